Context: an optimization exercise on an open-source flow, tuned for small area, a short achievable clock period and few clock cycles per item. The choices shown serve that exercise and are no tape-out recipe. Where RTL was checked, it was by simulation tests only, not by an equivalence proof against the original. Runs are listed by start time; runs that overlapped did not see each other's results, and the first one shown may already differ from the original design. Some runs may be left out. An edit can pass the tests and still lose a function that they never use. For runs 3 to 14, 18, 19, 23, 27 and 36, only the layout was checked, not whether the RTL still works.

File: run.sh
#!/bin/bash
# synth_recipe.tcl (not shown) runs the flow's synth.tcl, then flattens the netlist and writes it again
# the make line also repeats each setting of config.mk as NAME=value (left out here)
make -C /OpenROAD-flow-scripts/flow DESIGN_CONFIG=/design/flow/config.mk WORK_HOME=/design/flow/orfs CLKGATE_MAP_FILE= SYNTH_SCRIPT=/design/flow/synth_recipe.tcl finish
File: config.mk
export PLATFORM = sky130hd
export DESIGN_NAME = frequency_ordered_list_top
export DESIGN_NICKNAME = frequency_ordered_list_top
export VERILOG_FILES = /design/flow/design.v
export SDC_FILE = /design/flow/constraint.sdc
export NUM_CORES = 4
export LEC_CHECK = 0
export CAP_MARGIN = 20
export CORE_MARGIN = 2
export CORE_UTILIZATION = 40
export SETUP_SLACK_MARGIN = 0.3
export SLEW_MARGIN = 20
File: constraint.sdc
create_clock -name core_clock -period 5.0 [get_ports {clk_i}]
set_input_delay 1.0000 -clock core_clock [delete_from_list [all_inputs] [get_ports {clk_i}]]
set_output_delay 1.0000 -clock core_clock [all_outputs]
set_load 0.01 [all_outputs]
File: design.v
package fol_pkg;
  localparam int unsigned KEY_W       = 8;
  localparam int unsigned POS_W       = 3;
  localparam int unsigned HIT_COUNT_W = 16;
  typedef enum logic [2:0] {
    S_IDLE = 3'b001,
    S_FIND = 3'b010,
    S_MOVE = 3'b100
  } state_e;
  typedef struct packed {
    logic load_key;
    logic find_en;
    logic move_en;
  } cmd_t;
endpackage
module fol_ctrl (
  input  logic          clk_i,
  input  logic          rst_ni,
  input  logic          in_valid_i,
  output logic          in_ready_o,
  output logic          out_valid_o,
  input  logic          out_ready_i,
  output fol_pkg::cmd_t cmd_o
);
  fol_pkg::state_e state_q, state_d;
  logic            out_valid_q, out_valid_d;
  logic            out_free;
  logic            accept;
  assign out_free   = !out_valid_q || out_ready_i;
  assign in_ready_o = (state_q == fol_pkg::S_IDLE) ||
                      ((state_q == fol_pkg::S_MOVE) && out_free);
  assign accept     = in_valid_i && in_ready_o;
  assign cmd_o.load_key = accept;
  assign cmd_o.find_en  = (state_q == fol_pkg::S_FIND);
  assign cmd_o.move_en  = (state_q == fol_pkg::S_MOVE) && out_free;
  always_comb begin
    state_d = state_q;
    case (state_q)
      fol_pkg::S_IDLE: begin
        if (accept) state_d = fol_pkg::S_FIND;
      end
      fol_pkg::S_FIND: begin
        state_d = fol_pkg::S_MOVE;
      end
      fol_pkg::S_MOVE: begin
        if (out_free) state_d = accept ? fol_pkg::S_FIND : fol_pkg::S_IDLE;
      end
      default: begin
        state_d = fol_pkg::S_IDLE;
      end
    endcase
  end
  always_comb begin
    out_valid_d = out_valid_q;
    if (cmd_o.move_en) begin
      out_valid_d = 1'b1;
    end else if (out_ready_i) begin
      out_valid_d = 1'b0;
    end
  end
  always_ff @(posedge clk_i or negedge rst_ni) begin
    if (!rst_ni) begin
      state_q     <= fol_pkg::S_IDLE;
      out_valid_q <= 1'b0;
    end else begin
      state_q     <= state_d;
      out_valid_q <= out_valid_d;
    end
  end
  assign out_valid_o = out_valid_q;
endmodule
module fol_datapath #(
  parameter int unsigned ENTRIES    = 8,
  parameter int unsigned COUNT_BITS = 16
) (
  input  logic                              clk_i,
  input  logic                              rst_ni,
  input  fol_pkg::cmd_t                     cmd_i,
  input  logic [fol_pkg::KEY_W-1:0]         key_i,
  output logic                              hit_o,
  output logic [fol_pkg::POS_W-1:0]         old_position_o,
  output logic [fol_pkg::POS_W-1:0]         new_position_o,
  output logic [fol_pkg::HIT_COUNT_W-1:0]   hit_count_o
);
  localparam int unsigned IDX_W = $clog2(ENTRIES);
  localparam logic [COUNT_BITS-1:0] COUNT_MAX = '1;
  logic [fol_pkg::KEY_W-1:0] keys_q   [ENTRIES];
  logic [COUNT_BITS-1:0]     counts_q [ENTRIES];
  logic [fol_pkg::KEY_W-1:0] key_q;
  logic                      found_q, found_d;
  logic [IDX_W-1:0]          pos_q, pos_d;
  logic [COUNT_BITS-1:0]     cnt_q, cnt_d;
  logic [COUNT_BITS-1:0]     cur_cnt;
  logic [IDX_W-1:0]          dst;
  logic                           hit_q;
  logic [fol_pkg::POS_W-1:0]      old_pos_q;
  logic [fol_pkg::POS_W-1:0]      new_pos_q;
  logic [fol_pkg::HIT_COUNT_W-1:0] hit_cnt_q;
  always_comb begin
    found_d = 1'b0;
    pos_d   = '0;
    for (int i = ENTRIES - 1; i >= 0; i--) begin
      if (keys_q[i] == key_q) begin
        found_d = 1'b1;
        pos_d   = IDX_W'(i);
      end
    end
    cur_cnt = counts_q[pos_d];
    cnt_d   = (cur_cnt == COUNT_MAX) ? cur_cnt : cur_cnt + COUNT_BITS'(1);
  end
  always_comb begin
    dst = pos_q;
    for (int i = ENTRIES - 1; i >= 0; i--) begin
      if ((IDX_W'(i) < pos_q) && (counts_q[i] <= cnt_q)) dst = IDX_W'(i);
    end
  end
  always_ff @(posedge clk_i) begin
    if (cmd_i.load_key) key_q <= key_i;
    if (cmd_i.find_en) begin
      found_q <= found_d;
      pos_q   <= pos_d;
      cnt_q   <= cnt_d;
    end
    if (cmd_i.move_en) begin
      hit_q     <= found_q;
      old_pos_q <= found_q ? fol_pkg::POS_W'(pos_q) : '0;
      new_pos_q <= found_q ? fol_pkg::POS_W'(dst) : '0;
      hit_cnt_q <= found_q ? fol_pkg::HIT_COUNT_W'(cnt_q) : '0;
    end
  end
  always_ff @(posedge clk_i or negedge rst_ni) begin
    if (!rst_ni) begin
      for (int i = 0; i < ENTRIES; i++) begin
        keys_q[i]   <= fol_pkg::KEY_W'(i + 1);
        counts_q[i] <= '0;
      end
    end else if (cmd_i.move_en && found_q) begin
      if (dst == '0) begin
        keys_q[0]   <= key_q;
        counts_q[0] <= cnt_q;
      end
      for (int i = 1; i < ENTRIES; i++) begin
        if (IDX_W'(i) == dst) begin
          keys_q[i]   <= key_q;
          counts_q[i] <= cnt_q;
        end else if ((IDX_W'(i) > dst) && (IDX_W'(i) <= pos_q)) begin
          keys_q[i]   <= keys_q[i-1];
          counts_q[i] <= counts_q[i-1];
        end
      end
    end
  end
  assign hit_o          = hit_q;
  assign old_position_o = old_pos_q;
  assign new_position_o = new_pos_q;
  assign hit_count_o    = hit_cnt_q;
endmodule
module frequency_ordered_list_top (
  input  logic                              clk_i,
  input  logic                              rst_ni,
  input  logic                              in_valid_i,
  output logic                              in_ready_o,
  input  logic [fol_pkg::KEY_W-1:0]         in_key_i,
  output logic                              out_valid_o,
  input  logic                              out_ready_i,
  output logic                              out_hit_o,
  output logic [fol_pkg::POS_W-1:0]         out_old_position_o,
  output logic [fol_pkg::POS_W-1:0]         out_new_position_o,
  output logic [fol_pkg::HIT_COUNT_W-1:0]   out_hit_count_o
);
  localparam int unsigned ENTRIES    = 8;
  localparam int unsigned COUNT_BITS = 16;
  fol_pkg::cmd_t cmd;
  fol_ctrl u_ctrl (
    .clk_i      (clk_i),
    .rst_ni     (rst_ni),
    .in_valid_i (in_valid_i),
    .in_ready_o (in_ready_o),
    .out_valid_o(out_valid_o),
    .out_ready_i(out_ready_i),
    .cmd_o      (cmd)
  );
  fol_datapath #(
    .ENTRIES   (ENTRIES),
    .COUNT_BITS(COUNT_BITS)
  ) u_dp (
    .clk_i         (clk_i),
    .rst_ni        (rst_ni),
    .cmd_i         (cmd),
    .key_i         (in_key_i),
    .hit_o         (out_hit_o),
    .old_position_o(out_old_position_o),
    .new_position_o(out_new_position_o),
    .hit_count_o   (out_hit_count_o)
  );
endmodule
==> impl_metrics.yaml, run 1 <==
status:
  status: "complete, no violations"
clocking:
  cts_tree: "done"
  numCtsBuffers: 29
  cts_num_sinks: 247
  cts.root.buffer_cell: "clkbuf_16"
  clock_latency_ps: 580
  clock_path_buffers: 3
  h-tree-depth: 1
  path_clk_slew_ps: 60
run:
  max_cap_viol_count: 0
detailed_routing:
  viasPerCell: 6.08
  wl_per_cell_um: 26.4
  vias: 13477
  drt-pass1-iter-count: 6
  ant_nets: 0
  wl_um: 58500
  drt_iter0_markers: 1358
  remaining_drc_errors: 0
worst_setup_path:
  worst_ep_arrival_time_ps: 4830
  path_max_fanout: 13
  critPathCaptureType: "flop"
  crit_type: "flop to flop"
  r2r-start: "u_dp.key_q[5]$_DFFE_PP_"
  crit_required_ps: 5330
  rrSetupSlack_ps: 500
  rr_worst_depth: 14
  critPathLaunchType: "flop"
  reg2reg_to: "u_dp.cnt_q[15]$_DFFE_PP_"
yosys:
  netlist_top_cells_area: "dfrtp_1 28%, edfxtp_1 9.6%, mux2i_1 9.1%"
  synthArstFlopShare_pct: 79.4
  synth_common_cells: "183 x nor2_1, 182 x dfrtp_1, 181 x a21oi_1"
  synth_flop_cell: "dfrtp_1"
  synth-seq-area-share_pct: 40.3
  avgSynthCellArea_sq_um: 9.83
  yosysTopAreaCellShare_pct: 28.4
  yosys_warnings: 4
  yosys_register_bits: 247
  syn_nets: 1755
  synth_cells: 1630
  synth_area_sq_mm: 0.0160
  synth.most_common_cell: "nor2_1"
  synth_cell_types: 86
  synth_edf_count: 51
  yosys.area.top_type: "dfrtp_1"
floorplan:
  row_count: 73
  initial_utilization_pct: 40.4
  die-height_um: 204
  die_area_sq_mm: 0.0417
  ios: 37
  design.core.area_sq_mm: 0.0396
  die_w_um: 204
sta:
  max_freq_ghz: 0.222
  maxSlewViolCount: 0
  fin_crit_sh_pct: 90.0
  finalSetupViolCount: 0
  worst_pin_slew_ps: 771
  worst_slack_ps: 500
  maxSlewHeadroom_pct: 48.1
  grt_setup_unrepaired: "yes"
  fin_setup_tns_ps: 0
  hold_violations: 0
  skew_ps: 13.9
  period_needed_ps: 4500
grt:
  grt_pass1_vias: 13250
  busiest_layer: "met2"
  grtUsageMet1_pct: 40.4
  track_usage_pct: 28.4
  grt_antenna_before_repair: 0
  globalRouteOverflowTotal: 0
  grtUsageMet3_pct: 4.05
  grt_pass1_wl_um: 88100
  grt_max_degree: 92
  use_met2_pct: 42.7
worst_hold_path:
  min_path_type: "input pin to async pin"
place:
  place_hpwl_um: 42500
  gp_congestion: 0.999
  pre_cts_slack_ps: 162
  dp_cells: 2151
  io_buffers: 36
cells_and_area:
  fin_nets: 1794
  insertedDiodeCount: 0
  layout-drive-gt1-share_pct: 14.0
  fin_cells: 2216
  syn2layout_area_growth_pct: 15.0
final cells by class:
class / instances / area [sq um]
repair buffers: 120 / 1180
inverters: 43 / 161
multi-input cells: 1228 / 9020
flip-flops and latches: 247 / 6450
well taps: 525 / 657
fillers: 3735 / 21200
clock buffers: 44 / 875
clock inverters: 9 / 83.8
kinds of logic after synthesis:
kind of cell,after synthesis,synth area share [%]
compound gates,425,17.3
xor+xnor,70,3.82
fa+ha+maj,113,8.82
buf+inv,155,4.39
flops,247,40.3
mux,176,11.2
simple gates,444,14.1
sequential cells by signal, summed over array words and instances (netlist names):
name / count
u_ctrl.out_valid_q: 1
u_ctrl.state_q: 3
u_dp.cnt_q: 16
u_dp.counts_q: 128
u_dp.found_q: 1
u_dp.hit_cnt_q: 16
u_dp.hit_q: 1
u_dp.key_q: 8
u_dp.keys_q: 64
u_dp.new_pos_q: 3
u_dp.old_pos_q: 3
u_dp.pos_q: 3
layer usage:
layer	wire, um	share of wire [%]
met1	26300	45
met2	25100	43
met3	4150	7.1
met4	2860	4.9
met5	0	0
through the flow:
step / util (%) / hold WS, ps / area (sq um)
after floorplan: - / 480 / 16000
after global placement: 43.7 / 494 / 17300
after detailed placement: 43.7 / 498 / 17300
after CTS: 46.1 / 511 / 18300
after global routing: 46.5 / 521 / 18400
final: 46.5 / 484 / 18400
critical path: stages (launching register included):
cell and delay, ps:
edfxtp_1 490, buf_4 240, xor2_1 180, nor4_1 490, and2_1 390, nor2_2 180
o21ai_4 170, inv_2 210, a221oi_1 300, a211oi_2 190, nor2_4 190, nand4_4 130
or4_4 600, nor3_2 130, mux2_2 340
how the worst max path moves through the flow:
stage,from,end,depth (start not counted)
after global routing,u_dp.key_q[3]$_DFFE_PP_,u_dp.cnt_q[1]$_DFFE_PP_,13
after CTS,u_dp.key_q[3]$_DFFE_PP_,u_dp.cnt_q[15]$_DFFE_PP_,12
after detailed placement,u_dp.key_q[4]$_DFFE_PP_,u_dp.cnt_q[15]$_DFFE_PP_,14
final,u_dp.key_q[5]$_DFFE_PP_,u_dp.cnt_q[15]$_DFFE_PP_,14
after global placement,u_dp.key_q[4]$_DFFE_PP_,u_dp.cnt_q[15]$_DFFE_PP_,14
after floorplan,out_ready_i,u_dp.counts_q[2][0]$_DFFE_PN0P_,7
placed cells by master (no fill, tap or decap), types with 32 or more instances in the layout:
cell and n:
dfrtp_1 182, nor2_1 181, a21oi_1 181, mux2i_1 145, ha_1 113, buf_4 69
nand2_1 57, edfxtp_1 51, o21ai_0 43, xor2_1 42, inv_1 40, clkdlybuf4s50_1 35
nand4_1 32, nand3_1 32
timing repair:
action,in CTS,in global routing
setup buffers,0,12
gates resized for setup,3,10
pin swaps,0,3
setup endpoints to repair,8,24
hold buffers,0,0
Testbench counts, summed over its fixed seeds: cycles 24,016, items 12,000.
Power of run 1 is not shown: the default activity estimate is doubtful for this run.
==> run 2: changes to the inputs <==
==> design.v (replaced) <==
package fol_pkg;
  localparam int unsigned KEY_W       = 8;
  localparam int unsigned POS_W       = 3;
  localparam int unsigned HIT_COUNT_W = 16;
  localparam int unsigned ENTRIES     = 8;
endpackage
module fol_ctrl (
  input  logic clk_i,
  input  logic rst_ni,
  input  logic in_valid_i,
  output logic in_ready_o,
  output logic out_valid_o,
  input  logic out_ready_i,
  output logic load_o,    
  output logic fire_o     
);
  logic lv_q;    
  logic ov_q;    
  assign fire_o     = lv_q && (!ov_q || out_ready_i);
  assign in_ready_o = !lv_q || !ov_q || out_ready_i;
  assign load_o     = in_ready_o;
  always_ff @(posedge clk_i or negedge rst_ni) begin
    if (!rst_ni) begin
      lv_q <= 1'b0;
      ov_q <= 1'b0;
    end else begin
      if (in_ready_o) lv_q <= in_valid_i;
      if (fire_o) ov_q <= 1'b1;
      else if (out_ready_i) ov_q <= 1'b0;
    end
  end
  assign out_valid_o = ov_q;
endmodule
module fol_datapath (
  input  logic                              clk_i,
  input  logic                              rst_ni,
  input  logic                              load_i,
  input  logic                              fire_i,
  input  logic [fol_pkg::KEY_W-1:0]         key_i,
  output logic                              hit_o,
  output logic [fol_pkg::POS_W-1:0]         old_position_o,
  output logic [fol_pkg::POS_W-1:0]         new_position_o,
  output logic [fol_pkg::HIT_COUNT_W-1:0]   hit_count_o
);
  localparam int unsigned N  = fol_pkg::ENTRIES;
  localparam int unsigned PW = fol_pkg::POS_W;
  localparam int unsigned CW = fol_pkg::HIT_COUNT_W;
  logic [N-1:0]  sel_q;           
  logic [CW-1:0] cnt_q [N];       
  logic [PW-1:0] pos_q [N];       
  logic [CW-1:0] c, c_new;
  logic [PW-1:0] p, d;
  logic [N-1:0]  gt, bump;
  always_ff @(posedge clk_i) begin
    if (load_i) begin
      for (int j = 0; j < N; j++)
        sel_q[j] <= (key_i == fol_pkg::KEY_W'(j + 1));
    end
  end
  always_comb begin
    c = '0;
    p = '0;
    for (int j = 0; j < N; j++) begin
      c = c | (cnt_q[j] & {CW{sel_q[j]}});
      p = p | (pos_q[j] & {PW{sel_q[j]}});
    end
    c_new = (c == '1) ? c : c + CW'(1);
    d = '0;
    for (int j = 0; j < N; j++) begin
      gt[j]   = cnt_q[j] > c_new;
      bump[j] = !gt[j] && (pos_q[j] < p);
      d       = d + PW'(gt[j]);
    end
  end
  always_ff @(posedge clk_i or negedge rst_ni) begin
    if (!rst_ni) begin
      for (int j = 0; j < N; j++) begin
        cnt_q[j] <= '0;
        pos_q[j] <= PW'(j);
      end
    end else if (fire_i) begin
      for (int j = 0; j < N; j++) begin
        if (sel_q[j]) begin
          cnt_q[j] <= c_new;
          pos_q[j] <= d;
        end else if (bump[j]) begin
          pos_q[j] <= pos_q[j] + PW'(1);
        end
      end
    end
  end
  logic                hit_q;
  logic [PW-1:0]       old_q, new_q;
  logic [CW-1:0]       hc_q;
  always_ff @(posedge clk_i) begin
    if (fire_i) begin
      hit_q <= |sel_q;
      old_q <= p;
      new_q <= d & {PW{|sel_q}};
      hc_q  <= c_new & {CW{|sel_q}};
    end
  end
  assign hit_o          = hit_q;
  assign old_position_o = old_q;
  assign new_position_o = new_q;
  assign hit_count_o    = hc_q;
endmodule
module frequency_ordered_list_top (
  input  logic                              clk_i,
  input  logic                              rst_ni,
  input  logic                              in_valid_i,
  output logic                              in_ready_o,
  input  logic [fol_pkg::KEY_W-1:0]         in_key_i,
  output logic                              out_valid_o,
  input  logic                              out_ready_i,
  output logic                              out_hit_o,
  output logic [fol_pkg::POS_W-1:0]         out_old_position_o,
  output logic [fol_pkg::POS_W-1:0]         out_new_position_o,
  output logic [fol_pkg::HIT_COUNT_W-1:0]   out_hit_count_o
);
  logic load, fire;
  fol_ctrl u_ctrl (
    .clk_i      (clk_i),
    .rst_ni     (rst_ni),
    .in_valid_i (in_valid_i),
    .in_ready_o (in_ready_o),
    .out_valid_o(out_valid_o),
    .out_ready_i(out_ready_i),
    .load_o     (load),
    .fire_o     (fire)
  );
  fol_datapath u_dp (
    .clk_i         (clk_i),
    .rst_ni        (rst_ni),
    .load_i        (load),
    .fire_i        (fire),
    .key_i         (in_key_i),
    .hit_o         (out_hit_o),
    .old_position_o(out_old_position_o),
    .new_position_o(out_new_position_o),
    .hit_count_o   (out_hit_count_o)
  );
endmodule
==> run 2 against run 1 <==
- the layout now fails its checks (setup timing)
- clock skew is 2.3 ps lower
- final area is 4.3% lower
- sequential share of layout area is 7.8 points lower
- register-to-register slack worse by 2100 ps
- first-iteration DRC count is 24% lower
- cell count is 1.1% lower
- core utilization is 9.7 points higher
- flip-flop and latch count is 62 lower
- maximum frequency is 32% lower
- clock-buffer cell count is 26 lower
- worst setup slack worse by 2100 ps
- critical path type unchanged
==> impl_metrics.yaml, run 2 <==
grt:
  globalRouteOverflowTotal: 0
  track_usage_pct: 27.6
  grt_antenna_before_repair: 0
  grt_pass1_vias: 12304
  grt_max_degree: 93
  grt_pass1_wl_um: 70300
yosys:
  synth_edf_count: 31
  yosys_warnings: 4
  synth_cells: 1427
  synth_comb_area_leader: "compound AO/OA/AOI/OAI gates"
  synthSimpleGateAreaFrac_pct: 17.9
  synthArstFlopShare_pct: 83.2
  syn_nets: 1566
  synth-compound-area-share_pct: 24.2
  yosys.area.top_type: "dfrtp_1"
  yosys.area_share.adder_pct: 12.7
  netlist_top_cells_area: "dfrtp_1 28%, ha_1 12%, edfxtp_1 7.3%"
  synth_flop_cell: "dfrtp_1"
  avgSynthCellArea_sq_um: 8.90
  yosysTopAreaCellShare_pct: 28.0
  synth_mux_area_share_pct: 0.926
  synth-xor-area-share_pct: 1.28
  yosys_register_bits: 185
  synth-seq-area-share_pct: 37.8
  synth_common_cells: "196 x nand2_1, 177 x o21ai_0, 142 x dfrtp_1"
  synth_area_sq_mm: 0.0127
  synth.most_common_cell: "nand2_1"
  synth_cell_types: 70
detailed_routing:
  remaining_drc_errors: 0
  drt_iter0_markers: 1038
  wl_um: 45600
  vias: 12719
  ant_nets: 0
  drt-pass1-iter-count: 5
  viasPerCell: 5.81
  wl_per_cell_um: 20.8
worst_setup_path:
  max_stage_delay_ps: 510
  path_max_fanout: 5
  path_common_cell: "inv_2"
  critPathLaunchType: "flop"
  rr_worst_depth: 35
  crit_slowest_cell: "fa_1"
  crit_required_ps: 5340
  crit_type: "flop to flop"
  worst_ep_arrival_time_ps: 6910
  critPathCaptureType: "flop"
floorplan:
  die_area_sq_mm: 0.0332
  initial_utilization_pct: 40.5
  ios: 37
  design.core.area_sq_mm: 0.0314
  die_w_um: 182
  row_count: 65
  die-height_um: 182
place:
  io_buffers: 36
  dp_cells: 2121
  pre_cts_slack_ps: -1870
  gp_congestion: 0.958
  place_hpwl_um: 34200
  post_dp_cell_area_sq_mm: 0.0161
clocking:
  cts_num_sinks: 185
  h-tree-depth: 4
  clock_latency_ps: 460
  path_clk_slew_ps: 80
  cts_tree: "done"
  cts.root.buffer_cell: "clkbuf_16"
  numCtsBuffers: 17
  clock_path_buffers: 2
sta:
  maxSlewViolCount: 0
  finalSetupViolCount: 27
  fin_crit_sh_pct: 131
  maxSlewHeadroom_pct: 22.7
  worst_slack_ps: -1570
  whs_ps: 522
  worst_pin_slew_ps: 1150
  skew_ps: 11.6
  period_needed_ps: 6570
  grt_setup_unrepaired: "yes"
  max_freq_ghz: 0.152
  hold_violations: 0
cells_and_area:
  layout_commonest_cell: "buf_4"
  final_cell_area_sq_mm: 0.0176
  syn2layout_area_growth_pct: 38.9
  largest_register_ffs: 128
  fin_cells: 2191
  layout-drive-gt1-share_pct: 32.0
  regMostFlops: "u_dp.cnt_q"
  fin_nets: 1915
  insertedDiodeCount: 0
  layout_common_cells: "339 x buf_4, 187 x nand2_1, 159 x o21ai_0, 142 x dfrtp_1, 111 x ha_1"
  top_regs: "u_dp.cnt_q x128, u_dp.pos_q x24, u_dp.hc_q x16"
worst_hold_path:
  whs_path_depth: 1
  min_path_type: "flop to flop"
status:
  status: "failed layout checks"
  so_faults: "setup timing"
run:
  max_cap_viol_count: 0
-- run 2: cell types whose count changed after synthesis, sizes merged, moves of 34 or more --
| cell | change |
|---|---|
| a21oi | -121 |
| a22oi | +51 |
| clkbuf | -34 |
| dfrtp | -40 |
| inv | +34 |
| mux2i | -140 |
| nand2 | +137 |
| nor2 | -131 |
| o21ai | +135 |
-- run 2: per-stage QoR --
| step | util [%] | TNS (ps) |
|---|---|---|
| after floorplan | - | -36650 |
| after global placement | 51.1 | -43390 |
| after detailed placement | 51.2 | -46660 |
| after CTS | 54.3 | -35950 |
| after global routing | 56.2 | -45280 |
| final | 56.2 | -39240 |
-- run 2: final cells by class --
cell class	instances	area (sq um)
timing repair buffer	407	3410
clock inverter	14	170
sequential	185	4800
clock buffer	18	429
multi-input combinational	1087	8030
tap	402	503
inverter	78	293
fill	2742	13800
-- run 2: final timing paths --
kind | startpoint | end | slack (ps)
max in group asynchronous | rst_ni | u_dp.pos_q[2][1]$_DFFE_PN1P_ | 3430
hold reg to reg | u_ctrl.lv_q$_DFFE_PN0P_ | u_ctrl.ov_q$_DFFE_PN0P_ | 520
hold / removal | u_ctrl.lv_q$_DFFE_PN0P_ | u_ctrl.ov_q$_DFFE_PN0P_ | 520
setup reg to reg | u_dp.sel_q[3]$_DFFE_PP_ | u_dp.pos_q[1][1]$_DFFE_PN0P_ | -1570
min in group asynchronous | rst_ni | u_dp.cnt_q[7][4]$_DFFE_PN0P_ | 640
setup / recovery | u_dp.sel_q[3]$_DFFE_PP_ | u_dp.pos_q[1][1]$_DFFE_PN0P_ | -1570
-- run 2: layer usage --
| layer | up-vias | global-route usage, % | routed length (um) |
|---|---|---|---|
| met1 | 6180 | 38.5 | 20800 |
| met4 | 0 | 8.97 | 1420 |
| met2 | 455 | 44.3 | 20800 |
| met5 | - | 0 | 0 |
| li1 | 5997 | - | - |
| met3 | 87 | 4.11 | 2630 |
-- run 2: worst max-delay path, delay by kind of cell (launching register included) --
kind            cells  cell delay, ps
flops               1             380
mux                 1             320
simple gates       10            1210
buf+inv            11            1230
compound gates      6             890
xor+xnor            1             160
fa+ha+maj           6            2250
-- run 2: cell families (layout without fill, tap and decap cells) --
logic type | Yosys count | after routing
buffers and inverters | 155 | 517
adder cells (fa/ha/maj) | 127 | 127
AO/OA/AOI/OAI | 470 | 470
AND/OR/NAND/NOR | 463 | 463
flip-flops | 185 | 185
multiplexers | 11 | 11
XOR/XNOR | 16 | 16
-- run 2: what timing repair did --
action	CTS	global route
setup endpoints to repair	27	27
cloned	1	0
gates resized for setup	54	88
hold endpoints to repair	0	0
hold buffers	0	0
setup buffers	16	21
pin swaps	16	44
Testbench counts for the RTL of run 2, summed over its fixed seeds: cycles 12,016, items 12,000.
Power of run 2 is not shown: the default activity estimate is doubtful for this run.
==> run 3: changes to the inputs <==
--- a/design.v
+++ b/design.v
@@ -46,45 +46,57 @@
   localparam int unsigned PW = fol_pkg::POS_W;
   localparam int unsigned CW = fol_pkg::HIT_COUNT_W;
   logic [N-1:0]  sel_q;           
+  logic [CW-1:0] c_q;             
   logic [CW-1:0] cnt_q [N];       
-  logic [PW-1:0] pos_q [N];       
-  logic [CW-1:0] c, c_new;
+  logic [N-1:0]  ahd_q [N];       
+  logic [N-1:0]  sel_in;
+  logic [CW-1:0] c_in, c_new;
+  logic [N-1:0]  gt, col;
+  logic          hit;
   logic [PW-1:0] p, d;
-  logic [N-1:0]  gt, bump;
+  always_comb begin
+    c_in = '0;
+    for (int j = 0; j < N; j++) begin
+      sel_in[j] = (key_i == fol_pkg::KEY_W'(j + 1));
+      c_in      = c_in | (cnt_q[j] & {CW{sel_in[j]}});
+    end
+    if (fire_i && |(sel_in & sel_q)) c_in = c_new;
+  end
   always_ff @(posedge clk_i) begin
     if (load_i) begin
-      for (int j = 0; j < N; j++)
-        sel_q[j] <= (key_i == fol_pkg::KEY_W'(j + 1));
+      sel_q <= sel_in;
+      c_q   <= c_in;
     end
   end
   always_comb begin
-    c = '0;
+    hit   = |sel_q;
+    c_new = (c_q == '1) ? c_q : c_q + CW'(1);
+    for (int j = 0; j < N; j++)
+      gt[j] = {1'b0, cnt_q[j]} > ({1'b0, c_q} + 17'd1);
+    col = '0;
+    for (int j = 0; j < N; j++)
+      for (int m = 0; m < N; m++)
+        if (j < m)      col[j] = col[j] | (sel_q[m] & ahd_q[j][m]);
+        else if (j > m) col[j] = col[j] | (sel_q[m] & !ahd_q[m][j]);
     p = '0;
-    for (int j = 0; j < N; j++) begin
-      c = c | (cnt_q[j] & {CW{sel_q[j]}});
-      p = p | (pos_q[j] & {PW{sel_q[j]}});
-    end
-    c_new = (c == '1) ? c : c + CW'(1);
     d = '0;
     for (int j = 0; j < N; j++) begin
-      gt[j]   = cnt_q[j] > c_new;
-      bump[j] = !gt[j] && (pos_q[j] < p);
-      d       = d + PW'(gt[j]);
+      p = p + PW'(col[j]);
+      d = d + PW'(gt[j] & hit);
     end
   end
   always_ff @(posedge clk_i or negedge rst_ni) begin
     if (!rst_ni) begin
       for (int j = 0; j < N; j++) begin
         cnt_q[j] <= '0;
-        pos_q[j] <= PW'(j);
+        for (int m = j + 1; m < N; m++) ahd_q[j][m] <= 1'b1;
       end
     end else if (fire_i) begin
       for (int j = 0; j < N; j++) begin
-        if (sel_q[j]) begin
-          cnt_q[j] <= c_new;
-          pos_q[j] <= d;
-        end else if (bump[j]) begin
-          pos_q[j] <= pos_q[j] + PW'(1);
+        if (sel_q[j]) cnt_q[j] <= c_new;
+        for (int m = j + 1; m < N; m++) begin
+          if (sel_q[m])      ahd_q[j][m] <= ahd_q[j][m] & gt[j];
+          else if (sel_q[j]) ahd_q[j][m] <= ahd_q[j][m] | !gt[m];
         end
       end
     end
@@ -94,10 +106,10 @@
   logic [CW-1:0]       hc_q;
   always_ff @(posedge clk_i) begin
     if (fire_i) begin
-      hit_q <= |sel_q;
+      hit_q <= hit;
       old_q <= p;
-      new_q <= d & {PW{|sel_q}};
-      hc_q  <= c_new & {CW{|sel_q}};
+      new_q <= d;
+      hc_q  <= c_new & {CW{hit}};
     end
   end
   assign hit_o          = hit_q;
==> run 3 against run 2 <==
- still fails the layout checks on setup timing
- worst setup slack better by 1400 ps
- flip-flop and latch count is 20 higher
- global-route usage is 1.4 points higher
- clock-buffer cell count is 22 higher
- synthesized area is 3.3% lower
- routed wire length is 0.19% higher
- die area is 3.3% lower
- worst hold slack worse by 50 ps
- via count is 15% lower
- first-iteration DRC count is 16% higher
- highest routed layer unchanged
==> impl_metrics.yaml, run 3 <==
status:
  status: "failed layout checks"
  so_faults: "setup timing"
place:
  io_buffers: 36
  place_hpwl_um: 34800
  post_dp_cell_area_sq_mm: 0.0139
  dp_cells: 1732
  gp_congestion: 0.995
worst_setup_path:
  path_max_fanout: 5
  max_stage_delay_ps: 490
  worst_setup_path_startpoint: "u_dp.c_q[0]$_DFFE_PP_"
  r2r-start: "u_dp.c_q[0]$_DFFE_PP_"
  critPathCaptureType: "flop"
  worst_ep_arrival_time_ps: 5430
  cp.depth: 19
  crit_end: "u_dp.new_q[2]$_DFFE_PP_"
  rr_worst_depth: 19
  critPathLaunchType: "flop"
  crit_required_ps: 5290
  crit_slowest_cell: "fa_1"
  rrSetupSlack_ps: -140
  reg2reg_to: "u_dp.new_q[2]$_DFFE_PP_"
  cp.buffers_inverters: 2
  critPathTopFamily: "adder cells"
  crit_chain: "ha_4 > nand3_4 > nor2_4 > nand2_4 > xor2_4 > ha_4 > buf_6 > nand4_1 > or3_1 > or4_4 > o211a_4 > nand2_2 > fa_1 > fa_1 > inv_1 > fa_1 > ha_2 > fa_2 > xor2_1"
  crit_type: "flop to flop"
  path_common_cell: "fa_1"
yosys:
  synth.most_common_cell: "nand2_1"
  synth_cells: 1245
  yosys_warnings: 4
  synth_area_sq_mm: 0.0123
  synth_edf_count: 47
  syn_nets: 1385
  synth_common_cells: "189 x nand2_1, 171 x o21ai_0, 130 x dfrtp_1"
  yosys_register_bits: 205
  yosysTopAreaCellShare_pct: 26.5
  synth_flop_cell: "dfrtp_1"
  synth_cell_types: 77
  synthArstFlopShare_pct: 77.1
  avgSynthCellArea_sq_um: 9.86
  netlist_top_cells_area: "dfrtp_1 27%, ha_1 12%, edfxtp_1 11%"
  synth-seq-area-share_pct: 44.0
  yosys.area.top_type: "dfrtp_1"
clocking:
  cts_num_sinks: 205
  cts_tree: "done"
  hold_buffers: 0
  h-tree-depth: 1
  numCtsBuffers: 24
  clock_path_buffers: 3
  cts.root.buffer_cell: "clkbuf_16"
  clock_latency_ps: 540
  path_clk_slew_ps: 60
grt:
  grt_pass1_vias: 10297
  track_usage_pct: 29.0
  grt_antenna_before_repair: 1
  grt_pass1_wl_um: 67900
  grt_max_degree: 92
  globalRouteOverflowTotal: 0
sta:
  period_needed_ps: 5140
  fin_crit_sh_pct: 103
  finalSetupViolCount: 2
  maxSlewHeadroom_pct: 27.5
  worst_slack_ps: -137
  maxSlewViolCount: 0
  hold_violations: 0
  skew_ps: 19.3
  max_freq_ghz: 0.195
  whs_ps: 472
  worst_pin_slew_ps: 1090
  grt_setup_unrepaired: "yes"
cells_and_area:
  top_regs: "u_dp.cnt_q x128, u_dp.ahd_q x28"
  area.sequential_sq_mm: 0.00540
  syn2layout_area_growth_pct: 21.5
  insertedDiodeCount: 0
  largest_register_ffs: 128
  layout_commonest_cell: "nand2_1"
  n_fill_cell: 2818
  multiInputGateArea_sq_mm: 0.00674
  fin_cells: 1783
  layout-drive-gt1-share_pct: 17.6
  final_cell_area_sq_mm: 0.0149
  layout_common_cells: "186 x nand2_1, 171 x o21ai_0, 130 x dfrtp_1, 122 x buf_4, 116 x ha_1"
  regMostFlops: "u_dp.cnt_q"
  fin_nets: 1509
  fin_util_pct: 49.0
run:
  max_cap_viol_count: 0
detailed_routing:
  drt-pass1-iter-count: 7
  wl_um: 45700
  ant_nets: 0
  drt_iter0_markers: 1202
  wl_per_cell_um: 25.7
  viasPerCell: 6.04
  vias: 10773
  remaining_drc_errors: 0
floorplan:
  row_count: 64
  die_area_sq_mm: 0.0321
  die-height_um: 179
  initial_utilization_pct: 40.3
  ios: 37
  die_w_um: 179
  design.core.area_sq_mm: 0.0304
worst_hold_path:
  holdCritStartpoint: "u_dp.ahd_q[5][7]$_DFFE_PN1P_"
  min_path_type: "flop to flop"
  whs_path_depth: 2
## run 3: repair_timing
action,CTS,global route
gates resized for setup,12,11
pin swaps,5,6
endpoints found under the hold margin,0,0
setup buffers,4,3
setup endpoints to repair,3,3
cloned,0,0
## run 3: cell type report
class	instances	share of cell area, %
sequential	205	36.2
inverter	38	0.956
tap	396	3.32
multi-input combinational	938	45.2
clock inverter	4	0.327
clock buffer	40	4.98
timing repair buffer	162	9.04
## run 3: cell families (layout without fill, tap and decap cells)
kind of cell | count (synthesis) | count (layout) | share of synthesized area (%)
compound gates | 391 | 391 | 20.8
xor+xnor | 25 | 25 | 2.19
fa+ha+maj | 130 | 130 | 13.7
buf+inv | 102 | 244 | 3.14
flops | 205 | 205 | 44.0
mux | 18 | 18 | 1.48
simple gates | 374 | 374 | 14.6
## run 3: worst min-delay path, delay by kind of cell (launching register included)
kind | cells | cell delay, ps
DFF | 1 | 370
buffers and inverters | 1 | 40
AOI/OAI and AO/OA | 1 | 50
## run 3: routing by layer
layer | global-route usage (%) | vias up | wire length (um)
met4 | 10.5 | 0 | 1710
met1 | 41.0 | 5263 | 20500
li1 | - | 4914 | -
met3 | 7.40 | 76 | 3940
met5 | 0 | - | 0
met2 | 43.0 | 520 | 19600
## run 3: worst min path at each step
stage	to	slack (ps)
floorplan	u_dp.ahd_q[4][7]$_DFFE_PN1P_	450
global placement	u_dp.ahd_q[5][7]$_DFFE_PN1P_	460
detailed placement	u_dp.ahd_q[5][7]$_DFFE_PN1P_	470
CTS	u_dp.ahd_q[5][7]$_DFFE_PN1P_	480
global route	u_dp.ahd_q[4][6]$_DFFE_PN1P_	500
finish	u_dp.ahd_q[5][7]$_DFFE_PN1P_	470
## run 3: metrics by stage
stage               setup TNS, ps  setup slack [ps]
detailed placement           -595              -310
floorplan                   -20.9             -20.9
global placement             -675              -345
global route                 -551              -294
finish                       -251              -137
CTS                          -182              -103
Power of run 3 is not shown: the default activity estimate is doubtful for this run.
==> run 4: changes to the inputs <==
--- a/design.v
+++ b/design.v
@@ -11,20 +11,33 @@
   output logic in_ready_o,
   output logic out_valid_o,
   input  logic out_ready_i,
-  output logic load_o,    
-  output logic fire_o     
+  output logic k_load_o,    
+  output logic k_from2_o,   
+  output logic k2_load_o,   
+  output logic l_load_o,    
+  output logic fire_o       
 );
-  logic lv_q;    
-  logic ov_q;    
+  logic k2v_q, kv_q, lv_q, ov_q;
+  logic accept, l_free;
+  assign in_ready_o = !k2v_q;
+  assign accept     = in_valid_i && !k2v_q;
   assign fire_o     = lv_q && (!ov_q || out_ready_i);
-  assign in_ready_o = !lv_q || !ov_q || out_ready_i;
-  assign load_o     = in_ready_o;
+  assign l_free     = !lv_q || fire_o;
+  assign l_load_o   = l_free;
+  assign k_load_o   = !kv_q || l_free;
+  assign k_from2_o  = k2v_q;
+  assign k2_load_o  = accept && kv_q && !l_free;
   always_ff @(posedge clk_i or negedge rst_ni) begin
     if (!rst_ni) begin
-      lv_q <= 1'b0;
-      ov_q <= 1'b0;
+      k2v_q <= 1'b0;
+      kv_q  <= 1'b0;
+      lv_q  <= 1'b0;
+      ov_q  <= 1'b0;
     end else begin
-      if (in_ready_o) lv_q <= in_valid_i;
+      if (k_load_o) kv_q <= k2v_q || accept;
+      if (k_load_o) k2v_q <= 1'b0;
+      else if (accept) k2v_q <= 1'b1;
+      if (l_free) lv_q <= kv_q;
       if (fire_o) ov_q <= 1'b1;
       else if (out_ready_i) ov_q <= 1'b0;
     end
@@ -34,7 +47,10 @@
 module fol_datapath (
   input  logic                              clk_i,
   input  logic                              rst_ni,
-  input  logic                              load_i,
+  input  logic                              k_load_i,
+  input  logic                              k_from2_i,
+  input  logic                              k2_load_i,
+  input  logic                              l_load_i,
   input  logic                              fire_i,
   input  logic [fol_pkg::KEY_W-1:0]         key_i,
   output logic                              hit_o,
@@ -45,45 +61,73 @@
   localparam int unsigned N  = fol_pkg::ENTRIES;
   localparam int unsigned PW = fol_pkg::POS_W;
   localparam int unsigned CW = fol_pkg::HIT_COUNT_W;
+  function automatic logic gt_f(input logic [CW-1:0] a, input logic [CW-1:0] b);
+    logic [CW-1:0] g, l;
+    g = a & ~b;
+    l = ~a & b;
+    for (int s = 1; s < CW; s = s * 2)
+      for (int i = 0; i + s < CW; i = i + 2 * s) begin
+        g[i] = g[i + s] | (!l[i + s] & g[i]);
+        l[i] = l[i + s] | (!g[i + s] & l[i]);
+      end
+    gt_f = g[0];
+  endfunction
+  function automatic logic [2:0] pc4_f(input logic [3:0] x);
+    logic [2:0] r;
+    r[2] = &x;
+    r[1] = ((x[0] & x[1]) | (x[2] & x[3]) | ((x[0] | x[1]) & (x[2] | x[3]))) & !(&x);
+    r[0] = ^x;
+    pc4_f = r;
+  endfunction
+  function automatic logic [PW-1:0] pc8_f(input logic [N-1:0] x);
+    pc8_f = pc4_f(x[3:0]) + pc4_f(x[7:4]);
+  endfunction
+  logic [3:0]    k2_q, k_q;       
   logic [N-1:0]  sel_q;           
-  logic [CW-1:0] c_q;             
+  logic [CW:0]   cinc_q;          
   logic [CW-1:0] cnt_q [N];       
   logic [N-1:0]  ahd_q [N];       
-  logic [N-1:0]  sel_in;
-  logic [CW-1:0] c_in, c_new;
+  logic [3:0]    key_code, k_d;
+  logic [N-1:0]  sel_k;
+  logic [CW-1:0] c_k, c_new;
+  logic [CW:0]   cinc_d;
   logic [N-1:0]  gt, col;
   logic          hit;
   logic [PW-1:0] p, d;
+  assign key_code = {(key_i >= fol_pkg::KEY_W'(1)) && (key_i <= fol_pkg::KEY_W'(N)),
+                     PW'(key_i - fol_pkg::KEY_W'(1))};
+  assign k_d = k_from2_i ? k2_q : key_code;
+  always_ff @(posedge clk_i) begin
+    if (k2_load_i) k2_q <= key_code;
+    if (k_load_i)  k_q  <= k_d;
+  end
   always_comb begin
-    c_in = '0;
+    c_k = '0;
     for (int j = 0; j < N; j++) begin
-      sel_in[j] = (key_i == fol_pkg::KEY_W'(j + 1));
-      c_in      = c_in | (cnt_q[j] & {CW{sel_in[j]}});
-    end
-    if (fire_i && |(sel_in & sel_q)) c_in = c_new;
+      sel_k[j] = k_q[3] && (k_q[2:0] == PW'(j));
+      c_k      = c_k | (cnt_q[j] & {CW{sel_k[j]}});
+    end
+    cinc_d = (fire_i && |(sel_k & sel_q)) ? {1'b0, c_new} + (CW+1)'(1)
+                                          : {1'b0, c_k} + (CW+1)'(1);
   end
   always_ff @(posedge clk_i) begin
-    if (load_i) begin
-      sel_q <= sel_in;
-      c_q   <= c_in;
+    if (l_load_i) begin
+      sel_q  <= sel_k;
+      cinc_q <= cinc_d;
     end
   end
   always_comb begin
     hit   = |sel_q;
-    c_new = (c_q == '1) ? c_q : c_q + CW'(1);
+    c_new = cinc_q[CW-1:0] | {CW{cinc_q[CW]}};
     for (int j = 0; j < N; j++)
-      gt[j] = {1'b0, cnt_q[j]} > ({1'b0, c_q} + 17'd1);
+      gt[j] = !cinc_q[CW] && gt_f(cnt_q[j], cinc_q[CW-1:0]);
     col = '0;
     for (int j = 0; j < N; j++)
       for (int m = 0; m < N; m++)
         if (j < m)      col[j] = col[j] | (sel_q[m] & ahd_q[j][m]);
         else if (j > m) col[j] = col[j] | (sel_q[m] & !ahd_q[m][j]);
-    p = '0;
-    d = '0;
-    for (int j = 0; j < N; j++) begin
-      p = p + PW'(col[j]);
-      d = d + PW'(gt[j] & hit);
-    end
+    p = pc8_f(col);
+    d = pc8_f(gt & {N{hit}});
   end
   always_ff @(posedge clk_i or negedge rst_ni) begin
     if (!rst_ni) begin
@@ -130,7 +174,7 @@
   output logic [fol_pkg::POS_W-1:0]         out_new_position_o,
   output logic [fol_pkg::HIT_COUNT_W-1:0]   out_hit_count_o
 );
-  logic load, fire;
+  logic k_load, k_from2, k2_load, l_load, fire;
   fol_ctrl u_ctrl (
     .clk_i      (clk_i),
     .rst_ni     (rst_ni),
@@ -138,13 +182,19 @@
     .in_ready_o (in_ready_o),
     .out_valid_o(out_valid_o),
     .out_ready_i(out_ready_i),
-    .load_o     (load),
+    .k_load_o   (k_load),
+    .k_from2_o  (k_from2),
+    .k2_load_o  (k2_load),
+    .l_load_o   (l_load),
     .fire_o     (fire)
   );
   fol_datapath u_dp (
     .clk_i         (clk_i),
     .rst_ni        (rst_ni),
-    .load_i        (load),
+    .k_load_i      (k_load),
+    .k_from2_i     (k_from2),
+    .k2_load_i     (k2_load),
+    .l_load_i      (l_load),
     .fire_i        (fire),
     .key_i         (in_key_i),
     .hit_o         (out_hit_o),
--- a/config.mk
+++ b/config.mk
@@ -8,5 +8,5 @@
 export CAP_MARGIN = 20
 export CORE_MARGIN = 2
 export CORE_UTILIZATION = 40
-export SETUP_SLACK_MARGIN = 0.3
+export SETUP_SLACK_MARGIN = 2.0
 export SLEW_MARGIN = 20
==> run 4 against run 3 <==
- the run now finishes clean
- synthesized area is 5.2% higher
- worst setup slack gained 1400 ps
- synthesized cell count grew 16%
- maximum frequency grew 38%
- critical endpoint is now u_dp.new_q[1]$_DFFE_PP_
- sequential share of layout area fell by 0.44 points
- cell count is 10% higher
- die area rose by 5.1%
- core utilization is 1.4 points higher
- routed wire length is 1.1% lower
- first-iteration DRC count rose by 3.0%
- non-clock buffer count up 7
==> impl_metrics.yaml, run 4 <==
yosys:
  synth_edf_count: 56
  synth_flop_cell: "dfrtp_1"
  avgSynthCellArea_sq_um: 8.95
  yosys_warnings: 4
  netlist_top_cells_area: "dfrtp_1 26%, edfxtp_1 13%, o21ai_0 7.8%"
  synth_area_sq_mm: 0.0129
  syn_nets: 1480
  synth.most_common_cell: "o21ai_0"
  synth_cell_types: 86
  synth_cells: 1444
  yosys_register_bits: 216
  yosysTopAreaCellShare_pct: 25.6
  synthArstFlopShare_pct: 74.1
  synth-seq-area-share_pct: 44.3
  yosys.area.top_type: "dfrtp_1"
  synth_common_cells: "202 x o21ai_0, 200 x nand2_1, 132 x dfrtp_1"
place:
  place_hpwl_um: 30000
  gp_congestion: 0.922
  io_buffers: 36
  pre_cts_slack_ps: 513
  post_dp_cell_area_sq_mm: 0.0137
  dp_cells: 1820
grt:
  grt_max_degree: 104
  globalRouteOverflowTotal: 0
  grt_pass1_vias: 11307
  track_usage_pct: 26.4
  grt_pass1_wl_um: 68600
  grt_antenna_before_repair: 0
worst_setup_path:
  path_common_cell: "ha_4"
  reg2reg_to: "u_dp.new_q[1]$_DFFE_PP_"
  crit_slowest_cell: "fa_2"
  rr_worst_depth: 15
  crit_required_ps: 5280
  crit_end: "u_dp.new_q[1]$_DFFE_PP_"
  r2r-start: "u_dp.cinc_q[0]$_DFFE_PP_"
  path_max_fanout: 6
  crit_chain: "buf_4 > nor3b_4 > a2bb2oi_2 > o211ai_1 > o22ai_2 > a31oi_4 > maj3_2 > o21ai_2 > nand2_2 > ha_4 > xor2_4 > ha_4 > inv_2 > fa_2 > inv_1"
  rrSetupSlack_ps: 1280
  worst_ep_arrival_time_ps: 4000
  max_stage_delay_ps: 500
  critPathCaptureType: "flop"
  critPathLaunchType: "flop"
  worst_setup_path_startpoint: "u_dp.cinc_q[0]$_DFFE_PP_"
  crit_type: "flop to flop"
cells_and_area:
  top_regs: "u_dp.cnt_q x128, u_dp.ahd_q x28, u_dp.cinc_q x17"
  final_cell_area_sq_mm: 0.0160
  layout_common_cells: "198 x o21ai_0, 191 x nand2_1, 132 x dfrtp_1, 120 x buf_4, 81 x nor2_1"
  n_fill_cell: 2951
  layout_commonest_cell: "o21ai_0"
  regMostFlops: "u_dp.cnt_q"
  fin_nets: 1586
  largest_register_ffs: 128
  insertedDiodeCount: 0
  syn2layout_area_growth_pct: 23.9
  multiInputGateArea_sq_mm: 0.00713
  layout-drive-gt1-share_pct: 21.1
  fin_cells: 1969
  area.sequential_sq_mm: 0.00572
sta:
  fin_setup_tns_ps: 0
  maxSlewViolCount: 0
  skew_ps: 14.0
  hold_violations: 0
  worst_pin_slew_ps: 1170
  fin_crit_sh_pct: 74.4
  max_freq_ghz: 0.269
  period_needed_ps: 3720
  grt_setup_unrepaired: "yes"
  worst_slack_ps: 1280
  maxSlewHeadroom_pct: 21.4
  finalSetupViolCount: 0
floorplan:
  design.core.area_sq_mm: 0.0317
  die_area_sq_mm: 0.0337
  initial_utilization_pct: 40.7
  die_w_um: 184
  die-height_um: 184
  row_count: 65
  ios: 37
detailed_routing:
  wl_um: 45300
  vias: 11997
  drt_iter0_markers: 1238
  wl_per_cell_um: 23.0
  drt-pass1-iter-count: 6
  ant_nets: 0
  viasPerCell: 6.09
  remaining_drc_errors: 0
clocking:
  cts.root.buffer_cell: "clkbuf_16"
  path_clk_slew_ps: 60
  numCtsBuffers: 25
  cts_tree: "done"
  hold_buffers: 0
  h-tree-depth: 1
  clock_path_buffers: 3
  clock_latency_ps: 530
  cts_num_sinks: 216
worst_hold_path:
  min_path_type: "input pin to async pin"
status:
  status: "complete, no violations"
run:
  max_cap_viol_count: 0
run 4: changes by cell type after synthesis, sizes merged, moves of 20 or more:
cell	before	now
ha	120	22
inv	38	81
nor2	53	92
a222oi	36	9
o21ai	177	203
a31oi	6	31
a22oi	7	31
a21oi	37	60
maj3	2	22
run 4: critical path: cells and delay by family (launching register included):
family / cells / cell delay, ps
buffers and inverters: 3 / 260
AO/OA/AOI/OAI: 5 / 1010
flip-flops: 1 / 480
XOR/XNOR: 1 / 150
adder cells (fa/ha/maj): 4 / 1300
AND/OR/NAND/NOR: 2 / 270
run 4: layout make-up:
type | count | share of cell area (%)
sequential | 216 | 35.8
inverter | 81 | 2.15
clock buffer | 33 | 4.42
timing repair buffer | 169 | 9.08
tap | 402 | 3.14
clock inverter | 11 | 0.899
multi-input combinational | 1057 | 44.6
run 4: logic make-up after synthesis:
| kind of cell | count (synthesis) | share of synthesized area, % |
|---|---|---|
| fa+ha+maj | 46 | 4.15 |
| compound gates | 493 | 24.5 |
| buf+inv | 171 | 5.26 |
| flops | 216 | 44.3 |
| mux | 32 | 2.84 |
| xor+xnor | 24 | 1.63 |
| simple gates | 462 | 17.4 |
run 4: timing repair:
action | 4_1_cts | 5_1_grt
setup buffers | 50 | 54
gates resized for setup | 64 | 75
setup endpoints to repair | 69 | 30
pin swaps | 32 | 35
run 4: worst min path at each step:
stage	start	end	slack, ps	cells past startpoint
5_1_grt	rst_ni	u_ctrl.kv_q$_DFFE_PN0N_	380	1
6_report	rst_ni	u_ctrl.k2v_q$_DFFE_PN0P_	360	1
2_1_floorplan	u_ctrl.kv_q$_DFFE_PN0N_	u_ctrl.lv_q$_DFFE_PN0P_	440	1
3_5_place_dp	u_ctrl.kv_q$_DFFE_PN0N_	u_ctrl.lv_q$_DFFE_PN0P_	460	1
4_1_cts	u_ctrl.kv_q$_DFFE_PN0N_	u_ctrl.lv_q$_DFFE_PN0P_	480	1
3_3_place_gp	u_ctrl.kv_q$_DFFE_PN0N_	u_ctrl.lv_q$_DFFE_PN0P_	440	1
run 4: stage by stage:
stage | utilization (%) | hold slack (ps)
after floorplan | - | 436
after global placement | 43.1 | 440
after detailed placement | 43.1 | 459
after CTS | 47.9 | 477
after global routing | 50.4 | 376
final | 50.4 | 357
run 4: routing by layer:
| metal | wire length (um) | part of all wire [%] | vias to the layer above | GRT usage, % |
|---|---|---|---|---|
| met1 | 19400 | 43 | 5832 | 36.9 |
| met5 | 0 | 0 | - | 0 |
| li1 | - | - | 5463 | - |
| met3 | 3900 | 8.6 | 116 | 4.75 |
| met4 | 1680 | 3.7 | 0 | 9.89 |
| met2 | 20300 | 45 | 586 | 41.0 |
Power of run 4 is not shown: the default activity estimate is doubtful for this run.
==> run 5: changes to the inputs <==
--- a/config.mk
+++ b/config.mk
@@ -8,5 +8,5 @@
 export CAP_MARGIN = 20
 export CORE_MARGIN = 2
 export CORE_UTILIZATION = 40
-export SETUP_SLACK_MARGIN = 2.0
+export SETUP_SLACK_MARGIN = 2.7
 export SLEW_MARGIN = 20
==> run 5 against run 4 <==
- synthesized area unchanged
- via count is 3.0% higher
- still clean on timing, DRC and antenna
- global-route usage rose by 1.2 points
- worst setup slack got worse by 11 ps
- register-to-register slack is essentially flat
==> impl_metrics.yaml, run 5 <==
cells_and_area:
  layout-drive-gt1-share_pct: 25.5
  largest_register_ffs: 128
  fin_nets: 1641
  insertedDiodeCount: 0
  layout_commonest_cell: "nand2_1"
  syn2layout_area_growth_pct: 30.1
  regMostFlops: "u_dp.cnt_q"
  layout_common_cells: "196 x nand2_1, 191 x o21ai_0, 138 x buf_4, 131 x dfrtp_1, 79 x nor2_1"
  fin_util_pct: 53.0
  top_regs: "u_dp.cnt_q x128, u_dp.ahd_q x28, u_dp.cinc_q x17"
yosys:
  synth_mux_area_share_pct: 2.84
  synth_common_cells: "202 x o21ai_0, 200 x nand2_1, 132 x dfrtp_1"
  yosysTopAreaCellShare_pct: 25.6
  yosys_register_bits: 216
  synth_cells: 1444
  synth-seq-area-share_pct: 44.3
  synth-xor-area-share_pct: 1.63
  synth_area_sq_mm: 0.0129
  yosys.area_share.adder_pct: 4.15
  syn_nets: 1480
  yosys_warnings: 4
  synth.most_common_cell: "o21ai_0"
  synth_flop_cell: "dfrtp_1"
  synthArstFlopShare_pct: 74.1
  synth-compound-area-share_pct: 24.5
  synth_edf_count: 56
  synth_comb_area_leader: "compound AO/OA/AOI/OAI gates"
  netlist_top_cells_area: "dfrtp_1 26%, edfxtp_1 13%, o21ai_0 7.8%"
  synthSimpleGateAreaFrac_pct: 17.4
  synth_cell_types: 86
  avgSynthCellArea_sq_um: 8.95
  yosys.area.top_type: "dfrtp_1"
clocking:
  cts_tree: "done"
  path_clk_slew_ps: 60
  clock_latency_ps: 550
  clock_path_buffers: 3
  h-tree-depth: 1
  cts.root.buffer_cell: "clkbuf_16"
  numCtsBuffers: 26
  cts_num_sinks: 216
  hold_buffers: 0
status:
  status: "complete, no violations"
worst_setup_path:
  critPathCaptureType: "flop"
  critPathLaunchType: "flop"
  reg2reg_to: "u_dp.new_q[1]$_DFFE_PP_"
  rrSetupSlack_ps: 1270
  crit_required_ps: 5310
  path_max_fanout: 13
  rr_worst_depth: 15
  worst_ep_arrival_time_ps: 4040
  worst_setup_path_startpoint: "u_dp.cinc_q[7]$_DFFE_PP_"
  crit_end: "u_dp.new_q[1]$_DFFE_PP_"
  crit_type: "flop to flop"
  r2r-start: "u_dp.cinc_q[7]$_DFFE_PP_"
grt:
  track_usage_pct: 27.6
  grt_pass1_vias: 11755
  grt_max_degree: 104
  grt_antenna_before_repair: 0
  globalRouteOverflowTotal: 0
  grt_pass1_wl_um: 71900
floorplan:
  die_area_sq_mm: 0.0337
  design.core.area_sq_mm: 0.0317
  row_count: 65
  die_w_um: 184
  initial_utilization_pct: 40.7
  ios: 37
  die-height_um: 184
run:
  max_cap_viol_count: 0
detailed_routing:
  wl_per_cell_um: 23.2
  drt-pass1-iter-count: 6
  remaining_drc_errors: 0
  vias: 12357
  wl_um: 47000
  drt_iter0_markers: 1306
  viasPerCell: 6.10
  ant_nets: 0
sta:
  finalSetupViolCount: 0
  hold_violations: 0
  fin_setup_tns_ps: 0
  maxSlewViolCount: 0
  fin_crit_sh_pct: 74.6
  maxSlewHeadroom_pct: 20.4
  worst_pin_slew_ps: 1190
  skew_ps: 11.7
  period_needed_ps: 3730
  grt_setup_unrepaired: "yes"
  max_freq_ghz: 0.268
place:
  gp_congestion: 0.966
  place_hpwl_um: 30200
  io_buffers: 36
worst_hold_path:
  min_path_type: "input pin to async pin"
run 5: worst min path at each step:
stage	startpoint	endpoint	slack [ps]	cells after the start
detailed placement	u_ctrl.kv_q$_DFFE_PN0N_	u_ctrl.lv_q$_DFFE_PN0P_	450	1
CTS	rst_ni	u_dp.cnt_q[3][1]$_DFFE_PN0P_	450	1
global placement	u_ctrl.kv_q$_DFFE_PN0N_	u_ctrl.lv_q$_DFFE_PN0P_	450	1
finish	rst_ni	u_dp.cnt_q[7][1]$_DFFE_PN0P_	430	1
global route	rst_ni	u_dp.cnt_q[3][1]$_DFFE_PN0P_	480	1
floorplan	u_ctrl.kv_q$_DFFE_PN0N_	u_ctrl.lv_q$_DFFE_PN0P_	440	1
run 5: critical path: stages, from the launching register on:
cell	delay, ps
edfxtp_1	510
buf_4	190
clkinvlp_4	230
maj3_1	390
nor2_1	140
o21ai_0	190
a21o_1	260
a21oi_1	180
nand2b_1	150
inv_1	50
ha_1	300
xor2_1	150
ha_2	190
inv_2	40
fa_2	500
inv_1	40
run 5: cell families after synthesis:
group / count (synthesis)
fa+ha+maj: 46
buf+inv: 171
simple gates: 462
flops: 216
compound gates: 493
mux: 32
xor+xnor: 24
run 5: cell type report:
type	instances	area (sq um)
fill	2883	14900
multi-input combinational	1057	7290
sequential	216	5720
timing repair buffer	223	2070
clock buffer	34	732
tap	402	503
inverter	81	353
clock inverter	14	126
run 5: timing repair:
action / in CTS / in global routing
setup buffers: 127 / 30
hold endpoints to repair: 0 / 0
cloned: 3 / 0
resized for setup: 167 / 65
pin swaps: 48 / 40
setup endpoints to repair: 204 / 100
run 5: metal layers:
metal / vias to the layer above / GRT usage, % / part of all wire, %
met5: - / 0 / 0
met4: 0 / 9.70 / 4.3
met3: 132 / 3.53 / 7.1
met2: 615 / 43.8 / 45
met1: 6014 / 38.9 / 44
li1: 5596 / - / -
run 5: stage by stage:
stage / setup WS (ps) / instances / hold WS, ps / area [sq um]
final: 1270 / 2027 / 432 / 16800
after global routing: 1180 / 2027 / 475 / 16800
after CTS: 1240 / 1997 / 449 / 16300
after detailed placement: 618 / 1819 / 446 / 13800
after global placement: 667 / 1819 / 446 / 13800
after floorplan: 1550 / 1444 / 436 / 13100
Power of run 5 is not shown: the default activity estimate is doubtful for this run.
==> run 6: changes to the inputs <==
--- a/design.v
+++ b/design.v
@@ -72,26 +72,15 @@
       end
     gt_f = g[0];
   endfunction
-  function automatic logic [2:0] pc4_f(input logic [3:0] x);
-    logic [2:0] r;
-    r[2] = &x;
-    r[1] = ((x[0] & x[1]) | (x[2] & x[3]) | ((x[0] | x[1]) & (x[2] | x[3]))) & !(&x);
-    r[0] = ^x;
-    pc4_f = r;
-  endfunction
-  function automatic logic [PW-1:0] pc8_f(input logic [N-1:0] x);
-    pc8_f = pc4_f(x[3:0]) + pc4_f(x[7:4]);
-  endfunction
   logic [3:0]    k2_q, k_q;       
-  logic [N-1:0]  sel_q;           
+  logic [3:0]    l_q;             
   logic [CW:0]   cinc_q;          
-  logic [CW-1:0] cnt_q [N];       
-  logic [N-1:0]  ahd_q [N];       
+  logic [PW-1:0] skey_q [N];      
+  logic [CW-1:0] scnt_q [N];      
   logic [3:0]    key_code, k_d;
-  logic [N-1:0]  sel_k;
   logic [CW-1:0] c_k, c_new;
   logic [CW:0]   cinc_d;
-  logic [N-1:0]  gt, col;
+  logic [N-1:0]  kmatch, match, le_p, t2, rng, e, q1, at_d;
   logic          hit;
   logic [PW-1:0] p, d;
   assign key_code = {(key_i >= fol_pkg::KEY_W'(1)) && (key_i <= fol_pkg::KEY_W'(N)),
@@ -103,45 +92,55 @@
   end
   always_comb begin
     c_k = '0;
-    for (int j = 0; j < N; j++) begin
-      sel_k[j] = k_q[3] && (k_q[2:0] == PW'(j));
-      c_k      = c_k | (cnt_q[j] & {CW{sel_k[j]}});
-    end
-    cinc_d = (fire_i && |(sel_k & sel_q)) ? {1'b0, c_new} + (CW+1)'(1)
-                                          : {1'b0, c_k} + (CW+1)'(1);
+    for (int i = 0; i < N; i++) begin
+      kmatch[i] = k_q[3] && (skey_q[i] == k_q[2:0]);
+      c_k       = c_k | (scnt_q[i] & {CW{kmatch[i]}});
+    end
+    cinc_d = (fire_i && l_q[3] && k_q[3] && (l_q[2:0] == k_q[2:0]))
+             ? {1'b0, c_new} + (CW+1)'(1)
+             : {1'b0, c_k} + (CW+1)'(1);
   end
   always_ff @(posedge clk_i) begin
     if (l_load_i) begin
-      sel_q  <= sel_k;
+      l_q    <= k_q;
       cinc_q <= cinc_d;
     end
   end
   always_comb begin
-    hit   = |sel_q;
+    hit   = l_q[3];
     c_new = cinc_q[CW-1:0] | {CW{cinc_q[CW]}};
-    for (int j = 0; j < N; j++)
-      gt[j] = !cinc_q[CW] && gt_f(cnt_q[j], cinc_q[CW-1:0]);
-    col = '0;
-    for (int j = 0; j < N; j++)
-      for (int m = 0; m < N; m++)
-        if (j < m)      col[j] = col[j] | (sel_q[m] & ahd_q[j][m]);
-        else if (j > m) col[j] = col[j] | (sel_q[m] & !ahd_q[m][j]);
-    p = pc8_f(col);
-    d = pc8_f(gt & {N{hit}});
+    for (int i = 0; i < N; i++) begin
+      match[i] = hit && (skey_q[i] == l_q[2:0]);
+      t2[i]    = hit && !cinc_q[CW] && gt_f(scnt_q[i], cinc_q[CW-1:0]);
+    end
+    for (int i = 0; i < N; i++) begin
+      le_p[i] = 1'b0;
+      for (int m = i; m < N; m++) le_p[i] = le_p[i] | match[m];
+    end
+    for (int i = 0; i < N; i++) begin
+      rng[i]  = le_p[i] && !t2[i];
+      e[i]    = rng[i] && (scnt_q[i][0] ^ cinc_q[0]);
+      q1[i]   = e[i] && !((i > 0) && e[(i + N - 1) % N]);
+      at_d[i] = rng[i] && ((i == 0) || t2[(i + N - 1) % N]);
+    end
+    p[2] = match[4] | match[5] | match[6] | match[7];
+    p[1] = match[2] | match[3] | match[6] | match[7];
+    p[0] = match[1] | match[3] | match[5] | match[7];
+    d[2] = t2[3];
+    d[1] = (t2[1] & !t2[3]) | t2[5];
+    d[0] = (t2[0] & !t2[1]) | (t2[2] & !t2[3]) | (t2[4] & !t2[5]) | t2[6];
   end
   always_ff @(posedge clk_i or negedge rst_ni) begin
     if (!rst_ni) begin
-      for (int j = 0; j < N; j++) begin
-        cnt_q[j] <= '0;
-        for (int m = j + 1; m < N; m++) ahd_q[j][m] <= 1'b1;
+      for (int i = 0; i < N; i++) begin
+        skey_q[i] <= PW'(i);
+        scnt_q[i] <= '0;
       end
     end else if (fire_i) begin
-      for (int j = 0; j < N; j++) begin
-        if (sel_q[j]) cnt_q[j] <= c_new;
-        for (int m = j + 1; m < N; m++) begin
-          if (sel_q[m])      ahd_q[j][m] <= ahd_q[j][m] & gt[j];
-          else if (sel_q[j]) ahd_q[j][m] <= ahd_q[j][m] | !gt[m];
-        end
+      for (int i = 0; i < N; i++) begin
+        if (q1[i]) scnt_q[i] <= c_new;
+        if (at_d[i])      skey_q[i] <= l_q[2:0];
+        else if (rng[i])  skey_q[i] <= skey_q[(i + N - 1) % N];
       end
     end
   end
--- a/config.mk
+++ b/config.mk
@@ -8,5 +8,5 @@
 export CAP_MARGIN = 20
 export CORE_MARGIN = 2
 export CORE_UTILIZATION = 40
-export SETUP_SLACK_MARGIN = 2.7
+export SETUP_SLACK_MARGIN = 0.3
 export SLEW_MARGIN = 20
==> run 6 against run 5 <==
- still clean on timing, DRC and antenna
- worst setup slack worse by 210 ps
- register-to-register slack worse by 210 ps
- first-iteration DRC count down 5.8%
- sequential share of layout area up 2.2 points
- clock skew up 6.5 ps
- die area up 4.1%
- flip-flop and latch count down 8
- non-clock buffer count down 142
- worst hold slack better by 25 ps
- clock-buffer cell count down 3
- critical path depth down 7
- critical path type unchanged
==> impl_metrics.yaml, run 6 <==
detailed_routing:
  wl_per_cell_um: 25.1
  ant_nets: 0
  remaining_drc_errors: 0
  viasPerCell: 6.11
  wl_um: 45100
  drt_iter0_markers: 1230
  vias: 10965
  drt-pass1-iter-count: 7
sta:
  fin_setup_tns_ps: 0
  grt_setup_unrepaired: "no"
  worst_pin_slew_ps: 1060
  finalSetupViolCount: 0
  skew_ps: 18.2
  max_freq_ghz: 0.254
  maxSlewViolCount: 0
  period_needed_ps: 3940
  hold_violations: 0
  maxSlewHeadroom_pct: 29.0
  whs_ps: 457
  fin_crit_sh_pct: 78.7
floorplan:
  die_w_um: 187
  ios: 37
  die_area_sq_mm: 0.0351
  row_count: 67
  initial_utilization_pct: 40.3
  design.core.area_sq_mm: 0.0334
  die-height_um: 187
worst_setup_path:
  critPathCaptureType: "flop"
  crit_required_ps: 5270
  worst_ep_arrival_time_ps: 4210
  rr_worst_depth: 8
  crit_type: "flop to flop"
  critPathLaunchType: "flop"
  critPathTopFamily: "simple AND/OR/NAND/NOR gates"
  rrSetupSlack_ps: 1060
  crit_slowest_cell: "nor4b_2"
  reg2reg_to: "u_dp.cinc_q[15]$_DFFE_PP_"
  cp.buffers_inverters: 0
  r2r-start: "u_dp.k_q[1]$_DFFE_PN_"
  max_stage_delay_ps: 850
  crit_chain: "xor2_1 > nor4b_2 > a2111oi_0 > a31oi_1 > nand3_1 > nor3_1 > nand4_1 > xor2_1"
  path_common_cell: "xor2_1"
  path_max_fanout: 10
cells_and_area:
  layout_commonest_cell: "dfrtp_1"
  n_fill_cell: 3259
  fin_nets: 1352
  top_regs: "u_dp.scnt_q x128, u_dp.skey_q x24, u_dp.cinc_q x17"
  regMostFlops: "u_dp.scnt_q"
  layout-drive-gt1-share_pct: 22.0
  syn2layout_area_growth_pct: 12.2
  layout_common_cells: "144 x dfrtp_1, 104 x nand2_1, 104 x mux2_2, 68 x nor4_1, 54 x inv_1"
  largest_register_ffs: 128
yosys:
  synth-xor-area-share_pct: 4.35
  synth_cell_types: 100
  synth_mux_area_share_pct: 14.5
  yosysTopAreaCellShare_pct: 26.8
  yosys.area_share.adder_pct: 2.08
  yosys_warnings: 4
  synth_cells: 1300
  synthArstFlopShare_pct: 75.0
  synth-compound-area-share_pct: 16.0
  synthSimpleGateAreaFrac_pct: 17.3
  yosys.area.top_type: "dfrtp_1"
  synth.most_common_cell: "dfrtp_1"
  synth_flop_cell: "dfrtp_1"
  synth_area_sq_mm: 0.0135
  netlist_top_cells_area: "dfrtp_1 27%, edfxtp_1 12%, mux2_2 8.7%"
  synth_edf_count: 52
  avgSynthCellArea_sq_um: 10.4
  yosys_register_bits: 208
  syn_nets: 1324
  synth_comb_area_leader: "simple AND/OR/NAND/NOR gates"
  synth-seq-area-share_pct: 40.7
  synth_common_cells: "144 x dfrtp_1, 104 x mux2_2, 104 x nand2_1"
worst_hold_path:
  min_path_type: "input pin to async pin"
clocking:
  path_clk_slew_ps: 60
  clock_path_buffers: 3
  clock_latency_ps: 540
  h-tree-depth: 1
  post_cts_resized: 0
  cts_tree: "done"
  cts.root.buffer_cell: "clkbuf_16"
  numCtsBuffers: 25
  hold_buffers: 0
  cts_setup_buffers: 0
  cts_num_sinks: 208
grt:
  grt_antenna_before_repair: 2
  grt_max_degree: 87
  grt_pass1_vias: 10469
  grt_pass1_wl_um: 68300
  globalRouteOverflowTotal: 0
  track_usage_pct: 25.4
place:
  io_buffers: 36
  gp_congestion: 0.979
  place_hpwl_um: 32100
status:
  status: "complete, no violations"
run:
  max_cap_viol_count: 0
## run 6: cell types whose count changed after synthesis, sizes merged, moves of 19 or more
cell,delta
buf,+28
nor4,+64
a2111oi,+25
nand2,-95
clkbuf,-38
a21oi,-27
xnor2,+22
inv,-23
a22oi,-26
xor2,+20
o21ai,-142
mux2,+154
nor2,-47
mux2i,-19
## run 6: cells by family (layout without fill, tap and decap cells)
| family | Yosys count | count (layout) |
|---|---|---|
| AOI/OAI and AO/OA | 292 | 292 |
| xor gates and xnor gates | 66 | 66 |
| adders and majority gates | 25 | 25 |
| buffers and inverters | 140 | 187 |
| DFF | 208 | 208 |
| muxes | 164 | 164 |
| other | 0 | 1 |
| and+or+nand+nor | 405 | 405 |
## run 6: layout make-up
cell class	instances	area (sq um)	share of cell area, %
Clock inverter	15	134	0.886
Clock buffer	31	668	4.42
Antenna cell	1	2.50	0.0166
Multi-Input combinational cell	952	7310	48.4
Tap cell	448	561	3.71
Timing Repair Buffer	81	724	4.80
Sequential cell	208	5480	36.3
Inverter	60	226	1.50
## run 6: through the flow
| step | utilization [%] | area, sq um | setup slack (ps) | std cells |
|---|---|---|---|---|
| 4_1_cts | 45.3 | 15100 | 1180 | 1795 |
| 3_3_place_gp | 42.8 | 14300 | 1060 | 1749 |
| 5_1_grt | 45.3 | 15100 | 882 | 1795 |
| 2_1_floorplan | - | 13500 | 1850 | 1300 |
| 3_5_place_dp | 42.9 | 14300 | 1010 | 1749 |
| 6_report | 45.3 | 15100 | 1060 | 1796 |
## run 6: how the worst max path moves through the flow
stage	depth (start not counted)	end	startpoint	slack, ps
floorplan	7	u_dp.scnt_q[5][12]$_DFFE_PN0P_	out_ready_i	1850
global placement	10	u_dp.cinc_q[15]$_DFFE_PP_	out_ready_i	1060
detailed placement	10	u_dp.cinc_q[15]$_DFFE_PP_	out_ready_i	1010
CTS	10	u_dp.cinc_q[10]$_DFFE_PP_	u_dp.k_q[0]$_DFFE_PN_	1180
global route	9	u_dp.cinc_q[16]$_DFFE_PP_	u_dp.k_q[1]$_DFFE_PN_	880
finish	8	u_dp.cinc_q[15]$_DFFE_PP_	u_dp.k_q[1]$_DFFE_PN_	1060
## run 6: layer usage
metal	track usage, %	routed length, um	vias to the layer above
li1	-	-	4905
met1	36.0	19700	5432
met2	39.5	20000	537
met3	4.37	3790	91
met4	8.63	1600	0
met5	0	0	-
## run 6: worst reg2reg max path, stage by stage (launching register included)
cell       delay [ps]
edfxtp_1          750
xor2_1            310
nor4b_2           850
a2111oi_0         330
a31oi_1           420
nand3_1           270
nor3_1            420
nand4_1           160
xor2_1            170
Power of run 6 is not shown: the default activity estimate is doubtful for this run.
==> run 7: changes to the inputs <==
--- a/design.v
+++ b/design.v
@@ -15,7 +15,8 @@
   output logic k_from2_o,   
   output logic k2_load_o,   
   output logic l_load_o,    
-  output logic fire_o       
+  output logic fire_o,      
+  output logic l_valid_o    
 );
   logic k2v_q, kv_q, lv_q, ov_q;
   logic accept, l_free;
@@ -43,6 +44,7 @@
     end
   end
   assign out_valid_o = ov_q;
+  assign l_valid_o   = lv_q;
 endmodule
 module fol_datapath (
   input  logic                              clk_i,
@@ -52,6 +54,7 @@
   input  logic                              k2_load_i,
   input  logic                              l_load_i,
   input  logic                              fire_i,
+  input  logic                              l_valid_i,
   input  logic [fol_pkg::KEY_W-1:0]         key_i,
   output logic                              hit_o,
   output logic [fol_pkg::POS_W-1:0]         old_position_o,
@@ -96,9 +99,8 @@
       kmatch[i] = k_q[3] && (skey_q[i] == k_q[2:0]);
       c_k       = c_k | (scnt_q[i] & {CW{kmatch[i]}});
     end
-    cinc_d = (fire_i && l_q[3] && k_q[3] && (l_q[2:0] == k_q[2:0]))
-             ? {1'b0, c_new} + (CW+1)'(1)
-             : {1'b0, c_k} + (CW+1)'(1);
+    cinc_d = {1'b0, (l_valid_i && l_q[3] && k_q[3] && (l_q[2:0] == k_q[2:0])) ? c_new : c_k}
+             + (CW+1)'(1);
   end
   always_ff @(posedge clk_i) begin
     if (l_load_i) begin
@@ -173,7 +175,7 @@
   output logic [fol_pkg::POS_W-1:0]         out_new_position_o,
   output logic [fol_pkg::HIT_COUNT_W-1:0]   out_hit_count_o
 );
-  logic k_load, k_from2, k2_load, l_load, fire;
+  logic k_load, k_from2, k2_load, l_load, fire, l_valid;
   fol_ctrl u_ctrl (
     .clk_i      (clk_i),
     .rst_ni     (rst_ni),
@@ -185,7 +187,8 @@
     .k_from2_o  (k_from2),
     .k2_load_o  (k2_load),
     .l_load_o   (l_load),
-    .fire_o     (fire)
+    .fire_o     (fire),
+    .l_valid_o  (l_valid)
   );
   fol_datapath u_dp (
     .clk_i         (clk_i),
@@ -195,6 +198,7 @@
     .k2_load_i     (k2_load),
     .l_load_i      (l_load),
     .fire_i        (fire),
+    .l_valid_i     (l_valid),
     .key_i         (in_key_i),
     .hit_o         (out_hit_o),
     .old_position_o(out_old_position_o),
==> run 7 against run 6 <==
- worst setup slack lost 280 ps
- critical path depth grew 2
- cell count shrank 1.6%
- register-to-register slack lost 280 ps
- die area shrank 1.4%
- synthesized cell count shrank 0.31%
- clock-buffer cell count grew 9
- first-iteration DRC count grew 6.9%
- sequential share of layout area grew 0.69 points
- via count grew 0.49%
- clock skew grew 3.0 ps
- highest routed layer unchanged
==> impl_metrics.yaml, run 7 <==
sta:
  max_freq_ghz: 0.237
  grt_setup_unrepaired: "no"
  whs_ps: 470
  finalSetupViolCount: 0
  skew_ps: 21.3
  fin_setup_tns_ps: 0
  maxSlewHeadroom_pct: 21.8
  hold_violations: 0
  maxSlewViolCount: 0
  fin_crit_sh_pct: 84.3
  period_needed_ps: 4220
  worst_pin_slew_ps: 1170
yosys:
  netlist_top_cells_area: "dfrtp_1 27%, edfxtp_1 12%, mux2_2 11%"
  synth_edf_count: 52
  synth-seq-area-share_pct: 41.3
  synth.most_common_cell: "dfrtp_1"
  yosysTopAreaCellShare_pct: 27.2
  synth_flop_cell: "dfrtp_1"
  synth_common_cells: "144 x dfrtp_1, 133 x mux2_2, 115 x nand2_1"
  yosys_warnings: 4
  synth_cell_types: 92
  yosys.area.top_type: "dfrtp_1"
  avgSynthCellArea_sq_um: 10.2
  syn_nets: 1320
  synthArstFlopShare_pct: 75.0
  yosys_register_bits: 208
  synth_area_sq_mm: 0.0133
  synth_cells: 1296
worst_setup_path:
  path_max_fanout: 10
  crit_type: "flop to flop"
  critPathLaunchType: "flop"
  worst_ep_arrival_time_ps: 4500
  crit_required_ps: 5280
  critPathCaptureType: "flop"
clocking:
  cts.root.buffer_cell: "clkbuf_16"
  path_clk_slew_ps: 60
  post_cts_resized: 0
  cts_tree: "done"
  clock_path_buffers: 3
  hold_buffers: 0
  clock_latency_ps: 550
  cts_setup_buffers: 0
  h-tree-depth: 1
  cts_num_sinks: 208
  numCtsBuffers: 25
floorplan:
  row_count: 66
  initial_utilization_pct: 40.7
  die_w_um: 186
  ios: 37
  design.core.area_sq_mm: 0.0326
  die-height_um: 186
  die_area_sq_mm: 0.0346
grt:
  grt_pass1_vias: 10570
  grt_max_degree: 85
  grt_antenna_before_repair: 0
  track_usage_pct: 27.2
  grt_pass1_wl_um: 69400
  globalRouteOverflowTotal: 0
detailed_routing:
  wl_um: 46400
  ant_nets: 0
  wl_per_cell_um: 26.2
  drt_iter0_markers: 1315
  drt-pass1-iter-count: 7
  remaining_drc_errors: 0
  viasPerCell: 6.23
  vias: 11019
place:
  place_hpwl_um: 33100
  io_buffers: 36
  gp_congestion: 0.982
cells_and_area:
  layout_commonest_cell: "dfrtp_1"
  syn2layout_area_growth_pct: 11.8
  largest_register_ffs: 128
  insertedDiodeCount: 0
  top_regs: "u_dp.scnt_q x128, u_dp.skey_q x24, u_dp.cinc_q x17"
  layout-drive-gt1-share_pct: 21.0
  regMostFlops: "u_dp.scnt_q"
  layout_common_cells: "144 x dfrtp_1, 133 x mux2_2, 115 x nand2_1, 71 x nor4_1, 61 x nor2_1"
  fin_nets: 1331
run:
  max_cap_viol_count: 0
worst_hold_path:
  min_path_type: "flop to flop"
status:
  status: "complete, no violations"
==> run 7: worst max-delay path, stage by stage (launching register included) <==
cell       delay (ps)
edfxtp_1          740
xor2_1            470
nor4b_4           740
a2111oi_0         270
a41oi_2           340
ha_1              200
inv_1              70
or2_2             300
nor3_1            450
nand4_1           180
xnor2_1           170
==> run 7: metal layers <==
metal / wire, um / global-route usage [%] / share of wire (%)
met2: 20900 / 42.7 / 45
met4: 1830 / 9.89 / 3.9
met5: 0 / 0 / 0
met3: 3530 / 3.91 / 7.6
met1: 20100 / 38.2 / 43
==> run 7: area by class of cell <==
type / instances / area (sq um)
tap: 442 / 553
timing repair buffer: 67 / 594
inverter: 46 / 173
multi-input combinational: 959 / 7220
clock inverter: 6 / 57.6
fill: 3100 / 17800
clock buffer: 40 / 742
sequential: 208 / 5480
==> run 7: stage by stage <==
step                instances  cell area [sq um]  utilization [%]  setup WS (ps)
CTS                      1768              14800             45.4            885
floorplan                1296              13300                -           1990
global route             1768              14800             45.4            597
finish                   1768              14800             45.4            785
detailed placement       1722              14000             42.9            914
global placement         1722              14000             42.8           1000
==> run 7: worst paths after layout <==
check / start / to / slack, ps / cells past startpoint
max in group asynchronous: rst_ni / u_dp.scnt_q[3][2]$_DFFE_PN0P_ / 3420 / 2
min reg2reg: u_ctrl.kv_q$_DFFE_PN0N_ / u_ctrl.lv_q$_DFFE_PN0P_ / 470 / 1
max reg2reg: u_dp.k_q[0]$_DFFE_PN_ / u_dp.cinc_q[12]$_DFFE_PP_ / 780 / 10
min in group asynchronous: rst_ni / u_dp.scnt_q[5][15]$_DFFE_PN0P_ / 520 / 1
min: u_ctrl.kv_q$_DFFE_PN0N_ / u_ctrl.lv_q$_DFFE_PN0P_ / 470 / 1
max: u_dp.k_q[0]$_DFFE_PN_ / u_dp.cinc_q[12]$_DFFE_PP_ / 780 / 10
==> run 7: logic make-up after synthesis <==
family          after synthesis  synth area share, %
flops                       208                 41.3
fa+ha+maj                    37                 3.03
compound gates              297                 16.7
xor+xnor                     66                 4.59
simple gates                407                 17.0
buf+inv                     129                 4.61
mux                         152                 12.8
Power of run 7 is not shown: the default activity estimate is doubtful for this run.
==> run 8: changes to the inputs <==
--- a/config.mk
+++ b/config.mk
@@ -8,5 +8,5 @@
 export CAP_MARGIN = 20
 export CORE_MARGIN = 2
 export CORE_UTILIZATION = 40
-export SETUP_SLACK_MARGIN = 0.3
+export SETUP_SLACK_MARGIN = 1.5
 export SLEW_MARGIN = 20
==> run 8 against run 7 <==
- clock skew hardly changed
- routed wire length is 1.8% higher
- cell count is 2.2% higher
- synthesized area stayed put
- highest routed layer unchanged
- first-iteration DRC count is 2.1% lower
- core utilization is 1.9 points higher
- worst setup slack better by 710 ps
- worst hold slack hardly changed
- clock-buffer cell count stayed put
- register-to-register slack better by 710 ps
==> impl_metrics.yaml, run 8 <==
sta:
  maxSlewViolCount: 0
  hold_violations: 0
  skew_ps: 21.1
  max_freq_ghz: 0.285
  maxSlewHeadroom_pct: 28.8
  fin_crit_sh_pct: 70.1
  grt_setup_unrepaired: "yes"
  period_needed_ps: 3500
  fin_setup_tns_ps: 0
  worst_pin_slew_ps: 1070
  finalSetupViolCount: 0
yosys:
  synth_edf_count: 52
  synth-compound-area-share_pct: 16.7
  synth.most_common_cell: "dfrtp_1"
  syn_nets: 1320
  synth_flop_cell: "dfrtp_1"
  yosys.area_share.adder_pct: 3.03
  avgSynthCellArea_sq_um: 10.2
  synth-seq-area-share_pct: 41.3
  yosys_register_bits: 208
  yosysTopAreaCellShare_pct: 27.2
  synth_common_cells: "144 x dfrtp_1, 133 x mux2_2, 115 x nand2_1"
  yosys.area.top_type: "dfrtp_1"
  synth_cell_types: 92
  yosys_warnings: 4
  synth_comb_area_leader: "simple AND/OR/NAND/NOR gates"
  synth_area_sq_mm: 0.0133
  synth-xor-area-share_pct: 4.59
  synthArstFlopShare_pct: 75.0
  netlist_top_cells_area: "dfrtp_1 27%, edfxtp_1 12%, mux2_2 11%"
  synthSimpleGateAreaFrac_pct: 17.0
  synth_mux_area_share_pct: 12.8
  synth_cells: 1296
worst_setup_path:
  crit_chain: "clkinvlp_4 > a22o_1 > a2111oi_2 > o31ai_2 > a31oi_4 > nand3_2 > a211o_1 > buf_4 > mux2_1"
  crit_type: "flop to flop"
  crit_required_ps: 5410
  critPathLaunchType: "flop"
  crit_slowest_cell: "a2111oi_2"
  worst_ep_arrival_time_ps: 3920
  path_max_fanout: 14
  critPathCaptureType: "flop"
  max_stage_delay_ps: 530
detailed_routing:
  wl_um: 47200
  wl_per_cell_um: 26.1
  wirelength_met1_um: 20400
  drt-pass1-iter-count: 7
  highest_layer: "met4"
  met2_length_um: 21100
  vias: 11207
  wl_met3_um: 3480
  ant_nets: 0
  viasPerCell: 6.20
  remaining_drc_errors: 0
  drt_iter0_markers: 1288
clocking:
  path_clk_slew_ps: 60
  numCtsBuffers: 25
  clock_latency_ps: 550
  hold_buffers: 0
  cts_num_sinks: 208
  cts.root.buffer_cell: "clkbuf_16"
  cts_tree: "done"
  clock_path_buffers: 3
  h-tree-depth: 1
cells_and_area:
  top_regs: "u_dp.scnt_q x128, u_dp.skey_q x24, u_dp.cinc_q x17"
  syn2layout_area_growth_pct: 16.4
  layout_commonest_cell: "dfrtp_1"
  largest_register_ffs: 128
  n_fill_cell: 3053
  fin_nets: 1369
  layout-drive-gt1-share_pct: 25.4
  layout_common_cells: "144 x dfrtp_1, 133 x mux2_2, 115 x nand2_1, 71 x nor4_1, 64 x buf_4"
  regMostFlops: "u_dp.scnt_q"
grt:
  globalRouteOverflowTotal: 0
  grt_max_degree: 85
  track_usage_pct: 27.5
  grt_pass1_wl_um: 70100
  grt_antenna_before_repair: 0
  grt_pass1_vias: 10779
worst_hold_path:
  min_path_type: "flop to flop"
floorplan:
  initial_utilization_pct: 40.7
  die_area_sq_mm: 0.0346
  die_w_um: 186
  die-height_um: 186
  ios: 37
  design.core.area_sq_mm: 0.0326
  row_count: 66
run:
  max_cap_viol_count: 0
place:
  place_hpwl_um: 33100
  gp_congestion: 0.982
  io_buffers: 36
status:
  status: "complete, no violations"
==> run 8: cell counts after synthesis <==
No cell type changed its count.
==> run 8: critical path: cells and delay by family, from the launching register on <==
kind | cells | cell delay (ps)
compound gates | 5 | 1790
mux | 1 | 330
flops | 1 | 500
simple gates | 1 | 190
buf+inv | 2 | 560
==> run 8: repair_timing <==
action | CTS | global route
pin swaps | 9 | 8
endpoints found under the setup margin | 108 | 108
setup buffers | 20 | 18
resized for setup | 16 | 40
cloned | 0 | 0
==> run 8: cell families after synthesis <==
family	count (synthesis)
xor+xnor	66
simple gates	407
mux	152
buf+inv	129
fa+ha+maj	37
compound gates	297
flops	208
==> run 8: per-stage QoR <==
stage | hold slack, ps | instance area (sq um) | utilization (%) | setup slack (ps) | std cells
floorplan | 421 | 13300 | - | 1990 | 1296
global placement | 442 | 14000 | 42.8 | 1000 | 1722
detailed placement | 454 | 14000 | 42.9 | 914 | 1722
CTS | 467 | 15000 | 46.1 | 1500 | 1788
global route | 483 | 15400 | 47.3 | 1460 | 1806
finish | 470 | 15400 | 47.3 | 1500 | 1807
==> run 8: path summary, 6_finish.rpt <==
kind                       depth (start not counted)                        endpoint  slack, ps                      from
setup / recovery                                   9   u_dp.scnt_q[6][8]$_DFFE_PN0P_       1500  u_dp.cinc_q[3]$_DFFE_PP_
hold / removal                                     1         u_ctrl.lv_q$_DFFE_PN0P_        470   u_ctrl.kv_q$_DFFE_PN0N_
setup reg to reg                                   9   u_dp.scnt_q[6][8]$_DFFE_PN0P_       1500  u_dp.cinc_q[3]$_DFFE_PP_
hold reg to reg                                    1         u_ctrl.lv_q$_DFFE_PN0P_        470   u_ctrl.kv_q$_DFFE_PN0N_
max in group asynchronous                          2   u_dp.scnt_q[3][2]$_DFFE_PN0P_       3400                    rst_ni
min in group asynchronous                          1  u_dp.scnt_q[5][15]$_DFFE_PN0P_        510                    rst_ni
==> run 8: layer usage <==
layer / global-route usage (%) / up-vias
met2: 43.2 / 562
met5: 0 / -
met4: 11.4 / 0
met1: 38.0 / 5594
li1: - / 4927
met3: 3.97 / 124
==> run 8: cell type report <==
| cell class | count | area, sq um | area share [%] |
|---|---|---|---|
| clock inverters | 6 | 57.6 | 0.373 |
| inverters | 46 | 188 | 1.22 |
| clock buffers | 40 | 742 | 4.81 |
| multi-input cells | 959 | 7500 | 48.6 |
| well taps | 442 | 553 | 3.58 |
| repair buffers | 105 | 907 | 5.88 |
| diodes | 1 | 2.50 | 0.0162 |
| flip-flops and latches | 208 | 5480 | 35.5 |
Power of run 8 is not shown: the default activity estimate is doubtful for this run.
==> run 9: changes to the inputs <==
--- a/config.mk
+++ b/config.mk
@@ -8,5 +8,5 @@
 export CAP_MARGIN = 20
 export CORE_MARGIN = 2
 export CORE_UTILIZATION = 40
-export SETUP_SLACK_MARGIN = 1.5
+export SETUP_SLACK_MARGIN = 2.2
 export SLEW_MARGIN = 20
==> run 9 against run 8 <==
- still clean on timing, DRC and antenna
- core utilization is 8.4 points higher
- first-iteration DRC count is 24% higher
- sequential share of layout area is 5.3 points lower
- register-to-register slack better by 340 ps
- worst setup slack better by 340 ps
- maximum frequency is 11% higher
- cell count is 7.7% higher
- non-clock buffer count is 138 higher
- final area is 18% higher
- largest cell class unchanged
==> impl_metrics.yaml, run 9 <==
sta:
  max_freq_ghz: 0.316
  skew_ps: 20.1
  fin_setup_tns_ps: 0
  finalSetupViolCount: 0
  period_needed_ps: 3160
  fin_crit_sh_pct: 63.2
  maxSlewViolCount: 0
  maxSlewHeadroom_pct: 30.2
  grt_setup_unrepaired: "yes"
  worst_pin_slew_ps: 1050
  hold_violations: 0
yosys:
  synth_cells: 1296
  yosys_register_bits: 208
  yosys_warnings: 4
  synth.most_common_cell: "dfrtp_1"
  avgSynthCellArea_sq_um: 10.2
  synthArstFlopShare_pct: 75.0
  netlist_top_cells_area: "dfrtp_1 27%, edfxtp_1 12%, mux2_2 11%"
  synth_cell_types: 92
  synth-seq-area-share_pct: 41.3
  synth_area_sq_mm: 0.0133
  synth_common_cells: "144 x dfrtp_1, 133 x mux2_2, 115 x nand2_1"
  yosysTopAreaCellShare_pct: 27.2
  synth_flop_cell: "dfrtp_1"
  syn_nets: 1320
  synth_edf_count: 52
  yosys.area.top_type: "dfrtp_1"
worst_setup_path:
  critPathCaptureType: "flop"
  crit_type: "flop to flop"
  path_max_fanout: 10
  worst_ep_arrival_time_ps: 3450
  crit_required_ps: 5290
  rr_worst_depth: 12
  critPathLaunchType: "flop"
floorplan:
  die_w_um: 186
  design.core.area_sq_mm: 0.0326
  row_count: 66
  ios: 37
  die_area_sq_mm: 0.0346
  die-height_um: 186
  initial_utilization_pct: 40.7
worst_hold_path:
  min_path_type: "flop to flop"
  whs_path_depth: 1
detailed_routing:
  remaining_drc_errors: 0
  drt_iter0_markers: 1603
  vias: 12463
  viasPerCell: 6.40
  wl_per_cell_um: 26.9
  wl_um: 52400
  drt-pass1-iter-count: 7
  ant_nets: 0
grt:
  grt_antenna_before_repair: 0
  grt_max_degree: 95
  track_usage_pct: 29.9
  globalRouteOverflowTotal: 0
  grt_pass1_vias: 11844
  grt_pass1_wl_um: 76500
place:
  io_buffers: 36
  gp_congestion: 0.982
  place_hpwl_um: 33300
  dp_cells: 1735
cells_and_area:
  layout-drive-gt1-share_pct: 40.0
  multiInputGateArea_sq_mm: 0.00865
  fin_nets: 1510
  layout_common_cells: "144 x buf_4, 144 x dfrtp_1, 109 x nand2_1, 85 x mux2_4, 67 x nor4_1"
  insertedDiodeCount: 0
  regMostFlops: "u_dp.scnt_q"
  fin_cells: 1946
  top_regs: "u_dp.scnt_q x128, u_dp.skey_q x24, u_dp.cinc_q x17"
  area.sequential_sq_mm: 0.00548
  n_fill_cell: 2698
  largest_register_ffs: 128
  syn2layout_area_growth_pct: 37.0
run:
  max_cap_viol_count: 0
clocking:
  clock_path_buffers: 3
  numCtsBuffers: 24
  clock_latency_ps: 550
  cts.root.buffer_cell: "clkbuf_16"
  h-tree-depth: 1
  cts_tree: "done"
  cts_num_sinks: 208
  path_clk_slew_ps: 70
status:
  status: "complete, no violations"
## run 9: logic make-up (layout without fill, tap and decap cells)
family                   count (synthesis)  in the layout  share of synthesized area (%)
adder cells (fa/ha/maj)                 37             37                           3.03
AND/OR/NAND/NOR                        407            409                           17.0
buffers and inverters                  129            335                           4.61
flip-flops                             208            208                           41.3
XOR/XNOR                                66             66                           4.59
multiplexers                           152            152                           12.8
AO/OA/AOI/OAI                          297            297                           16.7
## run 9: final timing paths
check,start,end,slack (ps)
max,u_dp.k_q[0]$_DFFE_PN_,u_dp.cinc_q[12]$_DFFE_PP_,1840
min,u_ctrl.kv_q$_DFFE_PN0N_,u_ctrl.lv_q$_DFFE_PN0P_,470
max reg2reg,u_dp.k_q[0]$_DFFE_PN_,u_dp.cinc_q[12]$_DFFE_PP_,1840
min reg2reg,u_ctrl.kv_q$_DFFE_PN0N_,u_ctrl.lv_q$_DFFE_PN0P_,470
max in group asynchronous,rst_ni,u_dp.scnt_q[1][0]$_DFFE_PN0P_,3350
min in group asynchronous,rst_ni,u_dp.scnt_q[6][11]$_DFFE_PN0P_,510
## run 9: final cells by class
class,count,area share (%)
inverters,46,1.14
repair inverters,2,0.0827
repair buffers,243,13.2
clock inverters,11,0.737
flip-flops and latches,208,30.2
multi-input cells,961,47.6
well taps,442,3.05
clock buffers,33,4.00
## run 9: timing repair
| action | 4_1_cts | 5_1_grt |
|---|---|---|
| hold buffers | 0 | 0 |
| endpoints found under the setup margin | 171 | 163 |
| cloned | 7 | 1 |
| setup buffers | 130 | 29 |
| pin swaps | 64 | 60 |
| resized for setup | 169 | 194 |
## run 9: stage by stage
stage          worst slack [ps]  util [%]  hold WS, ps  cell area, sq um
2_1_floorplan              2150         -          421             13400
3_3_place_gp               1030      43.6          447             14200
3_5_place_dp                993      43.6          466             14200
4_1_cts                    1920      52.3          472             17100
5_1_grt                    1790      55.7          486             18200
6_report                   1840      55.7          469             18200
## run 9: critical path, stage by stage (launching register included)
cell and delay [ps]:
edfxtp_1 440, buf_6 180, xor2_1 170, buf_4 220, nor4b_4 410, a222oi_1 220, a41oi_4 220, ha_2 220
inv_2 50, or2_4 240, nor3_4 210, nand4_1 150, xnor2_1 160
## run 9: routing by layer
| metal | track usage, % | up-vias | share of wire (%) | wire length [um] |
|---|---|---|---|---|
| met1 | 39.7 | 6144 | 39 | 20700 |
| met5 | 0 | - | 0 | 0 |
| met2 | 46.1 | 863 | 44 | 23100 |
| li1 | - | 5226 | - | - |
| met3 | 5.71 | 230 | 9.8 | 5120 |
| met4 | 16.1 | 0 | 6.8 | 3590 |
Power of run 9 is not shown: the default activity estimate is doubtful for this run.
==> run 10: changes to the inputs <==
--- a/config.mk
+++ b/config.mk
@@ -8,5 +8,5 @@
 export CAP_MARGIN = 20
 export CORE_MARGIN = 2
 export CORE_UTILIZATION = 40
-export SETUP_SLACK_MARGIN = 2.2
+export SETUP_SLACK_MARGIN = 3.0
 export SLEW_MARGIN = 20
==> run 10 against run 9 <==
- maximum frequency shrank 6.4%
- final area grew 5.3%
- clock-buffer cell count grew 4
- routed wire length grew 10%
- clock skew shrank 2.3 ps
- worst setup slack lost 220 ps
- largest cell class unchanged
- sequential share of layout area shrank 1.5 points
==> impl_metrics.yaml, run 10 <==
status:
  status: "complete, no violations"
sta:
  max_freq_ghz: 0.296
  fin_crit_sh_pct: 67.5
  worst_slack_ps: 1620
  fin_setup_tns_ps: 0
  finalSetupViolCount: 0
  grt_setup_unrepaired: "yes"
  maxSlewViolCount: 0
  skew_ps: 17.8
  hold_violations: 0
  maxSlewHeadroom_pct: 48.3
  worst_pin_slew_ps: 775
  period_needed_ps: 3380
cells_and_area:
  top_regs: "u_dp.scnt_q x128, u_dp.skey_q x24, u_dp.cinc_q x17"
  layout_common_cells: "175 x buf_4, 143 x dfrtp_1, 103 x nand2_1, 98 x mux2_4, 52 x edfxtp_1"
  syn2layout_area_growth_pct: 44.3
  regMostFlops: "u_dp.scnt_q"
  layout-drive-gt1-share_pct: 47.1
  n_fill_cell: 2556
  layout_commonest_cell: "buf_4"
  largest_register_ffs: 128
  insertedDiodeCount: 0
  fin_nets: 1563
worst_setup_path:
  critPathLaunchType: "flop"
  crit_type: "flop to flop"
  path_common_cell: "buf_12"
  path_max_fanout: 8
  critPathCaptureType: "flop"
  critPathTopFamily: "simple AND/OR/NAND/NOR gates"
  crit_slowest_cell: "or4_4"
  rrSetupSlack_ps: 1620
  cp.buffers_inverters: 3
  crit_required_ps: 5280
  max_stage_delay_ps: 550
  worst_ep_arrival_time_ps: 3660
  crit_chain: "buf_12 > buf_12 > xor2_4 > nor4b_4 > buf_6 > a222oi_1 > a41oi_4 > nand2_2 > or4_4 > nor4_4 > xnor2_1"
  r2r-start: "u_dp.k_q[2]$_DFFE_PN_"
  reg2reg_to: "u_dp.cinc_q[15]$_DFFE_PP_"
  worst_setup_path_startpoint: "u_dp.k_q[2]$_DFFE_PN_"
  rr_worst_depth: 11
clocking:
  numCtsBuffers: 27
  path_clk_slew_ps: 60
  h-tree-depth: 1
  clock_latency_ps: 550
  cts.root.buffer_cell: "clkbuf_16"
  cts_num_sinks: 208
  clock_path_buffers: 3
  cts_tree: "done"
detailed_routing:
  viasPerCell: 6.42
  vias: 12859
  wl_per_cell_um: 28.8
  drt_iter0_markers: 1829
  drt-pass1-iter-count: 6
  ant_nets: 0
  remaining_drc_errors: 0
  wl_um: 57800
yosys:
  syn_nets: 1320
  synth_edf_count: 52
  yosys_warnings: 4
  synthArstFlopShare_pct: 75.0
  synth_area_sq_mm: 0.0133
  synth_cell_types: 92
  netlist_top_cells_area: "dfrtp_1 27%, edfxtp_1 12%, mux2_2 11%"
  synth_flop_cell: "dfrtp_1"
  yosysTopAreaCellShare_pct: 27.2
  synth.most_common_cell: "dfrtp_1"
  synth_cells: 1296
  synth_common_cells: "144 x dfrtp_1, 133 x mux2_2, 115 x nand2_1"
  synth-seq-area-share_pct: 41.3
  yosys_register_bits: 208
  avgSynthCellArea_sq_um: 10.2
  yosys.area.top_type: "dfrtp_1"
grt:
  grt_pass1_vias: 12489
  grt_max_degree: 71
  globalRouteOverflowTotal: 0
  track_usage_pct: 32.2
  grt_antenna_before_repair: 0
  grt_pass1_wl_um: 81800
run:
  max_cap_viol_count: 0
floorplan:
  die_area_sq_mm: 0.0346
  die_w_um: 186
  ios: 37
  die-height_um: 186
  design.core.area_sq_mm: 0.0326
  initial_utilization_pct: 40.7
  row_count: 66
place:
  gp_congestion: 0.977
  pre_cts_slack_ps: 514
  place_hpwl_um: 33800
  io_buffers: 36
worst_hold_path:
  min_path_type: "input pin to async pin"
run 10: layer usage:
metal | vias to the layer above | track usage [%] | part of all wire, %
met1 | 6339 | 41.6 | 39
li1 | 5330 | - | -
met2 | 887 | 50.1 | 44
met4 | 0 | 18.6 | 7.9
met5 | - | 0 | 0
met3 | 303 | 6.53 | 10
run 10: how the worst max path moves through the flow:
stage / slack, ps / cells after the start / to
detailed placement: 510 / 9 / u_dp.scnt_q[1][12]$_DFFE_PN0P_
finish: 1620 / 11 / u_dp.cinc_q[15]$_DFFE_PP_
floorplan: 2150 / 12 / u_dp.cinc_q[12]$_DFFE_PP_
global route: 1620 / 10 / u_dp.cinc_q[15]$_DFFE_PP_
CTS: 1810 / 9 / u_dp.cinc_q[15]$_DFFE_PP_
global placement: 390 / 9 / u_dp.scnt_q[1][12]$_DFFE_PN0P_
run 10: cells by family after synthesis:
group | Yosys count | share of synthesized area [%]
compound gates | 297 | 16.7
xor+xnor | 66 | 4.59
fa+ha+maj | 37 | 3.03
buf+inv | 129 | 4.61
flops | 208 | 41.3
mux | 152 | 12.8
simple gates | 407 | 17.0
run 10: area by class of cell:
type,instances,area [sq um],share of cell area (%)
multi-input combinational,960,9180,48.0
timing repair inverter,1,5.00,0.0262
sequential,208,5480,28.7
clock buffer,37,774,4.05
inverter,46,211,1.11
tap,442,553,2.89
clock inverter,13,111,0.582
timing repair buffer,295,2820,14.7
run 10: worst reg2reg max path, delay by kind of cell, from the launching register on:
kind                   cells  cell delay, ps
XOR/XNOR                   2             390
AO/OA/AOI/OAI              2             430
flip-flops                 1             410
AND/OR/NAND/NOR            4            1340
buffers and inverters      3             540
run 10: stage by stage:
| stage | cells | utilization (%) | hold WS (ps) | cell area [sq um] |
|---|---|---|---|---|
| after floorplan | 1296 | - | 421 | 14100 |
| after global placement | 1716 | 44.9 | 446 | 14700 |
| after detailed placement | 1718 | 45.1 | 449 | 14700 |
| after CTS | 1946 | 56.1 | 482 | 18300 |
| after global routing | 2002 | 58.7 | 536 | 19100 |
| final | 2002 | 58.7 | 494 | 19100 |
run 10: repair_timing:
item | in CTS | in global routing
pin swaps | 95 | 48
endpoints found under the setup margin | 226 | 226
hold buffers | 0 | 0
setup buffers | 174 | 51
resized for setup | 338 | 80
gates cloned | 4 | 5
Power of run 10 is not shown: the default activity estimate is doubtful for this run.
==> run 11: changes to the inputs <==
==> flow/run.sh (new file) <==
#!/bin/bash
# Standard layout flow, with synthesis's abc mapping script replaced by
# flow/abc_speed.script (a delay-targeted &nf mapping followed by buffering
# and gate sizing). Everything else is standard.sh.
set -e
rm -rf scripts_local
cp -r "$FLOW_HOME/scripts" scripts_local
cp flow/abc_speed.script scripts_local/abc_speed.script
export SCRIPTS_DIR="$PWD/scripts_local"
bash standard.sh > standard.log 2>&1
==> flow/abc_speed.script (new file) <==
strash
&get -n
&fraig -x
&put
dc2
strash
&get -n
&dch -f
&nf {D}
&put
buffer
upsize {D}
dnsize {D}
stime -p
==> standard.sh (new file) <==
#!/bin/bash
# synth_recipe.tcl (not shown) runs the flow's synth.tcl, then flattens the netlist and writes it again
# the make line also repeats each setting of config.mk as NAME=value (left out here)
make -C /OpenROAD-flow-scripts/flow DESIGN_CONFIG=/design/flow/config.mk WORK_HOME=/design/flow/orfs CLKGATE_MAP_FILE= SYNTH_SCRIPT=/design/flow/synth_recipe.tcl "${@:-finish}"
--- a/config.mk
+++ b/config.mk
@@ -8,5 +8,5 @@
 export CAP_MARGIN = 20
 export CORE_MARGIN = 2
 export CORE_UTILIZATION = 40
-export SETUP_SLACK_MARGIN = 3.0
+export SETUP_SLACK_MARGIN = 1.5
 export SLEW_MARGIN = 20
removed: run.sh
==> run 11 against run 10 <==
- still clean
- non-clock buffer count decreased by 154
- final area decreased by 22%
- global-route usage decreased by 8.2 points
- synthesized cell count decreased by 13%
- cell count decreased by 18%
- sequential share of layout area increased by 8.1 points
- synthesized area decreased by 9.7%
- flip-flop and latch count unchanged
- worst setup slack got worse by 300 ps
- core utilization decreased by 8.2 points
- via count decreased by 23%
- clock skew increased by 15 ps
- critical endpoint unchanged
- largest cell class unchanged
==> impl_metrics.yaml, run 11 <==
yosys:
  netlist_top_cells_area: "dfrtp_1 30%, edfxtp_1 13%, mux2_2 10%"
  yosys.area.top_type: "dfrtp_1"
  yosysTopAreaCellShare_pct: 30.1
  synth_cells: 1132
  syn_nets: 1156
  synth_area_sq_mm: 0.0120
  synthArstFlopShare_pct: 75.0
  synth_edf_count: 52
  synth_common_cells: "144 x dfrtp_1, 107 x mux2_2, 87 x nand2_1"
  avgSynthCellArea_sq_um: 10.6
  yosys_register_bits: 208
  yosys_warnings: 4
  synth.most_common_cell: "dfrtp_1"
  synth_cell_types: 87
  synth_flop_cell: "dfrtp_1"
  synth-seq-area-share_pct: 45.8
worst_setup_path:
  path_max_fanout: 5
  max_stage_delay_ps: 570
  critPathLaunchType: "flop"
  crit_type: "flop to flop"
  critPathCaptureType: "flop"
  crit_required_ps: 5280
  worst_ep_arrival_time_ps: 3960
  path_common_cell: "buf_6"
  crit_slowest_cell: "or4b_4"
  crit_chain: "buf_6 > buf_6 > o22ai_4 > a2111oi_4 > buf_4 > buf_6 > a222oi_1 > and3_4 > a31oi_4 > nand4_1 > or4b_4 > and4bb_2 > nand3b_4 > nor3_2 > xnor2_1"
detailed_routing:
  wl_per_cell_um: 22.9
  vias: 9894
  wl_um: 37800
  drt_iter0_markers: 1296
  drt-pass1-iter-count: 8
  viasPerCell: 6.01
  remaining_drc_errors: 0
  ant_nets: 0
clocking:
  clock_latency_ps: 550
  path_clk_slew_ps: 60
  cts_num_sinks: 208
  numCtsBuffers: 25
  cts.root.buffer_cell: "clkbuf_16"
  h-tree-depth: 1
  cts_tree: "done"
  clock_path_buffers: 3
cells_and_area:
  multiInputGateArea_sq_mm: 0.00650
  layout_commonest_cell: "dfrtp_1"
  layout-drive-gt1-share_pct: 30.5
  fin_nets: 1262
  n_fill_cell: 2650
  layout_common_cells: "144 x dfrtp_1, 106 x mux2_2, 81 x nand2_1, 67 x buf_4, 56 x nor2_1"
  insertedDiodeCount: 0
  area.sequential_sq_mm: 0.00548
  top_regs: "u_dp.scnt_q x128, u_dp.skey_q x24, u_dp.cinc_q x17"
  largest_register_ffs: 128
  syn2layout_area_growth_pct: 24.5
  regMostFlops: "u_dp.scnt_q"
grt:
  globalRouteOverflowTotal: 0
  grt_antenna_before_repair: 0
  grt_pass1_wl_um: 57700
  grt_pass1_vias: 9598
  track_usage_pct: 24.0
  grt_max_degree: 100
floorplan:
  ios: 37
  die_area_sq_mm: 0.0313
  design.core.area_sq_mm: 0.0296
  die_w_um: 177
  die-height_um: 177
  row_count: 63
  initial_utilization_pct: 40.5
sta:
  hold_violations: 0
  fin_setup_tns_ps: 0
  period_needed_ps: 3680
  maxSlewHeadroom_pct: 43.6
  grt_setup_unrepaired: "yes"
  max_freq_ghz: 0.272
  skew_ps: 32.5
  maxSlewViolCount: 0
  fin_crit_sh_pct: 73.5
  worst_pin_slew_ps: 845
  finalSetupViolCount: 0
place:
  io_buffers: 36
  place_hpwl_um: 24900
  gp_congestion: 0.913
worst_hold_path:
  min_path_type: "input pin to async pin"
status:
  status: "complete, no violations"
run:
  max_cap_viol_count: 0
## run 11: cell types whose count changed after synthesis, moves of 13 or more
cell | previous run | this run
a2111oi_0 | 24 | 0
a21oi_1 | 49 | 30
a222oi_1 | 4 | 26
buf_2 | 29 | 16
maj3_1 | 24 | 6
mux2_1 | 7 | 26
mux2_2 | 133 | 107
nand2_1 | 115 | 87
nor4_1 | 71 | 2
o21ai_0 | 48 | 32
o22ai_1 | 11 | 33
o31ai_1 | 19 | 6
xor2_1 | 36 | 18
## run 11: final cells by class
class,count,share of cell area [%]
Clock inverter,6,0.395
Inverter,63,1.70
Clock buffer,40,4.99
Tap cell,390,3.27
Timing Repair Buffer,141,9.28
Multi-Input combinational cell,799,43.6
Sequential cell,208,36.8
## run 11: critical path: cells and delay by family (launching register included)
family / cells / cell delay, ps
DFF: 1 / 470
xor gates and xnor gates: 1 / 80
buffers and inverters: 4 / 530
AOI/OAI and AO/OA: 4 / 740
and+or+nand+nor: 6 / 1610
## run 11: kinds of logic (layout without fill, tap and decap cells)
| kind of cell | after synthesis | in the layout | share of synthesized area, % |
|---|---|---|---|
| buffers and inverters | 126 | 250 | 4.46 |
| XOR/XNOR | 39 | 39 | 2.85 |
| AO/OA/AOI/OAI | 279 | 279 | 18.0 |
| AND/OR/NAND/NOR | 321 | 322 | 13.9 |
| adder cells (fa/ha/maj) | 18 | 18 | 1.76 |
| flip-flops | 208 | 208 | 45.8 |
| multiplexers | 141 | 141 | 13.2 |
## run 11: path summary, 6_finish.rpt
kind	start	endpoint	slack, ps	cells past startpoint
setup reg to reg	u_dp.k_q[0]$_DFFE_PN_	u_dp.cinc_q[15]$_DFFE_PP_	1320	15
hold reg to reg	u_ctrl.kv_q$_DFFE_PN0N_	u_ctrl.lv_q$_DFFE_PN0P_	460	1
max in group asynchronous	rst_ni	u_dp.scnt_q[3][2]$_DFFE_PN0P_	3590	2
setup / recovery	u_dp.k_q[0]$_DFFE_PN_	u_dp.cinc_q[15]$_DFFE_PP_	1320	15
min in group core_clock	u_ctrl.kv_q$_DFFE_PN0N_	u_ctrl.lv_q$_DFFE_PN0P_	460	1
hold / removal	rst_ni	u_dp.scnt_q[6][6]$_DFFE_PN0P_	440	1
## run 11: per-layer routing
layer	vias up	part of all wire, %	global-route usage [%]	routed length [um]
met2	448	45	37.7	17100
li1	4418	-	-	-
met5	-	0	0	0
met1	4922	43	33.4	16300
met4	0	3.7	8.68	1390
met3	106	7.9	3.99	3000
## run 11: timing repair
action	in CTS	in global routing
hold buffers	0	0
gates cloned	3	0
resized for setup	104	44
pin swaps	64	34
endpoints found under the setup margin	154	149
hold endpoints to repair	0	0
setup buffers	66	8
## run 11: stage by stage
stage / area [sq um] / std cells / util, % / setup slack [ps] / hold WS (ps)
final: 14900 / 1647 / 50.4 / 1320 / 436
after global routing: 14900 / 1647 / 50.4 / 1270 / 471
after CTS: 14600 / 1638 / 49.4 / 1430 / 439
after detailed placement: 12800 / 1523 / 43.3 / 436 / 447
after global placement: 12800 / 1523 / 43.3 / 398 / 444
after floorplan: 12000 / 1132 / - / 1570 / 436
Power of run 11 is not shown: the default activity estimate is doubtful for this run.
==> run 12: changes to the inputs <==
--- a/design.v
+++ b/design.v
@@ -12,32 +12,24 @@
   output logic out_valid_o,
   input  logic out_ready_i,
   output logic k_load_o,    
-  output logic k_from2_o,   
-  output logic k2_load_o,   
   output logic l_load_o,    
   output logic fire_o,      
   output logic l_valid_o    
 );
-  logic k2v_q, kv_q, lv_q, ov_q;
-  logic accept, l_free;
-  assign in_ready_o = !k2v_q;
-  assign accept     = in_valid_i && !k2v_q;
+  logic kv_q, lv_q, ov_q;
+  logic l_free;
   assign fire_o     = lv_q && (!ov_q || out_ready_i);
   assign l_free     = !lv_q || fire_o;
   assign l_load_o   = l_free;
   assign k_load_o   = !kv_q || l_free;
-  assign k_from2_o  = k2v_q;
-  assign k2_load_o  = accept && kv_q && !l_free;
+  assign in_ready_o = k_load_o;
   always_ff @(posedge clk_i or negedge rst_ni) begin
     if (!rst_ni) begin
-      k2v_q <= 1'b0;
-      kv_q  <= 1'b0;
-      lv_q  <= 1'b0;
-      ov_q  <= 1'b0;
+      kv_q <= 1'b0;
+      lv_q <= 1'b0;
+      ov_q <= 1'b0;
     end else begin
-      if (k_load_o) kv_q <= k2v_q || accept;
-      if (k_load_o) k2v_q <= 1'b0;
-      else if (accept) k2v_q <= 1'b1;
+      if (k_load_o) kv_q <= in_valid_i;
       if (l_free) lv_q <= kv_q;
       if (fire_o) ov_q <= 1'b1;
       else if (out_ready_i) ov_q <= 1'b0;
@@ -50,8 +42,6 @@
   input  logic                              clk_i,
   input  logic                              rst_ni,
   input  logic                              k_load_i,
-  input  logic                              k_from2_i,
-  input  logic                              k2_load_i,
   input  logic                              l_load_i,
   input  logic                              fire_i,
   input  logic                              l_valid_i,
@@ -75,12 +65,12 @@
       end
     gt_f = g[0];
   endfunction
-  logic [3:0]    k2_q, k_q;       
+  logic [3:0]    k_q;             
   logic [3:0]    l_q;             
   logic [CW:0]   cinc_q;          
   logic [PW-1:0] skey_q [N];      
   logic [CW-1:0] scnt_q [N];      
-  logic [3:0]    key_code, k_d;
+  logic [3:0]    key_code;
   logic [CW-1:0] c_k, c_new;
   logic [CW:0]   cinc_d;
   logic [N-1:0]  kmatch, match, le_p, t2, rng, e, q1, at_d;
@@ -88,10 +78,8 @@
   logic [PW-1:0] p, d;
   assign key_code = {(key_i >= fol_pkg::KEY_W'(1)) && (key_i <= fol_pkg::KEY_W'(N)),
                      PW'(key_i - fol_pkg::KEY_W'(1))};
-  assign k_d = k_from2_i ? k2_q : key_code;
   always_ff @(posedge clk_i) begin
-    if (k2_load_i) k2_q <= key_code;
-    if (k_load_i)  k_q  <= k_d;
+    if (k_load_i) k_q <= key_code;
   end
   always_comb begin
     c_k = '0;
@@ -175,7 +163,7 @@
   output logic [fol_pkg::POS_W-1:0]         out_new_position_o,
   output logic [fol_pkg::HIT_COUNT_W-1:0]   out_hit_count_o
 );
-  logic k_load, k_from2, k2_load, l_load, fire, l_valid;
+  logic k_load, l_load, fire, l_valid;
   fol_ctrl u_ctrl (
     .clk_i      (clk_i),
     .rst_ni     (rst_ni),
@@ -184,8 +172,6 @@
     .out_valid_o(out_valid_o),
     .out_ready_i(out_ready_i),
     .k_load_o   (k_load),
-    .k_from2_o  (k_from2),
-    .k2_load_o  (k2_load),
     .l_load_o   (l_load),
     .fire_o     (fire),
     .l_valid_o  (l_valid)
@@ -194,8 +180,6 @@
     .clk_i         (clk_i),
     .rst_ni        (rst_ni),
     .k_load_i      (k_load),
-    .k_from2_i     (k_from2),
-    .k2_load_i     (k2_load),
     .l_load_i      (l_load),
     .fire_i        (fire),
     .l_valid_i     (l_valid),
==> run.sh (new file) <==
#!/bin/bash
# synth_recipe.tcl (not shown) runs the flow's synth.tcl, then flattens the netlist and writes it again
# the make line also repeats each setting of config.mk as NAME=value (left out here)
make -C /OpenROAD-flow-scripts/flow DESIGN_CONFIG=/design/flow/config.mk WORK_HOME=/design/flow/orfs CLKGATE_MAP_FILE= SYNTH_SCRIPT=/design/flow/synth_recipe.tcl finish
--- a/config.mk
+++ b/config.mk
@@ -8,5 +8,5 @@
 export CAP_MARGIN = 20
 export CORE_MARGIN = 2
 export CORE_UTILIZATION = 40
-export SETUP_SLACK_MARGIN = 1.5
+export SETUP_SLACK_MARGIN = 1.2
 export SLEW_MARGIN = 20
removed: flow/run.sh
removed: flow/abc_speed.script
removed: standard.sh
==> run 12 against run 11 <==
- still clean
- highest routed layer unchanged
- core utilization decreased by 4.0 points
- synthesized cell count up 9.2%
- largest cell class unchanged
- clock-buffer cell count decreased by 9
- maximum frequency fell by 2.7%
==> impl_metrics.yaml, run 12 <==
place:
  gp_congestion: 0.973
  place_hpwl_um: 31700
  io_buffers: 36
worst_hold_path:
  holdCritStartpoint: "u_ctrl.kv_q$_DFFE_PN0P_"
  min_to: "u_ctrl.lv_q$_DFFE_PN0P_"
  whs_path_depth: 1
  min_path_type: "flop to flop"
sta:
  worst_pin_slew_ps: 1150
  maxSlewHeadroom_pct: 22.8
  period_needed_ps: 3780
  grt_setup_unrepaired: "yes"
  fin_setup_tns_ps: 0
  finalSetupViolCount: 0
  skew_ps: 10.6
  max_freq_ghz: 0.265
  fin_crit_sh_pct: 75.6
  maxSlewViolCount: 0
  hold_violations: 0
cells_and_area:
  n_fill_cell: 2965
  regMostFlops: "u_dp.scnt_q"
  top_regs: "u_dp.scnt_q x128, u_dp.skey_q x24, u_dp.cinc_q x17"
  largest_register_ffs: 128
  area.sequential_sq_mm: 0.00534
  layout-drive-gt1-share_pct: 23.7
  syn2layout_area_growth_pct: 14.5
  insertedDiodeCount: 0
  layout_commonest_cell: "dfrtp_1"
  multiInputGateArea_sq_mm: 0.00701
  layout_common_cells: "143 x dfrtp_1, 114 x mux2_2, 92 x nand2_1, 58 x nor2_1, 50 x buf_4"
  fin_nets: 1299
worst_setup_path:
  critPathCaptureType: "flop"
  rr_worst_depth: 10
  path_max_fanout: 10
  reg2reg_to: "u_dp.cinc_q[16]$_DFFE_PP_"
  crit_required_ps: 5290
  r2r-start: "u_dp.k_q[0]$_DFFE_PP_"
  worst_ep_arrival_time_ps: 4070
  rrSetupSlack_ps: 1220
  critPathLaunchType: "flop"
  crit_type: "flop to flop"
clocking:
  clock_latency_ps: 530
  path_clk_slew_ps: 60
  cts.root.buffer_cell: "clkbuf_16"
  cts_tree: "done"
  cts_num_sinks: 203
  numCtsBuffers: 24
  h-tree-depth: 1
  clock_path_buffers: 3
detailed_routing:
  wl_um: 44700
  drt-pass1-iter-count: 8
  ant_nets: 0
  viasPerCell: 6.38
  drt_iter0_markers: 1456
  wl_per_cell_um: 26.4
  remaining_drc_errors: 0
  vias: 10813
floorplan:
  row_count: 65
  die_w_um: 183
  design.core.area_sq_mm: 0.0316
  initial_utilization_pct: 40.6
  ios: 37
  die_area_sq_mm: 0.0334
  die-height_um: 183
yosys:
  synthArstFlopShare_pct: 76.4
  synth_area_sq_mm: 0.0128
  synth_edf_count: 48
  synth_cells: 1236
  yosysTopAreaCellShare_pct: 28.0
  synth_flop_cell: "dfrtp_1"
  syn_nets: 1260
  synth-seq-area-share_pct: 41.7
  synth_common_cells: "143 x dfrtp_1, 114 x mux2_2, 92 x nand2_1"
  yosys_warnings: 4
  yosys.area.top_type: "dfrtp_1"
  synth_cell_types: 90
  avgSynthCellArea_sq_um: 10.4
  synth.most_common_cell: "dfrtp_1"
  netlist_top_cells_area: "dfrtp_1 28%, edfxtp_1 11%, mux2_2 10%"
  yosys_register_bits: 203
grt:
  grt_pass1_wl_um: 67700
  grt_max_degree: 96
  grt_antenna_before_repair: 0
  track_usage_pct: 26.9
  grt_pass1_vias: 10324
  globalRouteOverflowTotal: 0
status:
  status: "complete, no violations"
run:
  max_cap_viol_count: 0
run 12: changes by cell type after synthesis, sizes merged, moves of 7 or more:
cell     previous run  this run
a2111oi             5        20
nand2b             37        29
nor4b               1         8
a21oi              30        47
maj3                6        13
a222oi             26         4
o22ai              33        10
o21ai              37        49
clkbuf             39        30
nor4                4        50
buf                24        45
xor2               18        39
inv                58        40
run 12: logic make-up after synthesis:
family | count (synthesis) | share of synthesized area (%)
compound gates | 308 | 17.6
xor+xnor | 66 | 4.63
fa+ha+maj | 25 | 2.20
buf+inv | 120 | 4.45
flops | 203 | 41.7
mux | 149 | 13.5
simple gates | 365 | 15.8
run 12: area by class of cell:
type	instances	area share [%]
multi-input cells	913	47.9
clock inverters	13	0.897
inverters	45	1.19
clock buffers	31	4.92
repair buffers	88	5.30
well taps	402	3.43
flip-flops and latches	203	36.4
run 12: what timing repair did:
action / in CTS / in global routing
endpoints found under the setup margin: 80 / 90
setup buffers: 5 / 13
resized for setup: 7 / 7
hold buffers: 0 / 0
pin swaps: 2 / 1
run 12: worst max-delay path, stage by stage, from the launching register on:
cell,delay [ps]
edfxtp_1,360
buf_4,190
buf_4,150
xor2_1,880
nor4_1,140
a2111oi_0,910
a41o_1,370
or2_2,140
or3_1,140
nor3_1,70
and2_1,180
run 12: layer usage:
metal	up-vias	track usage (%)	wire (um)
li1	4718	-	-
met1	5360	38.4	19100
met2	612	40.4	19400
met3	123	4.03	3870
met4	0	11.8	2350
met5	-	0	0
run 12: per-stage QoR:
stage               area, sq um  hold slack, ps  cells  worst slack (ps)  util, %
finish                    14700             477   1695              1220     46.4
global route              14700             504   1695              1190     46.4
CTS                       14500             478   1682              1210     46.0
detailed placement        13600             464   1633               767     43.0
floorplan                 12800             421   1236              1700        -
global placement          13600             467   1633               473     43.0
run 12: worst max-delay path by stage:
stage	depth (start not counted)	endpoint	slack [ps]	startpoint
final	10	u_dp.cinc_q[16]$_DFFE_PP_	1220	u_dp.k_q[0]$_DFFE_PP_
after global routing	9	u_dp.cinc_q[15]$_DFFE_PP_	1190	u_dp.k_q[3]$_DFFE_PP_
after CTS	7	u_dp.cinc_q[15]$_DFFE_PP_	1210	u_dp.l_q[1]$_DFFE_PP_
after detailed placement	9	u_dp.scnt_q[5][1]$_DFFE_PN0P_	770	u_dp.cinc_q[0]$_DFFE_PP_
after global placement	9	u_dp.scnt_q[5][4]$_DFFE_PN0P_	470	u_dp.cinc_q[0]$_DFFE_PP_
after floorplan	8	u_dp.scnt_q[4][10]$_DFFE_PN0P_	1700	out_ready_i
Power of run 12 is not shown: the default activity estimate is doubtful for this run.
==> run 13: changes to the inputs <==
--- a/config.mk
+++ b/config.mk
@@ -7,6 +7,6 @@
 export LEC_CHECK = 0
 export CAP_MARGIN = 20
 export CORE_MARGIN = 2
-export CORE_UTILIZATION = 40
-export SETUP_SLACK_MARGIN = 1.2
+export CORE_UTILIZATION = 55
+export SETUP_SLACK_MARGIN = 1.5
 export SLEW_MARGIN = 20
==> run 13 against run 12 <==
- still clean
- worst setup slack better by 340 ps
- core utilization is 19 points higher
- non-clock buffer count is 18 higher
- clock-buffer cell count is 2 higher
- flip-flop and latch count stayed put
- critical path type unchanged
- highest routed layer is now met5
==> impl_metrics.yaml, run 13 <==
worst_setup_path:
  worst_ep_arrival_time_ps: 3850
  critPathLaunchType: "flop"
  r2r-start: "u_dp.cinc_q[0]$_DFFE_PP_"
  crit_slowest_cell: "o41ai_1"
  path_max_fanout: 16
  critPathCaptureType: "flop"
  crit_required_ps: 5410
  cp.buffers_inverters: 2
  crit_type: "flop to flop"
  crit_chain: "inv_1 > ha_1 > o21bai_1 > a2bb2oi_1 > a221oi_1 > o41ai_1 > buf_4 > a221oi_2 > o21a_2 > a211o_4 > mux2_1"
  critPathTopFamily: "compound AO/OA/AOI/OAI gates"
  rrSetupSlack_ps: 1560
  rr_worst_depth: 11
  reg2reg_to: "u_dp.scnt_q[2][13]$_DFFE_PN0P_"
  max_stage_delay_ps: 630
sta:
  max_freq_ghz: 0.290
  grt_setup_unrepaired: "yes"
  maxSlewViolCount: 0
  skew_ps: 19.6
  maxSlewHeadroom_pct: 33.8
  period_needed_ps: 3440
  worst_pin_slew_ps: 989
  fin_crit_sh_pct: 68.9
  hold_violations: 0
  finalSetupViolCount: 0
  fin_setup_tns_ps: 0
grt:
  globalRouteOverflowTotal: 0
  grt_pass1_vias: 10483
  track_usage_pct: 36.4
  grt_max_degree: 93
  grt_antenna_before_repair: 1
  grt_pass1_wl_um: 66300
place:
  gp_congestion: 1.07
  place_hpwl_um: 30800
  post_dp_cell_area_sq_mm: 0.0134
  io_buffers: 36
yosys:
  avgSynthCellArea_sq_um: 10.4
  synth.most_common_cell: "dfrtp_1"
  netlist_top_cells_area: "dfrtp_1 28%, edfxtp_1 11%, mux2_2 10%"
  synth-seq-area-share_pct: 41.7
  synthArstFlopShare_pct: 76.4
  yosys.area.top_type: "dfrtp_1"
  synth_flop_cell: "dfrtp_1"
  syn_nets: 1260
  yosysTopAreaCellShare_pct: 28.0
  yosys_register_bits: 203
  synth_cells: 1236
  synth_area_sq_mm: 0.0128
  synth_common_cells: "143 x dfrtp_1, 114 x mux2_2, 92 x nand2_1"
  yosys_warnings: 4
  synth_cell_types: 90
  synth_edf_count: 48
floorplan:
  initial_utilization_pct: 56.4
  row_count: 55
  ios: 37
  die-height_um: 157
  design.core.area_sq_mm: 0.0227
  die_area_sq_mm: 0.0245
  die_w_um: 157
cells_and_area:
  n_fill_cell: 1816
  largest_register_ffs: 128
  layout_common_cells: "143 x dfrtp_1, 114 x mux2_2, 91 x nand2_1, 57 x nor2_1, 57 x buf_4"
  insertedDiodeCount: 0
  top_regs: "u_dp.scnt_q x128, u_dp.skey_q x24, u_dp.cinc_q x17"
  regMostFlops: "u_dp.scnt_q"
  layout_commonest_cell: "dfrtp_1"
  fin_nets: 1318
  final_cell_area_sq_mm: 0.0148
  area.sequential_sq_mm: 0.00534
  syn2layout_area_growth_pct: 15.7
  layout-drive-gt1-share_pct: 26.1
  multiInputGateArea_sq_mm: 0.00724
detailed_routing:
  ant_nets: 0
  remaining_drc_errors: 0
  vias: 10980
  viasPerCell: 6.89
  drt-pass1-iter-count: 6
  drt_iter0_markers: 1382
  wl_per_cell_um: 27.9
  wl_um: 44500
clocking:
  cts_num_sinks: 203
  clock_path_buffers: 3
  cts.root.buffer_cell: "clkbuf_16"
  hold_buffers: 0
  numCtsBuffers: 23
  h-tree-depth: 1
  cts_tree: "done"
  path_clk_slew_ps: 60
  clock_latency_ps: 530
status:
  status: "complete, no violations"
worst_hold_path:
  min_path_type: "flop to flop"
  whs_path_depth: 1
  holdCritStartpoint: "u_ctrl.kv_q$_DFFE_PN0P_"
  min_to: "u_ctrl.lv_q$_DFFE_PN0P_"
run:
  max_cap_viol_count: 0
run 13: per-stage QoR:
step,utilization (%),setup WS [ps],hold WS [ps],cells
2_1_floorplan,-,1700,421,1236
3_3_place_gp,59.1,492,445,1519
3_5_place_dp,59.1,418,453,1519
4_1_cts,63.8,1500,467,1579
5_1_grt,65.2,1470,480,1594
6_report,65.2,1560,470,1594
run 13: worst max path at each step:
stage	start	endpoint	slack, ps	depth (start not counted)
floorplan	out_ready_i	u_dp.scnt_q[4][10]$_DFFE_PN0P_	1700	8
global placement	u_dp.cinc_q[0]$_DFFE_PP_	u_dp.scnt_q[5][4]$_DFFE_PN0P_	490	9
detailed placement	out_ready_i	u_dp.scnt_q[7][10]$_DFFE_PN0P_	420	8
CTS	u_dp.k_q[0]$_DFFE_PP_	u_dp.cinc_q[14]$_DFFE_PP_	1500	12
global route	u_dp.k_q[0]$_DFFE_PP_	u_dp.cinc_q[14]$_DFFE_PP_	1470	11
finish	u_dp.cinc_q[0]$_DFFE_PP_	u_dp.scnt_q[2][13]$_DFFE_PN0P_	1560	11
run 13: cell families after synthesis:
family / Yosys count / synth area share, %
flip-flops: 203 / 41.7
buffers and inverters: 120 / 4.45
multiplexers: 149 / 13.5
AO/OA/AOI/OAI: 308 / 17.6
adder cells (fa/ha/maj): 25 / 2.20
AND/OR/NAND/NOR: 365 / 15.8
XOR/XNOR: 66 / 4.63
run 13: area by class of cell:
| type | count | area share, % |
|---|---|---|
| multi-input cells | 915 | 48.9 |
| flip-flops and latches | 203 | 36.0 |
| repair buffers | 106 | 6.64 |
| clock buffers | 33 | 4.41 |
| well taps | 285 | 2.41 |
| inverters | 45 | 1.22 |
| clock inverters | 7 | 0.431 |
run 13: per-layer routing:
layer	GRT usage, %	vias up	share of wire (%)
li1	-	4751	-
met1	49.8	5372	40
met2	55.9	692	44
met3	8.06	163	9.8
met4	15.7	2	5.3
met5	0	-	0.034
run 13: worst reg2reg max path, stage by stage (launching register included):
cell       delay [ps]
edfxtp_1          390
inv_1             240
ha_1              240
o21bai_1           70
a2bb2oi_1         190
a221oi_1           90
o41ai_1           630
buf_4             220
a221oi_2           90
o21a_2            290
a211o_4           520
mux2_1            380
run 13: timing repair:
item | CTS | global route
pin swaps | 7 | 12
cloned | 0 | 2
setup buffers | 20 | 13
gates resized for setup | 24 | 36
endpoints found under the setup margin | 132 | 117
Power of run 13 is not shown: the default activity estimate is doubtful for this run.
==> run 14: changes to the inputs <==
--- a/config.mk
+++ b/config.mk
@@ -7,6 +7,6 @@
 export LEC_CHECK = 0
 export CAP_MARGIN = 20
 export CORE_MARGIN = 2
-export CORE_UTILIZATION = 55
-export SETUP_SLACK_MARGIN = 1.5
+export CORE_UTILIZATION = 40
+export SETUP_SLACK_MARGIN = 1.0
 export SLEW_MARGIN = 20
==> run 14 against run 13 <==
- worst hold slack better by 4.5 ps
- still clean on timing, DRC and antenna
- clock skew down 8.9 ps
- critical endpoint is now u_dp.scnt_q[4][15]$_DFFE_PN0P_
- global-route usage down 9.6 points
- first-iteration DRC count up 2.7%
- core utilization down 19 points
- via count down 2.3%
- final area down 1.9%
- cell count up 5.6%
==> impl_metrics.yaml, run 14 <==
status:
  status: "complete, no violations"
yosys:
  synth_common_cells: "143 x dfrtp_1, 114 x mux2_2, 92 x nand2_1"
  synthArstFlopShare_pct: 76.4
  synth_cells: 1236
  synth_area_sq_mm: 0.0128
  synth_cell_types: 90
  synth.most_common_cell: "dfrtp_1"
  netlist_top_cells_area: "dfrtp_1 28%, edfxtp_1 11%, mux2_2 10%"
  yosys_warnings: 4
  yosysTopAreaCellShare_pct: 28.0
  yosys_register_bits: 203
  synth-seq-area-share_pct: 41.7
  avgSynthCellArea_sq_um: 10.4
  synth_flop_cell: "dfrtp_1"
  syn_nets: 1260
  synth_edf_count: 48
  yosys.area.top_type: "dfrtp_1"
detailed_routing:
  vias: 10723
  ant_nets: 0
  drt-pass1-iter-count: 5
  wl_um: 44500
  wl_per_cell_um: 26.5
  remaining_drc_errors: 0
  drt_iter0_markers: 1419
  viasPerCell: 6.37
clocking:
  cts.root.buffer_cell: "clkbuf_16"
  clock_path_buffers: 3
  cts_num_sinks: 203
  h-tree-depth: 1
  path_clk_slew_ps: 60
  numCtsBuffers: 24
  cts_tree: "done"
  clock_latency_ps: 530
  hold_buffers: 0
grt:
  grt_pass1_wl_um: 67500
  grt_max_degree: 96
  grt_antenna_before_repair: 0
  globalRouteOverflowTotal: 0
  grt_pass1_vias: 10263
  track_usage_pct: 26.8
worst_setup_path:
  critPathCaptureType: "flop"
  crit_required_ps: 5410
  crit_type: "flop to flop"
  rrSetupSlack_ps: 1070
  critPathLaunchType: "flop"
  rr_worst_depth: 10
  r2r-start: "u_dp.cinc_q[0]$_DFFE_PP_"
  worst_ep_arrival_time_ps: 4330
  reg2reg_to: "u_dp.scnt_q[4][15]$_DFFE_PN0P_"
  path_max_fanout: 12
cells_and_area:
  largest_register_ffs: 128
  fin_nets: 1287
  regMostFlops: "u_dp.scnt_q"
  layout-drive-gt1-share_pct: 22.6
  layout_common_cells: "143 x dfrtp_1, 114 x mux2_2, 92 x nand2_1, 58 x nor2_1, 48 x edfxtp_1"
  layout_commonest_cell: "dfrtp_1"
  top_regs: "u_dp.scnt_q x128, u_dp.skey_q x24, u_dp.cinc_q x17"
  insertedDiodeCount: 0
  syn2layout_area_growth_pct: 13.6
floorplan:
  initial_utilization_pct: 40.6
  die_area_sq_mm: 0.0334
  die-height_um: 183
  row_count: 65
  die_w_um: 183
  ios: 37
  design.core.area_sq_mm: 0.0316
sta:
  period_needed_ps: 3930
  maxSlewViolCount: 0
  worst_slack_ps: 1070
  skew_ps: 10.6
  max_freq_ghz: 0.255
  worst_pin_slew_ps: 1180
  finalSetupViolCount: 0
  maxSlewHeadroom_pct: 21.4
  fin_setup_tns_ps: 0
  grt_setup_unrepaired: "yes"
  fin_crit_sh_pct: 78.5
  hold_violations: 0
worst_hold_path:
  min_to: "u_ctrl.lv_q$_DFFE_PN0P_"
  whs_path_depth: 1
  holdCritStartpoint: "u_ctrl.kv_q$_DFFE_PN0P_"
  min_path_type: "flop to flop"
run:
  max_cap_viol_count: 0
place:
  io_buffers: 36
  pre_cts_slack_ps: 767
  gp_congestion: 0.973
  place_hpwl_um: 31700
==> run 14: cell counts after synthesis <==
No cell type changed its count.
==> run 14: kinds of logic (layout without fill, tap and decap cells) <==
| group | after synthesis | in the layout | synth area share, % |
|---|---|---|---|
| multiplexers | 149 | 149 | 13.5 |
| AND/OR/NAND/NOR | 365 | 365 | 15.8 |
| adder cells (fa/ha/maj) | 25 | 25 | 2.20 |
| flip-flops | 203 | 203 | 41.7 |
| XOR/XNOR | 66 | 66 | 4.63 |
| AO/OA/AOI/OAI | 308 | 308 | 17.6 |
| buffers and inverters | 120 | 165 | 4.45 |
==> run 14: worst max-delay path, stage by stage, from the launching register on <==
cell and delay [ps]:
edfxtp_1 330, inv_1 150, ha_1 230, maj3_1 390, a221o_1 440, a221oi_2 510, o2111ai_1 350, a21oi_2 470
o311ai_4 300, buf_4 300, mux2_1 320
==> run 14: cell type report <==
class / instances / area (sq um)
clock inverter: 13 / 131
clock buffer: 31 / 721
fill: 2968 / 17000
inverter: 45 / 173
timing repair buffer: 76 / 699
tap: 402 / 503
multi-input combinational: 913 / 6970
sequential: 203 / 5340
==> run 14: worst max path at each step <==
stage	from	depth (start not counted)	slack (ps)	end
floorplan	out_ready_i	8	1700	u_dp.scnt_q[4][10]$_DFFE_PN0P_
global placement	u_dp.cinc_q[0]$_DFFE_PP_	9	470	u_dp.scnt_q[5][4]$_DFFE_PN0P_
detailed placement	u_dp.cinc_q[0]$_DFFE_PP_	9	770	u_dp.scnt_q[5][1]$_DFFE_PN0P_
CTS	u_dp.k_q[2]$_DFFE_PP_	8	1050	u_dp.cinc_q[15]$_DFFE_PP_
global route	u_dp.k_q[1]$_DFFE_PP_	9	960	u_dp.cinc_q[15]$_DFFE_PP_
finish	u_dp.cinc_q[0]$_DFFE_PP_	10	1070	u_dp.scnt_q[4][15]$_DFFE_PN0P_
==> run 14: per-stage QoR <==
stage | hold slack, ps | cell area [sq um] | utilization [%] | std cells
3_3_place_gp | 467 | 13600 | 43.0 | 1633
6_report | 475 | 14500 | 46.1 | 1683
2_1_floorplan | 421 | 12800 | - | 1236
3_5_place_dp | 464 | 13600 | 43.0 | 1633
4_1_cts | 478 | 14500 | 45.8 | 1679
5_1_grt | 504 | 14500 | 46.1 | 1683
==> run 14: layer usage <==
metal	part of all wire, %	GRT usage (%)	vias up
met1	43	38.4	5291
met5	0	0	-
met2	42	40.0	610
li1	-	-	4686
met3	8.7	4.23	136
met4	5.8	12.1	0
==> run 14: timing repair <==
action	CTS	global route
setup buffers	2	4
resized for setup	2	4
setup endpoints to repair	30	31
pin swaps	1	0
Power of run 14 is not shown: the default activity estimate is doubtful for this run.
==> run 15: changes to the inputs <==
--- a/design.v
+++ b/design.v
@@ -70,10 +70,11 @@
   logic [CW:0]   cinc_q;          
   logic [PW-1:0] skey_q [N];      
   logic [CW-1:0] scnt_q [N];      
+  logic [N-2:0]  ne_q;            
   logic [3:0]    key_code;
   logic [CW-1:0] c_k, c_new;
   logic [CW:0]   cinc_d;
-  logic [N-1:0]  kmatch, match, le_p, t2, rng, e, q1, at_d;
+  logic [N-1:0]  kmatch, match, le_p, t2, rng, run, q1, at_d;
   logic          hit;
   logic [PW-1:0] p, d;
   assign key_code = {(key_i >= fol_pkg::KEY_W'(1)) && (key_i <= fol_pkg::KEY_W'(N)),
@@ -87,8 +88,9 @@
       kmatch[i] = k_q[3] && (skey_q[i] == k_q[2:0]);
       c_k       = c_k | (scnt_q[i] & {CW{kmatch[i]}});
     end
-    cinc_d = {1'b0, (l_valid_i && l_q[3] && k_q[3] && (l_q[2:0] == k_q[2:0])) ? c_new : c_k}
-             + (CW+1)'(1);
+    cinc_d = (l_valid_i && l_q[3] && k_q[3] && (l_q[2:0] == k_q[2:0]))
+             ? {1'b0, c_new} + (CW+1)'(1)
+             : {1'b0, c_k} + (CW+1)'(1);
   end
   always_ff @(posedge clk_i) begin
     if (l_load_i) begin
@@ -108,9 +110,17 @@
       for (int m = i; m < N; m++) le_p[i] = le_p[i] | match[m];
     end
     for (int i = 0; i < N; i++) begin
+      run[i] = 1'b0;
+      for (int j = i; j < N; j++) begin
+        logic all_eq;
+        all_eq = 1'b1;
+        for (int m = i; m < j; m++) all_eq = all_eq & !ne_q[m];
+        run[i] = run[i] | (match[j] & all_eq);
+      end
+    end
+    for (int i = 0; i < N; i++) begin
       rng[i]  = le_p[i] && !t2[i];
-      e[i]    = rng[i] && (scnt_q[i][0] ^ cinc_q[0]);
-      q1[i]   = e[i] && !((i > 0) && e[(i + N - 1) % N]);
+      q1[i]   = run[i] && ((i == 0) || ne_q[(i + N - 2) % (N - 1)]);
       at_d[i] = rng[i] && ((i == 0) || t2[(i + N - 1) % N]);
     end
     p[2] = match[4] | match[5] | match[6] | match[7];
@@ -126,7 +136,14 @@
         skey_q[i] <= PW'(i);
         scnt_q[i] <= '0;
       end
+      ne_q <= '0;
     end else if (fire_i) begin
+      for (int i = 0; i < N - 1; i++) begin
+        if (!cinc_q[CW]) begin
+          if (q1[i + 1])  ne_q[i] <= t2[i];
+          else if (q1[i]) ne_q[i] <= 1'b1;
+        end
+      end
       for (int i = 0; i < N; i++) begin
         if (q1[i]) scnt_q[i] <= c_new;
         if (at_d[i])      skey_q[i] <= l_q[2:0];
--- a/config.mk
+++ b/config.mk
@@ -7,6 +7,6 @@
 export LEC_CHECK = 0
 export CAP_MARGIN = 20
 export CORE_MARGIN = 2
-export CORE_UTILIZATION = 40
-export SETUP_SLACK_MARGIN = 1.0
+export CORE_UTILIZATION = 55
+export SETUP_SLACK_MARGIN = 1.5
 export SLEW_MARGIN = 20
==> run 15 against run 14 <==
- still clean
- cell count decreased by 3.6%
- via count decreased by 2.8%
- synthesized area decreased by 5.5%
- final area decreased by 6.1%
- synthesized cell count increased by 5.2%
- die area decreased by 31%
- maximum frequency increased by 14%
- global-route usage increased by 5.5 points
==> impl_metrics.yaml, run 15 <==
yosys:
  synth_flop_cell: "dfrtp_1"
  synth_edf_count: 48
  yosys_warnings: 4
  synth-seq-area-share_pct: 45.5
  synth_common_cells: "150 x dfrtp_1, 142 x nor2_1, 129 x a21oi_1"
  yosysTopAreaCellShare_pct: 31.0
  synth_cells: 1300
  avgSynthCellArea_sq_um: 9.31
  synth_cell_types: 77
  yosys_register_bits: 210
  synth_area_sq_mm: 0.0121
  synthArstFlopShare_pct: 77.1
  synth.most_common_cell: "dfrtp_1"
  netlist_top_cells_area: "dfrtp_1 31%, edfxtp_1 12%, a21oi_1 5.3%"
  syn_nets: 1316
  yosys.area.top_type: "dfrtp_1"
clocking:
  cts_num_sinks: 210
  clock_path_buffers: 3
  h-tree-depth: 1
  cts.root.buffer_cell: "clkbuf_16"
  path_clk_slew_ps: 60
  clock_latency_ps: 530
  cts_tree: "done"
  numCtsBuffers: 24
  hold_buffers: 0
sta:
  max_freq_ghz: 0.291
  grt_setup_unrepaired: "no"
  period_needed_ps: 3440
  maxSlewHeadroom_pct: 28.6
  skew_ps: 9.98
  hold_violations: 0
  maxSlewViolCount: 0
  worst_slack_ps: 1560
  finalSetupViolCount: 0
  worst_pin_slew_ps: 1060
  fin_setup_tns_ps: 0
  fin_crit_sh_pct: 68.7
  whs_ps: 474
worst_setup_path:
  critPathCaptureType: "flop"
  crit_chain: "nor2_2 > a22oi_1 > maj3_1 > a211oi_2 > a211o_1 > o221ai_1 > a311oi_4 > mux2_1 > mux2_2"
  crit_required_ps: 5410
  crit_type: "flop to flop"
  worst_ep_arrival_time_ps: 3850
  path_max_fanout: 10
  max_stage_delay_ps: 560
  rr_worst_depth: 9
  critPathLaunchType: "flop"
  crit_slowest_cell: "a311oi_4"
cells_and_area:
  layout_commonest_cell: "dfrtp_1"
  layout_common_cells: "150 x dfrtp_1, 138 x nor2_1, 128 x a21oi_1, 97 x nand2_1, 97 x o21ai_0"
  regMostFlops: "u_dp.scnt_q"
  largest_register_ffs: 128
  final_cell_area_sq_mm: 0.0136
  fin_nets: 1340
  insertedDiodeCount: 0
  layout-drive-gt1-share_pct: 12.2
  syn2layout_area_growth_pct: 12.8
  top_regs: "u_dp.scnt_q x128, u_dp.skey_q x24, u_dp.cinc_q x17"
grt:
  grt_pass1_vias: 9744
  grt_pass1_wl_um: 58300
  track_usage_pct: 32.3
  grt_max_degree: 96
  grt_antenna_before_repair: 0
  globalRouteOverflowTotal: 0
detailed_routing:
  vias: 10423
  viasPerCell: 6.43
  drt-pass1-iter-count: 8
  drt_iter0_markers: 1096
  ant_nets: 0
  remaining_drc_errors: 0
  wl_per_cell_um: 23.6
  wl_um: 38200
floorplan:
  initial_utilization_pct: 55.8
  die-height_um: 152
  row_count: 54
  die_area_sq_mm: 0.0232
  ios: 37
  die_w_um: 152
  design.core.area_sq_mm: 0.0217
place:
  place_hpwl_um: 25900
  post_dp_cell_area_sq_mm: 0.0126
  pre_cts_slack_ps: 1160
  io_buffers: 36
  gp_congestion: 0.951
status:
  status: "complete, no violations"
run:
  max_cap_viol_count: 0
worst_hold_path:
  whs_path_depth: 1
  min_path_type: "flop to flop"
-- run 15: cell types whose count changed in the layout (fill, tap and decap cells not counted), sizes merged, moves of 45 or more --
cell,previous run,this run
mux2,137,33
nor4,50,5
a22oi,18,75
nor2,59,144
a21oi,47,129
o21ai,49,100
-- run 15: cell families (layout without fill, tap and decap cells) --
logic type | Yosys count | after routing | synth area share (%)
xor gates and xnor gates | 66 | 66 | 4.78
AOI/OAI and AO/OA | 416 | 416 | 21.6
adders and majority gates | 39 | 39 | 3.36
DFF | 210 | 210 | 45.5
and+or+nand+nor | 376 | 376 | 15.0
buffers and inverters | 145 | 187 | 5.43
muxes | 48 | 48 | 4.31
-- run 15: through the flow --
stage          cells  util, %
2_1_floorplan   1300        -
3_3_place_gp    1552     57.9
3_5_place_dp    1552     57.9
4_1_cts         1596     61.6
5_1_grt         1622     62.9
6_report        1622     62.9
-- run 15: worst paths after layout --
path	startpoint	to	slack, ps
max	u_dp.cinc_q[1]$_DFFE_PP_	u_dp.skey_q[1][2]$_DFFE_PN0P_	1560
max in group asynchronous	rst_ni	u_dp.skey_q[1][0]$_DFFE_PN1P_	3340
min in group asynchronous	rst_ni	u_dp.scnt_q[4][2]$_DFFE_PN0P_	580
min	u_ctrl.kv_q$_DFFE_PN0P_	u_ctrl.lv_q$_DFFE_PN0P_	470
max reg2reg	u_dp.cinc_q[1]$_DFFE_PP_	u_dp.skey_q[1][2]$_DFFE_PN0P_	1560
min reg2reg	u_ctrl.kv_q$_DFFE_PN0P_	u_ctrl.lv_q$_DFFE_PN0P_	470
-- run 15: area by class of cell --
| type | instances | area [sq um] |
|---|---|---|
| well taps | 280 | 350 |
| clock inverters | 11 | 128 |
| repair buffers | 80 | 729 |
| inverters | 63 | 244 |
| fillers | 1820 | 8040 |
| multi-input cells | 945 | 6020 |
| flip-flops and latches | 210 | 5510 |
| clock buffers | 33 | 666 |
-- run 15: what timing repair did --
action	4_1_cts	5_1_grt
setup buffers	0	26
resized for setup	9	20
pin swaps	0	1
endpoints found under the setup margin	18	51
-- run 15: critical path, delay by kind of cell, from the launching register on --
| family | cells | cell delay, ps |
|---|---|---|
| compound gates | 5 | 1400 |
| fa+ha+maj | 1 | 390 |
| flops | 1 | 540 |
| mux | 2 | 630 |
| simple gates | 1 | 340 |
-- run 15: per-layer routing --
metal | part of all wire (%) | routed length [um] | vias up | GRT usage (%)
met4 | 4.7 | 1780 | 0 | 13.4
met5 | 0 | 0 | - | 0
met1 | 41 | 15700 | 5008 | 44.5
met2 | 46 | 17700 | 543 | 51.5
li1 | - | - | 4746 | -
met3 | 8.0 | 3080 | 126 | 4.98
Testbench counts for the RTL of run 15, summed over its fixed seeds: cycles 12,024, items 12,000.
Power of run 15 is not shown: the default activity estimate is doubtful for this run.
==> run 16: changes to the inputs <==
--- a/config.mk
+++ b/config.mk
@@ -7,6 +7,6 @@
 export LEC_CHECK = 0
 export CAP_MARGIN = 20
 export CORE_MARGIN = 2
-export CORE_UTILIZATION = 55
-export SETUP_SLACK_MARGIN = 1.5
+export CORE_UTILIZATION = 65
+export SETUP_SLACK_MARGIN = 1.8
 export SLEW_MARGIN = 20
==> run 16 against run 15 <==
- register-to-register slack gained 240 ps
- die area shrank 15%
- synthesized cell count is the same
- critical path type unchanged
- largest cell class unchanged
- highest routed layer is now met5
==> impl_metrics.yaml, run 16 <==
floorplan:
  die_area_sq_mm: 0.0197
  design.core.area_sq_mm: 0.0181
  row_count: 49
  die_w_um: 140
  initial_utilization_pct: 66.9
  die-height_um: 140
  ios: 37
clocking:
  path_clk_slew_ps: 60
  cts_tree: "done"
  numCtsBuffers: 24
  cts.root.buffer_cell: "clkbuf_16"
  clock_latency_ps: 540
  h-tree-depth: 1
  clock_path_buffers: 3
  cts_num_sinks: 210
worst_setup_path:
  crit_slowest_cell: "edfxtp_1"
  crit_type: "flop to flop"
  max_stage_delay_ps: 540
  critPathLaunchType: "flop"
  crit_chain: "inv_1 > nor2_1 > o21ai_0 > maj3_1 > a32oi_1 > a2bb2oi_1 > nor3_2 > nor3_4 > a311o_1 > mux2_2"
  path_max_fanout: 8
  crit_required_ps: 5410
  rrSetupSlack_ps: 1810
  worst_ep_arrival_time_ps: 3610
  critPathCaptureType: "flop"
sta:
  skew_ps: 13.2
  maxSlewHeadroom_pct: 33.0
  finalSetupViolCount: 0
  fin_setup_tns_ps: 0
  grt_setup_unrepaired: "yes"
  period_needed_ps: 3190
  maxSlewViolCount: 0
  worst_pin_slew_ps: 1000
  fin_crit_sh_pct: 63.9
  max_freq_ghz: 0.313
  hold_violations: 0
yosys:
  synth.most_common_cell: "dfrtp_1"
  syn_nets: 1316
  synth_common_cells: "150 x dfrtp_1, 142 x nor2_1, 129 x a21oi_1"
  yosys_warnings: 4
  synth_area_sq_mm: 0.0121
  yosys.area.top_type: "dfrtp_1"
  synth_edf_count: 48
  synth-seq-area-share_pct: 45.5
  avgSynthCellArea_sq_um: 9.31
  synth_cells: 1300
  yosys_register_bits: 210
  synthArstFlopShare_pct: 77.1
  synth_cell_types: 77
  netlist_top_cells_area: "dfrtp_1 31%, edfxtp_1 12%, a21oi_1 5.3%"
  yosysTopAreaCellShare_pct: 31.0
  synth_flop_cell: "dfrtp_1"
place:
  gp_congestion: 1.00
  io_buffers: 36
  place_hpwl_um: 25700
run:
  max_cap_viol_count: 0
grt:
  track_usage_pct: 39.2
  grt_pass1_wl_um: 59500
  grt_pass1_vias: 10468
  grt_antenna_before_repair: 1
  grt_max_degree: 98
  globalRouteOverflowTotal: 0
detailed_routing:
  vias: 11099
  drt_iter0_markers: 1580
  viasPerCell: 6.83
  drt-pass1-iter-count: 10
  wl_per_cell_um: 24.1
  ant_nets: 0
  wl_um: 39100
  remaining_drc_errors: 0
cells_and_area:
  syn2layout_area_growth_pct: 17.3
  top_regs: "u_dp.scnt_q x128, u_dp.skey_q x24, u_dp.cinc_q x17"
  layout-drive-gt1-share_pct: 17.7
  layout_commonest_cell: "dfrtp_1"
  insertedDiodeCount: 0
  fin_nets: 1394
  largest_register_ffs: 128
  layout_common_cells: "150 x dfrtp_1, 136 x nor2_1, 127 x a21oi_1, 97 x nand2_1, 90 x o21ai_0"
  n_fill_cell: 1189
  regMostFlops: "u_dp.scnt_q"
worst_hold_path:
  min_path_type: "flop to flop"
status:
  status: "complete, no violations"
==> run 16: worst paths after layout <==
path	startpoint	to	cells after the start
worst min-delay path	u_ctrl.kv_q$_DFFE_PN0P_	u_ctrl.lv_q$_DFFE_PN0P_	1
max in group asynchronous	rst_ni	u_dp.skey_q[6][1]$_DFFE_PN1P_	2
worst min register to register	u_ctrl.kv_q$_DFFE_PN0P_	u_ctrl.lv_q$_DFFE_PN0P_	1
min in group asynchronous	rst_ni	u_dp.scnt_q[6][0]$_DFFE_PN0P_	1
worst max-delay path	u_dp.cinc_q[8]$_DFFE_PP_	u_dp.skey_q[3][2]$_DFFE_PN0P_	10
worst max register to register	u_dp.cinc_q[8]$_DFFE_PP_	u_dp.skey_q[3][2]$_DFFE_PN0P_	10
==> run 16: routing by layer <==
metal / share of wire (%) / vias up / global-route usage, %
met5: 0.033 / - / 0
met4: 5.7 / 2 / 18.8
met2: 43 / 773 / 58.0
met1: 39 / 5296 / 53.9
met3: 12 / 166 / 10.5
li1: - / 4862 / -
==> run 16: cell type report <==
class / count / area (sq um) / area share, %
Sequential cell: 210 / 5510 / 38.8
Multi-Input combinational cell: 945 / 6130 / 43.2
Inverter: 63 / 246 / 1.74
Timing Repair Buffer: 134 / 1210 / 8.49
Clock inverter: 12 / 129 / 0.907
Clock buffer: 32 / 692 / 4.87
Tap cell: 229 / 287 / 2.02
==> run 16: what timing repair did <==
| action | CTS | global route |
|---|---|---|
| pin swaps | 3 | 16 |
| gates resized for setup | 35 | 39 |
| setup buffers | 38 | 35 |
| hold buffers | 0 | 0 |
| setup endpoints to repair | 83 | 94 |
==> run 16: cells by family (layout without fill, tap and decap cells) <==
family / count (synthesis) / count (layout) / share of synthesized area, %
flip-flops: 210 / 210 / 45.5
adder cells (fa/ha/maj): 39 / 39 / 3.36
AND/OR/NAND/NOR: 376 / 376 / 15.0
AO/OA/AOI/OAI: 416 / 416 / 21.6
buffers and inverters: 145 / 241 / 5.43
multiplexers: 48 / 48 / 4.31
XOR/XNOR: 66 / 66 / 4.78
==> run 16: critical path, delay by kind of cell (launching register included) <==
family | cells | cell delay (ps)
buffers and inverters | 1 | 250
and+or+nand+nor | 3 | 600
muxes | 1 | 290
AOI/OAI and AO/OA | 4 | 990
adders and majority gates | 1 | 400
DFF | 1 | 540
==> run 16: through the flow <==
stage          utilization (%)  area, sq um  hold WS [ps]  cells  setup slack (ps)
6_report                  78.5        14200           486   1625              1810
4_1_cts                   76.1        13800           482   1590              1800
3_5_place_dp              69.3        12500           469   1508              1290
5_1_grt                   78.5        14200           509   1625              1700
3_3_place_gp              69.3        12500           461   1508              1360
2_1_floorplan                -        12100           421   1300              2090
Power of run 16 is not shown: the default activity estimate is doubtful for this run.
==> run 17: changes to the inputs <==
--- a/config.mk
+++ b/config.mk
@@ -7,6 +7,6 @@
 export LEC_CHECK = 0
 export CAP_MARGIN = 20
 export CORE_MARGIN = 2
-export CORE_UTILIZATION = 65
-export SETUP_SLACK_MARGIN = 1.8
+export CORE_UTILIZATION = 40
+export SETUP_SLACK_MARGIN = 1.5
 export SLEW_MARGIN = 20
==> run 17 against run 16 <==
- core utilization fell by 32 points
- die area rose by 61%
- still clean on timing, DRC and antenna
- first-iteration DRC count fell by 27%
- worst hold slack got worse by 2.5 ps
- synthesized area did not move
- clock-buffer cell count did not move
- clock skew rose by 5.0 ps
- final area fell by 2.7%
- global-route usage fell by 14 points
==> impl_metrics.yaml, run 17 <==
detailed_routing:
  viasPerCell: 5.99
  vias: 10301
  wl_um: 38000
  drt_iter0_markers: 1158
  ant_nets: 0
  remaining_drc_errors: 0
  wl_per_cell_um: 22.1
  drt-pass1-iter-count: 7
yosys:
  avgSynthCellArea_sq_um: 9.31
  synth-seq-area-share_pct: 45.5
  synth_cell_types: 77
  synth.most_common_cell: "dfrtp_1"
  synth_common_cells: "150 x dfrtp_1, 142 x nor2_1, 129 x a21oi_1"
  synthArstFlopShare_pct: 77.1
  synth-compound-area-share_pct: 21.6
  synth_edf_count: 48
  synth_mux_area_share_pct: 4.31
  synth_flop_cell: "dfrtp_1"
  syn_nets: 1316
  synth_area_sq_mm: 0.0121
  yosys_register_bits: 210
  synth-xor-area-share_pct: 4.78
  synthSimpleGateAreaFrac_pct: 15.0
  yosys.area_share.adder_pct: 3.36
  synth_comb_area_leader: "compound AO/OA/AOI/OAI gates"
  yosys_warnings: 4
  netlist_top_cells_area: "dfrtp_1 31%, edfxtp_1 12%, a21oi_1 5.3%"
  yosysTopAreaCellShare_pct: 31.0
  synth_cells: 1300
  yosys.area.top_type: "dfrtp_1"
place:
  io_buffers: 36
  post_dp_cell_area_sq_mm: 0.0127
  pre_cts_slack_ps: 1090
  place_hpwl_um: 26000
  gp_congestion: 0.956
sta:
  maxSlewViolCount: 0
  maxSlewHeadroom_pct: 35.0
  worst_slack_ps: 1610
  fin_setup_tns_ps: 0
  finalSetupViolCount: 0
  hold_violations: 0
  fin_crit_sh_pct: 67.9
  worst_pin_slew_ps: 971
  period_needed_ps: 3390
  grt_setup_unrepaired: "no"
  skew_ps: 18.2
  max_freq_ghz: 0.295
  whs_ps: 483
grt:
  grt_antenna_before_repair: 0
  grtUsageMet3_pct: 3.81
  grt_pass1_wl_um: 60000
  use_met2_pct: 40.6
  globalRouteOverflowTotal: 0
  grtUsageMet1_pct: 32.9
  track_usage_pct: 24.7
  grt_max_degree: 97
  grt_pass1_vias: 10157
  busiest_layer: "met2"
worst_setup_path:
  rr_worst_depth: 11
  worst_setup_path_startpoint: "u_dp.cinc_q[10]$_DFFE_PP_"
  crit_required_ps: 5400
  max_stage_delay_ps: 560
  cp.depth: 11
  crit_type: "flop to flop"
  worst_ep_arrival_time_ps: 3800
  path_max_fanout: 11
  critPathLaunchType: "flop"
  critPathCaptureType: "flop"
  path_common_cell: "maj3_2"
  critPathTopFamily: "adder cells"
  r2r-start: "u_dp.cinc_q[10]$_DFFE_PP_"
  crit_slowest_cell: "edfxtp_1"
  cp.buffers_inverters: 1
  crit_chain: "nor2b_1 > maj3_2 > maj3_2 > maj3_2 > nand2_1 > o21ai_1 > maj3_2 > a311oi_4 > buf_4 > mux2_1 > mux2_2"
cells_and_area:
  area.sequential_sq_mm: 0.00551
  final_cell_area_sq_mm: 0.0138
  insertedDiodeCount: 0
  regMostFlops: "u_dp.scnt_q"
  layout-drive-gt1-share_pct: 11.9
  syn2layout_area_growth_pct: 14.1
  largest_register_ffs: 128
  fin_nets: 1329
  multiInputGateArea_sq_mm: 0.00600
  layout_commonest_cell: "dfrtp_1"
  top_regs: "u_dp.scnt_q x128, u_dp.skey_q x24, u_dp.cinc_q x17"
  layout_common_cells: "150 x dfrtp_1, 138 x nor2_1, 128 x a21oi_1, 97 x nand2_1, 97 x o21ai_0"
  n_fill_cell: 2799
worst_hold_path:
  whs_path_depth: 1
  min_path_type: "flop to flop"
  holdCritStartpoint: "u_ctrl.kv_q$_DFFE_PN0P_"
clocking:
  numCtsBuffers: 24
  clock_latency_ps: 530
  path_clk_slew_ps: 60
  cts.root.buffer_cell: "clkbuf_16"
  cts_num_sinks: 210
  clock_path_buffers: 3
  cts_tree: "done"
  h-tree-depth: 1
  hold_buffers: 0
run:
  max_cap_viol_count: 0
status:
  status: "complete, no violations"
floorplan:
  die_w_um: 178
  row_count: 63
  die_area_sq_mm: 0.0317
  ios: 37
  design.core.area_sq_mm: 0.0297
  die-height_um: 178
  initial_utilization_pct: 40.7
run 17: cell families (layout without fill, tap and decap cells):
family,after synthesis,count (layout)
compound gates,416,416
xor+xnor,66,66
fa+ha+maj,39,39
buf+inv,145,176
flops,210,210
mux,48,48
simple gates,376,376
run 17: worst register-to-register path, delay by kind of cell, from the launching register on:
family          cells  cell delay, ps
simple gates        2             290
flops               1             560
mux                 2             590
buf+inv             1             220
compound gates      2             330
fa+ha+maj           4            1280
run 17: final cells by class:
| type | count | area share (%) |
|---|---|---|
| clock buffer | 32 | 5.16 |
| clock inverter | 12 | 1.59 |
| inverter | 63 | 1.71 |
| multi-input combinational | 945 | 43.4 |
| sequential | 210 | 39.9 |
| tap | 390 | 3.53 |
| timing repair buffer | 69 | 4.68 |
run 17: stage by stage:
step                      instances  utilization, %
after floorplan                1300               -
after global placement         1659            42.6
after CTS                      1708            46.0
after global routing           1721            46.5
final                          1721            46.5
after detailed placement       1659            42.6
run 17: path summary, 6_finish.rpt:
kind	end	slack, ps
max	u_dp.skey_q[1][2]$_DFFE_PN0P_	1610
min	u_ctrl.lv_q$_DFFE_PN0P_	480
max reg2reg	u_dp.skey_q[1][2]$_DFFE_PN0P_	1610
min reg2reg	u_ctrl.lv_q$_DFFE_PN0P_	480
max in group asynchronous	u_dp.skey_q[2][1]$_DFFE_PN1P_	3380
min in group asynchronous	u_ctrl.kv_q$_DFFE_PN0P_	580
run 17: what timing repair did:
item,CTS,global route
pin swaps,0,2
gates resized for setup,10,13
setup endpoints to repair,21,82
setup buffers,5,13
run 17: layer usage:
metal	routed length, um	vias up	part of all wire [%]
li1	-	4719	-
met1	15800	5046	42
met2	18100	450	48
met3	2720	86	7.2
met4	1350	0	3.6
met5	0	-	0
Power of run 17 is not shown: the default activity estimate is doubtful for this run.
==> run 18: changes to the inputs <==
--- a/design.v
+++ b/design.v
@@ -12,24 +12,32 @@
   output logic out_valid_o,
   input  logic out_ready_i,
   output logic k_load_o,    
+  output logic k_from2_o,   
+  output logic k2_load_o,   
   output logic l_load_o,    
   output logic fire_o,      
   output logic l_valid_o    
 );
-  logic kv_q, lv_q, ov_q;
-  logic l_free;
+  logic k2v_q, kv_q, lv_q, ov_q;
+  logic accept, l_free;
+  assign in_ready_o = !k2v_q;
+  assign accept     = in_valid_i && !k2v_q;
   assign fire_o     = lv_q && (!ov_q || out_ready_i);
   assign l_free     = !lv_q || fire_o;
   assign l_load_o   = l_free;
   assign k_load_o   = !kv_q || l_free;
-  assign in_ready_o = k_load_o;
+  assign k_from2_o  = k2v_q;
+  assign k2_load_o  = accept && kv_q && !l_free;
   always_ff @(posedge clk_i or negedge rst_ni) begin
     if (!rst_ni) begin
-      kv_q <= 1'b0;
-      lv_q <= 1'b0;
-      ov_q <= 1'b0;
+      k2v_q <= 1'b0;
+      kv_q  <= 1'b0;
+      lv_q  <= 1'b0;
+      ov_q  <= 1'b0;
     end else begin
-      if (k_load_o) kv_q <= in_valid_i;
+      if (k_load_o) kv_q <= k2v_q || accept;
+      if (k_load_o) k2v_q <= 1'b0;
+      else if (accept) k2v_q <= 1'b1;
       if (l_free) lv_q <= kv_q;
       if (fire_o) ov_q <= 1'b1;
       else if (out_ready_i) ov_q <= 1'b0;
@@ -42,6 +50,8 @@
   input  logic                              clk_i,
   input  logic                              rst_ni,
   input  logic                              k_load_i,
+  input  logic                              k_from2_i,
+  input  logic                              k2_load_i,
   input  logic                              l_load_i,
   input  logic                              fire_i,
   input  logic                              l_valid_i,
@@ -65,13 +75,13 @@
       end
     gt_f = g[0];
   endfunction
-  logic [3:0]    k_q;             
+  logic [3:0]    k2_q, k_q;       
   logic [3:0]    l_q;             
   logic [CW:0]   cinc_q;          
   logic [PW-1:0] skey_q [N];      
   logic [CW-1:0] scnt_q [N];      
   logic [N-2:0]  ne_q;            
-  logic [3:0]    key_code;
+  logic [3:0]    key_code, k_d;
   logic [CW-1:0] c_k, c_new;
   logic [CW:0]   cinc_d;
   logic [N-1:0]  kmatch, match, le_p, t2, rng, run, q1, at_d;
@@ -79,8 +89,10 @@
   logic [PW-1:0] p, d;
   assign key_code = {(key_i >= fol_pkg::KEY_W'(1)) && (key_i <= fol_pkg::KEY_W'(N)),
                      PW'(key_i - fol_pkg::KEY_W'(1))};
+  assign k_d = k_from2_i ? k2_q : key_code;
   always_ff @(posedge clk_i) begin
-    if (k_load_i) k_q <= key_code;
+    if (k2_load_i) k2_q <= key_code;
+    if (k_load_i)  k_q  <= k_d;
   end
   always_comb begin
     c_k = '0;
@@ -180,7 +192,7 @@
   output logic [fol_pkg::POS_W-1:0]         out_new_position_o,
   output logic [fol_pkg::HIT_COUNT_W-1:0]   out_hit_count_o
 );
-  logic k_load, l_load, fire, l_valid;
+  logic k_load, k_from2, k2_load, l_load, fire, l_valid;
   fol_ctrl u_ctrl (
     .clk_i      (clk_i),
     .rst_ni     (rst_ni),
@@ -189,6 +201,8 @@
     .out_valid_o(out_valid_o),
     .out_ready_i(out_ready_i),
     .k_load_o   (k_load),
+    .k_from2_o  (k_from2),
+    .k2_load_o  (k2_load),
     .l_load_o   (l_load),
     .fire_o     (fire),
     .l_valid_o  (l_valid)
@@ -197,6 +211,8 @@
     .clk_i         (clk_i),
     .rst_ni        (rst_ni),
     .k_load_i      (k_load),
+    .k_from2_i     (k_from2),
+    .k2_load_i     (k2_load),
     .l_load_i      (l_load),
     .fire_i        (fire),
     .l_valid_i     (l_valid),
==> run 18 against run 17 <==
- sequential share of layout area grew 0.23 points
- synthesized cell count rose by 2.2%
- clock skew shrank 2.2 ps
- die area increased by 0.67%
- via count rose by 2.9%
- still clean on timing, DRC and antenna
- final area up 2.1%
- critical endpoint is now u_dp.skey_q[4][1]$_DFFE_PN0P_
- largest cell class unchanged
- maximum frequency down 1.2%
- flip-flop and latch count rose by 5
- global-route usage about the same
- non-clock buffer count up 17
- synthesized area up 0.68%
==> impl_metrics.yaml, run 18 <==
yosys:
  synth_comb_area_leader: "compound AO/OA/AOI/OAI gates"
  synth_mux_area_share_pct: 3.44
  avgSynthCellArea_sq_um: 9.17
  synth.most_common_cell: "dfrtp_1"
  synth-compound-area-share_pct: 22.3
  synthArstFlopShare_pct: 75.8
  syn_nets: 1344
  synth-seq-area-share_pct: 46.4
  synth_cell_types: 75
  synth_area_sq_mm: 0.0122
  yosys_warnings: 4
  synth_cells: 1328
  synth_edf_count: 52
  yosysTopAreaCellShare_pct: 31.0
  netlist_top_cells_area: "dfrtp_1 31%, edfxtp_1 13%, o21ai_0 5.0%"
  yosys.area_share.adder_pct: 2.97
  synth_flop_cell: "dfrtp_1"
  synth_common_cells: "151 x dfrtp_1, 133 x nor2_1, 122 x o21ai_0"
  synthSimpleGateAreaFrac_pct: 15.5
  yosys_register_bits: 215
  yosys.area.top_type: "dfrtp_1"
  synth-xor-area-share_pct: 4.74
worst_setup_path:
  worst_ep_arrival_time_ps: 3850
  crit_type: "flop to flop"
  rrSetupSlack_ps: 1570
  critPathLaunchType: "flop"
  rr_worst_depth: 10
  critPathCaptureType: "flop"
  reg2reg_to: "u_dp.skey_q[4][1]$_DFFE_PN0P_"
  r2r-start: "u_dp.cinc_q[0]$_DFFE_PP_"
  worst_setup_path_startpoint: "u_dp.cinc_q[0]$_DFFE_PP_"
  crit_required_ps: 5420
  path_max_fanout: 11
  crit_end: "u_dp.skey_q[4][1]$_DFFE_PN0P_"
grt:
  grt_pass1_wl_um: 60000
  grt_max_degree: 89
  track_usage_pct: 24.7
  globalRouteOverflowTotal: 0
  grt_antenna_before_repair: 0
  grt_pass1_vias: 9918
place:
  io_buffers: 36
  gp_congestion: 0.932
  place_hpwl_um: 26300
  dp_cells: 1693
floorplan:
  ios: 37
  die_area_sq_mm: 0.0319
  die_w_um: 179
  initial_utilization_pct: 40.9
  die-height_um: 179
  design.core.area_sq_mm: 0.0298
  row_count: 63
clocking:
  path_clk_slew_ps: 60
  h-tree-depth: 1
  clock_latency_ps: 540
  clock_path_buffers: 3
  hold_buffers: 0
  numCtsBuffers: 25
  cts_num_sinks: 215
  cts.root.buffer_cell: "clkbuf_16"
  cts_tree: "done"
cells_and_area:
  fin_util_pct: 47.3
  fin_nets: 1375
  largest_register_ffs: 128
  layout-drive-gt1-share_pct: 12.7
  regMostFlops: "u_dp.scnt_q"
  syn2layout_area_growth_pct: 15.7
  fin_cells: 1768
  layout_common_cells: "151 x dfrtp_1, 130 x nor2_1, 122 x o21ai_0, 118 x nand2_1, 117 x a21oi_1"
  layout_commonest_cell: "dfrtp_1"
  top_regs: "u_dp.scnt_q x128, u_dp.skey_q x24, u_dp.cinc_q x17"
  insertedDiodeCount: 0
sta:
  maxSlewViolCount: 0
  fin_crit_sh_pct: 68.7
  grt_setup_unrepaired: "yes"
  maxSlewHeadroom_pct: 38.3
  hold_violations: 0
  period_needed_ps: 3430
  finalSetupViolCount: 0
  max_freq_ghz: 0.291
  skew_ps: 16.0
  worst_pin_slew_ps: 922
  fin_setup_tns_ps: 0
detailed_routing:
  drt_iter0_markers: 1237
  ant_nets: 0
  drt-pass1-iter-count: 8
  remaining_drc_errors: 0
  viasPerCell: 6.00
  wl_um: 38900
  wl_per_cell_um: 22.0
  vias: 10600
worst_hold_path:
  min_path_type: "flop to flop"
status:
  status: "complete, no violations"
run:
  max_cap_viol_count: 0
==> run 18: cell types whose count changed after synthesis, moves of 8 or more <==
| cell | before | now |
|---|---|---|
| a21oi_1 | 129 | 118 |
| nand3_1 | 8 | 20 |
| a31oi_1 | 14 | 25 |
| buf_4 | 16 | 1 |
| nand2_1 | 98 | 118 |
| mux2i_1 | 15 | 7 |
| clkbuf_1 | 33 | 56 |
| buf_2 | 30 | 22 |
| nor2_1 | 142 | 133 |
| o21ai_0 | 97 | 122 |
==> run 18: routing by layer <==
layer	routed length, um	track usage, %
met1	16700	35.1
met2	17500	37.8
met3	3450	4.60
met4	1190	8.50
met5	0	0
==> run 18: per-stage QoR <==
stage	hold WS, ps	area, sq um	setup WS, ps
after floorplan	421	12200	1840
after global placement	439	12900	1300
after detailed placement	452	12900	1240
after CTS	465	13800	1460
after global routing	476	14100	1500
final	463	14100	1570
==> run 18: timing repair <==
item,in CTS,in global routing
gates resized for setup,10,19
setup buffers,5,23
pin swaps,1,2
setup endpoints to repair,18,35
==> run 18: logic make-up (layout without fill, tap and decap cells) <==
group,after synthesis,in the layout
AOI/OAI and AO/OA,435,435
and+or+nand+nor,399,399
DFF,215,215
buffers and inverters,141,191
xor gates and xnor gates,66,66
muxes,37,37
adders and majority gates,35,35
==> run 18: worst min-delay path by stage <==
| stage | start | to | slack [ps] | cells past startpoint |
|---|---|---|---|---|
| 3_5_place_dp | u_ctrl.kv_q$_DFFE_PN0N_ | u_ctrl.lv_q$_DFFE_PN0P_ | 450 | 1 |
| 2_1_floorplan | u_dp.k_q[0]$_DFFE_PN_ | u_dp.l_q[0]$_DFFE_PP_ | 420 | 0 |
| 3_3_place_gp | u_ctrl.kv_q$_DFFE_PN0N_ | u_ctrl.lv_q$_DFFE_PN0P_ | 440 | 1 |
| 5_1_grt | u_ctrl.kv_q$_DFFE_PN0N_ | u_ctrl.lv_q$_DFFE_PN0P_ | 480 | 1 |
| 4_1_cts | u_ctrl.kv_q$_DFFE_PN0N_ | u_ctrl.lv_q$_DFFE_PN0P_ | 470 | 1 |
| 6_report | u_ctrl.kv_q$_DFFE_PN0N_ | u_ctrl.lv_q$_DFFE_PN0P_ | 460 | 1 |
==> run 18: cell type report <==
class / instances / area (sq um)
clock inverters: 11 / 159
fillers: 2810 / 15700
well taps: 390 / 488
flip-flops and latches: 215 / 5660
inverters: 59 / 233
repair buffers: 86 / 786
multi-input cells: 972 / 6050
clock buffers: 35 / 723
==> run 18: worst max-delay path, stage by stage, from the launching register on <==
cell	delay (ps)
edfxtp_1	530
nor3b_1	230
o22ai_1	130
maj3_1	400
a211oi_1	450
a2111o_1	180
o311a_1	210
maj3_1	330
o211ai_1	240
nand3_1	250
mux2_2	360
Power of run 18 is not shown: the default activity estimate is doubtful for this run.
==> run 19: changes to the inputs <==
--- a/design.v
+++ b/design.v
@@ -77,15 +77,16 @@
   endfunction
   logic [3:0]    k2_q, k_q;       
   logic [3:0]    l_q;             
-  logic [CW:0]   cinc_q;          
+  logic [CW:0]   c2_q;            
   logic [PW-1:0] skey_q [N];      
   logic [CW-1:0] scnt_q [N];      
   logic [N-2:0]  ne_q;            
+  logic [N-2:0]  one_q;           
   logic [3:0]    key_code, k_d;
   logic [CW-1:0] c_k, c_new;
-  logic [CW:0]   cinc_d;
-  logic [N-1:0]  kmatch, match, le_p, t2, rng, run, q1, at_d;
-  logic          hit;
+  logic [CW:0]   c2_d;
+  logic [N-1:0]  kmatch, match, t3, rng, run, run2, q1, at_d;
+  logic          hit, sat;
   logic [PW-1:0] p, d;
   assign key_code = {(key_i >= fol_pkg::KEY_W'(1)) && (key_i <= fol_pkg::KEY_W'(N)),
                      PW'(key_i - fol_pkg::KEY_W'(1))};
@@ -100,47 +101,41 @@
       kmatch[i] = k_q[3] && (skey_q[i] == k_q[2:0]);
       c_k       = c_k | (scnt_q[i] & {CW{kmatch[i]}});
     end
-    cinc_d = (l_valid_i && l_q[3] && k_q[3] && (l_q[2:0] == k_q[2:0]))
-             ? {1'b0, c_new} + (CW+1)'(1)
-             : {1'b0, c_k} + (CW+1)'(1);
+    c2_d = (l_valid_i && l_q[3] && k_q[3] && (l_q[2:0] == k_q[2:0]))
+           ? {1'b0, c_new} + (CW+1)'(2)
+           : {1'b0, c_k} + (CW+1)'(2);
   end
   always_ff @(posedge clk_i) begin
     if (l_load_i) begin
-      l_q    <= k_q;
-      cinc_q <= cinc_d;
+      l_q  <= k_q;
+      c2_q <= c2_d;
     end
   end
   always_comb begin
     hit   = l_q[3];
-    c_new = cinc_q[CW-1:0] | {CW{cinc_q[CW]}};
+    c_new = c2_q[CW] ? '1 : c2_q[CW-1:0] - CW'(1);
+    sat   = c2_q[CW] && c2_q[0];
     for (int i = 0; i < N; i++) begin
       match[i] = hit && (skey_q[i] == l_q[2:0]);
-      t2[i]    = hit && !cinc_q[CW] && gt_f(scnt_q[i], cinc_q[CW-1:0]);
-    end
+      t3[i]    = !c2_q[CW] && gt_f(scnt_q[i], c2_q[CW-1:0]);
+    end
+    for (int i = N - 1; i >= 0; i--)
+      run[i] = match[i] || ((i < N - 1) && run[(i + 1) % N] && !ne_q[i % (N - 1)]);
+    for (int i = 0; i < N; i++)
+      q1[i] = run[i] && ((i == 0) || ne_q[(i + N - 2) % (N - 1)]);
+    for (int i = N - 1; i >= 0; i--)
+      run2[i] = (i < N - 1) && ((q1[(i + 1) % N] && one_q[i % (N - 1)]) ||
+                                (run2[(i + 1) % N] && !ne_q[i % (N - 1)]));
     for (int i = 0; i < N; i++) begin
-      le_p[i] = 1'b0;
-      for (int m = i; m < N; m++) le_p[i] = le_p[i] | match[m];
-    end
-    for (int i = 0; i < N; i++) begin
-      run[i] = 1'b0;
-      for (int j = i; j < N; j++) begin
-        logic all_eq;
-        all_eq = 1'b1;
-        for (int m = i; m < j; m++) all_eq = all_eq & !ne_q[m];
-        run[i] = run[i] | (match[j] & all_eq);
-      end
-    end
-    for (int i = 0; i < N; i++) begin
-      rng[i]  = le_p[i] && !t2[i];
-      q1[i]   = run[i] && ((i == 0) || ne_q[(i + N - 2) % (N - 1)]);
-      at_d[i] = rng[i] && ((i == 0) || t2[(i + N - 1) % N]);
+      rng[i]  = run[i] || run2[i];
+      at_d[i] = rng[i] && ((i == 0) || !rng[(i + N - 1) % N]);
     end
     p[2] = match[4] | match[5] | match[6] | match[7];
     p[1] = match[2] | match[3] | match[6] | match[7];
     p[0] = match[1] | match[3] | match[5] | match[7];
-    d[2] = t2[3];
-    d[1] = (t2[1] & !t2[3]) | t2[5];
-    d[0] = (t2[0] & !t2[1]) | (t2[2] & !t2[3]) | (t2[4] & !t2[5]) | t2[6];
+    d[2] = at_d[4] | at_d[5] | at_d[6] | at_d[7];
+    d[1] = at_d[2] | at_d[3] | at_d[6] | at_d[7];
+    d[0] = at_d[1] | at_d[3] | at_d[5] | at_d[7];
   end
   always_ff @(posedge clk_i or negedge rst_ni) begin
     if (!rst_ni) begin
@@ -148,12 +143,18 @@
         skey_q[i] <= PW'(i);
         scnt_q[i] <= '0;
       end
-      ne_q <= '0;
+      ne_q  <= '0;
+      one_q <= '0;
     end else if (fire_i) begin
       for (int i = 0; i < N - 1; i++) begin
-        if (!cinc_q[CW]) begin
-          if (q1[i + 1])  ne_q[i] <= t2[i];
-          else if (q1[i]) ne_q[i] <= 1'b1;
+        if (!sat) begin
+          if (q1[i + 1]) begin
+            ne_q[i]  <= !rng[i];
+            one_q[i] <= !rng[i] && !t3[i];
+          end else if (q1[i]) begin
+            ne_q[i]  <= 1'b1;
+            one_q[i] <= !ne_q[i];
+          end
         end
       end
       for (int i = 0; i < N; i++) begin
==> run 19 against run 18 <==
- via count is 8.4% higher
- die area is 7.9% higher
- worst setup slack better by 68 ps
- maximum frequency is 2.0% higher
- global-route usage is 1.6 points higher
- worst hold slack better by 6.1 ps
- clock skew is 7.7 ps higher
- register-to-register slack better by 70 ps
- sequential share of layout area is 1.4 points lower
- flip-flop and latch count is 7 higher
- routed wire length is 15% higher
- core utilization is 0.94 points lower
- critical path type unchanged
- critical endpoint is now u_dp.c2_q[11]$_DFFE_PP_
==> impl_metrics.yaml, run 19 <==
status:
  status: "complete, no violations"
cells_and_area:
  insertedDiodeCount: 0
  top_regs: "u_dp.scnt_q x128, u_dp.skey_q x24, u_dp.c2_q x17"
  largest_register_ffs: 128
  syn2layout_area_growth_pct: 14.2
  layout_commonest_cell: "nand2_1"
  layout-drive-gt1-share_pct: 11.0
  final_cell_area_sq_mm: 0.0150
  regMostFlops: "u_dp.scnt_q"
  layout_common_cells: "173 x nand2_1, 158 x dfrtp_1, 120 x nor2_1, 110 x o21ai_0, 96 x a21oi_1"
  fin_nets: 1473
worst_setup_path:
  crit_chain: "xor2_1 > buf_4 > nor4b_4 > buf_4 > a2111oi_0 > a41oi_1 > ha_1 > inv_1 > nor3_4 > nand3_1 > xor2_1"
  worst_ep_arrival_time_ps: 3670
  rr_worst_depth: 11
  crit_type: "flop to flop"
  critPathLaunchType: "flop"
  r2r-start: "u_dp.k_q[0]$_DFFE_PN_"
  crit_slowest_cell: "a2111oi_0"
  reg2reg_to: "u_dp.c2_q[11]$_DFFE_PP_"
  crit_end: "u_dp.c2_q[11]$_DFFE_PP_"
  rrSetupSlack_ps: 1630
  critPathCaptureType: "flop"
  crit_required_ps: 5310
  path_max_fanout: 10
  worst_setup_path_startpoint: "u_dp.k_q[0]$_DFFE_PN_"
  max_stage_delay_ps: 730
floorplan:
  initial_utilization_pct: 40.6
  row_count: 66
  die_w_um: 185
  ios: 37
  die_area_sq_mm: 0.0344
  design.core.area_sq_mm: 0.0325
  die-height_um: 185
yosys:
  yosys.area_share.adder_pct: 3.71
  netlist_top_cells_area: "dfrtp_1 30%, edfxtp_1 12%, nand2_1 4.9%"
  synth-seq-area-share_pct: 44.3
  synth.most_common_cell: "nand2_1"
  synth-xor-area-share_pct: 4.52
  synth_common_cells: "173 x nand2_1, 158 x dfrtp_1, 121 x nor2_1"
  avgSynthCellArea_sq_um: 9.18
  synth_comb_area_leader: "compound AO/OA/AOI/OAI gates"
  yosys_warnings: 4
  yosys_register_bits: 222
  synth_edf_count: 52
  synthSimpleGateAreaFrac_pct: 18.9
  yosysTopAreaCellShare_pct: 30.0
  synth_cell_types: 90
  synth-compound-area-share_pct: 20.4
  synthArstFlopShare_pct: 76.6
  syn_nets: 1452
  synth_area_sq_mm: 0.0132
  synth_mux_area_share_pct: 3.50
  synth_flop_cell: "dfrtp_1"
  yosys.area.top_type: "dfrtp_1"
  synth_cells: 1435
clocking:
  cts_num_sinks: 222
  cts_tree: "done"
  clock_path_buffers: 3
  numCtsBuffers: 27
  clock_latency_ps: 570
  cts.root.buffer_cell: "clkbuf_16"
  h-tree-depth: 1
  hold_buffers: 0
  path_clk_slew_ps: 60
grt:
  globalRouteOverflowTotal: 0
  grt_pass1_wl_um: 68000
  grt_pass1_vias: 10830
  track_usage_pct: 26.4
  grt_antenna_before_repair: 2
  grt_max_degree: 98
detailed_routing:
  vias: 11486
  drt-pass1-iter-count: 6
  wl_per_cell_um: 23.4
  wl_um: 44900
  drt_iter0_markers: 1265
  viasPerCell: 5.99
  ant_nets: 0
  remaining_drc_errors: 0
place:
  post_dp_cell_area_sq_mm: 0.0140
  gp_congestion: 0.975
  place_hpwl_um: 31700
  pre_cts_slack_ps: 1240
  io_buffers: 36
sta:
  skew_ps: 23.7
  maxSlewViolCount: 0
  finalSetupViolCount: 0
  fin_crit_sh_pct: 67.3
  max_freq_ghz: 0.297
  maxSlewHeadroom_pct: 26.5
  hold_violations: 0
  period_needed_ps: 3370
  worst_pin_slew_ps: 1100
  worst_slack_ps: 1630
  grt_setup_unrepaired: "yes"
  fin_setup_tns_ps: 0
worst_hold_path:
  min_path_type: "flop to flop"
run:
  max_cap_viol_count: 0
## run 19: layout make-up
class	count	area [sq um]
tap	442	553
sequential	222	5830
clock buffer	36	749
multi-input combinational	1062	6780
fill	3159	17400
clock inverter	14	146
inverter	65	244
timing repair buffer	78	739
## run 19: how the worst min path moves through the flow
stage	from	endpoint	slack [ps]	depth (start not counted)
5_1_grt	u_dp.scnt_q[7][2]$_DFFE_PN0P_	u_dp.scnt_q[7][2]$_DFFE_PN0P_	500	2
2_1_floorplan	u_dp.k_q[0]$_DFFE_PN_	u_dp.l_q[0]$_DFFE_PP_	430	0
4_1_cts	u_ctrl.kv_q$_DFFE_PN0N_	u_ctrl.lv_q$_DFFE_PN0P_	470	1
3_5_place_dp	u_ctrl.kv_q$_DFFE_PN0N_	u_ctrl.lv_q$_DFFE_PN0P_	450	1
6_report	u_ctrl.kv_q$_DFFE_PN0N_	u_ctrl.lv_q$_DFFE_PN0P_	470	1
3_3_place_gp	u_ctrl.kv_q$_DFFE_PN0N_	u_ctrl.lv_q$_DFFE_PN0P_	440	1
## run 19: repair_timing
item                                    in CTS  in global routing
setup buffers                                0                 13
pin swaps                                    0                  1
resized for setup                            1                  6
endpoints found under the setup margin       6                 26
## run 19: cells by family (layout without fill, tap and decap cells)
family                   after synthesis  after routing
AO/OA/AOI/OAI                        406            406
XOR/XNOR                              68             68
adder cells (fa/ha/maj)               47             47
buffers and inverters                151            193
flip-flops                           222            222
multiplexers                          44             44
AND/OR/NAND/NOR                      497            497
## run 19: per-stage QoR
stage / hold slack (ps) / instances / utilization [%]
after floorplan: 428 / 1435 / -
after CTS: 468 / 1906 / 45.8
after global placement: 444 / 1856 / 43.0
after detailed placement: 455 / 1856 / 43.0
after global routing: 498 / 1919 / 46.4
final: 469 / 1919 / 46.4
## run 19: layer usage
metal / global-route usage [%] / vias up / routed length (um)
li1: - / 5288 / -
met4: 9.81 / 2 / 1780
met3: 5.62 / 107 / 4080
met5: 0 / - / 9
met1: 37.3 / 5554 / 19700
met2: 39.6 / 535 / 19400
## run 19: critical path, delay by kind of cell, from the launching register on
kind	cells	cell delay, ps
AOI/OAI and AO/OA	2	1060
DFF	1	670
and+or+nand+nor	3	230
buffers and inverters	3	570
xor gates and xnor gates	2	270
adders and majority gates	1	310
Power of run 19 is not shown: the default activity estimate is doubtful for this run.
==> run 20: changes to the inputs <==
==> design.v: back to that of run 15 <==
--- a/config.mk
+++ b/config.mk
@@ -8,5 +8,7 @@
 export CAP_MARGIN = 20
 export CORE_MARGIN = 2
 export CORE_UTILIZATION = 40
+export CTS_BUF_LIST = sky130_fd_sc_hd__clkbuf_4 sky130_fd_sc_hd__clkbuf_8
+export CTS_CLUSTER_SIZE = 30
 export SETUP_SLACK_MARGIN = 1.5
 export SLEW_MARGIN = 20
==> run 20 against run 19 <==
- clock skew is 8.8 ps higher
- still clean
- global-route usage is 1.4 points lower
- cell count is 9.0% lower
- register-to-register slack hardly changed
- maximum frequency is 0.62% lower
- via count is 9.5% lower
- synthesized cell count is 9.4% lower
- synthesized area is 8.1% lower
- flip-flop and latch count is 12 lower
- first-iteration DRC count is 14% lower
- die area is 8.0% lower
- highest routed layer is now met4
- worst hold slack better by 14 ps
==> impl_metrics.yaml, run 20 <==
status:
  status: "complete, no violations"
floorplan:
  initial_utilization_pct: 40.7
  design.core.area_sq_mm: 0.0297
  row_count: 63
  die_area_sq_mm: 0.0317
  die_w_um: 178
  ios: 37
  die-height_um: 178
sta:
  grt_setup_unrepaired: "no"
  fin_setup_tns_ps: 0
  max_freq_ghz: 0.295
  hold_violations: 0
  fin_crit_sh_pct: 67.7
  worst_pin_slew_ps: 1010
  finalSetupViolCount: 0
  whs_ps: 483
  period_needed_ps: 3390
  maxSlewHeadroom_pct: 31.9
  skew_ps: 32.5
  maxSlewViolCount: 0
grt:
  grt_pass1_wl_um: 60400
  track_usage_pct: 25.0
  grt_antenna_before_repair: 0
  grt_pass1_vias: 10265
  grt_max_degree: 97
  globalRouteOverflowTotal: 0
clocking:
  path_clk_slew_ps: 50
  numCtsBuffers: 38
  cts.root.buffer_cell: "clkbuf_8"
  hold_buffers: 0
  clock_path_buffers: 3
  h-tree-depth: 2
  cts_tree: "done"
  clock_latency_ps: 550
  cts_num_sinks: 210
cells_and_area:
  layout_common_cells: "150 x dfrtp_1, 138 x nor2_1, 129 x a21oi_1, 97 x nand2_1, 97 x o21ai_0"
  layout-drive-gt1-share_pct: 13.4
  fin_util_pct: 46.0
  top_regs: "u_dp.scnt_q x128, u_dp.skey_q x24, u_dp.cinc_q x17"
  multiInputGateArea_sq_mm: 0.00599
  syn2layout_area_growth_pct: 12.9
  layout_commonest_cell: "dfrtp_1"
  insertedDiodeCount: 0
  n_fill_cell: 2846
  largest_register_ffs: 128
  fin_nets: 1343
  area.sequential_sq_mm: 0.00551
  regMostFlops: "u_dp.scnt_q"
worst_setup_path:
  crit_required_ps: 4000
  critPathTopFamily: "buffers and inverters"
  worst_ep_arrival_time_ps: 2390
  crit_type: "input pin to primary output"
  critPathCaptureType: "primary output"
  path_max_fanout: 6
  critPathLaunchType: "input pin"
  max_stage_delay_ps: 590
  crit_slowest_cell: "clkdlybuf4s50_1"
  crit_chain: "clkdlybuf4s50_1 > nand4b_1 > clkdlybuf4s50_1"
  cp.buffers_inverters: 2
  path_common_cell: "clkdlybuf4s50_1"
yosys:
  synth-xor-area-share_pct: 4.78
  synth_common_cells: "150 x dfrtp_1, 142 x nor2_1, 129 x a21oi_1"
  yosys.area.top_type: "dfrtp_1"
  synth_flop_cell: "dfrtp_1"
  yosys.area_share.adder_pct: 3.36
  netlist_top_cells_area: "dfrtp_1 31%, edfxtp_1 12%, a21oi_1 5.3%"
  synth_cells: 1300
  synth_area_sq_mm: 0.0121
  synth_comb_area_leader: "compound AO/OA/AOI/OAI gates"
  avgSynthCellArea_sq_um: 9.31
  synth-seq-area-share_pct: 45.5
  syn_nets: 1316
  synth.most_common_cell: "dfrtp_1"
  synth_mux_area_share_pct: 4.31
  yosysTopAreaCellShare_pct: 31.0
  yosys_warnings: 4
  synth_edf_count: 48
  synthSimpleGateAreaFrac_pct: 15.0
  synth-compound-area-share_pct: 21.6
  synthArstFlopShare_pct: 77.1
  yosys_register_bits: 210
  synth_cell_types: 77
place:
  gp_congestion: 0.956
  place_hpwl_um: 26000
  io_buffers: 36
detailed_routing:
  wl_um: 38400
  vias: 10400
  remaining_drc_errors: 0
  drt_iter0_markers: 1086
  viasPerCell: 5.95
  wl_per_cell_um: 22.0
  drt-pass1-iter-count: 6
  ant_nets: 0
run:
  max_cap_viol_count: 0
worst_hold_path:
  min_path_type: "flop to flop"
## run 20: changes by cell type after synthesis, moves of 19 or more
cell      change
a21oi_1      +32
buf_2        +19
a22oi_1      +37
nand2_1      -75
xnor2_1      +20
xor2_1       -22
nor4_1       -34
clkbuf_1     -29
nor2_1       +21
## run 20: metrics by stage
step	setup WS (ps)	area (sq um)	instances
floorplan	2090	12100	1300
global route	1500	13700	1747
global placement	1120	12700	1659
finish	1610	13700	1747
CTS	1510	13500	1734
detailed placement	1090	12700	1659
## run 20: cell type report
class	instances	area share (%)
multi-input cells	945	43.9
flip-flops and latches	210	40.3
clock buffers	56	5.05
repair buffers	69	4.74
well taps	390	3.57
inverters	63	1.73
clock inverters	14	0.669
## run 20: cells by family after synthesis
kind of cell	count (synthesis)
AOI/OAI and AO/OA	416
buffers and inverters	145
and+or+nand+nor	376
muxes	48
adders and majority gates	39
DFF	210
xor gates and xnor gates	66
## run 20: worst paths after layout
check                                          start                            end  slack, ps  depth (start not counted)
min in group asynchronous                     rst_ni        u_ctrl.kv_q$_DFFE_PN0P_        550                          1
setup reg to reg           u_dp.cinc_q[10]$_DFFE_PP_  u_dp.skey_q[1][2]$_DFFE_PN0P_       1640                         11
setup / recovery                         out_ready_i                     in_ready_o       1610                          3
max in group asynchronous                     rst_ni  u_dp.skey_q[3][0]$_DFFE_PN1P_       3380                          2
hold / removal               u_ctrl.kv_q$_DFFE_PN0P_        u_ctrl.lv_q$_DFFE_PN0P_        480                          1
hold reg to reg              u_ctrl.kv_q$_DFFE_PN0P_        u_ctrl.lv_q$_DFFE_PN0P_        480                          1
## run 20: what timing repair did
item	CTS	global route
setup endpoints to repair	21	82
setup buffers	5	13
gates resized for setup	10	12
hold endpoints to repair	0	0
pin swaps	0	2
## run 20: per-layer routing
metal	GRT usage [%]	part of all wire [%]
met4	10.1	3.7
met1	32.9	42
met2	40.8	47
met5	0	0
met3	4.43	7.7
Testbench counts for the RTL of run 20, summed over its fixed seeds: cycles 12,024, items 12,000.
Power of run 20 is not shown: the default activity estimate is doubtful for this run.
==> run 21: changes to the inputs <==
--- a/config.mk
+++ b/config.mk
@@ -7,8 +7,6 @@
 export LEC_CHECK = 0
 export CAP_MARGIN = 20
 export CORE_MARGIN = 2
-export CORE_UTILIZATION = 40
-export CTS_BUF_LIST = sky130_fd_sc_hd__clkbuf_4 sky130_fd_sc_hd__clkbuf_8
-export CTS_CLUSTER_SIZE = 30
+export CORE_UTILIZATION = 60
 export SETUP_SLACK_MARGIN = 1.5
 export SLEW_MARGIN = 20
==> run 21 against run 20 <==
- worst hold slack got worse by 0.88 ps
- register-to-register slack got worse by 160 ps
- maximum frequency shrank 3.8%
- flip-flop and latch count stayed put
- final area is essentially flat
- routed wire length decreased by 1.9%
- clock-buffer cell count shrank 22
- synthesized area unchanged
- clock skew shrank 17 ps
- sequential share of layout area about the same
- critical endpoint is now u_dp.skey_q[5][1]$_DFFE_PN0P_
- largest cell class unchanged
- highest routed layer unchanged
==> impl_metrics.yaml, run 21 <==
status:
  status: "complete, no violations"
grt:
  grt_pass1_wl_um: 58700
  grt_antenna_before_repair: 0
  grt_max_degree: 101
  track_usage_pct: 35.1
  grt_pass1_vias: 10050
  globalRouteOverflowTotal: 0
yosys:
  yosys_warnings: 4
  synth_cell_types: 77
  synth_edf_count: 48
  synth.most_common_cell: "dfrtp_1"
  synth_flop_cell: "dfrtp_1"
  yosys_register_bits: 210
  yosys.area.top_type: "dfrtp_1"
  synth-seq-area-share_pct: 45.5
  synth_cells: 1300
  synth_area_sq_mm: 0.0121
  avgSynthCellArea_sq_um: 9.31
  synth_common_cells: "150 x dfrtp_1, 142 x nor2_1, 129 x a21oi_1"
  synthArstFlopShare_pct: 77.1
  syn_nets: 1316
  netlist_top_cells_area: "dfrtp_1 31%, edfxtp_1 12%, a21oi_1 5.3%"
  yosysTopAreaCellShare_pct: 31.0
worst_hold_path:
  holdCritStartpoint: "u_ctrl.kv_q$_DFFE_PN0P_"
  whs_path_depth: 1
  min_path_type: "flop to flop"
  min_to: "u_ctrl.lv_q$_DFFE_PN0P_"
detailed_routing:
  drt-pass1-iter-count: 6
  vias: 10486
  drt_iter0_markers: 1209
  remaining_drc_errors: 0
  wl_um: 37700
  wl_per_cell_um: 23.3
  viasPerCell: 6.48
  ant_nets: 0
worst_setup_path:
  critPathTopFamily: "compound AO/OA/AOI/OAI gates"
  crit_type: "flop to flop"
  path_max_fanout: 11
  critPathCaptureType: "flop"
  r2r-start: "u_dp.cinc_q[2]$_DFFE_PP_"
  critPathLaunchType: "flop"
  crit_required_ps: 5410
  rrSetupSlack_ps: 1480
  cp.buffers_inverters: 0
  max_stage_delay_ps: 580
  worst_ep_arrival_time_ps: 3930
  cp.depth: 10
  crit_chain: "nor2b_1 > maj3_1 > a221oi_1 > nor2_1 > a211oi_2 > o31ai_1 > nand2_1 > o21bai_1 > mux2_2 > mux2_2"
  crit_slowest_cell: "edfxtp_1"
  path_common_cell: "mux2_2"
  rr_worst_depth: 10
  reg2reg_to: "u_dp.skey_q[5][1]$_DFFE_PN0P_"
place:
  io_buffers: 36
  place_hpwl_um: 25300
  gp_congestion: 0.925
sta:
  fin_setup_tns_ps: 0
  skew_ps: 15.6
  finalSetupViolCount: 0
  max_freq_ghz: 0.284
  maxSlewViolCount: 0
  period_needed_ps: 3520
  hold_violations: 0
  grt_setup_unrepaired: "yes"
  whs_ps: 482
  worst_pin_slew_ps: 997
  fin_crit_sh_pct: 70.4
  maxSlewHeadroom_pct: 33.6
floorplan:
  initial_utilization_pct: 61.6
  ios: 37
  die_area_sq_mm: 0.0213
  row_count: 51
  die-height_um: 146
  die_w_um: 146
  design.core.area_sq_mm: 0.0197
clocking:
  path_clk_slew_ps: 60
  numCtsBuffers: 24
  cts_tree: "done"
  clock_path_buffers: 3
  cts_num_sinks: 210
  h-tree-depth: 1
  clock_latency_ps: 530
  cts.root.buffer_cell: "clkbuf_16"
cells_and_area:
  layout_commonest_cell: "dfrtp_1"
  largest_register_ffs: 128
  syn2layout_area_growth_pct: 12.8
  insertedDiodeCount: 0
  layout_common_cells: "150 x dfrtp_1, 138 x nor2_1, 128 x a21oi_1, 97 x nand2_1, 97 x o21ai_0"
  regMostFlops: "u_dp.scnt_q"
  top_regs: "u_dp.scnt_q x128, u_dp.skey_q x24, u_dp.cinc_q x17"
  n_fill_cell: 1615
  fin_nets: 1351
  layout-drive-gt1-share_pct: 13.2
run:
  max_cap_viol_count: 0
==> run 21: cell counts after synthesis <==
Identical to the previous run, type by type.
==> run 21: repair_timing <==
item | 4_1_cts | 5_1_grt
resized for setup | 19 | 6
pin swaps | 1 | 2
setup buffers | 11 | 28
setup endpoints to repair | 43 | 49
hold buffers | 0 | 0
==> run 21: cells by family after synthesis <==
family                   count (synthesis)  synth area share [%]
AO/OA/AOI/OAI                          416                  21.6
AND/OR/NAND/NOR                        376                  15.0
flip-flops                             210                  45.5
buffers and inverters                  145                  5.43
XOR/XNOR                                66                  4.78
multiplexers                            48                  4.31
adder cells (fa/ha/maj)                 39                  3.36
==> run 21: worst max-delay path by stage <==
stage	start	slack (ps)	endpoint
floorplan	u_dp.cinc_q[11]$_DFFE_PP_	2090	u_dp.skey_q[1][1]$_DFFE_PN0P_
global placement	u_dp.l_q[1]$_DFFE_PP_	1030	u_dp.cinc_q[15]$_DFFE_PP_
detailed placement	u_dp.l_q[1]$_DFFE_PP_	970	u_dp.cinc_q[15]$_DFFE_PP_
CTS	u_dp.k_q[0]$_DFFE_PP_	1470	u_dp.cinc_q[15]$_DFFE_PP_
global route	u_dp.k_q[0]$_DFFE_PP_	1400	u_dp.cinc_q[15]$_DFFE_PP_
finish	u_dp.cinc_q[2]$_DFFE_PP_	1480	u_dp.skey_q[5][1]$_DFFE_PN0P_
==> run 21: routing by layer <==
metal	track usage, %	vias up	wire (um)
li1	-	4765	-
met1	50.4	5046	16000
met2	52.8	555	16600
met3	6.97	120	3530
met4	14.2	0	1630
met5	0	-	0
==> run 21: layout make-up <==
class / instances / area, sq um / share of cell area, %
clock inverters: 10 / 58.8 / 0.431
clock buffers: 34 / 721 / 5.28
well taps: 265 / 332 / 2.43
multi-input cells: 945 / 6020 / 44.1
inverters: 63 / 240 / 1.76
repair buffers: 91 / 774 / 5.67
flip-flops and latches: 210 / 5510 / 40.4
==> run 21: through the flow <==
stage / setup WS (ps) / area [sq um] / instances / utilization [%]
after floorplan: 2090 / 12100 / 1300 / -
after global placement: 1030 / 12500 / 1535 / 63.6
after detailed placement: 968 / 12500 / 1535 / 63.6
after CTS: 1470 / 13400 / 1590 / 68.3
after global routing: 1400 / 13700 / 1618 / 69.5
final: 1480 / 13700 / 1618 / 69.5
==> run 21: worst reg2reg max path, cell delays in order (launching register included) <==
cell and delay (ps):
edfxtp_1 580, nor2b_1 230, maj3_1 360, a221oi_1 410
nor2_1 220, a211oi_2 430, o31ai_1 180, nand2_1 90
o21bai_1 260, mux2_2 400, mux2_2 260
Power of run 21 is not shown: the default activity estimate is doubtful for this run.
==> run 22: changes to the inputs <==
--- a/config.mk
+++ b/config.mk
@@ -5,8 +5,9 @@
 export SDC_FILE = /design/flow/constraint.sdc
 export NUM_CORES = 4
 export LEC_CHECK = 0
+export ABC_AREA = 1
 export CAP_MARGIN = 20
 export CORE_MARGIN = 2
-export CORE_UTILIZATION = 60
-export SETUP_SLACK_MARGIN = 1.5
+export CORE_UTILIZATION = 40
+export SETUP_SLACK_MARGIN = 1.8
 export SLEW_MARGIN = 20
==> run 22 against run 21 <==
- first-iteration DRC count rose by 27%
- clock-buffer cell count is 3 lower
- still clean
- worst hold slack worse by 4.2 ps
- flip-flop and latch count is the same
- final area rose by 13%
- cell count rose by 55%
- core utilization shrank 24 points
- synthesized cell count up 55%
- non-clock buffer count fell by 14
- critical path type is now input pin to primary output
- global-route usage decreased by 8.7 points
- highest routed layer unchanged
- maximum frequency grew 14%
- clock skew fell by 6.1 ps
==> impl_metrics.yaml, run 22 <==
sta:
  worst_pin_slew_ps: 1050
  fin_setup_tns_ps: 0
  maxSlewHeadroom_pct: 29.9
  grt_setup_unrepaired: "yes"
  finalSetupViolCount: 0
  hold_violations: 0
  max_freq_ghz: 0.323
  period_needed_ps: 3100
  fin_crit_sh_pct: 62.0
  skew_ps: 9.53
  whs_ps: 477
  maxSlewViolCount: 0
grt:
  grtUsageMet3_pct: 4.63
  busiest_layer: "met2"
  track_usage_pct: 26.4
  grtUsageMet1_pct: 37.4
  grt_antenna_before_repair: 0
  grt_pass1_vias: 12524
  use_met2_pct: 40.5
  globalRouteOverflowTotal: 0
  grt_max_degree: 95
  grt_pass1_wl_um: 72900
worst_setup_path:
  crit_chain: "clkdlybuf4s50_1 > inv_1 > nand2_1 > nor2_2 > nand2_2 > dlygate4sd2_1"
  critPathLaunchType: "input pin"
  crit_type: "input pin to primary output"
  r2r-start: "u_dp.k_q[1]$_DFFE_PP_"
  critPathCaptureType: "primary output"
  reg2reg_to: "u_dp.cinc_q[10]$_DFFE_PP_"
  crit_slowest_cell: "clkdlybuf4s50_1"
  crit_required_ps: 4000
  critPathTopFamily: "buffers and inverters"
  cp.buffers_inverters: 3
  path_max_fanout: 6
  rr_worst_depth: 16
  worst_ep_arrival_time_ps: 2100
  rrSetupSlack_ps: 1930
  max_stage_delay_ps: 390
floorplan:
  design.core.area_sq_mm: 0.0336
  die_w_um: 189
  die-height_um: 189
  die_area_sq_mm: 0.0357
  row_count: 67
  initial_utilization_pct: 40.7
  ios: 37
yosys:
  synth-seq-area-share_pct: 40.3
  yosys_warnings: 4
  synth_edf_count: 48
  avgSynthCellArea_sq_um: 6.78
  synth_area_sq_mm: 0.0137
  yosys.area.top_type: "dfrtp_1"
  yosys_register_bits: 210
  synth_flop_cell: "dfrtp_1"
  yosysTopAreaCellShare_pct: 27.4
  synth.most_common_cell: "nand2_1"
  synth_cells: 2019
  netlist_top_cells_area: "dfrtp_1 27%, nand2_1 19%, edfxtp_1 11%"
  synth_cell_types: 47
  synth_common_cells: "689 x nand2_1, 212 x nor2_1, 200 x nand3_1"
  syn_nets: 2035
  synthArstFlopShare_pct: 77.1
cells_and_area:
  fin_nets: 2064
  top_regs: "u_dp.scnt_q x128, u_dp.skey_q x24, u_dp.cinc_q x17"
  insertedDiodeCount: 0
  regMostFlops: "u_dp.scnt_q"
  largest_register_ffs: 128
  n_fill_cell: 3444
  layout-drive-gt1-share_pct: 8.47
  layout_common_cells: "687 x nand2_1, 211 x nor2_1, 199 x nand3_1, 195 x inv_1, 173 x o21ai_0"
  syn2layout_area_growth_pct: 12.4
  layout_commonest_cell: "nand2_1"
detailed_routing:
  wl_um: 47600
  vias: 13681
  drt-pass1-iter-count: 6
  drt_iter0_markers: 1541
  remaining_drc_errors: 0
  wl_per_cell_um: 18.9
  ant_nets: 0
  viasPerCell: 5.44
clocking:
  clock_latency_ps: 540
  clock_path_buffers: 3
  path_clk_slew_ps: 50
  cts.root.buffer_cell: "clkbuf_16"
  cts_num_sinks: 210
  cts_tree: "done"
  h-tree-depth: 1
  numCtsBuffers: 25
worst_hold_path:
  min_to: "u_dp.skey_q[2][1]$_DFFE_PN1P_"
  holdCritStartpoint: "u_dp.skey_q[2][1]$_DFFE_PN1P_"
  whs_path_depth: 2
  min_path_type: "flop to flop"
place:
  gp_congestion: 0.943
  place_hpwl_um: 32900
  io_buffers: 36
run:
  max_cap_viol_count: 0
status:
  status: "complete, no violations"
==> run 22: timing repair <==
action	4_1_cts	5_1_grt
hold buffers	0	0
endpoints found under the hold margin	0	0
setup buffers	7	19
cloned	0	1
resized for setup	11	5
pin swaps	0	3
setup endpoints to repair	35	64
==> run 22: tightest hold or removal path: stages (launching register included) <==
cell and delay, ps:
dfstp_2 370, nand2_1 60, nand2_1 50
==> run 22: cell families (layout without fill, tap and decap cells) <==
group,after synthesis,in the layout,synth area share [%]
simple gates,1203,1203,37.5
compound gates,302,302,11.9
buf+inv,288,336,9.16
flops,210,210,40.3
xor+xnor,12,12,0.768
fa+ha+maj,4,4,0.366
==> run 22: worst max-delay path by stage <==
stage	start	endpoint	slack, ps	cells past startpoint
after global placement	out_ready_i	u_dp.ne_q[5]$_DFFE_PN0P_	1560	12
after CTS	u_dp.k_q[1]$_DFFE_PP_	u_dp.cinc_q[10]$_DFFE_PP_	1800	16
after floorplan	out_ready_i	u_dp.skey_q[6][0]$_DFFE_PN0P_	2100	9
after global routing	u_dp.k_q[1]$_DFFE_PP_	u_dp.cinc_q[10]$_DFFE_PP_	1740	16
final	out_ready_i	in_ready_o	1900	6
after detailed placement	out_ready_i	in_ready_o	1580	6
==> run 22: metrics by stage <==
| step | instances | setup slack [ps] | utilization (%) | instance area (sq um) |
|---|---|---|---|---|
| 2_1_floorplan | 2019 | 2100 | - | 13700 |
| 3_3_place_gp | 2442 | 1560 | 42.4 | 14300 |
| 3_5_place_dp | 2442 | 1580 | 42.4 | 14300 |
| 4_1_cts | 2495 | 1800 | 45.1 | 15200 |
| 5_1_grt | 2515 | 1740 | 45.7 | 15400 |
| 6_report | 2515 | 1900 | 45.7 | 15400 |
==> run 22: layout make-up <==
| class | count | area, sq um | area share (%) |
|---|---|---|---|
| multi-input cells | 1521 | 6980 | 45.4 |
| repair inverters | 1 | 5.00 | 0.0326 |
| well taps | 448 | 561 | 3.65 |
| repair buffers | 77 | 706 | 4.59 |
| inverters | 212 | 811 | 5.27 |
| clock inverters | 15 | 131 | 0.855 |
| flip-flops and latches | 210 | 5510 | 35.8 |
| clock buffers | 31 | 668 | 4.35 |
==> run 22: layer usage <==
metal,vias up,wire length (um)
met5,-,0
met4,0,1540
met2,642,21100
met1,6377,20400
met3,103,4680
li1,6559,-
Power of run 22 is not shown: the default activity estimate is doubtful for this run.
==> run 23: changes to the inputs <==
==> design.v: back to that of run 18 <==
--- a/config.mk
+++ b/config.mk
@@ -9,5 +9,7 @@
 export CAP_MARGIN = 20
 export CORE_MARGIN = 2
 export CORE_UTILIZATION = 40
-export SETUP_SLACK_MARGIN = 1.8
+export CTS_BUF_LIST = sky130_fd_sc_hd__clkbuf_4 sky130_fd_sc_hd__clkbuf_8
+export CTS_CLUSTER_SIZE = 30
+export SETUP_SLACK_MARGIN = 2.0
 export SLEW_MARGIN = 20
==> run 23 against run 22 <==
- first-iteration DRC count up 0.97%
- cell count up 2.6%
- non-clock buffer count up 21
- final area up 3.1%
- clock-buffer cell count up 36
- register-to-register slack better by 190 ps
- worst setup slack better by 220 ps
- worst hold slack worse by 11 ps
- via count up 1.9%
==> impl_metrics.yaml, run 23 <==
status:
  status: "complete, no violations"
yosys:
  yosys_warnings: 4
  yosysTopAreaCellShare_pct: 27.3
  synth_flop_cell: "dfrtp_1"
  synthArstFlopShare_pct: 75.8
  yosys.area.top_type: "dfrtp_1"
  synth-seq-area-share_pct: 40.8
  synth_cells: 2021
  synth.most_common_cell: "nand2_1"
  avgSynthCellArea_sq_um: 6.86
  synth_cell_types: 51
  syn_nets: 2037
  synth_edf_count: 52
  synth_area_sq_mm: 0.0139
  yosys_register_bits: 215
  synth_common_cells: "681 x nand2_1, 206 x nand3_1, 193 x inv_1, 193 x nor2_1, 171 x o21ai_0"
  netlist_top_cells_area: "dfrtp_1 27%, nand2_1 18%, edfxtp_1 11%"
sta:
  worst_pin_slew_ps: 1010
  hold_violations: 0
  maxSlewHeadroom_pct: 32.2
  maxSlewViolCount: 0
  worst_slack_ps: 2120
  skew_ps: 38.1
  finalSetupViolCount: 0
  grt_setup_unrepaired: "no"
  period_needed_ps: 2880
  fin_crit_sh_pct: 57.7
  max_freq_ghz: 0.347
  fin_setup_tns_ps: 0
grt:
  grtUsageMet1_pct: 37.6
  globalRouteOverflowTotal: 0
  track_usage_pct: 27.5
  grt_max_degree: 85
  grt_pass1_wl_um: 75600
  use_met2_pct: 41.7
  busiest_layer: "met2"
  grtUsageMet3_pct: 4.98
  grt_pass1_vias: 12862
  grt_antenna_before_repair: 0
cells_and_area:
  layout_common_cells: "675 x nand2_1, 204 x nand3_1, 193 x nor2_1, 191 x inv_1, 171 x o21ai_0"
  regMostFlops: "u_dp.scnt_q"
  largest_register_ffs: 128
  top_regs: "u_dp.scnt_q x128, u_dp.skey_q x24, u_dp.cinc_q x17"
  fin_cells: 2581
  layout_commonest_cell: "nand2_1"
  syn2layout_area_growth_pct: 14.4
  fin_nets: 2109
  insertedDiodeCount: 0
  layout-drive-gt1-share_pct: 11.4
floorplan:
  die-height_um: 190
  die_area_sq_mm: 0.0362
  ios: 37
  die_w_um: 190
  initial_utilization_pct: 40.4
  row_count: 68
  design.core.area_sq_mm: 0.0343
place:
  dp_cells: 2461
  gp_congestion: 0.946
  place_hpwl_um: 34400
  pre_cts_slack_ps: 1140
  io_buffers: 36
worst_setup_path:
  rr_worst_depth: 17
  critPathCaptureType: "flop"
  crit_type: "flop to flop"
  r2r-start: "u_dp.k_q[0]$_DFFE_PN_"
  worst_ep_arrival_time_ps: 3210
  rrSetupSlack_ps: 2120
  path_max_fanout: 8
  crit_required_ps: 5330
  reg2reg_to: "u_dp.cinc_q[14]$_DFFE_PP_"
  critPathLaunchType: "flop"
worst_hold_path:
  min_path_type: "flop to flop"
  holdCritStartpoint: "u_dp.skey_q[2][1]$_DFFE_PN1P_"
  min_to: "u_dp.skey_q[2][1]$_DFFE_PN1P_"
  whs_path_depth: 2
clocking:
  numCtsBuffers: 42
  cts.root.buffer_cell: "clkbuf_8"
  clock_latency_ps: 580
  path_clk_slew_ps: 60
  h-tree-depth: 2
  cts_num_sinks: 215
  clock_path_buffers: 3
  cts_tree: "done"
detailed_routing:
  vias: 13944
  viasPerCell: 5.40
  ant_nets: 0
  wl_um: 49300
  remaining_drc_errors: 0
  drt-pass1-iter-count: 6
  wl_per_cell_um: 19.1
  drt_iter0_markers: 1556
run:
  max_cap_viol_count: 0
==> run 23: changes by cell type after synthesis, sizes merged, moves of 4 or more <==
cell	change
clkbuf	-7
nor3	+4
nor2	-9
nand3	+4
nand4	-8
nand2	-9
nand3b	+4
edfxtp	+4
o21ai	+16
==> run 23: area by class of cell <==
class                      instances  area (sq um)
multi-input combinational       1527          7110
clock buffer                      67           785
clock inverter                    10          46.3
inverter                         209           796
sequential                       215          5660
timing repair buffer              98           885
fill                            3530         18400
tap                              455           569
==> run 23: kinds of logic (layout without fill, tap and decap cells) <==
group | count (synthesis) | in the layout | share of synthesized area, %
and+or+nand+nor | 1190 | 1190 | 37.1
DFF | 215 | 215 | 40.8
buffers and inverters | 279 | 384 | 8.50
adders and majority gates | 4 | 4 | 0.361
xor gates and xnor gates | 12 | 12 | 0.758
AOI/OAI and AO/OA | 321 | 321 | 12.5
==> run 23: critical path: stages (launching register included) <==
cell and delay, ps:
edfxtp_1 520, buf_4 240, nand2_1 70, nand2_1 80, nor2_4 260, buf_4 250, nand3_1 90, o21ai_0 80
nor2_1 60, nand3b_1 80, nand2_1 70, inv_1 100, ha_2 230, nand3_4 140, nor2_4 210, nand2_1 80
nand2_1 60, nand2_1 40
==> run 23: routing by layer <==
| metal | wire length (um) | share of wire [%] |
|---|---|---|
| met5 | 0 | 0 |
| met4 | 2600 | 5.3 |
| met2 | 21400 | 43 |
| met1 | 21200 | 43 |
| met3 | 4220 | 8.5 |
==> run 23: worst max path at each step <==
stage / from / endpoint / slack (ps) / depth (start not counted)
floorplan: out_ready_i / u_dp.scnt_q[1][10]$_DFFE_PN0P_ / 2390 / 9
global placement: out_ready_i / u_dp.scnt_q[3][14]$_DFFE_PN0P_ / 1210 / 9
detailed placement: out_ready_i / u_dp.scnt_q[1][9]$_DFFE_PN0P_ / 1140 / 9
CTS: out_ready_i / u_dp.ne_q[4]$_DFFE_PN0P_ / 1950 / 10
global route: u_dp.k_q[1]$_DFFE_PN_ / u_dp.cinc_q[14]$_DFFE_PP_ / 1990 / 17
finish: u_dp.k_q[0]$_DFFE_PN_ / u_dp.cinc_q[14]$_DFFE_PP_ / 2120 / 17
==> run 23: per-stage QoR <==
step	hold WS, ps	instance area [sq um]	utilization (%)
4_1_cts	467	15500	45.3
3_3_place_gp	449	14600	42.4
6_report	466	15800	46.2
2_1_floorplan	421	13900	-
3_5_place_dp	454	14600	42.4
5_1_grt	480	15800	46.2
==> run 23: timing repair <==
item	in CTS	in global routing
hold buffers	0	0
resized for setup	13	13
cloned	0	0
pin swaps	3	7
setup endpoints to repair	49	77
setup buffers	11	32
endpoints found under the hold margin	0	0
Power of run 23 is not shown: the default activity estimate is doubtful for this run.
==> run 24: changes to the inputs <==
==> design.v: back to that of run 15 <==
==> run 24 against run 23 <==
- critical path type unchanged
- synthesized cell count hardly changed
- non-clock buffer count is 7 higher
- clock-buffer cell count is 10 lower
- register-to-register slack better by 20 ps
- global-route usage is 0.63 points lower
- synthesized area is 1.3% lower
- final area is 1.2% lower
- cell count is 0.46% lower
- clock skew is 11 ps lower
- die area is 1.3% lower
- first-iteration DRC count is 2.2% lower
- core utilization is 0.36 points higher
==> impl_metrics.yaml, run 24 <==
sta:
  fin_crit_sh_pct: 57.2
  period_needed_ps: 2860
  hold_violations: 0
  fin_setup_tns_ps: 0
  max_freq_ghz: 0.350
  grt_setup_unrepaired: "no"
  skew_ps: 26.9
  maxSlewViolCount: 0
  maxSlewHeadroom_pct: 29.9
  worst_pin_slew_ps: 1050
  finalSetupViolCount: 0
detailed_routing:
  wl_um: 48400
  viasPerCell: 5.43
  remaining_drc_errors: 0
  vias: 13947
  drt_iter0_markers: 1521
  ant_nets: 0
  drt-pass1-iter-count: 6
  wl_per_cell_um: 18.8
place:
  gp_congestion: 0.943
  io_buffers: 36
  place_hpwl_um: 32900
grt:
  grt_pass1_vias: 12746
  grt_max_degree: 95
  grt_pass1_wl_um: 73900
  globalRouteOverflowTotal: 0
  grt_antenna_before_repair: 0
  track_usage_pct: 26.9
run:
  max_cap_viol_count: 0
yosys:
  netlist_top_cells_area: "dfrtp_1 27%, nand2_1 19%, edfxtp_1 11%"
  synth_edf_count: 48
  yosys_warnings: 4
  yosys.area.top_type: "dfrtp_1"
  syn_nets: 2035
  avgSynthCellArea_sq_um: 6.78
  synth.most_common_cell: "nand2_1"
  synth-seq-area-share_pct: 40.3
  synth_cells: 2019
  synth_common_cells: "689 x nand2_1, 212 x nor2_1, 200 x nand3_1"
  synth_cell_types: 47
  yosysTopAreaCellShare_pct: 27.4
  yosys_register_bits: 210
  synth_area_sq_mm: 0.0137
  synthArstFlopShare_pct: 77.1
  synth_flop_cell: "dfrtp_1"
floorplan:
  die-height_um: 189
  die_w_um: 189
  row_count: 67
  initial_utilization_pct: 40.7
  die_area_sq_mm: 0.0357
  design.core.area_sq_mm: 0.0336
  ios: 37
clocking:
  h-tree-depth: 2
  cts_tree: "done"
  numCtsBuffers: 39
  cts.root.buffer_cell: "clkbuf_8"
  hold_buffers: 0
  cts_num_sinks: 210
  clock_latency_ps: 560
  clock_path_buffers: 3
  path_clk_slew_ps: 50
cells_and_area:
  top_regs: "u_dp.scnt_q x128, u_dp.skey_q x24, u_dp.cinc_q x17"
  regMostFlops: "u_dp.scnt_q"
  syn2layout_area_growth_pct: 14.5
  n_fill_cell: 3447
  layout-drive-gt1-share_pct: 11.3
  layout_commonest_cell: "nand2_1"
  fin_nets: 2107
  insertedDiodeCount: 0
  layout_common_cells: "684 x nand2_1, 211 x nor2_1, 199 x nand3_1, 194 x inv_1, 173 x o21ai_0"
  largest_register_ffs: 128
worst_setup_path:
  worst_ep_arrival_time_ps: 3170
  critPathLaunchType: "flop"
  crit_chain: "buf_4 > nand2_1 > a21oi_4 > nand2_8 > nand3_1 > nor2_1 > a21oi_2 > ha_1 > inv_1 > nor2_2 > nand2_2 > nor2_4 > nand2_1 > nand2_1 > nand2_1"
  path_common_cell: "nand2_1"
  r2r-start: "u_dp.k_q[2]$_DFFE_PP_"
  critPathCaptureType: "flop"
  rr_worst_depth: 15
  crit_required_ps: 5310
  reg2reg_to: "u_dp.cinc_q[10]$_DFFE_PP_"
  path_max_fanout: 13
  crit_type: "flop to flop"
  crit_slowest_cell: "edfxtp_1"
  worst_setup_path_startpoint: "u_dp.k_q[2]$_DFFE_PP_"
  max_stage_delay_ps: 490
  rrSetupSlack_ps: 2140
worst_hold_path:
  whs_path_depth: 2
  min_path_type: "flop to flop"
  min_to: "u_dp.skey_q[2][1]$_DFFE_PN1P_"
  holdCritStartpoint: "u_dp.skey_q[2][1]$_DFFE_PN1P_"
status:
  status: "complete, no violations"
run 24: changes by cell type in the layout (fill, tap and decap cells not counted), sizes merged, moves of 4 or more:
cell      before  now
nand3        213  209
clkbuf        67   58
buf           63   70
nand3b         7    3
nor2         230  239
edfxtp        52   48
nor3          13    9
nand4         16   24
nand2        695  705
o21ai        212  196
clkinvlp       2    6
run 24: logic make-up after synthesis:
family / share of synthesized area (%)
xor gates and xnor gates: 0.768
buffers and inverters: 9.16
adders and majority gates: 0.366
AOI/OAI and AO/OA: 11.9
DFF: 40.3
and+or+nand+nor: 37.5
run 24: critical path: cells and delay by family (launching register included):
family / cells / cell delay (ps)
AOI/OAI and AO/OA: 2 / 520
buffers and inverters: 2 / 260
adders and majority gates: 1 / 210
DFF: 1 / 490
and+or+nand+nor: 10 / 1150
run 24: worst max-delay path by stage:
| stage | to | depth (start not counted) |
|---|---|---|
| 2_1_floorplan | u_dp.skey_q[6][0]$_DFFE_PN0P_ | 9 |
| 3_3_place_gp | u_dp.ne_q[5]$_DFFE_PN0P_ | 12 |
| 3_5_place_dp | in_ready_o | 6 |
| 4_1_cts | in_ready_o | 6 |
| 5_1_grt | u_dp.cinc_q[10]$_DFFE_PP_ | 15 |
| 6_report | u_dp.cinc_q[10]$_DFFE_PP_ | 15 |
run 24: through the flow:
stage | area [sq um] | hold WS [ps] | std cells | setup slack [ps] | utilization, %
2_1_floorplan | 13700 | 421 | 2019 | 2100 | -
3_3_place_gp | 14300 | 453 | 2442 | 1560 | 42.4
3_5_place_dp | 14300 | 450 | 2442 | 1580 | 42.4
4_1_cts | 15400 | 478 | 2541 | 1890 | 45.7
5_1_grt | 15700 | 490 | 2569 | 2000 | 46.6
6_report | 15700 | 478 | 2569 | 2140 | 46.6
run 24: area by class of cell:
class                      instances  area [sq um]  area share (%)
multi-input combinational       1522          7030            44.9
clock buffer                      57           716            4.57
timing repair buffer             105           898            5.74
inverter                         212           823            5.26
sequential                       210          5510            35.2
tap                              448           561            3.58
clock inverter                    14           120           0.767
timing repair inverter             1          5.00          0.0320
run 24: metal layers:
layer / vias to the layer above / track usage, % / part of all wire (%)
met5: - / 0 / 0
met4: 0 / 10.4 / 3.7
met3: 104 / 4.34 / 9.2
met2: 681 / 40.9 / 44
met1: 6518 / 38.4 / 43
li1: 6644 / - / -
run 24: what timing repair did:
action,in CTS,in global routing
cloned,1,1
endpoints found under the setup margin,109,62
gates resized for setup,14,20
pin swaps,2,10
setup buffers,27,27
Testbench counts for the RTL of run 24, summed over its fixed seeds: cycles 12,024, items 12,000.
Power of run 24 is not shown: the default activity estimate is doubtful for this run.
==> run 25: changes to the inputs <==
--- a/config.mk
+++ b/config.mk
@@ -5,11 +5,10 @@
 export SDC_FILE = /design/flow/constraint.sdc
 export NUM_CORES = 4
 export LEC_CHECK = 0
-export ABC_AREA = 1
 export CAP_MARGIN = 20
 export CORE_MARGIN = 2
 export CORE_UTILIZATION = 40
 export CTS_BUF_LIST = sky130_fd_sc_hd__clkbuf_4 sky130_fd_sc_hd__clkbuf_8
 export CTS_CLUSTER_SIZE = 30
-export SETUP_SLACK_MARGIN = 2.0
+export SETUP_SLACK_MARGIN = 1.8
 export SLEW_MARGIN = 20
==> run 25 against run 24 <==
- clock skew rose by 7.9 ps
- first-iteration DRC count fell by 15%
- still clean on timing, DRC and antenna
- via count shrank 22%
- critical path type unchanged
- worst setup slack got worse by 340 ps
- cell count shrank 30%
- highest routed layer unchanged
- sequential share of layout area is 2.9 points higher
- flip-flop and latch count is the same
- synthesized area down 12%
- largest cell class unchanged
==> impl_metrics.yaml, run 25 <==
status:
  status: "complete, no violations"
yosys:
  yosys_warnings: 4
  yosys_register_bits: 210
  synthArstFlopShare_pct: 77.1
  synth_comb_area_leader: "compound AO/OA/AOI/OAI gates"
  synth_mux_area_share_pct: 4.31
  synth_area_sq_mm: 0.0121
  yosysTopAreaCellShare_pct: 31.0
  synth_common_cells: "150 x dfrtp_1, 142 x nor2_1, 129 x a21oi_1"
  netlist_top_cells_area: "dfrtp_1 31%, edfxtp_1 12%, a21oi_1 5.3%"
  synth_flop_cell: "dfrtp_1"
  synth_cell_types: 77
  yosys.area.top_type: "dfrtp_1"
  syn_nets: 1316
  synth-seq-area-share_pct: 45.5
  synth_edf_count: 48
  synthSimpleGateAreaFrac_pct: 15.0
  synth-xor-area-share_pct: 4.78
  synth_cells: 1300
  avgSynthCellArea_sq_um: 9.31
  synth-compound-area-share_pct: 21.6
  yosys.area_share.adder_pct: 3.36
  synth.most_common_cell: "dfrtp_1"
worst_hold_path:
  holdCritStartpoint: "u_ctrl.kv_q$_DFFE_PN0P_"
  min_to: "u_ctrl.lv_q$_DFFE_PN0P_"
  min_path_type: "flop to flop"
  whs_path_depth: 1
floorplan:
  die_w_um: 178
  design.core.area_sq_mm: 0.0297
  ios: 37
  die_area_sq_mm: 0.0317
  initial_utilization_pct: 40.7
  die-height_um: 178
  row_count: 63
clocking:
  h-tree-depth: 2
  cts_num_sinks: 210
  clock_path_buffers: 3
  cts.root.buffer_cell: "clkbuf_8"
  path_clk_slew_ps: 60
  clock_latency_ps: 560
  numCtsBuffers: 38
  cts_tree: "done"
run:
  max_cap_viol_count: 0
sta:
  maxSlewViolCount: 0
  finalSetupViolCount: 0
  max_freq_ghz: 0.312
  maxSlewHeadroom_pct: 33.7
  skew_ps: 34.8
  grt_setup_unrepaired: "yes"
  fin_crit_sh_pct: 64.0
  worst_pin_slew_ps: 990
  hold_violations: 0
  fin_setup_tns_ps: 0
  period_needed_ps: 3200
worst_setup_path:
  r2r-start: "u_dp.cinc_q[10]$_DFFE_PP_"
  reg2reg_to: "u_dp.skey_q[1][2]$_DFFE_PN0P_"
  crit_required_ps: 5430
  rr_worst_depth: 11
  critPathCaptureType: "flop"
  crit_type: "flop to flop"
  path_max_fanout: 5
  critPathLaunchType: "flop"
  rrSetupSlack_ps: 1800
  worst_ep_arrival_time_ps: 3630
grt:
  track_usage_pct: 25.2
  grt_antenna_before_repair: 1
  grt_pass1_vias: 10470
  globalRouteOverflowTotal: 0
  grt_pass1_wl_um: 61000
  grt_max_degree: 97
detailed_routing:
  wl_per_cell_um: 22.9
  remaining_drc_errors: 0
  ant_nets: 0
  drt-pass1-iter-count: 9
  viasPerCell: 6.02
  drt_iter0_markers: 1300
  wl_um: 41200
  vias: 10841
place:
  place_hpwl_um: 26000
  gp_congestion: 0.956
  io_buffers: 36
cells_and_area:
  largest_register_ffs: 128
  fin_nets: 1396
  regMostFlops: "u_dp.scnt_q"
  layout_common_cells: "150 x dfrtp_1, 136 x nor2_1, 127 x a21oi_1, 97 x nand2_1, 88 x o21ai_0"
  layout-drive-gt1-share_pct: 19.2
  syn2layout_area_growth_pct: 19.6
  top_regs: "u_dp.scnt_q x128, u_dp.skey_q x24, u_dp.cinc_q x17"
  layout_commonest_cell: "dfrtp_1"
  n_fill_cell: 2731
-- run 25: changes by cell type in the layout (fill, tap and decap cells not counted), moves of 30 or more --
cell / previous run / this run
o21ai_0: 173 / 88
a22oi_1: 0 / 75
a21oi_1: 54 / 127
maj3_1: 0 / 30
nand2_1: 684 / 97
nor2_1: 211 / 136
xnor2_1: 5 / 38
nand3_1: 199 / 8
mux2_2: 0 / 30
inv_1: 194 / 53
-- run 25: kinds of logic (layout without fill, tap and decap cells) --
| kind of cell | after synthesis | count (layout) |
|---|---|---|
| AO/OA/AOI/OAI | 416 | 416 |
| XOR/XNOR | 66 | 66 |
| adder cells (fa/ha/maj) | 39 | 39 |
| buffers and inverters | 145 | 251 |
| flip-flops | 210 | 210 |
| multiplexers | 48 | 48 |
| other | 0 | 1 |
| AND/OR/NAND/NOR | 376 | 380 |
-- run 25: stage by stage --
step / instance area [sq um] / std cells / setup slack (ps) / util (%) / hold slack, ps
final: 14500 / 1801 / 1800 / 48.7 / 474
after global routing: 14500 / 1800 / 1710 / 48.7 / 508
after CTS: 13700 / 1753 / 1750 / 46.2 / 485
after detailed placement: 12700 / 1659 / 1090 / 42.6 / 473
after global placement: 12700 / 1659 / 1120 / 42.6 / 452
after floorplan: 12100 / 1300 / 2090 / - / 421
-- run 25: critical path, cell delays in order (launching register included) --
cell and delay (ps):
edfxtp_1 470, nor2b_1 190, maj3_2 310, maj3_2 330
maj3_2 300, nand2_1 60, o21ai_1 60, maj3_2 340
a311oi_4 200, buf_4 220, mux2_1 320, mux2_2 260
-- run 25: cell type report --
type                       instances  area [sq um]  share of cell area [%]
tap                              390           488                    3.37
antenna                            1          2.50                  0.0173
clock buffer                      56           689                    4.76
timing repair buffer             118          1070                    7.38
clock inverter                    14          91.3                   0.631
multi-input combinational        949          6360                    44.0
inverter                          63           255                    1.76
sequential                       210          5510                    38.1
-- run 25: worst max-delay path by stage --
| stage | start | to | slack [ps] | cells past startpoint |
|---|---|---|---|---|
| after detailed placement | u_dp.k_q[2]$_DFFE_PP_ | u_dp.cinc_q[15]$_DFFE_PP_ | 1090 | 10 |
| after CTS | u_dp.k_q[3]$_DFFE_PP_ | u_dp.cinc_q[12]$_DFFE_PP_ | 1750 | 9 |
| after floorplan | u_dp.cinc_q[11]$_DFFE_PP_ | u_dp.skey_q[1][1]$_DFFE_PN0P_ | 2090 | 10 |
| after global placement | u_dp.k_q[2]$_DFFE_PP_ | u_dp.cinc_q[12]$_DFFE_PP_ | 1120 | 10 |
| after global routing | u_dp.cinc_q[1]$_DFFE_PP_ | u_dp.skey_q[7][1]$_DFFE_PN1P_ | 1710 | 10 |
| final | u_dp.cinc_q[10]$_DFFE_PP_ | u_dp.skey_q[1][2]$_DFFE_PN0P_ | 1800 | 11 |
-- run 25: what timing repair did --
| action | 4_1_cts | 5_1_grt |
|---|---|---|
| endpoints found under the hold margin | 0 | 0 |
| pin swaps | 2 | 17 |
| setup buffers | 24 | 43 |
| resized for setup | 26 | 65 |
| setup endpoints to repair | 63 | 63 |
| cloned | 0 | 4 |
| hold buffers | 0 | 0 |
-- run 25: routing by layer --
layer  track usage, %  wire length [um]
met1             32.8             16600
met2             41.4             19300
met3             4.33              3520
met4             10.7              1750
met5                0                 0
Power of run 25 is not shown: the default activity estimate is doubtful for this run.
==> run 26: changes to the inputs <==
--- a/config.mk
+++ b/config.mk
@@ -5,10 +5,11 @@
 export SDC_FILE = /design/flow/constraint.sdc
 export NUM_CORES = 4
 export LEC_CHECK = 0
+export ABC_AREA = 1
 export CAP_MARGIN = 20
 export CORE_MARGIN = 2
 export CORE_UTILIZATION = 40
 export CTS_BUF_LIST = sky130_fd_sc_hd__clkbuf_4 sky130_fd_sc_hd__clkbuf_8
 export CTS_CLUSTER_SIZE = 30
-export SETUP_SLACK_MARGIN = 1.8
+export SETUP_SLACK_MARGIN = 2.3
 export SLEW_MARGIN = 20
==> run 26 against run 25 <==
- critical endpoint is now u_dp.cinc_q[15]$_DFFE_PP_
- worst setup slack better by 500 ps
- non-clock buffer count increased by 60
- sequential share of layout area fell by 5.4 points
- clock-buffer cell count rose by 9
- die area rose by 13%
- maximum frequency up 19%
- critical path type unchanged
- global-route usage is 2.9 points higher
- routed wire length grew 27%
- worst hold slack better by 1.6 ps
==> impl_metrics.yaml, run 26 <==
detailed_routing:
  vias: 14635
  drt_iter0_markers: 1705
  wl_um: 52400
  wl_per_cell_um: 19.8
  drt-pass1-iter-count: 8
  viasPerCell: 5.52
  ant_nets: 0
  remaining_drc_errors: 0
clocking:
  numCtsBuffers: 39
  cts_tree: "done"
  h-tree-depth: 2
  clock_latency_ps: 590
  cts.root.buffer_cell: "clkbuf_8"
  clock_path_buffers: 3
  hold_buffers: 0
  cts_num_sinks: 210
  path_clk_slew_ps: 60
worst_setup_path:
  crit_chain: "buf_6 > nor2_2 > inv_1 > nor2_1 > inv_1 > nand2_2 > nor2_4 > nand2_1 > nor2_2 > buf_4 > nand3_1 > nand2_1"
  cp.buffers_inverters: 4
  critPathLaunchType: "flop"
  crit_slowest_cell: "edfxtp_1"
  max_stage_delay_ps: 700
  critPathTopFamily: "simple AND/OR/NAND/NOR gates"
  path_max_fanout: 12
  crit_required_ps: 5350
  critPathCaptureType: "flop"
  worst_ep_arrival_time_ps: 3050
  rrSetupSlack_ps: 2300
  crit_type: "flop to flop"
  r2r-start: "u_dp.cinc_q[16]$_DFFE_PP_"
  reg2reg_to: "u_dp.cinc_q[15]$_DFFE_PP_"
  rr_worst_depth: 12
yosys:
  synth_flop_cell: "dfrtp_1"
  netlist_top_cells_area: "dfrtp_1 27%, nand2_1 19%, edfxtp_1 11%"
  avgSynthCellArea_sq_um: 6.78
  synth_edf_count: 48
  yosys.area.top_type: "dfrtp_1"
  yosys_register_bits: 210
  synth.most_common_cell: "nand2_1"
  yosys_warnings: 4
  synthArstFlopShare_pct: 77.1
  syn_nets: 2035
  synth_cells: 2019
  yosysTopAreaCellShare_pct: 27.4
  synth_common_cells: "689 x nand2_1, 212 x nor2_1, 200 x nand3_1"
  synth_cell_types: 47
  synth-seq-area-share_pct: 40.3
  synth_area_sq_mm: 0.0137
grt:
  track_usage_pct: 28.1
  grt_max_degree: 92
  globalRouteOverflowTotal: 0
  grt_pass1_wl_um: 76900
  grt_pass1_vias: 13185
  grt_antenna_before_repair: 0
floorplan:
  die-height_um: 189
  design.core.area_sq_mm: 0.0336
  die_w_um: 189
  ios: 37
  initial_utilization_pct: 40.7
  row_count: 67
  die_area_sq_mm: 0.0357
place:
  place_hpwl_um: 33700
  pre_cts_slack_ps: 1510
  io_buffers: 36
  gp_congestion: 0.919
run:
  max_cap_viol_count: 0
sta:
  worst_slack_ps: 2300
  hold_violations: 0
  fin_crit_sh_pct: 54.0
  worst_pin_slew_ps: 977
  maxSlewHeadroom_pct: 34.7
  skew_ps: 27.1
  period_needed_ps: 2700
  grt_setup_unrepaired: "yes"
  max_freq_ghz: 0.370
  finalSetupViolCount: 0
  fin_setup_tns_ps: 0
  whs_ps: 476
  maxSlewViolCount: 0
worst_hold_path:
  holdCritStartpoint: "u_dp.skey_q[3][0]$_DFFE_PN1P_"
  min_path_type: "flop to flop"
  whs_path_depth: 2
  min_to: "u_dp.skey_q[3][0]$_DFFE_PN1P_"
cells_and_area:
  layout_commonest_cell: "nand2_1"
  largest_register_ffs: 128
  regMostFlops: "u_dp.scnt_q"
  top_regs: "u_dp.scnt_q x128, u_dp.skey_q x24, u_dp.cinc_q x17"
  layout_common_cells: "660 x nand2_1, 197 x nor2_1, 187 x inv_1, 187 x nand3_1, 171 x o21ai_0"
  syn2layout_area_growth_pct: 23.1
  layout-drive-gt1-share_pct: 17.6
  fin_nets: 2187
  fin_util_pct: 50.1
  insertedDiodeCount: 0
status:
  status: "complete, no violations"
## run 26: changes by cell type in the layout (fill, tap and decap cells not counted), sizes merged, moves of 45 or more
cell   previous run  this run
nand2            99       706
nand3             8       212
inv              55       203
o21ai           100       196
nor2            144       239
a22oi            75         0
a21oi           129        56
buf              81       144
xnor2            50         5
## run 26: worst min-delay path: stages (launching register included)
cell	delay, ps
dfstp_2	370
nand2_1	60
nand2_1	50
## run 26: layout make-up
type,instances,area [sq um]
clock buffers,65,763
clock inverters,7,91.3
fillers,3314,16800
inverters,212,841
multi-input cells,1526,7390
flip-flops and latches,210,5510
well taps,448,561
repair buffers,178,1650
repair inverters,4,30.0
## run 26: how the worst max path moves through the flow
| stage | from | end | slack, ps | cells after the start |
|---|---|---|---|---|
| after global routing | u_dp.cinc_q[7]$_DFFE_PP_ | u_dp.new_q[0]$_DFFE_PP_ | 2170 | 15 |
| after detailed placement | u_dp.k_q[1]$_DFFE_PP_ | u_dp.cinc_q[11]$_DFFE_PP_ | 1510 | 15 |
| after CTS | u_dp.cinc_q[15]$_DFFE_PP_ | u_dp.new_q[0]$_DFFE_PP_ | 2300 | 11 |
| final | u_dp.cinc_q[16]$_DFFE_PP_ | u_dp.cinc_q[15]$_DFFE_PP_ | 2300 | 12 |
| after floorplan | out_ready_i | in_ready_o | 2590 | 4 |
| after global placement | u_dp.k_q[2]$_DFFE_PP_ | u_dp.cinc_q[15]$_DFFE_PP_ | 1550 | 15 |
## run 26: repair_timing
item / 4_1_cts / 5_1_grt
endpoints found under the setup margin: 140 / 74
cloned: 3 / 6
pin swaps: 21 / 39
setup buffers: 75 / 54
resized for setup: 46 / 114
## run 26: kinds of logic after synthesis
| kind of cell | Yosys count | synth area share [%] |
|---|---|---|
| adder cells (fa/ha/maj) | 4 | 0.366 |
| AO/OA/AOI/OAI | 302 | 11.9 |
| flip-flops | 210 | 40.3 |
| buffers and inverters | 288 | 9.16 |
| AND/OR/NAND/NOR | 1203 | 37.5 |
| XOR/XNOR | 12 | 0.768 |
## run 26: per-layer routing
layer  global-route usage (%)  wire [um]
met1                     39.4      21900
met2                     43.0      23000
met3                     4.75       5090
met4                     11.9       2380
met5                        0          0
## run 26: stage by stage
stage,instances,cell area (sq um)
after floorplan,2019,13700
after global placement,2439,14300
after detailed placement,2440,14300
after CTS,2590,16000
after global routing,2650,16800
final,2650,16800
Power of run 26 is not shown: the default activity estimate is doubtful for this run.
==> run 27: changes to the inputs <==
==> design.v: back to that of run 18 <==
==> run 27 against run 26 <==
- sequential share of layout area grew 1.1 points
- global-route usage is 0.11 points lower
- synthesized cell count hardly changed
- non-clock buffer count is 17 lower
- cell count down 0.11%
- final area fell by 0.70%
- critical endpoint is now u_dp.cinc_q[14]$_DFFE_PP_
- clock-buffer cell count up 2
- critical path type unchanged
- first-iteration DRC count is 1.0% higher
- clock skew up 15 ps
==> impl_metrics.yaml, run 27 <==
yosys:
  yosysTopAreaCellShare_pct: 27.3
  synth_cell_types: 51
  synthArstFlopShare_pct: 75.8
  synth_cells: 2021
  yosys_register_bits: 215
  syn_nets: 2037
  synth.most_common_cell: "nand2_1"
  synth_edf_count: 52
  yosys_warnings: 4
  synth_common_cells: "681 x nand2_1, 206 x nand3_1, 193 x inv_1, 193 x nor2_1, 171 x o21ai_0"
  avgSynthCellArea_sq_um: 6.86
  synth_flop_cell: "dfrtp_1"
  netlist_top_cells_area: "dfrtp_1 27%, nand2_1 18%, edfxtp_1 11%"
  synth-seq-area-share_pct: 40.8
  yosys.area.top_type: "dfrtp_1"
  synth_area_sq_mm: 0.0139
clocking:
  cts_num_sinks: 215
  clock_latency_ps: 580
  path_clk_slew_ps: 60
  clock_path_buffers: 3
  numCtsBuffers: 42
  cts_tree: "done"
  hold_buffers: 0
  cts.root.buffer_cell: "clkbuf_8"
  h-tree-depth: 2
grt:
  grt_pass1_wl_um: 76900
  grt_pass1_vias: 13057
  grt_max_degree: 85
  track_usage_pct: 28.0
  globalRouteOverflowTotal: 0
  grt_antenna_before_repair: 1
floorplan:
  initial_utilization_pct: 40.4
  die_area_sq_mm: 0.0362
  ios: 37
  die_w_um: 190
  die-height_um: 190
  row_count: 68
  design.core.area_sq_mm: 0.0343
detailed_routing:
  wl_um: 51900
  drt_iter0_markers: 1722
  wl_per_cell_um: 19.6
  vias: 14449
  remaining_drc_errors: 0
  viasPerCell: 5.46
  ant_nets: 0
  drt-pass1-iter-count: 6
sta:
  grt_setup_unrepaired: "yes"
  maxSlewViolCount: 0
  finalSetupViolCount: 0
  hold_violations: 0
  fin_setup_tns_ps: 0
  maxSlewHeadroom_pct: 31.3
  period_needed_ps: 2690
  skew_ps: 42.1
  worst_pin_slew_ps: 1030
  fin_crit_sh_pct: 53.7
  max_freq_ghz: 0.372
cells_and_area:
  area.sequential_sq_mm: 0.00566
  layout_commonest_cell: "nand2_1"
  regMostFlops: "u_dp.scnt_q"
  layout_common_cells: "664 x nand2_1, 199 x nand3_1, 186 x nor2_1, 185 x inv_1, 168 x o21ai_0"
  fin_nets: 2174
  fin_util_pct: 48.8
  syn2layout_area_growth_pct: 20.6
  fin_cells: 2647
  top_regs: "u_dp.scnt_q x128, u_dp.skey_q x24, u_dp.cinc_q x17"
  layout-drive-gt1-share_pct: 15.5
  n_fill_cell: 3455
  largest_register_ffs: 128
  multiInputGateArea_sq_mm: 0.00734
worst_setup_path:
  worst_ep_arrival_time_ps: 3010
  rrSetupSlack_ps: 2310
  worst_setup_path_startpoint: "u_dp.k_q[1]$_DFFE_PN_"
  critPathLaunchType: "flop"
  critPathCaptureType: "flop"
  crit_required_ps: 5330
  crit_type: "flop to flop"
  r2r-start: "u_dp.k_q[1]$_DFFE_PN_"
  rr_worst_depth: 18
  path_max_fanout: 7
status:
  status: "complete, no violations"
place:
  dp_cells: 2461
  io_buffers: 36
  place_hpwl_um: 34400
  gp_congestion: 0.946
run:
  max_cap_viol_count: 0
worst_hold_path:
  min_path_type: "input pin to async pin"
run 27: cell count changes after synthesis, moves of 6 or more:
cell      before  now
clkbuf_1      25   18
nand3_1      200  206
buf_2         19   29
o21ai_1       20   41
nand4_1       24   16
nor2_2        15   25
nor2_1       212  193
nand2_1      689  681
run 27: through the flow:
step	setup WS [ps]	area (sq um)	hold slack (ps)
after global placement	1210	14600	449
after detailed placement	1140	14600	454
after global routing	2220	16700	480
final	2310	16700	456
after CTS	2260	15900	467
after floorplan	2390	13900	421
run 27: cell type report:
type / instances / share of cell area [%]
multi-input cells: 1529 / 43.9
flip-flops and latches: 215 / 33.8
repair buffers: 161 / 8.95
inverters: 209 / 4.91
clock buffers: 67 / 4.69
well taps: 455 / 3.41
clock inverters: 10 / 0.277
diodes: 1 / 0.0150
run 27: critical path, cell delays in order (launching register included):
cell and delay (ps):
edfxtp_1 480, buf_6 160, inv_4 60, nand2_1 60, nand2_1 80, nor2_4 260, buf_12 150, nand2_4 90
nor2_1 130, nor2_1 90, nand3b_1 100, nand2_2 70, inv_2 90, ha_4 150, nand3_4 120, nor2_4 190
nand2_1 80, nand2_1 60, nand2_1 40
run 27: routing by layer:
metal,part of all wire [%],track usage (%)
met5,0,0
met4,5.9,14.0
met3,9.4,5.33
met2,44,42.8
met1,41,38.0
run 27: cells by family after synthesis:
kind of cell	Yosys count	synth area share (%)
adder cells (fa/ha/maj)	4	0.361
AO/OA/AOI/OAI	321	12.5
AND/OR/NAND/NOR	1190	37.1
XOR/XNOR	12	0.758
flip-flops	215	40.8
buffers and inverters	279	8.50
run 27: final timing paths:
kind                                                 endpoint
worst max-delay path                u_dp.cinc_q[14]$_DFFE_PP_
worst min-delay path            u_dp.scnt_q[7][9]$_DFFE_PN0P_
worst max register to register      u_dp.cinc_q[14]$_DFFE_PP_
worst min register to register        u_ctrl.lv_q$_DFFE_PN0P_
max in group asynchronous       u_dp.skey_q[3][0]$_DFFE_PN1P_
min in group core_clock               u_ctrl.lv_q$_DFFE_PN0P_
run 27: what timing repair did:
| action | 4_1_cts | 5_1_grt |
|---|---|---|
| setup endpoints to repair | 149 | 69 |
| setup buffers | 42 | 64 |
| pin swaps | 14 | 26 |
| gates resized for setup | 35 | 74 |
| gates cloned | 0 | 2 |
Power of run 27 is not shown: the default activity estimate is doubtful for this run.
==> run 28: changes to the inputs <==
--- a/design.v
+++ b/design.v
@@ -12,32 +12,24 @@
   output logic out_valid_o,
   input  logic out_ready_i,
   output logic k_load_o,    
-  output logic k_from2_o,   
-  output logic k2_load_o,   
   output logic l_load_o,    
   output logic fire_o,      
   output logic l_valid_o    
 );
-  logic k2v_q, kv_q, lv_q, ov_q;
-  logic accept, l_free;
-  assign in_ready_o = !k2v_q;
-  assign accept     = in_valid_i && !k2v_q;
+  logic kv_q, lv_q, ov_q;
+  logic l_free;
   assign fire_o     = lv_q && (!ov_q || out_ready_i);
   assign l_free     = !lv_q || fire_o;
   assign l_load_o   = l_free;
   assign k_load_o   = !kv_q || l_free;
-  assign k_from2_o  = k2v_q;
-  assign k2_load_o  = accept && kv_q && !l_free;
+  assign in_ready_o = k_load_o;
   always_ff @(posedge clk_i or negedge rst_ni) begin
     if (!rst_ni) begin
-      k2v_q <= 1'b0;
-      kv_q  <= 1'b0;
-      lv_q  <= 1'b0;
-      ov_q  <= 1'b0;
+      kv_q <= 1'b0;
+      lv_q <= 1'b0;
+      ov_q <= 1'b0;
     end else begin
-      if (k_load_o) kv_q <= k2v_q || accept;
-      if (k_load_o) k2v_q <= 1'b0;
-      else if (accept) k2v_q <= 1'b1;
+      if (k_load_o) kv_q <= in_valid_i;
       if (l_free) lv_q <= kv_q;
       if (fire_o) ov_q <= 1'b1;
       else if (out_ready_i) ov_q <= 1'b0;
@@ -50,8 +42,6 @@
   input  logic                              clk_i,
   input  logic                              rst_ni,
   input  logic                              k_load_i,
-  input  logic                              k_from2_i,
-  input  logic                              k2_load_i,
   input  logic                              l_load_i,
   input  logic                              fire_i,
   input  logic                              l_valid_i,
@@ -75,13 +65,13 @@
       end
     gt_f = g[0];
   endfunction
-  logic [3:0]    k2_q, k_q;       
+  logic [3:0]    k_q;             
   logic [3:0]    l_q;             
   logic [CW:0]   cinc_q;          
   logic [PW-1:0] skey_q [N];      
   logic [CW-1:0] scnt_q [N];      
   logic [N-2:0]  ne_q;            
-  logic [3:0]    key_code, k_d;
+  logic [3:0]    key_code;
   logic [CW-1:0] c_k, c_new;
   logic [CW:0]   cinc_d;
   logic [N-1:0]  kmatch, match, le_p, t2, rng, run, q1, at_d;
@@ -89,10 +79,8 @@
   logic [PW-1:0] p, d;
   assign key_code = {(key_i >= fol_pkg::KEY_W'(1)) && (key_i <= fol_pkg::KEY_W'(N)),
                      PW'(key_i - fol_pkg::KEY_W'(1))};
-  assign k_d = k_from2_i ? k2_q : key_code;
   always_ff @(posedge clk_i) begin
-    if (k2_load_i) k2_q <= key_code;
-    if (k_load_i)  k_q  <= k_d;
+    if (k_load_i) k_q <= key_code;
   end
   always_comb begin
     c_k = '0;
@@ -115,7 +103,7 @@
     c_new = cinc_q[CW-1:0] | {CW{cinc_q[CW]}};
     for (int i = 0; i < N; i++) begin
       match[i] = hit && (skey_q[i] == l_q[2:0]);
-      t2[i]    = hit && !cinc_q[CW] && gt_f(scnt_q[i], cinc_q[CW-1:0]);
+      t2[i]    = (i < N - 1) && hit && !cinc_q[CW] && gt_f(scnt_q[i], cinc_q[CW-1:0]);
     end
     for (int i = 0; i < N; i++) begin
       le_p[i] = 1'b0;
@@ -192,7 +180,7 @@
   output logic [fol_pkg::POS_W-1:0]         out_new_position_o,
   output logic [fol_pkg::HIT_COUNT_W-1:0]   out_hit_count_o
 );
-  logic k_load, k_from2, k2_load, l_load, fire, l_valid;
+  logic k_load, l_load, fire, l_valid;
   fol_ctrl u_ctrl (
     .clk_i      (clk_i),
     .rst_ni     (rst_ni),
@@ -201,8 +189,6 @@
     .out_valid_o(out_valid_o),
     .out_ready_i(out_ready_i),
     .k_load_o   (k_load),
-    .k_from2_o  (k_from2),
-    .k2_load_o  (k2_load),
     .l_load_o   (l_load),
     .fire_o     (fire),
     .l_valid_o  (l_valid)
@@ -211,8 +197,6 @@
     .clk_i         (clk_i),
     .rst_ni        (rst_ni),
     .k_load_i      (k_load),
-    .k_from2_i     (k_from2),
-    .k2_load_i     (k2_load),
     .l_load_i      (l_load),
     .fire_i        (fire),
     .l_valid_i     (l_valid),
--- a/config.mk
+++ b/config.mk
@@ -11,5 +11,5 @@
 export CORE_UTILIZATION = 40
 export CTS_BUF_LIST = sky130_fd_sc_hd__clkbuf_4 sky130_fd_sc_hd__clkbuf_8
 export CTS_CLUSTER_SIZE = 30
-export SETUP_SLACK_MARGIN = 2.3
+export SETUP_SLACK_MARGIN = 2.0
 export SLEW_MARGIN = 20
==> run 28 against run 27 <==
- register-to-register slack lost 230 ps
- sequential share of layout area grew 2.2 points
- clock-buffer cell count shrank 8
- first-iteration DRC count shrank 19%
- global-route usage shrank 2.6 points
- routed wire length shrank 13%
- critical path depth shrank 2
- critical endpoint is now u_dp.cinc_q[12]$_DFFE_PP_
- clock skew shrank 17 ps
- final area shrank 8.5%
- synthesized cell count shrank 4.6%
- worst setup slack lost 230 ps
==> impl_metrics.yaml, run 28 <==
yosys:
  yosysTopAreaCellShare_pct: 28.1
  synth-seq-area-share_pct: 41.3
  synth_edf_count: 48
  synth_cell_types: 50
  synth_flop_cell: "dfrtp_1"
  synth_common_cells: "634 x nand2_1, 206 x nor2_1, 187 x nand3_1"
  netlist_top_cells_area: "dfrtp_1 28%, nand2_1 18%, edfxtp_1 11%"
  avgSynthCellArea_sq_um: 6.92
  synth_cells: 1929
  yosys.area.top_type: "dfrtp_1"
  synthArstFlopShare_pct: 77.1
  syn_nets: 1945
  yosys_register_bits: 210
  yosys_warnings: 4
  synth_area_sq_mm: 0.0134
  synth.most_common_cell: "nand2_1"
detailed_routing:
  drt_iter0_markers: 1390
  ant_nets: 0
  wirelength_met1_um: 19500
  viasPerCell: 5.38
  wl_per_cell_um: 18.3
  vias: 13269
  drt-pass1-iter-count: 6
  met2_length_um: 19300
  wl_um: 45200
  wl_met3_um: 4630
  remaining_drc_errors: 0
  highest_layer: "met5"
clocking:
  clock_path_buffers: 3
  cts_num_sinks: 210
  cts.root.buffer_cell: "clkbuf_8"
  clock_latency_ps: 570
  path_clk_slew_ps: 50
  cts_tree: "done"
  h-tree-depth: 2
  numCtsBuffers: 40
worst_setup_path:
  worst_ep_arrival_time_ps: 3230
  crit_slowest_cell: "edfxtp_1"
  crit_type: "flop to flop"
  path_max_fanout: 10
  critPathCaptureType: "flop"
  max_stage_delay_ps: 510
  path_common_cell: "nand2_1"
  crit_chain: "buf_4 > nand2_1 > nand2_1 > nor2_4 > nand2_2 > nor2_1 > nor2_1 > nand3_2 > nand2_2 > inv_1 > ha_1 > nand3_4 > nor2_4 > nand2_1 > nand2_1 > nand2_1"
  crit_required_ps: 5310
  worst_setup_path_startpoint: "u_dp.k_q[2]$_DFFE_PP_"
  critPathLaunchType: "flop"
  r2r-start: "u_dp.k_q[2]$_DFFE_PP_"
grt:
  grt_max_degree: 94
  globalRouteOverflowTotal: 0
  grt_pass1_wl_um: 68600
  grt_antenna_before_repair: 1
  track_usage_pct: 25.4
  grt_pass1_vias: 11976
place:
  io_buffers: 36
  place_hpwl_um: 31300
  gp_congestion: 0.938
cells_and_area:
  layout_common_cells: "632 x nand2_1, 202 x nor2_1, 187 x nand3_1, 179 x inv_1, 159 x o21ai_0"
  layout-drive-gt1-share_pct: 11.6
  syn2layout_area_growth_pct: 14.5
  fin_nets: 2007
  area.sequential_sq_mm: 0.00551
  top_regs: "u_dp.scnt_q x128, u_dp.skey_q x24, u_dp.cinc_q x17"
  regMostFlops: "u_dp.scnt_q"
  largest_register_ffs: 128
  layout_commonest_cell: "nand2_1"
  n_fill_cell: 3344
  multiInputGateArea_sq_mm: 0.00681
floorplan:
  die_area_sq_mm: 0.0349
  ios: 37
  design.core.area_sq_mm: 0.0327
  row_count: 66
  die-height_um: 187
  initial_utilization_pct: 40.8
  die_w_um: 187
sta:
  grt_setup_unrepaired: "yes"
  period_needed_ps: 2920
  fin_setup_tns_ps: 0
  maxSlewViolCount: 0
  worst_pin_slew_ps: 1100
  finalSetupViolCount: 0
  whs_ps: 466
  hold_violations: 0
  max_freq_ghz: 0.342
  skew_ps: 25.6
  maxSlewHeadroom_pct: 27.0
  fin_crit_sh_pct: 58.4
worst_hold_path:
  holdCritStartpoint: "u_dp.skey_q[3][0]$_DFFE_PN1P_"
  min_path_type: "flop to flop"
run:
  max_cap_viol_count: 0
status:
  status: "complete, no violations"
run 28: repair_timing:
action,4_1_cts,5_1_grt
hold buffers,0,0
setup buffers,17,19
endpoints found under the setup margin,58,71
cloned,0,1
gates resized for setup,12,14
pin swaps,4,5
run 28: cells by family (layout without fill, tap and decap cells):
| logic type | after synthesis | in the layout | synth area share [%] |
|---|---|---|---|
| compound gates | 308 | 308 | 12.5 |
| xor+xnor | 11 | 11 | 0.721 |
| fa+ha+maj | 4 | 4 | 0.375 |
| buf+inv | 264 | 357 | 8.40 |
| flops | 210 | 210 | 41.3 |
| other cells | 0 | 1 | 0 |
| simple gates | 1132 | 1133 | 36.7 |
run 28: path summary, 6_finish.rpt:
| check | endpoint | slack (ps) | cells after the start |
|---|---|---|---|
| worst min-delay path | u_dp.skey_q[3][0]$_DFFE_PN1P_ | 470 | 2 |
| min in group asynchronous | u_dp.scnt_q[1][13]$_DFFE_PN0P_ | 540 | 1 |
| worst max-delay path | u_dp.cinc_q[12]$_DFFE_PP_ | 2080 | 16 |
| worst max register to register | u_dp.cinc_q[12]$_DFFE_PP_ | 2080 | 16 |
| worst min register to register | u_dp.skey_q[3][0]$_DFFE_PN1P_ | 470 | 2 |
| max in group asynchronous | u_dp.skey_q[7][1]$_DFFE_PN1P_ | 3330 | 2 |
run 28: per-layer routing:
layer  global-route usage, %  up-vias
li1                        -     6369
met1                    34.6     6247
met2                    38.3      551
met3                    7.00      100
met4                    9.89        2
met5                       0        -
run 28: critical path: cells and delay by family, from the launching register on:
| kind | cells | cell delay, ps |
|---|---|---|
| AND/OR/NAND/NOR | 13 | 1650 |
| buffers and inverters | 2 | 270 |
| flip-flops | 1 | 510 |
| adder cells (fa/ha/maj) | 1 | 220 |
run 28: stage by stage:
step | std cells | util (%) | worst slack, ps | area (sq um)
2_1_floorplan | 1929 | - | 2410 | 13400
3_3_place_gp | 2354 | 42.8 | 1490 | 14000
3_5_place_dp | 2354 | 42.8 | 1440 | 14000
4_1_cts | 2445 | 45.9 | 1990 | 15000
5_1_grt | 2465 | 46.7 | 1980 | 15300
6_report | 2466 | 46.8 | 2080 | 15300
run 28: area by class of cell:
type / instances / share of cell area, %
diodes: 1 / 0.0164
clock buffers: 59 / 4.78
clock inverters: 15 / 0.753
inverters: 199 / 4.96
multi-input cells: 1456 / 44.5
flip-flops and latches: 210 / 36.0
well taps: 442 / 3.62
repair buffers: 84 / 5.29
Testbench counts for the RTL of run 28, summed over its fixed seeds: cycles 12,024, items 12,000.
Power of run 28 is not shown: the default activity estimate is doubtful for this run.
==> run 29: changes to the inputs <==
--- a/config.mk
+++ b/config.mk
@@ -9,7 +9,5 @@
 export CAP_MARGIN = 20
 export CORE_MARGIN = 2
 export CORE_UTILIZATION = 40
-export CTS_BUF_LIST = sky130_fd_sc_hd__clkbuf_4 sky130_fd_sc_hd__clkbuf_8
-export CTS_CLUSTER_SIZE = 30
 export SETUP_SLACK_MARGIN = 2.0
 export SLEW_MARGIN = 20
==> run 29 against run 28 <==
- worst hold slack hardly changed
- sequential share of layout area is 0.35 points lower
- worst setup slack better by 28 ps
- clock-buffer cell count is 27 lower
- synthesized cell count stayed put
- register-to-register slack better by 30 ps
- first-iteration DRC count is 7.3% higher
- flip-flop and latch count stayed put
- largest cell class unchanged
==> impl_metrics.yaml, run 29 <==
worst_setup_path:
  critPathLaunchType: "flop"
  critPathTopFamily: "simple AND/OR/NAND/NOR gates"
  max_stage_delay_ps: 510
  crit_chain: "buf_4 > nand2_1 > nand2_1 > nor2_4 > nand2_2 > nor2_1 > nor2_1 > nand3_2 > nand2_2 > inv_1 > ha_1 > nand3_4 > nor2_4 > nand2_1 > nand2_1 > nand2_1"
  path_common_cell: "nand2_1"
  crit_slowest_cell: "edfxtp_1"
  path_max_fanout: 10
  cp.depth: 16
  worst_ep_arrival_time_ps: 3210
  cp.buffers_inverters: 2
  crit_type: "flop to flop"
  rr_worst_depth: 16
  critPathCaptureType: "flop"
  crit_required_ps: 5310
floorplan:
  die_area_sq_mm: 0.0349
  design.core.area_sq_mm: 0.0327
  ios: 37
  die-height_um: 187
  die_w_um: 187
  row_count: 66
  initial_utilization_pct: 40.8
yosys:
  yosysTopAreaCellShare_pct: 28.1
  synth_cell_types: 50
  yosys_warnings: 4
  synth_area_sq_mm: 0.0134
  avgSynthCellArea_sq_um: 6.92
  synthArstFlopShare_pct: 77.1
  yosys_register_bits: 210
  synth_common_cells: "634 x nand2_1, 206 x nor2_1, 187 x nand3_1"
  synth_cells: 1929
  netlist_top_cells_area: "dfrtp_1 28%, nand2_1 18%, edfxtp_1 11%"
  yosys.area.top_type: "dfrtp_1"
  synth_flop_cell: "dfrtp_1"
  synth_edf_count: 48
  syn_nets: 1945
  synth-seq-area-share_pct: 41.3
  synth.most_common_cell: "nand2_1"
grt:
  grt_pass1_wl_um: 68100
  grt_antenna_before_repair: 0
  grt_pass1_vias: 11800
  globalRouteOverflowTotal: 0
  grt_max_degree: 94
  track_usage_pct: 25.1
cells_and_area:
  largest_register_ffs: 128
  regMostFlops: "u_dp.scnt_q"
  layout_common_cells: "632 x nand2_1, 202 x nor2_1, 187 x nand3_1, 179 x inv_1, 158 x o21ai_0"
  top_regs: "u_dp.scnt_q x128, u_dp.skey_q x24, u_dp.cinc_q x17"
  fin_nets: 1995
  syn2layout_area_growth_pct: 15.6
  n_fill_cell: 3319
  final_cell_area_sq_mm: 0.0154
  layout_commonest_cell: "nand2_1"
  layout-drive-gt1-share_pct: 10.6
  insertedDiodeCount: 0
detailed_routing:
  vias: 13246
  drt-pass1-iter-count: 6
  remaining_drc_errors: 0
  viasPerCell: 5.43
  ant_nets: 0
  wl_per_cell_um: 18.3
  drt_iter0_markers: 1492
  wl_um: 44600
sta:
  max_freq_ghz: 0.346
  finalSetupViolCount: 0
  maxSlewViolCount: 0
  maxSlewHeadroom_pct: 29.2
  period_needed_ps: 2890
  fin_setup_tns_ps: 0
  grt_setup_unrepaired: "yes"
  hold_violations: 0
  fin_crit_sh_pct: 57.8
  skew_ps: 25.8
  worst_pin_slew_ps: 1060
place:
  io_buffers: 36
  post_dp_cell_area_sq_mm: 0.0140
  place_hpwl_um: 31300
  gp_congestion: 0.938
clocking:
  cts_tree: "done"
  clock_latency_ps: 570
  h-tree-depth: 1
  numCtsBuffers: 26
  hold_buffers: 0
  clock_path_buffers: 3
  path_clk_slew_ps: 60
  cts.root.buffer_cell: "clkbuf_16"
  cts_num_sinks: 210
status:
  status: "complete, no violations"
worst_hold_path:
  min_path_type: "flop to flop"
  whs_path_depth: 2
run:
  max_cap_viol_count: 0
## run 29: cell types whose count changed in the layout (fill, tap and decap cells not counted), sizes merged, moves of 2 or more
cell and delta:
inv +2, clkinvlp -2, clkinv -3, buf +3, bufinv +4, clkbuf -27
## run 29: metal layers
metal	vias to the layer above	share of wire, %	track usage [%]
met1	6237	44	35.0
li1	6336	-	-
met5	-	0	0
met2	595	43	38.2
met4	0	3.1	8.46
met3	78	10	6.06
## run 29: metrics by stage
stage	worst slack, ps	std cells	hold WS [ps]	utilization [%]
5_1_grt	1990	2441	494	47.2
3_5_place_dp	1440	2354	452	42.8
2_1_floorplan	2410	1929	421	-
3_3_place_gp	1490	2354	450	42.8
6_report	2110	2441	466	47.2
4_1_cts	1990	2413	471	46.2
## run 29: cells by family (layout without fill, tap and decap cells)
kind of cell               after synthesis  after routing  synth area share (%)
xor gates and xnor gates                11             11                 0.721
DFF                                    210            210                  41.3
AOI/OAI and AO/OA                      308            308                  12.5
adders and majority gates                4              4                 0.375
and+or+nand+nor                       1132           1132                  36.7
buffers and inverters                  264            334                  8.40
## run 29: layout make-up
| class | instances | area [sq um] | share of cell area (%) |
|---|---|---|---|
| clock buffer | 32 | 724 | 4.69 |
| clock inverter | 16 | 240 | 1.56 |
| inverter | 199 | 758 | 4.91 |
| multi-input combinational | 1455 | 6820 | 44.2 |
| sequential | 210 | 5510 | 35.7 |
| tap | 442 | 553 | 3.58 |
| timing repair buffer | 87 | 835 | 5.41 |
## run 29: worst min-delay path: stages, from the launching register on
cell	delay, ps
dfstp_2	360
nand2_1	50
nand2_1	50
## run 29: worst paths after layout
kind	from	endpoint	slack (ps)
min	u_dp.skey_q[3][0]$_DFFE_PN1P_	u_dp.skey_q[3][0]$_DFFE_PN1P_	470
min in group asynchronous	rst_ni	u_dp.scnt_q[3][13]$_DFFE_PN0P_	550
max reg2reg	u_dp.k_q[2]$_DFFE_PP_	u_dp.cinc_q[12]$_DFFE_PP_	2110
max in group asynchronous	rst_ni	u_dp.skey_q[7][2]$_DFFE_PN1P_	3330
max	u_dp.k_q[2]$_DFFE_PP_	u_dp.cinc_q[12]$_DFFE_PP_	2110
min reg2reg	u_dp.skey_q[3][0]$_DFFE_PN1P_	u_dp.skey_q[3][0]$_DFFE_PN1P_	470
## run 29: timing repair
item,CTS,global route
pin swaps,3,6
setup endpoints to repair,55,69
setup buffers,11,28
gates resized for setup,12,18
Power of run 29 is not shown: the default activity estimate is doubtful for this run.
==> run 30: changes to the inputs <==
--- a/config.mk
+++ b/config.mk
@@ -9,5 +9,8 @@
 export CAP_MARGIN = 20
 export CORE_MARGIN = 2
 export CORE_UTILIZATION = 40
+export CTS_BUF_LIST = sky130_fd_sc_hd__clkbuf_8 sky130_fd_sc_hd__clkbuf_16
+export CTS_CLUSTER_DIAMETER = 80
+export CTS_CLUSTER_SIZE = 25
 export SETUP_SLACK_MARGIN = 2.0
 export SLEW_MARGIN = 20
==> run 30 against run 29 <==
- worst hold slack improved by 5.0 ps
- die area did not move
- sequential share of layout area rose by 1.1 points
- routed wire length fell by 0.60%
- maximum frequency barely moved
- largest cell class unchanged
- register-to-register slack barely moved
- still clean on timing, DRC and antenna
==> impl_metrics.yaml, run 30 <==
yosys:
  synth-seq-area-share_pct: 41.3
  synthArstFlopShare_pct: 77.1
  synth_flop_cell: "dfrtp_1"
  netlist_top_cells_area: "dfrtp_1 28%, nand2_1 18%, edfxtp_1 11%"
  avgSynthCellArea_sq_um: 6.92
  synth_area_sq_mm: 0.0134
  synth_cell_types: 50
  yosys_warnings: 4
  syn_nets: 1945
  synth_common_cells: "634 x nand2_1, 206 x nor2_1, 187 x nand3_1"
  yosysTopAreaCellShare_pct: 28.1
  synth.most_common_cell: "nand2_1"
  yosys.area.top_type: "dfrtp_1"
  yosys_register_bits: 210
  synth_edf_count: 48
  synth_cells: 1929
sta:
  grt_setup_unrepaired: "yes"
  skew_ps: 44.0
  hold_violations: 0
  maxSlewViolCount: 0
  maxSlewHeadroom_pct: 29.6
  period_needed_ps: 2890
  worst_pin_slew_ps: 1050
  max_freq_ghz: 0.345
  fin_crit_sh_pct: 57.9
  fin_setup_tns_ps: 0
  finalSetupViolCount: 0
place:
  io_buffers: 36
  place_hpwl_um: 31300
  gp_congestion: 0.938
worst_setup_path:
  crit_type: "flop to flop"
  max_stage_delay_ps: 520
  critPathCaptureType: "flop"
  path_max_fanout: 14
  critPathLaunchType: "flop"
  crit_slowest_cell: "edfxtp_1"
  worst_ep_arrival_time_ps: 3180
  path_common_cell: "nand2_1"
  crit_chain: "buf_4 > nand2_1 > nand2_1 > nor2_2 > buf_4 > nand2_1 > inv_1 > nand2_1 > nand3_1 > nor2_1 > a21oi_4 > ha_1 > nand3_4 > nor2_4 > nand2_1 > nand2_1 > nand2_1"
  crit_required_ps: 5290
grt:
  track_usage_pct: 24.8
  grt_pass1_vias: 11659
  globalRouteOverflowTotal: 0
  grt_antenna_before_repair: 0
  grt_max_degree: 94
  grt_pass1_wl_um: 67400
floorplan:
  die_w_um: 187
  initial_utilization_pct: 40.8
  design.core.area_sq_mm: 0.0327
  ios: 37
  die-height_um: 187
  row_count: 66
  die_area_sq_mm: 0.0349
status:
  status: "complete, no violations"
clocking:
  hold_buffers: 0
  cts.root.buffer_cell: "clkbuf_16"
  clock_latency_ps: 530
  cts_tree: "done"
  numCtsBuffers: 15
  path_clk_slew_ps: 90
  cts_num_sinks: 210
  h-tree-depth: 1
  clock_path_buffers: 3
detailed_routing:
  drt-pass1-iter-count: 9
  wl_per_cell_um: 18.3
  wl_um: 44300
  ant_nets: 0
  drt_iter0_markers: 1518
  vias: 13116
  remaining_drc_errors: 0
  viasPerCell: 5.43
cells_and_area:
  layout_common_cells: "632 x nand2_1, 203 x nor2_1, 187 x nand3_1, 179 x inv_1, 158 x o21ai_0"
  largest_register_ffs: 128
  layout_commonest_cell: "nand2_1"
  area.sequential_sq_mm: 0.00551
  layout-drive-gt1-share_pct: 9.47
  fin_nets: 1981
  multiInputGateArea_sq_mm: 0.00681
  n_fill_cell: 3347
  regMostFlops: "u_dp.scnt_q"
  insertedDiodeCount: 0
  top_regs: "u_dp.scnt_q x128, u_dp.skey_q x24, u_dp.cinc_q x17"
  syn2layout_area_growth_pct: 12.0
run:
  max_cap_viol_count: 0
worst_hold_path:
  min_path_type: "flop to flop"
## run 30: what timing repair did
action                                  in CTS  in global routing
resized for setup                           13                 14
pin swaps                                    3                  6
setup buffers                               10                 26
endpoints found under the hold margin        0                  0
endpoints found under the setup margin      61                 59
## run 30: logic make-up (layout without fill, tap and decap cells)
logic type / count (synthesis) / count (layout) / synth area share [%]
AO/OA/AOI/OAI: 308 / 308 / 12.5
XOR/XNOR: 11 / 11 / 0.721
flip-flops: 210 / 210 / 41.3
AND/OR/NAND/NOR: 1132 / 1132 / 36.7
buffers and inverters: 264 / 309 / 8.40
adder cells (fa/ha/maj): 4 / 4 / 0.375
## run 30: path summary, 6_finish.rpt
check,from,end,slack [ps],cells after the start
setup / recovery,u_dp.k_q[2]$_DFFE_PP_,u_dp.cinc_q[12]$_DFFE_PP_,2110,17
hold / removal,u_dp.skey_q[3][0]$_DFFE_PN1P_,u_dp.skey_q[3][0]$_DFFE_PN1P_,470,2
setup reg to reg,u_dp.k_q[2]$_DFFE_PP_,u_dp.cinc_q[12]$_DFFE_PP_,2110,17
hold reg to reg,u_dp.skey_q[3][0]$_DFFE_PN1P_,u_dp.skey_q[3][0]$_DFFE_PN1P_,470,2
max in group asynchronous,rst_ni,u_dp.scnt_q[7][1]$_DFFE_PN0P_,3290,2
min in group asynchronous,rst_ni,u_dp.scnt_q[3][13]$_DFFE_PN0P_,580,1
## run 30: layout make-up
class	count	area share (%)
multi-input cells	1455	45.5
well taps	442	3.70
flip-flops and latches	210	36.8
inverters	199	5.05
clock inverters	11	0.979
repair buffers	84	5.43
clock buffers	15	2.51
## run 30: stage by stage
step	cells	hold WS (ps)	setup WS [ps]	instance area [sq um]	utilization (%)
2_1_floorplan	1929	421	2410	13400	-
5_1_grt	2416	500	1990	15000	45.7
4_1_cts	2390	475	1970	14600	44.8
3_3_place_gp	2354	450	1490	14000	42.8
3_5_place_dp	2354	452	1440	14000	42.8
6_report	2416	471	2110	15000	45.7
## run 30: critical path: cells and delay by family, from the launching register on
| kind | cells | cell delay (ps) |
|---|---|---|
| adder cells (fa/ha/maj) | 1 | 260 |
| AO/OA/AOI/OAI | 1 | 190 |
| buffers and inverters | 3 | 620 |
| AND/OR/NAND/NOR | 12 | 1100 |
| flip-flops | 1 | 520 |
## run 30: metal layers
| metal | GRT usage [%] | wire length, um | part of all wire, % | vias up |
|---|---|---|---|---|
| li1 | - | - | - | 6290 |
| met1 | 34.9 | 19400 | 44 | 6201 |
| met2 | 38.1 | 19400 | 44 | 554 |
| met3 | 5.60 | 4240 | 9.6 | 71 |
| met4 | 7.17 | 1270 | 2.9 | 0 |
| met5 | 0 | 0 | 0 | - |
Power of run 30 is not shown: the default activity estimate is doubtful for this run.
==> run 31: changes to the inputs <==
--- a/config.mk
+++ b/config.mk
@@ -9,8 +9,8 @@
 export CAP_MARGIN = 20
 export CORE_MARGIN = 2
 export CORE_UTILIZATION = 40
-export CTS_BUF_LIST = sky130_fd_sc_hd__clkbuf_8 sky130_fd_sc_hd__clkbuf_16
-export CTS_CLUSTER_DIAMETER = 80
-export CTS_CLUSTER_SIZE = 25
+export CTS_BUF_LIST = sky130_fd_sc_hd__clkbuf_16
+export CTS_CLUSTER_DIAMETER = 100
+export CTS_CLUSTER_SIZE = 35
 export SETUP_SLACK_MARGIN = 2.0
 export SLEW_MARGIN = 20
==> run 31 against run 30 <==
- critical path type unchanged
- clock skew fell by 2.9 ps
- worst setup slack got worse by 25 ps
- still clean
- final area rose by 0.13%
- worst hold slack improved by 2.2 ps
- register-to-register slack got worse by 20 ps
- maximum frequency fell by 0.85%
==> impl_metrics.yaml, run 31 <==
cells_and_area:
  syn2layout_area_growth_pct: 12.1
  fin_util_pct: 45.8
  layout_common_cells: "632 x nand2_1, 201 x nor2_1, 186 x nand3_1, 179 x inv_1, 158 x o21ai_0"
  layout-drive-gt1-share_pct: 9.80
  fin_nets: 1990
  largest_register_ffs: 128
  final_cell_area_sq_mm: 0.0150
  top_regs: "u_dp.scnt_q x128, u_dp.skey_q x24, u_dp.cinc_q x17"
  regMostFlops: "u_dp.scnt_q"
  layout_commonest_cell: "nand2_1"
detailed_routing:
  ant_nets: 0
  wl_per_cell_um: 18.3
  wl_um: 44200
  drt_iter0_markers: 1548
  vias: 13118
  viasPerCell: 5.41
  drt-pass1-iter-count: 5
  remaining_drc_errors: 0
sta:
  maxSlewHeadroom_pct: 29.9
  fin_crit_sh_pct: 58.4
  fin_setup_tns_ps: 0
  hold_violations: 0
  period_needed_ps: 2920
  maxSlewViolCount: 0
  grt_setup_unrepaired: "yes"
  worst_slack_ps: 2080
  finalSetupViolCount: 0
  skew_ps: 41.0
  worst_pin_slew_ps: 1050
  max_freq_ghz: 0.343
floorplan:
  die-height_um: 187
  design.core.area_sq_mm: 0.0327
  ios: 37
  die_w_um: 187
  die_area_sq_mm: 0.0349
  row_count: 66
  initial_utilization_pct: 40.8
place:
  gp_congestion: 0.938
  io_buffers: 36
  place_hpwl_um: 31300
  post_dp_cell_area_sq_mm: 0.0140
  pre_cts_slack_ps: 1440
yosys:
  synth_flop_cell: "dfrtp_1"
  synth_common_cells: "634 x nand2_1, 206 x nor2_1, 187 x nand3_1"
  yosys_register_bits: 210
  synth.most_common_cell: "nand2_1"
  synth_cells: 1929
  synthArstFlopShare_pct: 77.1
  netlist_top_cells_area: "dfrtp_1 28%, nand2_1 18%, edfxtp_1 11%"
  synth_area_sq_mm: 0.0134
  yosysTopAreaCellShare_pct: 28.1
  syn_nets: 1945
  synth-seq-area-share_pct: 41.3
  avgSynthCellArea_sq_um: 6.92
  synth_cell_types: 50
  yosys_warnings: 4
  yosys.area.top_type: "dfrtp_1"
  synth_edf_count: 48
clocking:
  cts.root.buffer_cell: "clkbuf_16"
  cts_tree: "done"
  clock_path_buffers: 3
  numCtsBuffers: 13
  hold_buffers: 0
  h-tree-depth: 1
  path_clk_slew_ps: 120
  clock_latency_ps: 520
  cts_num_sinks: 210
worst_hold_path:
  min_path_type: "flop to flop"
worst_setup_path:
  critPathCaptureType: "flop"
  critPathLaunchType: "flop"
  path_max_fanout: 8
  rrSetupSlack_ps: 2080
  crit_required_ps: 5250
  crit_chain: "buf_4 > nand2_1 > nand2_1 > nor2_4 > buf_4 > nand2_1 > o21ai_1 > nor2_1 > nand2_1 > nand2_2 > nor2_2 > nand2_1 > nor2_4 > nand2_1 > nand2_1 > nand2_1"
  critPathTopFamily: "simple AND/OR/NAND/NOR gates"
  crit_slowest_cell: "edfxtp_1"
  path_common_cell: "nand2_1"
  max_stage_delay_ps: 530
  worst_ep_arrival_time_ps: 3170
  crit_type: "flop to flop"
  cp.buffers_inverters: 2
grt:
  use_met2_pct: 38.1
  track_usage_pct: 24.9
  grt_pass1_wl_um: 67800
  globalRouteOverflowTotal: 0
  grt_pass1_vias: 11686
  grt_antenna_before_repair: 1
  grt_max_degree: 94
  grtUsageMet3_pct: 5.68
  busiest_layer: "met2"
  grtUsageMet1_pct: 35.1
run:
  max_cap_viol_count: 0
status:
  status: "complete, no violations"
## run 31: changes by cell type in the layout (fill, tap and decap cells not counted), moves of 2 or more
cell	previous run	this run
buf_4	39	49
clkbuf_16	15	13
inv_8	3	0
nor2_1	203	201
clkinv_1	2	4
nor2_2	16	18
## run 31: what timing repair did
action / in CTS / in global routing
setup buffers: 23 / 24
gates resized for setup: 15 / 18
hold endpoints to repair: 0 / 0
pin swaps: 5 / 8
setup endpoints to repair: 71 / 42
## run 31: layout make-up
class	instances	area (sq um)
fillers	3356	17700
multi-input cells	1455	6830
flip-flops and latches	210	5510
repair buffers	95	898
inverters	199	756
well taps	442	553
clock buffers	13	325
clock inverters	8	103
diodes	1	2.50
## run 31: kinds of logic after synthesis
family | share of synthesized area [%]
AND/OR/NAND/NOR | 36.7
flip-flops | 41.3
XOR/XNOR | 0.721
adder cells (fa/ha/maj) | 0.375
buffers and inverters | 8.40
AO/OA/AOI/OAI | 12.5
## run 31: worst paths after layout
path,startpoint,endpoint,cells past startpoint
worst max-delay path,u_dp.k_q[2]$_DFFE_PP_,u_dp.cinc_q[12]$_DFFE_PP_,16
worst min-delay path,u_dp.skey_q[3][0]$_DFFE_PN1P_,u_dp.skey_q[3][0]$_DFFE_PN1P_,2
worst max register to register,u_dp.k_q[2]$_DFFE_PP_,u_dp.cinc_q[12]$_DFFE_PP_,16
worst min register to register,u_dp.skey_q[3][0]$_DFFE_PN1P_,u_dp.skey_q[3][0]$_DFFE_PN1P_,2
max in group asynchronous,rst_ni,u_dp.scnt_q[5][0]$_DFFE_PN0P_,2
min in group asynchronous,rst_ni,u_dp.scnt_q[3][13]$_DFFE_PN0P_,1
## run 31: per-stage QoR
stage | hold slack [ps] | std cells
after global placement | 450 | 2354
after global routing | 502 | 2422
after detailed placement | 452 | 2354
after floorplan | 421 | 1929
final | 473 | 2423
after CTS | 478 | 2398
## run 31: worst reg2reg max path: cells and delay by family (launching register included)
kind	cells	cell delay [ps]
buffers and inverters	2	430
AO/OA/AOI/OAI	1	250
flip-flops	1	530
AND/OR/NAND/NOR	13	1460
## run 31: per-layer routing
layer	vias up	wire, um
met1	6193	19700
li1	6311	-
met3	79	4120
met4	0	1460
met2	535	19000
met5	-	0
Power of run 31 is not shown: the default activity estimate is doubtful for this run.
==> run 32: changes to the inputs <==
--- a/config.mk
+++ b/config.mk
@@ -8,9 +8,9 @@
 export ABC_AREA = 1
 export CAP_MARGIN = 20
 export CORE_MARGIN = 2
-export CORE_UTILIZATION = 40
-export CTS_BUF_LIST = sky130_fd_sc_hd__clkbuf_16
-export CTS_CLUSTER_DIAMETER = 100
-export CTS_CLUSTER_SIZE = 35
+export CORE_UTILIZATION = 50
+export CTS_BUF_LIST = sky130_fd_sc_hd__clkbuf_8 sky130_fd_sc_hd__clkbuf_16
+export CTS_CLUSTER_DIAMETER = 80
+export CTS_CLUSTER_SIZE = 25
 export SETUP_SLACK_MARGIN = 2.0
 export SLEW_MARGIN = 20
==> run 32 against run 31 <==
- still clean
- worst hold slack improved by 2.0 ps
- die area fell by 20%
- first-iteration DRC count rose by 1.7%
- global-route usage rose by 7.8 points
- maximum frequency rose by 0.81%
- core utilization rose by 11 points
- non-clock buffer count rose by 4
- worst setup slack improved by 23 ps
- sequential share of layout area rose by 0.14 points
- critical endpoint is now in_ready_o
- largest cell class unchanged
==> impl_metrics.yaml, run 32 <==
yosys:
  synth_cells: 1929
  synth_common_cells: "634 x nand2_1, 206 x nor2_1, 187 x nand3_1"
  syn_nets: 1945
  netlist_top_cells_area: "dfrtp_1 28%, nand2_1 18%, edfxtp_1 11%"
  synth_flop_cell: "dfrtp_1"
  synthArstFlopShare_pct: 77.1
  synth_cell_types: 50
  avgSynthCellArea_sq_um: 6.92
  synth_area_sq_mm: 0.0134
  yosysTopAreaCellShare_pct: 28.1
  synth.most_common_cell: "nand2_1"
  yosys.area.top_type: "dfrtp_1"
  synth_edf_count: 48
  synth-seq-area-share_pct: 41.3
  yosys_register_bits: 210
  yosys_warnings: 4
detailed_routing:
  vias: 13162
  drt_iter0_markers: 1574
  drt-pass1-iter-count: 17
  wl_per_cell_um: 19.7
  wl_um: 45900
  remaining_drc_errors: 0
  ant_nets: 0
  viasPerCell: 5.66
floorplan:
  die_area_sq_mm: 0.0280
  initial_utilization_pct: 51.1
  die_w_um: 167
  ios: 37
  die-height_um: 167
  row_count: 59
  design.core.area_sq_mm: 0.0261
cells_and_area:
  fin_nets: 1996
  layout_commonest_cell: "nand2_1"
  insertedDiodeCount: 0
  syn2layout_area_growth_pct: 11.7
  regMostFlops: "u_dp.scnt_q"
  layout_common_cells: "629 x nand2_1, 204 x nor2_1, 186 x nand3_1, 178 x inv_1, 161 x o21ai_0"
  largest_register_ffs: 128
  top_regs: "u_dp.scnt_q x128, u_dp.skey_q x24, u_dp.cinc_q x17"
  layout-drive-gt1-share_pct: 10.4
sta:
  grt_setup_unrepaired: "yes"
  period_needed_ps: 2900
  worst_pin_slew_ps: 1080
  fin_setup_tns_ps: 0
  whs_ps: 475
  max_freq_ghz: 0.345
  maxSlewHeadroom_pct: 27.8
  fin_crit_sh_pct: 57.9
  maxSlewViolCount: 0
  hold_violations: 0
  finalSetupViolCount: 0
  skew_ps: 28.9
clocking:
  h-tree-depth: 1
  cts_tree: "done"
  cts.root.buffer_cell: "clkbuf_16"
  numCtsBuffers: 15
  clock_path_buffers: 3
  cts_num_sinks: 210
  clock_latency_ps: 520
  path_clk_slew_ps: 80
worst_setup_path:
  crit_type: "input pin to primary output"
  crit_required_ps: 4000
  critPathCaptureType: "primary output"
  path_max_fanout: 3
  rrSetupSlack_ps: 2130
  critPathLaunchType: "input pin"
  worst_ep_arrival_time_ps: 1900
grt:
  globalRouteOverflowTotal: 0
  track_usage_pct: 32.7
  grt_pass1_wl_um: 69900
  grt_pass1_vias: 11862
  grt_antenna_before_repair: 1
  grt_max_degree: 105
status:
  status: "complete, no violations"
place:
  io_buffers: 36
  gp_congestion: 0.949
  place_hpwl_um: 32100
run:
  max_cap_viol_count: 0
worst_hold_path:
  min_path_type: "flop to flop"
## run 32: critical path: stages
cell and delay (ps):
clkdlybuf4s50_1 400, inv_1 50, nand2_1 100, nor2_4 150, nand2_2 60, buf_2 130
## run 32: cell type report
type	count	area [sq um]
clock buffer	15	375
clock inverter	11	108
fill	2572	11200
inverter	199	766
multi-input combinational	1455	6810
sequential	210	5510
tap	335	419
timing repair buffer	99	935
## run 32: final timing paths
path	end	startpoint	cells after the start
max reg2reg	u_dp.cinc_q[10]$_DFFE_PP_	u_dp.k_q[2]$_DFFE_PP_	15
max	in_ready_o	out_ready_i	6
min	u_dp.skey_q[3][0]$_DFFE_PN1P_	u_dp.skey_q[3][0]$_DFFE_PN1P_	2
min reg2reg	u_dp.skey_q[3][0]$_DFFE_PN1P_	u_dp.skey_q[3][0]$_DFFE_PN1P_	2
min in group asynchronous	u_dp.scnt_q[2][15]$_DFFE_PN0P_	rst_ni	1
max in group asynchronous	u_dp.skey_q[6][1]$_DFFE_PN1P_	rst_ni	2
## run 32: logic make-up after synthesis
kind of cell / count (synthesis) / synth area share, %
AND/OR/NAND/NOR: 1132 / 36.7
AO/OA/AOI/OAI: 308 / 12.5
buffers and inverters: 264 / 8.40
flip-flops: 210 / 41.3
XOR/XNOR: 11 / 0.721
adder cells (fa/ha/maj): 4 / 0.375
## run 32: routing by layer
metal	vias to the layer above	GRT usage, %	share of wire [%]
met1	6182	48.5	46
met3	68	8.41	11
li1	6318	-	-
met4	4	10.0	2.8
met2	590	46.5	41
met5	-	1.39	0.14
## run 32: what timing repair did
action,CTS,global route
pin swaps,2,9
endpoints found under the setup margin,93,28
resized for setup,17,14
hold endpoints to repair,0,0
setup buffers,15,30
hold buffers,0,0
## run 32: metrics by stage
stage / setup WS (ps) / instances / area, sq um / utilization (%)
3_5_place_dp: 1540 / 2253 / 13900 / 53.2
4_1_cts: 2010 / 2294 / 14600 / 55.8
5_1_grt: 1950 / 2324 / 14900 / 57.1
6_report: 2100 / 2324 / 14900 / 57.1
2_1_floorplan: 2410 / 1929 / 13400 / -
3_3_place_gp: 1570 / 2253 / 13900 / 53.2
Power of run 32 is not shown: the default activity estimate is doubtful for this run.
==> run 33: changes to the inputs <==
--- a/config.mk
+++ b/config.mk
@@ -8,9 +8,9 @@
 export ABC_AREA = 1
 export CAP_MARGIN = 20
 export CORE_MARGIN = 2
-export CORE_UTILIZATION = 50
+export CORE_UTILIZATION = 40
 export CTS_BUF_LIST = sky130_fd_sc_hd__clkbuf_8 sky130_fd_sc_hd__clkbuf_16
 export CTS_CLUSTER_DIAMETER = 80
 export CTS_CLUSTER_SIZE = 25
-export SETUP_SLACK_MARGIN = 2.0
+export SETUP_SLACK_MARGIN = 2.5
 export SLEW_MARGIN = 20
==> run 33 against run 32 <==
- synthesized cell count is the same
- final area grew 15%
- core utilization shrank 4.6 points
- routed wire length grew 16%
- maximum frequency grew 8.5%
- die area grew 24%
- first-iteration DRC count grew 9.3%
==> impl_metrics.yaml, run 33 <==
status:
  status: "complete, no violations"
yosys:
  yosys_warnings: 4
  synth_edf_count: 48
  synth_cell_types: 50
  yosys.area.top_type: "dfrtp_1"
  synth.most_common_cell: "nand2_1"
  synth_cells: 1929
  yosysTopAreaCellShare_pct: 28.1
  netlist_top_cells_area: "dfrtp_1 28%, nand2_1 18%, edfxtp_1 11%"
  synthArstFlopShare_pct: 77.1
  avgSynthCellArea_sq_um: 6.92
  synth-seq-area-share_pct: 41.3
  synth_flop_cell: "dfrtp_1"
  synth_common_cells: "634 x nand2_1, 206 x nor2_1, 187 x nand3_1"
  syn_nets: 1945
  yosys_register_bits: 210
  synth_area_sq_mm: 0.0134
clocking:
  clock_latency_ps: 540
  cts.root.buffer_cell: "clkbuf_16"
  clock_path_buffers: 3
  cts_tree: "done"
  hold_buffers: 0
  h-tree-depth: 1
  cts_num_sinks: 210
  path_clk_slew_ps: 80
  numCtsBuffers: 17
cells_and_area:
  n_fill_cell: 3149
  syn2layout_area_growth_pct: 28.6
  layout-drive-gt1-share_pct: 21.1
  layout_commonest_cell: "nand2_1"
  insertedDiodeCount: 0
  area.sequential_sq_mm: 0.00551
  fin_nets: 2128
  regMostFlops: "u_dp.scnt_q"
  multiInputGateArea_sq_mm: 0.00751
  top_regs: "u_dp.scnt_q x128, u_dp.skey_q x24, u_dp.cinc_q x17"
  layout_common_cells: "592 x nand2_1, 182 x nor2_1, 170 x inv_1, 166 x nand3_1, 154 x o21ai_0"
  largest_register_ffs: 128
worst_hold_path:
  min_path_type: "flop to flop"
detailed_routing:
  wl_met3_um: 5870
  viasPerCell: 5.61
  wl_per_cell_um: 20.7
  drt_iter0_markers: 1721
  highest_layer: "met4"
  remaining_drc_errors: 0
  drt-pass1-iter-count: 6
  wl_um: 53000
  met2_length_um: 22900
  wirelength_met1_um: 21400
  ant_nets: 0
  vias: 14378
sta:
  worst_slack_ps: 2330
  maxSlewViolCount: 0
  hold_violations: 0
  worst_pin_slew_ps: 1120
  skew_ps: 40.7
  max_freq_ghz: 0.375
  fin_setup_tns_ps: 0
  maxSlewHeadroom_pct: 24.9
  grt_setup_unrepaired: "yes"
  fin_crit_sh_pct: 53.4
  finalSetupViolCount: 0
  period_needed_ps: 2670
grt:
  grt_antenna_before_repair: 0
  grt_pass1_wl_um: 77500
  grt_pass1_vias: 13001
  track_usage_pct: 28.7
  globalRouteOverflowTotal: 0
  grt_max_degree: 101
floorplan:
  die_w_um: 187
  die_area_sq_mm: 0.0349
  row_count: 66
  die-height_um: 187
  design.core.area_sq_mm: 0.0327
  initial_utilization_pct: 40.8
  ios: 37
worst_setup_path:
  critPathTopFamily: "simple AND/OR/NAND/NOR gates"
  max_stage_delay_ps: 550
  crit_type: "flop to flop"
  cp.buffers_inverters: 4
  critPathLaunchType: "flop"
  crit_required_ps: 5290
  path_max_fanout: 5
  worst_ep_arrival_time_ps: 2960
  crit_slowest_cell: "edfxtp_1"
  critPathCaptureType: "flop"
  crit_chain: "buf_6 > nand2_4 > nand2_4 > nor2_4 > buf_12 > buf_6 > nand3_2 > nand2_2 > nor2_4 > nand3_2 > nand2_4 > inv_4 > ha_4 > nand3_4 > nor2_4 > nand2_1 > nand2_1 > nand2_1"
  rrSetupSlack_ps: 2330
place:
  pre_cts_slack_ps: 981
  gp_congestion: 0.919
  io_buffers: 36
  place_hpwl_um: 32100
run:
  max_cap_viol_count: 0
## run 33: cell count changes in the layout (fill, tap and decap cells not counted), sizes merged
cell,previous run,this run
clkbuf,16,19
clkinv,4,6
clkinvlp,4,7
clkdlybuf4s50,34,32
inv,202,201
dlymetal6s2s,0,1
nand3,197,200
nand2,652,655
buf,64,186
## run 33: timing repair
action	in CTS	in global routing
pin swaps	48	69
setup buffers	108	60
gates cloned	5	5
endpoints found under the setup margin	149	129
resized for setup	129	126
## run 33: area by class of cell
class | instances | share of cell area (%)
Sequential cell | 210 | 32.1
Inverter | 199 | 4.61
Multi-Input combinational cell | 1461 | 43.7
Clock inverter | 12 | 0.750
Timing Repair inverter | 3 | 0.117
Timing Repair Buffer | 220 | 12.9
Clock buffer | 18 | 2.56
Tap cell | 442 | 3.22
## run 33: cells by family (layout without fill, tap and decap cells)
family	after synthesis	in the layout	synth area share [%]
AND/OR/NAND/NOR	1132	1138	36.7
adder cells (fa/ha/maj)	4	4	0.375
buffers and inverters	264	452	8.40
flip-flops	210	210	41.3
XOR/XNOR	11	11	0.721
AO/OA/AOI/OAI	308	308	12.5
## run 33: metrics by stage
step / hold slack [ps] / instances / utilization (%) / cell area, sq um
2_1_floorplan: 421 / 1929 / - / 13400
3_3_place_gp: 450 / 2356 / 42.9 / 14000
3_5_place_dp: 457 / 2356 / 42.9 / 14000
4_1_cts: 474 / 2499 / 49.4 / 16100
5_1_grt: 493 / 2565 / 52.5 / 17200
6_report: 471 / 2565 / 52.5 / 17200
## run 33: worst register-to-register path: cells and delay by family, from the launching register on
kind	cells	cell delay, ps
adder cells (fa/ha/maj)	1	140
buffers and inverters	4	530
flip-flops	1	550
AND/OR/NAND/NOR	13	1190
## run 33: final timing paths
path / endpoint / from / depth (start not counted)
min in group asynchronous: u_dp.scnt_q[2][12]$_DFFE_PN0P_ / rst_ni / 1
max in group asynchronous: u_dp.skey_q[4][2]$_DFFE_PN1P_ / rst_ni / 2
max reg2reg: u_dp.cinc_q[10]$_DFFE_PP_ / u_dp.k_q[1]$_DFFE_PP_ / 18
min: u_dp.skey_q[3][0]$_DFFE_PN1P_ / u_dp.skey_q[3][0]$_DFFE_PN1P_ / 2
min reg2reg: u_dp.skey_q[3][0]$_DFFE_PN1P_ / u_dp.skey_q[3][0]$_DFFE_PN1P_ / 2
max: u_dp.cinc_q[10]$_DFFE_PP_ / u_dp.k_q[1]$_DFFE_PP_ / 18
## run 33: per-layer routing
layer | global-route usage, % | up-vias
met5 | 0 | -
met4 | 13.0 | 0
met3 | 6.49 | 184
met2 | 44.0 | 810
met1 | 38.6 | 6775
li1 | - | 6609
Power of run 33 is not shown: the default activity estimate is doubtful for this run.
==> run 34: changes to the inputs <==
--- a/config.mk
+++ b/config.mk
@@ -8,9 +8,9 @@
 export ABC_AREA = 1
 export CAP_MARGIN = 20
 export CORE_MARGIN = 2
-export CORE_UTILIZATION = 40
+export CORE_UTILIZATION = 50
 export CTS_BUF_LIST = sky130_fd_sc_hd__clkbuf_8 sky130_fd_sc_hd__clkbuf_16
 export CTS_CLUSTER_DIAMETER = 80
 export CTS_CLUSTER_SIZE = 25
-export SETUP_SLACK_MARGIN = 2.5
+export SETUP_SLACK_MARGIN = 2.2
 export SLEW_MARGIN = 20
==> run 34 against run 33 <==
- global-route usage up 4.3 points
- register-to-register slack got worse by 80 ps
- clock-buffer cell count is 3 lower
- final area fell by 10%
- cell count shrank 7.9%
- critical path depth down 9
- non-clock buffer count down 87
- die area fell by 20%
- via count is 6.2% lower
- clock skew is 12 ps lower
- first-iteration DRC count shrank 2.2%
- sequential share of layout area rose by 3.7 points
- critical path type unchanged
- critical endpoint is now u_dp.scnt_q[2][0]$_DFFE_PN0P_
- largest cell class unchanged
==> impl_metrics.yaml, run 34 <==
grt:
  track_usage_pct: 33.0
  grt_pass1_wl_um: 70600
  grt_max_degree: 105
  grt_antenna_before_repair: 0
  grt_pass1_vias: 11939
  globalRouteOverflowTotal: 0
sta:
  finalSetupViolCount: 0
  maxSlewHeadroom_pct: 33.5
  fin_setup_tns_ps: 0
  period_needed_ps: 2750
  skew_ps: 29.2
  whs_ps: 473
  grt_setup_unrepaired: "yes"
  maxSlewViolCount: 0
  hold_violations: 0
  worst_pin_slew_ps: 994
  max_freq_ghz: 0.363
  fin_crit_sh_pct: 55.1
detailed_routing:
  ant_nets: 0
  wl_per_cell_um: 20.3
  drt_iter0_markers: 1683
  viasPerCell: 5.71
  drt-pass1-iter-count: 17
  remaining_drc_errors: 0
  wl_um: 48000
  vias: 13485
yosys:
  synth_cells: 1929
  yosys_register_bits: 210
  synth-seq-area-share_pct: 41.3
  yosys.area.top_type: "dfrtp_1"
  synthArstFlopShare_pct: 77.1
  synth_cell_types: 50
  synth_flop_cell: "dfrtp_1"
  synth.most_common_cell: "nand2_1"
  synth_common_cells: "634 x nand2_1, 206 x nor2_1, 187 x nand3_1"
  syn_nets: 1945
  synth_area_sq_mm: 0.0134
  yosysTopAreaCellShare_pct: 28.1
  synth_edf_count: 48
  yosys_warnings: 4
  avgSynthCellArea_sq_um: 6.92
  netlist_top_cells_area: "dfrtp_1 28%, nand2_1 18%, edfxtp_1 11%"
worst_setup_path:
  path_max_fanout: 17
  critPathLaunchType: "flop"
  reg2reg_to: "u_dp.scnt_q[2][0]$_DFFE_PN0P_"
  max_stage_delay_ps: 560
  crit_slowest_cell: "nand3_2"
  rr_worst_depth: 9
  crit_chain: "inv_2 > nand2_1 > a21oi_1 > nand2_2 > clkinvlp_4 > nand3_1 > nand4_1 > nand3_2 > o21ai_0"
  r2r-start: "u_dp.l_q[2]$_DFFE_PP_"
  crit_required_ps: 5410
  worst_ep_arrival_time_ps: 3170
  crit_type: "flop to flop"
  rrSetupSlack_ps: 2250
  critPathCaptureType: "flop"
clocking:
  path_clk_slew_ps: 90
  cts_tree: "done"
  clock_path_buffers: 3
  clock_latency_ps: 520
  h-tree-depth: 1
  hold_buffers: 0
  cts_num_sinks: 210
  numCtsBuffers: 15
  cts.root.buffer_cell: "clkbuf_16"
cells_and_area:
  fin_nets: 2034
  n_fill_cell: 2542
  layout_common_cells: "626 x nand2_1, 201 x nor2_1, 185 x nand3_1, 176 x inv_1, 159 x o21ai_0"
  layout-drive-gt1-share_pct: 12.7
  largest_register_ffs: 128
  syn2layout_area_growth_pct: 15.3
  top_regs: "u_dp.scnt_q x128, u_dp.skey_q x24, u_dp.cinc_q x17"
  multiInputGateArea_sq_mm: 0.00695
  layout_commonest_cell: "nand2_1"
  final_cell_area_sq_mm: 0.0154
  area.sequential_sq_mm: 0.00551
  fin_cells: 2362
  regMostFlops: "u_dp.scnt_q"
  insertedDiodeCount: 0
floorplan:
  die-height_um: 167
  row_count: 59
  initial_utilization_pct: 51.1
  die_area_sq_mm: 0.0280
  ios: 37
  design.core.area_sq_mm: 0.0261
  die_w_um: 167
worst_hold_path:
  holdCritStartpoint: "u_dp.skey_q[3][0]$_DFFE_PN1P_"
  min_to: "u_dp.skey_q[3][0]$_DFFE_PN1P_"
  whs_path_depth: 2
  min_path_type: "flop to flop"
place:
  post_dp_cell_area_sq_mm: 0.0139
  place_hpwl_um: 32100
  dp_cells: 2253
  io_buffers: 36
  gp_congestion: 0.949
run:
  max_cap_viol_count: 0
status:
  status: "complete, no violations"
[run 34: cell types whose count changed in the layout (fill, tap and decap cells not counted), sizes merged]
cell and change:
inv -1, buf -88, dlygate4sd2 +1, clkinv -3
clkbuf -3, clkdlybuf4s50 +1, nand2 -2, dlymetal6s2s -1
[run 34: area by class of cell]
type                            instances  share of cell area [%]
Tap cell                              335                    2.72
Clock buffer                           15                    2.44
Multi-Input combinational cell       1459                    45.1
Clock inverter                         11                   0.699
Timing Repair Buffer                  133                    8.16
Sequential cell                       210                    35.8
Inverter                              199                    5.07
[run 34: worst max-delay path by stage]
| stage | slack [ps] | end | depth (start not counted) | start |
|---|---|---|---|---|
| floorplan | 2410 | u_dp.scnt_q[6][8]$_DFFE_PN0P_ | 9 | out_ready_i |
| global placement | 1570 | u_dp.ne_q[1]$_DFFE_PN0P_ | 10 | out_ready_i |
| detailed placement | 1540 | u_dp.ne_q[1]$_DFFE_PN0P_ | 10 | out_ready_i |
| CTS | 2230 | u_dp.ne_q[1]$_DFFE_PN0P_ | 11 | u_dp.l_q[3]$_DFFE_PP_ |
| global route | 2090 | u_dp.scnt_q[2][12]$_DFFE_PN0P_ | 9 | u_dp.l_q[2]$_DFFE_PP_ |
| finish | 2250 | u_dp.scnt_q[2][0]$_DFFE_PN0P_ | 9 | u_dp.l_q[2]$_DFFE_PP_ |
[run 34: logic make-up (layout without fill, tap and decap cells)]
family,after synthesis,in the layout,synth area share [%]
and+or+nand+nor,1132,1136,36.7
AOI/OAI and AO/OA,308,308,12.5
buffers and inverters,264,358,8.40
DFF,210,210,41.3
xor gates and xnor gates,11,11,0.721
adders and majority gates,4,4,0.375
[run 34: critical path, delay by kind of cell, from the launching register on]
kind | cells | cell delay [ps]
AO/OA/AOI/OAI | 2 | 520
flip-flops | 1 | 460
buffers and inverters | 2 | 470
AND/OR/NAND/NOR | 5 | 1170
[run 34: metrics by stage]
step                utilization (%)  setup WS (ps)
floorplan                         -           2410
global placement               53.2           1570
detailed placement             53.2           1540
CTS                            56.6           2230
global route                   58.9           2090
finish                         58.9           2250
[run 34: per-layer routing]
| metal | vias to the layer above | wire length [um] | global-route usage [%] |
|---|---|---|---|
| met5 | - | 51 | 1.39 |
| met4 | 2 | 1500 | 9.38 |
| met3 | 73 | 6010 | 6.48 |
| met2 | 699 | 19700 | 47.3 |
| met1 | 6294 | 20800 | 50.2 |
| li1 | 6417 | - | - |
[run 34: timing repair]
action | in CTS | in global routing
cloned | 0 | 4
setup buffers | 33 | 46
hold endpoints to repair | 0 | 0
endpoints found under the setup margin | 115 | 84
resized for setup | 30 | 40
pin swaps | 9 | 11
Power of run 34 is not shown: the default activity estimate is doubtful for this run.
==> run 35: changes to the inputs <==
--- a/config.mk
+++ b/config.mk
@@ -8,7 +8,7 @@
 export ABC_AREA = 1
 export CAP_MARGIN = 20
 export CORE_MARGIN = 2
-export CORE_UTILIZATION = 50
+export CORE_UTILIZATION = 40
 export CTS_BUF_LIST = sky130_fd_sc_hd__clkbuf_8 sky130_fd_sc_hd__clkbuf_16
 export CTS_CLUSTER_DIAMETER = 80
 export CTS_CLUSTER_SIZE = 25
==> run 35 against run 34 <==
- still clean on timing, DRC and antenna
- critical path depth is 2 lower
- routed wire length decreased by 6.0%
- first-iteration DRC count shrank 7.0%
- global-route usage fell by 8.0 points
- final area shrank 0.37%
- worst hold slack worse by 3.0 ps
- cell count grew 3.8%
- register-to-register slack improved by 50 ps
- clock skew up 20 ps
- non-clock buffer count shrank 14
- clock-buffer cell count unchanged
- worst setup slack improved by 20 ps
- largest cell class unchanged
==> impl_metrics.yaml, run 35 <==
detailed_routing:
  ant_nets: 0
  viasPerCell: 5.41
  drt-pass1-iter-count: 6
  vias: 13268
  remaining_drc_errors: 0
  wl_um: 45100
  wl_per_cell_um: 18.4
  drt_iter0_markers: 1565
yosys:
  avgSynthCellArea_sq_um: 6.92
  synth_mux_area_share_pct: 0
  yosysTopAreaCellShare_pct: 28.1
  synth_flop_cell: "dfrtp_1"
  synth-seq-area-share_pct: 41.3
  synth_edf_count: 48
  synth_cells: 1929
  synthArstFlopShare_pct: 77.1
  netlist_top_cells_area: "dfrtp_1 28%, nand2_1 18%, edfxtp_1 11%"
  yosys_warnings: 4
  synth.most_common_cell: "nand2_1"
  synth_comb_area_leader: "simple AND/OR/NAND/NOR gates"
  synth-xor-area-share_pct: 0.721
  syn_nets: 1945
  yosys_register_bits: 210
  synth_common_cells: "634 x nand2_1, 206 x nor2_1, 187 x nand3_1"
  yosys.area.top_type: "dfrtp_1"
  synthSimpleGateAreaFrac_pct: 36.7
  yosys.area_share.adder_pct: 0.375
  synth_area_sq_mm: 0.0134
  synth_cell_types: 50
  synth-compound-area-share_pct: 12.5
worst_setup_path:
  path_max_fanout: 2
  critPathLaunchType: "input pin"
  crit_type: "input pin to primary output"
  r2r-start: "u_dp.k_q[2]$_DFFE_PP_"
  critPathTopFamily: "buffers and inverters"
  cp.buffers_inverters: 4
  critPathCaptureType: "primary output"
  crit_chain: "dlygate4sd2_1 > inv_1 > nand2_2 > buf_6 > nor2_4 > nand2_2 > buf_6"
  max_stage_delay_ps: 230
  crit_slowest_cell: "dlygate4sd2_1"
  rrSetupSlack_ps: 2300
  reg2reg_to: "u_dp.cinc_q[12]$_DFFE_PP_"
  worst_ep_arrival_time_ps: 1730
  rr_worst_depth: 17
  worst_setup_path_startpoint: "out_ready_i"
  crit_required_ps: 4000
run:
  max_cap_viol_count: 0
cells_and_area:
  fin_util_pct: 46.9
  multiInputGateArea_sq_mm: 0.00690
  area.sequential_sq_mm: 0.00551
  layout-drive-gt1-share_pct: 11.6
  syn2layout_area_growth_pct: 14.9
  n_fill_cell: 3331
  fin_cells: 2452
  fin_nets: 2017
  largest_register_ffs: 128
  top_regs: "u_dp.scnt_q x128, u_dp.skey_q x24, u_dp.cinc_q x17"
  layout_common_cells: "630 x nand2_1, 201 x nor2_1, 186 x nand3_1, 176 x inv_1, 158 x o21ai_0"
  regMostFlops: "u_dp.scnt_q"
  insertedDiodeCount: 0
  layout_commonest_cell: "nand2_1"
clocking:
  path_clk_slew_ps: 80
  h-tree-depth: 1
  numCtsBuffers: 15
  cts.root.buffer_cell: "clkbuf_16"
  cts_num_sinks: 210
  cts_tree: "done"
  clock_path_buffers: 3
  hold_buffers: 0
  clock_latency_ps: 540
grt:
  grt_antenna_before_repair: 0
  grt_pass1_vias: 11658
  globalRouteOverflowTotal: 0
  track_usage_pct: 24.9
  grt_pass1_wl_um: 68000
  grt_max_degree: 94
place:
  pre_cts_slack_ps: 1440
  gp_congestion: 0.938
  dp_cells: 2354
  place_hpwl_um: 31300
  io_buffers: 36
floorplan:
  design.core.area_sq_mm: 0.0327
  row_count: 66
  ios: 37
  initial_utilization_pct: 40.8
  die_area_sq_mm: 0.0349
  die_w_um: 187
  die-height_um: 187
sta:
  fin_crit_sh_pct: 54.7
  worst_slack_ps: 2270
  worst_pin_slew_ps: 1030
  grt_setup_unrepaired: "yes"
  finalSetupViolCount: 0
  period_needed_ps: 2730
  max_freq_ghz: 0.366
  skew_ps: 48.8
  maxSlewHeadroom_pct: 30.8
  maxSlewViolCount: 0
  fin_setup_tns_ps: 0
  hold_violations: 0
worst_hold_path:
  min_path_type: "flop to flop"
  whs_path_depth: 2
  holdCritStartpoint: "u_dp.skey_q[3][0]$_DFFE_PN1P_"
  min_to: "u_dp.skey_q[3][0]$_DFFE_PN1P_"
status:
  status: "complete, no violations"
[run 35: cell counts after synthesis]
Identical to the previous run, type by type.
[run 35: timing repair]
| item | in CTS | in global routing |
|---|---|---|
| setup buffers | 23 | 48 |
| cloned | 0 | 1 |
| gates resized for setup | 26 | 30 |
| pin swaps | 6 | 13 |
| endpoints found under the setup margin | 125 | 80 |
[run 35: metal layers]
| layer | GRT usage [%] | wire length (um) | share of wire [%] |
|---|---|---|---|
| met1 | 36.3 | 19800 | 44 |
| met2 | 38.9 | 19700 | 44 |
| met3 | 4.02 | 4460 | 9.9 |
| met4 | 5.68 | 1190 | 2.6 |
| met5 | 0 | 0 | 0 |
[run 35: final cells by class]
type | count | share of cell area [%]
Timing Repair Buffer | 119 | 7.11
Inverter | 199 | 5.02
Multi-Input combinational cell | 1456 | 44.9
Clock inverter | 11 | 0.954
Sequential cell | 210 | 35.9
Tap cell | 442 | 3.60
Clock buffer | 15 | 2.45
[run 35: worst max-delay path by stage]
stage	endpoint	cells past startpoint
floorplan	u_dp.scnt_q[6][8]$_DFFE_PN0P_	9
global placement	u_dp.ne_q[3]$_DFFE_PN0P_	11
detailed placement	u_dp.ne_q[2]$_DFFE_PN0P_	11
CTS	u_dp.cinc_q[12]$_DFFE_PP_	9
global route	u_dp.ne_q[1]$_DFFE_PN0P_	13
finish	in_ready_o	7
[run 35: stage by stage]
step	cell area, sq um	hold slack (ps)
after floorplan	13400	421
after global placement	14000	450
after detailed placement	14000	452
after CTS	14800	475
after global routing	15300	500
final	15300	470
[run 35: worst min-delay path, cell delays in order, from the launching register on]
cell     delay (ps)
dfstp_2         380
nand2_1          50
nand2_1          50
[run 35: cells by family after synthesis]
| logic type | Yosys count |
|---|---|
| and+or+nand+nor | 1132 |
| AOI/OAI and AO/OA | 308 |
| buffers and inverters | 264 |
| DFF | 210 |
| xor gates and xnor gates | 11 |
| adders and majority gates | 4 |
Power of run 35 is not shown: the default activity estimate is doubtful for this run.
==> run 36: changes to the inputs <==
--- a/design.v
+++ b/design.v
@@ -12,24 +12,32 @@
   output logic out_valid_o,
   input  logic out_ready_i,
   output logic k_load_o,    
+  output logic k_from2_o,   
+  output logic k2_load_o,   
   output logic l_load_o,    
   output logic fire_o,      
   output logic l_valid_o    
 );
-  logic kv_q, lv_q, ov_q;
-  logic l_free;
+  logic k2v_q, kv_q, lv_q, ov_q;
+  logic accept, l_free;
+  assign in_ready_o = !k2v_q;
+  assign accept     = in_valid_i && !k2v_q;
   assign fire_o     = lv_q && (!ov_q || out_ready_i);
   assign l_free     = !lv_q || fire_o;
   assign l_load_o   = l_free;
   assign k_load_o   = !kv_q || l_free;
-  assign in_ready_o = k_load_o;
+  assign k_from2_o  = k2v_q;
+  assign k2_load_o  = accept && kv_q && !l_free;
   always_ff @(posedge clk_i or negedge rst_ni) begin
     if (!rst_ni) begin
-      kv_q <= 1'b0;
-      lv_q <= 1'b0;
-      ov_q <= 1'b0;
+      k2v_q <= 1'b0;
+      kv_q  <= 1'b0;
+      lv_q  <= 1'b0;
+      ov_q  <= 1'b0;
     end else begin
-      if (k_load_o) kv_q <= in_valid_i;
+      if (k_load_o) kv_q <= k2v_q || accept;
+      if (k_load_o) k2v_q <= 1'b0;
+      else if (accept) k2v_q <= 1'b1;
       if (l_free) lv_q <= kv_q;
       if (fire_o) ov_q <= 1'b1;
       else if (out_ready_i) ov_q <= 1'b0;
@@ -42,6 +50,8 @@
   input  logic                              clk_i,
   input  logic                              rst_ni,
   input  logic                              k_load_i,
+  input  logic                              k_from2_i,
+  input  logic                              k2_load_i,
   input  logic                              l_load_i,
   input  logic                              fire_i,
   input  logic                              l_valid_i,
@@ -65,13 +75,13 @@
       end
     gt_f = g[0];
   endfunction
-  logic [3:0]    k_q;             
+  logic [3:0]    k2_q, k_q;       
   logic [3:0]    l_q;             
   logic [CW:0]   cinc_q;          
   logic [PW-1:0] skey_q [N];      
   logic [CW-1:0] scnt_q [N];      
   logic [N-2:0]  ne_q;            
-  logic [3:0]    key_code;
+  logic [3:0]    key_code, k_d;
   logic [CW-1:0] c_k, c_new;
   logic [CW:0]   cinc_d;
   logic [N-1:0]  kmatch, match, le_p, t2, rng, run, q1, at_d;
@@ -79,8 +89,10 @@
   logic [PW-1:0] p, d;
   assign key_code = {(key_i >= fol_pkg::KEY_W'(1)) && (key_i <= fol_pkg::KEY_W'(N)),
                      PW'(key_i - fol_pkg::KEY_W'(1))};
+  assign k_d = k_from2_i ? k2_q : key_code;
   always_ff @(posedge clk_i) begin
-    if (k_load_i) k_q <= key_code;
+    if (k2_load_i) k2_q <= key_code;
+    if (k_load_i)  k_q  <= k_d;
   end
   always_comb begin
     c_k = '0;
@@ -180,7 +192,7 @@
   output logic [fol_pkg::POS_W-1:0]         out_new_position_o,
   output logic [fol_pkg::HIT_COUNT_W-1:0]   out_hit_count_o
 );
-  logic k_load, l_load, fire, l_valid;
+  logic k_load, k_from2, k2_load, l_load, fire, l_valid;
   fol_ctrl u_ctrl (
     .clk_i      (clk_i),
     .rst_ni     (rst_ni),
@@ -189,6 +201,8 @@
     .out_valid_o(out_valid_o),
     .out_ready_i(out_ready_i),
     .k_load_o   (k_load),
+    .k_from2_o  (k_from2),
+    .k2_load_o  (k2_load),
     .l_load_o   (l_load),
     .fire_o     (fire),
     .l_valid_o  (l_valid)
@@ -197,6 +211,8 @@
     .clk_i         (clk_i),
     .rst_ni        (rst_ni),
     .k_load_i      (k_load),
+    .k_from2_i     (k_from2),
+    .k2_load_i     (k2_load),
     .l_load_i      (l_load),
     .fire_i        (fire),
     .l_valid_i     (l_valid),
==> run 36 against run 35 <==
- still clean
- critical path depth grew 7
- worst setup slack got worse by 62 ps
- non-clock buffer count grew 6
- critical path type is now flop to flop
- largest cell class unchanged
==> impl_metrics.yaml, run 36 <==
detailed_routing:
  wl_um: 47800
  wl_per_cell_um: 19.4
  ant_nets: 0
  highest_layer: "met4"
  drt_iter0_markers: 1337
  remaining_drc_errors: 0
  drt-pass1-iter-count: 6
  met2_length_um: 21200
  vias: 13528
  viasPerCell: 5.49
  wirelength_met1_um: 20100
  wl_met3_um: 4520
grt:
  grt_pass1_vias: 12276
  grt_max_degree: 103
  grt_pass1_wl_um: 71900
  grt_antenna_before_repair: 0
  globalRouteOverflowTotal: 0
  track_usage_pct: 26.4
clocking:
  cts_tree: "done"
  clock_path_buffers: 3
  numCtsBuffers: 15
  cts.root.buffer_cell: "clkbuf_16"
  clock_latency_ps: 530
  cts_num_sinks: 215
  h-tree-depth: 1
  path_clk_slew_ps: 90
  hold_buffers: 0
sta:
  maxSlewHeadroom_pct: 28.8
  fin_setup_tns_ps: 0
  worst_slack_ps: 2200
  skew_ps: 40.5
  max_freq_ghz: 0.358
  hold_violations: 0
  fin_crit_sh_pct: 55.9
  grt_setup_unrepaired: "yes"
  worst_pin_slew_ps: 1060
  finalSetupViolCount: 0
  maxSlewViolCount: 0
  period_needed_ps: 2800
cells_and_area:
  fin_nets: 2022
  largest_register_ffs: 128
  layout_commonest_cell: "nand2_1"
  top_regs: "u_dp.scnt_q x128, u_dp.skey_q x24, u_dp.cinc_q x17"
  syn2layout_area_growth_pct: 16.5
  fin_util_pct: 47.4
  layout-drive-gt1-share_pct: 14.0
  regMostFlops: "u_dp.scnt_q"
  area.sequential_sq_mm: 0.00566
  n_fill_cell: 3399
  multiInputGateArea_sq_mm: 0.00714
  fin_cells: 2463
  layout_common_cells: "608 x nand2_1, 194 x nor2_1, 187 x nand3_1, 161 x inv_1, 151 x dfrtp_1"
  insertedDiodeCount: 0
floorplan:
  row_count: 67
  die-height_um: 189
  die_w_um: 189
  die_area_sq_mm: 0.0356
  initial_utilization_pct: 40.7
  ios: 37
  design.core.area_sq_mm: 0.0335
yosys:
  synth_cell_types: 55
  avgSynthCellArea_sq_um: 7.07
  netlist_top_cells_area: "dfrtp_1 28%, nand2_1 17%, edfxtp_1 11%"
  yosysTopAreaCellShare_pct: 27.7
  synth_cells: 1930
  synth.most_common_cell: "nand2_1"
  synth_edf_count: 52
  synthArstFlopShare_pct: 75.8
  yosys.area.top_type: "dfrtp_1"
  synth_area_sq_mm: 0.0136
  yosys_register_bits: 215
  synth-seq-area-share_pct: 41.5
  synth_common_cells: "630 x nand2_1, 202 x nor2_1, 193 x nand3_1"
  yosys_warnings: 4
  synth_flop_cell: "dfrtp_1"
  syn_nets: 1946
worst_setup_path:
  critPathLaunchType: "flop"
  worst_ep_arrival_time_ps: 3050
  reg2reg_to: "u_dp.cinc_q[7]$_DFFE_PP_"
  path_max_fanout: 12
  r2r-start: "u_dp.k_q[1]$_DFFE_PN_"
  rr_worst_depth: 14
  worst_setup_path_startpoint: "u_dp.k_q[1]$_DFFE_PN_"
  rrSetupSlack_ps: 2200
  crit_type: "flop to flop"
  critPathCaptureType: "flop"
  crit_required_ps: 5260
worst_hold_path:
  min_path_type: "flop to flop"
  min_to: "u_ctrl.lv_q$_DFFE_PN0P_"
  whs_path_depth: 1
  holdCritStartpoint: "u_ctrl.kv_q$_DFFE_PN0N_"
run:
  max_cap_viol_count: 0
place:
  dp_cells: 2364
  place_hpwl_um: 31900
  pre_cts_slack_ps: 1490
  gp_congestion: 0.932
  io_buffers: 36
status:
  status: "complete, no violations"
-- run 36: cell types whose count changed in the layout (fill, tap and decap cells not counted), moves of 8 or more --
| cell | change |
|---|---|
| o21ai_1 | +39 |
| buf_4 | -13 |
| o21ai_0 | -46 |
| nand2_2 | +16 |
| nand2_1 | -22 |
| nand2_4 | +8 |
| inv_1 | -15 |
-- run 36: metal layers --
layer,up-vias,GRT usage [%]
met5,-,0
met1,6370,35.7
met3,121,6.63
met4,0,10.8
li1,6420,-
met2,617,40.4
-- run 36: kinds of logic after synthesis --
family                     after synthesis  share of synthesized area [%]
and+or+nand+nor                       1139                           36.5
adders and majority gates                4                          0.367
AOI/OAI and AO/OA                      303                           12.4
buffers and inverters                  255                           8.38
xor gates and xnor gates                14                          0.899
DFF                                    215                           41.5
-- run 36: worst max path at each step --
stage | end | slack, ps | cells past startpoint
floorplan | u_dp.ne_q[6]$_DFFE_PN0P_ | 2440 | 10
finish | u_dp.cinc_q[7]$_DFFE_PP_ | 2200 | 14
CTS | u_dp.ne_q[3]$_DFFE_PN0P_ | 2200 | 10
global placement | u_dp.ne_q[1]$_DFFE_PN0P_ | 1460 | 10
detailed placement | u_dp.scnt_q[0][15]$_DFFE_PN0P_ | 1490 | 10
global route | u_dp.cinc_q[12]$_DFFE_PP_ | 2160 | 19
-- run 36: critical path: stages (launching register included) --
cell      delay, ps
edfxtp_1        550
inv_2           150
buf_12          130
nand2_1          80
a21oi_4         220
nand2_8         160
inv_2           260
nand2_1         150
nand2_2         120
inv_2            60
buf_4           130
nand2_2         200
nor2_4           80
buf_4           140
xnor2_1         120
-- run 36: repair_timing --
action / CTS / global route
gates cloned: 0 / 1
setup endpoints to repair: 115 / 94
pin swaps: 9 / 30
setup buffers: 39 / 33
resized for setup: 30 / 83
-- run 36: final cells by class --
type                            count  area share [%]
Tap cell                          448            3.53
Timing Repair Buffer              125            8.08
Multi-Input combinational cell   1461            45.0
Clock inverter                     10           0.795
Clock buffer                       16            2.45
Inverter                          188            4.60
Sequential cell                   215            35.6
-- run 36: per-stage QoR --
stage | area [sq um] | hold slack, ps
after global routing | 15900 | 520
after floorplan | 13600 | 421
after global placement | 14300 | 449
final | 15900 | 469
after CTS | 15300 | 469
after detailed placement | 14300 | 447
Power of run 36 is not shown: the default activity estimate is doubtful for this run.
==> run 37: changes to the inputs <==
==> design.v: back to that of run 28 <==
--- a/config.mk
+++ b/config.mk
@@ -12,5 +12,5 @@
 export CTS_BUF_LIST = sky130_fd_sc_hd__clkbuf_8 sky130_fd_sc_hd__clkbuf_16
 export CTS_CLUSTER_DIAMETER = 80
 export CTS_CLUSTER_SIZE = 25
-export SETUP_SLACK_MARGIN = 2.2
+export SETUP_SLACK_MARGIN = 2.1
 export SLEW_MARGIN = 20
==> run 37 against run 36 <==
- via count is 2.8% lower
- flip-flop and latch count is 5 lower
- clock skew hardly changed
- global-route usage is 1.5 points lower
- worst hold slack better by 1.7 ps
- clock-buffer cell count is 1 lower
- sequential share of layout area is 0.97 points higher
- die area is 2.0% lower
- synthesized area is 2.1% lower
- cell count is 1.4% lower
- critical path type is now input pin to primary output
==> impl_metrics.yaml, run 37 <==
clocking:
  numCtsBuffers: 15
  cts.root.buffer_cell: "clkbuf_16"
  clock_latency_ps: 530
  cts_num_sinks: 210
  h-tree-depth: 1
  cts_tree: "done"
  path_clk_slew_ps: 90
  clock_path_buffers: 3
yosys:
  synth_common_cells: "634 x nand2_1, 206 x nor2_1, 187 x nand3_1"
  synth_edf_count: 48
  synth_area_sq_mm: 0.0134
  avgSynthCellArea_sq_um: 6.92
  synth-seq-area-share_pct: 41.3
  yosys_warnings: 4
  yosys_register_bits: 210
  synth_cells: 1929
  netlist_top_cells_area: "dfrtp_1 28%, nand2_1 18%, edfxtp_1 11%"
  syn_nets: 1945
  synthArstFlopShare_pct: 77.1
  yosys.area.top_type: "dfrtp_1"
  synth_flop_cell: "dfrtp_1"
  synth.most_common_cell: "nand2_1"
  synth_cell_types: 50
  yosysTopAreaCellShare_pct: 28.1
worst_setup_path:
  r2r-start: "u_dp.l_q[1]$_DFFE_PP_"
  worst_ep_arrival_time_ps: 1830
  path_max_fanout: 2
  rrSetupSlack_ps: 2200
  critPathCaptureType: "primary output"
  reg2reg_to: "u_dp.cinc_q[12]$_DFFE_PP_"
  crit_type: "input pin to primary output"
  critPathLaunchType: "input pin"
  crit_required_ps: 4000
  rr_worst_depth: 13
detailed_routing:
  wl_um: 44800
  viasPerCell: 5.41
  drt_iter0_markers: 1629
  drt-pass1-iter-count: 6
  wl_per_cell_um: 18.5
  remaining_drc_errors: 0
  ant_nets: 0
  vias: 13153
cells_and_area:
  n_fill_cell: 3341
  top_regs: "u_dp.scnt_q x128, u_dp.skey_q x24, u_dp.cinc_q x17"
  fin_nets: 1994
  regMostFlops: "u_dp.scnt_q"
  fin_util_pct: 46.1
  layout-drive-gt1-share_pct: 10.4
  insertedDiodeCount: 0
  layout_common_cells: "630 x nand2_1, 201 x nor2_1, 186 x nand3_1, 179 x inv_1, 158 x o21ai_0"
  syn2layout_area_growth_pct: 12.8
  largest_register_ffs: 128
  layout_commonest_cell: "nand2_1"
sta:
  finalSetupViolCount: 0
  fin_setup_tns_ps: 0
  worst_pin_slew_ps: 1020
  maxSlewHeadroom_pct: 31.8
  maxSlewViolCount: 0
  grt_setup_unrepaired: "yes"
  period_needed_ps: 2830
  fin_crit_sh_pct: 56.6
  skew_ps: 40.8
  hold_violations: 0
  max_freq_ghz: 0.353
floorplan:
  die_w_um: 187
  die-height_um: 187
  initial_utilization_pct: 40.8
  die_area_sq_mm: 0.0349
  ios: 37
  row_count: 66
  design.core.area_sq_mm: 0.0327
worst_hold_path:
  holdCritStartpoint: "u_dp.skey_q[3][0]$_DFFE_PN1P_"
  min_to: "u_dp.skey_q[3][0]$_DFFE_PN1P_"
  min_path_type: "flop to flop"
  whs_path_depth: 2
grt:
  grt_antenna_before_repair: 0
  track_usage_pct: 24.9
  grt_pass1_vias: 11668
  grt_max_degree: 94
  grt_pass1_wl_um: 68100
  globalRouteOverflowTotal: 0
place:
  gp_congestion: 0.938
  io_buffers: 36
  place_hpwl_um: 31300
status:
  status: "complete, no violations"
run:
  max_cap_viol_count: 0
==> run 37: cell types whose count changed in the layout (fill, tap and decap cells not counted), moves of 10 or more <==
cell / change
inv_1: +18
o21ai_0: +46
buf_12: -10
nand2_1: +22
nand2_2: -13
o21ai_1: -39
==> run 37: worst max-delay path by stage <==
stage,start,to,cells past startpoint
2_1_floorplan,out_ready_i,u_dp.scnt_q[6][8]$_DFFE_PN0P_,9
6_report,out_ready_i,in_ready_o,6
4_1_cts,out_ready_i,in_ready_o,6
5_1_grt,out_ready_i,u_dp.ne_q[3]$_DFFE_PN0P_,12
3_3_place_gp,out_ready_i,u_dp.ne_q[3]$_DFFE_PN0P_,11
3_5_place_dp,out_ready_i,u_dp.ne_q[2]$_DFFE_PN0P_,11
==> run 37: area by class of cell <==
type / instances / area (sq um) / area share, %
clock buffer: 15 / 375 / 2.49
clock inverter: 11 / 146 / 0.971
inverter: 199 / 762 / 5.06
multi-input combinational: 1456 / 6850 / 45.4
sequential: 210 / 5510 / 36.6
tap: 442 / 553 / 3.67
timing repair buffer: 96 / 878 / 5.83
==> run 37: routing by layer <==
layer / vias up / GRT usage, % / wire length, um
met4: 0 / 5.68 / 998
met1: 6265 / 36.2 / 20000
met5: - / 0 / 0
met3: 57 / 4.02 / 4070
li1: 6314 / - / -
met2: 517 / 38.9 / 19700
==> run 37: what timing repair did <==
action | CTS | global route
gates cloned | 0 | 1
pin swaps | 6 | 9
hold buffers | 0 | 0
setup buffers | 22 | 26
gates resized for setup | 22 | 20
endpoints found under the setup margin | 94 | 37
==> run 37: kinds of logic (layout without fill, tap and decap cells) <==
group,count (synthesis),after routing,synth area share (%)
and+or+nand+nor,1132,1133,36.7
AOI/OAI and AO/OA,308,308,12.5
buffers and inverters,264,321,8.40
DFF,210,210,41.3
xor gates and xnor gates,11,11,0.721
adders and majority gates,4,4,0.375
==> run 37: stage by stage <==
step	instance area (sq um)	cells	setup slack, ps	hold slack, ps
6_report	15100	2429	2170	470
5_1_grt	15100	2429	2060	500
4_1_cts	14800	2402	2030	475
3_5_place_dp	14000	2354	1440	452
3_3_place_gp	14000	2354	1490	450
2_1_floorplan	13400	1929	2410	421
==> run 37: worst max-delay path, stage by stage <==
cell and delay [ps]:
clkdlybuf4s50_1 410, inv_1 70, nand2_2 70, nor2_4 100, nand2_2 70, buf_6 120
Testbench counts for the RTL of run 37, summed over its fixed seeds: cycles 12,024, items 12,000.
Power of run 37 is not shown: the default activity estimate is doubtful for this run.
==> run 38: changes to the inputs <==
--- a/config.mk
+++ b/config.mk
@@ -12,5 +12,5 @@
 export CTS_BUF_LIST = sky130_fd_sc_hd__clkbuf_8 sky130_fd_sc_hd__clkbuf_16
 export CTS_CLUSTER_DIAMETER = 80
 export CTS_CLUSTER_SIZE = 25
-export SETUP_SLACK_MARGIN = 2.1
+export SETUP_SLACK_MARGIN = 2.3
 export SLEW_MARGIN = 20
==> run 38 against run 37 <==
- via count increased by 1.9%
- global-route usage is 0.61 points higher
- synthesized cell count stayed put
- first-iteration DRC count rose by 0.68%
- register-to-register slack gained 180 ps
- still clean on timing, DRC and antenna
- routed wire length increased by 3.4%
- clock-buffer cell count unchanged
- critical path depth is 10 higher
- cell count grew 1.5%
- core utilization grew 1.5 points
==> impl_metrics.yaml, run 38 <==
place:
  gp_congestion: 0.938
  dp_cells: 2354
  io_buffers: 36
  place_hpwl_um: 31300
sta:
  maxSlewHeadroom_pct: 35.2
  grt_setup_unrepaired: "yes"
  fin_setup_tns_ps: 0
  fin_crit_sh_pct: 52.5
  finalSetupViolCount: 0
  max_freq_ghz: 0.381
  maxSlewViolCount: 0
  worst_pin_slew_ps: 968
  period_needed_ps: 2620
  skew_ps: 45.9
  hold_violations: 0
yosys:
  synth_cell_types: 50
  synth-seq-area-share_pct: 41.3
  synthArstFlopShare_pct: 77.1
  synth_edf_count: 48
  avgSynthCellArea_sq_um: 6.92
  yosys_warnings: 4
  yosys.area_share.adder_pct: 0.375
  synth_flop_cell: "dfrtp_1"
  synth_area_sq_mm: 0.0134
  synth_mux_area_share_pct: 0
  synth_common_cells: "634 x nand2_1, 206 x nor2_1, 187 x nand3_1"
  synth-xor-area-share_pct: 0.721
  yosys.area.top_type: "dfrtp_1"
  synth_cells: 1929
  synth.most_common_cell: "nand2_1"
  synthSimpleGateAreaFrac_pct: 36.7
  synth-compound-area-share_pct: 12.5
  yosysTopAreaCellShare_pct: 28.1
  synth_comb_area_leader: "simple AND/OR/NAND/NOR gates"
  yosys_register_bits: 210
  netlist_top_cells_area: "dfrtp_1 28%, nand2_1 18%, edfxtp_1 11%"
  syn_nets: 1945
grt:
  grt_pass1_wl_um: 69500
  track_usage_pct: 25.5
  globalRouteOverflowTotal: 0
  grt_max_degree: 94
  grt_antenna_before_repair: 0
  grt_pass1_vias: 11778
detailed_routing:
  wl_per_cell_um: 18.8
  ant_nets: 0
  drt-pass1-iter-count: 5
  vias: 13405
  drt_iter0_markers: 1640
  wl_um: 46300
  remaining_drc_errors: 0
  viasPerCell: 5.44
clocking:
  clock_path_buffers: 3
  h-tree-depth: 1
  hold_buffers: 0
  path_clk_slew_ps: 90
  numCtsBuffers: 15
  cts.root.buffer_cell: "clkbuf_16"
  cts_tree: "done"
  clock_latency_ps: 530
  cts_num_sinks: 210
worst_hold_path:
  holdCritStartpoint: "u_dp.skey_q[3][0]$_DFFE_PN1P_"
  min_path_type: "flop to flop"
  whs_path_depth: 2
  min_to: "u_dp.skey_q[3][0]$_DFFE_PN1P_"
cells_and_area:
  fin_cells: 2466
  layout-drive-gt1-share_pct: 13.0
  regMostFlops: "u_dp.scnt_q"
  syn2layout_area_growth_pct: 16.5
  layout_commonest_cell: "nand2_1"
  layout_common_cells: "624 x nand2_1, 198 x nor2_1, 185 x nand3_1, 175 x inv_1, 158 x o21ai_0"
  top_regs: "u_dp.scnt_q x128, u_dp.skey_q x24, u_dp.cinc_q x17"
  insertedDiodeCount: 0
  largest_register_ffs: 128
  fin_nets: 2031
floorplan:
  die_w_um: 187
  ios: 37
  die-height_um: 187
  die_area_sq_mm: 0.0349
  row_count: 66
  design.core.area_sq_mm: 0.0327
  initial_utilization_pct: 40.8
worst_setup_path:
  path_max_fanout: 5
  crit_required_ps: 5290
  rr_worst_depth: 16
  critPathCaptureType: "flop"
  reg2reg_to: "u_dp.cinc_q[12]$_DFFE_PP_"
  worst_ep_arrival_time_ps: 2910
  r2r-start: "u_dp.skey_q[2][1]$_DFFE_PN1P_"
  crit_type: "flop to flop"
  critPathLaunchType: "flop"
  rrSetupSlack_ps: 2380
status:
  status: "complete, no violations"
run:
  max_cap_viol_count: 0
run 38: cell counts after synthesis:
Identical to the previous run, type by type.
run 38: area by class of cell:
cell class	count	area [sq um]
Clock buffer	15	375
Clock inverter	11	146
Fill cell	3308	17100
Inverter	199	769
Multi-Input combinational cell	1457	6970
Sequential cell	210	5510
Tap cell	442	553
Timing Repair Buffer	132	1240
run 38: worst max-delay path: stages, from the launching register on:
cell and delay (ps):
dfstp_2 540, inv_1 90, o21ai_0 370, nor2_4 70
buf_12 150, buf_4 120, nand3_1 50, nand2_1 50
nor2_1 190, nand3_2 110, nand2_2 100, inv_1 70
ha_4 170, nand3_4 120, nor2_4 70, nand3_1 70
nand2_1 60
run 38: how the worst max path moves through the flow:
stage	startpoint	endpoint	slack [ps]	depth (start not counted)
3_5_place_dp	out_ready_i	u_dp.ne_q[2]$_DFFE_PN0P_	1440	11
5_1_grt	u_dp.l_q[0]$_DFFE_PP_	u_dp.ne_q[4]$_DFFE_PN0P_	2220	12
4_1_cts	u_dp.l_q[1]$_DFFE_PP_	u_dp.cinc_q[12]$_DFFE_PP_	2290	13
3_3_place_gp	out_ready_i	u_dp.ne_q[3]$_DFFE_PN0P_	1490	11
6_report	u_dp.skey_q[2][1]$_DFFE_PN1P_	u_dp.cinc_q[12]$_DFFE_PP_	2380	16
2_1_floorplan	out_ready_i	u_dp.scnt_q[6][8]$_DFFE_PN0P_	2410	9
run 38: stage by stage:
stage | setup WS (ps) | util [%] | hold WS, ps | cell area (sq um)
after floorplan | 2410 | - | 421 | 13400
after global placement | 1490 | 42.8 | 450 | 14000
after detailed placement | 1440 | 42.8 | 452 | 14000
after CTS | 2290 | 45.9 | 475 | 15000
after global routing | 2220 | 47.6 | 500 | 15600
final | 2380 | 47.6 | 470 | 15600
run 38: logic make-up after synthesis:
| group | Yosys count |
|---|---|
| buf+inv | 264 |
| flops | 210 |
| xor+xnor | 11 |
| simple gates | 1132 |
| compound gates | 308 |
| fa+ha+maj | 4 |
run 38: timing repair:
| item | 4_1_cts | 5_1_grt |
|---|---|---|
| setup buffers | 42 | 41 |
| setup endpoints to repair | 126 | 56 |
| resized for setup | 41 | 49 |
| cloned | 1 | 2 |
| pin swaps | 16 | 18 |
run 38: per-layer routing:
metal | vias up | routed length, um | GRT usage, %
li1 | 6396 | - | -
met1 | 6297 | 20100 | 37.3
met2 | 636 | 20300 | 39.4
met3 | 76 | 4470 | 3.52
met4 | 0 | 1430 | 7.20
met5 | - | 0 | 0
Power of run 38 is not shown: the default activity estimate is doubtful for this run.
==> run 39: changes to the inputs <==
--- a/config.mk
+++ b/config.mk
@@ -12,5 +12,5 @@
 export CTS_BUF_LIST = sky130_fd_sc_hd__clkbuf_8 sky130_fd_sc_hd__clkbuf_16
 export CTS_CLUSTER_DIAMETER = 80
 export CTS_CLUSTER_SIZE = 25
-export SETUP_SLACK_MARGIN = 2.3
+export SETUP_SLACK_MARGIN = 2.4
 export SLEW_MARGIN = 20
==> run 39 against run 38 <==
- non-clock buffer count grew 31
- clock-buffer cell count is the same
- global-route usage grew 0.28 points
- clock skew shrank 2.1 ps
- core utilization grew 1.7 points
- critical path type unchanged
- worst hold slack is essentially flat
- via count grew 3.0%
- highest routed layer unchanged
==> impl_metrics.yaml, run 39 <==
cells_and_area:
  multiInputGateArea_sq_mm: 0.00719
  layout-drive-gt1-share_pct: 16.0
  layout_commonest_cell: "nand2_1"
  regMostFlops: "u_dp.scnt_q"
  n_fill_cell: 3245
  fin_nets: 2066
  insertedDiodeCount: 0
  area.sequential_sq_mm: 0.00551
  layout_common_cells: "613 x nand2_1, 185 x nor2_1, 183 x nand3_1, 173 x inv_1, 156 x o21ai_0"
  syn2layout_area_growth_pct: 20.7
  top_regs: "u_dp.scnt_q x128, u_dp.skey_q x24, u_dp.cinc_q x17"
  largest_register_ffs: 128
yosys:
  synth_cell_types: 50
  netlist_top_cells_area: "dfrtp_1 28%, nand2_1 18%, edfxtp_1 11%"
  synth_area_sq_mm: 0.0134
  synth.most_common_cell: "nand2_1"
  synth_flop_cell: "dfrtp_1"
  yosys.area.top_type: "dfrtp_1"
  synth_edf_count: 48
  synth_cells: 1929
  synth_common_cells: "634 x nand2_1, 206 x nor2_1, 187 x nand3_1"
  avgSynthCellArea_sq_um: 6.92
  yosysTopAreaCellShare_pct: 28.1
  yosys_register_bits: 210
  synthArstFlopShare_pct: 77.1
  synth-seq-area-share_pct: 41.3
  syn_nets: 1945
  yosys_warnings: 4
sta:
  grt_setup_unrepaired: "yes"
  worst_pin_slew_ps: 959
  finalSetupViolCount: 0
  maxSlewViolCount: 0
  skew_ps: 43.8
  max_freq_ghz: 0.392
  maxSlewHeadroom_pct: 36.0
  period_needed_ps: 2550
  hold_violations: 0
  fin_crit_sh_pct: 51.1
  fin_setup_tns_ps: 0
detailed_routing:
  viasPerCell: 5.52
  wl_per_cell_um: 19.4
  remaining_drc_errors: 0
  vias: 13801
  drt_iter0_markers: 1682
  wl_um: 48500
  drt-pass1-iter-count: 7
  ant_nets: 0
grt:
  grt_pass1_wl_um: 70200
  grt_pass1_vias: 11883
  grt_antenna_before_repair: 0
  track_usage_pct: 25.8
  globalRouteOverflowTotal: 0
  grt_max_degree: 94
clocking:
  cts_tree: "done"
  cts_num_sinks: 210
  clock_latency_ps: 530
  path_clk_slew_ps: 90
  cts.root.buffer_cell: "clkbuf_16"
  numCtsBuffers: 15
  clock_path_buffers: 3
  h-tree-depth: 1
  hold_buffers: 0
worst_hold_path:
  min_path_type: "flop to flop"
worst_setup_path:
  crit_chain: "buf_6 > inv_4 > nand2_1 > nand2_2 > nor2_4 > nand2_4 > buf_12 > nor2_1 > nor2_1 > nand3_1 > nand2_1 > nor2_1 > nand2_1 > nor2_2 > nand2_1 > nand2_1 > nand2_1"
  max_stage_delay_ps: 480
  crit_slowest_cell: "edfxtp_1"
  path_max_fanout: 8
  path_common_cell: "nand2_1"
  crit_required_ps: 5280
  critPathCaptureType: "flop"
  critPathTopFamily: "simple AND/OR/NAND/NOR gates"
  worst_ep_arrival_time_ps: 2840
  critPathLaunchType: "flop"
  cp.buffers_inverters: 3
  crit_type: "flop to flop"
place:
  place_hpwl_um: 31300
  io_buffers: 36
  gp_congestion: 0.938
floorplan:
  ios: 37
  die-height_um: 187
  die_w_um: 187
  die_area_sq_mm: 0.0349
  row_count: 66
  design.core.area_sq_mm: 0.0327
  initial_utilization_pct: 40.8
run:
  max_cap_viol_count: 0
status:
  status: "complete, no violations"
==> run 39: cell types whose count changed in the layout (fill, tap and decap cells not counted), sizes merged <==
cell    previous run  this run
nand3            198       200
buf               97       129
nand2            653       655
clkbuf            17        16
==> run 39: worst min-delay path, stage by stage, from the launching register on <==
cell     delay [ps]
dfstp_2         380
nand2_1          50
nand2_1          50
==> run 39: kinds of logic (layout without fill, tap and decap cells) <==
logic type | Yosys count | after routing | share of synthesized area (%)
compound gates | 308 | 308 | 12.5
xor+xnor | 11 | 11 | 0.721
fa+ha+maj | 4 | 4 | 0.375
buf+inv | 264 | 388 | 8.40
flops | 210 | 210 | 41.3
simple gates | 1132 | 1138 | 36.7
==> run 39: through the flow <==
| step | cell area [sq um] | hold slack (ps) | setup WS (ps) | util [%] | std cells |
|---|---|---|---|---|---|
| 3_5_place_dp | 14000 | 452 | 1440 | 42.8 | 2354 |
| 5_1_grt | 16100 | 500 | 2300 | 49.3 | 2501 |
| 6_report | 16100 | 469 | 2450 | 49.3 | 2501 |
| 2_1_floorplan | 13400 | 421 | 2410 | - | 1929 |
| 3_3_place_gp | 14000 | 450 | 1490 | 42.8 | 2354 |
| 4_1_cts | 15200 | 475 | 2400 | 46.6 | 2444 |
==> run 39: metal layers <==
layer / global-route usage [%] / vias up / part of all wire (%)
li1: - / 6485 / -
met1: 37.6 / 6557 / 42
met2: 40.1 / 653 / 44
met3: 3.93 / 106 / 11
met4: 6.72 / 0 / 3.6
met5: 0 / - / 0
==> run 39: path summary, 6_finish.rpt <==
kind / from / end / slack [ps] / cells after the start
setup / recovery: u_dp.k_q[2]$_DFFE_PP_ / u_dp.cinc_q[15]$_DFFE_PP_ / 2450 / 17
hold / removal: u_dp.skey_q[3][0]$_DFFE_PN1P_ / u_dp.skey_q[3][0]$_DFFE_PN1P_ / 470 / 2
setup reg to reg: u_dp.k_q[2]$_DFFE_PP_ / u_dp.cinc_q[15]$_DFFE_PP_ / 2450 / 17
hold reg to reg: u_dp.skey_q[3][0]$_DFFE_PN1P_ / u_dp.skey_q[3][0]$_DFFE_PN1P_ / 470 / 2
max in group asynchronous: rst_ni / u_dp.skey_q[7][1]$_DFFE_PN1P_ / 3290 / 2
min in group asynchronous: rst_ni / u_dp.scnt_q[3][13]$_DFFE_PN0P_ / 570 / 1
==> run 39: layout make-up <==
class,instances,area share (%)
multi-input combinational,1461,44.6
timing repair buffer,163,9.67
sequential,210,34.2
inverter,199,4.84
clock buffer,15,2.33
tap,442,3.43
clock inverter,11,0.908
==> run 39: timing repair <==
action                     4_1_cts  5_1_grt
setup buffers                   63       50
gates cloned                     1        7
pin swaps                       19       26
gates resized for setup         54      107
setup endpoints to repair      129      101
Power of run 39 is not shown: the default activity estimate is doubtful for this run.
==> run 40: changes to the inputs <==
--- a/config.mk
+++ b/config.mk
@@ -8,9 +8,9 @@
 export ABC_AREA = 1
 export CAP_MARGIN = 20
 export CORE_MARGIN = 2
-export CORE_UTILIZATION = 40
+export CORE_UTILIZATION = 45
 export CTS_BUF_LIST = sky130_fd_sc_hd__clkbuf_8 sky130_fd_sc_hd__clkbuf_16
 export CTS_CLUSTER_DIAMETER = 80
 export CTS_CLUSTER_SIZE = 25
-export SETUP_SLACK_MARGIN = 2.4
+export SETUP_SLACK_MARGIN = 2.3
 export SLEW_MARGIN = 20
==> run 40 against run 39 <==
- worst hold slack better by 3.0 ps
- non-clock buffer count decreased by 22
- clock-buffer cell count increased by 2
- critical path depth decreased by 4
- first-iteration DRC count fell by 6.4%
- flip-flop and latch count is the same
- final area decreased by 4.1%
- routed wire length grew 0.38%
- die area is 11% lower
- cell count down 3.1%
- synthesized area stayed put
- clock skew is 25 ps lower
==> impl_metrics.yaml, run 40 <==
status:
  status: "complete, no violations"
yosys:
  yosysTopAreaCellShare_pct: 28.1
  synth_cell_types: 50
  synth_cells: 1929
  synth_flop_cell: "dfrtp_1"
  synth-seq-area-share_pct: 41.3
  syn_nets: 1945
  synth_common_cells: "634 x nand2_1, 206 x nor2_1, 187 x nand3_1"
  synth.most_common_cell: "nand2_1"
  yosys_register_bits: 210
  synth_area_sq_mm: 0.0134
  synthArstFlopShare_pct: 77.1
  netlist_top_cells_area: "dfrtp_1 28%, nand2_1 18%, edfxtp_1 11%"
  avgSynthCellArea_sq_um: 6.92
  yosys_warnings: 4
  yosys.area.top_type: "dfrtp_1"
  synth_edf_count: 48
clocking:
  cts.root.buffer_cell: "clkbuf_16"
  path_clk_slew_ps: 90
  clock_path_buffers: 3
  h-tree-depth: 1
  numCtsBuffers: 15
  clock_latency_ps: 510
  cts_num_sinks: 210
  cts_tree: "done"
grt:
  grt_max_degree: 87
  grt_antenna_before_repair: 1
  grt_pass1_wl_um: 72200
  globalRouteOverflowTotal: 0
  grt_pass1_vias: 12104
  track_usage_pct: 30.7
detailed_routing:
  vias: 13571
  wl_per_cell_um: 20.1
  remaining_drc_errors: 0
  viasPerCell: 5.60
  ant_nets: 0
  wl_um: 48700
  drt-pass1-iter-count: 6
  drt_iter0_markers: 1574
cells_and_area:
  largest_register_ffs: 128
  n_fill_cell: 2868
  fin_nets: 2042
  layout_commonest_cell: "nand2_1"
  multiInputGateArea_sq_mm: 0.00693
  regMostFlops: "u_dp.scnt_q"
  layout_common_cells: "627 x nand2_1, 194 x nor2_1, 186 x nand3_1, 171 x inv_1, 160 x o21ai_0"
  layout-drive-gt1-share_pct: 13.4
  insertedDiodeCount: 0
  area.sequential_sq_mm: 0.00551
  top_regs: "u_dp.scnt_q x128, u_dp.skey_q x24, u_dp.cinc_q x17"
  syn2layout_area_growth_pct: 15.8
floorplan:
  die_area_sq_mm: 0.0311
  initial_utilization_pct: 45.4
  row_count: 63
  die_w_um: 176
  die-height_um: 176
  ios: 37
  design.core.area_sq_mm: 0.0294
place:
  place_hpwl_um: 32400
  gp_congestion: 0.958
  io_buffers: 36
worst_setup_path:
  crit_chain: "buf_4 > inv_1 > nor2_1 > a21oi_1 > nand2_1 > a21oi_1 > nand2_1 > nand2_1 > nand2_1 > nand2_1 > a21oi_1 > nand2_1 > nand2_1"
  crit_type: "flop to flop"
  worst_ep_arrival_time_ps: 3010
  critPathCaptureType: "flop"
  path_max_fanout: 9
  max_stage_delay_ps: 370
  critPathLaunchType: "flop"
  crit_required_ps: 5390
  crit_slowest_cell: "edfxtp_1"
  path_common_cell: "nand2_1"
sta:
  skew_ps: 18.7
  worst_pin_slew_ps: 1140
  period_needed_ps: 2620
  maxSlewViolCount: 0
  fin_setup_tns_ps: 0
  finalSetupViolCount: 0
  hold_violations: 0
  max_freq_ghz: 0.382
  maxSlewHeadroom_pct: 24.0
  grt_setup_unrepaired: "yes"
  fin_crit_sh_pct: 52.3
run:
  max_cap_viol_count: 0
worst_hold_path:
  min_path_type: "flop to flop"
==> run 40: kinds of logic (layout without fill, tap and decap cells) <==
| kind of cell | count (synthesis) | after routing | share of synthesized area [%] |
|---|---|---|---|
| fa+ha+maj | 4 | 4 | 0.375 |
| buf+inv | 264 | 366 | 8.40 |
| simple gates | 1132 | 1135 | 36.7 |
| flops | 210 | 210 | 41.3 |
| compound gates | 308 | 308 | 12.5 |
| xor+xnor | 11 | 11 | 0.721 |
==> run 40: final cells by class <==
class / count / share of cell area, %
clock buffer: 17 / 2.68
clock inverter: 8 / 0.453
inverter: 199 / 5.11
multi-input combinational: 1458 / 44.8
sequential: 210 / 35.6
tap: 390 / 3.16
timing repair buffer: 141 / 8.14
timing repair inverter: 1 / 0.0324
==> run 40: worst max-delay path: cells and delay by family, from the launching register on <==
family	cells	cell delay, ps
compound gates	3	660
buf+inv	2	430
flops	1	370
simple gates	8	1040
==> run 40: final timing paths <==
path	end	start	cells after the start	slack [ps]
worst max-delay path	u_dp.skey_q[5][1]$_DFFE_PN0P_	u_dp.cinc_q[10]$_DFFE_PP_	13	2380
worst min-delay path	u_dp.skey_q[3][0]$_DFFE_PN1P_	u_dp.skey_q[3][0]$_DFFE_PN1P_	2	470
worst max register to register	u_dp.skey_q[5][1]$_DFFE_PN0P_	u_dp.cinc_q[10]$_DFFE_PP_	13	2380
worst min register to register	u_dp.skey_q[3][0]$_DFFE_PN1P_	u_dp.skey_q[3][0]$_DFFE_PN1P_	2	470
max in group asynchronous	u_dp.scnt_q[1][0]$_DFFE_PN0P_	rst_ni	2	3470
min in group asynchronous	u_dp.scnt_q[1][10]$_DFFE_PN0P_	rst_ni	1	530
==> run 40: timing repair <==
action / 4_1_cts / 5_1_grt
cloned: 1 / 3
pin swaps: 14 / 11
resized for setup: 41 / 33
setup endpoints to repair: 158 / 69
hold buffers: 0 / 0
setup buffers: 43 / 44
==> run 40: per-stage QoR <==
step	util (%)	setup slack [ps]	std cells	area (sq um)	hold slack (ps)
3_3_place_gp	47.6	1430	2308	14000	452
5_1_grt	52.6	2230	2424	15500	492
4_1_cts	50.9	2150	2377	15000	473
3_5_place_dp	47.6	1360	2308	14000	448
6_report	52.6	2380	2424	15500	472
2_1_floorplan	-	2410	1929	13400	421
==> run 40: per-layer routing <==
layer	track usage [%]	part of all wire, %	wire length (um)
met5	0	0	0
met3	6.09	9.7	4720
met4	11.9	3.8	1850
met1	43.5	43	20900
met2	46.2	44	21200
Power of run 40 is not shown: the default activity estimate is doubtful for this run.
==> run 41: changes to the inputs <==
--- a/config.mk
+++ b/config.mk
@@ -8,9 +8,10 @@
 export ABC_AREA = 1
 export CAP_MARGIN = 20
 export CORE_MARGIN = 2
-export CORE_UTILIZATION = 45
+export CORE_UTILIZATION = 40
 export CTS_BUF_LIST = sky130_fd_sc_hd__clkbuf_8 sky130_fd_sc_hd__clkbuf_16
 export CTS_CLUSTER_DIAMETER = 80
 export CTS_CLUSTER_SIZE = 25
+export PLACE_DENSITY = 0.7
 export SETUP_SLACK_MARGIN = 2.3
 export SLEW_MARGIN = 20
==> run 41 against run 40 <==
- register-to-register slack got worse by 60 ps
- worst hold slack improved by 16 ps
- non-clock buffer count grew 5
- maximum frequency down 2.2%
- global-route usage down 5.4 points
- synthesized cell count is the same
- sequential share of layout area fell by 0.18 points
- worst setup slack got worse by 59 ps
- final area grew 0.52%
- clock-buffer cell count down 2
- synthesized area is the same
- flip-flop and latch count stayed put
- largest cell class unchanged
- highest routed layer unchanged
==> impl_metrics.yaml, run 41 <==
status:
  status: "complete, no violations"
clocking:
  h-tree-depth: 1
  clock_latency_ps: 520
  path_clk_slew_ps: 100
  numCtsBuffers: 14
  cts_tree: "done"
  hold_buffers: 0
  cts_num_sinks: 210
  clock_path_buffers: 3
  cts.root.buffer_cell: "clkbuf_16"
worst_hold_path:
  min_path_type: "flop to flop"
floorplan:
  initial_utilization_pct: 40.8
  design.core.area_sq_mm: 0.0327
  die_area_sq_mm: 0.0349
  die_w_um: 187
  die-height_um: 187
  ios: 37
  row_count: 66
worst_setup_path:
  max_stage_delay_ps: 490
  crit_type: "flop to flop"
  path_common_cell: "nand2_1"
  critPathCaptureType: "flop"
  critPathLaunchType: "flop"
  crit_slowest_cell: "edfxtp_1"
  cp.buffers_inverters: 2
  path_max_fanout: 11
  critPathTopFamily: "simple AND/OR/NAND/NOR gates"
  crit_chain: "clkinvlp_4 > nor2_1 > o21a_1 > a21boi_1 > o21a_1 > nand2_1 > nand2_1 > inv_1 > nor2_1 > nor2_1 > nand2_1 > nand2_1"
  worst_ep_arrival_time_ps: 3080
  crit_required_ps: 5400
yosys:
  synth-seq-area-share_pct: 41.3
  synth_flop_cell: "dfrtp_1"
  yosys_register_bits: 210
  syn_nets: 1945
  yosys_warnings: 4
  netlist_top_cells_area: "dfrtp_1 28%, nand2_1 18%, edfxtp_1 11%"
  synth_area_sq_mm: 0.0134
  avgSynthCellArea_sq_um: 6.92
  synth_cell_types: 50
  synth.most_common_cell: "nand2_1"
  yosys.area.top_type: "dfrtp_1"
  yosysTopAreaCellShare_pct: 28.1
  synth_common_cells: "634 x nand2_1, 206 x nor2_1, 187 x nand3_1"
  synthArstFlopShare_pct: 77.1
  synth_cells: 1929
  synth_edf_count: 48
sta:
  maxSlewViolCount: 0
  max_freq_ghz: 0.374
  grt_setup_unrepaired: "yes"
  fin_setup_tns_ps: 0
  hold_violations: 0
  fin_crit_sh_pct: 53.5
  skew_ps: 27.9
  worst_pin_slew_ps: 1020
  maxSlewHeadroom_pct: 31.9
  period_needed_ps: 2670
  finalSetupViolCount: 0
place:
  gp_congestion: 0.991
  io_buffers: 36
  place_hpwl_um: 30200
cells_and_area:
  insertedDiodeCount: 0
  regMostFlops: "u_dp.scnt_q"
  layout_common_cells: "626 x nand2_1, 204 x nor2_1, 186 x nand3_1, 176 x inv_1, 158 x o21ai_0"
  n_fill_cell: 3252
  syn2layout_area_growth_pct: 16.4
  fin_nets: 2043
  layout-drive-gt1-share_pct: 12.8
  top_regs: "u_dp.scnt_q x128, u_dp.skey_q x24, u_dp.cinc_q x17"
  largest_register_ffs: 128
  layout_commonest_cell: "nand2_1"
detailed_routing:
  drt_iter0_markers: 1813
  vias: 13789
  viasPerCell: 5.57
  wl_um: 45900
  remaining_drc_errors: 0
  ant_nets: 0
  drt-pass1-iter-count: 6
  wl_per_cell_um: 18.5
grt:
  globalRouteOverflowTotal: 0
  track_usage_pct: 25.3
  grt_pass1_vias: 12285
  grt_max_degree: 91
  grt_antenna_before_repair: 0
  grt_pass1_wl_um: 69600
run:
  max_cap_viol_count: 0
==> run 41: cell type report <==
class | instances | area [sq um] | share of cell area, %
clock buffers | 15 | 375 | 2.41
flip-flops and latches | 210 | 5510 | 35.5
well taps | 442 | 553 | 3.56
multi-input cells | 1456 | 6930 | 44.6
inverters | 199 | 774 | 4.98
repair buffers | 146 | 1320 | 8.51
clock inverters | 9 | 82.6 | 0.531
==> run 41: cells by family after synthesis <==
| group | count (synthesis) | synth area share, % |
|---|---|---|
| AND/OR/NAND/NOR | 1132 | 36.7 |
| AO/OA/AOI/OAI | 308 | 12.5 |
| buffers and inverters | 264 | 8.40 |
| flip-flops | 210 | 41.3 |
| XOR/XNOR | 11 | 0.721 |
| adder cells (fa/ha/maj) | 4 | 0.375 |
==> run 41: worst paths after layout <==
check	start	endpoint	slack [ps]	cells after the start
setup / recovery	u_dp.cinc_q[11]$_DFFE_PP_	u_dp.skey_q[6][0]$_DFFE_PN0P_	2330	12
hold / removal	u_ctrl.kv_q$_DFFE_PN0P_	u_ctrl.lv_q$_DFFE_PN0P_	490	1
setup reg to reg	u_dp.cinc_q[11]$_DFFE_PP_	u_dp.skey_q[6][0]$_DFFE_PN0P_	2330	12
hold reg to reg	u_ctrl.kv_q$_DFFE_PN0P_	u_ctrl.lv_q$_DFFE_PN0P_	490	1
max in group asynchronous	rst_ni	u_dp.scnt_q[6][13]$_DFFE_PN0P_	3330	2
min in group asynchronous	rst_ni	u_dp.scnt_q[7][13]$_DFFE_PN0P_	560	1
==> run 41: per-stage QoR <==
step           instance area [sq um]  util [%]  hold WS [ps]  cells  setup slack, ps
2_1_floorplan                  13400         -           421   1929             2410
3_3_place_gp                   14000      42.8           449   2355             1450
3_5_place_dp                   14000      42.8           449   2355             1460
4_1_cts                        15100      46.0           489   2436             2290
5_1_grt                        15500      47.5           508   2477             2260
6_report                       15500      47.5           488   2477             2330
==> run 41: routing by layer <==
layer  share of wire [%]  track usage, %
met5                   0               0
met4                 4.8            11.3
met3                  11            4.85
met2                  44            39.0
met1                  40            34.4
==> run 41: repair_timing <==
action                                  4_1_cts  5_1_grt
resized for setup                            33       35
endpoints found under the setup margin      119       76
cloned                                        1        0
pin swaps                                    16       11
setup buffers                                56       41
Power of run 41 is not shown: the default activity estimate is doubtful for this run.

## port drivers added, routing unchanged
How much do the figures lean on ideal ports? The routed layouts below were timed once more, with nothing changed but the port constraints.
Step 1 assumes that a clkbuf_16 drives the clock port and a buf_2 every other input.
Step 2, shift: input delay + t, output delay - t, t = (earliest + latest rising clock arrival at the registers) / 2. This alone moves slack from input paths to output paths.
Three values: no drivers, after step 1, after step 2; two values: the first two.
run | t, ns | setup WS [ns] | hold slack, ns | clock arrival spread, ns
run 1 | 0.626 | 0.500 / 0.500 / 0.500 | 0.484 / 0.463 / 0.511 | 0.014 / 0.014
run 2 | 0.499 | -1.574 / -1.574 / -1.574 | 0.522 / 0.522 / 0.522 | 0.012 / 0.011
run 3 | 0.573 | -0.137 / -0.137 / -0.137 | 0.472 / 0.472 / 0.472 | 0.019 / 0.019
run 4 | 0.575 | 1.281 / 1.281 / 1.281 | 0.357 / 0.346 / 0.471 | 0.015 / 0.014
run 5 | 0.594 | 1.271 / 1.271 / 1.216 | 0.432 / 0.419 / 0.459 | 0.011 / 0.012
run 6 | 0.581 | 1.064 / 1.064 / 0.898 | 0.457 / 0.444 / 0.469 | 0.018 / 0.019
run 7 | 0.587 | 0.785 / 0.785 / 0.785 | 0.470 / 0.470 / 0.470 | 0.021 / 0.021
run 8 | 0.583 | 1.496 / 1.496 / 1.454 | 0.470 / 0.470 / 0.470 | 0.021 / 0.021
run 9 | 0.591 | 1.840 / 1.840 / 1.618 | 0.469 / 0.469 / 0.469 | 0.020 / 0.021
run 10 | 0.597 | 1.623 / 1.623 / 1.623 | 0.494 / 0.479 / 0.499 | 0.018 / 0.018
run 11 | 0.581 | 1.324 / 1.324 / 1.128 | 0.436 / 0.422 / 0.460 | 0.032 / 0.032
run 12 | 0.577 | 1.221 / 1.221 / 0.940 | 0.477 / 0.477 / 0.477 | 0.010 / 0.011
run 13 | 0.568 | 1.557 / 1.557 / 1.153 | 0.470 / 0.470 / 0.470 | 0.019 / 0.020
run 14 | 0.575 | 1.075 / 1.075 / 0.960 | 0.475 / 0.475 / 0.475 | 0.011 / 0.010
run 15 | 0.575 | 1.563 / 1.563 / 1.186 | 0.474 / 0.474 / 0.474 | 0.010 / 0.010
run 16 | 0.578 | 1.807 / 1.807 / 1.575 | 0.486 / 0.486 / 0.486 | 0.014 / 0.014
run 17 | 0.573 | 1.607 / 1.597 / 1.597 | 0.483 / 0.483 / 0.483 | 0.018 / 0.018
run 18 | 0.583 | 1.567 / 1.567 / 1.408 | 0.463 / 0.463 / 0.463 | 0.016 / 0.016
run 19 | 0.605 | 1.635 / 1.635 / 1.304 | 0.469 / 0.469 / 0.469 | 0.024 / 0.023
run 20 | 0.585 | 1.614 / 1.590 / 1.590 | 0.483 / 0.483 / 0.483 | 0.034 / 0.033
run 21 | 0.568 | 1.479 / 1.479 / 1.232 | 0.482 / 0.482 / 0.482 | 0.016 / 0.016
run 22 | 0.593 | 1.900 / 1.876 / 1.528 | 0.477 / 0.477 / 0.477 | 0.010 / 0.009
run 23 | 0.607 | 2.117 / 2.117 / 1.584 | 0.466 / 0.463 / 0.466 | 0.041 / 0.041
run 24 | 0.595 | 2.141 / 2.122 / 1.703 | 0.478 / 0.478 / 0.478 | 0.029 / 0.030
run 25 | 0.591 | 1.800 / 1.800 / 1.636 | 0.474 / 0.474 / 0.474 | 0.035 / 0.035
run 26 | 0.629 | 2.300 / 2.300 / 1.970 | 0.476 / 0.476 / 0.476 | 0.032 / 0.031
run 27 | 0.605 | 2.314 / 2.314 / 1.995 | 0.456 / 0.443 / 0.466 | 0.044 / 0.044
run 28 | 0.607 | 2.080 / 2.080 / 1.573 | 0.466 / 0.466 / 0.466 | 0.026 / 0.025
run 29 | 0.605 | 2.108 / 2.108 / 1.620 | 0.466 / 0.466 / 0.466 | 0.026 / 0.026
run 30 | 0.559 | 2.105 / 2.105 / 1.647 | 0.471 / 0.471 / 0.471 | 0.046 / 0.046
run 31 | 0.553 | 2.081 / 2.081 / 1.771 | 0.473 / 0.473 / 0.473 | 0.042 / 0.042
run 32 | 0.554 | 2.104 / 2.078 / 1.643 | 0.475 / 0.475 / 0.475 | 0.029 / 0.029
run 33 | 0.571 | 2.331 / 2.331 / 2.176 | 0.471 / 0.471 / 0.471 | 0.040 / 0.041
run 34 | 0.555 | 2.246 / 2.246 / 1.752 | 0.473 / 0.473 / 0.473 | 0.029 / 0.029
run 35 | 0.563 | 2.266 / 2.236 / 1.965 | 0.470 / 0.470 / 0.470 | 0.051 / 0.050
run 36 | 0.558 | 2.204 / 2.204 / 1.814 | 0.469 / 0.469 / 0.469 | 0.040 / 0.041
run 37 | 0.558 | 2.168 / 2.137 / 1.712 | 0.470 / 0.470 / 0.470 | 0.041 / 0.042
run 38 | 0.562 | 2.376 / 2.376 / 2.025 | 0.470 / 0.470 / 0.470 | 0.047 / 0.048
run 39 | 0.561 | 2.446 / 2.432 / 1.974 | 0.469 / 0.469 / 0.469 | 0.044 / 0.044
run 40 | 0.548 | 2.385 / 2.385 / 2.142 | 0.472 / 0.472 / 0.472 | 0.018 / 0.019
run 41 | 0.561 | 2.326 / 2.326 / 1.884 | 0.488 / 0.488 / 0.488 | 0.028 / 0.028
The setup slack of run 23, which loses most, moves by 0.000 ns with the drivers and by -0.533 ns with both steps.
